Context: an optimization exercise on an open-source flow, tuned for small area, a short achievable clock period and few clock cycles per item. The choices shown serve that exercise and are no tape-out recipe.
Where RTL was checked, it was by simulation tests only, not by an equivalence proof against the original.
Runs are listed by start time; runs that overlapped did not see each other's results, and the first one shown may already differ from the original design.
Not every run is shown, and edits may drop behaviour that the tests do not exercise.
No functional check of the RTL was part of runs 3 to 7, 10, 11, 16, 18, 21, 22, 31 and 32.
Power is estimated from default activity; no workload was simulated.

==> flow/design.v <==
`timescale 1ns / 1ps
localparam int SAMPLE_SIZE_W   = 6;
localparam int SAMPLE_KIND_W   = 2;
localparam int CHANNEL_COUNT_W = 4;
localparam int CFG_INDEX_W     = 2;
localparam int CFG_DATA_W      = 6;
localparam int PEAK_W  = 32;
localparam int LEVEL_W = 18;
localparam logic [CFG_INDEX_W-1:0] REG_SAMPLE_SIZE     = 2'd0;
localparam logic [CFG_INDEX_W-1:0] REG_SAMPLE_KIND     = 2'd1;
localparam logic [CFG_INDEX_W-1:0] REG_CHANNEL_COUNT   = 2'd2;
localparam logic [CFG_INDEX_W-1:0] REG_CAPTURE_ENABLED = 2'd3;
localparam logic [SAMPLE_SIZE_W-1:0]   SAMPLE_SIZE_RESET   = 6'd16;
localparam logic [SAMPLE_KIND_W-1:0]   SAMPLE_KIND_RESET   = 2'd0;
localparam logic [CHANNEL_COUNT_W-1:0] CHANNEL_COUNT_RESET = 4'd2;
localparam logic [SAMPLE_KIND_W-1:0] KIND_SIGNED   = 2'd0;
localparam logic [SAMPLE_KIND_W-1:0] KIND_UNSIGNED = 2'd1;
localparam logic [SAMPLE_KIND_W-1:0] KIND_FLOAT    = 2'd2;
localparam logic [SAMPLE_KIND_W-1:0] KIND_OTHER    = 2'd3;
localparam logic [LEVEL_W-1:0] LEVEL_SAT = 18'd131072;
localparam int DIV_STEPS = 17;
localparam int JOB_QUEUE_DEPTH = 2;
typedef enum logic [1:0] {
  SZ_NONE,
  SZ_8,
  SZ_16,
  SZ_32
} size_code_t;
typedef struct packed {
  logic [SAMPLE_SIZE_W-1:0]   sample_size;
  logic [SAMPLE_KIND_W-1:0]   sample_kind;
  logic [CHANNEL_COUNT_W-1:0] channel_count;
  logic                       capture_enabled;
} cfg_t;
typedef struct packed {
  logic              active;
  size_code_t        size;
  logic              unsigned_scale;
  logic [PEAK_W-1:0] peak;
} job_t;
typedef struct packed {
  logic empty;
  logic full;
} queue_status_t;
`timescale 1ns / 1ps
module apm_queue
(
  input  logic          clk,
  input  logic          rst,
  input  logic          push,
  input  job_t          push_job,
  input  logic          pop,
  output job_t          pop_job,
  output queue_status_t status
);
  localparam int PTR_W = (JOB_QUEUE_DEPTH > 1) ? $clog2(JOB_QUEUE_DEPTH) : 1;
  localparam int CNT_W = $clog2(JOB_QUEUE_DEPTH + 1);
  localparam int JOB_W = 4 + PEAK_W;
  logic [JOB_W-1:0] entries [0:JOB_QUEUE_DEPTH-1];
  logic [PTR_W-1:0] wr_ptr;
  logic [PTR_W-1:0] rd_ptr;
  logic [CNT_W-1:0] count;
  function automatic logic [PTR_W-1:0] ptr_inc(input logic [PTR_W-1:0] p);
    logic [PTR_W-1:0] n;
    if (p == PTR_W'(JOB_QUEUE_DEPTH - 1)) begin
      n = '0;
    end else begin
      n = p + 1'b1;
    end
    ptr_inc = n;
  endfunction
  assign status.empty = (count == '0);
  assign status.full  = (count == CNT_W'(JOB_QUEUE_DEPTH));
  assign pop_job      = entries[rd_ptr];
  always_ff @(posedge clk) begin
    if (push) begin
      entries[wr_ptr] <= push_job;
    end
  end
  always_ff @(posedge clk) begin
    if (rst) begin
      wr_ptr <= '0;
      rd_ptr <= '0;
      count  <= '0;
    end else begin
      if (push) begin
        wr_ptr <= ptr_inc(wr_ptr);
      end
      if (pop) begin
        rd_ptr <= ptr_inc(rd_ptr);
      end
      if (push && !pop) begin
        count <= count + 1'b1;
      end else if (pop && !push) begin
        count <= count - 1'b1;
      end
    end
  end
endmodule
`timescale 1ns / 1ps
module apm_front
#(
  parameter int MAX_CHANNELS = 8
) (
  input  logic        clk,
  input  logic        rst,
  input  cfg_t        cfg,
  input  logic        accept,
  input  logic [7:0]  data_byte,
  input  logic        buffer_end,
  output logic        push,
  output job_t        push_job
);
  localparam int POS_W = (MAX_CHANNELS > 1) ? $clog2(MAX_CHANNELS) : 1;
  localparam int CNT_W = ($clog2(MAX_CHANNELS + 1) > CHANNEL_COUNT_W) ?
                         $clog2(MAX_CHANNELS + 1) : CHANNEL_COUNT_W;
  logic [31:0]       sample_shift;
  logic [1:0]        byte_position;
  logic [POS_W-1:0]  channel_position;
  logic [PEAK_W-1:0] frame_peak;
  logic [PEAK_W-1:0] buffer_peak;
  logic [31:0]       sample_shift_next;
  logic [1:0]        byte_position_next;
  logic [POS_W-1:0]  channel_position_next;
  logic [PEAK_W-1:0] frame_peak_next;
  logic [PEAK_W-1:0] buffer_peak_next;
  size_code_t        size;
  logic [2:0]        nbytes;
  logic [CNT_W-1:0]  chan_eff;
  logic [CNT_W-1:0]  count_ext;
  logic [31:0]       shift_or;
  logic [31:0]       raw;
  logic [PEAK_W-1:0] mag;
  logic [PEAK_W-1:0] frame_upd;
  logic [PEAK_W-1:0] buffer_upd;
  logic [PEAK_W-1:0] peak_at_end;
  logic              sample_done;
  logic              frame_done;
  function automatic logic [31:0] float_mag(input logic [31:0] bits);
    logic [7:0]  e;
    logic [22:0] m;
    logic [23:0] mant;
    logic [7:0]  sh;
    logic [31:0] r;
    e    = bits[30:23];
    m    = bits[22:0];
    mant = {1'b1, m};
    sh   = 8'd0;
    if (e == 8'hff) begin
      r = (m != 23'd0) ? 32'd0 : 32'hffff_ffff;
    end else if (e == 8'd0) begin
      r = 32'd0;
    end else if (e >= 8'd119) begin
      sh = e - 8'd119;
      if (sh > 8'd8) begin
        r = 32'hffff_ffff;
      end else begin
        r = 32'(mant) << sh[3:0];
      end
    end else begin
      sh = 8'd119 - e;
      if (sh >= 8'd24) begin
        r = 32'd0;
      end else begin
        r = 32'(mant) >> sh[4:0];
      end
    end
    float_mag = r;
  endfunction
  function automatic logic [PEAK_W-1:0] sample_mag(input logic [31:0] r,
                                                   input size_code_t sz,
                                                   input logic [SAMPLE_KIND_W-1:0] kind);
    logic [PEAK_W-1:0] res;
    res = r;
    case (kind)
      KIND_UNSIGNED: res = r;
      KIND_FLOAT:    res = (sz == SZ_32) ? float_mag(r) : '0;
      KIND_OTHER:    res = '0;
      default: begin
        case (sz)
          SZ_8:    res = r[7] ? 32'(9'h100 - {1'b0, r[7:0]}) +
                                ((r[7:0] == 8'h80) ? 32'h100 : 32'h0) : r;
          SZ_16:   res = r[15] ? 32'(17'h1_0000 - {1'b0, r[15:0]}) +
                                 ((r[15:0] == 16'h8000) ? 32'h1_0000 : 32'h0) : r;
          default: res = r[31] ? (32'd0 - r) : r;
        endcase
      end
    endcase
    sample_mag = res;
  endfunction
  always_comb begin
    unique case (cfg.sample_size)
      6'd8:    size = SZ_8;
      6'd16:   size = SZ_16;
      6'd32:   size = SZ_32;
      default: size = SZ_NONE;
    endcase
  end
  always_comb begin
    unique case (size)
      SZ_8:    nbytes = 3'd1;
      SZ_16:   nbytes = 3'd2;
      SZ_32:   nbytes = 3'd4;
      default: nbytes = 3'd0;
    endcase
  end
  always_comb begin
    count_ext = CNT_W'(cfg.channel_count);
    if (count_ext == '0) begin
      chan_eff = CNT_W'(1);
    end else if (count_ext > CNT_W'(MAX_CHANNELS)) begin
      chan_eff = CNT_W'(MAX_CHANNELS);
    end else begin
      chan_eff = count_ext;
    end
  end
  always_comb begin
    shift_or    = sample_shift | (32'(data_byte) << {byte_position, 3'b000});
    sample_done = ({1'b0, byte_position} + 3'd1) >= nbytes;
    frame_done  = (CNT_W'(channel_position) + CNT_W'(1)) >= chan_eff;
    case (size)
      SZ_8:    raw = {24'd0, shift_or[7:0]};
      SZ_16:   raw = {16'd0, shift_or[15:0]};
      default: raw = shift_or;
    endcase
    mag        = sample_mag(raw, size, cfg.sample_kind);
    frame_upd  = (mag > frame_peak) ? mag : frame_peak;
    buffer_upd = (frame_upd > buffer_peak) ? frame_upd : buffer_peak;
    sample_shift_next     = sample_shift;
    byte_position_next    = byte_position;
    channel_position_next = channel_position;
    frame_peak_next       = frame_peak;
    buffer_peak_next      = buffer_peak;
    if (accept && size != SZ_NONE) begin
      if (sample_done) begin
        sample_shift_next  = '0;
        byte_position_next = '0;
        if (frame_done) begin
          buffer_peak_next      = buffer_upd;
          frame_peak_next       = '0;
          channel_position_next = '0;
        end else begin
          frame_peak_next       = frame_upd;
          channel_position_next = channel_position + 1'b1;
        end
      end else begin
        sample_shift_next  = shift_or;
        byte_position_next = byte_position + 2'd1;
      end
    end
    peak_at_end = buffer_peak_next;
    if (accept && buffer_end) begin
      sample_shift_next     = '0;
      byte_position_next    = '0;
      channel_position_next = '0;
      frame_peak_next       = '0;
      buffer_peak_next      = '0;
    end
  end
  assign push                    = accept && buffer_end;
  assign push_job.active         = cfg.capture_enabled && (size != SZ_NONE);
  assign push_job.size           = size;
  assign push_job.unsigned_scale = (cfg.sample_kind == KIND_UNSIGNED);
  assign push_job.peak           = peak_at_end;
  always_ff @(posedge clk) begin
    if (rst) begin
      sample_shift     <= '0;
      byte_position    <= '0;
      channel_position <= '0;
      frame_peak       <= '0;
      buffer_peak      <= '0;
    end else begin
      sample_shift     <= sample_shift_next;
      byte_position    <= byte_position_next;
      channel_position <= channel_position_next;
      frame_peak       <= frame_peak_next;
      buffer_peak      <= buffer_peak_next;
    end
  end
endmodule
`timescale 1ns / 1ps
module apm_back
(
  input  logic               clk,
  input  logic               rst,
  input  queue_status_t      status,
  input  job_t               pop_job,
  output logic               pop,
  output logic               out_valid,
  input  logic               out_stall,
  output logic [LEVEL_W-1:0] level_q16,
  output logic [PEAK_W-1:0]  peak_value
);
  localparam int STEP_W = $clog2(DIV_STEPS);
  typedef enum logic {
    ST_IDLE,
    ST_DIV
  } state_t;
  state_t              state;
  logic [31:0]         rem;
  logic [31:0]         divisor;
  logic [DIV_STEPS-1:0] quo;
  logic [STEP_W-1:0]   step;
  logic [PEAK_W-1:0]   peak_hold;
  logic [LEVEL_W-1:0]  held_level;
  logic [31:0]         scale;
  logic                sat;
  logic [32:0]         trial;
  logic                ge;
  logic [31:0]         rem_next;
  logic [DIV_STEPS-1:0] quo_next;
  function automatic logic [31:0] full_scale(input size_code_t sz, input logic uns);
    logic [31:0] s;
    unique case (sz)
      SZ_8:    s = uns ? 32'd255 : 32'd127;
      SZ_16:   s = uns ? 32'd65535 : 32'd32767;
      SZ_32:   s = uns ? 32'hffff_ffff : 32'h7fff_ffff;
      default: s = 32'd0;
    endcase
    full_scale = s;
  endfunction
  assign pop   = (state == ST_IDLE) && !status.empty && (!out_valid || !out_stall);
  assign scale = full_scale(pop_job.size, pop_job.unsigned_scale);
  assign sat   = {1'b0, pop_job.peak} >= {scale, 1'b0};
  always_comb begin
    trial    = (step == '0) ? {1'b0, rem} : {rem, 1'b0};
    ge       = trial >= {1'b0, divisor};
    rem_next = ge ? 32'(trial - {1'b0, divisor}) : trial[31:0];
    quo_next = {quo[DIV_STEPS-2:0], ge};
  end
  always_ff @(posedge clk) begin
    if (rst) begin
      state      <= ST_IDLE;
      out_valid  <= 1'b0;
      held_level <= '0;
      step       <= '0;
    end else begin
      unique case (state)
        ST_IDLE: begin
          if (pop && !pop_job.active) begin
            out_valid  <= 1'b1;
            level_q16  <= held_level;
            peak_value <= '0;
          end else if (pop && sat) begin
            out_valid  <= 1'b1;
            held_level <= LEVEL_SAT;
            level_q16  <= LEVEL_SAT;
            peak_value <= pop_job.peak;
          end else begin
            if (out_valid && !out_stall) begin
              out_valid <= 1'b0;
            end
            if (pop) begin
              rem       <= pop_job.peak;
              divisor   <= scale;
              quo       <= '0;
              step      <= '0;
              peak_hold <= pop_job.peak;
              state     <= ST_DIV;
            end
          end
        end
        ST_DIV: begin
          rem  <= rem_next;
          quo  <= quo_next;
          step <= step + 1'b1;
          if (step == STEP_W'(DIV_STEPS - 1)) begin
            out_valid  <= 1'b1;
            held_level <= LEVEL_W'(quo_next);
            level_q16  <= LEVEL_W'(quo_next);
            peak_value <= peak_hold;
            state      <= ST_IDLE;
          end
        end
        default: state <= ST_IDLE;
      endcase
    end
  end
endmodule
`timescale 1ns / 1ps
module audio_peak_level_meter
#(
  parameter int MAX_CHANNELS = 8
) (
  input  logic                   clk,
  input  logic                   rst,
  input  logic                   cfg_write,
  input  logic [CFG_INDEX_W-1:0] cfg_index,
  input  logic [CFG_DATA_W-1:0]  cfg_data,
  input  logic                   in_valid,
  output logic                   in_stall,
  input  logic [7:0]             data_byte,
  input  logic                   buffer_end,
  output logic                   out_valid,
  input  logic                   out_stall,
  output logic [LEVEL_W-1:0]     level_q16,
  output logic [PEAK_W-1:0]      peak_value
);
  cfg_t          cfg;
  logic          accept;
  logic          push;
  job_t          push_job;
  logic          pop;
  job_t          pop_job;
  queue_status_t status;
  always_ff @(posedge clk) begin
    if (rst) begin
      cfg.sample_size     <= SAMPLE_SIZE_RESET;
      cfg.sample_kind     <= SAMPLE_KIND_RESET;
      cfg.channel_count   <= CHANNEL_COUNT_RESET;
      cfg.capture_enabled <= 1'b0;
    end else if (cfg_write) begin
      unique case (cfg_index)
        REG_SAMPLE_SIZE:     cfg.sample_size     <= cfg_data[SAMPLE_SIZE_W-1:0];
        REG_SAMPLE_KIND:     cfg.sample_kind     <= cfg_data[SAMPLE_KIND_W-1:0];
        REG_CHANNEL_COUNT:   cfg.channel_count   <= cfg_data[CHANNEL_COUNT_W-1:0];
        REG_CAPTURE_ENABLED: cfg.capture_enabled <= cfg_data[0];
        default: ;
      endcase
    end
  end
  assign in_stall = status.full;
  assign accept   = in_valid && !in_stall;
  apm_front #(
    .MAX_CHANNELS(MAX_CHANNELS)
  ) u_front (
    .clk       (clk),
    .rst       (rst),
    .cfg       (cfg),
    .accept    (accept),
    .data_byte (data_byte),
    .buffer_end(buffer_end),
    .push      (push),
    .push_job  (push_job)
  );
  apm_queue u_queue (
    .clk     (clk),
    .rst     (rst),
    .push    (push),
    .push_job(push_job),
    .pop     (pop),
    .pop_job (pop_job),
    .status  (status)
  );
  apm_back u_back (
    .clk       (clk),
    .rst       (rst),
    .status    (status),
    .pop_job   (pop_job),
    .pop       (pop),
    .out_valid (out_valid),
    .out_stall (out_stall),
    .level_q16 (level_q16),
    .peak_value(peak_value)
  );
endmodule
==> flow/run.sh <==
#!/bin/bash
# synth_recipe.tcl (not shown) runs the flow's synth.tcl, then flattens the netlist and writes it again
# the make line also repeats each setting of config.mk as NAME=value (left out here)
make -C /OpenROAD-flow-scripts/flow DESIGN_CONFIG=/design/flow/config.mk WORK_HOME=/design/flow/orfs CLKGATE_MAP_FILE= SYNTH_SCRIPT=/design/flow/synth_recipe.tcl finish
==> flow/config.mk <==
export PLATFORM = sky130hd
export DESIGN_NAME = audio_peak_level_meter
export DESIGN_NICKNAME = audio_peak_level_meter
export VERILOG_FILES = /design/flow/design.v
export SDC_FILE = /design/flow/constraint.sdc
export NUM_CORES = 4
export LEC_CHECK = 0
export CAP_MARGIN = 20
export CORE_MARGIN = 2
export CORE_UTILIZATION = 40
export SLEW_MARGIN = 20
==> flow/constraint.sdc <==
create_clock -name core_clock -period 9.0 [get_ports {clk}]
set_input_delay 1.8000 -clock core_clock [delete_from_list [all_inputs] [get_ports {clk}]]
set_output_delay 1.8000 -clock core_clock [all_outputs]
set_load 0.01 [all_outputs]
==> results.py, run 1 <==
metrics = {
    "timing": {
        "maxSlewHeadroom_pct": 31.2,
        "min_period_ns": 8.66,
        "finalCritPeriodShare_pct": 96.3,
        "maxSlewViolCount": 0,
        "worst_clock_skew_ns": 0.0450,
        "fmax_mhz": 115,
        "tightest_slew_ns": 1.03,
        "hold_viol": 0,
        "fin_ws_ns": 0.336,
        "finalSetupViolCount": 0,
        "setup_tns_ns": 0,
        "hold_ws_ns": 0.446,
    },
    "global_route": {
        "grt_max_degree": 94,
        "grt_pass1_vias": 23200,
        "grt_pass1_wl_mm": 142,
        "track_usage_pct": 29.1,
        "antenna_found_initial": 3,
        "globalRouteOverflowTotal": 0,
    },
    "power": {
        "peakVddDrop_uv": 139,
        "p_int_mw": 4.45,
        "switchingPower_mw": 2.86,
        "power_switching_share_pct": 39.1,
        "p_comb_share_pct": 47.5,
        "power_density_nw_per_um2": 234,
        "power.total_mw": 7.31,
        "power.share.sequential_pct": 28.9,
        "clockPowerShare_pct": 23.6,
        "p_leak_nw": 12.5,
    },
    "logic_synthesis": {
        "async_flop_share_pct": 0,
        "synth.distinct_cells": 106,
        "syn_area_per_cell_um2": 9.14,
        "synth.ff_latch_count": 352,
        "netlist_area_um2": 24800,
        "synth_warnings": 4,
        "synth_nets": 2893,
        "synth_cells": 2716,
        "synth_ff_type": "edfxtp_1",
        "synth-edff-count": 208,
        "seq_area_frac_synth_pct": 36.8,
    },
    "drt": {
        "top_layer_used": "met4",
        "antenna_left": 0,
        "drtPass1Iterations": 8,
        "routed_via_density": 6.06,
        "routed_wl_mm": 95.2,
        "wl_met3_mm": 7.09,
        "vias": 23900,
        "wl_met1_mm": 41.3,
        "drt-initial-drc-count": 2202,
        "drc_errors": 0,
        "routedWlPerCell_um": 24.1,
        "dr_wl_met2_mm": 42.7,
    },
    "floorplan": {
        "core_area_um2": 61500,
        "initial_core_util_pct": 40.4,
        "fp.dieH_um": 253,
        "die_area_um2": 64100,
        "dieWidth_um": 253,
        "core.rowCount": 91,
        "io-pin-count": 74,
    },
    "place": {
        "place_area_um2": 29500,
        "dp_hpwl_mm": 72.7,
        "portBuffers": 73,
        "dp_slack_ns": -0.580,
        "gp_congestion": 1.02,
    },
    "clock_network": {
        "clkSinkCount": 352,
        "clkLatencyLatePin_ns": 0.61,
        "ctsHoldBuffers": 0,
        "ctsRootBufferMaster": "clkbuf_16",
        "cts.clk_slew.worst_paths_ns": 0.06,
        "clk_path_buf_depth": 3,
        "cts_htree_levels": 2,
        "cts_buffers": 41,
        "cts_tree": "done",
    },
    "run": {
        "cap_violations": 0,
    },
    "setup_path": {
        "path_class": "in2reg",
        "max_stage_delay_ns": 0.53,
        "cp-end-kind": "flop",
        "critPathSlowestCell": "mux4_2",
        "critPathLaunchType": "input port",
        "required_ns": 9.44,
        "crit_top_cell": "buf_4",
        "arrival_ns": 9.11,
        "cp_max_fo": 13,
    },
    "cells_and_area": {
        "layout.nets": 3298,
        "drive_gt1_share_pct": 24.1,
        "finalInstanceArea_um2": 31200,
        "syn_to_final_growth_pct": 25.9,
    },
    "outcome": {
        "status": "complete, no violations",
    },
    "min_path": {
        "hold_class": "reg2reg",
    },
}
[flip-flops by register name, indices dropped and copies added, names as in the netlist, named ones only]
register and flops:
u_front.byte_position 2, u_queue.rd_ptr 1, u_back.step 5, u_front.channel_position 3, u_back.divisor 6, u_front.sample_shift 32
u_queue.count 2, u_queue.entries 72, u_back.state 1, u_back.rem 32, u_back.peak_value 32, u_front.buffer_peak 32
u_back.quo 16, u_queue.wr_ptr 1, u_back.held_level 18, cfg 13, u_back.out_valid 1, u_back.level_q16 18
u_front.frame_peak 32, u_back.peak_hold 32
[path summary, 6_finish.rpt]
kind / start / slack (ns) / end / cells past startpoint
worst min-delay path: u_back.held_level[3] / 0.45 / u_back.held_level[3] / 2
worst min register to register: u_back.held_level[3] / 0.45 / u_back.held_level[3] / 2
worst max-delay path: data_byte[7] / 0.34 / u_front.buffer_peak[29] / 34
worst max register to register: cfg[7] / 0.43 / u_front.buffer_peak[29] / 36
[repair_timing]
action,CTS,global route
setup buffers,0,9
setup endpoints to repair,9,96
gates resized for setup,1,53
pin swaps,0,15
cloned,0,1
[stage by stage]
stage                     util, %  instances
final                        50.8       3945
after detailed placement     47.9       3857
after CTS                    50.2       3933
after global placement       47.9       3857
after global routing         50.8       3944
after floorplan                 -       2716
[layer usage]
layer	vias to the layer above	track usage (%)
met5	-	0
met4	0	11.5
met3	228	4.49
met2	964	46.8
met1	11700	39.3
li1	11000	-
[cell usage in the layout (no fill, tap or decap), types with 18 or more instances in the layout]
cell type / n
nand2b_1: 19
a22o_1: 31
mux2i_1: 72
xnor2_1: 28
nand3_1: 47
nand4_1: 29
clkdlybuf4s50_1: 71
nor2b_1: 29
o2bb2ai_1: 18
a21o_1: 49
o31ai_1: 22
ha_1: 151
o21ai_0: 126
dfxtp_1: 142
a21oi_1: 146
o21a_1: 29
and2_1: 34
nor3_1: 92
nand2_1: 256
nor4_1: 21
a211oi_1: 51
inv_1: 155
mux4_2: 25
clkbuf_16: 42
o211ai_1: 39
buf_4: 432
a31oi_1: 46
nor2_1: 223
edfxtp_1: 208
mux2_2: 79
[worst max-delay path: cells and delay by family]
kind / cells / cell delay (ns)
compound gates: 10 / 2.28
buf+inv: 9 / 1.63
mux: 2 / 0.89
fa+ha+maj: 3 / 0.92
simple gates: 10 / 1.54
[cell usage after synthesis (all sizes together) (18+ instances only)]
cell type    n  area [um^2]
a21o        49          368
dfxtp      144         2880
nand2b      19          119
or2         18          113
clkbuf     112          422
o2bb2ai     18          158
nor2       229          862
nand3       48          245
o31ai       30          277
o21ai      148          767
a21oi      157          812
a31oi       57          375
nor3        96          485
mux4        25          563
a22o        32          280
nor4        26          169
o211ai      39          293
o21a        29          218
and2        35          219
inv        159          599
xnor2       30          270
edfxtp     208         6250
nor2b       30          188
buf         50          277
mux2i       77          771
ha         154         1930
mux2        79          890
a211oi      55          433
nand4       31          206
nand2      259          975
[area by class of cell]
cell class                      count  area (um^2)
Tap cell                          790          988
Fill cell                        5645        30200
Multi-Input combinational cell   2043        14800
Sequential cell                   352         9130
Inverter                          159          602
Timing Repair Buffer              524         4330
Antenna cell                        1         2.50
Clock buffer                       52         1090
Clock inverter                     24          285
[power by group through the flow]
stage,sequential (mW),clock [mW],combinational [mW]
global route,2.14,1.82,3.76
detailed placement,2.15,0,3.32
CTS,2.12,1.76,3.34
finish,2.11,1.72,3.47
global placement,2.14,0,3.27
floorplan,2.13,0,2.05
[logic make-up after synthesis]
family / after synthesis / share of synthesized area (%)
AND/OR/NAND/NOR: 871 / 16.9
multiplexers: 181 / 8.96
AO/OA/AOI/OAI: 789 / 22.6
adder cells (fa/ha/maj): 155 / 7.84
flip-flops: 352 / 36.8
XOR/XNOR: 47 / 1.69
buffers and inverters: 321 / 5.23
Testbench counts, summed over its fixed seeds: cycles 45,620, bytes 43,768.
==> run 2, diff against run 1 <==
==> flow/design.v (replaced) <==
`timescale 1ns / 1ps
module audio_peak_level_meter (
  input  logic        clk,
  input  logic        rst,
  input  logic        cfg_write,
  input  logic [1:0]  cfg_index,
  input  logic [5:0]  cfg_data,
  input  logic        in_valid,
  output logic        in_stall,
  input  logic [7:0]  data_byte,
  input  logic        buffer_end,
  output logic        out_valid,
  input  logic        out_stall,
  output logic [17:0] level_q16,
  output logic [31:0] peak_value
);
  logic [1:0]  szc;
  logic [1:0]  kind;
  logic [2:0]  chl;
  logic        cap;
  logic [1:0]  bpos;
  logic [2:0]  cpos;
  logic [31:0] sh;
  logic        p_sd;    
  logic        p_fd;    
  logic        p_be;    
  logic [31:0] run;
  logic [31:0] bpk;
  logic        bz;
  logic        act;     
  logic [17:0] held;    
  logic        stall;
  logic        accept;
  logic        track;
  logic        sample_done;
  logic        frame_done;
  logic [31:0] raw;
  logic [31:0] mag;
  logic        gt;
  logic [31:0] run_upd;
  logic [31:0] peak;
  logic [17:0] level;
  always_ff @(posedge clk) begin
    if (rst) begin
      szc  <= 2'd2;
      kind <= 2'd0;
      chl  <= 3'd1;
      cap  <= 1'b0;
    end else if (cfg_write) begin
      case (cfg_index)
        2'd0: szc <= (cfg_data == 6'd8)  ? 2'd1 :
                     (cfg_data == 6'd16) ? 2'd2 :
                     (cfg_data == 6'd32) ? 2'd3 : 2'd0;
        2'd1: kind <= cfg_data[1:0];
        2'd2: chl <= (cfg_data[3:0] == 4'd0) ? 3'd0 :
                     cfg_data[3] ? 3'd7 : 3'(cfg_data[2:0] - 3'd1);
        default: cap <= cfg_data[0];
      endcase
    end
  end
  assign stall    = out_valid && out_stall;
  assign in_stall = stall;
  assign accept   = in_valid && !stall;
  assign track    = cap && (szc != 2'd0);
  assign sample_done = (szc == 2'd1) || (szc == 2'd2 && bpos[0]) || (bpos == 2'd3);
  assign frame_done  = (cpos == chl);
  always_ff @(posedge clk) begin
    if (accept) sh <= {data_byte, sh[31:8]};
  end
  always_ff @(posedge clk) begin
    if (rst) begin
      bpos <= 2'd0;
      cpos <= 3'd0;
      p_sd <= 1'b0;
      p_fd <= 1'b0;
      p_be <= 1'b0;
    end else if (!stall) begin
      p_sd <= accept && track && sample_done;
      p_fd <= accept && track && sample_done && frame_done;
      p_be <= accept && buffer_end;
      if (accept) begin
        if (buffer_end || szc == 2'd0) begin
          bpos <= 2'd0;
          cpos <= 3'd0;
        end else if (sample_done) begin
          bpos <= 2'd0;
          cpos <= frame_done ? 3'd0 : cpos + 3'd1;
        end else begin
          bpos <= bpos + 2'd1;
        end
      end
    end
  end
  function automatic logic [31:0] float_mag(input logic [31:0] b);
    logic [7:0]  e;
    logic [55:0] w;
    logic [31:0] r;
    e = b[30:23];
    w = 56'({1'b1, b[22:0]}) << e[4:0];
    if (e == 8'hff) r = (b[22:0] != 23'd0) ? 32'd0 : 32'hffff_ffff;
    else if (e[7]) r = 32'hffff_ffff;
    else if (e[6:5] == 2'b11) r = w[54:23];
    else r = 32'd0;
    float_mag = r;
  endfunction
  function automatic logic [31:0] signed_mag(input logic [31:0] x,
                                             input logic [1:0] sz);
    logic        s;
    logic        low;
    logic [31:0] r;
    s = (sz == 2'd1) ? x[7] : (sz == 2'd2) ? x[15] : x[31];
    low = 1'b0;
    r = x;
    for (int i = 0; i < 32; i++) begin
      if (i < 8 || (i < 16 && sz != 2'd1) || sz == 2'd3)
        r[i] = x[i] ^ (s & low);
      low = low | x[i];
    end
    r[8]  = r[8]  | (sz == 2'd1 && s && x[6:0] == 7'd0);
    r[16] = r[16] | (sz == 2'd2 && s && x[14:0] == 15'd0);
    signed_mag = r;
  endfunction
  function automatic logic greater(input logic [31:0] a, input logic [31:0] b);
    logic [31:0] g;
    logic [31:0] e;
    g = a & ~b;
    e = ~(a ^ b);
    for (int w = 1; w < 32; w = w * 2) begin
      for (int i = 0; i < 32; i = i + 2 * w) begin
        g[i] = g[i + w] | (e[i + w] & g[i]);
        e[i] = e[i + w] & e[i];
      end
    end
    greater = g[0];
  endfunction
  always_comb begin
    case (szc)
      2'd1:    raw = {24'd0, sh[31:24]};
      2'd2:    raw = {16'd0, sh[31:16]};
      default: raw = sh;
    endcase
    case (kind)
      2'd1:    mag = raw;
      2'd2:    mag = (szc == 2'd3) ? float_mag(raw) : 32'd0;
      2'd3:    mag = 32'd0;
      default: mag = signed_mag(raw, szc);
    endcase
    gt      = greater(mag, run);
    run_upd = gt ? mag : run;
    peak    = p_fd ? run_upd : (bz ? 32'd0 : bpk);
  end
  always_ff @(posedge clk) begin
    if (rst) begin
      run       <= 32'd0;
      bz        <= 1'b1;
      out_valid <= 1'b0;
      held      <= 18'd0;
    end else if (!stall) begin
      if (out_valid && act) held <= level;
      if (p_be) begin
        run       <= 32'd0;
        bz        <= 1'b1;
        out_valid <= 1'b1;
      end else begin
        out_valid <= 1'b0;
        if (p_sd) run <= run_upd;
        if (p_fd) bz <= 1'b0;
      end
    end
  end
  always_ff @(posedge clk) begin
    if (!stall) begin
      if (p_be) begin
        bpk <= peak;
        act <= track;
      end else if (p_fd) begin
        bpk <= run_upd;
      end
    end
  end
  function automatic logic [17:0] level_of(input logic [31:0] p,
                                           input logic [1:0] sz,
                                           input logic uns);
    logic [32:0] ones;   
    logic [32:0] any;    
    logic        t;
    logic        sat;
    logic [31:0] s;
    logic [16:0] q;
    ones[0] = 1'b1;
    for (int i = 0; i < 32; i++) ones[i + 1] = ones[i] & p[i];
    any[32] = 1'b0;
    for (int i = 31; i >= 0; i--) any[i] = any[i + 1] | p[i];
    case ({sz, uns})
      3'b010: begin t = any[7] | ones[7]; sat = any[8] | (&p[7:1]); end
      3'b011: begin t = any[8] | ones[8]; sat = any[9] | (&p[8:1]); end
      3'b100: begin t = any[15] | ones[15]; sat = any[16] | (&p[15:1]); end
      3'b101: begin t = any[16] | ones[16]; sat = any[17] | (&p[16:1]); end
      3'b110: begin t = any[31] | ones[31]; sat = &p[31:1]; end
      default: begin t = ones[32]; sat = 1'b0; end
    endcase
    for (int i = 0; i < 32; i++) s[i] = p[i] ^ (t & ones[i]);
    case ({sz, uns})
      3'b010:  q = {t, s[6:0], s[6:0], s[6:5]};
      3'b011:  q = {t, s[7:0], s[7:0]};
      3'b100:  q = {t, s[14:0], s[14]};
      3'b101:  q = {t, s[15:0]};
      3'b110:  q = {t, s[30:15]};
      default: q = {t, s[31:16]};
    endcase
    level_of = sat ? 18'h20000 : {1'b0, q};
  endfunction
  assign level      = level_of(bpk, szc, kind == 2'd1);
  assign level_q16  = act ? level : held;
  assign peak_value = bpk;
endmodule
==> run 2 against run 1 <==
Against the previous run:
- setup slack gained 1.2 ns
- fmax grew 15%
- die area shrank 54%
- register-to-register slack gained 1.1 ns
- flip-flop and latch count shrank 219
- critical endpoint is now bpk[20]
- largest cell class unchanged
- largest power group is now clock
==> results.py, run 2 <==
metrics = {
    "logic_synthesis": {
        "synth_top_area_share_pct": 17.5,
        "yosysTopAreaCell": "edfxtp_1",
        "synth_cells": 1367,
        "synth.distinct_cells": 85,
        "synth.ff_latch_count": 133,
        "synth_top_cells_by_count": "nand2_1, nor2_1, a21oi_1",
        "synth_nets": 1429,
        "synth_ff_type": "dfxtp_1",
        "seq_area_frac_synth_pct": 29.8,
        "async_flop_share_pct": 0,
        "synth-edff-count": 65,
        "synth_most_common_cell": "nand2_1",
        "netlist_area_um2": 11100,
        "netlist_top_cells_area": "edfxtp_1, dfxtp_1, ha_1, nand2_1, a21oi_1",
        "syn_area_per_cell_um2": 8.14,
        "synth_warnings": 1,
    },
    "place": {
        "dp_hpwl_mm": 29.8,
        "portBuffers": 73,
        "gp_congestion": 0.970,
        "placedCellCount": 1748,
    },
    "timing": {
        "min_period_ns": 7.51,
        "finalSetupViolCount": 0,
        "finalCritPeriodShare_pct": 83.4,
        "tightest_slew_ns": 1.11,
        "rsz0062_at_grt": "false",
        "worst_clock_skew_ns": 0.0139,
        "maxSlewHeadroom_pct": 26.0,
        "setup_tns_ns": 0,
        "hold_ws_ns": 0.456,
        "maxSlewViolCount": 0,
        "fmax_mhz": 133,
        "hold_viol": 0,
    },
    "clock_network": {
        "cts_tree": "done",
        "clkSinkCount": 133,
        "ctsHoldBuffers": 0,
        "cts_buffers": 17,
        "cts_htree_levels": 4,
        "clkLatencyLatePin_ns": 0.44,
        "ctsRootBufferMaster": "clkbuf_16",
        "post_cts_buffers": 0,
        "post_cts_resized": 0,
        "clk_path_buf_depth": 2,
        "cts.clk_slew.worst_paths_ns": 0.07,
    },
    "cells_and_area": {
        "final-seq-area_um2": 3310,
        "final_common_cell": "nand2_1",
        "diodes": 0,
        "syn_to_final_growth_pct": 13.9,
        "final_cells": 1780,
        "layout_common_cells": "nand2_1, nor2_1, a21oi_1",
        "reg_top3": "bpk (32), run (32), sh (32)",
        "layout.nets": 1451,
        "drive_gt1_share_pct": 8.06,
        "multi_input_area_um2": 7100,
        "fillers": 2734,
    },
    "floorplan": {
        "core_area_um2": 27600,
        "core.rowCount": 61,
        "initial_core_util_pct": 40.4,
        "io-pin-count": 74,
        "die_area_um2": 29200,
        "fp.dieH_um": 171,
        "dieWidth_um": 171,
    },
    "setup_path": {
        "max_stage_delay_ns": 0.88,
        "cp-end-kind": "flop",
        "rr_worst_depth": 21,
        "arrival_ns": 7.66,
        "path_class": "reg2reg",
        "crit_top_cell": "a21o_1",
        "cp_max_fo": 37,
        "required_ns": 9.16,
        "cp_cell_sequence": "clkinv_1, ha_2, nor2_1, a31oi_1, mux2i_1, nand2b_1, nor2_1, o21ai_0, xnor2_1, o21ai_0, ha_1, a21o_1, a21o_1, a21o_1, a21o_1, a21oi_1, o211ai_1, nor2b_1, a21boi_4, buf_4, o31ai_1",
        "critPathLaunchType": "flop",
        "critPathSlowestCell": "ha_2",
    },
    "drt": {
        "routed_wl_mm": 40.6,
        "routedWlPerCell_um": 22.8,
        "drt-initial-drc-count": 1419,
        "antenna_left": 0,
        "drtPass1Iterations": 6,
        "vias": 11300,
        "routed_via_density": 6.32,
        "drc_errors": 0,
    },
    "global_route": {
        "globalRouteOverflowTotal": 0,
        "grt_use_met1_pct": 37.1,
        "grt_pass1_wl_mm": 62.6,
        "track_usage_pct": 28.0,
        "antenna_found_initial": 0,
        "grt_max_degree": 44,
        "grtUsageMet2_pct": 44.3,
        "grtUsageMet3_pct": 5.07,
        "grt-busiest-layer": "met2",
        "grt_pass1_vias": 10700,
    },
    "min_path": {
        "hold_class": "reg2reg",
        "hold_depth": 2,
    },
    "outcome": {
        "status": "complete, no violations",
    },
    "power": {
        "peakVddDrop_uv": 117,
        "p_leak_nw": 4.53,
        "power_density_nw_per_um2": 154,
    },
    "run": {
        "cap_violations": 0,
    },
}
run 2: changes by cell type after synthesis, sizes merged, moves of 46 or more:
cell and delta:
clkbuf -64, ha -114, a31oi -46, nor2 -110
inv -83, nand2 -133, o21ai -76, nor3 -60
edfxtp -143, a21oi -60, mux2 -64, dfxtp -76
run 2: layout make-up:
class	count	area share [%]
Tap cell	378	3.73
Clock buffer	17	3.36
Inverter	78	2.31
Multi-Input combinational cell	1065	56.0
Sequential cell	133	26.1
Clock inverter	15	1.42
Timing Repair Buffer	94	7.01
run 2: cells by family (layout without fill, tap and decap cells):
logic type	Yosys count	in the layout	synth area share, %
AO/OA/AOI/OAI	444	444	27.7
AND/OR/NAND/NOR	468	468	20.8
multiplexers	59	59	6.38
XOR/XNOR	54	54	4.25
flip-flops	133	133	29.8
adder cells (fa/ha/maj)	40	40	4.50
buffers and inverters	169	204	6.57
run 2: path summary, 6_finish.rpt:
check / startpoint / endpoint / slack [ns]
max: szc[1] / bpk[20] / 1.49
min: held[6] / held[6] / 0.46
max reg2reg: szc[1] / bpk[20] / 1.49
min reg2reg: held[6] / held[6] / 0.46
run 2: metrics by stage:
stage | power (mW) | worst slack, ns | cell area, um^2 | utilization, %
after global placement | 1.22 | 1.48 | 12100 | 43.8
final | 1.95 | 1.49 | 12700 | 46.0
after global routing | 2.03 | 0.933 | 12700 | 46.0
after detailed placement | 1.22 | 1.43 | 12100 | 43.8
after CTS | 1.95 | 1.38 | 12700 | 46.0
after floorplan | 1.06 | 3.74 | 11100 | -
run 2: where the power goes:
group          switching, mW  leakage (nW)  internal (mW)
combinational          0.318          3.07          0.196
clock                  0.350         0.292          0.376
sequential            0.0437          1.17          0.667
total                  0.711          4.53           1.24
run 2: metal layers:
metal	vias to the layer above	part of all wire [%]
met4	0	4.3
met5	-	0
met3	116	8.4
met2	613	45
met1	5365	43
li1	5162	-
run 2: critical path: cells and delay by family (launching register included):
| kind | cells | cell delay, ns |
|---|---|---|
| AOI/OAI and AO/OA | 11 | 2.60 |
| xor gates and xnor gates | 1 | 0.21 |
| adders and majority gates | 2 | 1.21 |
| buffers and inverters | 2 | 0.68 |
| DFF | 1 | 0.61 |
| muxes | 1 | 0.34 |
| and+or+nand+nor | 4 | 1.54 |
Testbench counts for the RTL of run 2, summed over its fixed seeds: cycles 43,896, bytes 43,768.
==> run 3, diff against run 2 <==
--- a/flow/design.v
+++ b/flow/design.v
@@ -36,3 +36,2 @@
   logic        frame_done;
-  logic [31:0] raw;
   logic [31:0] mag;
@@ -67,3 +66,10 @@
   always_ff @(posedge clk) begin
-    if (accept) sh <= {data_byte, sh[31:8]};
+    if (accept) begin
+      case (bpos)
+        2'd0: sh[7:0]   <= data_byte;
+        2'd1: sh[15:8]  <= data_byte;
+        2'd2: sh[23:16] <= data_byte;
+        default: sh[31:24] <= data_byte;
+      endcase
+    end
   end
@@ -95,24 +101,31 @@
     logic [7:0]  e;
-    logic [55:0] w;
+    logic [4:0]  n;
+    logic [31:0] w;
+    e = b[30:23];
+    n = ~e[4:0];
+    w = {1'b1, b[22:0], 8'd0};
+    if (n[4]) w = {16'd0, w[31:16]};
+    if (n[3]) w = {8'd0, w[31:8]};
+    if (n[2]) w = {4'd0, w[31:4]};
+    if (n[1]) w = {2'd0, w[31:2]};
+    if (n[0]) w = {1'd0, w[31:1]};
+    if (e[7] && !(e == 8'hff && b[22:0] != 23'd0)) float_mag = 32'hffff_ffff;
+    else if (e[7] || e[6:5] != 2'b11) float_mag = 32'd0;
+    else float_mag = w;
+  endfunction
+  function automatic logic [31:0] cond_neg(input logic [31:0] x,
+                                           input logic [1:0] sz,
+                                           input logic s);
+    logic [31:0] low;   
     logic [31:0] r;
-    e = b[30:23];
-    w = 56'({1'b1, b[22:0]}) << e[4:0];
-    if (e == 8'hff) r = (b[22:0] != 23'd0) ? 32'd0 : 32'hffff_ffff;
-    else if (e[7]) r = 32'hffff_ffff;
-    else if (e[6:5] == 2'b11) r = w[54:23];
-    else r = 32'd0;
-    float_mag = r;
-  endfunction
-  function automatic logic [31:0] signed_mag(input logic [31:0] x,
-                                             input logic [1:0] sz);
-    logic        s;
-    logic        low;
-    logic [31:0] r;
-    s = (sz == 2'd1) ? x[7] : (sz == 2'd2) ? x[15] : x[31];
-    low = 1'b0;
-    r = x;
+    low = x;
+    for (int w = 1; w < 32; w = w * 2)
+      for (int i = 0; i < 32; i++)
+        if ((i / w) % 2 == 1) low[i] = low[i] | low[(i / w) * w - 1];
+    low = {low[30:0], 1'b0};
     for (int i = 0; i < 32; i++) begin
       if (i < 8 || (i < 16 && sz != 2'd1) || sz == 2'd3)
-        r[i] = x[i] ^ (s & low);
-      low = low | x[i];
+        r[i] = x[i] ^ (s & low[i]);
+      else
+        r[i] = 1'b0;
     end
@@ -120,3 +133,3 @@
     r[16] = r[16] | (sz == 2'd2 && s && x[14:0] == 15'd0);
-    signed_mag = r;
+    cond_neg = r;
   endfunction
@@ -135,14 +148,8 @@
   endfunction
+  logic sgn;
   always_comb begin
-    case (szc)
-      2'd1:    raw = {24'd0, sh[31:24]};
-      2'd2:    raw = {16'd0, sh[31:16]};
-      default: raw = sh;
-    endcase
-    case (kind)
-      2'd1:    mag = raw;
-      2'd2:    mag = (szc == 2'd3) ? float_mag(raw) : 32'd0;
-      2'd3:    mag = 32'd0;
-      default: mag = signed_mag(raw, szc);
-    endcase
+    sgn = (kind == 2'd0) && ((szc == 2'd1) ? sh[7] : (szc == 2'd2) ? sh[15] : sh[31]);
+    if (kind == 2'd2 && szc == 2'd3) mag = float_mag(sh);
+    else if (kind[1]) mag = 32'd0;
+    else mag = cond_neg(sh, szc, sgn);
     gt      = greater(mag, run);
@@ -183,30 +190,17 @@
                                            input logic uns);
-    logic [32:0] ones;   
-    logic [32:0] any;    
-    logic        t;
+    logic        z;     
+    logic        one;   
     logic        sat;
-    logic [31:0] s;
-    logic [16:0] q;
-    ones[0] = 1'b1;
-    for (int i = 0; i < 32; i++) ones[i + 1] = ones[i] & p[i];
-    any[32] = 1'b0;
-    for (int i = 31; i >= 0; i--) any[i] = any[i + 1] | p[i];
+    logic [15:0] q;
     case ({sz, uns})
-      3'b010: begin t = any[7] | ones[7]; sat = any[8] | (&p[7:1]); end
-      3'b011: begin t = any[8] | ones[8]; sat = any[9] | (&p[8:1]); end
-      3'b100: begin t = any[15] | ones[15]; sat = any[16] | (&p[15:1]); end
-      3'b101: begin t = any[16] | ones[16]; sat = any[17] | (&p[16:1]); end
-      3'b110: begin t = any[31] | ones[31]; sat = &p[31:1]; end
-      default: begin t = ones[32]; sat = 1'b0; end
+      3'b010: begin z = &p[6:0];  sat = p[8];  q = {p[6:0], p[6:0], p[6:5]}; end
+      3'b011: begin z = &p[7:0];  sat = 1'b0;  q = {p[7:0], p[7:0]}; end
+      3'b100: begin z = &p[14:0]; sat = p[16]; q = {p[14:0], p[14]}; end
+      3'b101: begin z = &p[15:0]; sat = 1'b0;  q = p[15:0]; end
+      3'b110: begin z = &p[30:0]; sat = p[31] & p[0]; q = p[30:15]; end
+      default: begin z = &p[31:0]; sat = 1'b0; q = p[31:16]; end
     endcase
-    for (int i = 0; i < 32; i++) s[i] = p[i] ^ (t & ones[i]);
-    case ({sz, uns})
-      3'b010:  q = {t, s[6:0], s[6:0], s[6:5]};
-      3'b011:  q = {t, s[7:0], s[7:0]};
-      3'b100:  q = {t, s[14:0], s[14]};
-      3'b101:  q = {t, s[15:0]};
-      3'b110:  q = {t, s[30:15]};
-      default: q = {t, s[31:16]};
-    endcase
-    level_of = sat ? 18'h20000 : {1'b0, q};
+    one = z | (sz == 2'd3 && !uns && p[31]);
+    if (sat) level_of = 18'h20000;
+    else level_of = {1'b0, one, z ? 16'd0 : q};
   endfunction
==> run 3 against run 2 <==
Against the previous run:
- largest power group unchanged
- sequential share of layout area grew 1.7 points
- flip-flop and latch count is the same
- wire length shrank 12%
- hold slack gained 0.0019 ns
- total power shrank 14%
- cell count shrank 13%
- utilization grew 0.98 points
- register-to-register slack gained 1.1 ns
- via count shrank 8.9%
- area after synthesis shrank 6.6%
- highest routed layer unchanged
==> results.py, run 3 <==
metrics = {
    "setup_path": {
        "arrival_ns": 6.67,
        "crit_top_cell": "buf_4",
        "required_ns": 9.30,
        "cpLargestDelayFamily": "simple AND/OR/NAND/NOR gates",
        "crit_buf_inv": 5,
        "cp_cell_sequence": "buf_4, clkinv_1, nor3_2, a31oi_4, nor2_1, buf_4, a31oi_1, or2_2, ha_1, nand2_1, or3_1, or3_1, a2111oi_4, buf_4, o41ai_4, buf_4, o2bb2ai_1",
        "path_class": "reg2reg",
        "critPathLaunchType": "flop",
        "critPathSlowestCell": "nor2_1",
        "cp-end-kind": "flop",
        "max_stage_delay_ns": 0.68,
        "startpoint": "sh[24]",
        "cp_max_fo": 45,
        "r2r-start": "sh[24]",
        "cp.depth": 17,
        "rr_worst_depth": 17,
    },
    "logic_synthesis": {
        "synth_most_common_cell": "a21oi_1",
        "synth.ff_latch_count": 133,
        "synth.distinct_cells": 80,
        "yosysTopAreaCell": "edfxtp_1",
        "synth.area.mux_share_pct": 7.62,
        "synth_fa_ha_area_share_pct": 4.58,
        "seq_area_frac_synth_pct": 31.9,
        "synth_comb_area_leader": "compound AO/OA/AOI/OAI gates",
        "synth_warnings": 1,
        "synth_cells": 1210,
        "netlist_top_cells_area": "edfxtp_1, dfxtp_1, ha_1, a21oi_1, mux2i_1",
        "synth_ff_type": "dfxtp_1",
        "synth_top_area_share_pct": 18.8,
        "synth_nets": 1270,
        "synth_compound_area_share_pct": 28.7,
        "async_flop_share_pct": 0,
        "netlist_area_um2": 10400,
        "synth-edff-count": 65,
        "synth-xor-area-share_pct": 0.590,
        "synthSimpleGateAreaFrac_pct": 19.8,
        "synth_top_cells_by_count": "a21oi_1, clkbuf_1, dfxtp_1",
        "syn_area_per_cell_um2": 8.58,
    },
    "drt": {
        "routed_via_density": 6.59,
        "drt-initial-drc-count": 1457,
        "drc_errors": 0,
        "routed_wl_mm": 35.7,
        "vias": 10300,
        "drtPass1Iterations": 6,
        "routedWlPerCell_um": 22.9,
        "antenna_left": 0,
    },
    "global_route": {
        "globalRouteOverflowTotal": 0,
        "track_usage_pct": 26.3,
        "grt_pass1_wl_mm": 55.0,
        "grt_pass1_vias": 9513,
        "antenna_found_initial": 0,
        "grt_max_degree": 47,
    },
    "timing": {
        "min_period_ns": 6.36,
        "maxSlewViolCount": 0,
        "fmax_mhz": 157,
        "finalSetupViolCount": 0,
        "rsz0062_at_grt": "false",
        "worst_clock_skew_ns": 0.0119,
        "hold_viol": 0,
        "maxSlewHeadroom_pct": 30.9,
        "setup_tns_ns": 0,
        "finalCritPeriodShare_pct": 70.7,
        "tightest_slew_ns": 1.03,
    },
    "cells_and_area": {
        "layout.nets": 1275,
        "drive_gt1_share_pct": 9.78,
        "multi_input_area_um2": 6400,
        "fillers": 2464,
        "final-seq-area_um2": 3310,
        "diodes": 0,
        "syn_to_final_growth_pct": 14.6,
        "layout_common_cells": "a21oi_1, clkdlybuf4s50_1, dfxtp_1",
        "reg_top3": "bpk (32), run (32), sh (32)",
        "final_common_cell": "a21oi_1",
    },
    "clock_network": {
        "cts_buffers": 17,
        "clk_path_buf_depth": 2,
        "clkSinkCount": 133,
        "cts_tree": "done",
        "ctsRootBufferMaster": "clkbuf_16",
        "ctsHoldBuffers": 0,
        "clkLatencyLatePin_ns": 0.43,
        "cts.clk_slew.worst_paths_ns": 0.06,
        "cts_htree_levels": 4,
        "post_cts_buffers": 0,
        "post_cts_resized": 0,
    },
    "place": {
        "dp_hpwl_mm": 25.3,
        "portBuffers": 73,
        "gp_congestion": 0.958,
    },
    "floorplan": {
        "dieWidth_um": 165,
        "die_area_um2": 27300,
        "core.rowCount": 58,
        "fp.dieH_um": 165,
        "io-pin-count": 74,
        "initial_core_util_pct": 41.0,
        "core_area_um2": 25300,
    },
    "outcome": {
        "status": "complete, no violations",
    },
    "min_path": {
        "hold_class": "reg2reg",
        "hold_start": "held[9]",
        "hold_depth": 2,
    },
    "power": {
        "p_leak_nw": 4.02,
        "power.total_mw": 1.68,
        "peakVddDrop_uv": 126,
        "power_density_nw_per_um2": 142,
    },
    "run": {
        "cap_violations": 0,
    },
}
-- run 3: changes by cell type after synthesis, moves of 18 or more --
cell	change
nand2_1	-64
nor2_1	-55
clkbuf_1	+33
xnor2_1	-32
o2bb2ai_1	+27
o31ai_1	-27
o21ai_1	+22
a22o_1	-19
a32oi_1	+19
nor4_1	+19
o22ai_1	-18
-- run 3: through the flow --
stage	worst slack, ns	hold WS, ns	area, um^2	utilization [%]	std cells
2_1_floorplan	4.55	0.425	10400	-	1210
3_3_place_gp	2.90	0.437	11300	44.5	1526
3_5_place_dp	2.79	0.444	11300	44.5	1526
4_1_cts	2.75	0.460	11900	47.0	1557
5_1_grt	2.27	0.480	11900	47.0	1557
6_report	2.64	0.458	11900	47.0	1557
-- run 3: final cells by class --
| cell class | instances | area share [%] |
|---|---|---|
| inverter | 62 | 1.96 |
| clock inverter | 9 | 1.16 |
| tap | 330 | 3.47 |
| sequential | 133 | 27.9 |
| timing repair buffer | 96 | 7.59 |
| multi-input combinational | 905 | 53.8 |
| clock buffer | 22 | 4.18 |
-- run 3: tightest hold or removal path, delay by kind of cell (launching register included) --
kind | cells | cell delay (ns)
compound gates | 1 | 0.06
simple gates | 1 | 0.04
flops | 1 | 0.33
-- run 3: cells by family (layout without fill, tap and decap cells) --
logic type / count (synthesis) / in the layout
AOI/OAI and AO/OA: 418 / 418
buffers and inverters: 172 / 189
adders and majority gates: 38 / 38
muxes: 64 / 64
and+or+nand+nor: 378 / 378
xor gates and xnor gates: 7 / 7
DFF: 133 / 133
-- run 3: metal layers --
metal | global-route usage [%] | up-vias | wire, um
met1 | 36.6 | 4959 | 15800
met4 | 9.96 | 0 | 988
met5 | 0 | - | 0
met2 | 41.3 | 518 | 16200
li1 | - | 4706 | -
met3 | 3.70 | 75 | 2730
-- run 3: worst paths after layout --
path / to / slack, ns
worst min register to register: held[9] / 0.46
worst min-delay path: held[9] / 0.46
worst max register to register: run[22] / 2.64
worst max-delay path: run[22] / 2.64
-- run 3: where the power goes --
part           switching (mW)  internal, mW  total [mW]
Clock                   0.294         0.478       0.772
Combinational           0.142        0.0928       0.234
Sequential             0.0276         0.651       0.679
==> run 4, diff against run 3 <==
--- a/flow/design.v
+++ b/flow/design.v
@@ -31,2 +31,5 @@
   logic [17:0] held;    
+  logic        cv_fmt;  
+  logic        cv_sh;   
+  logic [4:0]  cnt;
   logic        stall;
@@ -34,2 +37,3 @@
   logic        track;
+  logic        fl;
   logic        sample_done;
@@ -59,3 +63,3 @@
   end
-  assign stall    = out_valid && out_stall;
+  assign stall    = (out_valid && out_stall) || ((cv_fmt || cv_sh) && (p_fd || p_be));
   assign in_stall = stall;
@@ -63,2 +67,3 @@
   assign track    = cap && (szc != 2'd0);
+  assign fl       = (kind == 2'd2) && (szc == 2'd3);
   assign sample_done = (szc == 2'd1) || (szc == 2'd2 && bpos[0]) || (bpos == 2'd3);
@@ -99,18 +104,2 @@
   end
-  function automatic logic [31:0] float_mag(input logic [31:0] b);
-    logic [7:0]  e;
-    logic [4:0]  n;
-    logic [31:0] w;
-    e = b[30:23];
-    n = ~e[4:0];
-    w = {1'b1, b[22:0], 8'd0};
-    if (n[4]) w = {16'd0, w[31:16]};
-    if (n[3]) w = {8'd0, w[31:8]};
-    if (n[2]) w = {4'd0, w[31:4]};
-    if (n[1]) w = {2'd0, w[31:2]};
-    if (n[0]) w = {1'd0, w[31:1]};
-    if (e[7] && !(e == 8'hff && b[22:0] != 23'd0)) float_mag = 32'hffff_ffff;
-    else if (e[7] || e[6:5] != 2'b11) float_mag = 32'd0;
-    else float_mag = w;
-  endfunction
   function automatic logic [31:0] cond_neg(input logic [31:0] x,
@@ -148,8 +137,10 @@
   endfunction
-  logic sgn;
   always_comb begin
-    sgn = (kind == 2'd0) && ((szc == 2'd1) ? sh[7] : (szc == 2'd2) ? sh[15] : sh[31]);
-    if (kind == 2'd2 && szc == 2'd3) mag = float_mag(sh);
-    else if (kind[1]) mag = 32'd0;
-    else mag = cond_neg(sh, szc, sgn);
+    if (fl)
+      mag = (sh[30:23] == 8'hff && sh[22:0] != 23'd0) ? 32'd0 : {1'b0, sh[30:0]};
+    else if (kind[1])
+      mag = 32'd0;
+    else
+      mag = cond_neg(sh, szc, kind == 2'd0 &&
+                     ((szc == 2'd1) ? sh[7] : (szc == 2'd2) ? sh[15] : sh[31]));
     gt      = greater(mag, run);
@@ -164,17 +155,39 @@
       held      <= 18'd0;
+      cv_fmt    <= 1'b0;
+      cv_sh     <= 1'b0;
+    end else begin
+      if (!stall) begin
+        if (out_valid && act) held <= level;
+        if (p_be) begin
+          run       <= 32'd0;
+          bz        <= 1'b1;
+          out_valid <= !(fl && track);
+          cv_fmt    <= fl && track;
+        end else begin
+          out_valid <= 1'b0;
+          if (p_sd) run <= run_upd;
+          if (p_fd) bz <= 1'b0;
+        end
+      end
+      if (cv_fmt) begin
+        cv_fmt <= 1'b0;
+        cv_sh  <= 1'b1;
+      end
+      if (cv_sh && cnt == 5'd0) begin
+        cv_sh     <= 1'b0;
+        out_valid <= 1'b1;
+      end
+    end
+  end
+  always_ff @(posedge clk) begin
+    if (cv_fmt) begin
+      bpk <= bpk[30] ? 32'hffff_ffff :
+             (bpk[29:28] == 2'b11) ? {1'b1, bpk[22:0], 8'd0} : 32'd0;
+      cnt <= (!bpk[30] && bpk[29:28] == 2'b11) ? ~bpk[27:23] : 5'd0;
+    end else if (cv_sh) begin
+      if (cnt != 5'd0) begin
+        bpk <= {1'b0, bpk[31:1]};
+        cnt <= cnt - 5'd1;
+      end
     end else if (!stall) begin
-      if (out_valid && act) held <= level;
-      if (p_be) begin
-        run       <= 32'd0;
-        bz        <= 1'b1;
-        out_valid <= 1'b1;
-      end else begin
-        out_valid <= 1'b0;
-        if (p_sd) run <= run_upd;
-        if (p_fd) bz <= 1'b0;
-      end
-    end
-  end
-  always_ff @(posedge clk) begin
-    if (!stall) begin
       if (p_be) begin
==> run 4 against run 3 <==
Against the previous run:
- utilization up 0.16 points
- global-route usage down 4.0 points
- hold slack worse by 0.010 ns
- die area down 12%
- cell area down 11%
- clock-buffer cell count down 5
- register-to-register slack better by 0.33 ns
- clock skew down 0.0024 ns
- critical path type unchanged
- critical endpoint is now bpk[18]
==> results.py, run 4 <==
metrics = {
    "clock_network": {
        "cts_htree_levels": 4,
        "clkSinkCount": 140,
        "clkLatencyLatePin_ns": 0.43,
        "cts.clk_slew.worst_paths_ns": 0.07,
        "cts_tree": "done",
        "ctsRootBufferMaster": "clkbuf_16",
        "post_cts_resized": 0,
        "cts_buffers": 17,
        "ctsHoldBuffers": 0,
        "clk_path_buf_depth": 2,
        "post_cts_buffers": 0,
    },
    "logic_synthesis": {
        "async_flop_share_pct": 0,
        "synth-edff-count": 70,
        "yosysTopAreaCell": "edfxtp_1",
        "synth_most_common_cell": "nor2_1",
        "netlist_top_cells_area": "edfxtp_1, dfxtp_1, ha_1, mux2i_1, nor2_1",
        "synth_comb_area_leader": "compound AO/OA/AOI/OAI gates",
        "synth_top_area_share_pct": 23.1,
        "synth_warnings": 1,
        "synth_fa_ha_area_share_pct": 5.49,
        "synth.distinct_cells": 76,
        "synth_nets": 1021,
        "synth_cells": 959,
        "netlist_area_um2": 9110,
        "seq_area_frac_synth_pct": 38.5,
        "synth.ff_latch_count": 140,
        "synth.area.mux_share_pct": 8.61,
        "synth_ff_type": "edfxtp_1",
        "synth_compound_area_share_pct": 24.5,
        "synthSimpleGateAreaFrac_pct": 16.0,
        "synth_top_cells_by_count": "nor2_1, dfxtp_1, edfxtp_1",
        "synth-xor-area-share_pct": 1.54,
        "syn_area_per_cell_um2": 9.50,
    },
    "drt": {
        "drc_errors": 0,
        "vias": 7798,
        "antenna_left": 0,
        "routed_wl_mm": 26.6,
        "routedWlPerCell_um": 20.5,
        "drt-initial-drc-count": 644,
        "routed_via_density": 6.01,
        "drtPass1Iterations": 8,
    },
    "floorplan": {
        "fp.dieH_um": 155,
        "initial_core_util_pct": 40.5,
        "dieWidth_um": 155,
        "core.rowCount": 55,
        "core_area_um2": 22500,
        "die_area_um2": 24000,
        "io-pin-count": 74,
    },
    "cells_and_area": {
        "fillers": 2100,
        "syn_to_final_growth_pct": 16.4,
        "layout_common_cells": "clkdlybuf4s50_1, nor2_1, edfxtp_1, dfxtp_1, inv_1",
        "finalInstanceArea_um2": 10600,
        "diodes": 0,
        "final_common_cell": "clkdlybuf4s50_1",
        "reg_top3": "bpk (32), run (32), sh (32)",
        "layout.nets": 1061,
        "final_cells": 1297,
        "drive_gt1_share_pct": 9.58,
    },
    "setup_path": {
        "required_ns": 9.15,
        "path_class": "reg2reg",
        "critPathLaunchType": "flop",
        "arrival_ns": 6.18,
        "cp-end-kind": "flop",
        "cp_max_fo": 50,
        "r2r-start": "szc[0]",
        "reg2reg_slack_ns": 2.97,
        "r2r-end": "bpk[18]",
        "rr_worst_depth": 15,
    },
    "min_path": {
        "hold_depth": 2,
        "hold_end": "held[8]",
        "hold_start": "held[8]",
        "hold_class": "reg2reg",
    },
    "outcome": {
        "status": "complete, no violations",
    },
    "global_route": {
        "grt_pass1_wl_mm": 42.0,
        "track_usage_pct": 22.3,
        "grt_pass1_vias": 7200,
        "antenna_found_initial": 0,
        "globalRouteOverflowTotal": 0,
        "grt_max_degree": 51,
    },
    "timing": {
        "finalSetupViolCount": 0,
        "finalCritPeriodShare_pct": 67.0,
        "setup_tns_ns": 0,
        "worst_clock_skew_ns": 0.00946,
        "min_period_ns": 6.03,
        "maxSlewViolCount": 0,
        "tightest_slew_ns": 1.03,
        "fin_ws_ns": 2.97,
        "maxSlewHeadroom_pct": 31.0,
        "fmax_mhz": 166,
        "hold_viol": 0,
        "rsz0062_at_grt": "false",
    },
    "place": {
        "portBuffers": 73,
        "dp_slack_ns": 3.04,
        "placedCellCount": 1265,
        "dp_hpwl_mm": 19.5,
        "gp_congestion": 0.846,
        "place_area_um2": 10000,
    },
    "power": {
        "peakVddDrop_uv": 115,
        "p_leak_nw": 3.84,
        "power.total_mw": 1.65,
        "power_density_nw_per_um2": 155,
    },
    "run": {
        "cap_violations": 0,
    },
}
==> run 4: cell count changes in the layout (fill, tap and decap cells not counted), moves of 11 or more <==
cell / change
nand3_1: -31
mux2i_1: +14
o21ai_1: -16
nand2_1: -13
a21oi_1: -45
a22oi_1: -16
a32oi_1: -20
a221oi_1: +17
o2bb2ai_1: -15
o21ai_0: -12
nor2_1: +11
nor4_1: -15
==> run 4: final cells by class <==
| cell class | count | area, um^2 | share of cell area, % |
|---|---|---|---|
| Clock inverter | 15 | 161 | 1.52 |
| Timing Repair Buffer | 87 | 836 | 7.88 |
| Clock buffer | 17 | 425 | 4.01 |
| Multi-Input combinational cell | 700 | 5120 | 48.3 |
| Sequential cell | 140 | 3500 | 33.0 |
| Tap cell | 285 | 357 | 3.36 |
| Inverter | 53 | 199 | 1.88 |
==> run 4: how the worst max path moves through the flow <==
stage	start	to	slack, ns	cells past startpoint
floorplan	sh[4]	bpk[29]	4.64	15
global placement	szc[0]	bpk[29]	3.20	15
detailed placement	szc[0]	bpk[27]	3.04	15
CTS	szc[0]	bpk[18]	3.03	15
global route	szc[0]	bpk[18]	2.47	15
finish	szc[0]	bpk[18]	2.97	15
==> run 4: power breakdown <==
group          internal, mW  switching (mW)  total [mW]
sequential            0.687          0.0273       0.714
combinational        0.0966           0.125       0.222
clock                 0.413           0.297       0.710
total                  1.20           0.450        1.65
==> run 4: cell families after synthesis <==
| logic type | after synthesis |
|---|---|
| AO/OA/AOI/OAI | 295 |
| AND/OR/NAND/NOR | 279 |
| flip-flops | 140 |
| buffers and inverters | 119 |
| multiplexers | 70 |
| adder cells (fa/ha/maj) | 40 |
| XOR/XNOR | 16 |
==> run 4: metal layers <==
layer | vias up | wire length (um) | track usage (%)
met5 | - | 0 | 0
met4 | 0 | 595 | 7.32
met3 | 37 | 1400 | 3.79
met2 | 262 | 12100 | 34.4
met1 | 3740 | 12500 | 31.9
li1 | 3759 | - | -
==> run 4: metrics by stage <==
step | util [%] | hold WS [ns]
floorplan | - | 0.425
finish | 47.1 | 0.448
CTS | 47.1 | 0.449
global route | 47.1 | 0.477
global placement | 44.5 | 0.434
detailed placement | 44.5 | 0.440
==> run 4: worst max-delay path, cell delays in order (launching register included) <==
cell and delay [ns]:
dfxtp_1 0.31, buf_4 0.45, mux2i_1 0.15, mux2i_1 0.71, nand2_1 0.73, or4_1 0.72, o211ai_2 0.13, ha_1 0.30
a41o_1 0.24, a21o_1 0.18, a211o_1 0.30, a21o_1 0.21, a21oi_4 0.49, buf_4 0.45, mux2i_1 0.26, o21ai_0 0.12
==> run 5, diff against run 4 <==
--- a/flow/config.mk
+++ b/flow/config.mk
@@ -10,2 +10,3 @@
 export CORE_UTILIZATION = 40
+export SETUP_SLACK_MARGIN = 4
 export SLEW_MARGIN = 20
==> run 5 against run 4 <==
Against the previous run:
- clock skew up 0.0019 ns
- global-route usage up 0.33 points
- total power up 0.72%
- largest power group unchanged
- combinational power up 6%
==> results.py, run 5 <==
metrics = {
    "outcome": {
        "status": "complete, no violations",
    },
    "power": {
        "peakVddDrop_uv": 116,
        "p_leak_nw": 4.00,
        "power_density_nw_per_um2": 151,
    },
    "cells_and_area": {
        "layout_common_cells": "clkdlybuf4s50_1, edfxtp_1, nor2_1",
        "diodes": 0,
        "drive_gt1_share_pct": 13.4,
        "syn_to_final_growth_pct": 20.2,
        "final_common_cell": "clkdlybuf4s50_1",
        "fillers": 2073,
        "reg_top3": "bpk (32), run (32), sh (32)",
        "layout.nets": 1081,
    },
    "global_route": {
        "track_usage_pct": 22.7,
        "globalRouteOverflowTotal": 0,
        "grt_pass1_vias": 7269,
        "grt_max_degree": 51,
        "grt_pass1_wl_mm": 42.5,
        "antenna_found_initial": 0,
    },
    "floorplan": {
        "core_area_um2": 22500,
        "core.rowCount": 55,
        "die_area_um2": 24000,
        "initial_core_util_pct": 40.5,
        "dieWidth_um": 155,
        "fp.dieH_um": 155,
        "io-pin-count": 74,
    },
    "setup_path": {
        "startpoint": "bpk[18]",
        "cp_max_fo": 16,
        "crit_buf_inv": 1,
        "critPathSlowestCell": "edfxtp_1",
        "cp-end-kind": "output port",
        "cp_cell_sequence": "nand4_1, o41ai_2, o2111ai_1, a211oi_1, or2_4, a21oi_1, mux2_2, clkdlybuf4s50_1",
        "r2r-start": "sh[0]",
        "path_class": "reg2out",
        "cpLargestDelayFamily": "compound AO/OA/AOI/OAI gates",
        "required_ns": 7.20,
        "arrival_ns": 3.15,
        "max_stage_delay_ns": 0.56,
        "critPathLaunchType": "flop",
    },
    "timing": {
        "hold_viol": 0,
        "finalSetupViolCount": 0,
        "min_period_ns": 4.95,
        "maxSlewViolCount": 0,
        "setup_tns_ns": 0,
        "worst_clock_skew_ns": 0.0114,
        "rsz0062_at_grt": "true",
        "finalCritPeriodShare_pct": 55.0,
        "tightest_slew_ns": 0.927,
        "fmax_mhz": 202,
        "maxSlewHeadroom_pct": 38.2,
        "hold_ws_ns": 0.448,
    },
    "clock_network": {
        "ctsRootBufferMaster": "clkbuf_16",
        "cts.clk_slew.worst_paths_ns": 0.07,
        "clkLatencyLatePin_ns": 0.43,
        "clkSinkCount": 140,
        "cts_tree": "done",
        "cts_buffers": 17,
        "clk_path_buf_depth": 2,
        "cts_htree_levels": 4,
    },
    "logic_synthesis": {
        "synth.ff_latch_count": 140,
        "async_flop_share_pct": 0,
        "synth_top_cells_by_count": "nor2_1, dfxtp_1, edfxtp_1",
        "seq_area_frac_synth_pct": 38.5,
        "synth_top_area_share_pct": 23.1,
        "synth-edff-count": 70,
        "synth_most_common_cell": "nor2_1",
        "netlist_top_cells_area": "edfxtp_1, dfxtp_1, ha_1, mux2i_1, nor2_1",
        "netlist_area_um2": 9110,
        "synth_nets": 1021,
        "synth_warnings": 1,
        "synth_cells": 959,
        "synth_ff_type": "edfxtp_1",
        "yosysTopAreaCell": "edfxtp_1",
        "syn_area_per_cell_um2": 9.50,
        "synth.distinct_cells": 76,
    },
    "drt": {
        "routedWlPerCell_um": 20.5,
        "routed_wl_mm": 27.0,
        "antenna_left": 0,
        "vias": 7914,
        "drtPass1Iterations": 5,
        "routed_via_density": 6.01,
        "drc_errors": 0,
        "drt-initial-drc-count": 656,
    },
    "min_path": {
        "hold_start": "held[8]",
        "hold_class": "reg2reg",
    },
    "run": {
        "cap_violations": 0,
    },
    "place": {
        "dp_hpwl_mm": 19.5,
        "portBuffers": 73,
        "gp_congestion": 0.846,
    },
}
-- run 5: cell counts after synthesis --
Identical to the previous run, type by type.
-- run 5: path summary, 6_finish.rpt --
kind	end	slack, ns	cells after the start
worst min register to register	held[8]	0.45	2
worst min-delay path	held[8]	0.45	2
worst max-delay path	level_q16[14]	4.05	8
worst max register to register	run[16]	4.30	16
-- run 5: cell families (layout without fill, tap and decap cells) --
family	after synthesis	count (layout)	share of synthesized area, %
AO/OA/AOI/OAI	295	295	24.5
XOR/XNOR	16	16	1.54
adder cells (fa/ha/maj)	40	40	5.49
buffers and inverters	119	192	5.40
flip-flops	140	140	38.5
multiplexers	70	70	8.61
AND/OR/NAND/NOR	279	279	16.0
-- run 5: area by class of cell --
class / instances / area [um^2] / area share [%]
Inverter: 53 / 214 / 1.95
Sequential cell: 140 / 3510 / 32.0
Multi-Input combinational cell: 700 / 5260 / 48.0
Timing Repair Buffer: 107 / 1030 / 9.41
Clock buffer: 17 / 425 / 3.88
Tap cell: 285 / 357 / 3.26
Clock inverter: 15 / 161 / 1.47
-- run 5: repair_timing --
action,4_1_cts,5_1_grt
setup buffers,14,6
pin swaps,1,1
resized for setup,25,21
endpoints found under the hold margin,0,0
endpoints found under the setup margin,82,81
hold buffers,0,0
-- run 5: stage by stage --
| step | utilization (%) | area [um^2] | total power, mW | setup WS, ns | cells |
|---|---|---|---|---|---|
| after detailed placement | 44.5 | 10000 | 0.948 | 3.04 | 1265 |
| after floorplan | - | 9110 | 0.866 | 4.64 | 959 |
| after CTS | 48.0 | 10800 | 1.67 | 3.99 | 1311 |
| final | 48.7 | 11000 | 1.66 | 4.05 | 1317 |
| after global routing | 48.7 | 11000 | 1.72 | 3.94 | 1317 |
| after global placement | 44.5 | 10000 | 0.947 | 3.20 | 1265 |
-- run 5: worst min-delay path: cells and delay by family (launching register included) --
kind               cells  cell delay [ns]
AOI/OAI and AO/OA      1             0.05
and+or+nand+nor        1             0.05
DFF                    1             0.31
-- run 5: report_power, final --
part / internal, mW / total [mW] / switching (mW)
Sequential: 0.687 / 0.711 / 0.0245
Combinational: 0.103 / 0.236 / 0.133
Clock: 0.413 / 0.711 / 0.298
-- run 5: metal layers --
metal  vias up  routed length [um]  track usage [%]
li1       3800                   -                -
met1      3786               12600             32.4
met2       284               12300             34.9
met3        44                1540             3.90
met4         0                 595             7.36
met5         -                   0                0
==> run 6, diff against run 5 <==
--- a/flow/design.v
+++ b/flow/design.v
@@ -145,3 +145,3 @@
                      ((szc == 2'd1) ? sh[7] : (szc == 2'd2) ? sh[15] : sh[31]));
-    gt      = greater(mag, run);
+    gt = mag > run;
     run_upd = gt ? mag : run;
--- a/flow/config.mk
+++ b/flow/config.mk
@@ -10,3 +10,3 @@
 export CORE_UTILIZATION = 40
-export SETUP_SLACK_MARGIN = 4
+export SETUP_SLACK_MARGIN = 5
 export SLEW_MARGIN = 20
==> run 6 against run 5 <==
Against the previous run:
- non-clock buffer count increased by 72
- total power is 1.4% higher
- flip-flop and latch count unchanged
- combinational power grew 23%
==> results.py, run 6 <==
metrics = {
    "setup_path": {
        "path_class": "reg2reg",
        "rr_worst_depth": 19,
        "cp_cell_sequence": "buf_4, nor2_1, o2111a_2, buf_4, o41ai_2, a21o_1, nand2_1, o31ai_2, ha_1, nand4_1, o211ai_1, o221ai_1, o2111ai_2, o21ai_4, buf_6, buf_16, nor2b_4, buf_8, a221o_1",
        "max_stage_delay_ns": 0.46,
        "cp_max_fo": 15,
        "critPathLaunchType": "flop",
        "required_ns": 9.18,
        "arrival_ns": 4.60,
        "r2r-end": "bpk[14]",
        "crit_top_cell": "buf_4",
        "reg2reg_slack_ns": 4.57,
        "r2r-start": "kind[1]",
        "critPathSlowestCell": "o2111a_2",
        "cp-end-kind": "flop",
    },
    "logic_synthesis": {
        "synth_ff_type": "edfxtp_1",
        "synth_cells": 968,
        "synth_top_area_share_pct": 23.9,
        "netlist_top_cells_area": "edfxtp_1, dfxtp_1, ha_1, nand2_1, a221o_1",
        "synth-edff-count": 70,
        "synth_warnings": 1,
        "synth.ff_latch_count": 140,
        "synth.distinct_cells": 70,
        "syn_area_per_cell_um2": 9.08,
        "seq_area_frac_synth_pct": 39.8,
        "synth_nets": 1031,
        "synth_top_cells_by_count": "nand2_1, inv_1, dfxtp_1, edfxtp_1, o21ai_0",
        "netlist_area_um2": 8790,
        "async_flop_share_pct": 0,
        "yosysTopAreaCell": "edfxtp_1",
        "synth_most_common_cell": "nand2_1",
    },
    "min_path": {
        "hold_start": "held[4]",
        "hold_end": "held[4]",
        "hold_depth": 2,
        "hold_class": "reg2reg",
    },
    "cells_and_area": {
        "layout.nets": 1178,
        "layout_common_cells": "nand2_1, inv_1, buf_4",
        "drive_gt1_share_pct": 24.6,
        "reg_top3": "bpk (32), run (32), sh (32)",
        "fillers": 1866,
        "final_common_cell": "nand2_1",
        "diodes": 0,
        "final_util_pct": 55.2,
        "syn_to_final_growth_pct": 36.1,
    },
    "global_route": {
        "grt_pass1_wl_mm": 46.2,
        "grt_max_degree": 60,
        "track_usage_pct": 25.0,
        "globalRouteOverflowTotal": 0,
        "antenna_found_initial": 0,
        "grt_pass1_vias": 8154,
    },
    "floorplan": {
        "core.rowCount": 54,
        "die_area_um2": 23200,
        "fp.dieH_um": 152,
        "dieWidth_um": 152,
        "initial_core_util_pct": 40.5,
        "io-pin-count": 74,
        "core_area_um2": 21700,
    },
    "power": {
        "switchingPower_mw": 0.492,
        "power.share.sequential_pct": 42.1,
        "p_leak_nw": 4.50,
        "p_comb_share_pct": 17.3,
        "power_density_nw_per_um2": 140,
        "peakVddDrop_uv": 98.7,
        "p_int_mw": 1.19,
        "clockPowerShare_pct": 40.6,
        "power_switching_share_pct": 29.3,
    },
    "clock_network": {
        "ctsHoldBuffers": 0,
        "clkLatencyLatePin_ns": 0.44,
        "clkSinkCount": 140,
        "cts_buffers": 17,
        "cts_tree": "done",
        "ctsRootBufferMaster": "clkbuf_16",
        "cts.clk_slew.worst_paths_ns": 0.07,
        "cts_htree_levels": 4,
        "clk_path_buf_depth": 2,
    },
    "timing": {
        "hold_viol": 0,
        "min_period_ns": 4.43,
        "setup_tns_ns": 0,
        "finalCritPeriodShare_pct": 49.2,
        "maxSlewHeadroom_pct": 32.2,
        "maxSlewViolCount": 0,
        "rsz0062_at_grt": "true",
        "worst_clock_skew_ns": 0.0142,
        "tightest_slew_ns": 1.02,
        "finalSetupViolCount": 0,
        "fmax_mhz": 226,
    },
    "drt": {
        "routed_wl_mm": 30.5,
        "drc_errors": 0,
        "vias": 8637,
        "antenna_left": 0,
        "drt-initial-drc-count": 1043,
        "routedWlPerCell_um": 21.7,
        "routed_via_density": 6.13,
        "drtPass1Iterations": 6,
    },
    "run": {
        "cap_violations": 0,
    },
    "place": {
        "gp_congestion": 0.895,
        "dp_hpwl_mm": 19.1,
        "portBuffers": 73,
    },
    "outcome": {
        "status": "complete, no violations",
    },
}
==> run 6: cell types whose count changed in the layout (fill, tap and decap cells not counted), sizes merged, moves of 20 or more <==
cell,before,now
buf,34,120
nand2,49,105
a221o,3,39
mux2i,48,20
inv,56,83
a22o,15,38
o2bb2ai,22,0
a221oi,24,4
o21ai,56,76
==> run 6: kinds of logic after synthesis <==
kind of cell	Yosys count	synth area share (%)
xor+xnor	18	1.79
compound gates	328	26.6
simple gates	282	15.7
flops	140	39.8
buf+inv	130	6.08
mux	29	4.20
fa+ha+maj	41	5.83
==> run 6: power by group through the flow <==
stage	Sequential, mW	Combinational, mW	Clock, mW
after floorplan	0.716	0.138	0
after CTS	0.706	0.262	0.688
after global placement	0.725	0.207	0
final	0.708	0.290	0.683
after global routing	0.709	0.311	0.715
after detailed placement	0.726	0.208	0
==> run 6: worst max-delay path by stage <==
| stage | startpoint | end | slack, ns | depth (start not counted) |
|---|---|---|---|---|
| finish | kind[1] | bpk[14] | 4.57 | 19 |
| detailed placement | sh[10] | run[7] | 3.26 | 15 |
| floorplan | out_stall | in_stall | 4.95 | 4 |
| global route | sh[0] | bpk[14] | 4.49 | 18 |
| CTS | sh[2] | bpk[1] | 4.73 | 14 |
| global placement | sh[10] | run[12] | 3.43 | 15 |
==> run 6: layout make-up <==
| cell class | instances | area (um^2) | share of cell area, % |
|---|---|---|---|
| Multi-Input combinational cell | 704 | 5370 | 44.8 |
| Sequential cell | 140 | 3520 | 29.4 |
| Timing Repair Buffer | 179 | 1890 | 15.8 |
| Clock buffer | 18 | 439 | 3.67 |
| Tap cell | 280 | 350 | 2.93 |
| Inverter | 73 | 283 | 2.36 |
| Clock inverter | 14 | 121 | 1.01 |
==> run 6: stage by stage <==
stage	hold slack (ns)	std cells	cell area, um^2	power [mW]	setup slack (ns)
finish	0.452	1408	12000	1.68	4.57
global route	0.479	1408	12000	1.74	4.49
CTS	0.457	1390	11600	1.66	4.73
detailed placement	0.442	1277	9750	0.934	3.26
global placement	0.435	1277	9750	0.933	3.43
floorplan	0.425	968	8860	0.854	4.95
==> run 6: worst max-delay path: cells and delay by family, from the launching register on <==
family          cells  cell delay, ns
flops               1            0.34
fa+ha+maj           1            0.35
buf+inv             5            0.78
compound gates      9            1.93
simple gates        4            0.76
==> run 6: layer usage <==
metal	share of wire (%)	GRT usage (%)
met5	0	0
met4	3.6	10.5
met3	7.2	4.38
met2	47	41.2
met1	42	32.5
==> run 6: what timing repair did <==
item | 4_1_cts | 5_1_grt
gates resized for setup | 197 | 31
setup buffers | 67 | 14
pin swaps | 48 | 14
setup endpoints to repair | 83 | 82
cloned | 14 | 4
==> run 7, diff against run 6 <==
--- a/flow/design.v
+++ b/flow/design.v
@@ -145,3 +145,3 @@
                      ((szc == 2'd1) ? sh[7] : (szc == 2'd2) ? sh[15] : sh[31]));
-    gt = mag > run;
+    gt      = greater(mag, run);
     run_upd = gt ? mag : run;
==> run 7 against run 6 <==
Against the previous run:
- still clean on timing, DRC and antenna
- sequential power about the same
- hold slack worse by 0.0054 ns
- clock skew down 0.0055 ns
- combinational power up 43%
- setup slack worse by 0.090 ns
- die area up 3.5%
- global-route usage up 2.4 points
- sequential share of layout area down 4.0 points
- via count up 7.5%
- cell area up 16%
- synthesized cell count down 0.93%
- first-iteration DRC count down 11%
- largest power group unchanged
==> results.py, run 7 <==
metrics = {
    "floorplan": {
        "initial_core_util_pct": 40.5,
        "io-pin-count": 74,
        "die_area_um2": 24000,
        "fp.dieH_um": 155,
        "core.rowCount": 55,
        "dieWidth_um": 155,
        "core_area_um2": 22500,
    },
    "global_route": {
        "grt_pass1_vias": 8773,
        "globalRouteOverflowTotal": 0,
        "track_usage_pct": 27.4,
        "grt_max_degree": 33,
        "antenna_found_initial": 1,
        "grt_pass1_wl_mm": 51.0,
    },
    "logic_synthesis": {
        "synth_nets": 1021,
        "synth_warnings": 1,
        "synth-edff-count": 70,
        "synth_most_common_cell": "nor2_1",
        "synth_top_area_share_pct": 23.1,
        "synth.ff_latch_count": 140,
        "yosysTopAreaCell": "edfxtp_1",
        "netlist_area_um2": 9110,
        "netlist_top_cells_area": "edfxtp_1, dfxtp_1, ha_1, mux2i_1, nor2_1",
        "synth_cells": 959,
        "async_flop_share_pct": 0,
        "syn_area_per_cell_um2": 9.50,
        "synth_ff_type": "edfxtp_1",
        "synth_top_cells_by_count": "nor2_1, dfxtp_1, edfxtp_1",
        "seq_area_frac_synth_pct": 38.5,
        "synth.distinct_cells": 76,
    },
    "timing": {
        "rsz0062_at_grt": "true",
        "min_period_ns": 4.52,
        "hold_viol": 0,
        "maxSlewViolCount": 0,
        "tightest_slew_ns": 0.929,
        "setup_tns_ns": 0,
        "finalCritPeriodShare_pct": 50.2,
        "fin_ws_ns": 4.48,
        "fmax_mhz": 221,
        "hold_ws_ns": 0.447,
        "worst_clock_skew_ns": 0.00870,
        "finalSetupViolCount": 0,
        "maxSlewHeadroom_pct": 38.1,
    },
    "clock_network": {
        "clkSinkCount": 140,
        "clkLatencyLatePin_ns": 0.44,
        "cts_htree_levels": 4,
        "ctsRootBufferMaster": "clkbuf_16",
        "ctsHoldBuffers": 0,
        "cts_tree": "done",
        "cts_buffers": 17,
        "cts.clk_slew.worst_paths_ns": 0.06,
        "clk_path_buf_depth": 2,
    },
    "power": {
        "power_switching_share_pct": 29.4,
        "p_int_mw": 1.28,
        "p_comb_share_pct": 22.8,
        "power.share.sequential_pct": 39.0,
        "power_density_nw_per_um2": 131,
        "peakVddDrop_uv": 103,
        "clockPowerShare_pct": 38.2,
        "p_leak_nw": 5.21,
        "switchingPower_mw": 0.535,
    },
    "setup_path": {
        "max_stage_delay_ns": 0.44,
        "rr_worst_depth": 19,
        "required_ns": 7.20,
        "crit_top_cell": "buf_6",
        "path_class": "reg2out",
        "cp_max_fo": 4,
        "cp.depth": 9,
        "cpLargestDelayFamily": "compound AO/OA/AOI/OAI gates",
        "arrival_ns": 2.72,
        "crit_buf_inv": 2,
        "cp_cell_sequence": "nand4_1, o41ai_2, o2111ai_2, a211oi_2, or2_4, buf_6, nor2_2, mux2_4, buf_6",
        "critPathLaunchType": "flop",
        "critPathSlowestCell": "o41ai_2",
        "cp-end-kind": "output port",
    },
    "place": {
        "dp_hpwl_mm": 19.5,
        "place_area_um2": 10000,
        "gp_congestion": 0.841,
        "portBuffers": 73,
        "dp_slack_ns": 2.79,
    },
    "cells_and_area": {
        "diodes": 0,
        "layout_common_cells": "buf_4, edfxtp_1, dfxtp_1",
        "finalInstanceArea_um2": 13800,
        "layout.nets": 1214,
        "syn_to_final_growth_pct": 51.8,
        "final_common_cell": "buf_4",
        "reg_top3": "bpk (32), run (32), sh (32)",
        "drive_gt1_share_pct": 36.9,
        "fillers": 1649,
    },
    "run": {
        "cap_violations": 0,
    },
    "drt": {
        "antenna_left": 0,
        "drtPass1Iterations": 8,
        "routed_via_density": 6.40,
        "vias": 9285,
        "routedWlPerCell_um": 24.7,
        "drt-initial-drc-count": 932,
        "routed_wl_mm": 35.8,
        "drc_errors": 0,
    },
    "outcome": {
        "status": "complete, no violations",
    },
    "min_path": {
        "hold_class": "reg2reg",
        "hold_depth": 2,
    },
}
## run 7: metrics by stage
| stage | utilization [%] | total power, mW | instances |
|---|---|---|---|
| 2_1_floorplan | - | 0.869 | 959 |
| 3_3_place_gp | 44.6 | 0.946 | 1264 |
| 3_5_place_dp | 44.6 | 0.948 | 1264 |
| 4_1_cts | 57.3 | 1.74 | 1416 |
| 5_1_grt | 61.5 | 1.87 | 1450 |
| 6_report | 61.5 | 1.82 | 1450 |
## run 7: final cells by class
class,instances,area (um^2),area share [%]
inverter,53,229,1.66
tap,285,357,2.58
clock inverter,12,82.6,0.597
sequential,140,3520,25.4
multi-input combinational,704,6610,47.8
clock buffer,20,489,3.54
timing repair buffer,236,2540,18.4
## run 7: tightest hold or removal path, cell delays in order (launching register included)
cell and delay (ns):
dfxtp_1 0.31, nand2_1 0.05, o21ai_1 0.05
## run 7: worst paths after layout
path,start,end,slack [ns]
hold / removal,held[8],held[8],0.45
hold reg to reg,held[8],held[8],0.45
setup / recovery,bpk[26],level_q16[12],4.48
setup reg to reg,sh[5],run[12],4.62
## run 7: per-layer routing
layer  global-route usage, %  vias up  share of wire (%)
met4                    13.5        0                5.6
met1                    34.9     4500                 39
met5                       0        -                  0
met3                    5.60      144                7.6
li1                        -     4085                  -
met2                    44.3      556                 48
## run 7: cell families after synthesis
| family | synth area share (%) |
|---|---|
| buffers and inverters | 5.40 |
| adders and majority gates | 5.49 |
| DFF | 38.5 |
| AOI/OAI and AO/OA | 24.5 |
| muxes | 8.61 |
| xor gates and xnor gates | 1.54 |
| and+or+nand+nor | 16.0 |
## run 7: timing repair
item | in CTS | in global routing
gates cloned | 16 | 1
setup endpoints to repair | 83 | 83
pin swaps | 54 | 62
endpoints found under the hold margin | 0 | 0
gates resized for setup | 329 | 110
setup buffers | 104 | 33
## run 7: power groups by stage
stage,sequential [mW],clock (mW),combinational [mW]
finish,0.708,0.695,0.415
global route,0.709,0.727,0.431
CTS,0.707,0.693,0.344
detailed placement,0.728,0,0.221
global placement,0.728,0,0.219
floorplan,0.716,0,0.153
==> run 8, diff against run 7 <==
--- a/flow/design.v
+++ b/flow/design.v
@@ -29,4 +29,4 @@
   logic        bz;
-  logic        act;     
-  logic [17:0] held;    
+  logic [17:0] lvl;     
+  logic        lp;      
   logic        cv_fmt;  
@@ -41,3 +41,2 @@
   logic [31:0] mag;
-  logic        gt;
   logic [31:0] run_upd;
@@ -63,3 +62,3 @@
   end
-  assign stall    = (out_valid && out_stall) || ((cv_fmt || cv_sh) && (p_fd || p_be));
+  assign stall    = (out_valid && out_stall) || ((cv_fmt || cv_sh || lp) && (p_fd || p_be));
   assign in_stall = stall;
@@ -124,15 +123,2 @@
   endfunction
-  function automatic logic greater(input logic [31:0] a, input logic [31:0] b);
-    logic [31:0] g;
-    logic [31:0] e;
-    g = a & ~b;
-    e = ~(a ^ b);
-    for (int w = 1; w < 32; w = w * 2) begin
-      for (int i = 0; i < 32; i = i + 2 * w) begin
-        g[i] = g[i + w] | (e[i + w] & g[i]);
-        e[i] = e[i + w] & e[i];
-      end
-    end
-    greater = g[0];
-  endfunction
   always_comb begin
@@ -145,4 +131,3 @@
                      ((szc == 2'd1) ? sh[7] : (szc == 2'd2) ? sh[15] : sh[31]));
-    gt      = greater(mag, run);
-    run_upd = gt ? mag : run;
+    run_upd = (mag > run) ? mag : run;
     peak    = p_fd ? run_upd : (bz ? 32'd0 : bpk);
@@ -154,3 +139,4 @@
       out_valid <= 1'b0;
-      held      <= 18'd0;
+      lvl       <= 18'd0;
+      lp        <= 1'b0;
       cv_fmt    <= 1'b0;
@@ -159,10 +145,8 @@
       if (!stall) begin
-        if (out_valid && act) held <= level;
         if (p_be) begin
-          run       <= 32'd0;
-          bz        <= 1'b1;
-          out_valid <= !(fl && track);
-          cv_fmt    <= fl && track;
+          run    <= 32'd0;
+          bz     <= 1'b1;
+          lp     <= !(fl && track);
+          cv_fmt <= fl && track;
         end else begin
-          out_valid <= 1'b0;
           if (p_sd) run <= run_upd;
@@ -170,2 +154,3 @@
         end
+        if (out_valid) out_valid <= 1'b0;
       end
@@ -176,4 +161,9 @@
       if (cv_sh && cnt == 5'd0) begin
-        cv_sh     <= 1'b0;
+        cv_sh <= 1'b0;
+        lp    <= 1'b1;
+      end
+      if (lp) begin
+        lp        <= 1'b0;
         out_valid <= 1'b1;
+        if (track) lvl <= level;
       end
@@ -192,8 +182,4 @@
     end else if (!stall) begin
-      if (p_be) begin
-        bpk <= peak;
-        act <= track;
-      end else if (p_fd) begin
-        bpk <= run_upd;
-      end
+      if (p_be) bpk <= peak;
+      else if (p_fd) bpk <= run_upd;
     end
@@ -220,3 +206,3 @@
   assign level      = level_of(bpk, szc, kind == 2'd1);
-  assign level_q16  = act ? level : held;
+  assign level_q16  = lvl;
   assign peak_value = bpk;
--- a/flow/config.mk
+++ b/flow/config.mk
@@ -10,3 +10,3 @@
 export CORE_UTILIZATION = 40
-export SETUP_SLACK_MARGIN = 5
+export SETUP_SLACK_MARGIN = 4
 export SLEW_MARGIN = 20
==> run 8 against run 7 <==
Against the previous run:
- still clean
- total power down 14%
- utilization fell by 13 points
- clock power is 2% higher
- first-iteration DRC count fell by 49%
- largest cell class unchanged
- highest routed layer unchanged
==> results.py, run 8 <==
metrics = {
    "floorplan": {
        "io-pin-count": 74,
        "core_area_um2": 21200,
        "core.rowCount": 53,
        "dieWidth_um": 151,
        "fp.dieH_um": 151,
        "die_area_um2": 22900,
        "initial_core_util_pct": 41.0,
    },
    "logic_synthesis": {
        "synth_most_common_cell": "nand2_1",
        "synth.distinct_cells": 79,
        "async_flop_share_pct": 0,
        "synth-edff-count": 69,
        "netlist_top_cells_area": "edfxtp_1, dfxtp_1, ha_1, nand2_1, a22o_1",
        "synth.ff_latch_count": 140,
        "synth_warnings": 1,
        "synth_top_area_share_pct": 23.9,
        "synth_cells": 946,
        "yosysTopAreaCell": "edfxtp_1",
        "synth_nets": 1009,
        "netlist_area_um2": 8660,
        "synth_top_cells_by_count": "nand2_1, dfxtp_1, edfxtp_1",
        "syn_area_per_cell_um2": 9.16,
        "synth_ff_type": "dfxtp_1",
        "seq_area_frac_synth_pct": 40.3,
    },
    "setup_path": {
        "r2r-start": "sh[16]",
        "critPathLaunchType": "flop",
        "startpoint": "sh[16]",
        "crit_end": "bpk[13]",
        "cp-end-kind": "flop",
        "required_ns": 9.16,
        "arrival_ns": 4.89,
        "reg2reg_slack_ns": 4.27,
        "cp_max_fo": 17,
        "rr_worst_depth": 15,
        "path_class": "reg2reg",
        "r2r-end": "bpk[13]",
    },
    "run": {
        "cap_violations": 0,
    },
    "timing": {
        "maxSlewViolCount": 0,
        "rsz0062_at_grt": "false",
        "worst_clock_skew_ns": 0.0104,
        "hold_viol": 0,
        "maxSlewHeadroom_pct": 31.0,
        "min_period_ns": 4.73,
        "fmax_mhz": 211,
        "setup_tns_ns": 0,
        "finalSetupViolCount": 0,
        "finalCritPeriodShare_pct": 52.6,
        "tightest_slew_ns": 1.03,
    },
    "outcome": {
        "status": "complete, no violations",
    },
    "drt": {
        "routed_via_density": 6.04,
        "vias": 7755,
        "routedWlPerCell_um": 19.8,
        "antenna_left": 0,
        "routed_wl_mm": 25.4,
        "drtPass1Iterations": 6,
        "drt-initial-drc-count": 474,
        "drc_errors": 0,
    },
    "cells_and_area": {
        "final_cells": 1285,
        "diodes": 0,
        "syn_to_final_growth_pct": 18.5,
        "reg_top3": "bpk (32), run (32), sh (32)",
        "drive_gt1_share_pct": 9.80,
        "final_common_cell": "nand2_1",
        "fillers": 2011,
        "layout.nets": 1060,
        "layout_common_cells": "nand2_1, clkdlybuf4s50_1, dfxtp_1",
    },
    "clock_network": {
        "cts_buffers": 17,
        "ctsRootBufferMaster": "clkbuf_16",
        "cts.clk_slew.worst_paths_ns": 0.06,
        "ctsHoldBuffers": 0,
        "clkLatencyLatePin_ns": 0.42,
        "cts_tree": "done",
        "cts_htree_levels": 4,
        "clk_path_buf_depth": 2,
        "clkSinkCount": 140,
    },
    "power": {
        "p_leak_nw": 3.75,
        "peakVddDrop_uv": 118,
        "power_density_nw_per_um2": 153,
        "power.total_mw": 1.57,
    },
    "place": {
        "dp_hpwl_mm": 18.4,
        "gp_congestion": 0.851,
        "placedCellCount": 1248,
        "portBuffers": 73,
    },
    "min_path": {
        "hold_depth": 2,
        "hold_start": "lvl[0]",
        "hold_class": "reg2reg",
    },
    "global_route": {
        "globalRouteOverflowTotal": 0,
        "antenna_found_initial": 0,
        "track_usage_pct": 22.8,
        "grt_pass1_wl_mm": 40.1,
        "grt_pass1_vias": 7282,
        "grt_max_degree": 42,
    },
}
[run 8: cell types whose count changed after synthesis, moves of 10 or more]
cell       previous run  this run
o21ai_0              48        59
nor2_1               72        61
a221oi_1             24         9
a22o_1               15        37
nand2_1              49        96
a211oi_1             17         6
o2bb2ai_1            22         1
a21oi_1              47        57
mux2_2               17         1
a221o_1               3        30
mux2i_1              48        26
[run 8: what timing repair did]
| item | CTS | global route |
|---|---|---|
| hold endpoints to repair | 0 | 0 |
| gates resized for setup | 7 | 11 |
| pin swaps | 1 | 0 |
| setup buffers | 5 | 0 |
| setup endpoints to repair | 63 | 63 |
[run 8: how the worst min path moves through the flow]
stage,slack (ns),to
floorplan,0.44,bz
detailed placement,0.44,lvl[9]
global route,0.47,lvl[16]
global placement,0.44,lvl[14]
CTS,0.46,lvl[9]
finish,0.45,lvl[0]
[run 8: critical path, stage by stage, from the launching register on]
cell and delay (ns):
edfxtp_1 0.48, or4_4 0.60, nor4_2 0.37, a21oi_2 0.21, nor2_4 0.15, buf_4 0.16
a21oi_1 0.04, o22ai_1 0.35, ha_1 0.23, nand4_1 0.15, nor4_1 0.56, nand3_1 0.20
o21ai_2 0.18, buf_6 0.28, mux2i_1 0.33, o21ai_0 0.14
[run 8: layer usage]
| metal | GRT usage, % | share of wire [%] | up-vias |
|---|---|---|---|
| met5 | 0 | 0 | - |
| met4 | 8.50 | 2.7 | 0 |
| met3 | 4.22 | 6.2 | 59 |
| met2 | 36.2 | 45 | 313 |
| met1 | 31.1 | 46 | 3681 |
| li1 | - | - | 3702 |
[run 8: layout make-up]
class                      instances  area, um^2  area share (%)
clock inverter                     9         109            1.06
multi-input combinational        688        4750            46.2
timing repair buffer              91         876            8.53
inverter                          59         221            2.16
tap                              275         344            3.35
sequential                       140        3490            34.0
clock buffer                      23         479            4.67
[run 8: metrics by stage]
step	instance area (um^2)	setup slack, ns	utilization, %	hold WS, ns
3_5_place_dp	9580	3.53	45.3	0.445
5_1_grt	10300	4.01	48.5	0.472
3_3_place_gp	9580	3.68	45.3	0.437
2_1_floorplan	8660	4.89	-	0.438
4_1_cts	10200	4.06	48.4	0.459
6_report	10300	4.27	48.5	0.451
[run 8: cells by family after synthesis]
| family | Yosys count | share of synthesized area [%] |
|---|---|---|
| AOI/OAI and AO/OA | 304 | 25.3 |
| buffers and inverters | 118 | 5.57 |
| muxes | 31 | 4.17 |
| and+or+nand+nor | 297 | 17.2 |
| adders and majority gates | 41 | 5.92 |
| DFF | 140 | 40.3 |
| xor gates and xnor gates | 15 | 1.52 |
[run 8: where the power goes]
group          switching [mW]  leakage (nW)  internal, mW
logic                  0.0895          2.26        0.0639
clock network           0.278         0.279         0.433
registers              0.0230          1.21         0.681
total                   0.390          3.75          1.18
Testbench counts for the RTL of run 8, summed over its fixed seeds: cycles 44,189, bytes 43,768.
==> run 9, diff against run 8 <==
--- a/flow/config.mk
+++ b/flow/config.mk
@@ -10,3 +10,3 @@
 export CORE_UTILIZATION = 40
-export SETUP_SLACK_MARGIN = 4
+export SETUP_SLACK_MARGIN = 5
 export SLEW_MARGIN = 20
==> run 9 against run 8 <==
Against the previous run:
- total power up 0.54%
- setup slack better by 0.48 ns
- highest routed layer unchanged
- still clean on timing, DRC and antenna
- fmax up 11%
- clock skew down 0.0025 ns
==> results.py, run 9 <==
metrics = {
    "cells_and_area": {
        "fillers": 1884,
        "diodes": 0,
        "final_common_cell": "nand2_1",
        "layout.nets": 1125,
        "layout_common_cells": "nand2_1, clkdlybuf4s50_1, edfxtp_1, dfxtp_1, buf_4",
        "syn_to_final_growth_pct": 31.6,
        "reg_top3": "bpk (32), run (32), sh (32)",
        "drive_gt1_share_pct": 20.3,
    },
    "logic_synthesis": {
        "seq_area_frac_synth_pct": 40.3,
        "netlist_top_cells_area": "edfxtp_1, dfxtp_1, ha_1, nand2_1, a22o_1",
        "netlist_area_um2": 8660,
        "synth_top_area_share_pct": 23.9,
        "synth_cells": 946,
        "synth.distinct_cells": 79,
        "synth_ff_type": "dfxtp_1",
        "synth.ff_latch_count": 140,
        "synth-edff-count": 69,
        "synth_most_common_cell": "nand2_1",
        "synth_top_cells_by_count": "nand2_1, dfxtp_1, edfxtp_1",
        "async_flop_share_pct": 0,
        "synth_nets": 1009,
        "syn_area_per_cell_um2": 9.16,
        "synth_warnings": 1,
        "yosysTopAreaCell": "edfxtp_1",
    },
    "setup_path": {
        "r2r-end": "bpk[14]",
        "cp_cell_sequence": "or3_4, nor4_4, a21oi_4, buf_6, o211ai_1, ha_1, nand4_1, nor2_1, a221o_1, o31a_1, o21ai_4, buf_6, buf_12, mux2i_4, o21ai_1",
        "r2r-start": "sh[11]",
        "cpLargestDelayFamily": "compound AO/OA/AOI/OAI gates",
        "max_stage_delay_ns": 0.46,
        "crit_buf_inv": 3,
        "required_ns": 9.17,
        "cp-end-kind": "flop",
        "critPathSlowestCell": "or3_4",
        "reg2reg_slack_ns": 4.75,
        "arrival_ns": 4.43,
        "critPathLaunchType": "flop",
        "cp_max_fo": 6,
        "path_class": "reg2reg",
        "crit_top_cell": "buf_6",
        "rr_worst_depth": 15,
    },
    "place": {
        "dp_slack_ns": 2.82,
        "dp_hpwl_mm": 18.5,
        "gp_congestion": 0.878,
        "portBuffers": 73,
    },
    "min_path": {
        "hold_start": "lvl[9]",
        "hold_class": "reg2reg",
        "hold_depth": 2,
        "hold_end": "lvl[9]",
    },
    "drt": {
        "drtPass1Iterations": 5,
        "antenna_left": 0,
        "routed_via_density": 6.12,
        "routedWlPerCell_um": 20.7,
        "routed_wl_mm": 27.9,
        "drt-initial-drc-count": 876,
        "drc_errors": 0,
        "vias": 8261,
    },
    "floorplan": {
        "core_area_um2": 21200,
        "initial_core_util_pct": 41.0,
        "fp.dieH_um": 151,
        "core.rowCount": 53,
        "dieWidth_um": 151,
        "die_area_um2": 22900,
        "io-pin-count": 74,
    },
    "timing": {
        "fmax_mhz": 235,
        "rsz0062_at_grt": "true",
        "hold_viol": 0,
        "finalSetupViolCount": 0,
        "tightest_slew_ns": 1.05,
        "setup_tns_ns": 0,
        "fin_ws_ns": 4.75,
        "worst_clock_skew_ns": 0.00781,
        "maxSlewHeadroom_pct": 30.0,
        "maxSlewViolCount": 0,
        "min_period_ns": 4.25,
        "finalCritPeriodShare_pct": 47.3,
    },
    "clock_network": {
        "clkSinkCount": 140,
        "clk_path_buf_depth": 2,
        "cts_htree_levels": 4,
        "cts_buffers": 17,
        "clkLatencyLatePin_ns": 0.43,
        "ctsHoldBuffers": 0,
        "cts.clk_slew.worst_paths_ns": 0.06,
        "ctsRootBufferMaster": "clkbuf_16",
        "cts_tree": "done",
    },
    "power": {
        "power_density_nw_per_um2": 138,
        "peakVddDrop_uv": 125,
        "p_leak_nw": 4.15,
    },
    "global_route": {
        "track_usage_pct": 24.4,
        "globalRouteOverflowTotal": 0,
        "grt_max_degree": 42,
        "grtUsageMet3_pct": 4.22,
        "grt-busiest-layer": "met2",
        "grt_pass1_vias": 7515,
        "antenna_found_initial": 0,
        "grt_pass1_wl_mm": 42.9,
        "grt_use_met1_pct": 32.8,
        "grtUsageMet2_pct": 40.0,
    },
    "outcome": {
        "status": "complete, no violations",
    },
    "run": {
        "cap_violations": 0,
    },
}
run 9: report_power, final:
group	internal, mW	total, mW	switching (mW)
Clock	0.385	0.668	0.283
Combinational	0.0932	0.205	0.112
Sequential	0.681	0.703	0.0214
Total	1.16	1.58	0.417
run 9: stage by stage:
step / cells / instance area, um^2 / power (mW) / utilization [%] / hold WS (ns)
global placement: 1246 / 9580 / 0.865 / 45.3 / 0.434
global route: 1350 / 11400 / 1.62 / 53.9 / 0.479
CTS: 1331 / 11100 / 1.56 / 52.2 / 0.457
finish: 1350 / 11400 / 1.58 / 53.9 / 0.453
detailed placement: 1246 / 9590 / 0.867 / 45.3 / 0.443
floorplan: 946 / 8690 / 0.809 / - / 0.438
run 9: worst max path at each step:
| stage | from | depth (start not counted) | slack, ns | endpoint |
|---|---|---|---|---|
| 2_1_floorplan | out_stall | 4 | 5.00 | in_stall |
| 3_3_place_gp | szc[1] | 15 | 2.86 | run[11] |
| 3_5_place_dp | szc[1] | 15 | 2.82 | bpk[28] |
| 4_1_cts | sh[15] | 16 | 4.90 | bpk[14] |
| 5_1_grt | sh[11] | 15 | 4.68 | bpk[30] |
| 6_report | sh[11] | 15 | 4.75 | bpk[14] |
run 9: final cells by class:
cell class	instances	area, um^2	area share (%)
timing repair buffer	153	1460	12.8
sequential	140	3500	30.7
clock buffer	21	450	3.95
inverter	59	228	2.00
tap	275	344	3.02
multi-input combinational	691	5330	46.7
clock inverter	11	96.3	0.845
run 9: metal layers:
layer,share of wire [%],vias up
met5,0,-
met4,2.6,0
met3,6.7,63
met2,47,384
met1,44,3968
li1,-,3846
run 9: repair_timing:
item | in CTS | in global routing
setup buffers | 49 | 18
resized for setup | 104 | 33
pin swaps | 56 | 12
gates cloned | 4 | 1
setup endpoints to repair | 65 | 65
run 9: worst reg2reg max path, cell delays in order (launching register included):
cell,delay (ns)
edfxtp_1,0.44
or3_4,0.46
nor4_4,0.36
a21oi_4,0.15
buf_6,0.16
o211ai_1,0.32
ha_1,0.33
nand4_1,0.19
nor2_1,0.08
a221o_1,0.31
o31a_1,0.29
o21ai_4,0.28
buf_6,0.15
buf_12,0.14
mux2i_4,0.27
o21ai_1,0.08
run 9: logic make-up (layout without fill, tap and decap cells):
family          Yosys count  in the layout  synth area share (%)
simple gates            297            299                  17.2
compound gates          304            305                  25.3
flops                   140            140                  40.3
fa+ha+maj                41             41                  5.92
buf+inv                 118            244                  5.57
mux                      31             31                  4.17
xor+xnor                 15             15                  1.52
==> run 10, diff against run 9 <==
--- a/flow/design.v
+++ b/flow/design.v
@@ -22,3 +22,4 @@
   logic [2:0]  cpos;
-  logic [31:0] sh;
+  logic [23:0] sh;
+  logic [31:0] mag;
   logic        p_sd;    
@@ -40,3 +41,4 @@
   logic        frame_done;
-  logic [31:0] mag;
+  logic [31:0] raw;
+  logic [31:0] mag_in;
   logic [31:0] run_upd;
@@ -62,3 +64,3 @@
   end
-  assign stall    = (out_valid && out_stall) || ((cv_fmt || cv_sh || lp) && (p_fd || p_be));
+  assign stall    = (cv_fmt || cv_sh || lp || out_valid) && (p_fd || p_be);
   assign in_stall = stall;
@@ -74,6 +76,41 @@
         2'd1: sh[15:8]  <= data_byte;
-        2'd2: sh[23:16] <= data_byte;
-        default: sh[31:24] <= data_byte;
+        default: sh[23:16] <= data_byte;
       endcase
     end
+  end
+  function automatic logic [31:0] cond_neg(input logic [31:0] x,
+                                           input logic [1:0] sz,
+                                           input logic s);
+    logic [31:0] low;   
+    logic [31:0] r;
+    low = x;
+    for (int w = 1; w < 32; w = w * 2)
+      for (int i = 0; i < 32; i++)
+        if ((i / w) % 2 == 1) low[i] = low[i] | low[(i / w) * w - 1];
+    low = {low[30:0], 1'b0};
+    for (int i = 0; i < 32; i++) begin
+      if (i < 8 || (i < 16 && sz != 2'd1) || sz == 2'd3)
+        r[i] = x[i] ^ (s & low[i]);
+      else
+        r[i] = 1'b0;
+    end
+    r[8]  = r[8]  | (sz == 2'd1 && s && x[6:0] == 7'd0);
+    r[16] = r[16] | (sz == 2'd2 && s && x[14:0] == 15'd0);
+    cond_neg = r;
+  endfunction
+  always_comb begin
+    case (szc)
+      2'd1:    raw = {24'd0, data_byte};
+      2'd2:    raw = {16'd0, data_byte, sh[7:0]};
+      default: raw = {data_byte, sh};
+    endcase
+    if (fl)
+      mag_in = (raw[30:23] == 8'hff && raw[22:0] != 23'd0) ? 32'd0 : {1'b0, raw[30:0]};
+    else if (kind[1])
+      mag_in = 32'd0;
+    else
+      mag_in = cond_neg(raw, szc, kind == 2'd0 && data_byte[7]);
+  end
+  always_ff @(posedge clk) begin
+    if (accept && sample_done) mag <= mag_in;
   end
@@ -103,30 +140,3 @@
   end
-  function automatic logic [31:0] cond_neg(input logic [31:0] x,
-                                           input logic [1:0] sz,
-                                           input logic s);
-    logic [31:0] low;   
-    logic [31:0] r;
-    low = x;
-    for (int w = 1; w < 32; w = w * 2)
-      for (int i = 0; i < 32; i++)
-        if ((i / w) % 2 == 1) low[i] = low[i] | low[(i / w) * w - 1];
-    low = {low[30:0], 1'b0};
-    for (int i = 0; i < 32; i++) begin
-      if (i < 8 || (i < 16 && sz != 2'd1) || sz == 2'd3)
-        r[i] = x[i] ^ (s & low[i]);
-      else
-        r[i] = 1'b0;
-    end
-    r[8]  = r[8]  | (sz == 2'd1 && s && x[6:0] == 7'd0);
-    r[16] = r[16] | (sz == 2'd2 && s && x[14:0] == 15'd0);
-    cond_neg = r;
-  endfunction
   always_comb begin
-    if (fl)
-      mag = (sh[30:23] == 8'hff && sh[22:0] != 23'd0) ? 32'd0 : {1'b0, sh[30:0]};
-    else if (kind[1])
-      mag = 32'd0;
-    else
-      mag = cond_neg(sh, szc, kind == 2'd0 &&
-                     ((szc == 2'd1) ? sh[7] : (szc == 2'd2) ? sh[15] : sh[31]));
     run_upd = (mag > run) ? mag : run;
@@ -154,4 +164,4 @@
         end
-        if (out_valid) out_valid <= 1'b0;
-      end
+      end
+      if (out_valid && !out_stall) out_valid <= 1'b0;
       if (cv_fmt) begin
==> run 10 against run 9 <==
Against the previous run:
- still clean
- cell count grew 4.5%
- global-route usage fell by 1.9 points
- clock skew rose by 0.0051 ns
- cell area increased by 0.15%
- wire length increased by 3.5%
- sequential power grew 22%
- synthesized cell count is 8.4% higher
- first-iteration DRC count rose by 11%
- non-clock buffer count is 50 lower
- critical endpoint is now in_stall
- largest cell class unchanged
- highest routed layer unchanged
==> results.py, run 10 <==
metrics = {
    "logic_synthesis": {
        "synth_top_area_share_pct": 29.0,
        "async_flop_share_pct": 0,
        "seq_area_frac_synth_pct": 43.7,
        "netlist_top_cells_area": "edfxtp_1, dfxtp_1, ha_1, mux2i_1, a21oi_1",
        "syn_area_per_cell_um2": 9.41,
        "synth.distinct_cells": 79,
        "synth_ff_type": "edfxtp_1",
        "synth-edff-count": 93,
        "synth_cells": 1025,
        "synth_warnings": 1,
        "netlist_area_um2": 9640,
        "yosysTopAreaCell": "edfxtp_1",
        "synth_nets": 1091,
        "synth_most_common_cell": "edfxtp_1",
        "synth.ff_latch_count": 164,
        "synth_top_cells_by_count": "edfxtp_1, a21oi_1, dfxtp_1",
    },
    "global_route": {
        "grt_pass1_wl_mm": 45.5,
        "globalRouteOverflowTotal": 0,
        "track_usage_pct": 22.5,
        "grt_max_degree": 38,
        "antenna_found_initial": 0,
        "grt_pass1_vias": 7944,
    },
    "setup_path": {
        "required_ns": 7.20,
        "arrival_ns": 2.11,
        "cp_cell_sequence": "or4_4, o21ai_4, inv_1, clkdlybuf4s50_1",
        "max_stage_delay_ns": 0.59,
        "cp-end-kind": "output port",
        "path_class": "reg2out",
        "crit_buf_inv": 2,
        "critPathLaunchType": "flop",
        "critPathSlowestCell": "or4_4",
        "cp_max_fo": 7,
        "cpLargestDelayFamily": "buffers and inverters",
    },
    "clock_network": {
        "cts.clk_slew.worst_paths_ns": 0.07,
        "clkSinkCount": 164,
        "clkLatencyLatePin_ns": 0.44,
        "ctsHoldBuffers": 0,
        "cts_htree_levels": 4,
        "clk_path_buf_depth": 2,
        "ctsRootBufferMaster": "clkbuf_16",
        "cts_buffers": 17,
        "cts_tree": "done",
    },
    "timing": {
        "hold_viol": 0,
        "setup_tns_ns": 0,
        "min_period_ns": 3.91,
        "tightest_slew_ns": 0.902,
        "hold_ws_ns": 0.449,
        "finalCritPeriodShare_pct": 43.5,
        "finalSetupViolCount": 0,
        "fmax_mhz": 256,
        "rsz0062_at_grt": "false",
        "maxSlewHeadroom_pct": 39.8,
        "maxSlewViolCount": 0,
        "worst_clock_skew_ns": 0.0129,
    },
    "drt": {
        "drc_errors": 0,
        "vias": 8538,
        "routed_via_density": 6.05,
        "routed_wl_mm": 28.9,
        "wl_met1_mm": 13.0,
        "wl_met3_mm": 1.91,
        "antenna_left": 0,
        "top_layer_used": "met4",
        "drtPass1Iterations": 5,
        "dr_wl_met2_mm": 13.2,
        "routedWlPerCell_um": 20.5,
        "drt-initial-drc-count": 970,
    },
    "place": {
        "place_area_um2": 10700,
        "gp_congestion": 0.913,
        "placedCellCount": 1366,
        "portBuffers": 73,
        "dp_hpwl_mm": 20.3,
    },
    "cells_and_area": {
        "fillers": 2237,
        "diodes": 0,
        "layout_common_cells": "edfxtp_1, a21oi_1, dfxtp_1",
        "syn_to_final_growth_pct": 18.4,
        "final_common_cell": "edfxtp_1",
        "layout.nets": 1145,
        "final_util_pct": 48.5,
        "final_cells": 1411,
        "finalInstanceArea_um2": 11400,
        "drive_gt1_share_pct": 9.62,
        "reg_top3": "bpk (32), mag (32), run (32)",
    },
    "power": {
        "power_density_nw_per_um2": 163,
        "p_leak_nw": 4.18,
        "peakVddDrop_uv": 108,
    },
    "floorplan": {
        "initial_core_util_pct": 41.0,
        "core.rowCount": 56,
        "io-pin-count": 74,
        "core_area_um2": 23500,
        "dieWidth_um": 159,
        "die_area_um2": 25400,
        "fp.dieH_um": 159,
    },
    "outcome": {
        "status": "complete, no violations",
    },
    "min_path": {
        "hold_class": "reg2reg",
    },
    "run": {
        "cap_violations": 0,
    },
}
==> run 10: cell types whose count changed after synthesis, moves of 15 or more <==
cell,delta
edfxtp_1,+24
o21ai_1,+47
nand2_1,-28
a221o_1,-28
o21ai_0,-16
a221oi_1,+22
a21oi_1,+18
mux2i_1,+15
clkbuf_1,+20
==> run 10: worst register-to-register path, cell delays in order (launching register included) <==
cell       delay [ns]
dfxtp_1          0.33
inv_1            0.28
ha_1             0.41
buf_4            0.38
nand2b_2         0.31
a22oi_2          0.28
and4_4           0.32
nand4bb_4        0.18
buf_4            0.19
o31ai_4          0.42
o21ai_1          0.13
a32o_1           0.28
==> run 10: cell type report <==
class / count / area, um^2 / share of cell area, %
clock buffers: 18 / 429 / 3.76
clock inverters: 14 / 166 / 1.46
inverters: 56 / 214 / 1.87
multi-input cells: 736 / 5040 / 44.1
flip-flops and latches: 164 / 4220 / 36.9
well taps: 319 / 399 / 3.49
repair buffers: 103 / 953 / 8.35
repair inverters: 1 / 5.00 / 0.0438
==> run 10: metrics by stage <==
step                worst slack, ns  power [mW]
floorplan                      5.15        1.03
global placement               3.50        1.11
detailed placement             3.46        1.12
CTS                            5.02        1.86
global route                   5.03        1.93
finish                         5.09        1.86
==> run 10: layer usage <==
layer | vias to the layer above | global-route usage (%)
li1 | 4037 | -
met1 | 4090 | 31.5
met2 | 357 | 35.6
met3 | 54 | 3.52
met4 | 0 | 7.60
met5 | - | 0
==> run 10: repair_timing <==
item / in CTS / in global routing
pin swaps: 2 / 3
endpoints found under the setup margin: 33 / 26
setup buffers: 4 / 8
gates cloned: 0 / 1
hold endpoints to repair: 0 / 0
resized for setup: 14 / 10
==> run 10: power by group <==
| part | total (mW) | internal [mW] | switching, mW |
|---|---|---|---|
| combinational | 0.251 | 0.102 | 0.150 |
| clock | 0.744 | 0.418 | 0.327 |
| sequential | 0.860 | 0.827 | 0.0339 |
==> run 10: cell families after synthesis <==
logic type	count (synthesis)	share of synthesized area, %
AOI/OAI and AO/OA	367	25.9
muxes	42	4.49
DFF	164	43.7
buffers and inverters	125	5.11
and+or+nand+nor	272	14.1
xor gates and xnor gates	11	0.999
adders and majority gates	44	5.71
==> run 10: path summary, 6_finish.rpt <==
kind | startpoint | end | slack [ns] | cells past startpoint
worst max-delay path | cv_sh | in_stall | 5.09 | 4
worst min-delay path | lvl[12] | lvl[12] | 0.45 | 2
worst max register to register | szc[1] | mag[29] | 5.24 | 11
worst min register to register | lvl[12] | lvl[12] | 0.45 | 2
==> run 11, diff against run 10 <==
--- a/flow/config.mk
+++ b/flow/config.mk
@@ -10,3 +10,3 @@
 export CORE_UTILIZATION = 40
-export SETUP_SLACK_MARGIN = 5
+export SETUP_SLACK_MARGIN = 4
 export SLEW_MARGIN = 20
==> run 11 against run 10 <==
Against the previous run:
- synthesized cell count unchanged
- clock-buffer cell count is 1 higher
- setup slack worse by 0.80 ns
- total power fell by 1.8%
- hold slack worse by 0.0011 ns
- largest power group unchanged
- highest routed layer unchanged
- largest cell class unchanged
- first-iteration DRC count shrank 6.4%
==> results.py, run 11 <==
metrics = {
    "run": {
        "cap_violations": 0,
    },
    "cells_and_area": {
        "syn_to_final_growth_pct": 16.6,
        "layout_common_cells": "edfxtp_1, a21oi_1, clkdlybuf4s50_1",
        "multi_input_area_um2": 4970,
        "diodes": 0,
        "reg_top3": "bpk (32), mag (32), run (32)",
        "final_util_pct": 47.7,
        "fillers": 2274,
        "finalInstanceArea_um2": 11200,
        "layout.nets": 1133,
        "final_cells": 1399,
        "final_common_cell": "edfxtp_1",
        "final-seq-area_um2": 4210,
        "drive_gt1_share_pct": 7.50,
    },
    "floorplan": {
        "io-pin-count": 74,
        "fp.dieH_um": 159,
        "die_area_um2": 25400,
        "core.rowCount": 56,
        "core_area_um2": 23500,
        "initial_core_util_pct": 41.0,
        "dieWidth_um": 159,
    },
    "timing": {
        "fin_ws_ns": 4.28,
        "hold_viol": 0,
        "fmax_mhz": 212,
        "rsz0062_at_grt": "false",
        "maxSlewHeadroom_pct": 37.4,
        "finalCritPeriodShare_pct": 52.4,
        "min_period_ns": 4.72,
        "maxSlewViolCount": 0,
        "hold_ws_ns": 0.448,
        "tightest_slew_ns": 0.927,
        "finalSetupViolCount": 0,
        "worst_clock_skew_ns": 0.0130,
        "setup_tns_ns": 0,
    },
    "clock_network": {
        "clkLatencyLatePin_ns": 0.44,
        "ctsRootBufferMaster": "clkbuf_16",
        "clk_path_buf_depth": 2,
        "cts_buffers": 17,
        "cts_tree": "done",
        "ctsHoldBuffers": 0,
        "cts.clk_slew.worst_paths_ns": 0.07,
        "clkSinkCount": 164,
        "cts_htree_levels": 4,
    },
    "logic_synthesis": {
        "synth_nets": 1091,
        "netlist_top_cells_area": "edfxtp_1, dfxtp_1, ha_1, mux2i_1, a21oi_1",
        "synth-edff-count": 93,
        "netlist_area_um2": 9640,
        "seq_area_frac_synth_pct": 43.7,
        "async_flop_share_pct": 0,
        "synth_ff_type": "edfxtp_1",
        "synth.distinct_cells": 79,
        "synth.ff_latch_count": 164,
        "synth_top_area_share_pct": 29.0,
        "synth_cells": 1025,
        "syn_area_per_cell_um2": 9.41,
        "synth_top_cells_by_count": "edfxtp_1, a21oi_1, dfxtp_1",
        "yosysTopAreaCell": "edfxtp_1",
        "synth_most_common_cell": "edfxtp_1",
        "synth_warnings": 1,
    },
    "place": {
        "placedCellCount": 1366,
        "place_area_um2": 10700,
        "gp_congestion": 0.914,
        "dp_hpwl_mm": 20.5,
        "dp_slack_ns": 3.39,
        "portBuffers": 73,
    },
    "min_path": {
        "hold_class": "reg2reg",
    },
    "power": {
        "power.share.sequential_pct": 47.3,
        "p_int_mw": 1.33,
        "power_switching_share_pct": 26.9,
        "p_leak_nw": 4.06,
        "switchingPower_mw": 0.491,
        "p_comb_share_pct": 13.5,
        "peakVddDrop_uv": 123,
        "power.total_mw": 1.82,
        "power_density_nw_per_um2": 162,
        "clockPowerShare_pct": 39.2,
    },
    "global_route": {
        "grt_pass1_vias": 7829,
        "grt_max_degree": 39,
        "track_usage_pct": 22.6,
        "grt_pass1_wl_mm": 45.3,
        "globalRouteOverflowTotal": 0,
        "antenna_found_initial": 0,
    },
    "setup_path": {
        "critPathSlowestCell": "o31ai_2",
        "arrival_ns": 4.90,
        "cp_max_fo": 36,
        "critPathLaunchType": "flop",
        "cp-end-kind": "flop",
        "path_class": "reg2reg",
        "cp_cell_sequence": "buf_4, inv_1, ha_1, buf_4, inv_1, a21oi_1, nand4_1, nand4bb_2, o31ai_2, o21ai_1, a32o_1",
        "required_ns": 9.18,
        "max_stage_delay_ns": 0.71,
    },
    "drt": {
        "antenna_left": 0,
        "drc_errors": 0,
        "drtPass1Iterations": 5,
        "drt-initial-drc-count": 908,
        "routed_wl_mm": 29.2,
        "vias": 8467,
        "routed_via_density": 6.05,
        "routedWlPerCell_um": 20.9,
    },
    "outcome": {
        "status": "complete, no violations",
    },
}
run 11: cell count changes in the layout (fill, tap and decap cells not counted), moves of 3 or more:
| cell | delta |
|---|---|
| inv_6 | -3 |
| dlygate4sd2_1 | -4 |
| inv_8 | -3 |
| buf_4 | -11 |
| clkinvlp_4 | +3 |
| clkdlybuf4s50_1 | +8 |
| dlymetal6s2s_1 | -3 |
run 11: metal layers:
metal | up-vias | global-route usage, % | wire length [um] | share of wire, %
li1 | 4001 | - | - | -
met1 | 4031 | 31.4 | 13100 | 45
met2 | 367 | 35.0 | 13200 | 45
met3 | 68 | 3.83 | 2040 | 7.0
met4 | 0 | 9.26 | 864 | 3.0
met5 | - | 0 | 0 | 0
run 11: critical path: cells and delay by family, from the launching register on:
kind	cells	cell delay [ns]
AOI/OAI and AO/OA	4	1.54
DFF	1	0.31
and+or+nand+nor	2	0.71
adders and majority gates	1	0.40
buffers and inverters	4	1.45
run 11: repair_timing:
action | CTS | global route
pin swaps | 1 | 0
resized for setup | 0 | 1
setup endpoints to repair | 13 | 17
setup buffers | 1 | 0
run 11: layout make-up:
class                      instances  share of cell area, %
multi-input combinational        736                   44.3
clock inverter                    13                   1.21
timing repair buffer              92                   7.77
inverter                          56                   1.87
sequential                       164                   37.5
clock buffer                      19                   3.85
tap                              319                   3.55
run 11: path summary, 6_finish.rpt:
check / startpoint / cells past startpoint / slack [ns] / to
setup / recovery: szc[1] / 11 / 4.28 / mag[25]
hold / removal: lvl[8] / 2 / 0.45 / lvl[8]
setup reg to reg: szc[1] / 11 / 4.28 / mag[25]
hold reg to reg: lvl[8] / 2 / 0.45 / lvl[8]
run 11: power by group through the flow:
| stage | Combinational [mW] | Clock [mW] | Sequential [mW] |
|---|---|---|---|
| 2_1_floorplan | 0.163 | 0 | 0.864 |
| 3_3_place_gp | 0.239 | 0 | 0.877 |
| 3_5_place_dp | 0.243 | 0 | 0.877 |
| 4_1_cts | 0.244 | 0.726 | 0.861 |
| 5_1_grt | 0.272 | 0.756 | 0.864 |
| 6_report | 0.246 | 0.715 | 0.862 |
run 11: cell families (layout without fill, tap and decap cells):
| family | after synthesis | count (layout) | share of synthesized area [%] |
|---|---|---|---|
| adders and majority gates | 44 | 44 | 5.71 |
| DFF | 164 | 164 | 43.7 |
| xor gates and xnor gates | 11 | 11 | 0.999 |
| buffers and inverters | 125 | 180 | 5.11 |
| muxes | 42 | 42 | 4.49 |
| AOI/OAI and AO/OA | 367 | 367 | 25.9 |
| and+or+nand+nor | 272 | 272 | 14.1 |
==> run 12, diff against run 11 <==
--- a/flow/design.v
+++ b/flow/design.v
@@ -199,17 +199,22 @@
                                            input logic uns);
+    logic        c7, c8, c15, c16, c31, c32;
     logic        z;     
-    logic        one;   
     logic        sat;
     logic [15:0] q;
-    case ({sz, uns})
-      3'b010: begin z = &p[6:0];  sat = p[8];  q = {p[6:0], p[6:0], p[6:5]}; end
-      3'b011: begin z = &p[7:0];  sat = 1'b0;  q = {p[7:0], p[7:0]}; end
-      3'b100: begin z = &p[14:0]; sat = p[16]; q = {p[14:0], p[14]}; end
-      3'b101: begin z = &p[15:0]; sat = 1'b0;  q = p[15:0]; end
-      3'b110: begin z = &p[30:0]; sat = p[31] & p[0]; q = p[30:15]; end
-      default: begin z = &p[31:0]; sat = 1'b0; q = p[31:16]; end
-    endcase
-    one = z | (sz == 2'd3 && !uns && p[31]);
-    if (sat) level_of = 18'h20000;
-    else level_of = {1'b0, one, z ? 16'd0 : q};
+    c7  = (sz == 2'd1) && !uns;
+    c8  = (sz == 2'd1) && uns;
+    c15 = (sz == 2'd2) && !uns;
+    c16 = (sz == 2'd2) && uns;
+    c31 = (sz == 2'd3) && !uns;
+    c32 = (sz == 2'd3) && uns;
+    z = (c7 & (&p[6:0])) | (c8 & (&p[7:0])) | (c15 & (&p[14:0])) |
+        (c16 & (&p[15:0])) | (c31 & (&p[30:0])) | (c32 & (&p[31:0]));
+    sat = (c7 & p[8]) | (c15 & p[16]) | (c31 & p[31] & p[0]);
+    q = ({16{c7}}  & {p[6:0], p[6:0], p[6:5]}) |
+        ({16{c8}}  & {p[7:0], p[7:0]}) |
+        ({16{c15}} & {p[14:0], p[14]}) |
+        ({16{c16}} & p[15:0]) |
+        ({16{c31}} & p[30:15]) |
+        ({16{c32}} & p[31:16]);
+    level_of = {sat, ~sat & (z | (c31 & p[31])), {16{~sat & ~z}} & q};
   endfunction
--- a/flow/config.mk
+++ b/flow/config.mk
@@ -10,3 +10,3 @@
 export CORE_UTILIZATION = 40
-export SETUP_SLACK_MARGIN = 4
+export SETUP_SLACK_MARGIN = 5
 export SLEW_MARGIN = 20
==> run 12 against run 11 <==
Against the previous run:
- flip-flop and latch count is the same
- first-iteration DRC count shrank 7.6%
- via count shrank 4.2%
- still clean on timing, DRC and antenna
- utilization grew 0.19 points
- sequential share of layout area is essentially flat
- clock power grew 6.0%
- highest routed layer unchanged
- total power shrank 2.4%
==> results.py, run 12 <==
metrics = {
    "logic_synthesis": {
        "netlist_top_cells_area": "edfxtp_1, dfxtp_1, ha_1, nand2_1, mux2i_1",
        "synth-edff-count": 93,
        "seq_area_frac_synth_pct": 44.0,
        "synth_top_area_share_pct": 29.1,
        "netlist_area_um2": 9590,
        "synth_warnings": 1,
        "synth.ff_latch_count": 164,
        "synth_cells": 1029,
        "synth_ff_type": "edfxtp_1",
        "synth.distinct_cells": 74,
        "syn_area_per_cell_um2": 9.32,
        "synth_top_cells_by_count": "nand2_1, edfxtp_1, nor2_1",
        "synth_nets": 1095,
        "synth_most_common_cell": "nand2_1",
        "yosysTopAreaCell": "edfxtp_1",
        "async_flop_share_pct": 0,
    },
    "power": {
        "p_leak_nw": 4.00,
        "power.total_mw": 1.78,
        "peakVddDrop_uv": 133,
        "power_density_nw_per_um2": 158,
    },
    "timing": {
        "fmax_mhz": 258,
        "setup_tns_ns": 0,
        "finalSetupViolCount": 0,
        "rsz0062_at_grt": "false",
        "tightest_slew_ns": 1.05,
        "maxSlewViolCount": 0,
        "hold_viol": 0,
        "min_period_ns": 3.88,
        "worst_clock_skew_ns": 0.0142,
        "finalCritPeriodShare_pct": 43.1,
        "maxSlewHeadroom_pct": 29.7,
    },
    "place": {
        "placedCellCount": 1371,
        "dp_hpwl_mm": 18.5,
        "gp_congestion": 0.856,
        "portBuffers": 73,
    },
    "drt": {
        "drc_errors": 0,
        "routed_wl_mm": 26.2,
        "drt-initial-drc-count": 839,
        "antenna_left": 0,
        "routedWlPerCell_um": 18.6,
        "routed_via_density": 5.76,
        "drtPass1Iterations": 8,
        "vias": 8115,
    },
    "clock_network": {
        "cts_buffers": 17,
        "ctsRootBufferMaster": "clkbuf_16",
        "cts_htree_levels": 4,
        "clk_path_buf_depth": 2,
        "ctsHoldBuffers": 0,
        "cts_tree": "done",
        "clkLatencyLatePin_ns": 0.43,
        "clkSinkCount": 164,
        "cts.clk_slew.worst_paths_ns": 0.07,
    },
    "setup_path": {
        "cp-end-kind": "output port",
        "arrival_ns": 2.08,
        "cp_max_fo": 6,
        "required_ns": 7.20,
        "critPathLaunchType": "flop",
        "path_class": "reg2out",
    },
    "floorplan": {
        "core_area_um2": 23500,
        "io-pin-count": 74,
        "die_area_um2": 25200,
        "fp.dieH_um": 159,
        "dieWidth_um": 159,
        "core.rowCount": 56,
        "initial_core_util_pct": 40.8,
    },
    "cells_and_area": {
        "layout_common_cells": "nand2_1, edfxtp_1, nor2_1",
        "final_common_cell": "nand2_1",
        "drive_gt1_share_pct": 8.52,
        "diodes": 0,
        "syn_to_final_growth_pct": 17.4,
        "layout.nets": 1144,
        "reg_top3": "bpk (32), mag (32), run (32)",
        "final_cells": 1410,
    },
    "min_path": {
        "hold_class": "reg2reg",
    },
    "global_route": {
        "grt_max_degree": 41,
        "grt_pass1_wl_mm": 41.8,
        "grt_pass1_vias": 7412,
        "globalRouteOverflowTotal": 0,
        "antenna_found_initial": 0,
        "track_usage_pct": 20.6,
    },
    "run": {
        "cap_violations": 0,
    },
    "outcome": {
        "status": "complete, no violations",
    },
}
==> run 12: cell types whose count changed in the layout (fill, tap and decap cells not counted), sizes merged, moves of 6 or more <==
cell / delta
nand2: +69
o21ai: -31
a222oi: +11
a31oi: -10
nor2: +9
nor3: -8
and3: -7
clkdlybuf4s50: -6
o21a: +6
xnor2: +6
==> run 12: per-stage QoR <==
stage / setup slack [ns] / area (um^2) / hold WS [ns] / utilization (%)
after floorplan: 5.17 / 9590 / 0.450 / -
after global routing: 5.02 / 11300 / 0.474 / 47.9
final: 5.12 / 11300 / 0.455 / 47.9
after global placement: 4.34 / 10500 / 0.443 / 44.9
after detailed placement: 4.24 / 10500 / 0.447 / 44.9
after CTS: 5.01 / 11200 / 0.457 / 47.5
==> run 12: final cells by class <==
cell class / instances / area, um^2
clock buffer: 17 / 425
clock inverter: 15 / 179
fill: 2261 / 12200
inverter: 55 / 206
multi-input combinational: 744 / 4920
sequential: 164 / 4220
tap: 319 / 399
timing repair buffer: 96 / 903
==> run 12: what timing repair did <==
item                       4_1_cts  5_1_grt
pin swaps                        0        4
gates resized for setup          8        7
cloned                           0        2
setup endpoints to repair       33       30
setup buffers                    0        5
==> run 12: final timing paths <==
| path | start | to | slack (ns) | cells after the start |
|---|---|---|---|---|
| worst max register to register | mag[29] | run[19] | 5.53 | 10 |
| worst max-delay path | lp | in_stall | 5.12 | 5 |
| worst min register to register | lvl[0] | lvl[0] | 0.45 | 2 |
| worst min-delay path | lvl[0] | lvl[0] | 0.45 | 2 |
==> run 12: cells by family after synthesis <==
family	count (synthesis)	synth area share, %
adders and majority gates	44	5.74
xor gates and xnor gates	19	1.74
muxes	36	3.76
and+or+nand+nor	322	16.0
DFF	164	44.0
AOI/OAI and AO/OA	321	23.3
buffers and inverters	123	5.49
==> run 12: layer usage <==
metal	wire [um]	track usage [%]
met5	0	0
met4	686	7.51
met1	12100	28.9
met2	11900	32.2
met3	1440	3.27
==> run 12: power breakdown <==
part | total (mW) | internal, mW | switching, mW
registers | 0.836 | 0.813 | 0.0223
clock network | 0.758 | 0.440 | 0.318
logic | 0.186 | 0.0738 | 0.112
total | 1.78 | 1.33 | 0.452
==> run 12: critical path, stage by stage, from the launching register on <==
cell	delay, ns
dfxtp_2	0.35
or4_4	0.56
o21ai_1	0.10
buf_4	0.13
inv_1	0.04
clkdlybuf4s50_1	0.47
Testbench counts for the RTL of run 12, summed over its fixed seeds: cycles 44,753, bytes 43,768.
==> run 13, diff against run 12 <==
--- a/flow/config.mk
+++ b/flow/config.mk
@@ -10,2 +10,4 @@
 export CORE_UTILIZATION = 40
+export CTS_BUF_LIST = sky130_fd_sc_hd__clkbuf_8
+export CTS_CLUSTER_SIZE = 30
 export SETUP_SLACK_MARGIN = 5
==> run 13 against run 12 <==
Against the previous run:
- sequential share of layout area up 0.70 points
- synthesized cell count did not move
- fmax decreased by 1.2%
- register-to-register slack worse by 0.02 ns
- combinational power about the same
- area after synthesis unchanged
- setup slack got worse by 0.048 ns
- cell area shrank 1.8%
- die area unchanged
- critical path type unchanged
- largest cell class unchanged
- largest power group unchanged
- highest routed layer unchanged
==> results.py, run 13 <==
metrics = {
    "timing": {
        "maxSlewHeadroom_pct": 29.8,
        "hold_ws_ns": 0.459,
        "rsz0062_at_grt": "false",
        "fin_ws_ns": 5.07,
        "finalCritPeriodShare_pct": 43.6,
        "worst_clock_skew_ns": 0.0190,
        "maxSlewViolCount": 0,
        "fmax_mhz": 255,
        "setup_tns_ns": 0,
        "hold_viol": 0,
        "tightest_slew_ns": 1.05,
        "min_period_ns": 3.93,
        "finalSetupViolCount": 0,
    },
    "logic_synthesis": {
        "synth.distinct_cells": 74,
        "synth_warnings": 1,
        "synthSimpleGateAreaFrac_pct": 16.0,
        "netlist_top_cells_area": "edfxtp_1, dfxtp_1, ha_1, nand2_1, mux2i_1",
        "async_flop_share_pct": 0,
        "yosysTopAreaCell": "edfxtp_1",
        "synth.area.mux_share_pct": 3.76,
        "synth_cells": 1029,
        "syn_area_per_cell_um2": 9.32,
        "seq_area_frac_synth_pct": 44.0,
        "synth_top_area_share_pct": 29.1,
        "synth-edff-count": 93,
        "synth_nets": 1095,
        "synth_most_common_cell": "nand2_1",
        "synth-xor-area-share_pct": 1.74,
        "synth_compound_area_share_pct": 23.3,
        "netlist_area_um2": 9590,
        "synth_fa_ha_area_share_pct": 5.74,
        "synth_comb_area_leader": "compound AO/OA/AOI/OAI gates",
        "synth_ff_type": "edfxtp_1",
        "synth.ff_latch_count": 164,
        "synth_top_cells_by_count": "nand2_1, edfxtp_1, nor2_1",
    },
    "drt": {
        "drt-initial-drc-count": 780,
        "routed_via_density": 5.74,
        "drtPass1Iterations": 7,
        "antenna_left": 0,
        "routedWlPerCell_um": 18.5,
        "drc_errors": 0,
        "vias": 8087,
        "routed_wl_mm": 26.1,
    },
    "floorplan": {
        "fp.dieH_um": 159,
        "initial_core_util_pct": 40.8,
        "die_area_um2": 25200,
        "core_area_um2": 23500,
        "dieWidth_um": 159,
        "core.rowCount": 56,
        "io-pin-count": 74,
    },
    "cells_and_area": {
        "final_common_cell": "nand2_1",
        "diodes": 0,
        "finalInstanceArea_um2": 11000,
        "layout.nets": 1143,
        "layout_common_cells": "nand2_1, edfxtp_1, nor2_1",
        "drive_gt1_share_pct": 8.62,
        "final_util_pct": 47.1,
        "final_cells": 1409,
        "reg_top3": "bpk (32), mag (32), run (32)",
        "syn_to_final_growth_pct": 15.2,
    },
    "place": {
        "placedCellCount": 1371,
        "gp_congestion": 0.856,
        "portBuffers": 73,
        "dp_slack_ns": 4.24,
        "dp_hpwl_mm": 18.5,
        "place_area_um2": 10500,
    },
    "setup_path": {
        "reg2reg_slack_ns": 5.51,
        "r2r-end": "run[25]",
        "path_class": "reg2out",
        "critPathLaunchType": "flop",
        "arrival_ns": 2.13,
        "cp-end-kind": "output port",
        "required_ns": 7.20,
        "r2r-start": "mag[29]",
        "cp_max_fo": 6,
        "rr_worst_depth": 10,
    },
    "clock_network": {
        "clkSinkCount": 164,
        "cts_tree": "done",
        "cts_htree_levels": 4,
        "ctsRootBufferMaster": "clkbuf_8",
        "cts.clk_slew.worst_paths_ns": 0.10,
        "clk_path_buf_depth": 2,
        "clkLatencyLatePin_ns": 0.47,
        "ctsHoldBuffers": 0,
        "cts_buffers": 17,
    },
    "outcome": {
        "status": "complete, no violations",
    },
    "power": {
        "power.total_mw": 1.59,
        "p_leak_nw": 3.88,
        "power_density_nw_per_um2": 144,
        "peakVddDrop_uv": 76.4,
    },
    "global_route": {
        "grt_pass1_wl_mm": 41.7,
        "globalRouteOverflowTotal": 0,
        "antenna_found_initial": 0,
        "grt_pass1_vias": 7385,
        "track_usage_pct": 20.5,
        "grt_max_degree": 41,
    },
    "run": {
        "cap_violations": 0,
    },
    "min_path": {
        "hold_class": "reg2reg",
        "hold_start": "lvl[0]",
        "hold_end": "lvl[0]",
        "hold_depth": 2,
    },
}
-- run 13: cell type report --
class | count | area, um^2
Sequential cell | 164 | 4220
Tap cell | 319 | 399
Clock inverter | 15 | 179
Timing Repair Buffer | 96 | 901
Fill cell | 2266 | 12400
Multi-Input combinational cell | 743 | 4910
Inverter | 55 | 206
Clock buffer | 17 | 234
-- run 13: how the worst max path moves through the flow --
stage,from,end,slack (ns),cells after the start
floorplan,in_valid,p_fd,5.17,5
global placement,data_byte[3],mag[23],4.34,8
detailed placement,data_byte[1],mag[23],4.24,8
CTS,data_byte[4],mag[30],5.03,8
global route,lp,in_stall,5.00,5
finish,lp,in_stall,5.07,5
-- run 13: cell families (layout without fill, tap and decap cells) --
family	Yosys count	after routing
mux	36	36
flops	164	164
buf+inv	123	183
xor+xnor	19	19
compound gates	321	322
fa+ha+maj	44	44
simple gates	322	322
-- run 13: critical path, stage by stage (launching register included) --
cell and delay [ns]:
dfxtp_2 0.36, or4_4 0.59, o21ai_2 0.08, buf_4 0.12, inv_1 0.04, clkdlybuf4s50_1 0.47
-- run 13: layer usage --
layer  wire (um)  vias to the layer above  share of wire, %  global-route usage [%]
li1            -                     3935                 -                       -
met1       12200                     3867                47                    28.5
met2       11900                      250                45                    32.3
met3        1410                       35               5.4                    3.53
met4         616                        0               2.4                    7.21
met5           0                        -                 0                       0
-- run 13: timing repair --
action / 4_1_cts / 5_1_grt
resized for setup: 7 / 9
pin swaps: 0 / 4
cloned: 0 / 1
setup buffers: 1 / 4
endpoints found under the setup margin: 33 / 17
-- run 13: power breakdown --
group	total, mW	switching [mW]	internal, mW
sequential	0.835	0.0224	0.813
combinational	0.184	0.111	0.0730
clock	0.568	0.290	0.278
==> run 14, diff against run 13 <==
--- a/flow/config.mk
+++ b/flow/config.mk
@@ -9,5 +9,4 @@
 export CORE_MARGIN = 2
-export CORE_UTILIZATION = 40
-export CTS_BUF_LIST = sky130_fd_sc_hd__clkbuf_8
-export CTS_CLUSTER_SIZE = 30
+export CORE_UTILIZATION = 65
+export PLACE_DENSITY = 0.75
 export SETUP_SLACK_MARGIN = 5
==> run 14 against run 13 <==
Against the previous run:
- still clean on timing, DRC and antenna
- total power rose by 14%
- die area fell by 38%
- cell area barely moved
- highest routed layer unchanged
==> results.py, run 14 <==
metrics = {
    "outcome": {
        "status": "complete, no violations",
    },
    "logic_synthesis": {
        "yosysTopAreaCell": "edfxtp_1",
        "synth_cells": 1029,
        "synth_ff_type": "edfxtp_1",
        "seq_area_frac_synth_pct": 44.0,
        "netlist_top_cells_area": "edfxtp_1, dfxtp_1, ha_1, nand2_1, mux2i_1",
        "synth_top_cells_by_count": "nand2_1, edfxtp_1, nor2_1",
        "syn_area_per_cell_um2": 9.32,
        "synth.ff_latch_count": 164,
        "synth_most_common_cell": "nand2_1",
        "synth-edff-count": 93,
        "synth_top_area_share_pct": 29.1,
        "async_flop_share_pct": 0,
        "netlist_area_um2": 9590,
        "synth_warnings": 1,
        "synth_nets": 1095,
        "synth.distinct_cells": 74,
    },
    "cells_and_area": {
        "drive_gt1_share_pct": 7.74,
        "final_common_cell": "nand2_1",
        "syn_to_final_growth_pct": 15.2,
        "diodes": 0,
        "reg_top3": "bpk (32), mag (32), run (32)",
        "layout.nets": 1138,
        "layout_common_cells": "nand2_1, edfxtp_1, nor2_1",
    },
    "clock_network": {
        "cts_buffers": 17,
        "cts_tree": "done",
        "clkLatencyLatePin_ns": 0.43,
        "ctsHoldBuffers": 0,
        "clkSinkCount": 164,
        "cts_htree_levels": 4,
        "cts.clk_slew.worst_paths_ns": 0.06,
        "ctsRootBufferMaster": "clkbuf_16",
        "clk_path_buf_depth": 2,
    },
    "drt": {
        "drtPass1Iterations": 8,
        "routedWlPerCell_um": 20.0,
        "drc_errors": 0,
        "routed_wl_mm": 25.4,
        "drt-initial-drc-count": 1353,
        "vias": 8408,
        "top_layer_used": "met4",
        "wl_met1_mm": 10.7,
        "dr_wl_met2_mm": 11.5,
        "antenna_left": 0,
        "routed_via_density": 6.63,
        "wl_met3_mm": 2.29,
    },
    "setup_path": {
        "critPathLaunchType": "flop",
        "cp.depth": 5,
        "r2r-end": "mag[26]",
        "required_ns": 7.20,
        "cp-end-kind": "output port",
        "r2r-start": "szc[0]",
        "arrival_ns": 2.12,
        "crit_buf_inv": 3,
        "path_class": "reg2out",
        "cp_max_fo": 6,
        "cp_cell_sequence": "or4_4, o21ai_1, buf_4, inv_1, clkdlybuf4s50_1",
        "rr_worst_depth": 10,
        "crit_end": "in_stall",
        "max_stage_delay_ns": 0.59,
        "critPathSlowestCell": "or4_4",
        "cpLargestDelayFamily": "buffers and inverters",
        "reg2reg_slack_ns": 5.50,
        "startpoint": "lp",
    },
    "place": {
        "portBuffers": 73,
        "gp_congestion": 0.921,
        "dp_hpwl_mm": 17.3,
    },
    "run": {
        "cap_violations": 0,
    },
    "global_route": {
        "antenna_found_initial": 0,
        "grt_pass1_wl_mm": 40.7,
        "grt_max_degree": 41,
        "globalRouteOverflowTotal": 0,
        "grt_pass1_vias": 7558,
        "track_usage_pct": 32.3,
    },
    "timing": {
        "min_period_ns": 3.92,
        "rsz0062_at_grt": "false",
        "tightest_slew_ns": 1.02,
        "maxSlewViolCount": 0,
        "setup_tns_ns": 0,
        "finalCritPeriodShare_pct": 43.5,
        "finalSetupViolCount": 0,
        "hold_viol": 0,
        "fmax_mhz": 255,
        "maxSlewHeadroom_pct": 32.2,
        "worst_clock_skew_ns": 0.0118,
    },
    "power": {
        "peakVddDrop_uv": 149,
        "power_density_nw_per_um2": 164,
        "power.total_mw": 1.81,
        "p_leak_nw": 3.95,
    },
    "floorplan": {
        "core.rowCount": 44,
        "dieWidth_um": 125,
        "io-pin-count": 74,
        "fp.dieH_um": 125,
        "initial_core_util_pct": 66.2,
        "core_area_um2": 14500,
        "die_area_um2": 15700,
    },
    "min_path": {
        "hold_class": "reg2reg",
    },
}
==> run 14: tightest hold or removal path: stages, from the launching register on <==
cell and delay, ns:
dfxtp_1 0.31, nand2_1 0.05, a21oi_1 0.05
==> run 14: how the worst min path moves through the flow <==
stage                start      to  slack, ns  cells past startpoint
finish              lvl[6]  lvl[6]       0.45                      2
global route        lvl[5]  lvl[5]       0.48                      2
CTS                 lvl[1]  lvl[1]       0.46                      2
detailed placement  lvl[1]  lvl[1]       0.45                      2
global placement    lvl[5]  lvl[5]       0.44                      2
floorplan             p_sd    p_sd       0.45                      2
==> run 14: cell families (layout without fill, tap and decap cells) <==
| kind of cell | Yosys count | after routing | synth area share [%] |
|---|---|---|---|
| and+or+nand+nor | 322 | 322 | 16.0 |
| AOI/OAI and AO/OA | 321 | 321 | 23.3 |
| DFF | 164 | 164 | 44.0 |
| buffers and inverters | 123 | 179 | 5.49 |
| adders and majority gates | 44 | 44 | 5.74 |
| muxes | 36 | 36 | 3.76 |
| xor gates and xnor gates | 19 | 19 | 1.74 |
==> run 14: repair_timing <==
action | 4_1_cts | 5_1_grt
cloned | 0 | 0
pin swaps | 0 | 1
gates resized for setup | 7 | 5
setup buffers | 0 | 3
setup endpoints to repair | 31 | 23
==> run 14: layout make-up <==
cell class                      count  area [um^2]
Clock buffer                       23          500
Clock inverter                      9          138
Fill cell                        1048         3440
Inverter                           55          206
Multi-Input combinational cell    742         4880
Sequential cell                   164         4220
Tap cell                          184          230
Timing Repair Buffer               92          870
==> run 14: layer usage <==
layer	global-route usage, %	vias up
li1	-	3916
met1	45.5	3905
met2	50.6	509
met3	6.03	78
met4	11.2	0
met5	0	-
==> run 14: through the flow <==
| stage | area [um^2] | hold slack [ns] | util, % | worst slack, ns | cells |
|---|---|---|---|---|---|
| 4_1_cts | 11000 | 0.456 | 76.0 | 5.00 | 1266 |
| 5_1_grt | 11000 | 0.477 | 76.3 | 5.01 | 1269 |
| 2_1_floorplan | 9590 | 0.450 | - | 5.17 | 1029 |
| 3_5_place_dp | 10400 | 0.448 | 71.5 | 4.37 | 1234 |
| 3_3_place_gp | 10400 | 0.442 | 71.5 | 4.40 | 1234 |
| 6_report | 11000 | 0.454 | 76.3 | 5.08 | 1269 |
==> run 14: power by group <==
group / internal, mW / switching, mW / total, mW
clock: 0.481 / 0.305 / 0.786
sequential: 0.814 / 0.0223 / 0.836
combinational: 0.0731 / 0.112 / 0.185
total: 1.37 / 0.440 / 1.81
==> run 15, diff against run 14 <==
--- a/flow/config.mk
+++ b/flow/config.mk
@@ -9,4 +9,5 @@
 export CORE_MARGIN = 2
-export CORE_UTILIZATION = 65
-export PLACE_DENSITY = 0.75
+export CORE_UTILIZATION = 40
+export CTS_BUF_LIST = sky130_fd_sc_hd__clkbuf_8
+export CTS_CLUSTER_SIZE = 50
 export SETUP_SLACK_MARGIN = 5
==> run 15 against run 14 <==
Against the previous run:
- fmax down 0.27%
- cell count up 11%
- largest power group unchanged
- critical endpoint unchanged
- cell area about the same
- combinational power about the same
- global-route usage down 12 points
- die area up 60%
- still clean
- wire length up 3.0%
- clock-buffer cell count down 6
==> results.py, run 15 <==
metrics = {
    "clock_network": {
        "clk_path_buf_depth": 2,
        "cts_tree": "done",
        "cts.clk_slew.worst_paths_ns": 0.10,
        "cts_buffers": 17,
        "clkLatencyLatePin_ns": 0.47,
        "ctsRootBufferMaster": "clkbuf_8",
        "cts_htree_levels": 4,
        "clkSinkCount": 164,
    },
    "logic_synthesis": {
        "synth_most_common_cell": "nand2_1",
        "synth_nets": 1095,
        "synth.ff_latch_count": 164,
        "async_flop_share_pct": 0,
        "syn_area_per_cell_um2": 9.32,
        "synth_ff_type": "edfxtp_1",
        "netlist_top_cells_area": "edfxtp_1, dfxtp_1, ha_1, nand2_1, mux2i_1",
        "synth_cells": 1029,
        "yosysTopAreaCell": "edfxtp_1",
        "synth-edff-count": 93,
        "netlist_area_um2": 9590,
        "synth.distinct_cells": 74,
        "synth_top_cells_by_count": "nand2_1, edfxtp_1, nor2_1",
        "synth_warnings": 1,
        "synth_top_area_share_pct": 29.1,
        "seq_area_frac_synth_pct": 44.0,
    },
    "cells_and_area": {
        "drive_gt1_share_pct": 8.62,
        "reg_top3": "bpk (32), mag (32), run (32)",
        "multi_input_area_um2": 4910,
        "final-seq-area_um2": 4220,
        "fillers": 2266,
        "final_util_pct": 47.1,
        "diodes": 0,
        "syn_to_final_growth_pct": 15.2,
        "finalInstanceArea_um2": 11000,
        "layout.nets": 1143,
        "final_common_cell": "nand2_1",
        "layout_common_cells": "nand2_1, edfxtp_1, nor2_1",
    },
    "global_route": {
        "grt_pass1_wl_mm": 41.7,
        "grt_pass1_vias": 7385,
        "grt_max_degree": 41,
        "antenna_found_initial": 0,
        "track_usage_pct": 20.5,
        "globalRouteOverflowTotal": 0,
    },
    "setup_path": {
        "arrival_ns": 2.13,
        "reg2reg_slack_ns": 5.51,
        "crit_buf_inv": 3,
        "cp-end-kind": "output port",
        "path_class": "reg2out",
        "max_stage_delay_ns": 0.59,
        "critPathSlowestCell": "or4_4",
        "cp_max_fo": 6,
        "critPathLaunchType": "flop",
        "required_ns": 7.20,
        "cp_cell_sequence": "or4_4, o21ai_2, buf_4, inv_1, clkdlybuf4s50_1",
        "cpLargestDelayFamily": "buffers and inverters",
    },
    "floorplan": {
        "fp.dieH_um": 159,
        "io-pin-count": 74,
        "core.rowCount": 56,
        "dieWidth_um": 159,
        "die_area_um2": 25200,
        "initial_core_util_pct": 40.8,
        "core_area_um2": 23500,
    },
    "drt": {
        "routed_via_density": 5.74,
        "drtPass1Iterations": 7,
        "routedWlPerCell_um": 18.5,
        "drc_errors": 0,
        "antenna_left": 0,
        "vias": 8087,
        "routed_wl_mm": 26.1,
        "drt-initial-drc-count": 780,
    },
    "timing": {
        "tightest_slew_ns": 1.05,
        "fmax_mhz": 255,
        "setup_tns_ns": 0,
        "min_period_ns": 3.93,
        "finalSetupViolCount": 0,
        "rsz0062_at_grt": "false",
        "worst_clock_skew_ns": 0.0190,
        "finalCritPeriodShare_pct": 43.6,
        "hold_viol": 0,
        "maxSlewViolCount": 0,
        "hold_ws_ns": 0.459,
        "maxSlewHeadroom_pct": 29.8,
    },
    "power": {
        "p_leak_nw": 3.88,
        "power_density_nw_per_um2": 144,
        "peakVddDrop_uv": 76.4,
        "p_int_mw": 1.16,
        "power_switching_share_pct": 26.7,
        "p_comb_share_pct": 11.6,
        "power.total_mw": 1.59,
        "switchingPower_mw": 0.424,
        "power.share.sequential_pct": 52.6,
        "clockPowerShare_pct": 35.8,
    },
    "outcome": {
        "status": "complete, no violations",
    },
    "place": {
        "gp_congestion": 0.856,
        "place_area_um2": 10500,
        "dp_hpwl_mm": 18.5,
        "portBuffers": 73,
    },
    "run": {
        "cap_violations": 0,
    },
    "min_path": {
        "hold_class": "reg2reg",
    },
}
## run 15: cell counts after synthesis
No cell type changed its count.
## run 15: power by group through the flow
stage	sequential, mW	combinational (mW)	clock, mW
after floorplan	0.845	0.123	0
after global placement	0.852	0.180	0
after detailed placement	0.852	0.182	0
after CTS	0.834	0.182	0.580
after global routing	0.837	0.204	0.614
final	0.835	0.184	0.568
## run 15: final timing paths
path | to | depth (start not counted) | from
worst max register to register | run[25] | 10 | mag[29]
worst min-delay path | lvl[0] | 2 | lvl[0]
worst min register to register | lvl[0] | 2 | lvl[0]
worst max-delay path | in_stall | 5 | lp
## run 15: final cells by class
type	instances	area share (%)
multi-input cells	743	44.4
clock inverters	15	1.62
repair buffers	96	8.15
inverters	55	1.87
well taps	319	3.61
flip-flops and latches	164	38.2
clock buffers	17	2.12
## run 15: stage by stage
step / std cells / setup slack, ns
final: 1409 / 5.07
after detailed placement: 1371 / 4.24
after global routing: 1409 / 5.00
after CTS: 1404 / 5.03
after floorplan: 1029 / 5.17
after global placement: 1371 / 4.34
## run 15: kinds of logic (layout without fill, tap and decap cells)
logic type / after synthesis / in the layout / share of synthesized area [%]
fa+ha+maj: 44 / 44 / 5.74
xor+xnor: 19 / 19 / 1.74
mux: 36 / 36 / 3.76
flops: 164 / 164 / 44.0
buf+inv: 123 / 183 / 5.49
compound gates: 321 / 322 / 23.3
simple gates: 322 / 322 / 16.0
## run 15: routing by layer
layer / track usage [%] / vias to the layer above / routed length (um)
met5: 0 / - / 0
met1: 28.5 / 3867 / 12200
met3: 3.53 / 35 / 1410
li1: - / 3935 / -
met4: 7.21 / 0 / 616
met2: 32.3 / 250 / 11900
## run 15: repair_timing
item	CTS	global route
pin swaps	0	4
gates cloned	0	1
setup buffers	1	4
setup endpoints to repair	33	17
gates resized for setup	7	9
hold buffers	0	0
## run 15: worst reg2reg max path, cell delays in order, from the launching register on
cell and delay (ns):
edfxtp_1 0.49, ha_1 0.36, nand4_1 0.16, nor4_1 0.49
nand4_1 0.15, o41ai_1 0.09, a31o_2 0.54, buf_4 0.42
a22o_1 0.19, buf_4 0.34, a22o_1 0.22
==> run 16, diff against run 15 <==
--- a/flow/design.v
+++ b/flow/design.v
@@ -22,3 +22,2 @@
   logic [2:0]  cpos;
-  logic [23:0] sh;
   logic [31:0] mag;
@@ -71,11 +70,2 @@
   assign frame_done  = (cpos == chl);
-  always_ff @(posedge clk) begin
-    if (accept) begin
-      case (bpos)
-        2'd0: sh[7:0]   <= data_byte;
-        2'd1: sh[15:8]  <= data_byte;
-        default: sh[23:16] <= data_byte;
-      endcase
-    end
-  end
   function automatic logic [31:0] cond_neg(input logic [31:0] x,
@@ -103,4 +93,4 @@
       2'd1:    raw = {24'd0, data_byte};
-      2'd2:    raw = {16'd0, data_byte, sh[7:0]};
-      default: raw = {data_byte, sh};
+      2'd2:    raw = {16'd0, data_byte, mag[7:0]};
+      default: raw = {data_byte, mag[23:0]};
     endcase
@@ -113,4 +103,12 @@
   end
-  always_ff @(posedge clk) begin
-    if (accept && sample_done) mag <= mag_in;
+  logic [31:0] mag_d;
+  always_comb begin
+    mag_d = {mag[31:24],
+             (bpos == 2'd2) ? data_byte : mag[23:16],
+             (bpos == 2'd1) ? data_byte : mag[15:8],
+             (bpos == 2'd0) ? data_byte : mag[7:0]};
+    if (sample_done) mag_d = mag_in;
+  end
+  always_ff @(posedge clk) begin
+    if (accept) mag <= mag_d;
   end
--- a/flow/config.mk
+++ b/flow/config.mk
@@ -11,3 +11,3 @@
 export CTS_BUF_LIST = sky130_fd_sc_hd__clkbuf_8
-export CTS_CLUSTER_SIZE = 50
+export CTS_CLUSTER_SIZE = 30
 export SETUP_SLACK_MARGIN = 5
==> run 16 against run 15 <==
Against the previous run:
- via count up 21%
- area after synthesis grew 2.5%
- highest routed layer unchanged
- utilization fell by 0.50 points
- still clean
- wire length rose by 25%
- register-to-register slack lost 0.29 ns
==> results.py, run 16 <==
metrics = {
    "floorplan": {
        "initial_core_util_pct": 40.5,
        "fp.dieH_um": 161,
        "dieWidth_um": 161,
        "core_area_um2": 24200,
        "io-pin-count": 74,
        "die_area_um2": 25800,
        "core.rowCount": 57,
    },
    "power": {
        "power_density_nw_per_um2": 140,
        "clockPowerShare_pct": 36.8,
        "p_leak_nw": 3.90,
        "p_int_mw": 1.10,
        "power.share.sequential_pct": 46.7,
        "p_comb_share_pct": 16.5,
        "peakVddDrop_uv": 85.4,
        "power.total_mw": 1.58,
        "switchingPower_mw": 0.477,
        "power_switching_share_pct": 30.3,
    },
    "clock_network": {
        "cts.clk_slew.worst_paths_ns": 0.09,
        "clkSinkCount": 140,
        "ctsRootBufferMaster": "clkbuf_8",
        "cts_htree_levels": 4,
        "clkLatencyLatePin_ns": 0.47,
        "ctsHoldBuffers": 0,
        "cts_buffers": 17,
        "cts_tree": "done",
        "clk_path_buf_depth": 2,
    },
    "global_route": {
        "antenna_found_initial": 0,
        "globalRouteOverflowTotal": 0,
        "track_usage_pct": 25.0,
        "grt_max_degree": 72,
        "grt_pass1_vias": 9194,
        "grt_pass1_wl_mm": 51.7,
    },
    "logic_synthesis": {
        "seq_area_frac_synth_pct": 35.5,
        "synth-edff-count": 69,
        "synth.distinct_cells": 70,
        "async_flop_share_pct": 0,
        "netlist_area_um2": 9830,
        "synth.ff_latch_count": 140,
        "yosysTopAreaCell": "edfxtp_1",
        "netlist_top_cells_area": "edfxtp_1, dfxtp_1, ha_1, nand2_1, nand4_1",
        "synth_top_area_share_pct": 21.1,
        "syn_area_per_cell_um2": 8.24,
        "synth_nets": 1260,
        "synth_most_common_cell": "nand2_1",
        "synth_top_cells_by_count": "nand2_1, clkbuf_1, nor2_1",
        "synth_cells": 1193,
        "synth_ff_type": "dfxtp_1",
        "synth_warnings": 1,
    },
    "timing": {
        "maxSlewViolCount": 0,
        "maxSlewHeadroom_pct": 28.4,
        "rsz0062_at_grt": "true",
        "worst_clock_skew_ns": 0.0217,
        "setup_tns_ns": 0,
        "finalSetupViolCount": 0,
        "hold_viol": 0,
        "tightest_slew_ns": 1.07,
        "fmax_mhz": 255,
        "finalCritPeriodShare_pct": 43.6,
        "min_period_ns": 3.93,
    },
    "min_path": {
        "hold_class": "reg2reg",
    },
    "place": {
        "portBuffers": 73,
        "placedCellCount": 1495,
        "dp_hpwl_mm": 22.4,
        "gp_congestion": 0.866,
        "place_area_um2": 10700,
    },
    "cells_and_area": {
        "finalInstanceArea_um2": 11300,
        "reg_top3": "bpk (32), mag (32), run (32)",
        "layout_common_cells": "nand2_1, nor2_1, dfxtp_1",
        "final_cells": 1535,
        "diodes": 0,
        "drive_gt1_share_pct": 7.93,
        "layout.nets": 1265,
        "final_common_cell": "nand2_1",
        "syn_to_final_growth_pct": 14.9,
        "final_util_pct": 46.6,
    },
    "setup_path": {
        "cp_max_fo": 18,
        "required_ns": 9.28,
        "arrival_ns": 4.20,
        "cp-end-kind": "flop",
        "critPathLaunchType": "input port",
        "reg2reg_slack_ns": 5.22,
        "path_class": "in2reg",
    },
    "drt": {
        "antenna_left": 0,
        "drt-initial-drc-count": 1174,
        "drtPass1Iterations": 8,
        "routed_via_density": 6.38,
        "drc_errors": 0,
        "vias": 9793,
        "routed_wl_mm": 32.8,
        "routedWlPerCell_um": 21.4,
    },
    "run": {
        "cap_violations": 0,
    },
    "outcome": {
        "status": "complete, no violations",
    },
}
## run 16: cell count changes after synthesis, moves of 24 or more
cell / previous run / this run
a22o_1: 37 / 7
edfxtp_1: 93 / 69
mux2i_1: 36 / 7
nand4_1: 17 / 68
nand3_1: 18 / 59
o32a_1: 1 / 33
clkbuf_1: 44 / 100
## run 16: final timing paths
path | end | startpoint | cells past startpoint
max | mag[26] | data_byte[6] | 7
min | lvl[0] | lvl[0] | 2
max reg2reg | bpk[14] | mag[27] | 7
min reg2reg | lvl[0] | lvl[0] | 2
## run 16: kinds of logic after synthesis
logic type | share of synthesized area [%]
and+or+nand+nor | 22.5
AOI/OAI and AO/OA | 27.5
buffers and inverters | 6.77
DFF | 35.5
adders and majority gates | 5.73
xor gates and xnor gates | 1.16
muxes | 0.828
## run 16: layer usage
layer	global-route usage [%]	wire length, um	vias up
met1	34.6	14700	4729
met3	4.39	2300	39
met4	7.47	621	0
met5	0	0	-
met2	40.1	15200	446
li1	-	-	4579
## run 16: area by class of cell
type	instances	area, um^2
repair buffers	96	916
multi-input cells	880	5810
well taps	324	405
clock buffers	17	234
fillers	2416	13000
flip-flops and latches	140	3490
inverters	63	238
clock inverters	15	191
## run 16: repair_timing
action	in CTS	in global routing
gates resized for setup	12	10
pin swaps	3	2
endpoints found under the setup margin	41	31
setup buffers	5	2
cloned	1	0
## run 16: power by group through the flow
| stage | sequential (mW) | clock, mW | combinational [mW] |
|---|---|---|---|
| 2_1_floorplan | 0.731 | 0 | 0.178 |
| 3_3_place_gp | 0.749 | 0 | 0.249 |
| 3_5_place_dp | 0.748 | 0 | 0.251 |
| 4_1_cts | 0.734 | 0.586 | 0.255 |
| 5_1_grt | 0.738 | 0.614 | 0.287 |
| 6_report | 0.736 | 0.579 | 0.260 |
## run 16: stage by stage
step	hold slack [ns]	worst slack, ns
finish	0.465	5.07
global route	0.486	4.92
CTS	0.470	5.00
detailed placement	0.457	3.50
global placement	0.444	3.51
floorplan	0.455	5.02
## run 16: critical path, stage by stage
cell and delay [ns]:
clkdlybuf4s50_1 0.56, a22oi_1 0.34, and3_1 0.38, nand2_4 0.21, or3_1 0.38, o311a_1 0.31, o41ai_2 0.20
==> run 17, diff against run 16 <==
--- a/flow/design.v
+++ b/flow/design.v
@@ -22,2 +22,3 @@
   logic [2:0]  cpos;
+  logic [23:0] sh;
   logic [31:0] mag;
@@ -70,2 +71,11 @@
   assign frame_done  = (cpos == chl);
+  always_ff @(posedge clk) begin
+    if (accept) begin
+      case (bpos)
+        2'd0: sh[7:0]   <= data_byte;
+        2'd1: sh[15:8]  <= data_byte;
+        default: sh[23:16] <= data_byte;
+      endcase
+    end
+  end
   function automatic logic [31:0] cond_neg(input logic [31:0] x,
@@ -93,4 +103,4 @@
       2'd1:    raw = {24'd0, data_byte};
-      2'd2:    raw = {16'd0, data_byte, mag[7:0]};
-      default: raw = {data_byte, mag[23:0]};
+      2'd2:    raw = {16'd0, data_byte, sh[7:0]};
+      default: raw = {data_byte, sh};
     endcase
@@ -103,12 +113,4 @@
   end
-  logic [31:0] mag_d;
-  always_comb begin
-    mag_d = {mag[31:24],
-             (bpos == 2'd2) ? data_byte : mag[23:16],
-             (bpos == 2'd1) ? data_byte : mag[15:8],
-             (bpos == 2'd0) ? data_byte : mag[7:0]};
-    if (sample_done) mag_d = mag_in;
-  end
-  always_ff @(posedge clk) begin
-    if (accept) mag <= mag_d;
+  always_ff @(posedge clk) begin
+    if (accept && sample_done) mag <= mag_in;
   end
==> flow/flow/run.sh (new file) <==
#!/bin/bash
# Standard layout, with the port buffers made of the smallest buffer cell.
cp standard.sh standard_sh.txt
export BUFFER_PORTS_ARGS="-buffer_cell sky130_fd_sc_hd__buf_1"
bash standard.sh > standard.log 2>&1
==> flow/standard.sh (new file) <==
#!/bin/bash
# synth_recipe.tcl (not shown) runs the flow's synth.tcl, then flattens the netlist and writes it again
# the make line also repeats each setting of config.mk as NAME=value (left out here)
make -C /OpenROAD-flow-scripts/flow DESIGN_CONFIG=/design/flow/config.mk WORK_HOME=/design/flow/orfs CLKGATE_MAP_FILE= SYNTH_SCRIPT=/design/flow/synth_recipe.tcl "${@:-finish}"
removed: flow/run.sh
==> run 17 against run 16 <==
Against the previous run:
- still clean on timing, DRC and antenna
- sequential power increased by 13%
- via count decreased by 19%
- total power decreased by 1.5%
- non-clock buffer count decreased by 7
- hold slack got worse by 0.010 ns
- die area decreased by 2.4%
- critical endpoint is now mag[9]
- largest power group unchanged
- highest routed layer unchanged
==> results.py, run 17 <==
metrics = {
    "setup_path": {
        "startpoint": "data_byte[1]",
        "max_stage_delay_ns": 0.53,
        "rr_worst_depth": 10,
        "crit_top_cell": "nand2_1",
        "cp_max_fo": 20,
        "r2r-start": "szc[0]",
        "reg2reg_slack_ns": 5.38,
        "crit_buf_inv": 1,
        "cp_cell_sequence": "buf_1, nand3_1, nor3_1, nand2_1, nand2_1, a21o_1, o21ai_1, a22o_1",
        "r2r-end": "mag[9]",
        "required_ns": 9.23,
        "cp-end-kind": "flop",
        "arrival_ns": 4.08,
        "cpLargestDelayFamily": "simple AND/OR/NAND/NOR gates",
        "critPathLaunchType": "input port",
        "path_class": "in2reg",
        "critPathSlowestCell": "a21o_1",
    },
    "power": {
        "p_leak_nw": 3.64,
        "power.total_mw": 1.55,
        "peakVddDrop_uv": 80.3,
        "power_density_nw_per_um2": 148,
    },
    "place": {
        "place_area_um2": 10100,
        "portBuffers": 73,
        "dp_hpwl_mm": 18.2,
        "placedCellCount": 1369,
        "gp_congestion": 0.868,
        "dp_slack_ns": 4.68,
    },
    "cells_and_area": {
        "drive_gt1_share_pct": 7.21,
        "finalInstanceArea_um2": 10500,
        "fillers": 2290,
        "final-seq-area_um2": 4210,
        "reg_top3": "bpk (32), mag (32), run (32)",
        "final_common_cell": "nand2_1",
        "layout_common_cells": "nand2_1, edfxtp_1, nor2_1",
        "final_util_pct": 44.6,
        "layout.nets": 1135,
        "multi_input_area_um2": 4870,
        "diodes": 0,
        "syn_to_final_growth_pct": 9.31,
        "final_cells": 1401,
    },
    "logic_synthesis": {
        "synth_top_area_share_pct": 29.1,
        "synthSimpleGateAreaFrac_pct": 16.0,
        "seq_area_frac_synth_pct": 44.0,
        "synth_cells": 1029,
        "netlist_area_um2": 9590,
        "synth.distinct_cells": 74,
        "synth_nets": 1095,
        "synth.ff_latch_count": 164,
        "yosysTopAreaCell": "edfxtp_1",
        "synth-xor-area-share_pct": 1.74,
        "syn_area_per_cell_um2": 9.32,
        "synth_fa_ha_area_share_pct": 5.74,
        "async_flop_share_pct": 0,
        "synth_ff_type": "edfxtp_1",
        "synth_warnings": 1,
        "synth.area.mux_share_pct": 3.76,
        "netlist_top_cells_area": "edfxtp_1, dfxtp_1, ha_1, nand2_1, mux2i_1",
        "synth_top_cells_by_count": "nand2_1, edfxtp_1, nor2_1",
        "synth_compound_area_share_pct": 23.3,
        "synth_comb_area_leader": "compound AO/OA/AOI/OAI gates",
        "synth-edff-count": 93,
        "synth_most_common_cell": "nand2_1",
    },
    "global_route": {
        "grt_pass1_vias": 7378,
        "grt_pass1_wl_mm": 41.7,
        "antenna_found_initial": 0,
        "globalRouteOverflowTotal": 0,
        "grt_max_degree": 41,
        "track_usage_pct": 20.6,
    },
    "clock_network": {
        "clk_path_buf_depth": 2,
        "cts_buffers": 17,
        "clkLatencyLatePin_ns": 0.47,
        "cts_tree": "done",
        "ctsRootBufferMaster": "clkbuf_8",
        "cts.clk_slew.worst_paths_ns": 0.09,
        "clkSinkCount": 164,
        "ctsHoldBuffers": 0,
        "cts_htree_levels": 4,
        "post_cts_buffers": 0,
    },
    "min_path": {
        "hold_depth": 2,
        "hold_end": "lvl[5]",
        "hold_start": "lvl[5]",
        "hold_class": "reg2reg",
    },
    "timing": {
        "tightest_slew_ns": 1.08,
        "finalCritPeriodShare_pct": 42.7,
        "setup_tns_ns": 0,
        "finalSetupViolCount": 0,
        "fin_ws_ns": 5.16,
        "hold_ws_ns": 0.455,
        "min_period_ns": 3.84,
        "hold_viol": 0,
        "rsz0062_at_grt": "true",
        "fmax_mhz": 260,
        "maxSlewHeadroom_pct": 27.7,
        "worst_clock_skew_ns": 0.0225,
        "maxSlewViolCount": 0,
    },
    "drt": {
        "routed_via_density": 5.70,
        "vias": 7979,
        "drt-initial-drc-count": 774,
        "drtPass1Iterations": 6,
        "routed_wl_mm": 25.9,
        "antenna_left": 0,
        "drc_errors": 0,
        "routedWlPerCell_um": 18.5,
    },
    "floorplan": {
        "die_area_um2": 25200,
        "initial_core_util_pct": 40.8,
        "io-pin-count": 74,
        "core.rowCount": 56,
        "fp.dieH_um": 159,
        "core_area_um2": 23500,
        "dieWidth_um": 159,
    },
    "run": {
        "cap_violations": 0,
    },
    "outcome": {
        "status": "complete, no violations",
    },
}
run 17: layout make-up:
cell class / instances / share of cell area, %
clock buffers: 19 / 2.50
inverters: 55 / 1.97
flip-flops and latches: 164 / 40.2
multi-input cells: 742 / 46.5
well taps: 319 / 3.81
repair buffers: 89 / 3.77
clock inverters: 13 / 1.27
run 17: worst register-to-register path, cell delays in order, from the launching register on:
cell	delay (ns)
dfxtp_1	0.43
inv_1	0.09
ha_1	0.28
buf_4	0.35
and2_1	0.47
a22oi_2	0.19
and4_1	0.38
nand4b_4	0.26
a21o_1	0.59
o21ai_1	0.15
a22o_1	0.20
run 17: cells by family after synthesis:
group                      after synthesis
AOI/OAI and AO/OA                      321
xor gates and xnor gates                19
muxes                                   36
and+or+nand+nor                        322
buffers and inverters                  123
DFF                                    164
adders and majority gates               44
run 17: worst max path at each step:
stage	end	slack, ns	depth (start not counted)
2_1_floorplan	p_fd	5.17	5
3_3_place_gp	mag[9]	4.72	7
3_5_place_dp	mag[9]	4.68	7
4_1_cts	mag[23]	5.15	8
5_1_grt	mag[9]	4.95	8
6_report	mag[9]	5.16	8
run 17: timing repair:
item	CTS	global route
endpoints found under the hold margin	0	0
endpoints found under the setup margin	0	6
resized for setup	0	1
run 17: power breakdown:
part	total, mW	leakage, nW	switching (mW)	internal (mW)
sequential	0.835	1.42	0.0221	0.813
clock	0.546	0.211	0.285	0.261
combinational	0.171	2.01	0.110	0.0610
run 17: routing by layer:
layer	GRT usage [%]	share of wire [%]	routed length [um]	vias up
met1	29.6	48	12400	3759
met5	0	0	0	-
met4	7.17	2.4	626	0
met2	31.4	44	11400	270
li1	-	-	-	3916
met3	3.21	5.6	1440	34
Testbench counts for the RTL of run 17, summed over its fixed seeds: cycles 44,753, bytes 43,768.
==> run 18, diff against run 17 <==
--- a/flow/design.v
+++ b/flow/design.v
@@ -31,3 +31,2 @@
   logic [17:0] lvl;     
-  logic        lp;      
   logic        cv_fmt;  
@@ -64,3 +63,3 @@
   end
-  assign stall    = (cv_fmt || cv_sh || lp || out_valid) && (p_fd || p_be);
+  assign stall    = (cv_fmt || cv_sh || out_valid) && (p_fd || p_be);
   assign in_stall = stall;
@@ -142,3 +141,3 @@
     run_upd = (mag > run) ? mag : run;
-    peak    = p_fd ? run_upd : (bz ? 32'd0 : bpk);
+    peak    = (p_fd && !cv_sh) ? run_upd : ((bz && !cv_sh) ? 32'd0 : bpk);
   end
@@ -150,3 +149,2 @@
       lvl       <= 18'd0;
-      lp        <= 1'b0;
       cv_fmt    <= 1'b0;
@@ -154,2 +152,3 @@
     end else begin
+      if (out_valid && !out_stall) out_valid <= 1'b0;
       if (!stall) begin
@@ -158,4 +157,5 @@
           bz     <= 1'b1;
-          lp     <= !(fl && track);
           cv_fmt <= fl && track;
+          if (!(fl && track)) out_valid <= 1'b1;
+          if (track && !fl) lvl <= level;
         end else begin
@@ -165,3 +165,2 @@
       end
-      if (out_valid && !out_stall) out_valid <= 1'b0;
       if (cv_fmt) begin
@@ -171,9 +170,5 @@
       if (cv_sh && cnt == 5'd0) begin
-        cv_sh <= 1'b0;
-        lp    <= 1'b1;
-      end
-      if (lp) begin
-        lp        <= 1'b0;
+        cv_sh     <= 1'b0;
         out_valid <= 1'b1;
-        if (track) lvl <= level;
+        lvl       <= level;
       end
@@ -220,3 +215,3 @@
   endfunction
-  assign level      = level_of(bpk, szc, kind == 2'd1);
+  assign level      = level_of(peak, szc, kind == 2'd1);
   assign level_q16  = lvl;
==> flow/run.sh (new file) <==
#!/bin/bash
# synth_recipe.tcl (not shown) runs the flow's synth.tcl, then flattens the netlist and writes it again
# the make line also repeats each setting of config.mk as NAME=value (left out here)
make -C /OpenROAD-flow-scripts/flow DESIGN_CONFIG=/design/flow/config.mk WORK_HOME=/design/flow/orfs CLKGATE_MAP_FILE= SYNTH_SCRIPT=/design/flow/synth_recipe.tcl finish
removed: flow/flow/run.sh
removed: flow/standard.sh
==> run 18 against run 17 <==
Against the previous run:
- still clean
- combinational power grew 55%
- register-to-register slack lost 0.34 ns
- area after synthesis grew 12%
- critical endpoint is now lvl[3]
- highest routed layer unchanged
==> results.py, run 18 <==
metrics = {
    "place": {
        "portBuffers": 73,
        "gp_congestion": 0.947,
        "dp_slack_ns": 3.55,
        "dp_hpwl_mm": 26.4,
    },
    "timing": {
        "rsz0062_at_grt": "true",
        "finalCritPeriodShare_pct": 44.0,
        "worst_clock_skew_ns": 0.0255,
        "fin_ws_ns": 5.04,
        "min_period_ns": 3.96,
        "tightest_slew_ns": 1.09,
        "setup_tns_ns": 0,
        "hold_ws_ns": 0.460,
        "maxSlewHeadroom_pct": 27.2,
        "fmax_mhz": 253,
        "finalSetupViolCount": 0,
        "maxSlewViolCount": 0,
        "hold_viol": 0,
    },
    "floorplan": {
        "initial_core_util_pct": 41.0,
        "core.rowCount": 59,
        "dieWidth_um": 168,
        "io-pin-count": 74,
        "die_area_um2": 28100,
        "fp.dieH_um": 168,
        "core_area_um2": 26100,
    },
    "global_route": {
        "globalRouteOverflowTotal": 0,
        "grt_pass1_wl_mm": 58.2,
        "track_usage_pct": 26.9,
        "antenna_found_initial": 0,
        "grt_max_degree": 56,
        "grt_pass1_vias": 9658,
    },
    "cells_and_area": {
        "syn_to_final_growth_pct": 21.7,
        "layout_common_cells": "nand2_1, nor2_1, a21oi_1",
        "drive_gt1_share_pct": 15.1,
        "final-seq-area_um2": 4200,
        "reg_top3": "bpk (32), mag (32), run (32)",
        "layout.nets": 1434,
        "diodes": 0,
        "multi_input_area_um2": 6480,
        "fillers": 2570,
        "final_common_cell": "nand2_1",
    },
    "setup_path": {
        "cp_cell_sequence": "ha_4, nor2b_1, o211ai_1, a2111oi_4, a2111o_2, a21o_4, buf_12, mux2i_1, o211ai_1, a21oi_1, o31ai_2, buf_4, a21o_4, o21ai_0",
        "critPathSlowestCell": "a2111o_2",
        "max_stage_delay_ns": 0.53,
        "startpoint": "mag[1]",
        "critPathLaunchType": "flop",
        "cp-end-kind": "flop",
        "r2r-start": "mag[1]",
        "cp_max_fo": 20,
        "arrival_ns": 4.36,
        "required_ns": 9.40,
        "path_class": "reg2reg",
    },
    "clock_network": {
        "cts_tree": "done",
        "cts_htree_levels": 4,
        "cts_buffers": 17,
        "clkSinkCount": 163,
        "ctsHoldBuffers": 0,
        "clk_path_buf_depth": 2,
        "ctsRootBufferMaster": "clkbuf_8",
        "clkLatencyLatePin_ns": 0.48,
        "cts.clk_slew.worst_paths_ns": 0.10,
    },
    "logic_synthesis": {
        "synth_cells": 1284,
        "synth_warnings": 1,
        "yosysTopAreaCell": "edfxtp_1",
        "synth_nets": 1350,
        "synth.ff_latch_count": 163,
        "synth_ff_type": "edfxtp_1",
        "netlist_area_um2": 10700,
        "seq_area_frac_synth_pct": 39.2,
        "synth_most_common_cell": "nor2_1",
        "syn_area_per_cell_um2": 8.34,
        "async_flop_share_pct": 0,
        "synth.distinct_cells": 75,
        "netlist_top_cells_area": "edfxtp_1, dfxtp_1, nor2_1, nand2_1, a21oi_1",
        "synth_top_area_share_pct": 26.1,
        "synth-edff-count": 93,
        "synth_top_cells_by_count": "nor2_1, nand2_1, a21oi_1",
    },
    "drt": {
        "routedWlPerCell_um": 22.7,
        "drc_errors": 0,
        "drtPass1Iterations": 5,
        "antenna_left": 0,
        "vias": 10600,
        "drt-initial-drc-count": 1116,
        "routed_wl_mm": 38.9,
        "routed_via_density": 6.17,
    },
    "power": {
        "peakVddDrop_uv": 78.3,
        "p_leak_nw": 4.67,
        "power_density_nw_per_um2": 126,
    },
    "run": {
        "cap_violations": 0,
    },
    "outcome": {
        "status": "complete, no violations",
    },
    "min_path": {
        "hold_start": "lvl[12]",
        "hold_class": "reg2reg",
    },
}
==> run 18: changes by cell type in the layout (fill, tap and decap cells not counted), sizes merged, moves of 25 or more <==
cell / change
a221oi: -25
clkdlybuf4s50: +64
a22o: -33
nor2: +87
a22oi: +28
a21oi: +49
==> run 18: worst paths after layout <==
check,end,slack [ns],cells after the start
worst max-delay path,lvl[3],5.04,14
worst min-delay path,lvl[12],0.46,2
worst max register to register,lvl[3],5.04,14
worst min register to register,lvl[12],0.46,2
==> run 18: metal layers <==
layer / up-vias / share of wire [%] / GRT usage [%]
met1: 5010 / 43 / 36.2
met4: 0 / 5.8 / 14.3
met2: 539 / 45 / 41.5
met3: 118 / 6.8 / 4.37
met5: - / 0 / 0
li1: 4927 / - / -
==> run 18: cell type report <==
cell class / instances / area share (%)
tap: 335 / 3.22
sequential: 163 / 32.2
inverter: 59 / 1.73
clock buffer: 19 / 2.01
timing repair buffer: 145 / 10.2
clock inverter: 13 / 0.836
multi-input combinational: 982 / 49.7
==> run 18: critical path, delay by kind of cell (launching register included) <==
| kind | cells | cell delay (ns) |
|---|---|---|
| AOI/OAI and AO/OA | 9 | 2.26 |
| adders and majority gates | 1 | 0.25 |
| buffers and inverters | 2 | 0.36 |
| DFF | 1 | 0.48 |
| muxes | 1 | 0.38 |
| and+or+nand+nor | 1 | 0.12 |
==> run 18: kinds of logic after synthesis <==
group           count (synthesis)  synth area share [%]
simple gates                  448                  18.5
compound gates                431                  26.7
flops                         163                  39.2
buf+inv                       144                  5.56
fa+ha+maj                      44                  5.14
mux                            38                  3.56
xor+xnor                       16                  1.31
==> run 18: repair_timing <==
| item | CTS | global route |
|---|---|---|
| endpoints found under the setup margin | 109 | 55 |
| setup buffers | 21 | 33 |
| resized for setup | 53 | 66 |
| gates cloned | 4 | 3 |
| pin swaps | 21 | 27 |
==> run 18: power breakdown <==
group / switching (mW) / internal (mW) / total, mW
clock: 0.300 / 0.232 / 0.532
sequential: 0.0265 / 0.814 / 0.840
combinational: 0.157 / 0.108 / 0.265
==> run 18: per-stage QoR <==
step           cells  total power, mW  utilization (%)  area [um^2]
2_1_floorplan   1284             1.00                -        10700
4_1_cts         1680             1.62             47.7        12500
6_report        1716             1.64             49.9        13000
3_3_place_gp    1623             1.08             44.5        11600
5_1_grt         1716             1.70             49.9        13000
3_5_place_dp    1623             1.08             44.5        11600
==> run 19, diff against run 18 <==
--- a/flow/design.v
+++ b/flow/design.v
@@ -31,2 +31,3 @@
   logic [17:0] lvl;     
+  logic        lp;      
   logic        cv_fmt;  
@@ -63,3 +64,3 @@
   end
-  assign stall    = (cv_fmt || cv_sh || out_valid) && (p_fd || p_be);
+  assign stall    = (cv_fmt || cv_sh || lp || out_valid) && (p_fd || p_be);
   assign in_stall = stall;
@@ -141,3 +142,3 @@
     run_upd = (mag > run) ? mag : run;
-    peak    = (p_fd && !cv_sh) ? run_upd : ((bz && !cv_sh) ? 32'd0 : bpk);
+    peak    = p_fd ? run_upd : (bz ? 32'd0 : bpk);
   end
@@ -149,2 +150,3 @@
       lvl       <= 18'd0;
+      lp        <= 1'b0;
       cv_fmt    <= 1'b0;
@@ -152,3 +154,2 @@
     end else begin
-      if (out_valid && !out_stall) out_valid <= 1'b0;
       if (!stall) begin
@@ -157,5 +158,4 @@
           bz     <= 1'b1;
+          lp     <= !(fl && track);
           cv_fmt <= fl && track;
-          if (!(fl && track)) out_valid <= 1'b1;
-          if (track && !fl) lvl <= level;
         end else begin
@@ -165,2 +165,3 @@
       end
+      if (out_valid && !out_stall) out_valid <= 1'b0;
       if (cv_fmt) begin
@@ -170,5 +171,9 @@
       if (cv_sh && cnt == 5'd0) begin
-        cv_sh     <= 1'b0;
+        cv_sh <= 1'b0;
+        lp    <= 1'b1;
+      end
+      if (lp) begin
+        lp        <= 1'b0;
         out_valid <= 1'b1;
-        lvl       <= level;
+        if (track) lvl <= level;
       end
@@ -215,3 +220,3 @@
   endfunction
-  assign level      = level_of(peak, szc, kind == 2'd1);
+  assign level      = level_of(bpk, szc, kind == 2'd1);
   assign level_q16  = lvl;
==> flow/flow/run.sh (new file) <==
#!/bin/bash
# Standard layout, with the port buffers made of the smallest buffer cell.
cp standard.sh standard_sh.txt
export BUFFER_PORTS_ARGS="-buffer_cell sky130_fd_sc_hd__buf_1"
bash standard.sh finish SETUP_SLACK_MARGIN=6 > standard.log 2>&1
==> flow/standard.sh (new file) <==
#!/bin/bash
# synth_recipe.tcl (not shown) runs the flow's synth.tcl, then flattens the netlist and writes it again
# the make line also repeats each setting of config.mk as NAME=value (left out here)
make -C /OpenROAD-flow-scripts/flow DESIGN_CONFIG=/design/flow/config.mk WORK_HOME=/design/flow/orfs CLKGATE_MAP_FILE= SYNTH_SCRIPT=/design/flow/synth_recipe.tcl "${@:-finish}"
removed: flow/run.sh
==> run 19 against run 18 <==
Against the previous run:
- clock-buffer cell count fell by 2
- largest power group unchanged
- largest cell class unchanged
- global-route usage down 4.5 points
- non-clock buffer count increased by 15
- synthesized cell count is 20% lower
==> results.py, run 19 <==
metrics = {
    "place": {
        "portBuffers": 73,
        "gp_congestion": 0.871,
        "placedCellCount": 1369,
        "dp_slack_ns": 4.57,
        "dp_hpwl_mm": 18.3,
    },
    "setup_path": {
        "critPathLaunchType": "flop",
        "r2r-start": "szc[0]",
        "arrival_ns": 1.64,
        "cp.depth": 4,
        "cp_max_fo": 2,
        "max_stage_delay_ns": 0.56,
        "r2r-end": "mag[21]",
        "cpLargestDelayFamily": "simple AND/OR/NAND/NOR gates",
        "startpoint": "lp",
        "critPathSlowestCell": "or4_4",
        "rr_worst_depth": 11,
        "crit_buf_inv": 2,
        "required_ns": 7.20,
        "cp_cell_sequence": "or4_4, o21ai_4, inv_2, buf_6",
        "reg2reg_slack_ns": 5.85,
        "path_class": "reg2out",
        "crit_end": "in_stall",
        "cp-end-kind": "output port",
    },
    "clock_network": {
        "clk_path_buf_depth": 2,
        "cts_tree": "done",
        "cts_htree_levels": 4,
        "clkLatencyLatePin_ns": 0.47,
        "cts.clk_slew.worst_paths_ns": 0.10,
        "cts_buffers": 17,
        "ctsRootBufferMaster": "clkbuf_8",
        "clkSinkCount": 164,
    },
    "timing": {
        "rsz0062_at_grt": "true",
        "finalCritPeriodShare_pct": 38.2,
        "maxSlewViolCount": 0,
        "tightest_slew_ns": 1.18,
        "maxSlewHeadroom_pct": 20.8,
        "worst_clock_skew_ns": 0.0188,
        "hold_viol": 0,
        "min_period_ns": 3.44,
        "setup_tns_ns": 0,
        "finalSetupViolCount": 0,
        "fmax_mhz": 291,
        "fin_ws_ns": 5.56,
    },
    "drt": {
        "antenna_left": 0,
        "routed_via_density": 5.83,
        "vias": 8622,
        "routedWlPerCell_um": 19.4,
        "drt-initial-drc-count": 1015,
        "drc_errors": 0,
        "drtPass1Iterations": 6,
        "routed_wl_mm": 28.7,
    },
    "floorplan": {
        "core.rowCount": 56,
        "fp.dieH_um": 159,
        "die_area_um2": 25200,
        "core_area_um2": 23500,
        "initial_core_util_pct": 40.8,
        "dieWidth_um": 159,
        "io-pin-count": 74,
    },
    "cells_and_area": {
        "final_common_cell": "nand2_1",
        "diodes": 0,
        "final_cells": 1478,
        "final_util_pct": 49.3,
        "reg_top3": "bpk (32), mag (32), run (32)",
        "drive_gt1_share_pct": 19.2,
        "fillers": 2169,
        "layout.nets": 1212,
        "layout_common_cells": "nand2_1, edfxtp_1, nor2_1",
        "syn_to_final_growth_pct": 20.8,
    },
    "logic_synthesis": {
        "seq_area_frac_synth_pct": 44.0,
        "synth.distinct_cells": 74,
        "async_flop_share_pct": 0,
        "synth_most_common_cell": "nand2_1",
        "synth_top_area_share_pct": 29.1,
        "synth_ff_type": "edfxtp_1",
        "synth-edff-count": 93,
        "synth_top_cells_by_count": "nand2_1, edfxtp_1, nor2_1",
        "synth_cells": 1029,
        "netlist_top_cells_area": "edfxtp_1, dfxtp_1, ha_1, nand2_1, mux2i_1",
        "syn_area_per_cell_um2": 9.32,
        "synth.ff_latch_count": 164,
        "synth_warnings": 1,
        "synth_nets": 1095,
        "yosysTopAreaCell": "edfxtp_1",
        "netlist_area_um2": 9590,
    },
    "global_route": {
        "grt_max_degree": 41,
        "antenna_found_initial": 0,
        "track_usage_pct": 22.4,
        "globalRouteOverflowTotal": 0,
        "grt_pass1_wl_mm": 44.9,
        "grt_pass1_vias": 7828,
    },
    "power": {
        "power_density_nw_per_um2": 138,
        "p_leak_nw": 4.22,
        "peakVddDrop_uv": 75.7,
    },
    "outcome": {
        "status": "complete, no violations",
    },
    "run": {
        "cap_violations": 0,
    },
    "min_path": {
        "hold_class": "reg2reg",
    },
}
[run 19: cell count changes after synthesis, moves of 15 or more]
cell and delta:
nor2_1 -86, a21oi_1 -48, a22o_1 +33, a22oi_1 -33, a221oi_1 +25, clkbuf_1 -24
nand2_1 -22, o22ai_1 -22, o221ai_1 -15
[run 19: what timing repair did]
action                                  4_1_cts  5_1_grt
gates cloned                                  6        0
endpoints found under the setup margin      117      107
pin swaps                                    28       16
resized for setup                            82       31
setup buffers                                54       17
hold buffers                                  0        0
[run 19: cell type report]
class	instances	area, um^2	area share [%]
multi-input combinational	748	5290	45.7
sequential	164	4220	36.5
timing repair buffer	160	1060	9.17
tap	319	399	3.45
clock buffer	17	234	2.02
inverter	55	208	1.79
clock inverter	15	168	1.45
[run 19: worst min-delay path by stage]
stage | slack, ns | to | depth (start not counted) | from
floorplan | 0.45 | p_sd | 2 | p_sd
global placement | 0.44 | lvl[0] | 2 | lvl[0]
detailed placement | 0.45 | lvl[2] | 2 | lvl[2]
CTS | 0.46 | lvl[2] | 2 | lvl[2]
global route | 0.47 | lvl[2] | 2 | lvl[2]
finish | 0.46 | lvl[2] | 2 | lvl[2]
[run 19: report_power, final]
part / switching (mW) / internal, mW
clock network: 0.300 / 0.255
registers: 0.0165 / 0.812
logic: 0.136 / 0.0845
total: 0.452 / 1.15
[run 19: worst reg2reg max path: cells and delay by family, from the launching register on]
| family | cells | cell delay, ns |
|---|---|---|
| DFF | 1 | 0.44 |
| and+or+nand+nor | 3 | 0.89 |
| AOI/OAI and AO/OA | 4 | 0.82 |
| adders and majority gates | 1 | 0.31 |
| buffers and inverters | 3 | 0.51 |
[run 19: kinds of logic (layout without fill, tap and decap cells)]
logic type	count (synthesis)	in the layout	share of synthesized area (%)
fa+ha+maj	44	44	5.74
xor+xnor	19	19	1.74
simple gates	322	325	16.0
flops	164	164	44.0
buf+inv	123	247	5.49
mux	36	36	3.76
compound gates	321	324	23.3
[run 19: metrics by stage]
step | instance area (um^2) | hold slack [ns] | total power [mW]
finish | 11600 | 0.461 | 1.60
global route | 11600 | 0.474 | 1.67
global placement | 10100 | 0.442 | 1.02
floorplan | 9660 | 0.450 | 0.971
detailed placement | 10100 | 0.448 | 1.03
CTS | 11300 | 0.463 | 1.60
[run 19: routing by layer]
metal	routed length, um	track usage, %
met4	856	7.76
met3	1830	3.76
met5	0	0
met2	13100	35.4
met1	12800	30.9
Testbench counts for the RTL of run 19, summed over its fixed seeds: cycles 44,753, bytes 43,768.
==> run 20, diff against run 19 <==
==> flow/design.v (replaced) <==
`timescale 1ns / 1ps
module audio_peak_level_meter (
  input  logic        clk,
  input  logic        rst,
  input  logic        cfg_write,
  input  logic [1:0]  cfg_index,
  input  logic [5:0]  cfg_data,
  input  logic        in_valid,
  output logic        in_stall,
  input  logic [7:0]  data_byte,
  input  logic        buffer_end,
  output logic        out_valid,
  input  logic        out_stall,
  output logic [17:0] level_q16,
  output logic [31:0] peak_value
);
  logic        s8, s16, s32;
  logic        k_sgn, k_uns, k_flt, k_oth;
  logic [2:0]  chl;
  logic        cap;
  logic [1:0]  bpos;
  logic [2:0]  cpos;
  logic [23:0] sh;
  logic [31:0] mag;
  logic        p_sd;    
  logic        p_fd;    
  logic        p_be;    
  logic [31:0] run;
  logic [31:0] bpk;
  logic        bz;
  logic [17:0] lvl;     
  logic        lp;      
  logic        cv_fmt;  
  logic        cv_sh;   
  logic [4:0]  cnt;
  logic        stall;   
  logic        accept;
  logic        track;
  logic        fl;
  logic        sample_done;
  logic        frame_done;
  logic        go_be;
  logic        p_sd_n, p_fd_n, p_be_n;
  logic        cv_fmt_n, cv_sh_n, lp_n, out_valid_n;
  logic [31:0] mag_in;
  logic [31:0] run_upd;
  logic [31:0] peak;
  logic [17:0] level;
  always_ff @(posedge clk) begin
    if (rst) begin
      s8    <= 1'b0;
      s16   <= 1'b1;
      s32   <= 1'b0;
      k_sgn <= 1'b1;
      k_uns <= 1'b0;
      k_flt <= 1'b0;
      k_oth <= 1'b0;
      chl   <= 3'd1;
      cap   <= 1'b0;
    end else if (cfg_write) begin
      case (cfg_index)
        2'd0: begin
          s8  <= (cfg_data == 6'd8);
          s16 <= (cfg_data == 6'd16);
          s32 <= (cfg_data == 6'd32);
        end
        2'd1: begin
          k_sgn <= (cfg_data[1:0] == 2'd0);
          k_uns <= (cfg_data[1:0] == 2'd1);
          k_flt <= (cfg_data[1:0] == 2'd2);
          k_oth <= (cfg_data[1:0] == 2'd3);
        end
        2'd2: chl <= (cfg_data[3:0] == 4'd0) ? 3'd0 :
                     cfg_data[3] ? 3'd7 : 3'(cfg_data[2:0] - 3'd1);
        default: cap <= cfg_data[0];
      endcase
    end
  end
  assign in_stall = stall;
  assign accept   = in_valid && !stall;
  assign track    = cap && (s8 || s16 || s32);
  assign fl       = k_flt && s32;
  assign sample_done = s8 || (s16 && bpos[0]) || (bpos == 2'd3);
  assign frame_done  = (cpos == chl);
  always_ff @(posedge clk) begin
    if (accept) begin
      case (bpos)
        2'd0: sh[7:0]   <= data_byte;
        2'd1: sh[15:8]  <= data_byte;
        default: sh[23:16] <= data_byte;
      endcase
    end
  end
  function automatic logic [7:0] below(input logic [7:0] x, input logic c);
    logic [7:0] r;
    r[0] = c;
    for (int i = 1; i < 8; i++) r[i] = r[i - 1] | x[i - 1];
    below = r;
  endfunction
  logic        sgn;
  logic [8:0]  m8;
  logic [16:0] m16;
  logic [31:0] m32;
  logic [31:0] mf;
  always_comb begin
    sgn = k_sgn && data_byte[7];
    m8  = {sgn && data_byte[6:0] == 7'd0,
           data_byte ^ ({8{sgn}} & below(data_byte, 1'b0))};
    m16 = {sgn && data_byte[6:0] == 7'd0 && sh[7:0] == 8'd0,
           data_byte ^ ({8{sgn}} & below(data_byte, |sh[7:0])),
           sh[7:0] ^ ({8{sgn}} & below(sh[7:0], 1'b0))};
    m32 = {data_byte ^ ({8{sgn}} & below(data_byte, |sh[23:0])),
           sh[23:16] ^ ({8{sgn}} & below(sh[23:16], |sh[15:0])),
           sh[15:8] ^ ({8{sgn}} & below(sh[15:8], |sh[7:0])),
           sh[7:0] ^ ({8{sgn}} & below(sh[7:0], 1'b0))};
    mf  = ({data_byte[6:0], sh[23]} == 8'hff && sh[22:0] != 23'd0) ?
          32'd0 : {1'b0, data_byte[6:0], sh};
    mag_in = ({32{s8 && !k_flt && !k_oth}}  & {23'd0, m8}) |
             ({32{s16 && !k_flt && !k_oth}} & {15'd0, m16}) |
             ({32{s32 && !k_flt && !k_oth}} & m32) |
             ({32{fl}} & mf);
  end
  always_ff @(posedge clk) begin
    if (accept && sample_done) mag <= mag_in;
  end
  always_ff @(posedge clk) begin
    if (rst) begin
      bpos <= 2'd0;
      cpos <= 3'd0;
    end else if (accept) begin
      if (buffer_end || !(s8 || s16 || s32)) begin
        bpos <= 2'd0;
        cpos <= 3'd0;
      end else if (sample_done) begin
        bpos <= 2'd0;
        cpos <= frame_done ? 3'd0 : cpos + 3'd1;
      end else begin
        bpos <= bpos + 2'd1;
      end
    end
  end
  always_comb begin
    p_sd_n = stall ? p_sd : (accept && track && sample_done);
    p_fd_n = stall ? p_fd : (accept && track && sample_done && frame_done);
    p_be_n = stall ? p_be : (accept && buffer_end);
    go_be       = !stall && p_be;
    cv_fmt_n    = go_be && fl && track;
    cv_sh_n     = cv_fmt || (cv_sh && cnt != 5'd0);
    lp_n        = (go_be && !(fl && track)) || (cv_sh && cnt == 5'd0);
    out_valid_n = lp || (out_valid && out_stall);
  end
  always_ff @(posedge clk) begin
    if (rst) begin
      p_sd      <= 1'b0;
      p_fd      <= 1'b0;
      p_be      <= 1'b0;
      cv_fmt    <= 1'b0;
      cv_sh     <= 1'b0;
      lp        <= 1'b0;
      out_valid <= 1'b0;
      stall     <= 1'b0;
    end else begin
      p_sd      <= p_sd_n;
      p_fd      <= p_fd_n;
      p_be      <= p_be_n;
      cv_fmt    <= cv_fmt_n;
      cv_sh     <= cv_sh_n;
      lp        <= lp_n;
      out_valid <= out_valid_n;
      stall     <= (cv_fmt_n || cv_sh_n || lp_n || out_valid_n) && (p_fd_n || p_be_n);
    end
  end
  always_comb begin
    run_upd = (mag > run) ? mag : run;
    peak    = p_fd ? run_upd : (bz ? 32'd0 : bpk);
  end
  always_ff @(posedge clk) begin
    if (rst) begin
      run <= 32'd0;
      bz  <= 1'b1;
      lvl <= 18'd0;
    end else begin
      if (!stall) begin
        if (p_be) begin
          run <= 32'd0;
          bz  <= 1'b1;
        end else begin
          if (p_sd) run <= run_upd;
          if (p_fd) bz <= 1'b0;
        end
      end
      if (lp && track) lvl <= level;
    end
  end
  always_ff @(posedge clk) begin
    if (cv_fmt) begin
      bpk <= bpk[30] ? 32'hffff_ffff :
             (bpk[29:28] == 2'b11) ? {1'b1, bpk[22:0], 8'd0} : 32'd0;
      cnt <= (!bpk[30] && bpk[29:28] == 2'b11) ? ~bpk[27:23] : 5'd0;
    end else if (cv_sh) begin
      if (cnt != 5'd0) begin
        bpk <= {1'b0, bpk[31:1]};
        cnt <= cnt - 5'd1;
      end
    end else if (!stall) begin
      if (p_be) bpk <= peak;
      else if (p_fd) bpk <= run_upd;
    end
  end
  logic        c7, c8, c15, c16, c31, c32;
  logic        lz;     
  logic        lsat;
  logic [15:0] lq;
  always_comb begin
    c7  = s8  && !k_uns;
    c8  = s8  && k_uns;
    c15 = s16 && !k_uns;
    c16 = s16 && k_uns;
    c31 = s32 && !k_uns;
    c32 = s32 && k_uns;
    lz = (c7 & (&bpk[6:0])) | (c8 & (&bpk[7:0])) | (c15 & (&bpk[14:0])) |
         (c16 & (&bpk[15:0])) | (c31 & (&bpk[30:0])) | (c32 & (&bpk[31:0]));
    lsat = (c7 & bpk[8]) | (c15 & bpk[16]) | (c31 & bpk[31] & bpk[0]);
    lq = ({16{c7}}  & {bpk[6:0], bpk[6:0], bpk[6:5]}) |
         ({16{c8}}  & {bpk[7:0], bpk[7:0]}) |
         ({16{c15}} & {bpk[14:0], bpk[14]}) |
         ({16{c16}} & bpk[15:0]) |
         ({16{c31}} & bpk[30:15]) |
         ({16{c32}} & bpk[31:16]);
    level = {lsat, ~lsat & (lz | (c31 & bpk[31])), {16{~lsat & ~lz}} & lq};
  end
  assign level_q16  = lvl;
  assign peak_value = bpk;
endmodule
==> flow/flow/run.sh (replaced) <==
#!/bin/bash
# Standard layout, with the port buffers made of the smallest buffer cell.
cp standard.sh standard_sh.txt
export BUFFER_PORTS_ARGS="-buffer_cell sky130_fd_sc_hd__buf_1"
bash standard.sh finish SETUP_SLACK_MARGIN=7 > standard.log 2>&1
==> run 20 against run 19 <==
Against the previous run:
- still clean on timing, DRC and antenna
- total power increased by 0.51%
- die area decreased by 2.5%
- non-clock buffer count increased by 81
- first-iteration DRC count decreased by 9.6%
- critical path depth increased by 2
==> results.py, run 20 <==
metrics = {
    "outcome": {
        "status": "complete, no violations",
    },
    "timing": {
        "worst_clock_skew_ns": 0.0198,
        "finalSetupViolCount": 0,
        "min_period_ns": 3.16,
        "rsz0062_at_grt": "true",
        "maxSlewViolCount": 0,
        "fin_ws_ns": 5.84,
        "maxSlewHeadroom_pct": 39.0,
        "fmax_mhz": 317,
        "hold_viol": 0,
        "hold_ws_ns": 0.502,
        "setup_tns_ns": 0,
        "tightest_slew_ns": 0.909,
        "finalCritPeriodShare_pct": 35.1,
    },
    "logic_synthesis": {
        "synth-edff-count": 93,
        "synth_fa_ha_area_share_pct": 5.63,
        "syn_area_per_cell_um2": 9.76,
        "synth_most_common_cell": "edfxtp_1",
        "async_flop_share_pct": 0,
        "seq_area_frac_synth_pct": 46.0,
        "synth_cells": 957,
        "synthSimpleGateAreaFrac_pct": 13.4,
        "synth_top_area_share_pct": 29.9,
        "synth_comb_area_leader": "compound AO/OA/AOI/OAI gates",
        "netlist_top_cells_area": "edfxtp_1, dfxtp_1, ha_1, o21ai_0, mux2i_1",
        "synth_nets": 1021,
        "synth_warnings": 1,
        "netlist_area_um2": 9340,
        "synth.ff_latch_count": 168,
        "yosysTopAreaCell": "edfxtp_1",
        "synth.distinct_cells": 69,
        "synth-xor-area-share_pct": 1.88,
        "synth_compound_area_share_pct": 22.3,
        "synth_top_cells_by_count": "edfxtp_1, nor2_1, o21ai_0",
        "synth_ff_type": "edfxtp_1",
        "synth.area.mux_share_pct": 5.43,
    },
    "place": {
        "dp_slack_ns": 4.74,
        "portBuffers": 73,
        "place_area_um2": 10100,
        "dp_hpwl_mm": 18.3,
        "gp_congestion": 0.861,
        "placedCellCount": 1297,
    },
    "floorplan": {
        "initial_core_util_pct": 41.0,
        "core.rowCount": 55,
        "core_area_um2": 22800,
        "fp.dieH_um": 157,
        "die_area_um2": 24600,
        "io-pin-count": 74,
        "dieWidth_um": 157,
    },
    "min_path": {
        "hold_class": "reg2reg",
    },
    "clock_network": {
        "cts.clk_slew.worst_paths_ns": 0.10,
        "clkSinkCount": 168,
        "clk_path_buf_depth": 2,
        "clkLatencyLatePin_ns": 0.48,
        "cts_htree_levels": 4,
        "cts_buffers": 17,
        "ctsRootBufferMaster": "clkbuf_8",
        "cts_tree": "done",
        "ctsHoldBuffers": 0,
    },
    "drt": {
        "routed_wl_mm": 32.0,
        "drc_errors": 0,
        "drt-initial-drc-count": 918,
        "vias": 8874,
        "drtPass1Iterations": 6,
        "antenna_left": 0,
        "routedWlPerCell_um": 21.5,
        "routed_via_density": 5.95,
    },
    "cells_and_area": {
        "finalInstanceArea_um2": 13300,
        "reg_top3": "bpk (32), mag (32), run (32)",
        "diodes": 0,
        "drive_gt1_share_pct": 38.5,
        "final_common_cell": "buf_4",
        "final_cells": 1491,
        "final_util_pct": 58.4,
        "layout_common_cells": "buf_4, edfxtp_1, nor2_1",
        "layout.nets": 1229,
        "syn_to_final_growth_pct": 42.6,
    },
    "global_route": {
        "globalRouteOverflowTotal": 0,
        "grt_max_degree": 43,
        "grt_pass1_vias": 8275,
        "grt_pass1_wl_mm": 47.6,
        "antenna_found_initial": 0,
        "track_usage_pct": 25.2,
    },
    "power": {
        "power.total_mw": 1.61,
        "p_leak_nw": 4.95,
        "power_density_nw_per_um2": 121,
        "peakVddDrop_uv": 84.3,
    },
    "run": {
        "cap_violations": 0,
    },
    "setup_path": {
        "crit_buf_inv": 1,
        "critPathSlowestCell": "or4_4",
        "cp_cell_sequence": "buf_12, or4_4, or3_4, nand2_4, xor2_1, o221ai_1",
        "critPathLaunchType": "input port",
        "cpLargestDelayFamily": "simple AND/OR/NAND/NOR gates",
        "path_class": "in2reg",
        "required_ns": 9.19,
        "cp-end-kind": "flop",
        "max_stage_delay_ns": 0.53,
        "arrival_ns": 3.35,
        "cp_max_fo": 5,
    },
}
-- run 20: worst reg2reg max path: cells and delay by family, from the launching register on --
family | cells | cell delay (ns)
AO/OA/AOI/OAI | 4 | 0.85
AND/OR/NAND/NOR | 3 | 0.78
flip-flops | 1 | 0.46
buffers and inverters | 4 | 0.62
adder cells (fa/ha/maj) | 1 | 0.36
-- run 20: layout make-up --
cell class / count / area (um^2)
clock buffer: 17 / 234
clock inverter: 15 / 128
fill: 1885 / 9470
inverter: 58 / 245
multi-input combinational: 679 / 5600
sequential: 168 / 4330
tap: 313 / 392
timing repair buffer: 241 / 2390
-- run 20: power breakdown --
part | internal [mW] | switching (mW) | total (mW)
combinational | 0.116 | 0.130 | 0.246
sequential | 0.828 | 0.0202 | 0.848
clock | 0.219 | 0.300 | 0.518
total | 1.16 | 0.449 | 1.61
-- run 20: logic make-up after synthesis --
family / count (synthesis)
adder cells (fa/ha/maj): 42
XOR/XNOR: 20
multiplexers: 49
AND/OR/NAND/NOR: 255
flip-flops: 168
buffers and inverters: 115
AO/OA/AOI/OAI: 308
-- run 20: final timing paths --
check	from	to	slack [ns]	cells after the start
setup / recovery	data_byte[1]	mag[6]	5.84	6
hold / removal	lvl[9]	lvl[9]	0.50	2
setup reg to reg	mag[8]	run[14]	5.88	12
hold reg to reg	lvl[9]	lvl[9]	0.50	2
-- run 20: timing repair --
action,4_1_cts,5_1_grt
pin swaps,57,72
setup buffers,112,34
cloned,13,3
setup endpoints to repair,269,239
gates resized for setup,241,105
-- run 20: per-layer routing --
layer  track usage, %  part of all wire, %  vias up
li1                 -                    -     4050
met1             33.5                   42     4322
met2             41.6                   48      418
met3             5.04                  7.3       84
met4             7.86                  3.1        0
met5                0                    0        -
Testbench counts for the RTL of run 20, summed over its fixed seeds: cycles 44,753, bytes 43,768.
==> run 21, diff against run 20 <==
--- a/flow/design.v
+++ b/flow/design.v
@@ -37,2 +37,3 @@
   logic        accept;
+  logic        mono;
   logic        track;
@@ -82,2 +83,3 @@
   assign fl       = k_flt && s32;
+  assign mono     = (chl == 3'd0);
   assign sample_done = s8 || (s16 && bpos[0]) || (bpos == 2'd3);
@@ -169,8 +171,9 @@
       out_valid <= out_valid_n;
-      stall     <= (cv_fmt_n || cv_sh_n || lp_n || out_valid_n) && (p_fd_n || p_be_n);
-    end
-  end
-  always_comb begin
-    run_upd = (mag > run) ? mag : run;
-    peak    = p_fd ? run_upd : (bz ? 32'd0 : bpk);
+      stall     <= (cv_fmt_n || cv_sh_n || lp_n || out_valid_n) &&
+                   ((p_fd_n && !mono) || p_be_n);
+    end
+  end
+  always_comb begin
+    run_upd = (p_sd && mag > run) ? mag : run;
+    peak    = (p_fd || mono) ? run_upd : (bz ? 32'd0 : bpk);
   end
@@ -206,3 +209,3 @@
       if (p_be) bpk <= peak;
-      else if (p_fd) bpk <= run_upd;
+      else if (p_fd && !mono) bpk <= run_upd;
     end
==> flow/flow/run.sh (replaced) <==
#!/bin/bash
# Standard layout, with the port buffers made of the smallest buffer cell.
cp standard.sh standard_sh.txt
export BUFFER_PORTS_ARGS="-buffer_cell sky130_fd_sc_hd__buf_1"
bash standard.sh finish SETUP_SLACK_MARGIN=6 > standard.log 2>&1
==> run 21 against run 20 <==
Against the previous run:
- critical path type is now reg2reg
- clock power is 3% lower
- still clean on timing, DRC and antenna
- area after synthesis hardly changed
- critical path depth is 7 higher
- die area hardly changed
==> results.py, run 21 <==
metrics = {
    "outcome": {
        "status": "complete, no violations",
    },
    "clock_network": {
        "cts_htree_levels": 4,
        "clk_path_buf_depth": 2,
        "cts_tree": "done",
        "cts_buffers": 17,
        "clkSinkCount": 168,
        "clkLatencyLatePin_ns": 0.48,
        "cts.clk_slew.worst_paths_ns": 0.09,
        "ctsRootBufferMaster": "clkbuf_8",
    },
    "place": {
        "dp_slack_ns": 4.82,
        "placedCellCount": 1293,
        "portBuffers": 73,
        "gp_congestion": 0.876,
        "dp_hpwl_mm": 18.0,
    },
    "power": {
        "p_leak_nw": 4.06,
        "switchingPower_mw": 0.398,
        "peakVddDrop_uv": 83.3,
        "p_int_mw": 1.11,
        "clockPowerShare_pct": 33.5,
        "power.share.sequential_pct": 56.2,
        "power_switching_share_pct": 26.4,
        "p_comb_share_pct": 10.3,
        "power_density_nw_per_um2": 130,
    },
    "timing": {
        "maxSlewViolCount": 0,
        "finalCritPeriodShare_pct": 34.7,
        "worst_clock_skew_ns": 0.0178,
        "hold_viol": 0,
        "fin_ws_ns": 5.88,
        "setup_tns_ns": 0,
        "tightest_slew_ns": 1.12,
        "rsz0062_at_grt": "true",
        "finalSetupViolCount": 0,
        "fmax_mhz": 320,
        "min_period_ns": 3.12,
        "maxSlewHeadroom_pct": 25.6,
    },
    "cells_and_area": {
        "final_cells": 1399,
        "layout.nets": 1137,
        "reg_top3": "bpk (32), mag (32), run (32)",
        "final_common_cell": "edfxtp_1",
        "layout_common_cells": "edfxtp_1, dfxtp_1, nor2_1",
        "diodes": 0,
        "drive_gt1_share_pct": 20.2,
        "syn_to_final_growth_pct": 23.9,
    },
    "logic_synthesis": {
        "synth-edff-count": 93,
        "synth.ff_latch_count": 168,
        "synth.distinct_cells": 60,
        "synth_ff_type": "edfxtp_1",
        "synth_nets": 1020,
        "seq_area_frac_synth_pct": 46.0,
        "synth_top_cells_by_count": "edfxtp_1, o21ai_0, dfxtp_1",
        "netlist_area_um2": 9340,
        "synth_most_common_cell": "edfxtp_1",
        "synth_top_area_share_pct": 29.9,
        "async_flop_share_pct": 0,
        "syn_area_per_cell_um2": 9.77,
        "synth_cells": 956,
        "synth_warnings": 1,
        "yosysTopAreaCell": "edfxtp_1",
        "netlist_top_cells_area": "edfxtp_1, dfxtp_1, ha_1, o21ai_0, mux2i_1",
    },
    "setup_path": {
        "cp-end-kind": "flop",
        "max_stage_delay_ns": 0.55,
        "arrival_ns": 3.34,
        "crit_buf_inv": 6,
        "cp_max_fo": 8,
        "path_class": "reg2reg",
        "cp_cell_sequence": "inv_1, ha_1, nand4_1, buf_6, buf_4, a21oi_1, or4_4, a41oi_4, buf_6, buf_6, buf_12, mux2i_4, o21ai_2",
        "required_ns": 9.22,
        "crit_top_cell": "buf_6",
        "reg2reg_slack_ns": 5.88,
        "critPathSlowestCell": "or4_4",
        "cpLargestDelayFamily": "buffers and inverters",
        "critPathLaunchType": "flop",
    },
    "global_route": {
        "antenna_found_initial": 0,
        "grt_pass1_vias": 7516,
        "grt_max_degree": 43,
        "globalRouteOverflowTotal": 0,
        "track_usage_pct": 23.4,
        "grt_pass1_wl_mm": 43.8,
    },
    "drt": {
        "routed_via_density": 5.95,
        "antenna_left": 0,
        "drtPass1Iterations": 7,
        "drt-initial-drc-count": 831,
        "routed_wl_mm": 29.7,
        "vias": 8327,
        "routedWlPerCell_um": 21.2,
        "drc_errors": 0,
    },
    "floorplan": {
        "core.rowCount": 55,
        "initial_core_util_pct": 41.0,
        "fp.dieH_um": 157,
        "core_area_um2": 22800,
        "dieWidth_um": 157,
        "die_area_um2": 24600,
        "io-pin-count": 74,
    },
    "min_path": {
        "hold_class": "reg2reg",
    },
    "run": {
        "cap_violations": 0,
    },
}
[run 21: cell count changes in the layout (fill, tap and decap cells not counted), sizes merged, moves of 5 or more]
cell / before / now
and2: 18 / 11
a21oi: 54 / 66
nand2: 65 / 60
mux2: 13 / 22
buf: 212 / 148
nor2: 84 / 71
clkbuf: 46 / 24
o31ai: 11 / 6
[run 21: routing by layer]
metal	vias up	wire, um	track usage, %	part of all wire [%]
met2	393	14000	37.7	47
met1	4019	12800	31.9	43
met4	0	731	7.86	2.5
met5	-	0	0	0
met3	57	2200	4.07	7.4
li1	3858	-	-	-
[run 21: timing repair]
action / CTS / global route
hold buffers: 0 / 0
gates cloned: 6 / 3
gates resized for setup: 72 / 87
endpoints found under the hold margin: 0 / 0
pin swaps: 18 / 50
setup endpoints to repair: 115 / 93
setup buffers: 37 / 27
[run 21: final cells by class]
class                           instances  area [um^2]
Tap cell                              313          392
Clock inverter                         14          111
Clock buffer                           18          248
Timing Repair Buffer                  155         1190
Sequential cell                       168         4300
Multi-Input combinational cell        674         5110
Fill cell                            2063        11200
Inverter                               57          214
[run 21: final timing paths]
path | cells past startpoint | start | to
hold / removal | 1 | bz | bz
setup / recovery | 13 | run[12] | bpk[10]
hold reg to reg | 1 | bz | bz
setup reg to reg | 13 | run[12] | bpk[10]
[run 21: logic make-up after synthesis]
logic type,synth area share (%)
buf+inv,4.96
flops,46.0
xor+xnor,1.97
compound gates,22.1
simple gates,12.8
mux,6.51
fa+ha+maj,5.63
[run 21: power by group through the flow]
stage / combinational [mW] / sequential [mW] / clock [mW]
after global placement: 0.119 / 0.868 / 0
after floorplan: 0.0845 / 0.860 / 0
final: 0.155 / 0.847 / 0.505
after detailed placement: 0.120 / 0.868 / 0
after global routing: 0.167 / 0.849 / 0.543
after CTS: 0.141 / 0.847 / 0.512
[run 21: through the flow]
| stage | utilization, % | power [mW] | area (um^2) | hold WS, ns |
|---|---|---|---|---|
| final | 50.8 | 1.51 | 11600 | 0.467 |
| after CTS | 48.0 | 1.50 | 10900 | 0.469 |
| after global placement | 43.4 | 0.987 | 9900 | 0.442 |
| after detailed placement | 43.4 | 0.988 | 9900 | 0.449 |
| after floorplan | - | 0.944 | 9440 | 0.430 |
| after global routing | 50.8 | 1.56 | 11600 | 0.490 |
==> run 22, diff against run 21 <==
--- a/flow/design.v
+++ b/flow/design.v
@@ -20,2 +20,5 @@
   logic        cap;
+  logic [7:0]  d0;
+  logic        e0;      
+  logic        v0;      
   logic [1:0]  bpos;
@@ -37,2 +40,3 @@
   logic        accept;
+  logic        take;    
   logic        mono;
@@ -81,2 +85,3 @@
   assign accept   = in_valid && !stall;
+  assign take     = v0 && !stall;
   assign track    = cap && (s8 || s16 || s32);
@@ -84,2 +89,12 @@
   assign mono     = (chl == 3'd0);
+  always_ff @(posedge clk) begin
+    if (accept) begin
+      d0 <= data_byte;
+      e0 <= buffer_end;
+    end
+  end
+  always_ff @(posedge clk) begin
+    if (rst) v0 <= 1'b0;
+    else if (!stall) v0 <= in_valid;
+  end
   assign sample_done = s8 || (s16 && bpos[0]) || (bpos == 2'd3);
@@ -87,7 +102,7 @@
   always_ff @(posedge clk) begin
-    if (accept) begin
+    if (take) begin
       case (bpos)
-        2'd0: sh[7:0]   <= data_byte;
-        2'd1: sh[15:8]  <= data_byte;
-        default: sh[23:16] <= data_byte;
+        2'd0: sh[7:0]   <= d0;
+        2'd1: sh[15:8]  <= d0;
+        default: sh[23:16] <= d0;
       endcase
@@ -107,9 +122,9 @@
   always_comb begin
-    sgn = k_sgn && data_byte[7];
-    m8  = {sgn && data_byte[6:0] == 7'd0,
-           data_byte ^ ({8{sgn}} & below(data_byte, 1'b0))};
-    m16 = {sgn && data_byte[6:0] == 7'd0 && sh[7:0] == 8'd0,
-           data_byte ^ ({8{sgn}} & below(data_byte, |sh[7:0])),
+    sgn = k_sgn && d0[7];
+    m8  = {sgn && d0[6:0] == 7'd0,
+           d0 ^ ({8{sgn}} & below(d0, 1'b0))};
+    m16 = {sgn && d0[6:0] == 7'd0 && sh[7:0] == 8'd0,
+           d0 ^ ({8{sgn}} & below(d0, |sh[7:0])),
            sh[7:0] ^ ({8{sgn}} & below(sh[7:0], 1'b0))};
-    m32 = {data_byte ^ ({8{sgn}} & below(data_byte, |sh[23:0])),
+    m32 = {d0 ^ ({8{sgn}} & below(d0, |sh[23:0])),
            sh[23:16] ^ ({8{sgn}} & below(sh[23:16], |sh[15:0])),
@@ -117,4 +132,4 @@
            sh[7:0] ^ ({8{sgn}} & below(sh[7:0], 1'b0))};
-    mf  = ({data_byte[6:0], sh[23]} == 8'hff && sh[22:0] != 23'd0) ?
-          32'd0 : {1'b0, data_byte[6:0], sh};
+    mf  = ({d0[6:0], sh[23]} == 8'hff && sh[22:0] != 23'd0) ?
+          32'd0 : {1'b0, d0[6:0], sh};
     mag_in = ({32{s8 && !k_flt && !k_oth}}  & {23'd0, m8}) |
@@ -125,3 +140,3 @@
   always_ff @(posedge clk) begin
-    if (accept && sample_done) mag <= mag_in;
+    if (take && sample_done) mag <= mag_in;
   end
@@ -131,4 +146,4 @@
       cpos <= 3'd0;
-    end else if (accept) begin
-      if (buffer_end || !(s8 || s16 || s32)) begin
+    end else if (take) begin
+      if (e0 || !(s8 || s16 || s32)) begin
         bpos <= 2'd0;
@@ -144,5 +159,5 @@
   always_comb begin
-    p_sd_n = stall ? p_sd : (accept && track && sample_done);
-    p_fd_n = stall ? p_fd : (accept && track && sample_done && frame_done);
-    p_be_n = stall ? p_be : (accept && buffer_end);
+    p_sd_n = stall ? p_sd : (take && track && sample_done);
+    p_fd_n = stall ? p_fd : (take && track && sample_done && frame_done);
+    p_be_n = stall ? p_be : (take && e0);
     go_be       = !stall && p_be;
==> run 22 against run 21 <==
Against the previous run:
- still clean on timing, DRC and antenna
- fmax grew 3.2%
- combinational power shrank about 30%
- clock skew shrank 0.0012 ns
- hold slack gained 0.032 ns
- first-iteration DRC count grew 18%
- cell area grew 2.0%
- sequential power grew 5.2%
- largest cell class unchanged
==> results.py, run 22 <==
metrics = {
    "setup_path": {
        "required_ns": 9.20,
        "arrival_ns": 3.23,
        "cp_max_fo": 7,
        "r2r-start": "run[13]",
        "critPathSlowestCell": "nor4_4",
        "cp-end-kind": "flop",
        "cpLargestDelayFamily": "simple AND/OR/NAND/NOR gates",
        "crit_buf_inv": 3,
        "critPathLaunchType": "flop",
        "r2r-end": "bpk[29]",
        "rr_worst_depth": 10,
        "max_stage_delay_ns": 0.60,
        "path_class": "reg2reg",
        "reg2reg_slack_ns": 5.97,
        "cp_cell_sequence": "inv_1, ha_1, nand4_1, nor4_4, a221oi_4, a31oi_4, buf_12, clkbuf_16, mux2i_1, o22ai_1",
    },
    "min_path": {
        "hold_start": "bz",
        "hold_class": "reg2reg",
        "hold_depth": 2,
        "hold_end": "bz",
    },
    "global_route": {
        "grt_pass1_vias": 7872,
        "track_usage_pct": 22.5,
        "grt_max_degree": 74,
        "grt_pass1_wl_mm": 46.1,
        "globalRouteOverflowTotal": 0,
        "antenna_found_initial": 0,
    },
    "outcome": {
        "status": "complete, no violations",
    },
    "run": {
        "cap_violations": 0,
    },
    "clock_network": {
        "cts_htree_levels": 4,
        "clk_path_buf_depth": 2,
        "ctsRootBufferMaster": "clkbuf_8",
        "ctsHoldBuffers": 0,
        "cts.clk_slew.worst_paths_ns": 0.10,
        "cts_buffers": 17,
        "cts_tree": "done",
        "clkSinkCount": 178,
        "clkLatencyLatePin_ns": 0.46,
    },
    "logic_synthesis": {
        "synth.ff_latch_count": 178,
        "seq_area_frac_synth_pct": 45.3,
        "synth_nets": 1106,
        "synth_top_area_share_pct": 30.2,
        "synth_warnings": 1,
        "async_flop_share_pct": 0,
        "netlist_area_um2": 10100,
        "yosysTopAreaCell": "edfxtp_1",
        "netlist_top_cells_area": "edfxtp_1, dfxtp_1, ha_1, a221oi_1, mux2i_1",
        "synth_cells": 1042,
        "synth_top_cells_by_count": "edfxtp_1, nand2_1, dfxtp_1",
        "syn_area_per_cell_um2": 9.72,
        "synth_ff_type": "edfxtp_1",
        "synth-edff-count": 102,
        "synth_most_common_cell": "edfxtp_1",
        "synth.distinct_cells": 69,
    },
    "cells_and_area": {
        "finalInstanceArea_um2": 11800,
        "final_common_cell": "edfxtp_1",
        "final_util_pct": 47.2,
        "layout.nets": 1192,
        "reg_top3": "bpk (32), mag (32), run (32)",
        "final_cells": 1471,
        "layout_common_cells": "edfxtp_1, nand2_1, dfxtp_1",
        "drive_gt1_share_pct": 14.0,
        "syn_to_final_growth_pct": 16.6,
        "diodes": 0,
    },
    "drt": {
        "vias": 8897,
        "routedWlPerCell_um": 21.2,
        "routed_wl_mm": 31.3,
        "drtPass1Iterations": 9,
        "drc_errors": 0,
        "antenna_left": 0,
        "drt-initial-drc-count": 984,
        "routed_via_density": 6.05,
    },
    "place": {
        "dp_slack_ns": 4.74,
        "dp_hpwl_mm": 19.8,
        "portBuffers": 73,
        "place_area_um2": 10600,
        "gp_congestion": 0.874,
        "placedCellCount": 1383,
    },
    "power": {
        "peakVddDrop_uv": 124,
        "power.total_mw": 1.60,
        "p_leak_nw": 4.20,
        "power_density_nw_per_um2": 136,
    },
    "timing": {
        "finalSetupViolCount": 0,
        "tightest_slew_ns": 1.11,
        "maxSlewViolCount": 0,
        "worst_clock_skew_ns": 0.0165,
        "hold_ws_ns": 0.500,
        "fin_ws_ns": 5.97,
        "maxSlewHeadroom_pct": 26.1,
        "rsz0062_at_grt": "true",
        "finalCritPeriodShare_pct": 33.6,
        "fmax_mhz": 330,
        "min_period_ns": 3.03,
        "setup_tns_ns": 0,
        "hold_viol": 0,
    },
    "floorplan": {
        "core_area_um2": 25000,
        "core.rowCount": 58,
        "die_area_um2": 26600,
        "io-pin-count": 74,
        "fp.dieH_um": 163,
        "dieWidth_um": 163,
        "initial_core_util_pct": 40.5,
    },
}
-- run 22: cell types whose count changed in the layout (fill, tap and decap cells not counted), sizes merged, moves of 5 or more --
cell,change
a21oi,-10
buf,-10
clkinv,-5
a211oi,+35
edfxtp,+9
a31oi,-5
nand2,+29
o21ai,-9
a22o,-33
xnor2,+7
a21o,+6
a221oi,+33
-- run 22: worst reg2reg max path, cell delays in order (launching register included) --
cell	delay (ns)
dfxtp_1	0.41
inv_1	0.09
ha_1	0.31
nand4_1	0.25
nor4_4	0.60
a221oi_4	0.14
a31oi_4	0.33
buf_12	0.17
clkbuf_16	0.16
mux2i_1	0.20
o22ai_1	0.09
-- run 22: worst max path at each step --
stage | startpoint | to | slack [ns] | cells after the start
after floorplan | rst | chl[1] | 6.17 | 4
after global placement | mag[13] | bpk[29] | 4.86 | 8
after detailed placement | mag[13] | bpk[18] | 4.74 | 8
after CTS | mag[1] | bpk[18] | 5.94 | 9
after global routing | mag[1] | bpk[18] | 5.86 | 10
final | run[13] | bpk[29] | 5.97 | 10
-- run 22: repair_timing --
action	CTS	global route
pin swaps	1	12
resized for setup	8	49
cloned	2	5
endpoints found under the setup margin	95	84
setup buffers	22	27
-- run 22: cell type report --
| class | instances | area (um^2) |
|---|---|---|
| sequential | 178 | 4590 |
| multi-input combinational | 733 | 5190 |
| tap | 330 | 413 |
| fill | 2329 | 13200 |
| inverter | 55 | 206 |
| clock inverter | 12 | 164 |
| clock buffer | 20 | 275 |
| timing repair buffer | 143 | 971 |
-- run 22: cell families (layout without fill, tap and decap cells) --
| kind of cell | Yosys count | after routing | share of synthesized area [%] |
|---|---|---|---|
| flip-flops | 178 | 178 | 45.3 |
| buffers and inverters | 133 | 230 | 5.55 |
| adder cells (fa/ha/maj) | 42 | 42 | 5.19 |
| AND/OR/NAND/NOR | 273 | 273 | 13.0 |
| multiplexers | 58 | 58 | 5.99 |
| AO/OA/AOI/OAI | 333 | 335 | 22.9 |
| XOR/XNOR | 25 | 25 | 2.16 |
-- run 22: layer usage --
metal	up-vias	GRT usage, %	wire length (um)
met5	-	0	0
met4	0	8.00	912
met3	70	4.57	2290
met2	386	34.3	14400
met1	4292	31.6	13700
li1	4149	-	-
-- run 22: power by group --
| part | switching (mW) | internal [mW] |
|---|---|---|
| combinational | 0.0691 | 0.0403 |
| clock | 0.283 | 0.322 |
| sequential | 0.0203 | 0.871 |
==> run 23, diff against run 22 <==
==> flow/design.v: back to that of run 20 <==
==> run 23 against run 22 <==
Against the previous run:
- critical path type is now in2reg
- largest cell class unchanged
- setup slack worse by 0.12 ns
- wire length down 9.4%
- cell area down 5.8%
- global-route usage about the same
==> results.py, run 23 <==
metrics = {
    "outcome": {
        "status": "complete, no violations",
    },
    "min_path": {
        "hold_depth": 2,
        "hold_class": "reg2reg",
        "hold_start": "bz",
        "hold_end": "bz",
    },
    "clock_network": {
        "cts_htree_levels": 4,
        "clk_path_buf_depth": 2,
        "ctsHoldBuffers": 0,
        "clkSinkCount": 168,
        "clkLatencyLatePin_ns": 0.47,
        "cts_buffers": 17,
        "cts_tree": "done",
        "ctsRootBufferMaster": "clkbuf_8",
        "cts.clk_slew.worst_paths_ns": 0.09,
    },
    "power": {
        "peakVddDrop_uv": 77.3,
        "p_leak_nw": 4.08,
        "power.total_mw": 1.62,
        "power_density_nw_per_um2": 145,
    },
    "setup_path": {
        "critPathLaunchType": "input port",
        "path_class": "in2reg",
        "r2r-end": "run[13]",
        "rr_worst_depth": 11,
        "reg2reg_slack_ns": 6.05,
        "r2r-start": "mag[14]",
        "cp-end-kind": "flop",
        "arrival_ns": 3.33,
        "cp_max_fo": 10,
        "required_ns": 9.19,
    },
    "timing": {
        "worst_clock_skew_ns": 0.0295,
        "fmax_mhz": 318,
        "tightest_slew_ns": 0.943,
        "finalCritPeriodShare_pct": 34.9,
        "setup_tns_ns": 0,
        "min_period_ns": 3.14,
        "finalSetupViolCount": 0,
        "rsz0062_at_grt": "true",
        "maxSlewHeadroom_pct": 36.6,
        "maxSlewViolCount": 0,
        "hold_viol": 0,
    },
    "cells_and_area": {
        "layout_common_cells": "edfxtp_1, nor2_1, dfxtp_1",
        "final_cells": 1399,
        "diodes": 0,
        "drive_gt1_share_pct": 14.6,
        "final_common_cell": "edfxtp_1",
        "syn_to_final_growth_pct": 19.1,
        "reg_top3": "bpk (32), mag (32), run (32)",
        "layout.nets": 1137,
    },
    "run": {
        "cap_violations": 0,
    },
    "logic_synthesis": {
        "netlist_top_cells_area": "edfxtp_1, dfxtp_1, ha_1, o21ai_0, mux2i_1",
        "syn_area_per_cell_um2": 9.76,
        "synth-edff-count": 93,
        "synth_most_common_cell": "edfxtp_1",
        "netlist_area_um2": 9340,
        "synth.ff_latch_count": 168,
        "synth_top_area_share_pct": 29.9,
        "synth_top_cells_by_count": "edfxtp_1, nor2_1, o21ai_0",
        "async_flop_share_pct": 0,
        "synth_cells": 957,
        "seq_area_frac_synth_pct": 46.0,
        "synth_warnings": 1,
        "synth.distinct_cells": 69,
        "synth_nets": 1021,
        "yosysTopAreaCell": "edfxtp_1",
        "synth_ff_type": "edfxtp_1",
    },
    "floorplan": {
        "core.rowCount": 55,
        "dieWidth_um": 157,
        "io-pin-count": 74,
        "fp.dieH_um": 157,
        "core_area_um2": 22800,
        "die_area_um2": 24600,
        "initial_core_util_pct": 41.0,
    },
    "global_route": {
        "grt_max_degree": 43,
        "antenna_found_initial": 0,
        "grt_pass1_vias": 7483,
        "track_usage_pct": 22.5,
        "grt_pass1_wl_mm": 42.7,
        "globalRouteOverflowTotal": 0,
    },
    "place": {
        "placedCellCount": 1305,
        "gp_congestion": 0.898,
        "portBuffers": 73,
        "dp_hpwl_mm": 18.2,
    },
    "drt": {
        "antenna_left": 0,
        "routed_via_density": 5.81,
        "drc_errors": 0,
        "drt-initial-drc-count": 677,
        "vias": 8134,
        "drtPass1Iterations": 6,
        "routed_wl_mm": 28.3,
        "routedWlPerCell_um": 20.2,
    },
}
[run 23: cell count changes after synthesis, sizes merged, moves of 6 or more]
cell / previous run / this run
nand2: 89 / 65
nor2: 73 / 84
clkbuf: 49 / 42
mux2: 21 / 13
edfxtp: 102 / 93
a221oi: 57 / 22
a211oi: 36 / 3
a31oi: 3 / 9
buf: 29 / 15
a22o: 1 / 34
nand3: 21 / 15
[run 23: power breakdown]
| group | switching (mW) | internal, mW | leakage, nW |
|---|---|---|---|
| sequential | 0.0214 | 0.828 | 1.45 |
| combinational | 0.0996 | 0.0690 | 2.40 |
| clock | 0.291 | 0.308 | 0.229 |
[run 23: what timing repair did]
action / 4_1_cts / 5_1_grt
setup buffers: 22 / 33
gates resized for setup: 24 / 24
pin swaps: 8 / 10
hold endpoints to repair: 0 / 0
gates cloned: 1 / 6
endpoints found under the setup margin: 106 / 84
[run 23: per-stage QoR]
step,worst slack [ns],cell area [um^2],hold slack (ns),util (%)
6_report,5.86,11100,0.501,48.8
4_1_cts,5.88,10600,0.501,46.7
3_5_place_dp,4.86,9920,0.478,43.6
5_1_grt,5.77,11100,0.517,48.8
2_1_floorplan,5.55,9440,0.463,-
3_3_place_gp,4.89,9920,0.476,43.6
[run 23: per-layer routing]
layer	track usage [%]	vias to the layer above	wire length, um	share of wire, %
met5	0	-	0	0
met4	8.82	0	1120	4.0
met3	3.77	67	1740	6.2
met2	35.6	324	13000	46
met1	30.8	3880	12400	44
li1	-	3863	-	-
[run 23: critical path: stages]
cell and delay [ns]:
buf_1 0.08, buf_6 0.15, or4_4 0.51, or3_4 0.38, nand2_4 0.11, a21oi_2 0.06
o21ai_1 0.13, o211ai_1 0.11
[run 23: cells by family (layout without fill, tap and decap cells)]
| logic type | count (synthesis) | after routing | share of synthesized area (%) |
|---|---|---|---|
| xor gates and xnor gates | 20 | 20 | 1.88 |
| muxes | 49 | 49 | 5.43 |
| adders and majority gates | 42 | 42 | 5.63 |
| and+or+nand+nor | 255 | 256 | 13.4 |
| buffers and inverters | 115 | 241 | 5.36 |
| DFF | 168 | 168 | 46.0 |
| AOI/OAI and AO/OA | 308 | 310 | 22.3 |
[run 23: layout make-up]
cell class / instances / area [um^2]
Sequential cell: 168 / 4300
Multi-Input combinational cell: 677 / 4760
Clock inverter: 14 / 181
Clock buffer: 18 / 248
Fill cell: 2148 / 11700
Tap cell: 313 / 392
Timing Repair Buffer: 151 / 1030
Inverter: 58 / 218
[run 23: how the worst max path moves through the flow]
stage                      start       to  slack [ns]  cells after the start
global placement    data_byte[3]   mag[9]        4.89                      5
finish              data_byte[2]  mag[14]        5.86                      8
global route        data_byte[1]  mag[15]        5.77                      9
detailed placement  data_byte[3]  mag[13]        4.86                      5
CTS                 data_byte[1]  mag[14]        5.88                      8
floorplan           data_byte[2]  mag[14]        5.55                      7
Testbench counts for the RTL of run 23, summed over its fixed seeds: cycles 44,753, bytes 43,768.
==> run 24, diff against run 23 <==
--- a/flow/design.v
+++ b/flow/design.v
@@ -20,2 +20,5 @@
   logic        cap;
+  logic [7:0]  d0;
+  logic        e0;      
+  logic        v0;      
   logic [1:0]  bpos;
@@ -37,2 +40,4 @@
   logic        accept;
+  logic        take;    
+  logic        mono;
   logic        track;
@@ -45,4 +50,2 @@
   logic [31:0] mag_in;
-  logic [31:0] run_upd;
-  logic [31:0] peak;
   logic [17:0] level;
@@ -80,4 +83,16 @@
   assign accept   = in_valid && !stall;
+  assign take     = v0 && !stall;
   assign track    = cap && (s8 || s16 || s32);
   assign fl       = k_flt && s32;
+  assign mono     = (chl == 3'd0);
+  always_ff @(posedge clk) begin
+    if (accept) begin
+      d0 <= data_byte;
+      e0 <= buffer_end;
+    end
+  end
+  always_ff @(posedge clk) begin
+    if (rst) v0 <= 1'b0;
+    else if (!stall) v0 <= in_valid;
+  end
   assign sample_done = s8 || (s16 && bpos[0]) || (bpos == 2'd3);
@@ -85,7 +100,7 @@
   always_ff @(posedge clk) begin
-    if (accept) begin
+    if (take) begin
       case (bpos)
-        2'd0: sh[7:0]   <= data_byte;
-        2'd1: sh[15:8]  <= data_byte;
-        default: sh[23:16] <= data_byte;
+        2'd0: sh[7:0]   <= d0;
+        2'd1: sh[15:8]  <= d0;
+        default: sh[23:16] <= d0;
       endcase
@@ -105,9 +120,9 @@
   always_comb begin
-    sgn = k_sgn && data_byte[7];
-    m8  = {sgn && data_byte[6:0] == 7'd0,
-           data_byte ^ ({8{sgn}} & below(data_byte, 1'b0))};
-    m16 = {sgn && data_byte[6:0] == 7'd0 && sh[7:0] == 8'd0,
-           data_byte ^ ({8{sgn}} & below(data_byte, |sh[7:0])),
+    sgn = k_sgn && d0[7];
+    m8  = {sgn && d0[6:0] == 7'd0,
+           d0 ^ ({8{sgn}} & below(d0, 1'b0))};
+    m16 = {sgn && d0[6:0] == 7'd0 && sh[7:0] == 8'd0,
+           d0 ^ ({8{sgn}} & below(d0, |sh[7:0])),
            sh[7:0] ^ ({8{sgn}} & below(sh[7:0], 1'b0))};
-    m32 = {data_byte ^ ({8{sgn}} & below(data_byte, |sh[23:0])),
+    m32 = {d0 ^ ({8{sgn}} & below(d0, |sh[23:0])),
            sh[23:16] ^ ({8{sgn}} & below(sh[23:16], |sh[15:0])),
@@ -115,4 +130,4 @@
            sh[7:0] ^ ({8{sgn}} & below(sh[7:0], 1'b0))};
-    mf  = ({data_byte[6:0], sh[23]} == 8'hff && sh[22:0] != 23'd0) ?
-          32'd0 : {1'b0, data_byte[6:0], sh};
+    mf  = ({d0[6:0], sh[23]} == 8'hff && sh[22:0] != 23'd0) ?
+          32'd0 : {1'b0, d0[6:0], sh};
     mag_in = ({32{s8 && !k_flt && !k_oth}}  & {23'd0, m8}) |
@@ -123,3 +138,3 @@
   always_ff @(posedge clk) begin
-    if (accept && sample_done) mag <= mag_in;
+    if (take && sample_done) mag <= mag_in;
   end
@@ -129,4 +144,4 @@
       cpos <= 3'd0;
-    end else if (accept) begin
-      if (buffer_end || !(s8 || s16 || s32)) begin
+    end else if (take) begin
+      if (e0 || !(s8 || s16 || s32)) begin
         bpos <= 2'd0;
@@ -142,5 +157,5 @@
   always_comb begin
-    p_sd_n = stall ? p_sd : (accept && track && sample_done);
-    p_fd_n = stall ? p_fd : (accept && track && sample_done && frame_done);
-    p_be_n = stall ? p_be : (accept && buffer_end);
+    p_sd_n = stall ? p_sd : (take && track && sample_done);
+    p_fd_n = stall ? p_fd : (take && track && sample_done && frame_done);
+    p_be_n = stall ? p_be : (take && e0);
     go_be       = !stall && p_be;
@@ -169,8 +184,28 @@
       out_valid <= out_valid_n;
-      stall     <= (cv_fmt_n || cv_sh_n || lp_n || out_valid_n) && (p_fd_n || p_be_n);
-    end
-  end
-  always_comb begin
-    run_upd = (mag > run) ? mag : run;
-    peak    = p_fd ? run_upd : (bz ? 32'd0 : bpk);
+      stall     <= (cv_fmt_n || cv_sh_n || lp_n || out_valid_n) &&
+                   ((p_fd_n && !mono) || p_be_n);
+    end
+  end
+  logic        gt;
+  logic        run_en;   
+  logic        bpk_run;  
+  logic [31:0] bpk_oth;
+  logic [31:0] bpk_d;
+  logic [31:0] run_d;
+  always_comb begin
+    gt      = mag > run;
+    run_en  = !stall && p_sd && !p_be;
+    bpk_run = !cv_fmt && !cv_sh && !stall &&
+              ((p_be && (p_fd || mono)) || (p_fd && !mono));
+    if (cv_fmt)
+      bpk_oth = bpk[30] ? 32'hffff_ffff :
+                (bpk[29:28] == 2'b11) ? {1'b1, bpk[22:0], 8'd0} : 32'd0;
+    else if (cv_sh && cnt != 5'd0)
+      bpk_oth = {1'b0, bpk[31:1]};
+    else if (!stall && p_be && !bpk_run && bz)
+      bpk_oth = 32'd0;
+    else
+      bpk_oth = bpk;
+    bpk_d = (bpk_run && p_sd && gt) ? mag : (bpk_run ? run : bpk_oth);
+    run_d = (run_en && gt) ? mag : ((!stall && p_be) ? 32'd0 : run);
   end
@@ -182,10 +217,6 @@
     end else begin
+      run <= run_d;
       if (!stall) begin
-        if (p_be) begin
-          run <= 32'd0;
-          bz  <= 1'b1;
-        end else begin
-          if (p_sd) run <= run_upd;
-          if (p_fd) bz <= 1'b0;
-        end
+        if (p_be) bz <= 1'b1;
+        else if (p_fd) bz <= 1'b0;
       end
@@ -195,15 +226,7 @@
   always_ff @(posedge clk) begin
-    if (cv_fmt) begin
-      bpk <= bpk[30] ? 32'hffff_ffff :
-             (bpk[29:28] == 2'b11) ? {1'b1, bpk[22:0], 8'd0} : 32'd0;
+    bpk <= bpk_d;
+    if (cv_fmt)
       cnt <= (!bpk[30] && bpk[29:28] == 2'b11) ? ~bpk[27:23] : 5'd0;
-    end else if (cv_sh) begin
-      if (cnt != 5'd0) begin
-        bpk <= {1'b0, bpk[31:1]};
-        cnt <= cnt - 5'd1;
-      end
-    end else if (!stall) begin
-      if (p_be) bpk <= peak;
-      else if (p_fd) bpk <= run_upd;
-    end
+    else if (cv_sh && cnt != 5'd0)
+      cnt <= cnt - 5'd1;
   end
==> flow/flow/run.sh (replaced) <==
#!/bin/bash
# Standard layout, with the port buffers made of the smallest buffer cell.
cp standard.sh standard_sh.txt
export BUFFER_PORTS_ARGS="-buffer_cell sky130_fd_sc_hd__buf_1"
bash standard.sh finish SETUP_SLACK_MARGIN=6.5 > standard.log 2>&1
==> run 24 against run 23 <==
Against the previous run:
- synthesized cell count grew 13%
- wire length up 23%
- hold slack worse by 0.036 ns
- non-clock buffer count up 64
- combinational power fell by 17%
- register-to-register slack worse by 0.08 ns
- via count increased by 18%
- critical path depth grew 1
- utilization up 5.9 points
- global-route usage increased by 2.9 points
- critical endpoint is now run[13]
- largest cell class unchanged
==> results.py, run 24 <==
metrics = {
    "floorplan": {
        "core_area_um2": 25000,
        "fp.dieH_um": 163,
        "initial_core_util_pct": 40.5,
        "core.rowCount": 58,
        "dieWidth_um": 163,
        "die_area_um2": 26700,
        "io-pin-count": 74,
    },
    "setup_path": {
        "cp-end-kind": "flop",
        "required_ns": 9.37,
        "cp.depth": 9,
        "crit_end": "run[13]",
        "cp_cell_sequence": "ha_4, nand4_1, or4_4, o31ai_4, a31oi_4, a41o_4, buf_8, nand2_8, mux2i_1",
        "cp_max_fo": 8,
        "max_stage_delay_ns": 0.53,
        "startpoint": "mag[29]",
        "r2r-start": "mag[29]",
        "critPathLaunchType": "flop",
        "reg2reg_slack_ns": 5.97,
        "arrival_ns": 3.40,
        "crit_buf_inv": 1,
        "critPathSlowestCell": "or4_4",
        "cpLargestDelayFamily": "simple AND/OR/NAND/NOR gates",
        "path_class": "reg2reg",
        "rr_worst_depth": 9,
        "r2r-end": "run[13]",
    },
    "logic_synthesis": {
        "yosysTopAreaCell": "edfxtp_1",
        "synth.ff_latch_count": 178,
        "synth_cells": 1078,
        "synth_warnings": 1,
        "synth_nets": 1142,
        "seq_area_frac_synth_pct": 45.2,
        "synth_top_cells_by_count": "edfxtp_1, nand2_1, nor2_1, o21ai_0, dfxtp_1",
        "synth_top_area_share_pct": 30.2,
        "async_flop_share_pct": 0,
        "netlist_top_cells_area": "edfxtp_1, dfxtp_1, ha_1, o21ai_0, mux2i_1",
        "synth_most_common_cell": "edfxtp_1",
        "netlist_area_um2": 10200,
        "synth-edff-count": 102,
        "synth_ff_type": "edfxtp_1",
        "syn_area_per_cell_um2": 9.42,
        "synth.distinct_cells": 73,
    },
    "outcome": {
        "status": "complete, no violations",
    },
    "drt": {
        "routed_wl_mm": 34.7,
        "routedWlPerCell_um": 21.7,
        "drc_errors": 0,
        "routed_via_density": 6.01,
        "antenna_left": 0,
        "vias": 9628,
        "drtPass1Iterations": 6,
        "drt-initial-drc-count": 1313,
    },
    "timing": {
        "min_period_ns": 3.03,
        "worst_clock_skew_ns": 0.0199,
        "hold_ws_ns": 0.466,
        "rsz0062_at_grt": "true",
        "tightest_slew_ns": 0.907,
        "maxSlewViolCount": 0,
        "maxSlewHeadroom_pct": 39.5,
        "setup_tns_ns": 0,
        "hold_viol": 0,
        "finalCritPeriodShare_pct": 33.7,
        "fmax_mhz": 330,
        "fin_ws_ns": 5.97,
        "finalSetupViolCount": 0,
    },
    "clock_network": {
        "clk_path_buf_depth": 2,
        "clkLatencyLatePin_ns": 0.49,
        "cts_buffers": 17,
        "clkSinkCount": 178,
        "cts_tree": "done",
        "cts_htree_levels": 4,
        "cts.clk_slew.worst_paths_ns": 0.09,
        "ctsRootBufferMaster": "clkbuf_8",
        "ctsHoldBuffers": 0,
    },
    "min_path": {
        "hold_class": "reg2reg",
        "hold_depth": 2,
    },
    "place": {
        "dp_hpwl_mm": 19.9,
        "portBuffers": 73,
        "placedCellCount": 1425,
        "gp_congestion": 0.906,
        "dp_slack_ns": 5.15,
    },
    "power": {
        "power_density_nw_per_um2": 115,
        "p_leak_nw": 5.06,
        "peakVddDrop_uv": 88.4,
    },
    "cells_and_area": {
        "fillers": 2107,
        "layout.nets": 1322,
        "drive_gt1_share_pct": 35.8,
        "layout_common_cells": "buf_4, edfxtp_1, nand2_1",
        "diodes": 0,
        "syn_to_final_growth_pct": 35.1,
        "reg_top3": "bpk (32), mag (32), run (32)",
        "final_common_cell": "buf_4",
        "final_cells": 1601,
    },
    "global_route": {
        "grt_pass1_vias": 9114,
        "track_usage_pct": 25.4,
        "antenna_found_initial": 0,
        "grt_pass1_wl_mm": 52.0,
        "grt_max_degree": 77,
        "globalRouteOverflowTotal": 0,
    },
    "run": {
        "cap_violations": 0,
    },
}
## run 24: cell types whose count changed after synthesis, sizes merged, moves of 7 or more
cell     change
a221oi       -8
a22o        -30
mux2         +9
nand2       +37
and2         -8
a21oi       +13
a2bb2oi     +30
nand2b      +36
nand3        +7
edfxtp       +9
nor3        +13
clkbuf       +7
## run 24: per-stage QoR
step | power (mW) | area (um^2) | utilization (%)
6_report | 1.58 | 13700 | 54.8
4_1_cts | 1.58 | 13100 | 52.5
3_3_place_gp | 1.01 | 10800 | 43.1
5_1_grt | 1.63 | 13700 | 54.8
3_5_place_dp | 1.02 | 10800 | 43.1
2_1_floorplan | 0.979 | 10400 | -
## run 24: logic make-up after synthesis
group / count (synthesis) / synth area share, %
AO/OA/AOI/OAI: 304 / 19.8
XOR/XNOR: 21 / 1.81
adder cells (fa/ha/maj): 42 / 5.18
multiplexers: 61 / 6.29
flip-flops: 178 / 45.2
AND/OR/NAND/NOR: 346 / 16.5
buffers and inverters: 126 / 5.36
## run 24: repair_timing
item	4_1_cts	5_1_grt
cloned	13	0
endpoints found under the hold margin	0	0
pin swaps	46	32
gates resized for setup	225	97
setup buffers	106	25
setup endpoints to repair	199	196
## run 24: worst min path at each step
stage / start / to / slack (ns)
after floorplan: run[29] / run[29] / 0.44
after global placement: run[31] / run[31] / 0.45
after detailed placement: lvl[1] / lvl[1] / 0.45
after CTS: run[31] / run[31] / 0.47
after global routing: bz / bz / 0.50
final: run[31] / run[31] / 0.47
## run 24: cell type report
class | count | area, um^2 | area share (%)
multi-input combinational | 787 | 6320 | 46.1
sequential | 178 | 4630 | 33.7
timing repair buffer | 215 | 1740 | 12.7
tap | 330 | 413 | 3.01
inverter | 59 | 239 | 1.74
clock buffer | 17 | 234 | 1.71
clock inverter | 15 | 140 | 1.02
## run 24: metal layers
metal	part of all wire, %	global-route usage [%]
met3	8.0	5.33
met2	47	41.4
met4	4.6	11.5
met5	0	0
met1	41	32.4
## run 24: where the power goes
part | switching [mW] | total [mW] | internal [mW]
registers | 0.0169 | 0.887 | 0.870
logic | 0.0841 | 0.140 | 0.0561
clock network | 0.328 | 0.554 | 0.227
total | 0.429 | 1.58 | 1.15
## run 24: worst register-to-register path, cell delays in order (launching register included)
cell,delay (ns)
edfxtp_1,0.48
ha_4,0.31
nand4_1,0.23
or4_4,0.53
o31ai_4,0.31
a31oi_4,0.08
a41o_4,0.36
buf_8,0.17
nand2_8,0.14
mux2i_1,0.32
Testbench counts for the RTL of run 24, summed over its fixed seeds: cycles 44,288, bytes 43,768.
==> run 25, diff against run 24 <==
==> flow/flow/run.sh (replaced) <==
#!/bin/bash
# Standard layout, with the port buffers made of the smallest buffer cell.
cp standard.sh standard_sh.txt
export BUFFER_PORTS_ARGS="-buffer_cell sky130_fd_sc_hd__buf_1"
bash standard.sh finish SETUP_SLACK_MARGIN=6 > standard.log 2>&1
==> run 25 against run 24 <==
Against the previous run:
- clock-buffer cell count increased by 1
- flip-flop and latch count is the same
- setup slack gained 0.013 ns
- non-clock buffer count shrank 85
- total power down 2.7%
- register-to-register slack about the same
- global-route usage fell by 4.0 points
- cell count down 6.0%
- utilization fell by 8.7 points
- hold slack worse by 0.00057 ns
- combinational power fell by 22%
- sequential power hardly changed
==> results.py, run 25 <==
metrics = {
    "logic_synthesis": {
        "synth.area.mux_share_pct": 6.29,
        "synth_ff_type": "edfxtp_1",
        "synth_fa_ha_area_share_pct": 5.18,
        "synth_top_area_share_pct": 30.2,
        "seq_area_frac_synth_pct": 45.2,
        "synth_nets": 1142,
        "async_flop_share_pct": 0,
        "netlist_top_cells_area": "edfxtp_1, dfxtp_1, ha_1, o21ai_0, mux2i_1",
        "synth-xor-area-share_pct": 1.81,
        "synth_top_cells_by_count": "edfxtp_1, nand2_1, nor2_1, o21ai_0, dfxtp_1",
        "synth_cells": 1078,
        "syn_area_per_cell_um2": 9.42,
        "synth_warnings": 1,
        "synth.ff_latch_count": 178,
        "synth-edff-count": 102,
        "synth_comb_area_leader": "compound AO/OA/AOI/OAI gates",
        "netlist_area_um2": 10200,
        "synth_compound_area_share_pct": 19.8,
        "yosysTopAreaCell": "edfxtp_1",
        "synthSimpleGateAreaFrac_pct": 16.5,
        "synth.distinct_cells": 73,
        "synth_most_common_cell": "edfxtp_1",
    },
    "drt": {
        "routed_wl_mm": 28.6,
        "vias": 8595,
        "antenna_left": 0,
        "drc_errors": 0,
        "routedWlPerCell_um": 19.0,
        "drtPass1Iterations": 7,
        "drt-initial-drc-count": 1000,
        "routed_via_density": 5.71,
    },
    "clock_network": {
        "ctsRootBufferMaster": "clkbuf_8",
        "clkLatencyLatePin_ns": 0.47,
        "clk_path_buf_depth": 2,
        "cts_htree_levels": 4,
        "cts.clk_slew.worst_paths_ns": 0.10,
        "cts_tree": "done",
        "ctsHoldBuffers": 0,
        "clkSinkCount": 178,
        "cts_buffers": 17,
    },
    "power": {
        "power_density_nw_per_um2": 133,
        "p_leak_nw": 4.21,
        "peakVddDrop_uv": 65.8,
        "power.total_mw": 1.54,
    },
    "cells_and_area": {
        "layout_common_cells": "edfxtp_1, nand2_1, nor2_1, o21ai_0, dfxtp_1",
        "layout.nets": 1226,
        "final_common_cell": "edfxtp_1",
        "fillers": 2426,
        "diodes": 0,
        "final_util_pct": 46.1,
        "reg_top3": "bpk (32), mag (32), run (32)",
        "syn_to_final_growth_pct": 13.6,
        "drive_gt1_share_pct": 12.9,
    },
    "floorplan": {
        "fp.dieH_um": 163,
        "core.rowCount": 58,
        "initial_core_util_pct": 40.5,
        "die_area_um2": 26700,
        "dieWidth_um": 163,
        "io-pin-count": 74,
        "core_area_um2": 25000,
    },
    "run": {
        "cap_violations": 0,
    },
    "global_route": {
        "grtUsageMet3_pct": 3.94,
        "antenna_found_initial": 0,
        "track_usage_pct": 21.4,
        "grt_use_met1_pct": 29.2,
        "grt-busiest-layer": "met2",
        "grt_pass1_vias": 7862,
        "globalRouteOverflowTotal": 0,
        "grtUsageMet2_pct": 33.9,
        "grt_pass1_wl_mm": 44.2,
        "grt_max_degree": 76,
    },
    "place": {
        "portBuffers": 73,
        "dp_hpwl_mm": 19.4,
        "gp_congestion": 0.859,
    },
    "timing": {
        "finalSetupViolCount": 0,
        "rsz0062_at_grt": "true",
        "hold_viol": 0,
        "setup_tns_ns": 0,
        "min_period_ns": 3.02,
        "maxSlewHeadroom_pct": 43.2,
        "tightest_slew_ns": 0.852,
        "worst_clock_skew_ns": 0.0262,
        "finalCritPeriodShare_pct": 33.5,
        "fmax_mhz": 331,
        "maxSlewViolCount": 0,
    },
    "setup_path": {
        "arrival_ns": 3.23,
        "path_class": "reg2reg",
        "critPathLaunchType": "flop",
        "cp_max_fo": 35,
        "reg2reg_slack_ns": 5.98,
        "cp-end-kind": "flop",
        "required_ns": 9.21,
    },
    "outcome": {
        "status": "complete, no violations",
    },
    "min_path": {
        "hold_class": "reg2reg",
    },
}
-- run 25: cell counts after synthesis --
No cell type changed its count.
-- run 25: timing repair --
item                                   4_1_cts  5_1_grt
setup buffers                               28       16
setup endpoints to repair                  130      100
resized for setup                           14       20
gates cloned                                 1        1
endpoints found under the hold margin        0        0
pin swaps                                    3        3
-- run 25: cells by family after synthesis --
logic type | count (synthesis)
adder cells (fa/ha/maj) | 42
XOR/XNOR | 21
buffers and inverters | 126
multiplexers | 61
AO/OA/AOI/OAI | 304
flip-flops | 178
AND/OR/NAND/NOR | 346
-- run 25: per-layer routing --
layer  wire length [um]  share of wire, %
met1              13300                46
met5                  0                 0
met4                817               2.9
met3               1460               5.1
met2              13100                46
-- run 25: power breakdown --
group / internal [mW] / switching (mW)
sequential: 0.870 / 0.0188
combinational: 0.0419 / 0.0673
clock: 0.231 / 0.310
-- run 25: through the flow --
stage / cell area, um^2 / worst slack (ns) / std cells / hold slack, ns
after floorplan: 10200 / 6.23 / 1078 / 0.438
after global placement: 10600 / 5.09 / 1427 / 0.445
after detailed placement: 10600 / 5.04 / 1427 / 0.448
after CTS: 11300 / 5.81 / 1488 / 0.464
after global routing: 11500 / 5.93 / 1505 / 0.483
final: 11500 / 5.98 / 1505 / 0.465
-- run 25: path summary, 6_finish.rpt --
path / startpoint / cells past startpoint / to
setup / recovery: mag[7] / 9 / bpk[29]
hold / removal: lvl[15] / 2 / lvl[15]
setup reg to reg: mag[7] / 9 / bpk[29]
hold reg to reg: lvl[15] / 2 / lvl[15]
-- run 25: critical path, stage by stage, from the launching register on --
cell	delay (ns)
edfxtp_1	0.41
ha_1	0.34
a41o_1	0.24
a21oi_1	0.14
nor3_1	0.06
or4b_2	0.66
a41o_1	0.29
buf_12	0.19
nand2_8	0.10
mux2_2	0.33
-- run 25: area by class of cell --
type / count / area, um^2 / area share, %
multi-input combinational: 776 / 5200 / 45.1
sequential: 178 / 4590 / 39.8
timing repair buffer: 130 / 728 / 6.31
tap: 330 / 413 / 3.58
clock buffer: 18 / 248 / 2.15
inverter: 59 / 221 / 1.92
clock inverter: 14 / 128 / 1.11
==> run 26, diff against run 25 <==
==> flow/flow/run.sh (replaced) <==
#!/bin/bash
cp standard.sh standard_sh.txt
export BUFFER_PORTS_ARGS="-buffer_cell sky130_fd_sc_hd__buf_1"
bash standard.sh finish SETUP_SLACK_MARGIN=6 > standard.log 2>&1
==> run 26 against run 25 <==
Against the previous run:
- via count did not move
- fmax unchanged
- synthesized cell count unchanged
- first-iteration DRC count unchanged
- setup slack is the same
- cell area unchanged
- register-to-register slack about the same
- clock power about the same
- non-clock buffer count stayed put
- combinational power is essentially flat
==> results.py, run 26 <==
metrics = {
    "drt": {
        "routed_via_density": 5.71,
        "routed_wl_mm": 28.6,
        "antenna_left": 0,
        "vias": 8595,
        "drt-initial-drc-count": 1000,
        "drc_errors": 0,
        "routedWlPerCell_um": 19.0,
        "drtPass1Iterations": 7,
    },
    "setup_path": {
        "reg2reg_slack_ns": 5.98,
        "r2r-end": "bpk[29]",
        "critPathLaunchType": "flop",
        "r2r-start": "mag[7]",
        "startpoint": "mag[7]",
        "required_ns": 9.21,
        "cp-end-kind": "flop",
        "rr_worst_depth": 9,
        "crit_end": "bpk[29]",
        "cp_max_fo": 35,
        "path_class": "reg2reg",
        "arrival_ns": 3.23,
    },
    "power": {
        "power_switching_share_pct": 25.7,
        "clockPowerShare_pct": 35.1,
        "power.share.sequential_pct": 57.8,
        "power.total_mw": 1.54,
        "p_comb_share_pct": 7.1,
        "power_density_nw_per_um2": 133,
        "p_int_mw": 1.14,
        "peakVddDrop_uv": 65.8,
        "switchingPower_mw": 0.396,
        "p_leak_nw": 4.21,
    },
    "place": {
        "gp_congestion": 0.859,
        "portBuffers": 73,
        "dp_slack_ns": 5.04,
        "dp_hpwl_mm": 19.4,
    },
    "clock_network": {
        "ctsRootBufferMaster": "clkbuf_8",
        "ctsHoldBuffers": 0,
        "cts.clk_slew.worst_paths_ns": 0.10,
        "clk_path_buf_depth": 2,
        "clkSinkCount": 178,
        "cts_buffers": 17,
        "cts_htree_levels": 4,
        "cts_tree": "done",
        "clkLatencyLatePin_ns": 0.47,
    },
    "timing": {
        "tightest_slew_ns": 0.852,
        "min_period_ns": 3.02,
        "maxSlewHeadroom_pct": 43.2,
        "hold_viol": 0,
        "fmax_mhz": 331,
        "worst_clock_skew_ns": 0.0262,
        "finalSetupViolCount": 0,
        "setup_tns_ns": 0,
        "finalCritPeriodShare_pct": 33.5,
        "rsz0062_at_grt": "true",
        "hold_ws_ns": 0.465,
        "fin_ws_ns": 5.98,
        "maxSlewViolCount": 0,
    },
    "floorplan": {
        "die_area_um2": 26700,
        "initial_core_util_pct": 40.5,
        "core_area_um2": 25000,
        "io-pin-count": 74,
        "dieWidth_um": 163,
        "fp.dieH_um": 163,
        "core.rowCount": 58,
    },
    "logic_synthesis": {
        "yosysTopAreaCell": "edfxtp_1",
        "netlist_area_um2": 10200,
        "seq_area_frac_synth_pct": 45.2,
        "synth.ff_latch_count": 178,
        "async_flop_share_pct": 0,
        "syn_area_per_cell_um2": 9.42,
        "synth_nets": 1142,
        "synth_top_area_share_pct": 30.2,
        "synth.distinct_cells": 73,
        "synth_most_common_cell": "edfxtp_1",
        "synth_warnings": 1,
        "synth-edff-count": 102,
        "synth_top_cells_by_count": "edfxtp_1, nand2_1, nor2_1, o21ai_0, dfxtp_1",
        "synth_ff_type": "edfxtp_1",
        "synth_cells": 1078,
        "netlist_top_cells_area": "edfxtp_1, dfxtp_1, ha_1, o21ai_0, mux2i_1",
    },
    "cells_and_area": {
        "reg_top3": "bpk (32), mag (32), run (32)",
        "layout.nets": 1226,
        "layout_common_cells": "edfxtp_1, nand2_1, nor2_1, o21ai_0, dfxtp_1",
        "diodes": 0,
        "drive_gt1_share_pct": 12.9,
        "final_common_cell": "edfxtp_1",
        "final_util_pct": 46.1,
        "syn_to_final_growth_pct": 13.6,
    },
    "global_route": {
        "grt_pass1_wl_mm": 44.2,
        "grt_pass1_vias": 7862,
        "globalRouteOverflowTotal": 0,
        "antenna_found_initial": 0,
        "grt_max_degree": 76,
        "track_usage_pct": 21.4,
    },
    "run": {
        "cap_violations": 0,
    },
    "min_path": {
        "hold_class": "reg2reg",
    },
    "outcome": {
        "status": "complete, no violations",
    },
}
[run 26: cell counts in the layout (fill, tap and decap cells not counted)]
Identical to the previous run, type by type.
[run 26: worst max-delay path: stages (launching register included)]
cell and delay, ns:
edfxtp_1 0.41, ha_1 0.34, a41o_1 0.24, a21oi_1 0.14
nor3_1 0.06, or4b_2 0.66, a41o_1 0.29, buf_12 0.19
nand2_8 0.10, mux2_2 0.33
[run 26: final cells by class]
cell class              count  area, um^2
fillers                  2426       13500
clock buffers              18         248
well taps                 330         413
multi-input cells         776        5200
inverters                  59         221
flip-flops and latches    178        4590
clock inverters            14         128
repair buffers            130         728
[run 26: cells by family after synthesis]
kind of cell	count (synthesis)	share of synthesized area (%)
mux	61	6.29
simple gates	346	16.5
fa+ha+maj	42	5.18
flops	178	45.2
compound gates	304	19.8
xor+xnor	21	1.81
buf+inv	126	5.36
[run 26: routing by layer]
metal | vias up | GRT usage, % | part of all wire [%]
met5 | - | 0 | 0
met4 | 0 | 7.68 | 2.9
met3 | 52 | 3.94 | 5.1
met2 | 287 | 33.9 | 46
met1 | 4121 | 29.2 | 46
li1 | 4135 | - | -
[run 26: worst min-delay path by stage]
| stage | start | end | cells after the start |
|---|---|---|---|
| finish | lvl[15] | lvl[15] | 2 |
| global route | lvl[8] | lvl[8] | 2 |
| CTS | run[31] | run[31] | 2 |
| detailed placement | lvl[1] | lvl[1] | 2 |
| global placement | lvl[15] | lvl[15] | 2 |
| floorplan | run[31] | run[31] | 2 |
[run 26: what timing repair did]
item	4_1_cts	5_1_grt
pin swaps	3	3
hold endpoints to repair	0	0
setup buffers	28	16
cloned	1	1
setup endpoints to repair	130	100
gates resized for setup	14	20
[run 26: through the flow]
stage,cells,instance area [um^2]
finish,1505,11500
global route,1505,11500
CTS,1488,11300
detailed placement,1427,10600
global placement,1427,10600
floorplan,1078,10200
[run 26: power by group through the flow]
| stage | clock, mW | combinational [mW] | sequential (mW) |
|---|---|---|---|
| 5_1_grt | 0.586 | 0.121 | 0.891 |
| 3_3_place_gp | 0 | 0.0987 | 0.911 |
| 3_5_place_dp | 0 | 0.0991 | 0.911 |
| 4_1_cts | 0.551 | 0.106 | 0.889 |
| 2_1_floorplan | 0 | 0.0748 | 0.900 |
| 6_report | 0.541 | 0.109 | 0.889 |
==> run 27, diff against run 26 <==
--- a/flow/config.mk
+++ b/flow/config.mk
@@ -9,5 +9,6 @@
 export CORE_MARGIN = 2
-export CORE_UTILIZATION = 40
+export CORE_UTILIZATION = 55
 export CTS_BUF_LIST = sky130_fd_sc_hd__clkbuf_8
 export CTS_CLUSTER_SIZE = 30
+export PLACE_DENSITY = 0.7
 export SETUP_SLACK_MARGIN = 5
==> run 27 against run 26 <==
Against the previous run:
- combinational power about the same
- sequential share of layout area down 1.4 points
- still clean
- cell count down 4.7%
- flip-flop and latch count unchanged
==> results.py, run 27 <==
metrics = {
    "outcome": {
        "status": "complete, no violations",
    },
    "clock_network": {
        "clkLatencyLatePin_ns": 0.48,
        "clkSinkCount": 178,
        "cts.clk_slew.worst_paths_ns": 0.10,
        "clk_path_buf_depth": 2,
        "cts_tree": "done",
        "cts_htree_levels": 4,
        "ctsRootBufferMaster": "clkbuf_8",
        "cts_buffers": 17,
    },
    "logic_synthesis": {
        "synth_nets": 1142,
        "synth_top_area_share_pct": 30.2,
        "synth.ff_latch_count": 178,
        "synth_comb_area_leader": "compound AO/OA/AOI/OAI gates",
        "netlist_top_cells_area": "edfxtp_1, dfxtp_1, ha_1, o21ai_0, mux2i_1",
        "synthSimpleGateAreaFrac_pct": 16.5,
        "synth_warnings": 1,
        "synth.area.mux_share_pct": 6.29,
        "yosysTopAreaCell": "edfxtp_1",
        "synth_cells": 1078,
        "synth-edff-count": 102,
        "async_flop_share_pct": 0,
        "synth_ff_type": "edfxtp_1",
        "netlist_area_um2": 10200,
        "synth.distinct_cells": 73,
        "syn_area_per_cell_um2": 9.42,
        "synth-xor-area-share_pct": 1.81,
        "synth_most_common_cell": "edfxtp_1",
        "synth_fa_ha_area_share_pct": 5.18,
        "synth_top_cells_by_count": "edfxtp_1, nand2_1, nor2_1, o21ai_0, dfxtp_1",
        "seq_area_frac_synth_pct": 45.2,
        "synth_compound_area_share_pct": 19.8,
    },
    "global_route": {
        "globalRouteOverflowTotal": 0,
        "track_usage_pct": 28.7,
        "grt_max_degree": 77,
        "grt_pass1_wl_mm": 44.1,
        "grt_pass1_vias": 8085,
        "antenna_found_initial": 0,
    },
    "power": {
        "clockPowerShare_pct": 37.6,
        "power.share.sequential_pct": 55.4,
        "p_int_mw": 1.20,
        "p_leak_nw": 4.41,
        "p_comb_share_pct": 7.0,
        "power_switching_share_pct": 25.2,
        "peakVddDrop_uv": 132,
        "power_density_nw_per_um2": 134,
        "switchingPower_mw": 0.404,
    },
    "timing": {
        "fmax_mhz": 329,
        "setup_tns_ns": 0,
        "rsz0062_at_grt": "true",
        "finalSetupViolCount": 0,
        "worst_clock_skew_ns": 0.0153,
        "maxSlewViolCount": 0,
        "hold_viol": 0,
        "maxSlewHeadroom_pct": 36.0,
        "min_period_ns": 3.04,
        "finalCritPeriodShare_pct": 33.8,
        "tightest_slew_ns": 0.947,
    },
    "place": {
        "portBuffers": 73,
        "gp_congestion": 0.950,
        "dp_hpwl_mm": 18.5,
    },
    "cells_and_area": {
        "multi_input_area_um2": 5370,
        "final-seq-area_um2": 4590,
        "reg_top3": "bpk (32), mag (32), run (32)",
        "layout_common_cells": "edfxtp_1, nand2_1, nor2_1",
        "final_common_cell": "edfxtp_1",
        "syn_to_final_growth_pct": 17.7,
        "drive_gt1_share_pct": 17.3,
        "final_util_pct": 66.3,
        "fillers": 1470,
        "diodes": 0,
        "layout.nets": 1257,
    },
    "setup_path": {
        "arrival_ns": 3.29,
        "path_class": "reg2reg",
        "max_stage_delay_ns": 0.59,
        "required_ns": 9.24,
        "cp-end-kind": "flop",
        "critPathSlowestCell": "or4_4",
        "critPathLaunchType": "flop",
        "cp.depth": 10,
        "cp_max_fo": 5,
        "crit_buf_inv": 3,
        "cpLargestDelayFamily": "compound AO/OA/AOI/OAI gates",
        "rr_worst_depth": 10,
        "cp_cell_sequence": "inv_1, ha_1, nand4_1, or4_4, o31ai_4, a31oi_2, a41o_4, buf_12, buf_4, o311ai_1",
    },
    "floorplan": {
        "io-pin-count": 74,
        "fp.dieH_um": 140,
        "initial_core_util_pct": 56.3,
        "core_area_um2": 18000,
        "core.rowCount": 49,
        "dieWidth_um": 140,
        "die_area_um2": 19600,
    },
    "drt": {
        "routedWlPerCell_um": 20.3,
        "drc_errors": 0,
        "routed_via_density": 6.27,
        "drtPass1Iterations": 7,
        "routed_wl_mm": 29.1,
        "drt-initial-drc-count": 1001,
        "antenna_left": 0,
        "vias": 9002,
    },
    "run": {
        "cap_violations": 0,
    },
    "min_path": {
        "hold_class": "reg2reg",
        "hold_depth": 2,
    },
}
-- run 27: cell counts after synthesis --
No cell type changed its count.
-- run 27: path summary, 6_finish.rpt --
kind	from	endpoint	slack (ns)
max	run[3]	bpk[31]	5.96
min	lvl[8]	lvl[8]	0.46
max reg2reg	run[3]	bpk[31]	5.96
min reg2reg	lvl[8]	lvl[8]	0.46
-- run 27: repair_timing --
action,4_1_cts,5_1_grt
cloned,2,2
endpoints found under the setup margin,134,107
pin swaps,5,11
hold buffers,0,0
setup buffers,40,32
hold endpoints to repair,0,0
resized for setup,23,66
-- run 27: cell type report --
type,count,share of cell area (%)
multi-input combinational,774,44.9
clock buffer,17,1.96
inverter,59,1.85
timing repair buffer,163,8.84
sequential,178,38.4
clock inverter,15,1.62
tap,229,2.40
-- run 27: metal layers --
metal	track usage (%)	part of all wire [%]	routed length [um]	up-vias
li1	-	-	-	4200
met1	38.6	42	12200	4239
met2	46.6	46	13500	470
met3	5.13	7.9	2320	93
met4	11.0	3.9	1130	0
met5	0	0	0	-
-- run 27: power groups by stage --
| stage | registers, mW | clock network [mW] | logic [mW] |
|---|---|---|---|
| floorplan | 0.900 | 0 | 0.0748 |
| global placement | 0.910 | 0 | 0.0965 |
| detailed placement | 0.911 | 0 | 0.0975 |
| CTS | 0.889 | 0.610 | 0.105 |
| global route | 0.890 | 0.641 | 0.124 |
| finish | 0.888 | 0.603 | 0.112 |
-- run 27: worst min-delay path, cell delays in order, from the launching register on --
cell     delay [ns]
dfxtp_1        0.32
nand2_1        0.05
a21oi_1        0.05
-- run 27: logic make-up after synthesis --
family,Yosys count
buffers and inverters,126
XOR/XNOR,21
adder cells (fa/ha/maj),42
AND/OR/NAND/NOR,346
flip-flops,178
AO/OA/AOI/OAI,304
multiplexers,61
-- run 27: stage by stage --
| stage | power (mW) | instance area [um^2] | setup slack (ns) | hold slack, ns | cells |
|---|---|---|---|---|---|
| 2_1_floorplan | 0.975 | 10200 | 6.23 | 0.438 | 1078 |
| 3_3_place_gp | 1.01 | 10500 | 5.43 | 0.445 | 1327 |
| 3_5_place_dp | 1.01 | 10500 | 5.38 | 0.450 | 1327 |
| 4_1_cts | 1.60 | 11400 | 5.97 | 0.465 | 1401 |
| 5_1_grt | 1.65 | 12000 | 5.90 | 0.483 | 1435 |
| 6_report | 1.60 | 12000 | 5.96 | 0.463 | 1435 |
==> run 28, diff against run 27 <==
--- a/flow/design.v
+++ b/flow/design.v
@@ -37,3 +37,2 @@
   logic        cv_sh;   
-  logic [4:0]  cnt;
   logic        stall;   
@@ -162,4 +161,4 @@
     cv_fmt_n    = go_be && fl && track;
-    cv_sh_n     = cv_fmt || (cv_sh && cnt != 5'd0);
-    lp_n        = (go_be && !(fl && track)) || (cv_sh && cnt == 5'd0);
+    cv_sh_n     = cv_fmt || (cv_sh && lvl[4:0] != 5'd0);
+    lp_n        = (go_be && !(fl && track)) || (cv_sh && lvl[4:0] == 5'd0);
     out_valid_n = lp || (out_valid && out_stall);
@@ -202,3 +201,3 @@
                 (bpk[29:28] == 2'b11) ? {1'b1, bpk[22:0], 8'd0} : 32'd0;
-    else if (cv_sh && cnt != 5'd0)
+    else if (cv_sh && lvl[4:0] != 5'd0)
       bpk_oth = {1'b0, bpk[31:1]};
@@ -223,2 +222,6 @@
       if (lp && track) lvl <= level;
+      else if (cv_fmt)
+        lvl[4:0] <= (!bpk[30] && bpk[29:28] == 2'b11) ? ~bpk[27:23] : 5'd0;
+      else if (cv_sh && lvl[4:0] != 5'd0)
+        lvl[4:0] <= lvl[4:0] - 5'd1;
     end
@@ -227,6 +230,2 @@
     bpk <= bpk_d;
-    if (cv_fmt)
-      cnt <= (!bpk[30] && bpk[29:28] == 2'b11) ? ~bpk[27:23] : 5'd0;
-    else if (cv_sh && cnt != 5'd0)
-      cnt <= cnt - 5'd1;
   end
--- a/flow/config.mk
+++ b/flow/config.mk
@@ -9,6 +9,5 @@
 export CORE_MARGIN = 2
-export CORE_UTILIZATION = 55
+export CORE_UTILIZATION = 40
 export CTS_BUF_LIST = sky130_fd_sc_hd__clkbuf_8
 export CTS_CLUSTER_SIZE = 30
-export PLACE_DENSITY = 0.7
 export SETUP_SLACK_MARGIN = 5
==> run 28 against run 27 <==
Against the previous run:
- utilization down 21 points
- die area increased by 34%
- critical endpoint is now peak_value[2]
- combinational power about the same
- still clean on timing, DRC and antenna
- sequential share of layout area increased by 1.3 points
- setup slack better by 0.071 ns
- clock power down 16%
- total power down 7.2%
==> results.py, run 28 <==
metrics = {
    "outcome": {
        "status": "complete, no violations",
    },
    "logic_synthesis": {
        "synth.distinct_cells": 66,
        "synth_cells": 1102,
        "netlist_top_cells_area": "edfxtp_1, dfxtp_1, a21oi_1, ha_1, nor2_1",
        "synth.ff_latch_count": 173,
        "netlist_area_um2": 9950,
        "syn_area_per_cell_um2": 9.03,
        "synth_top_cells_by_count": "a21oi_1, nor2_1, edfxtp_1",
        "seq_area_frac_synth_pct": 44.6,
        "synth_nets": 1166,
        "synth_warnings": 1,
        "yosysTopAreaCell": "edfxtp_1",
        "synth_top_area_share_pct": 29.3,
        "async_flop_share_pct": 0,
        "synth_ff_type": "edfxtp_1",
        "synth_most_common_cell": "a21oi_1",
        "synth-edff-count": 97,
    },
    "setup_path": {
        "cp-end-kind": "output port",
        "cpLargestDelayFamily": "flip-flops",
        "path_class": "reg2out",
        "cp_cell_sequence": "buf_1",
        "critPathLaunchType": "flop",
        "arrival_ns": 1.17,
        "max_stage_delay_ns": 0.53,
        "critPathSlowestCell": "edfxtp_1",
        "cp_max_fo": 8,
        "required_ns": 7.20,
        "crit_buf_inv": 1,
    },
    "cells_and_area": {
        "final_common_cell": "a21oi_1",
        "syn_to_final_growth_pct": 12.2,
        "reg_top3": "bpk (32), mag (32), run (32)",
        "drive_gt1_share_pct": 10.6,
        "layout.nets": 1227,
        "layout_common_cells": "a21oi_1, nor2_1, edfxtp_1",
        "finalInstanceArea_um2": 11200,
        "diodes": 0,
    },
    "clock_network": {
        "cts_tree": "done",
        "clkSinkCount": 173,
        "cts.clk_slew.worst_paths_ns": 0.11,
        "clk_path_buf_depth": 2,
        "cts_htree_levels": 4,
        "ctsRootBufferMaster": "clkbuf_8",
        "ctsHoldBuffers": 0,
        "cts_buffers": 17,
        "clkLatencyLatePin_ns": 0.46,
    },
    "timing": {
        "min_period_ns": 2.97,
        "rsz0062_at_grt": "true",
        "fin_ws_ns": 6.03,
        "worst_clock_skew_ns": 0.0273,
        "maxSlewViolCount": 0,
        "finalCritPeriodShare_pct": 33.0,
        "hold_viol": 0,
        "maxSlewHeadroom_pct": 40.1,
        "fmax_mhz": 336,
        "setup_tns_ns": 0,
        "tightest_slew_ns": 0.897,
        "finalSetupViolCount": 0,
    },
    "power": {
        "power_density_nw_per_um2": 133,
        "peakVddDrop_uv": 102,
        "p_leak_nw": 4.10,
    },
    "drt": {
        "antenna_left": 0,
        "routed_wl_mm": 29.3,
        "drt-initial-drc-count": 1000,
        "drtPass1Iterations": 9,
        "routedWlPerCell_um": 19.5,
        "routed_via_density": 5.81,
        "drc_errors": 0,
        "vias": 8710,
    },
    "floorplan": {
        "die_area_um2": 26200,
        "io-pin-count": 74,
        "initial_core_util_pct": 40.8,
        "dieWidth_um": 162,
        "core.rowCount": 57,
        "fp.dieH_um": 162,
        "core_area_um2": 24400,
    },
    "global_route": {
        "track_usage_pct": 22.1,
        "grt_max_degree": 99,
        "grt_pass1_wl_mm": 45.5,
        "globalRouteOverflowTotal": 0,
        "antenna_found_initial": 0,
        "grt_pass1_vias": 7916,
    },
    "min_path": {
        "hold_class": "reg2reg",
    },
    "place": {
        "portBuffers": 73,
        "place_area_um2": 10500,
        "gp_congestion": 0.877,
        "dp_hpwl_mm": 19.6,
        "dp_slack_ns": 4.71,
    },
    "run": {
        "cap_violations": 0,
    },
}
[run 28: repair_timing]
item | CTS | global route
gates cloned | 2 | 0
pin swaps | 1 | 1
setup buffers | 19 | 10
setup endpoints to repair | 86 | 92
gates resized for setup | 13 | 26
[run 28: layout make-up]
cell class              instances  area (um^2)
flip-flops and latches        173         4440
clock inverters                14          111
fillers                      2404        13200
multi-input cells             798         5070
well taps                     324          405
repair buffers                120          688
inverters                      53          204
clock buffers                  18          248
[run 28: path summary, 6_finish.rpt]
| path | from | endpoint | slack [ns] | depth (start not counted) |
|---|---|---|---|---|
| setup / recovery | bpk[2] | peak_value[2] | 6.03 | 1 |
| hold / removal | lvl[16] | lvl[16] | 0.46 | 2 |
| setup reg to reg | mag[7] | bpk[29] | 6.12 | 9 |
| hold reg to reg | lvl[16] | lvl[16] | 0.46 | 2 |
[run 28: routing by layer]
layer  track usage, %  routed length (um)  up-vias  part of all wire, %
li1                 -                   -     4230                    -
met1             30.9               13700     4102                   47
met2             34.9               13100      330                   45
met3             3.42                1640       48                  5.6
met4             8.25                 857        0                  2.9
met5                0                   0        -                    0
[run 28: where the power goes]
group | internal [mW] | leakage, nW | switching (mW)
clock | 0.204 | 0.188 | 0.305
sequential | 0.846 | 1.49 | 0.0204
combinational | 0.0404 | 2.41 | 0.0716
[run 28: kinds of logic (layout without fill, tap and decap cells)]
| kind of cell | Yosys count | in the layout | share of synthesized area, % |
|---|---|---|---|
| AO/OA/AOI/OAI | 375 | 375 | 24.6 |
| XOR/XNOR | 21 | 21 | 1.85 |
| adder cells (fa/ha/maj) | 42 | 42 | 5.28 |
| buffers and inverters | 132 | 205 | 5.26 |
| flip-flops | 173 | 173 | 44.6 |
| multiplexers | 25 | 25 | 2.75 |
| AND/OR/NAND/NOR | 334 | 335 | 15.7 |
[run 28: through the flow]
stage / total power, mW / util [%] / std cells / hold slack [ns]
2_1_floorplan: 0.952 / - / 1102 / 0.440
3_3_place_gp: 0.987 / 42.8 / 1437 / 0.440
3_5_place_dp: 0.989 / 42.9 / 1437 / 0.446
4_1_cts: 1.50 / 45.3 / 1490 / 0.463
5_1_grt: 1.54 / 45.8 / 1500 / 0.507
6_report: 1.49 / 45.8 / 1500 / 0.461
Testbench counts for the RTL of run 28, summed over its fixed seeds: cycles 44,288, bytes 43,768.
==> run 29, diff against run 28 <==
==> flow/flow/run.sh (replaced) <==
#!/bin/bash
cp standard.sh standard_sh.txt
export BUFFER_PORTS_ARGS="-buffer_cell sky130_fd_sc_hd__buf_1"
bash standard.sh finish SETUP_SLACK_MARGIN=6.6 > standard.log 2>&1
==> run 29 against run 28 <==
Against the previous run:
- hold slack improved by 0.0061 ns
- register-to-register slack barely moved
- cell count rose by 9.5%
- first-iteration DRC count rose by 26%
- fmax fell by 0.12%
- synthesized cell count did not move
- largest cell class unchanged
- largest power group unchanged
==> results.py, run 29 <==
metrics = {
    "cells_and_area": {
        "reg_top3": "bpk (32), mag (32), run (32)",
        "layout.nets": 1370,
        "syn_to_final_growth_pct": 43.5,
        "drive_gt1_share_pct": 42.4,
        "final_cells": 1643,
        "layout_common_cells": "buf_4, nor2_1, edfxtp_1",
        "final_common_cell": "buf_4",
        "diodes": 0,
        "fillers": 1982,
        "final_util_pct": 58.5,
    },
    "place": {
        "dp_hpwl_mm": 20.0,
        "placedCellCount": 1436,
        "gp_congestion": 0.912,
        "portBuffers": 73,
    },
    "min_path": {
        "hold_class": "reg2reg",
        "hold_depth": 2,
        "hold_start": "lvl[16]",
        "hold_end": "lvl[16]",
    },
    "setup_path": {
        "cp_cell_sequence": "buf_12, buf_6",
        "r2r-end": "run[1]",
        "cpLargestDelayFamily": "flip-flops",
        "arrival_ns": 1.18,
        "r2r-start": "run[15]",
        "critPathLaunchType": "flop",
        "cp-end-kind": "output port",
        "path_class": "reg2out",
        "critPathSlowestCell": "edfxtp_1",
        "reg2reg_slack_ns": 6.12,
        "required_ns": 7.20,
        "crit_buf_inv": 2,
        "rr_worst_depth": 12,
        "max_stage_delay_ns": 0.45,
        "cp_max_fo": 2,
    },
    "timing": {
        "hold_ws_ns": 0.467,
        "tightest_slew_ns": 0.981,
        "rsz0062_at_grt": "true",
        "fmax_mhz": 336,
        "worst_clock_skew_ns": 0.0206,
        "hold_viol": 0,
        "min_period_ns": 2.98,
        "finalSetupViolCount": 0,
        "finalCritPeriodShare_pct": 33.1,
        "maxSlewViolCount": 0,
        "maxSlewHeadroom_pct": 34.6,
        "setup_tns_ns": 0,
    },
    "logic_synthesis": {
        "yosysTopAreaCell": "edfxtp_1",
        "synth.distinct_cells": 66,
        "synth_top_area_share_pct": 29.3,
        "synth_most_common_cell": "a21oi_1",
        "synth_warnings": 1,
        "netlist_top_cells_area": "edfxtp_1, dfxtp_1, a21oi_1, ha_1, nor2_1",
        "synth-edff-count": 97,
        "synth.ff_latch_count": 173,
        "synth_top_cells_by_count": "a21oi_1, nor2_1, edfxtp_1",
        "seq_area_frac_synth_pct": 44.6,
        "syn_area_per_cell_um2": 9.03,
        "synth_cells": 1102,
        "synth_nets": 1166,
        "netlist_area_um2": 9950,
        "async_flop_share_pct": 0,
        "synth_ff_type": "edfxtp_1",
    },
    "clock_network": {
        "cts.clk_slew.worst_paths_ns": 0.11,
        "cts_tree": "done",
        "clk_path_buf_depth": 2,
        "cts_htree_levels": 4,
        "ctsHoldBuffers": 0,
        "clkSinkCount": 173,
        "cts_buffers": 17,
        "ctsRootBufferMaster": "clkbuf_8",
        "clkLatencyLatePin_ns": 0.47,
    },
    "global_route": {
        "track_usage_pct": 26.5,
        "grt_use_met1_pct": 35.7,
        "globalRouteOverflowTotal": 0,
        "grt-busiest-layer": "met2",
        "grtUsageMet3_pct": 4.34,
        "antenna_found_initial": 0,
        "grt_pass1_wl_mm": 54.1,
        "grt_pass1_vias": 9312,
        "grtUsageMet2_pct": 42.9,
        "grt_max_degree": 64,
    },
    "floorplan": {
        "die_area_um2": 26200,
        "dieWidth_um": 162,
        "core.rowCount": 57,
        "initial_core_util_pct": 40.8,
        "core_area_um2": 24400,
        "fp.dieH_um": 162,
        "io-pin-count": 74,
    },
    "drt": {
        "vias": 10100,
        "routedWlPerCell_um": 22.5,
        "drtPass1Iterations": 7,
        "drt-initial-drc-count": 1264,
        "routed_via_density": 6.16,
        "antenna_left": 0,
        "drc_errors": 0,
        "routed_wl_mm": 37.0,
    },
    "power": {
        "p_leak_nw": 5.27,
        "power_density_nw_per_um2": 110,
        "peakVddDrop_uv": 108,
        "power.total_mw": 1.58,
    },
    "run": {
        "cap_violations": 0,
    },
    "outcome": {
        "status": "complete, no violations",
    },
}
==> run 29: cell families after synthesis <==
group                    count (synthesis)  synth area share (%)
AO/OA/AOI/OAI                          375                  24.6
flip-flops                             173                  44.6
XOR/XNOR                                21                  1.85
adder cells (fa/ha/maj)                 42                  5.28
multiplexers                            25                  2.75
AND/OR/NAND/NOR                        334                  15.7
buffers and inverters                  132                  5.26
==> run 29: metrics by stage <==
step	instance area [um^2]	setup WS [ns]
global route	14300	5.99
global placement	10800	5.51
finish	14300	6.02
CTS	13200	6.03
floorplan	10400	6.27
detailed placement	10800	5.50
==> run 29: where the power goes <==
group	switching (mW)	total (mW)	internal [mW]
Combinational	0.0931	0.153	0.0599
Sequential	0.0180	0.863	0.845
Clock	0.321	0.562	0.241
==> run 29: per-layer routing <==
layer | vias up | part of all wire, %
met4 | 0 | 3.9
li1 | 4563 | -
met1 | 4852 | 41
met3 | 127 | 7.4
met5 | - | 0
met2 | 583 | 48
==> run 29: area by class of cell <==
type,instances,area (um^2),area share [%]
timing repair buffer,254,2240,15.7
inverter,53,214,1.50
clock inverter,13,130,0.911
clock buffer,19,262,1.83
sequential,173,4500,31.5
multi-input combinational,807,6520,45.7
tap,324,405,2.84
==> run 29: worst max path at each step <==
stage                       from             end  cells past startpoint
global placement             rst          run[2]                      3
global route             bpk[30]  peak_value[30]                      2
CTS                      bpk[30]  peak_value[30]                      2
detailed placement           rst          run[0]                      3
floorplan           cfg_index[1]             s32                      4
finish                   bpk[30]  peak_value[30]                      2
==> run 29: what timing repair did <==
item	4_1_cts	5_1_grt
setup buffers	108	47
gates resized for setup	226	165
pin swaps	29	54
cloned	20	0
setup endpoints to repair	159	201
==> run 29: worst register-to-register path, stage by stage, from the launching register on <==
cell and delay, ns:
dfxtp_1 0.42, inv_1 0.11, ha_4 0.29, nand4_1 0.21, or4_4 0.51, o21ai_2 0.15, a21oi_2 0.07, a41o_4 0.35
buf_8 0.18, buf_12 0.13, buf_16 0.13, a21oi_1 0.14, a41o_1 0.13
==> run 30, diff against run 29 <==
==> flow/flow/run.sh (replaced) <==
#!/bin/bash
cp standard.sh standard_sh.txt
export BUFFER_PORTS_ARGS="-buffer_cell sky130_fd_sc_hd__buf_1"
bash standard.sh finish SETUP_SLACK_MARGIN=6.3 > standard.log 2>&1
==> run 30 against run 29 <==
Against the previous run:
- first-iteration DRC count rose by 21%
- cell count is 3.4% lower
- non-clock buffer count is 49 lower
- global-route usage down 2.4 points
- highest routed layer unchanged
==> results.py, run 30 <==
metrics = {
    "outcome": {
        "status": "complete, no violations",
    },
    "logic_synthesis": {
        "netlist_top_cells_area": "edfxtp_1, dfxtp_1, a21oi_1, ha_1, nor2_1",
        "synth.distinct_cells": 66,
        "syn_area_per_cell_um2": 9.03,
        "synth_top_area_share_pct": 29.3,
        "synth_ff_type": "edfxtp_1",
        "synth_top_cells_by_count": "a21oi_1, nor2_1, edfxtp_1",
        "seq_area_frac_synth_pct": 44.6,
        "async_flop_share_pct": 0,
        "synth-edff-count": 97,
        "synth_warnings": 1,
        "netlist_area_um2": 9950,
        "synth.ff_latch_count": 173,
        "yosysTopAreaCell": "edfxtp_1",
        "synth_cells": 1102,
        "synth_most_common_cell": "a21oi_1",
        "synth_nets": 1166,
    },
    "power": {
        "p_int_mw": 1.15,
        "p_comb_share_pct": 8.1,
        "power.total_mw": 1.56,
        "peakVddDrop_uv": 121,
        "switchingPower_mw": 0.417,
        "power_density_nw_per_um2": 120,
        "power_switching_share_pct": 26.7,
        "p_leak_nw": 4.79,
        "clockPowerShare_pct": 36.8,
        "power.share.sequential_pct": 55.1,
    },
    "cells_and_area": {
        "syn_to_final_growth_pct": 30.6,
        "reg_top3": "bpk (32), mag (32), run (32)",
        "layout.nets": 1314,
        "diodes": 0,
        "final_util_pct": 53.3,
        "drive_gt1_share_pct": 28.6,
        "final_common_cell": "nor2_1",
        "final_cells": 1587,
        "layout_common_cells": "nor2_1, buf_4, edfxtp_1",
        "finalInstanceArea_um2": 13000,
    },
    "global_route": {
        "globalRouteOverflowTotal": 0,
        "grt_max_degree": 64,
        "grt_pass1_vias": 8440,
        "antenna_found_initial": 0,
        "track_usage_pct": 24.1,
        "grt_pass1_wl_mm": 49.1,
    },
    "clock_network": {
        "cts_htree_levels": 4,
        "ctsHoldBuffers": 0,
        "cts_buffers": 17,
        "clkSinkCount": 173,
        "ctsRootBufferMaster": "clkbuf_8",
        "cts_tree": "done",
        "clkLatencyLatePin_ns": 0.48,
        "clk_path_buf_depth": 2,
        "cts.clk_slew.worst_paths_ns": 0.12,
    },
    "setup_path": {
        "r2r-end": "bpk[8]",
        "arrival_ns": 1.17,
        "cp-end-kind": "output port",
        "path_class": "reg2out",
        "cp_max_fo": 2,
        "rr_worst_depth": 10,
        "critPathLaunchType": "flop",
        "required_ns": 7.20,
        "reg2reg_slack_ns": 6.15,
        "r2r-start": "run[31]",
    },
    "drt": {
        "drc_errors": 0,
        "routedWlPerCell_um": 21.7,
        "drt-initial-drc-count": 1525,
        "routed_via_density": 6.12,
        "drtPass1Iterations": 9,
        "vias": 9717,
        "antenna_left": 0,
        "routed_wl_mm": 34.5,
    },
    "min_path": {
        "hold_end": "lvl[12]",
        "hold_class": "reg2reg",
        "hold_depth": 2,
        "hold_start": "lvl[12]",
    },
    "timing": {
        "maxSlewViolCount": 0,
        "min_period_ns": 2.97,
        "hold_ws_ns": 0.470,
        "finalSetupViolCount": 0,
        "rsz0062_at_grt": "true",
        "finalCritPeriodShare_pct": 33.0,
        "hold_viol": 0,
        "fin_ws_ns": 6.03,
        "setup_tns_ns": 0,
        "tightest_slew_ns": 0.971,
        "fmax_mhz": 337,
        "worst_clock_skew_ns": 0.0288,
        "maxSlewHeadroom_pct": 35.3,
    },
    "run": {
        "cap_violations": 0,
    },
    "place": {
        "dp_slack_ns": 5.18,
        "placedCellCount": 1438,
        "place_area_um2": 10500,
        "dp_hpwl_mm": 19.8,
        "gp_congestion": 0.886,
        "portBuffers": 73,
    },
    "floorplan": {
        "core.rowCount": 57,
        "dieWidth_um": 162,
        "core_area_um2": 24400,
        "initial_core_util_pct": 40.8,
        "die_area_um2": 26200,
        "io-pin-count": 74,
        "fp.dieH_um": 162,
    },
}
[run 30: cell counts after synthesis]
Identical to the previous run, type by type.
[run 30: critical path: stages, from the launching register on]
cell	delay, ns
edfxtp_1	0.44
buf_12	0.15
buf_6	0.11
[run 30: kinds of logic after synthesis]
family | share of synthesized area, %
AOI/OAI and AO/OA | 24.6
xor gates and xnor gates | 1.85
adders and majority gates | 5.28
buffers and inverters | 5.26
DFF | 44.6
muxes | 2.75
and+or+nand+nor | 15.7
[run 30: power by group through the flow]
stage	clock network [mW]	registers (mW)	logic, mW
2_1_floorplan	0	0.875	0.0779
3_3_place_gp	0	0.887	0.102
3_5_place_dp	0	0.887	0.103
4_1_cts	0.583	0.863	0.118
5_1_grt	0.618	0.864	0.138
6_report	0.575	0.863	0.127
[run 30: final cells by class]
| cell class | instances | area (um^2) |
|---|---|---|
| multi-input combinational | 800 | 5730 |
| clock inverter | 15 | 170 |
| sequential | 173 | 4490 |
| timing repair buffer | 205 | 1760 |
| tap | 324 | 405 |
| fill | 2143 | 11400 |
| inverter | 53 | 204 |
| clock buffer | 17 | 234 |
[run 30: what timing repair did]
action,in CTS,in global routing
hold endpoints to repair,0,0
cloned,9,7
pin swaps,16,15
endpoints found under the setup margin,130,146
resized for setup,123,137
setup buffers,75,26
[run 30: routing by layer]
layer  wire [um]  global-route usage [%]
met1       14200                    33.3
met2       15900                    37.6
met3        2670                    4.01
met4        1670                    10.3
met5           0                       0
[run 30: worst max path at each step]
stage	startpoint	endpoint	slack [ns]	cells past startpoint
after floorplan	cfg_index[1]	s32	6.27	4
after global placement	mag[31]	bpk[20]	4.98	7
after detailed placement	rst	run[30]	5.18	3
after CTS	bpk[21]	peak_value[21]	6.02	1
after global routing	bpk[30]	peak_value[30]	6.00	2
final	bpk[30]	peak_value[30]	6.03	2
==> run 31, diff against run 30 <==
--- a/flow/design.v
+++ b/flow/design.v
@@ -33,2 +33,3 @@
   logic        bz;
+  logic        bir;     
   logic [17:0] lvl;     
@@ -155,3 +156,18 @@
   end
-  always_comb begin
+  logic busy;
+  logic wr_fd;    
+  logic wr_mat;   
+  logic bir_n;
+  always_comb begin
+    busy   = cv_fmt || cv_sh || lp || out_valid;
+    wr_fd  = p_fd && !mono && !p_be && !busy;
+    wr_mat = bir && p_sd && !p_fd && !p_be && !busy;
+    if (stall)
+      bir_n = bir;
+    else if (p_be || wr_fd || wr_mat)
+      bir_n = 1'b0;
+    else if (p_fd && !mono)
+      bir_n = 1'b1;
+    else
+      bir_n = bir;
     p_sd_n = stall ? p_sd : (take && track && sample_done);
@@ -175,3 +191,5 @@
       stall     <= 1'b0;
+      bir       <= 1'b0;
     end else begin
+      bir       <= bir_n;
       p_sd      <= p_sd_n;
@@ -184,3 +202,3 @@
       stall     <= (cv_fmt_n || cv_sh_n || lp_n || out_valid_n) &&
-                   ((p_fd_n && !mono) || p_be_n);
+                   (p_be_n || (bir_n && p_sd_n && !p_fd_n));
     end
@@ -196,4 +214,3 @@
     run_en  = !stall && p_sd && !p_be;
-    bpk_run = !cv_fmt && !cv_sh && !stall &&
-              ((p_be && (p_fd || mono)) || (p_fd && !mono));
+    bpk_run = !stall && (wr_fd || wr_mat || (p_be && (p_fd || mono || bir)));
     if (cv_fmt)
@@ -207,3 +224,4 @@
       bpk_oth = bpk;
-    bpk_d = (bpk_run && p_sd && gt) ? mag : (bpk_run ? run : bpk_oth);
+    bpk_d = (bpk_run && p_sd && (p_fd || mono) && gt) ? mag :
+            (bpk_run ? run : bpk_oth);
     run_d = (run_en && gt) ? mag : ((!stall && p_be) ? 32'd0 : run);
==> flow/flow/run.sh (replaced) <==
#!/bin/bash
cp standard.sh standard_sh.txt
export BUFFER_PORTS_ARGS="-buffer_cell sky130_fd_sc_hd__buf_1"
bash standard.sh finish SETUP_SLACK_MARGIN=6 > standard.log 2>&1
==> run 31 against run 30 <==
Against the previous run:
- still clean
- area after synthesis rose by 4.6%
- via count fell by 10%
- synthesized cell count rose by 5.1%
- cell count fell by 0.95%
- clock skew fell by 0.0066 ns
- non-clock buffer count fell by 85
- clock-buffer cell count did not move
- first-iteration DRC count fell by 41%
- register-to-register slack barely moved
- clock power fell by 9.0%
- combinational power fell by 9%
- total power fell by 3.8%
- largest cell class unchanged
==> results.py, run 31 <==
metrics = {
    "cells_and_area": {
        "drive_gt1_share_pct": 13.5,
        "final_common_cell": "nor2_1",
        "finalInstanceArea_um2": 11700,
        "fillers": 2540,
        "syn_to_final_growth_pct": 12.0,
        "layout.nets": 1288,
        "reg_top3": "bpk (32), mag (32), run (32)",
        "layout_common_cells": "nor2_1, nand2_1, a21oi_1",
        "diodes": 0,
        "final_cells": 1572,
    },
    "timing": {
        "setup_tns_ns": 0,
        "fmax_mhz": 336,
        "worst_clock_skew_ns": 0.0222,
        "tightest_slew_ns": 1.05,
        "finalSetupViolCount": 0,
        "hold_viol": 0,
        "maxSlewViolCount": 0,
        "min_period_ns": 2.98,
        "maxSlewHeadroom_pct": 29.2,
        "rsz0062_at_grt": "true",
        "finalCritPeriodShare_pct": 33.1,
    },
    "logic_synthesis": {
        "netlist_top_cells_area": "edfxtp_1, dfxtp_1, mux2_2, a21oi_1, nor2_1",
        "synth.distinct_cells": 62,
        "synth_warnings": 1,
        "synth_ff_type": "edfxtp_1",
        "synth.area.mux_share_pct": 10.7,
        "yosysTopAreaCell": "edfxtp_1",
        "synth_cells": 1158,
        "async_flop_share_pct": 0,
        "synth.ff_latch_count": 174,
        "synth_top_cells_by_count": "nor2_1, nand2_1, a21oi_1",
        "seq_area_frac_synth_pct": 42.8,
        "syn_area_per_cell_um2": 8.99,
        "synthSimpleGateAreaFrac_pct": 18.0,
        "synth_top_area_share_pct": 28.0,
        "synth-xor-area-share_pct": 2.02,
        "synth_fa_ha_area_share_pct": 5.05,
        "synth-edff-count": 97,
        "netlist_area_um2": 10400,
        "synth_comb_area_leader": "simple AND/OR/NAND/NOR gates",
        "synth_compound_area_share_pct": 16.4,
        "synth_nets": 1222,
        "synth_most_common_cell": "nor2_1",
    },
    "setup_path": {
        "critPathLaunchType": "flop",
        "max_stage_delay_ns": 0.44,
        "required_ns": 7.20,
        "cp-end-kind": "output port",
        "path_class": "reg2out",
        "cp_max_fo": 2,
        "cp_cell_sequence": "buf_12, buf_6",
        "critPathSlowestCell": "edfxtp_1",
        "r2r-start": "mag[31]",
        "arrival_ns": 1.18,
        "startpoint": "bpk[30]",
    },
    "power": {
        "power.total_mw": 1.51,
        "p_leak_nw": 4.51,
        "peakVddDrop_uv": 79.3,
        "power_density_nw_per_um2": 129,
    },
    "floorplan": {
        "initial_core_util_pct": 40.3,
        "dieWidth_um": 165,
        "fp.dieH_um": 165,
        "core.rowCount": 59,
        "die_area_um2": 27300,
        "io-pin-count": 74,
        "core_area_um2": 25800,
    },
    "global_route": {
        "track_usage_pct": 20.9,
        "globalRouteOverflowTotal": 0,
        "grt_pass1_vias": 7907,
        "antenna_found_initial": 0,
        "grt_max_degree": 64,
        "grt_pass1_wl_mm": 44.1,
    },
    "place": {
        "placedCellCount": 1507,
        "dp_hpwl_mm": 19.6,
        "gp_congestion": 0.872,
        "place_area_um2": 10900,
        "portBuffers": 73,
    },
    "drt": {
        "routedWlPerCell_um": 18.0,
        "drtPass1Iterations": 5,
        "vias": 8744,
        "routed_via_density": 5.56,
        "antenna_left": 0,
        "drt-initial-drc-count": 896,
        "routed_wl_mm": 28.3,
        "drc_errors": 0,
    },
    "clock_network": {
        "clk_path_buf_depth": 2,
        "ctsRootBufferMaster": "clkbuf_8",
        "clkSinkCount": 174,
        "clkLatencyLatePin_ns": 0.47,
        "cts.clk_slew.worst_paths_ns": 0.11,
        "ctsHoldBuffers": 0,
        "cts_tree": "done",
        "cts_buffers": 17,
        "cts_htree_levels": 4,
    },
    "min_path": {
        "hold_start": "bz",
        "hold_class": "reg2reg",
    },
    "run": {
        "cap_violations": 0,
    },
    "outcome": {
        "status": "complete, no violations",
    },
}
run 31: changes by cell type after synthesis, moves of 31 or more:
cell / before / now
a2bb2oi_1: 31 / 0
o21ai_0: 87 / 44
nand2_1: 96 / 136
mux2_2: 19 / 63
a41o_1: 33 / 0
mux2i_1: 6 / 40
run 31: logic make-up (layout without fill, tap and decap cells):
family	count (synthesis)	count (layout)
AOI/OAI and AO/OA	277	277
xor gates and xnor gates	24	24
adders and majority gates	42	42
buffers and inverters	129	208
DFF	174	174
muxes	103	103
and+or+nand+nor	409	409
run 31: power by group:
part / leakage (nW) / switching [mW] / internal, mW
combinational: 2.76 / 0.0722 / 0.0435
sequential: 1.55 / 0.0177 / 0.849
clock: 0.197 / 0.300 / 0.223
run 31: path summary, 6_finish.rpt:
path              cells past startpoint  slack [ns]              to
setup / recovery                      2        6.02  peak_value[30]
hold reg to reg                       2        0.45              bz
setup reg to reg                      8        6.15         bpk[18]
hold / removal                        2        0.45              bz
run 31: routing by layer:
metal,up-vias,wire (um),GRT usage (%)
met1,4116,13200,29.0
met3,38,1430,2.87
met5,-,0,0
met2,284,12800,33.0
li1,4306,-,-
met4,0,760,8.15
run 31: metrics by stage:
step | setup WS (ns) | hold WS (ns) | utilization, %
after floorplan | 6.13 | 0.423 | -
after global placement | 4.81 | 0.437 | 42.2
after detailed placement | 4.76 | 0.440 | 42.2
after CTS | 5.99 | 0.454 | 44.6
after global routing | 5.96 | 0.482 | 45.1
final | 6.02 | 0.451 | 45.1
run 31: worst max-delay path: cells and delay by family, from the launching register on:
kind / cells / cell delay, ns
buffers and inverters: 2 / 0.26
DFF: 1 / 0.44
run 31: repair_timing:
| action | in CTS | in global routing |
|---|---|---|
| cloned | 1 | 0 |
| endpoints found under the setup margin | 122 | 101 |
| setup buffers | 22 | 10 |
| pin swaps | 1 | 0 |
| resized for setup | 14 | 13 |
run 31: final cells by class:
class	instances	area, um^2	area share (%)
multi-input cells	855	5510	47.3
clock buffers	17	234	2.01
repair buffers	120	687	5.89
well taps	335	419	3.59
clock inverters	15	135	1.16
inverters	56	215	1.85
flip-flops and latches	174	4460	38.2
==> run 32, diff against run 31 <==
--- a/flow/design.v
+++ b/flow/design.v
@@ -33,3 +33,2 @@
   logic        bz;
-  logic        bir;     
   logic [17:0] lvl;     
@@ -115,5 +114,6 @@
   logic        sgn;
-  logic [8:0]  m8;
-  logic [16:0] m16;
-  logic [31:0] m32;
+  logic [7:0]  l0, l1;
+  logic [31:0] x;
+  logic [31:0] low;   
+  logic [31:0] mi;
   logic [31:0] mf;
@@ -121,16 +121,16 @@
     sgn = k_sgn && d0[7];
-    m8  = {sgn && d0[6:0] == 7'd0,
-           d0 ^ ({8{sgn}} & below(d0, 1'b0))};
-    m16 = {sgn && d0[6:0] == 7'd0 && sh[7:0] == 8'd0,
-           d0 ^ ({8{sgn}} & below(d0, |sh[7:0])),
-           sh[7:0] ^ ({8{sgn}} & below(sh[7:0], 1'b0))};
-    m32 = {d0 ^ ({8{sgn}} & below(d0, |sh[23:0])),
-           sh[23:16] ^ ({8{sgn}} & below(sh[23:16], |sh[15:0])),
-           sh[15:8] ^ ({8{sgn}} & below(sh[15:8], |sh[7:0])),
-           sh[7:0] ^ ({8{sgn}} & below(sh[7:0], 1'b0))};
+    l0  = s8 ? d0 : sh[7:0];
+    l1  = s16 ? d0 : sh[15:8];
+    x   = {d0, sh[23:16], l1, l0};
+    low[0] = 1'b0;
+    for (int i = 1; i < 32; i++)
+      low[i] = ((i % 8) == 0) ? (low[i - 1] | x[i - 1]) : (low[i - 1] | x[i - 1]);
+    mi = x ^ ({32{sgn}} & low);
     mf  = ({d0[6:0], sh[23]} == 8'hff && sh[22:0] != 23'd0) ?
           32'd0 : {1'b0, d0[6:0], sh};
-    mag_in = ({32{s8 && !k_flt && !k_oth}}  & {23'd0, m8}) |
-             ({32{s16 && !k_flt && !k_oth}} & {15'd0, m16}) |
-             ({32{s32 && !k_flt && !k_oth}} & m32) |
+    mag_in = ({32{s8 && (k_sgn || k_uns)}}  &
+              {23'd0, sgn && d0[6:0] == 7'd0, mi[7:0]}) |
+             ({32{s16 && (k_sgn || k_uns)}} &
+              {15'd0, sgn && d0[6:0] == 7'd0 && sh[7:0] == 8'd0, mi[15:0]}) |
+             ({32{s32 && (k_sgn || k_uns)}} & mi) |
              ({32{fl}} & mf);
@@ -156,18 +156,3 @@
   end
-  logic busy;
-  logic wr_fd;    
-  logic wr_mat;   
-  logic bir_n;
-  always_comb begin
-    busy   = cv_fmt || cv_sh || lp || out_valid;
-    wr_fd  = p_fd && !mono && !p_be && !busy;
-    wr_mat = bir && p_sd && !p_fd && !p_be && !busy;
-    if (stall)
-      bir_n = bir;
-    else if (p_be || wr_fd || wr_mat)
-      bir_n = 1'b0;
-    else if (p_fd && !mono)
-      bir_n = 1'b1;
-    else
-      bir_n = bir;
+  always_comb begin
     p_sd_n = stall ? p_sd : (take && track && sample_done);
@@ -191,5 +176,3 @@
       stall     <= 1'b0;
-      bir       <= 1'b0;
     end else begin
-      bir       <= bir_n;
       p_sd      <= p_sd_n;
@@ -202,3 +185,3 @@
       stall     <= (cv_fmt_n || cv_sh_n || lp_n || out_valid_n) &&
-                   (p_be_n || (bir_n && p_sd_n && !p_fd_n));
+                   ((p_fd_n && !mono) || p_be_n);
     end
@@ -214,3 +197,4 @@
     run_en  = !stall && p_sd && !p_be;
-    bpk_run = !stall && (wr_fd || wr_mat || (p_be && (p_fd || mono || bir)));
+    bpk_run = !cv_fmt && !cv_sh && !stall &&
+              ((p_be && (p_fd || mono)) || (p_fd && !mono));
     if (cv_fmt)
@@ -224,4 +208,3 @@
       bpk_oth = bpk;
-    bpk_d = (bpk_run && p_sd && (p_fd || mono) && gt) ? mag :
-            (bpk_run ? run : bpk_oth);
+    bpk_d = (bpk_run && p_sd && gt) ? mag : (bpk_run ? run : bpk_oth);
     run_d = (run_en && gt) ? mag : ((!stall && p_be) ? 32'd0 : run);
==> run 32 against run 31 <==
Against the previous run:
- total power rose by 2.9%
- largest power group unchanged
- critical path type unchanged
- utilization rose by 2.0 points
- synthesized cell count fell by 7.8%
- register-to-register slack got worse by 0.06 ns
- flip-flop and latch count fell by 2
- clock skew rose by 0.0029 ns
- fmax rose by 0.19%
- cell area fell by 1.7%
==> results.py, run 32 <==
metrics = {
    "clock_network": {
        "cts_buffers": 17,
        "ctsRootBufferMaster": "clkbuf_8",
        "cts_htree_levels": 4,
        "clkSinkCount": 172,
        "ctsHoldBuffers": 0,
        "cts.clk_slew.worst_paths_ns": 0.09,
        "clkLatencyLatePin_ns": 0.49,
        "cts_tree": "done",
        "clk_path_buf_depth": 2,
    },
    "setup_path": {
        "critPathSlowestCell": "edfxtp_1",
        "reg2reg_slack_ns": 6.09,
        "cp_max_fo": 6,
        "critPathLaunchType": "flop",
        "arrival_ns": 1.17,
        "cp-end-kind": "output port",
        "cp_cell_sequence": "buf_1",
        "crit_buf_inv": 1,
        "path_class": "reg2out",
        "cpLargestDelayFamily": "flip-flops",
        "required_ns": 7.20,
        "max_stage_delay_ns": 0.52,
    },
    "logic_synthesis": {
        "syn_area_per_cell_um2": 9.28,
        "synth.distinct_cells": 66,
        "synth_cells": 1068,
        "synth_top_cells_by_count": "edfxtp_1, nor2_1, nand2_1",
        "async_flop_share_pct": 0,
        "yosysTopAreaCell": "edfxtp_1",
        "synth.ff_latch_count": 172,
        "seq_area_frac_synth_pct": 44.5,
        "synth-edff-count": 97,
        "synth_nets": 1131,
        "synth_top_area_share_pct": 29.4,
        "synth_most_common_cell": "edfxtp_1",
        "synth_ff_type": "edfxtp_1",
        "synth_warnings": 1,
        "netlist_top_cells_area": "edfxtp_1, dfxtp_1, ha_1, mux2_2, a21oi_1",
        "netlist_area_um2": 9910,
    },
    "timing": {
        "hold_viol": 0,
        "fin_ws_ns": 6.03,
        "setup_tns_ns": 0,
        "min_period_ns": 2.97,
        "rsz0062_at_grt": "false",
        "fmax_mhz": 336,
        "maxSlewViolCount": 0,
        "finalSetupViolCount": 0,
        "maxSlewHeadroom_pct": 35.3,
        "finalCritPeriodShare_pct": 33.0,
        "worst_clock_skew_ns": 0.0251,
        "tightest_slew_ns": 0.971,
    },
    "floorplan": {
        "dieWidth_um": 161,
        "fp.dieH_um": 161,
        "die_area_um2": 26100,
        "io-pin-count": 74,
        "core_area_um2": 24300,
        "initial_core_util_pct": 40.8,
        "core.rowCount": 57,
    },
    "drt": {
        "top_layer_used": "met4",
        "dr_wl_met2_mm": 13.7,
        "wl_met1_mm": 14.1,
        "wl_met3_mm": 2.30,
        "drtPass1Iterations": 9,
        "drc_errors": 0,
        "routedWlPerCell_um": 20.7,
        "vias": 8767,
        "routed_wl_mm": 31.0,
        "routed_via_density": 5.86,
        "drt-initial-drc-count": 1032,
        "antenna_left": 0,
    },
    "min_path": {
        "hold_class": "reg2reg",
    },
    "cells_and_area": {
        "finalInstanceArea_um2": 11500,
        "final_util_pct": 47.1,
        "final_common_cell": "edfxtp_1",
        "reg_top3": "bpk (32), mag (32), run (32)",
        "drive_gt1_share_pct": 16.6,
        "diodes": 0,
        "syn_to_final_growth_pct": 15.6,
        "layout.nets": 1221,
        "layout_common_cells": "edfxtp_1, nor2_1, nand2_1",
    },
    "place": {
        "dp_hpwl_mm": 20.1,
        "gp_congestion": 0.863,
        "place_area_um2": 10400,
        "portBuffers": 73,
        "dp_slack_ns": 5.39,
    },
    "power": {
        "power.total_mw": 1.55,
        "power_density_nw_per_um2": 135,
        "p_leak_nw": 4.10,
        "peakVddDrop_uv": 79.1,
    },
    "run": {
        "cap_violations": 0,
    },
    "global_route": {
        "grt_pass1_vias": 8004,
        "track_usage_pct": 23.6,
        "grt_pass1_wl_mm": 47.6,
        "grt_max_degree": 73,
        "antenna_found_initial": 0,
        "globalRouteOverflowTotal": 0,
    },
    "outcome": {
        "status": "complete, no violations",
    },
}
[run 32: cell types whose count changed after synthesis, sizes merged, moves of 7 or more]
cell,previous run,this run
mux2i,40,22
nor2,142,95
a32oi,8,1
a21oi,124,92
o221ai,2,15
mux2,63,45
nand2,136,94
a22o,1,9
nand3b,17,3
nand3,23,62
[run 32: layer usage]
| metal | vias up | global-route usage [%] |
|---|---|---|
| met5 | - | 0 |
| met4 | 0 | 7.51 |
| met3 | 59 | 3.52 |
| met2 | 418 | 36.1 |
| met1 | 4157 | 34.2 |
| li1 | 4133 | - |
[run 32: cell families (layout without fill, tap and decap cells)]
family / after synthesis / count (layout) / synth area share [%]
xor+xnor: 21 / 21 / 1.86
simple gates: 361 / 361 / 17.3
fa+ha+maj: 41 / 41 / 5.18
flops: 172 / 172 / 44.5
compound gates: 278 / 278 / 18.6
buf+inv: 128 / 231 / 5.09
mux: 67 / 67 / 7.37
[run 32: tightest hold or removal path, stage by stage (launching register included)]
cell	delay (ns)
dfxtp_1	0.32
nand2_1	0.05
a21oi_1	0.05
[run 32: what timing repair did]
| item | 4_1_cts | 5_1_grt |
|---|---|---|
| resized for setup | 14 | 20 |
| setup buffers | 30 | 25 |
| pin swaps | 3 | 3 |
| cloned | 1 | 1 |
| setup endpoints to repair | 83 | 68 |
[run 32: power breakdown]
part           switching [mW]  internal, mW  total, mW
combinational          0.0761        0.0455      0.122
sequential             0.0137         0.840      0.854
clock                   0.321         0.252      0.573
total                   0.411          1.14       1.55
[run 32: stage by stage]
stage,hold slack (ns),cells
6_report,0.459,1495
3_5_place_dp,0.447,1406
4_1_cts,0.459,1469
5_1_grt,0.475,1495
3_3_place_gp,0.441,1405
2_1_floorplan,0.448,1068
[run 32: layout make-up]
| type | count | area (um^2) |
|---|---|---|
| Sequential cell | 172 | 4420 |
| Tap cell | 324 | 405 |
| Inverter | 53 | 199 |
| Timing Repair Buffer | 146 | 888 |
| Fill cell | 2317 | 12900 |
| Clock buffer | 17 | 234 |
| Multi-Input combinational cell | 768 | 5150 |
| Clock inverter | 15 | 161 |
[run 32: worst paths after layout]
kind,startpoint,endpoint,cells after the start
hold reg to reg,lvl[16],lvl[16],2
setup / recovery,bpk[29],peak_value[29],1
hold / removal,lvl[16],lvl[16],2
setup reg to reg,mag[11],bpk[21],7

==> static timing again, ports no longer ideal <==
The flow's constraints put no driver on any port. The routed layouts listed below were extracted and timed again, unchanged, in two steps. Step 1 (the two cells are an assumption about what drives the block):
set clk [get_ports {clk}]
set_driving_cell -lib_cell sky130_fd_sc_hd__clkbuf_16 $clk
set_driving_cell -lib_cell sky130_fd_sc_hd__buf_2 [delete_from_list [all_inputs] $clk]
Step 2 times the ports against the registers' clock, not the clock port: input delays grow and output delays shrink by t, the midpoint of the rising clock arrivals with the driver on. Three values: ideal, step 1, step 2; two values: the first two.
run	t (ns)	slack for setup (ns)	worst setup path at the end
run 1	0.653	0.336 / 0.371 / -0.281	input to register
run 2	0.485	1.495 / 1.495 / 1.495	register to register
run 3	0.470	2.636 / 2.636 / 2.636	register to register
run 4	0.468	2.968 / 2.968 / 2.968	register to register
run 5	0.473	4.047 / 4.002 / 4.177	input to output
run 6	0.476	4.571 / 4.571 / 4.571	register to register
run 7	0.478	4.481 / 4.435 / 4.623	register to register
run 8	0.463	4.266 / 4.266 / 4.266	register to register
run 9	0.475	4.746 / 4.746 / 4.746	register to register
run 10	0.476	5.087 / 5.040 / 4.696	input to register
run 11	0.477	4.284 / 4.284 / 3.946	input to register
run 12	0.468	5.122 / 5.080 / 4.723	input to register
run 13	0.500	5.074 / 5.031 / 4.662	input to register
run 14	0.469	5.085 / 5.040 / 4.690	input to register
run 15	0.500	5.074 / 5.031 / 4.662	input to register
run 16	0.505	5.073 / 5.040 / 4.591	input to register
run 17	0.506	5.156 / 5.177 / 4.671	input to register
run 18	0.510	5.043 / 5.036 / 4.652	input to register
run 19	0.501	5.561 / 5.519 / 5.119	input to register
run 20	0.511	5.841 / 5.834 / 5.323	input to register
run 21	0.512	5.879 / 5.879 / 5.405	input to register
run 22	0.497	5.974 / 5.972 / 5.624	input to register
run 23	0.498	5.857 / 5.877 / 5.379	input to register
run 24	0.523	5.969 / 5.969 / 5.707	input to register
run 25	0.500	5.983 / 5.983 / 5.956	input to register
run 26	0.500	5.983 / 5.983 / 5.956	input to register
run 27	0.512	5.956 / 5.956 / 5.769	input to register
run 28	0.492	6.027 / 5.987 / 5.876	input to register
run 29	0.505	6.023 / 5.978 / 6.032	input to register
run 30	0.516	6.033 / 5.989 / 5.796	input to register
run 31	0.502	6.022 / 5.981 / 5.661	input to register
run 32	0.514	6.027 / 5.986 / 5.863	input to register
Met with ideal ports but missed after step 2: setup timing in run 1. For run 1, which loses most, drivers alone change the setup slack by +0.035 ns; drivers and shift together by -0.617 ns.
